Context: an optimization exercise on an open-source flow, tuned for small area, a short achievable clock period and few clock cycles per item. The choices shown serve that exercise and are no tape-out recipe. At most, simulation tests tie the RTL to the original design; equivalence was not proved. The runs stand in the order in which they began. Some may have run side by side, so a run need not build on the results above it, and the first need not be the original design. Some runs may be left out. An edit can pass the tests and still lose a function that they never use. For run 3, only the layout was checked, not whether the RTL still works. Power and IR drop assume default switching activity.

==> flow/run.sh <==
#!/bin/bash
# synth_recipe.tcl (not shown) runs the flow's synth.tcl, then flattens the netlist and writes it again
# the make line also repeats each setting of config.mk as NAME=value (left out here)
make -C /OpenROAD-flow-scripts/flow DESIGN_CONFIG=/design/flow/config.mk WORK_HOME=/design/flow/orfs CLKGATE_MAP_FILE= SYNTH_SCRIPT=/design/flow/synth_recipe.tcl finish
==> flow/config.mk <==
export PLATFORM = sky130hd
export DESIGN_NAME = point_set_zscore_normalizer_core
export DESIGN_NICKNAME = point_set_zscore_normalizer_core
export VERILOG_FILES = /design/flow/design.v
export SDC_FILE = /design/flow/constraint.sdc
export NUM_CORES = 4
export LEC_CHECK = 0
export CAP_MARGIN = 20
export CORE_MARGIN = 2
export CORE_UTILIZATION = 40
export SLEW_MARGIN = 20
==> flow/design.v <==
`timescale 1ns / 1ps
package pszn_pkg;
    localparam int MAX_POINTS = 64;
    localparam int FRAC_BITS  = 12;
    localparam int COORD_W    = 10;
    localparam int OUT_W      = 16;
    localparam int PTR_W  = $clog2(MAX_POINTS);
    localparam int CNT_W  = $clog2(MAX_POINTS + 1);
    localparam int SUM_W  = COORD_W + CNT_W;
    localparam int SQ_W   = 2 * COORD_W;
    localparam int QSUM_W = SQ_W + CNT_W;
    localparam int NQ_W   = QSUM_W + CNT_W;
    localparam int SS_W   = 2 * SUM_W;
    localparam int D_W    = NQ_W;
    localparam int DIFF_W = ((SS_W > NQ_W) ? SS_W : NQ_W) + 1;
    localparam int ND_W   = D_W + CNT_W;
    localparam int NV_W   = CNT_W + 1 + COORD_W;
    localparam int E_W    = ((NV_W > SUM_W) ? NV_W : SUM_W) + 1;
    localparam int MAG_W  = E_W;
    localparam int E2_W   = 2 * MAG_W;
    localparam int R0_W   = E2_W + CNT_W;
    localparam int R_W    = R0_W + 2 * FRAC_BITS;
    localparam int ROOT_W = OUT_W - 1;
    localparam int SQIN_W = 2 * ROOT_W;
    localparam int SR_W   = ROOT_W + 3;
    localparam int ITER_W = $clog2(R_W);
    typedef enum logic [1:0] {
        ST_OK       = 2'd0,
        ST_FEW      = 2'd1,
        ST_ZERO_DEV = 2'd2,
        ST_DROPPED  = 2'd3
    } status_t;
    typedef enum logic [3:0] {
        OP_IDLE,
        OP_STORE,
        OP_DPROD,
        OP_DDIFF,
        OP_NDPROD,
        OP_READ,
        OP_ESCALE,
        OP_EDIFF,
        OP_ESQ,
        OP_RPROD,
        OP_DIV,
        OP_SQINIT,
        OP_SQRT,
        OP_RESULT,
        OP_NEXT,
        OP_CLEAR
    } dp_op_t;
    typedef enum logic [3:0] {
        S_LOAD,
        S_DPROD,
        S_DDIFF,
        S_NDPROD,
        S_READ,
        S_ESCALE,
        S_EDIFF,
        S_ESQ,
        S_RPROD,
        S_DIV,
        S_SQINIT,
        S_SQRT,
        S_RESULT,
        S_EMIT
    } state_t;
    typedef struct packed {
        dp_op_t op;
        logic   axis;
    } dp_cmd_t;
    typedef struct packed {
        logic rd_last;
    } dp_stat_t;
endpackage
`timescale 1ns / 1ps
module pszn_ram #(
    parameter int WIDTH = 8,
    parameter int DEPTH = 64
) (
    input  logic                     clk,
    input  logic                     we,
    input  logic [$clog2(DEPTH)-1:0] waddr,
    input  logic [WIDTH-1:0]         wdata,
    input  logic                     re,
    input  logic [$clog2(DEPTH)-1:0] raddr,
    output logic [WIDTH-1:0]         rdata
);
    logic [WIDTH-1:0] mem [DEPTH];
    logic [WIDTH-1:0] rdata_reg;
    always_ff @(posedge clk)
    begin
        if (we)
        begin
            mem[waddr] <= wdata;
        end
        if (re)
        begin
            rdata_reg <= mem[raddr];
        end
    end
    assign rdata = rdata_reg;
endmodule
`timescale 1ns / 1ps
import pszn_pkg::*;
module pszn_dp
(
    input  logic                      clk,
    input  logic                      rst_n,
    input  pszn_pkg::dp_cmd_t                   cmd,
    input  logic signed [COORD_W-1:0] point_x,
    input  logic signed [COORD_W-1:0] point_y,
    output pszn_pkg::dp_stat_t                  stat,
    output logic signed [OUT_W-1:0]   norm_x,
    output logic signed [OUT_W-1:0]   norm_y,
    output logic [1:0]                status,
    output logic                      last
);
    logic [CNT_W-1:0]        point_count_reg;
    logic                    overflow_reg;
    logic signed [SUM_W-1:0] sx_reg, sy_reg;
    logic [QSUM_W-1:0]       qx_reg, qy_reg;
    logic [PTR_W-1:0]        rd_idx_reg;
    logic [NQ_W-1:0] nqx_reg, nqy_reg;
    logic [SS_W-1:0] ssx_reg, ssy_reg;
    logic [D_W-1:0]  dx_reg, dy_reg;
    logic [ND_W-1:0] ndx_reg, ndy_reg;
    logic            zx_reg, zy_reg;
    pszn_pkg::status_t status_reg;
    logic signed [NV_W-1:0] nvx_reg, nvy_reg;
    logic [MAG_W-1:0]       exm_reg, eym_reg;
    logic                   exn_reg, eyn_reg;
    logic [E2_W-1:0]        e2_reg;
    logic [R_W-1:0]         q_reg;
    logic [ND_W-1:0]        rem_reg;
    logic [SR_W-1:0]        sr_reg;
    logic [ROOT_W-1:0]      root_reg;
    logic                   sat_reg;
    logic signed [OUT_W-1:0] out_x_reg, out_y_reg;
    logic                      can_store;
    logic                      ram_we;
    logic [2*COORD_W-1:0]      ram_rdata;
    logic signed [COORD_W-1:0] rd_x, rd_y;
    logic signed [SQ_W-1:0]    sq_x, sq_y;
    logic signed [SS_W-1:0]    ssx_w, ssy_w;
    logic [NQ_W-1:0]           nqx_w, nqy_w;
    logic [DIFF_W-1:0]         dx_diff, dy_diff;
    logic [ND_W-1:0]           ndx_w, ndy_w;
    logic signed [NV_W-1:0]    nvx_w, nvy_w;
    logic signed [E_W-1:0]     ex_w, ey_w;
    logic [MAG_W-1:0]          cur_mag;
    logic [E2_W-1:0]           e2_w;
    logic [CNT_W-1:0]          nm1;
    logic [R0_W-1:0]           r0_w;
    logic [ND_W-1:0]           div_d;
    logic [ND_W:0]             div_sh;
    logic                      div_ge;
    logic [SR_W-1:0]           sr_sh, sr_trial;
    logic                      sr_ge;
    logic                      cur_neg, cur_zero;
    logic signed [OUT_W-1:0]   result_w;
    logic                      few;
    assign can_store = point_count_reg < CNT_W'(MAX_POINTS);
    assign ram_we    = (cmd.op == OP_STORE) && can_store;
    pszn_ram #(
        .WIDTH (2 * COORD_W),
        .DEPTH (MAX_POINTS)
    ) u_store (
        .clk   (clk),
        .we    (ram_we),
        .waddr (point_count_reg[PTR_W-1:0]),
        .wdata ({point_y, point_x}),
        .re    (cmd.op == OP_READ),
        .raddr (rd_idx_reg),
        .rdata (ram_rdata)
    );
    assign rd_x = ram_rdata[COORD_W-1:0];
    assign rd_y = ram_rdata[2*COORD_W-1:COORD_W];
    assign sq_x = point_x * point_x;
    assign sq_y = point_y * point_y;
    assign nqx_w = point_count_reg * qx_reg;
    assign nqy_w = point_count_reg * qy_reg;
    assign ssx_w = sx_reg * sx_reg;
    assign ssy_w = sy_reg * sy_reg;
    assign dx_diff = DIFF_W'(nqx_reg) - DIFF_W'(ssx_reg);
    assign dy_diff = DIFF_W'(nqy_reg) - DIFF_W'(ssy_reg);
    assign ndx_w = dx_reg * point_count_reg;
    assign ndy_w = dy_reg * point_count_reg;
    assign nvx_w = $signed({1'b0, point_count_reg}) * rd_x;
    assign nvy_w = $signed({1'b0, point_count_reg}) * rd_y;
    assign ex_w = E_W'(nvx_reg) - E_W'(sx_reg);
    assign ey_w = E_W'(nvy_reg) - E_W'(sy_reg);
    assign cur_mag = cmd.axis ? eym_reg : exm_reg;
    assign e2_w    = cur_mag * cur_mag;
    assign nm1     = point_count_reg - CNT_W'(1);
    assign r0_w    = e2_reg * nm1;
    assign div_d  = cmd.axis ? ndy_reg : ndx_reg;
    assign div_sh = {rem_reg, q_reg[R_W-1]};
    assign div_ge = div_sh >= {1'b0, div_d};
    assign sr_sh    = {sr_reg[SR_W-3:0], q_reg[SQIN_W-1:SQIN_W-2]};
    assign sr_trial = SR_W'({root_reg, 2'b01});
    assign sr_ge    = sr_sh >= sr_trial;
    assign cur_neg  = cmd.axis ? eyn_reg : exn_reg;
    assign cur_zero = cmd.axis ? zy_reg : zx_reg;
    always_comb
    begin
        if (cur_zero)
        begin
            result_w = '0;
        end
        else if (sat_reg)
        begin
            result_w = cur_neg ? {1'b1, {(OUT_W-1){1'b0}}} : {1'b0, {(OUT_W-1){1'b1}}};
        end
        else if (cur_neg)
        begin
            result_w = -$signed({1'b0, root_reg});
        end
        else
        begin
            result_w = $signed({1'b0, root_reg});
        end
    end
    assign few = point_count_reg < CNT_W'(2);
    always_ff @(posedge clk or negedge rst_n)
    begin
        if (!rst_n)
        begin
            point_count_reg <= '0;
            overflow_reg    <= 1'b0;
            sx_reg          <= '0;
            sy_reg          <= '0;
            qx_reg          <= '0;
            qy_reg          <= '0;
            rd_idx_reg      <= '0;
        end
        else
        begin
            case (cmd.op)
                OP_STORE:
                begin
                    if (can_store)
                    begin
                        point_count_reg <= point_count_reg + CNT_W'(1);
                        sx_reg <= sx_reg + SUM_W'(point_x);
                        sy_reg <= sy_reg + SUM_W'(point_y);
                        qx_reg <= qx_reg + QSUM_W'(unsigned'(sq_x));
                        qy_reg <= qy_reg + QSUM_W'(unsigned'(sq_y));
                    end
                    else
                    begin
                        overflow_reg <= 1'b1;
                    end
                end
                OP_NEXT:
                begin
                    rd_idx_reg <= rd_idx_reg + PTR_W'(1);
                end
                OP_CLEAR:
                begin
                    point_count_reg <= '0;
                    overflow_reg    <= 1'b0;
                    sx_reg          <= '0;
                    sy_reg          <= '0;
                    qx_reg          <= '0;
                    qy_reg          <= '0;
                    rd_idx_reg      <= '0;
                end
                default:
                begin
                end
            endcase
        end
    end
    always_ff @(posedge clk)
    begin
        case (cmd.op)
            OP_DPROD:
            begin
                nqx_reg <= nqx_w;
                nqy_reg <= nqy_w;
                ssx_reg <= unsigned'(ssx_w);
                ssy_reg <= unsigned'(ssy_w);
            end
            OP_DDIFF:
            begin
                dx_reg <= dx_diff[D_W-1:0];
                dy_reg <= dy_diff[D_W-1:0];
            end
            OP_NDPROD:
            begin
                ndx_reg <= ndx_w;
                ndy_reg <= ndy_w;
                zx_reg  <= few || (dx_reg == '0);
                zy_reg  <= few || (dy_reg == '0);
                if (few)
                begin
                    status_reg <= ST_FEW;
                end
                else if (overflow_reg)
                begin
                    status_reg <= ST_DROPPED;
                end
                else if ((dx_reg == '0) || (dy_reg == '0))
                begin
                    status_reg <= ST_ZERO_DEV;
                end
                else
                begin
                    status_reg <= ST_OK;
                end
            end
            OP_ESCALE:
            begin
                nvx_reg <= nvx_w;
                nvy_reg <= nvy_w;
            end
            OP_EDIFF:
            begin
                exn_reg <= ex_w[E_W-1];
                eyn_reg <= ey_w[E_W-1];
                exm_reg <= ex_w[E_W-1] ? MAG_W'(unsigned'(-ex_w)) : MAG_W'(unsigned'(ex_w));
                eym_reg <= ey_w[E_W-1] ? MAG_W'(unsigned'(-ey_w)) : MAG_W'(unsigned'(ey_w));
            end
            OP_ESQ:
            begin
                e2_reg <= e2_w;
            end
            OP_RPROD:
            begin
                q_reg   <= {r0_w, {(2*FRAC_BITS){1'b0}}};
                rem_reg <= '0;
            end
            OP_DIV:
            begin
                q_reg   <= {q_reg[R_W-2:0], div_ge};
                rem_reg <= div_ge ? ND_W'(div_sh - {1'b0, div_d}) : div_sh[ND_W-1:0];
            end
            OP_SQINIT:
            begin
                sat_reg  <= |q_reg[R_W-1:SQIN_W];
                sr_reg   <= '0;
                root_reg <= '0;
            end
            OP_SQRT:
            begin
                q_reg    <= {q_reg[R_W-3:0], 2'b00};
                sr_reg   <= sr_ge ? SR_W'(sr_sh - sr_trial) : sr_sh;
                root_reg <= {root_reg[ROOT_W-2:0], sr_ge};
            end
            OP_RESULT:
            begin
                if (cmd.axis)
                begin
                    out_y_reg <= result_w;
                end
                else
                begin
                    out_x_reg <= result_w;
                end
            end
            default:
            begin
            end
        endcase
    end
    assign stat.rd_last = (CNT_W'(rd_idx_reg) + CNT_W'(1)) == point_count_reg;
    assign norm_x = out_x_reg;
    assign norm_y = out_y_reg;
    assign status = status_reg;
    assign last   = stat.rd_last;
endmodule
`timescale 1ns / 1ps
import pszn_pkg::*;
module pszn_ctrl
(
    input  logic     clk,
    input  logic     rst_n,
    input  logic     in_valid,
    input  logic     end_of_set,
    input  logic     out_stall,
    input  pszn_pkg::dp_stat_t stat,
    output logic     in_stall,
    output logic     out_valid,
    output pszn_pkg::dp_cmd_t  cmd
);
    pszn_pkg::state_t  state_reg, state_next;
    logic              axis_reg, axis_next;
    logic [ITER_W-1:0] iter_reg, iter_next;
    always_ff @(posedge clk or negedge rst_n)
    begin
        if (!rst_n)
        begin
            state_reg <= S_LOAD;
            axis_reg  <= 1'b0;
            iter_reg  <= '0;
        end
        else
        begin
            state_reg <= state_next;
            axis_reg  <= axis_next;
            iter_reg  <= iter_next;
        end
    end
    always_comb
    begin
        state_next = state_reg;
        axis_next  = axis_reg;
        iter_next  = iter_reg;
        in_stall   = 1'b1;
        out_valid  = 1'b0;
        cmd.op     = OP_IDLE;
        cmd.axis   = axis_reg;
        unique case (state_reg)
            S_LOAD:
            begin
                in_stall = 1'b0;
                if (in_valid)
                begin
                    cmd.op = OP_STORE;
                    if (end_of_set)
                    begin
                        state_next = S_DPROD;
                    end
                end
            end
            S_DPROD:
            begin
                cmd.op     = OP_DPROD;
                state_next = S_DDIFF;
            end
            S_DDIFF:
            begin
                cmd.op     = OP_DDIFF;
                state_next = S_NDPROD;
            end
            S_NDPROD:
            begin
                cmd.op     = OP_NDPROD;
                state_next = S_READ;
            end
            S_READ:
            begin
                cmd.op     = OP_READ;
                state_next = S_ESCALE;
            end
            S_ESCALE:
            begin
                cmd.op     = OP_ESCALE;
                state_next = S_EDIFF;
            end
            S_EDIFF:
            begin
                cmd.op     = OP_EDIFF;
                axis_next  = 1'b0;
                state_next = S_ESQ;
            end
            S_ESQ:
            begin
                cmd.op     = OP_ESQ;
                state_next = S_RPROD;
            end
            S_RPROD:
            begin
                cmd.op     = OP_RPROD;
                iter_next  = '0;
                state_next = S_DIV;
            end
            S_DIV:
            begin
                cmd.op    = OP_DIV;
                iter_next = iter_reg + ITER_W'(1);
                if (iter_reg == ITER_W'(R_W - 1))
                begin
                    state_next = S_SQINIT;
                end
            end
            S_SQINIT:
            begin
                cmd.op     = OP_SQINIT;
                iter_next  = '0;
                state_next = S_SQRT;
            end
            S_SQRT:
            begin
                cmd.op    = OP_SQRT;
                iter_next = iter_reg + ITER_W'(1);
                if (iter_reg == ITER_W'(ROOT_W - 1))
                begin
                    state_next = S_RESULT;
                end
            end
            S_RESULT:
            begin
                cmd.op = OP_RESULT;
                if (axis_reg)
                begin
                    axis_next  = 1'b0;
                    state_next = S_EMIT;
                end
                else
                begin
                    axis_next  = 1'b1;
                    state_next = S_ESQ;
                end
            end
            S_EMIT:
            begin
                out_valid = 1'b1;
                if (!out_stall)
                begin
                    if (stat.rd_last)
                    begin
                        cmd.op     = OP_CLEAR;
                        state_next = S_LOAD;
                    end
                    else
                    begin
                        cmd.op     = OP_NEXT;
                        state_next = S_READ;
                    end
                end
            end
            default:
            begin
                state_next = S_LOAD;
            end
        endcase
    end
endmodule
`timescale 1ns / 1ps
import pszn_pkg::*;
module point_set_zscore_normalizer_core
(
    input  logic                      clk,
    input  logic                      rst_n,
    input  logic                      in_valid,
    output logic                      in_stall,
    input  logic signed [COORD_W-1:0] point_x,
    input  logic signed [COORD_W-1:0] point_y,
    input  logic                      end_of_set,
    output logic                      out_valid,
    input  logic                      out_stall,
    output logic signed [OUT_W-1:0]   norm_x,
    output logic signed [OUT_W-1:0]   norm_y,
    output logic [1:0]                status,
    output logic                      last
);
    pszn_pkg::dp_cmd_t  cmd;
    pszn_pkg::dp_stat_t stat;
    pszn_ctrl u_ctrl (
        .clk        (clk),
        .rst_n      (rst_n),
        .in_valid   (in_valid),
        .end_of_set (end_of_set),
        .out_stall  (out_stall),
        .stat       (stat),
        .in_stall   (in_stall),
        .out_valid  (out_valid),
        .cmd        (cmd)
    );
    pszn_dp u_dp (
        .clk     (clk),
        .rst_n   (rst_n),
        .cmd     (cmd),
        .point_x (point_x),
        .point_y (point_y),
        .stat    (stat),
        .norm_x  (norm_x),
        .norm_y  (norm_y),
        .status  (status),
        .last    (last)
    );
endmodule
==> flow/constraint.sdc <==
create_clock -name core_clock -period 10.0 [get_ports {clk}]
set_input_delay 2.0000 -clock core_clock [delete_from_list [all_inputs] [get_ports {clk}]]
set_output_delay 2.0000 -clock core_clock [all_outputs]
set_load 0.01 [all_outputs]
==> flow_summary.html, run 1 <==
<table>
<tr><th>Metric</th><th>Value</th></tr>
<tr><th colspan="2">Synth</th></tr>
<tr><td>#FFs+latches synth</td><td>1989</td></tr>
<tr><td>Top_reg_cell synth</td><td>edfxtp_1</td></tr>
<tr><td>Share of the yosys chip area belonging to registers</td><td>36.8%</td></tr>
<tr><td>Number of library cell types mapped by synthesis</td><td>99</td></tr>
<tr><td>Post-Syn Instances</td><td>13841</td></tr>
<tr><td>Yosys top cell area share</td><td>35.0%</td></tr>
<tr><td>Synth Area per Inst</td><td>11.6 um^2</td></tr>
<tr><td>Largest area contributor in the synthesized netlist</td><td>edfxtp_1</td></tr>
<tr><td>Post-synthesis instance area</td><td>161000 um^2</td></tr>
<tr><td>Share of flip-flops with an asynchronous set or reset</td><td>5.73%</td></tr>
<tr><td>EDFF count, synth</td><td>1875</td></tr>
<tr><td>Total of warnings raised by yosys</td><td>3</td></tr>
<tr><td>Top area cells in the synthesized netlist</td><td>edfxtp_1 35%, fa_1 23%, ha_1 7.7%</td></tr>
<tr><th colspan="2">Timing</th></tr>
<tr><td>Worst hold slack after final layout</td><td>0.561 ns</td></tr>
<tr><td>Unrepaired setup endpoints after global routing</td><td>no</td></tr>
<tr><td>Setup violations, final</td><td>0</td></tr>
<tr><td>Count of endpoints failing hold in the final timing report</td><td>0</td></tr>
<tr><td>Tmin final</td><td>8.34 ns</td></tr>
<tr><td>Worst-margin pin slew</td><td>1.12 ns</td></tr>
<tr><td>Setup TNS after final layout</td><td>0 ns</td></tr>
<tr><td>Headroom to the max-slew limit</td><td>25.4%</td></tr>
<tr><td>Highest achievable clock rate</td><td>120 MHz</td></tr>
<tr><td>Post-route clock skew</td><td>0.0764 ns</td></tr>
<tr><td>Final Max Slew Viols</td><td>0</td></tr>
<tr><td>Final worst-path cycle share</td><td>83.4%</td></tr>
<tr><th colspan="2">Worst setup path</th></tr>
<tr><td>Largest driver fanout on the critical path</td><td>25</td></tr>
<tr><td>Critical path required time</td><td>10.62 ns</td></tr>
<tr><td>Worst path buffer plus inverter count</td><td>5</td></tr>
<tr><td>Delay of the slowest cell on the worst path</td><td>0.68 ns</td></tr>
<tr><td>Type of the setup path with the least slack</td><td>reg2reg</td></tr>
<tr><td>Data arrival time of the worst path</td><td>8.96 ns</td></tr>
<tr><td>CP endpoint kind</td><td>flip-flop</td></tr>
<tr><td>CP top delay family</td><td>adder cells</td></tr>
<tr><td>Crit path launch type</td><td>flip-flop</td></tr>
<tr><td>Critical path's slowest cell</td><td>dfrtp_4</td></tr>
<tr><td>Crit path cell chain</td><td>mux2_2 &gt; inv_1 &gt; nor2_1 &gt; fa_1 &gt; fa_1 &gt; fa_1 &gt; inv_1 &gt; fa_1 &gt; inv_1 &gt; ha_1 &gt; inv_1 &gt; fa_1 &gt; inv_1 &gt; ha_1 &gt; a2111oi_0 &gt; o21ai_1 &gt; a31oi_1 &gt; nor2_1 &gt; a21oi_1 &gt; o21ai_1 &gt; or4_1 &gt; a31o_1 &gt; a31oi_1 &gt; xnor2_1</td></tr>
<tr><th colspan="2">CTS</th></tr>
<tr><td>CTS H-Tree Depth</td><td>4</td></tr>
<tr><td>Resized Gates After CTS</td><td>0</td></tr>
<tr><td>Quantity of hold-fixing buffers added after cts</td><td>0</td></tr>
<tr><td>CTS Buf Count</td><td>215</td></tr>
<tr><td>TritonCTS clock tree</td><td>done</td></tr>
<tr><td>Later-pin clock latency in the skew report</td><td>0.94 ns</td></tr>
<tr><td>Buffer depth of the longest clock path</td><td>4</td></tr>
<tr><td>Setup fix buffers added after clock tree synthesis</td><td>0</td></tr>
<tr><td>Clock-pin slew of the registers on the worst-case setup and hold paths</td><td>0.07 ns</td></tr>
<tr><td>Clock sink total</td><td>1989</td></tr>
<tr><td>Library cell used as clock root buffer</td><td>clkbuf_16</td></tr>
<tr><th colspan="2">Layout</th></tr>
<tr><td>Most common cell after layout, fill and taps aside</td><td>inv_1</td></tr>
<tr><td>Synth-to-Final Area Change</td><td>8.69%</td></tr>
<tr><td>Commonest non-fill, non-tap cells in the layout</td><td>2258 x inv_1, 1875 x edfxtp_1, 1817 x fa_1, 1515 x nand2_1, 992 x ha_1</td></tr>
<tr><td>Share of final-layout standard cells stronger than drive strength 1</td><td>7.97%</td></tr>
<tr><td>Flip-flop count of the largest register, all copies and words added</td><td>1280</td></tr>
<tr><td>Net total in the final layout</td><td>16598</td></tr>
<tr><td>Finished Layout Cells</td><td>19206</td></tr>
<tr><th colspan="2">Global route</th></tr>
<tr><td>Vias in the first global route</td><td>104961</td></tr>
<tr><td>All-layer global routing usage</td><td>19.7%</td></tr>
<tr><td>Wire length of the first global-routing pass</td><td>624000 um</td></tr>
<tr><td>Gr ovfl total</td><td>0</td></tr>
<tr><td>Number of antenna violations at the first check in global routing</td><td>24</td></tr>
<tr><td>Largest net degree at the start of global routing</td><td>149</td></tr>
<tr><th colspan="2">Min path</th></tr>
<tr><td>Worst hold path class</td><td>reg2reg</td></tr>
<tr><th colspan="2">Route</th></tr>
<tr><td>1st-iter DRT viols</td><td>7640</td></tr>
<tr><td>Via count</td><td>101767</td></tr>
<tr><td>Number of iterations in the first detailed-routing pass</td><td>7</td></tr>
<tr><td>Residual antenna-violating net count after detailed routing</td><td>0</td></tr>
<tr><td>Overall routed net length</td><td>399000 um</td></tr>
<tr><td>Average wire per standard cell</td><td>20.8 um</td></tr>
<tr><td>Via-per-instance ratio</td><td>5.30</td></tr>
<tr><td>Post-detailed-route DRC marker count</td><td>0</td></tr>
<tr><th colspan="2">Floorplan</th></tr>
<tr><td>Area of the die</td><td>407000 um^2</td></tr>
<tr><td>Initial standard-cell utilization of the core</td><td>40.2%</td></tr>
<tr><td>X dimension of the die</td><td>638 um</td></tr>
<tr><td>Site Rows</td><td>232</td></tr>
<tr><td>Die height</td><td>638 um</td></tr>
<tr><td># IOs</td><td>62</td></tr>
<tr><td>Core area</td><td>400000 um^2</td></tr>
<tr><th colspan="2">Job</th></tr>
<tr><td># Max-Cap Violations</td><td>0</td></tr>
<tr><th colspan="2">Placement</th></tr>
<tr><td>Port buffer count</td><td>61</td></tr>
<tr><td>Placed insts</td><td>18812</td></tr>
<tr><td>Detailed placement HPWL</td><td>288000 um</td></tr>
<tr><td>Final GP Congestion</td><td>0.870</td></tr>
<tr><th colspan="2">Outcome</th></tr>
<tr><td>Outcome</td><td>finished clean</td></tr>
</table>
==> final cells by class <==
type,count,area [um^2]
Fill cell,36906,225000
Timing Repair Buffer,228,1820
Sequential cell,1989,59200
Clock buffer,255,5580
Antenna cell,7,17.5
Multi-Input combinational cell,9047,91700
Tap cell,5265,6590
Inverter,2283,8570
Clock inverter,132,1410
==> cells in the mapped netlist (51+ instances only) <==
cell	number
o21ai_1	136
a211oi_1	59
fa_1	1817
dfrtp_1	114
buf_1	118
mux4_2	420
and3_1	67
edfxtp_1	1875
or3_1	55
a21oi_1	476
nand4_1	51
mux2i_1	100
clkbuf_1	403
xnor2_1	415
nand2b_1	112
nor3_1	113
o21ai_0	218
inv_1	2258
a21o_1	196
and2_1	452
nand2_1	1516
nor2_1	695
nor2b_1	85
o21bai_1	67
xor2_1	176
ha_1	992
o21a_1	81
nand3_1	163
==> path summary, 6_finish.rpt <==
check	cells past startpoint	slack, ns	end	from
setup / recovery	24	1.66	u_dp.e2_reg[37]$_DFFE_PN_	u_ctrl.axis_reg$_DFFE_PN0P_
hold / removal	1	0.56	u_ctrl.iter_reg[0]$_DFFE_PN0P_	u_ctrl.iter_reg[0]$_DFFE_PN0P_
setup reg to reg	24	1.66	u_dp.e2_reg[37]$_DFFE_PN_	u_ctrl.axis_reg$_DFFE_PN0P_
hold reg to reg	1	0.56	u_ctrl.iter_reg[0]$_DFFE_PN0P_	u_ctrl.iter_reg[0]$_DFFE_PN0P_
max in group asynchronous	2	7.38	u_ctrl.axis_reg$_DFFE_PN0P_	rst_n
min in group asynchronous	1	1.09	u_dp.qy_reg[24]$_DFFE_PN0P_	rst_n
==> stage by stage <==
stage / setup slack (ns) / cell area, um^2 / util, %
2_1_floorplan: 1.95 / 161000 / -
5_1_grt: 1.30 / 175000 / 43.7
3_3_place_gp: 1.01 / 168000 / 42.0
6_report: 1.66 / 175000 / 43.7
4_1_cts: 1.79 / 175000 / 43.7
3_5_place_dp: 0.974 / 168000 / 42.0
==> cell families (layout without fill, tap and decap cells) <==
family                     after synthesis  after routing  share of synthesized area, %
xor gates and xnor gates               591            591                          3.22
other                                    2             14                       0.00467
adders and majority gates             2809           2809                          30.3
and+or+nand+nor                       3434           3434                          9.77
muxes                                  542            542                          6.65
DFF                                   1989           1989                          36.8
buffers and inverters                 2810           2898                          6.56
AOI/OAI and AO/OA                     1664           1664                          6.71
==> worst register-to-register path: cells and delay by family, from the launching register on <==
| kind | cells | cell delay [ns] |
|---|---|---|
| AO/OA/AOI/OAI | 7 | 2.06 |
| XOR/XNOR | 1 | 0.09 |
| adder cells (fa/ha/maj) | 7 | 3.20 |
| buffers and inverters | 5 | 0.73 |
| flip-flops | 1 | 0.68 |
| multiplexers | 1 | 0.57 |
| AND/OR/NAND/NOR | 3 | 0.76 |
==> layer usage <==
layer	global-route usage (%)	wire length (um)	vias to the layer above
li1	-	-	46254
met1	27.7	178000	52364
met2	32.6	189000	2678
met3	2.56	22900	461
met4	4.15	8990	10
met5	0	63	-
Testbench counts, summed over its fixed seeds: cycles 370,164, items 2,044.
Power of run 1 is not shown: default switching activity piles up to over one toggle a cycle in this logic, so the estimate is an artifact.
==> run 2, diff against run 1 <==
==> flow/design.v (replaced) <==
`timescale 1ns / 1ps
package pszn_pkg;
    localparam int MAX_POINTS = 64;
    localparam int FRAC_BITS  = 12;
    localparam int COORD_W    = 10;
    localparam int OUT_W      = 16;
    localparam int TF   = 26;
    localparam int TW   = TF + 12;   
    localparam int RW   = 57;        
    localparam int PW   = TF + 15;   
endpackage
`timescale 1ns / 1ps
module pszn_ring #(
    parameter int WIDTH = 20,
    parameter int DEPTH = 64
) (
    input  logic                     clk,
    input  logic                     we,
    input  logic [WIDTH-1:0]         wdata,
    input  logic [$clog2(DEPTH)-1:0] rsel,
    output logic [WIDTH-1:0]         rdata
);
    logic [DEPTH*WIDTH-1:0] stages;
    always_ff @(posedge clk)
    begin
        stages <= {stages[(DEPTH-1)*WIDTH-1:0],
                   we ? wdata : stages[DEPTH*WIDTH-1 -: WIDTH]};
    end
    assign rdata = stages[rsel*WIDTH +: WIDTH];
endmodule
`timescale 1ns / 1ps
import pszn_pkg::*;
module pszn_scale_step
(
    input  logic [RW-1:0] r,
    input  logic [RW-1:0] tr,
    input  logic [30:0]   d,
    input  logic [1:0]    vbits,
    output logic [RW-1:0] r_nxt,
    output logic [RW-1:0] tr_nxt,
    output logic          bit_nxt
);
    logic [RW-1:0] r4;
    logic [RW:0]   diff;
    logic [RW-1:0] t_one, t_zero;
    assign r4      = {r[RW-3:0], vbits};
    assign diff    = {1'b0, r4} - {1'b0, tr};
    assign bit_nxt = ~diff[RW];
    assign t_one   = {tr[RW-2:0], 1'b0} + RW'({d, 1'b0}) + RW'(d);
    assign t_zero  = {tr[RW-2:0], 1'b0} - RW'(d);
    assign r_nxt   = bit_nxt ? diff[RW-1:0] : r4;
    assign tr_nxt  = bit_nxt ? t_one : t_zero;
endmodule
`timescale 1ns / 1ps
module pszn_check
(
    input  logic        clk,
    input  logic        rst_n,
    input  logic        start,
    input  logic [15:0] e_mag,
    input  logic [14:0] m_low,
    input  logic [6:0]  n,
    input  logic [30:0] d,
    output logic        busy,
    output logic        done,
    output logic        inc
);
    logic [69:0] acc;
    logic [39:0] mx;
    logic [31:0] my;
    logic [37:0] rr;
    logic [2:0]  op;
    logic [4:0]  cnt;
    logic [69:0] acc_nxt;
    assign acc_nxt = {acc[68:0], 1'b0} + (my[31] ? {30'd0, mx} : 70'd0);
    logic [15:0] a;
    assign a = {1'b0, m_low} + 16'd1;
    always_ff @(posedge clk or negedge rst_n)
    begin
        if (!rst_n)
        begin
            busy <= 1'b0;
            done <= 1'b0;
            op   <= '0;
            cnt  <= '0;
        end
        else
        begin
            done <= 1'b0;
            if (start && !busy)
            begin
                busy <= 1'b1;
                op   <= 3'd0;
                cnt  <= '0;
            end
            else if (busy)
            begin
                cnt <= cnt + 5'd1;
                if (cnt == 5'd31)
                begin
                    if (op == 3'd4)
                    begin
                        busy <= 1'b0;
                        done <= 1'b1;
                    end
                    else
                    begin
                        op <= op + 3'd1;
                    end
                end
            end
        end
    end
    always_ff @(posedge clk)
    begin
        if (start && !busy)
        begin
            acc <= '0;
            mx  <= {24'd0, e_mag};
            my  <= {16'd0, e_mag};
        end
        else if (busy)
        begin
            if (cnt == 5'd31)
            begin
                acc <= '0;
                case (op)
                    3'd0:
                    begin
                        mx <= acc_nxt[39:0];
                        my <= {25'd0, n - 7'd1};
                    end
                    3'd1:
                    begin
                        rr <= acc_nxt[37:0];
                        mx <= {24'd0, a};
                        my <= {16'd0, a};
                    end
                    3'd2:
                    begin
                        mx <= acc_nxt[39:0];
                        my <= {25'd0, n};
                    end
                    3'd3:
                    begin
                        mx <= acc_nxt[39:0];
                        my <= {1'b0, d};
                    end
                    default:
                    begin
                        inc <= acc_nxt <= {8'd0, rr, 24'd0};
                    end
                endcase
            end
            else
            begin
                acc <= acc_nxt;
                my  <= {my[30:0], 1'b0};
            end
        end
    end
endmodule
`timescale 1ns / 1ps
import pszn_pkg::*;
module point_set_zscore_normalizer_core
(
    input  logic                      clk,
    input  logic                      rst_n,
    input  logic                      in_valid,
    output logic                      in_stall,
    input  logic signed [COORD_W-1:0] point_x,
    input  logic signed [COORD_W-1:0] point_y,
    input  logic                      end_of_set,
    output logic                      out_valid,
    input  logic                      out_stall,
    output logic signed [OUT_W-1:0]   norm_x,
    output logic signed [OUT_W-1:0]   norm_y,
    output logic [1:0]                status,
    output logic                      last
);
    logic [1:0]  iq_cnt;
    logic [20:0] iq0, iq1;        
    logic        in_stall_r;
    logic        push, pop;
    logic [1:0]  iq_cnt_nxt;
    assign in_stall = in_stall_r;
    assign push     = in_valid && !in_stall_r;
    assign iq_cnt_nxt = iq_cnt + {1'b0, push} - {1'b0, pop};
    always_ff @(posedge clk or negedge rst_n)
    begin
        if (!rst_n)
        begin
            iq_cnt     <= '0;
            in_stall_r <= 1'b0;
        end
        else
        begin
            iq_cnt     <= iq_cnt_nxt;
            in_stall_r <= iq_cnt_nxt == 2'd2;
        end
    end
    always_ff @(posedge clk)
    begin
        if (pop)
        begin
            if (iq_cnt == 2'd2)
                iq0 <= iq1;
            else
                iq0 <= {end_of_set, point_y, point_x};
            iq1 <= {end_of_set, point_y, point_x};
        end
        else if (push)
        begin
            if (iq_cnt == 2'd0)
                iq0 <= {end_of_set, point_y, point_x};
            iq1 <= {end_of_set, point_y, point_x};
        end
    end
    logic                      h_eos;
    logic signed [COORD_W-1:0] h_x, h_y;
    assign h_eos = iq0[20];
    assign h_y   = iq0[19:10];
    assign h_x   = iq0[9:0];
    logic [5:0] ph;               
    logic [5:0] wp, rp;           
    logic [6:0] r_cnt;            
    logic [5:0] rsel;             
    logic [6:0] n_load;           
    logic       keep, can_write, can_close, wr, rd;
    logic       cs_v;             
    logic       a_v, a_keep, a_eos;
    logic       b_v, b_keep, b_eos;
    logic [19:0] ring_q;
    assign keep      = n_load != 7'd64;
    assign can_write = (r_cnt == 7'd0) || ((ph == wp) && (r_cnt != 7'd64));
    assign can_close = !cs_v && !(a_v && a_eos) && !(b_v && b_eos);
    assign pop       = (iq_cnt != 2'd0) && (!keep || can_write) && (!h_eos || can_close);
    assign wr        = pop && keep;
    pszn_ring #(
        .WIDTH (20),
        .DEPTH (64)
    ) u_ring (
        .clk   (clk),
        .we    (wr),
        .wdata ({h_y, h_x}),
        .rsel  (rsel),
        .rdata (ring_q)
    );
    logic [5:0] rp_nxt;
    always_comb
    begin
        rp_nxt = rp;
        if (rd)
            rp_nxt = rp + 6'd1;
        else if (wr && r_cnt == 7'd0)
            rp_nxt = ph;
    end
    always_ff @(posedge clk or negedge rst_n)
    begin
        if (!rst_n)
        begin
            ph     <= '0;
            wp     <= '0;
            rp     <= '0;
            r_cnt  <= '0;
            rsel   <= '0;
            n_load <= '0;
        end
        else
        begin
            ph    <= ph + 6'd1;
            rp    <= rp_nxt;
            rsel  <= ph - rp_nxt;
            r_cnt <= r_cnt + {6'd0, wr} - {6'd0, rd};
            if (wr)
                wp <= ph + 6'd1;
            if (pop)
            begin
                if (h_eos)
                    n_load <= '0;
                else if (keep)
                    n_load <= n_load + 7'd1;
            end
        end
    end
    logic signed [COORD_W-1:0] a_x, a_y, b_x, b_y;
    logic [19:0]               b_xx, b_yy;
    logic [6:0]                s_n;
    logic                      s_drop;
    logic signed [16:0]        s_sx, s_sy;
    logic [24:0]               s_qx, s_qy;
    logic signed [16:0]        sx_new, sy_new;
    logic [24:0]               qx_new, qy_new;
    logic [6:0]                n_new;
    logic [6:0]         cs_n;
    logic               cs_drop;
    logic signed [16:0] cs_sx, cs_sy;
    logic [24:0]        cs_qx, cs_qy;
    logic               cs_take;
    logic signed [19:0] a_xx_s, a_yy_s;
    logic [19:0]        a_xx, a_yy;
    logic signed [16:0] b_x17, b_y17;
    assign a_xx_s = a_x * a_x;
    assign a_yy_s = a_y * a_y;
    assign a_xx   = a_xx_s;
    assign a_yy   = a_yy_s;
    assign b_x17  = b_x;
    assign b_y17  = b_y;
    assign sx_new = s_sx + (b_keep ? b_x17 : 17'sd0);
    assign sy_new = s_sy + (b_keep ? b_y17 : 17'sd0);
    assign qx_new = s_qx + (b_keep ? 25'(b_xx) : 25'd0);
    assign qy_new = s_qy + (b_keep ? 25'(b_yy) : 25'd0);
    assign n_new  = s_n + {6'd0, b_keep};
    always_ff @(posedge clk or negedge rst_n)
    begin
        if (!rst_n)
        begin
            a_v    <= 1'b0;
            b_v    <= 1'b0;
            s_n    <= '0;
            s_drop <= 1'b0;
            s_sx   <= '0;
            s_sy   <= '0;
            s_qx   <= '0;
            s_qy   <= '0;
            cs_v   <= 1'b0;
        end
        else
        begin
            a_v <= pop;
            b_v <= a_v;
            if (b_v)
            begin
                if (b_eos)
                begin
                    s_n    <= '0;
                    s_drop <= 1'b0;
                    s_sx   <= '0;
                    s_sy   <= '0;
                    s_qx   <= '0;
                    s_qy   <= '0;
                end
                else
                begin
                    s_n    <= n_new;
                    s_drop <= s_drop || !b_keep;
                    s_sx   <= sx_new;
                    s_sy   <= sy_new;
                    s_qx   <= qx_new;
                    s_qy   <= qy_new;
                end
            end
            if (b_v && b_eos)
                cs_v <= 1'b1;
            else if (cs_take)
                cs_v <= 1'b0;
        end
    end
    always_ff @(posedge clk)
    begin
        a_x    <= h_x;
        a_y    <= h_y;
        a_keep <= keep;
        a_eos  <= h_eos;
        b_x    <= a_x;
        b_y    <= a_y;
        b_xx   <= a_xx;
        b_yy   <= a_yy;
        b_keep <= a_keep;
        b_eos  <= a_eos;
        if (b_v && b_eos)
        begin
            cs_n    <= n_new;
            cs_drop <= s_drop || !b_keep;
            cs_sx   <= sx_new;
            cs_sy   <= sy_new;
            cs_qx   <= qx_new;
            cs_qy   <= qy_new;
        end
    end
    logic [1:0]             dv;           
    logic [1:0]             rv;           
    logic [1:0][6:0]        d_n;
    logic [1:0][16:0]       d_sx, d_sy;
    logic [1:0][TW-1:0]     d_tx, d_ty;
    logic [1:0][30:0]       d_dx, d_dy;
    logic [1:0]             d_zx, d_zy;
    logic [1:0][1:0]        d_st;
    localparam logic [2:0] U_IDLE = 3'd0, U_PX = 3'd1, U_PY = 3'd2, U_DY = 3'd3,
                           U_REC = 3'd4, U_DONE = 3'd5;
    logic [2:0]         u_st;
    logic [5:0]         u_k;
    logic               u_ws;            
    logic [6:0]         u_n;
    logic               u_drop;
    logic signed [16:0] u_sx, u_sy;
    logic [31:0]        u_pq;
    logic [33:0]        u_ps;
    logic [30:0]        u_dx, u_dy;
    logic [6:0]         u_g;              
    logic [RW-1:0]      u_rx, u_tx, u_ry, u_ty;
    logic [TW-1:0]      u_xx, u_xy;
    logic [6:0]         mul_n;
    logic [24:0]        mul_q;
    logic signed [16:0] mul_s;
    logic [30:0]        d_sub;
    assign mul_n = (u_st == U_IDLE) ? cs_n : u_n;
    assign mul_q = (u_st == U_IDLE) ? cs_qx : cs_qy;
    assign mul_s = (u_st == U_IDLE) ? cs_sx : cs_sy;
    logic [31:0]        mul_pq;
    logic signed [33:0] mul_ps;
    logic [31:0]        d_diff;
    assign mul_pq = mul_n * mul_q;
    assign mul_ps = mul_s * mul_s;
    assign d_diff = u_pq - u_ps[31:0];
    assign d_sub  = d_diff[30:0];
    assign cs_take = (u_st == U_PY);
    logic [7:0] g1, g2;
    logic       gb1, gb0;
    logic [6:0] g_r1, g_r2;
    assign g1   = {u_g, 1'b0};
    assign gb1  = g1 >= {1'b0, u_n};
    assign g_r1 = gb1 ? 7'(g1 - {1'b0, u_n}) : g1[6:0];
    assign g2   = {g_r1, 1'b0};
    assign gb0  = g2 >= {1'b0, u_n};
    assign g_r2 = gb0 ? 7'(g2 - {1'b0, u_n}) : g2[6:0];
    logic [RW-1:0] rx_nxt, tx_nxt, ry_nxt, ty_nxt;
    logic          bx_nxt, by_nxt;
    pszn_scale_step u_stepx (
        .r       (u_rx),
        .tr      (u_tx),
        .d       (u_dx),
        .vbits   ({gb1, gb0}),
        .r_nxt   (rx_nxt),
        .tr_nxt  (tx_nxt),
        .bit_nxt (bx_nxt)
    );
    pszn_scale_step u_stepy (
        .r       (u_ry),
        .tr      (u_ty),
        .d       (u_dy),
        .vbits   ({gb1, gb0}),
        .r_nxt   (ry_nxt),
        .tr_nxt  (ty_nxt),
        .bit_nxt (by_nxt)
    );
    logic u_few, u_zx, u_zy;
    assign u_few = u_n < 7'd2;
    assign u_zx  = u_few || (u_dx == '0);
    assign u_zy  = u_few || (u_dy == '0);
    always_ff @(posedge clk or negedge rst_n)
    begin
        if (!rst_n)
        begin
            u_st <= U_IDLE;
            u_k  <= '0;
            u_ws <= 1'b0;
        end
        else
        begin
            case (u_st)
                U_IDLE:
                    if (cs_v)
                        u_st <= U_PX;
                U_PX:
                    u_st <= U_PY;
                U_PY:
                    u_st <= U_DY;
                U_DY:
                begin
                    u_st <= U_REC;
                    u_k  <= '0;
                end
                U_REC:
                begin
                    u_k <= u_k + 6'd1;
                    if (u_k == 6'(TW - 1))
                        u_st <= U_DONE;
                end
                U_DONE:
                    if (!dv[u_ws])
                    begin
                        u_st <= U_IDLE;
                        u_ws <= !u_ws;
                    end
                default:
                    u_st <= U_IDLE;
            endcase
        end
    end
    always_ff @(posedge clk)
    begin
        case (u_st)
            U_IDLE:
            begin
                u_n    <= cs_n;
                u_drop <= cs_drop;
                u_sx   <= cs_sx;
                u_sy   <= cs_sy;
                u_pq   <= mul_pq;
                u_ps   <= mul_ps;
            end
            U_PX:
            begin
                u_dx <= d_sub;
                u_pq <= mul_pq;
                u_ps <= mul_ps;
            end
            U_PY:
            begin
                u_dy <= d_sub;
            end
            U_DY:
            begin
                u_g  <= u_n - 7'd1;
                u_rx <= '0;
                u_ry <= '0;
                u_tx <= RW'(u_dx);
                u_ty <= RW'(u_dy);
                u_xx <= '0;
                u_xy <= '0;
            end
            U_REC:
            begin
                u_g  <= g_r2;
                u_rx <= rx_nxt;
                u_tx <= tx_nxt;
                u_ry <= ry_nxt;
                u_ty <= ty_nxt;
                u_xx <= {u_xx[TW-2:0], bx_nxt};
                u_xy <= {u_xy[TW-2:0], by_nxt};
            end
            default:
            begin
            end
        endcase
    end
    logic desc_we;
    assign desc_we = (u_st == U_DONE) && !dv[u_ws];
    always_ff @(posedge clk)
    begin
        if (desc_we)
        begin
            d_n[u_ws]  <= u_n;
            d_sx[u_ws] <= u_sx;
            d_sy[u_ws] <= u_sy;
            d_tx[u_ws] <= u_xx;
            d_ty[u_ws] <= u_xy;
            d_dx[u_ws] <= u_dx;
            d_dy[u_ws] <= u_dy;
            d_zx[u_ws] <= u_zx;
            d_zy[u_ws] <= u_zy;
            if (u_few)
                d_st[u_ws] <= 2'd1;
            else if (u_drop)
                d_st[u_ws] <= 2'd3;
            else if (u_dx == '0 || u_dy == '0)
                d_st[u_ws] <= 2'd2;
            else
                d_st[u_ws] <= 2'd0;
        end
    end
    logic       adv;
    logic       cur;              
    logic [5:0] iidx;             
    logic       i_last;
    assign i_last = {1'b0, iidx} == (d_n[cur] - 7'd1);
    assign rd     = adv && (r_cnt != 7'd0) && rv[cur];
    logic                      p0_v, p0_s, p0_l;
    logic signed [COORD_W-1:0] p0_x, p0_y;
    logic                      p1_v, p1_s, p1_l;
    logic [15:0]               p1_ex, p1_ey;
    logic                      p1_nx, p1_ny;
    logic                      p2_v, p2_s, p2_l;
    logic [15:0]               p2_ex, p2_ey;
    logic                      p2_nx, p2_ny;
    logic [PW-1:0]             p2_lx, p2_ly;
    logic [PW-9:0]             p2_hx, p2_hy;
    logic                      p3_v, p3_s, p3_l;
    logic [15:0]               p3_ex, p3_ey;
    logic                      p3_nx, p3_ny;
    logic [PW-1:0]             p3_px, p3_py;
    logic                      p4_v, p4_s, p4_l;
    logic [15:0]               p4_ex, p4_ey;
    logic                      p4_nx, p4_ny;
    logic [14:0]               p4_mx, p4_my;
    logic                      p4_ax, p4_ay;
    logic                      o_v, o_s;
    logic signed [17:0] np_x, np_y, epx, enx, epy, eny;
    logic signed [7:0]  p0_n;
    logic signed [16:0] p0_sx, p0_sy;
    assign p0_n  = $signed({1'b0, d_n[p0_s]});
    assign p0_sx = $signed(d_sx[p0_s]);
    assign p0_sy = $signed(d_sy[p0_s]);
    assign np_x = p0_n * p0_x;
    assign np_y = p0_n * p0_y;
    assign epx  = np_x - p0_sx;
    assign enx  = p0_sx - np_x;
    assign epy  = np_y - p0_sy;
    assign eny  = p0_sy - np_y;
    logic [TW-1:0] p1_tx, p1_ty;
    logic [PW-1:0] mlx, mly;
    logic [PW-9:0] mhx, mhy;
    assign p1_tx = d_tx[p1_s];
    assign p1_ty = d_ty[p1_s];
    assign mlx = p1_ex[7:0] * p1_tx;
    assign mly = p1_ey[7:0] * p1_ty;
    assign mhx = p1_ex[15:8] * p1_tx;
    assign mhy = p1_ey[15:8] * p1_ty;
    logic [TF:0] fx, fy;
    assign fx = {1'b0, p3_px[TF-1:0]} + (TF+1)'(p3_ex);
    assign fy = {1'b0, p3_py[TF-1:0]} + (TF+1)'(p3_ey);
    localparam logic [1:0] SL_IDLE = 2'd0, SL_GO = 2'd1, SL_RUN = 2'd2, SL_DONE = 2'd3;
    logic [1:0] sl_st;
    logic       sl_axis, sl_incx, sl_incy;
    logic       chk_busy, chk_done, chk_inc;
    logic       p4_block;
    assign p4_block = p4_v && (p4_ax || p4_ay) && (sl_st != SL_DONE);
    assign adv      = (!o_v || !out_stall) && !p4_block;
    pszn_check u_check (
        .clk   (clk),
        .rst_n (rst_n),
        .start (sl_st == SL_GO),
        .e_mag (sl_axis ? p4_ey : p4_ex),
        .m_low (sl_axis ? p4_my : p4_mx),
        .n     (d_n[p4_s]),
        .d     (sl_axis ? d_dy[p4_s] : d_dx[p4_s]),
        .busy  (chk_busy),
        .done  (chk_done),
        .inc   (chk_inc)
    );
    always_ff @(posedge clk or negedge rst_n)
    begin
        if (!rst_n)
        begin
            sl_st   <= SL_IDLE;
            sl_axis <= 1'b0;
            sl_incx <= 1'b0;
            sl_incy <= 1'b0;
        end
        else
        begin
            case (sl_st)
                SL_IDLE:
                    if (p4_block)
                    begin
                        sl_axis <= !p4_ax;
                        sl_st   <= SL_GO;
                    end
                SL_GO:
                    sl_st <= SL_RUN;
                SL_RUN:
                    if (chk_done)
                    begin
                        if (!sl_axis)
                        begin
                            sl_incx <= chk_inc;
                            if (p4_ay)
                            begin
                                sl_axis <= 1'b1;
                                sl_st   <= SL_GO;
                            end
                            else
                                sl_st <= SL_DONE;
                        end
                        else
                        begin
                            sl_incy <= chk_inc;
                            sl_st   <= SL_DONE;
                        end
                    end
                default:
                    if (adv)
                    begin
                        sl_st   <= SL_IDLE;
                        sl_incx <= 1'b0;
                        sl_incy <= 1'b0;
                    end
            endcase
        end
    end
    logic [15:0]              mx_fin, my_fin;
    logic signed [OUT_W-1:0]  zx_val, zy_val;
    assign mx_fin = {1'b0, p4_mx} + {15'd0, sl_incx};
    assign my_fin = {1'b0, p4_my} + {15'd0, sl_incy};
    assign zx_val = d_zx[p4_s] ? 16'sd0 : (p4_nx ? -$signed(mx_fin) : $signed(mx_fin));
    assign zy_val = d_zy[p4_s] ? 16'sd0 : (p4_ny ? -$signed(my_fin) : $signed(my_fin));
    always_ff @(posedge clk or negedge rst_n)
    begin
        if (!rst_n)
        begin
            p0_v <= 1'b0;
            p1_v <= 1'b0;
            p2_v <= 1'b0;
            p3_v <= 1'b0;
            p4_v <= 1'b0;
            o_v  <= 1'b0;
            cur  <= 1'b0;
            iidx <= '0;
            dv   <= '0;
            rv   <= '0;
        end
        else
        begin
            if (adv)
            begin
                p0_v <= rd;
                p1_v <= p0_v;
                p2_v <= p1_v;
                p3_v <= p2_v;
                p4_v <= p3_v;
            end
            if (!o_v || !out_stall)
                o_v <= adv && p4_v;
            if (rd)
            begin
                if (i_last)
                begin
                    iidx <= '0;
                    cur  <= !cur;
                end
                else
                    iidx <= iidx + 6'd1;
            end
            if (desc_we && !u_ws)
            begin
                dv[0] <= 1'b1;
                rv[0] <= 1'b1;
            end
            else
            begin
                if (rd && i_last && !cur)
                    rv[0] <= 1'b0;
                if (o_v && !out_stall && last && !o_s)
                    dv[0] <= 1'b0;
            end
            if (desc_we && u_ws)
            begin
                dv[1] <= 1'b1;
                rv[1] <= 1'b1;
            end
            else
            begin
                if (rd && i_last && cur)
                    rv[1] <= 1'b0;
                if (o_v && !out_stall && last && o_s)
                    dv[1] <= 1'b0;
            end
        end
    end
    always_ff @(posedge clk)
    begin
        if (adv)
        begin
            p0_s <= cur;
            p0_l <= i_last;
            p0_x <= $signed(ring_q[9:0]);
            p0_y <= $signed(ring_q[19:10]);
            p1_s  <= p0_s;
            p1_l  <= p0_l;
            p1_nx <= epx[17];
            p1_ny <= epy[17];
            p1_ex <= epx[17] ? enx[15:0] : epx[15:0];
            p1_ey <= epy[17] ? eny[15:0] : epy[15:0];
            p2_s  <= p1_s;
            p2_l  <= p1_l;
            p2_nx <= p1_nx;
            p2_ny <= p1_ny;
            p2_ex <= p1_ex;
            p2_ey <= p1_ey;
            p2_lx <= mlx;
            p2_ly <= mly;
            p2_hx <= mhx;
            p2_hy <= mhy;
            p3_s  <= p2_s;
            p3_l  <= p2_l;
            p3_nx <= p2_nx;
            p3_ny <= p2_ny;
            p3_ex <= p2_ex;
            p3_ey <= p2_ey;
            p3_px <= p2_lx + {p2_hx, 8'd0};
            p3_py <= p2_ly + {p2_hy, 8'd0};
            p4_s  <= p3_s;
            p4_l  <= p3_l;
            p4_nx <= p3_nx;
            p4_ny <= p3_ny;
            p4_ex <= p3_ex;
            p4_ey <= p3_ey;
            p4_mx <= p3_px[PW-1:TF];
            p4_my <= p3_py[PW-1:TF];
            p4_ax <= fx[TF] && (fx[TF-1:0] != '0) && !d_zx[p3_s];
            p4_ay <= fy[TF] && (fy[TF-1:0] != '0) && !d_zy[p3_s];
        end
        if (adv && p4_v)
        begin
            norm_x <= zx_val;
            norm_y <= zy_val;
            status <= d_st[p4_s];
            last   <= p4_l;
            o_s    <= p4_s;
        end
    end
    assign out_valid = o_v;
endmodule
==> run 2 against run 1 <==
  * Still clean on timing, DRC and antenna
  * Sequential share of layout area is 3.6 points higher
  * Via count increased by 20%
  * Global-route usage decreased by 0.82 points
  * Maximum frequency down 4.5%
  * Critical path depth is 8 higher
  * Utilization grew 0.41 points
  * First-iteration DRC count increased by 8.2%
  * Count of clock-buffer cells in the layout is 211 higher
  * Design area rose by 21%
  * Routed wire length is 15% higher
  * Die area grew 19%
  * Hold slack got worse by 0.25 ns
  * Critical path type unchanged
==> flow_summary.html, run 2 <==
<table>
<tr><th>Metric</th><th>Value</th></tr>
<tr><th colspan="2">Outcome</th></tr>
<tr><td>Outcome</td><td>finished clean</td></tr>
<tr><th colspan="2">Route</th></tr>
<tr><td>Via count</td><td>122517</td></tr>
<tr><td>Overall routed net length</td><td>459000 um</td></tr>
<tr><td>1st-iter DRT viols</td><td>8263</td></tr>
<tr><td>Average wire per standard cell</td><td>19.5 um</td></tr>
<tr><td>Post-detailed-route DRC marker count</td><td>0</td></tr>
<tr><td>Residual antenna-violating net count after detailed routing</td><td>0</td></tr>
<tr><td>Via-per-instance ratio</td><td>5.20</td></tr>
<tr><td>Number of iterations in the first detailed-routing pass</td><td>7</td></tr>
<tr><th colspan="2">Placement</th></tr>
<tr><td>Final GP Congestion</td><td>0.895</td></tr>
<tr><td>Detailed placement HPWL</td><td>336000 um</td></tr>
<tr><td>Pre-CTS setup slack</td><td>1.34 ns</td></tr>
<tr><td>Port buffer count</td><td>61</td></tr>
<tr><td>Post-placement cell area</td><td>199000 um^2</td></tr>
<tr><th colspan="2">Synth</th></tr>
<tr><td>XOR/XNOR Fraction of Synth Area</td><td>4.25%</td></tr>
<tr><td>Synth Area per Inst</td><td>11.3 um^2</td></tr>
<tr><td>Share of the yosys chip area belonging to registers</td><td>41.2%</td></tr>
<tr><td>Simple-gate portion of the synthesized area</td><td>11.0%</td></tr>
<tr><td>#FFs+latches synth</td><td>3154</td></tr>
<tr><td>Leading cell types by count after synthesis</td><td>1898 x inv_1, 1631 x nand2_1, 1500 x edfxtp_1</td></tr>
<tr><td>Total of warnings raised by yosys</td><td>3</td></tr>
<tr><td>Yosys top cell area share</td><td>23.5%</td></tr>
<tr><td>Post-Syn Instances</td><td>16945</td></tr>
<tr><td>Library cell with the highest instance count after synthesis</td><td>inv_1</td></tr>
<tr><td>Multiplexer share of the synthesized area</td><td>7.07%</td></tr>
<tr><td>Share of flip-flops with an asynchronous set or reset</td><td>5.64%</td></tr>
<tr><td>Share of the synthesized area in compound gates (AO/OA/AOI/OAI)</td><td>8.81%</td></tr>
<tr><td>Largest family of logic cells by synthesized area</td><td>adder cells</td></tr>
<tr><td>Largest area contributor in the synthesized netlist</td><td>edfxtp_1</td></tr>
<tr><td>Top_reg_cell synth</td><td>edfxtp_1</td></tr>
<tr><td>Post-synthesis instance area</td><td>192000 um^2</td></tr>
<tr><td>Post-synthesis share of cell area spent on full adders, half adders and majority gates</td><td>22.7%</td></tr>
<tr><td>Top area cells in the synthesized netlist</td><td>edfxtp_1 24%, dfxtp_1 15%, fa_1 15%</td></tr>
<tr><td>EDFF count, synth</td><td>1500</td></tr>
<tr><td>Number of library cell types mapped by synthesis</td><td>102</td></tr>
<tr><th colspan="2">Timing</th></tr>
<tr><td>Tmin final</td><td>8.74 ns</td></tr>
<tr><td>Unrepaired setup endpoints after global routing</td><td>no</td></tr>
<tr><td>Worst-margin pin slew</td><td>1.14 ns</td></tr>
<tr><td>Final Max Slew Viols</td><td>0</td></tr>
<tr><td>Setup violations, final</td><td>0</td></tr>
<tr><td>Setup TNS after final layout</td><td>0 ns</td></tr>
<tr><td>Worst hold slack after final layout</td><td>0.306 ns</td></tr>
<tr><td>Post-route clock skew</td><td>0.0989 ns</td></tr>
<tr><td>Final worst-path cycle share</td><td>87.4%</td></tr>
<tr><td>Highest achievable clock rate</td><td>114 MHz</td></tr>
<tr><td>Setup slack of the critical path after layout</td><td>1.26 ns</td></tr>
<tr><td>Headroom to the max-slew limit</td><td>23.7%</td></tr>
<tr><td>Count of endpoints failing hold in the final timing report</td><td>0</td></tr>
<tr><th colspan="2">Worst setup path</th></tr>
<tr><td>Logic depth of the worst register-to-register path</td><td>32</td></tr>
<tr><td>Crit path from</td><td>u_n[0]$_DFF_P_</td></tr>
<tr><td>Critical path's slowest cell</td><td>nor4_2</td></tr>
<tr><td>Critical path required time</td><td>10.65 ns</td></tr>
<tr><td>CP most frequent cell</td><td>a21o_1</td></tr>
<tr><td>Delay of the slowest cell on the worst path</td><td>0.91 ns</td></tr>
<tr><td>Critical Path Sink</td><td>u_tx[55]$_SDFFCE_PN0P_</td></tr>
<tr><td>Minimum setup slack among reg-to-reg paths</td><td>1.26 ns</td></tr>
<tr><td>Crit path launch type</td><td>flip-flop</td></tr>
<tr><td>Largest driver fanout on the critical path</td><td>28</td></tr>
<tr><td>Type of the setup path with the least slack</td><td>reg2reg</td></tr>
<tr><td>CP endpoint kind</td><td>flip-flop</td></tr>
<tr><td>Endpoint of the lowest-slack register-to-register path</td><td>u_tx[55]$_SDFFCE_PN0P_</td></tr>
<tr><td>Data arrival time of the worst path</td><td>9.38 ns</td></tr>
<tr><td>Startpoint of the lowest-slack register-to-register path</td><td>u_n[0]$_DFF_P_</td></tr>
<tr><th colspan="2">Global route</th></tr>
<tr><td>Wire length of the first global-routing pass</td><td>724000 um</td></tr>
<tr><td>Gr ovfl total</td><td>0</td></tr>
<tr><td>Vias in the first global route</td><td>124737</td></tr>
<tr><td>All-layer global routing usage</td><td>18.9%</td></tr>
<tr><td>Number of antenna violations at the first check in global routing</td><td>10</td></tr>
<tr><td>Largest net degree at the start of global routing</td><td>181</td></tr>
<tr><th colspan="2">Layout</th></tr>
<tr><td>Share of final-layout standard cells stronger than drive strength 1</td><td>8.23%</td></tr>
<tr><td>Area occupied by registers</td><td>79100 um^2</td></tr>
<tr><td>Most common cell after layout, fill and taps aside</td><td>inv_1</td></tr>
<tr><td>Net total in the final layout</td><td>19498</td></tr>
<tr><td>Area of the multi-input gates</td><td>103000 um^2</td></tr>
<tr><td>Synth-to-Final Area Change</td><td>10.1%</td></tr>
<tr><td>FILL cells</td><td>44481</td></tr>
<tr><td>Final cell area excluding filler cells</td><td>211000 um^2</td></tr>
<tr><td>Commonest non-fill, non-tap cells in the layout</td><td>1895 x inv_1, 1630 x nand2_1, 1500 x edfxtp_1, 1475 x dfxtp_1, 1454 x fa_1</td></tr>
<tr><td>Flip-flop count of the largest register, all copies and words added</td><td>1280</td></tr>
<tr><td>Top reg by flops</td><td>u_ring.stages</td></tr>
<tr><th colspan="2">CTS</th></tr>
<tr><td>TritonCTS clock tree</td><td>done</td></tr>
<tr><td>Clock-pin slew of the registers on the worst-case setup and hold paths</td><td>0.06 ns</td></tr>
<tr><td>Later-pin clock latency in the skew report</td><td>0.99 ns</td></tr>
<tr><td>Library cell used as clock root buffer</td><td>clkbuf_16</td></tr>
<tr><td>CTS Buf Count</td><td>341</td></tr>
<tr><td>Buffer depth of the longest clock path</td><td>4</td></tr>
<tr><td>CTS H-Tree Depth</td><td>5</td></tr>
<tr><td>Clock sink total</td><td>3154</td></tr>
<tr><td>Setup fix buffers added after clock tree synthesis</td><td>0</td></tr>
<tr><td>Quantity of hold-fixing buffers added after cts</td><td>0</td></tr>
<tr><td>Resized Gates After CTS</td><td>0</td></tr>
<tr><th colspan="2">Floorplan</th></tr>
<tr><td>Site Rows</td><td>254</td></tr>
<tr><td># IOs</td><td>62</td></tr>
<tr><td>X dimension of the die</td><td>696 um</td></tr>
<tr><td>Die height</td><td>696 um</td></tr>
<tr><td>Area of the die</td><td>485000 um^2</td></tr>
<tr><td>Core area</td><td>478000 um^2</td></tr>
<tr><td>Initial standard-cell utilization of the core</td><td>40.1%</td></tr>
<tr><th colspan="2">Min path</th></tr>
<tr><td>Worst hold path class</td><td>reg2reg</td></tr>
<tr><td>Worst min-delay path startpoint</td><td>u_ring.stages[123]$_DFF_P_</td></tr>
<tr><th colspan="2">Job</th></tr>
<tr><td># Max-Cap Violations</td><td>0</td></tr>
</table>
==> run 2: stage by stage <==
| step | instances | utilization, % |
|---|---|---|
| finish | 23566 | 44.1 |
| global route | 23558 | 44.1 |
| CTS | 23555 | 44.1 |
| detailed placement | 22933 | 41.7 |
| global placement | 22933 | 41.7 |
| floorplan | 16945 | - |
==> run 2: metal layers <==
metal	up-vias	GRT usage [%]	wire, um
met5	-	0	0
met4	0	4.95	12700
met3	594	2.44	23900
met2	2696	30.8	212000
met1	61404	26.5	210000
li1	57823	-	-
==> run 2: kinds of logic after synthesis <==
family | count (synthesis)
XOR/XNOR | 930
AO/OA/AOI/OAI | 2583
buffers and inverters | 2515
AND/OR/NAND/NOR | 4397
flip-flops | 3154
adder cells (fa/ha/maj) | 2597
multiplexers | 769
==> run 2: how the worst min path moves through the flow <==
stage / end / slack, ns / cells past startpoint
floorplan: b_keep$_DFF_P_ / 0.31 / 0
global placement: b_keep$_DFF_P_ / 0.32 / 0
detailed placement: b_keep$_DFF_P_ / 0.33 / 0
CTS: u_ring.stages[143]$_DFF_P_ / 0.29 / 0
global route: u_ring.stages[143]$_DFF_P_ / 0.30 / 0
finish: u_ring.stages[143]$_DFF_P_ / 0.31 / 0
==> run 2: layout make-up <==
cell class	instances	share of cell area (%)
Antenna cell	11	0.0130
Clock buffer	466	4.53
Clock inverter	156	0.921
Inverter	1908	3.40
Multi-Input combinational cell	11276	49.0
Sequential cell	3154	37.5
Tap cell	6400	3.80
Timing Repair Buffer	195	0.858
==> run 2: worst max-delay path: cells and delay by family, from the launching register on <==
| kind | cells | cell delay [ns] |
|---|---|---|
| AO/OA/AOI/OAI | 19 | 4.63 |
| adder cells (fa/ha/maj) | 3 | 0.97 |
| buffers and inverters | 2 | 0.35 |
| XOR/XNOR | 1 | 0.19 |
| multiplexers | 1 | 0.40 |
| flip-flops | 1 | 0.49 |
| AND/OR/NAND/NOR | 6 | 1.31 |
Testbench counts for the RTL of run 2, summed over its fixed seeds: cycles 5,262, items 2,044.
Power of run 2 is left out for the same reason.
==> run 3, diff against run 2 <==
--- a/flow/design.v
+++ b/flow/design.v
@@ -7,5 +7,5 @@
     localparam int TF   = 26;
     localparam int TW   = TF + 12;   
-    localparam int RW   = 57;        
+    localparam int RW   = 62;        
     localparam int PW   = TF + 15;   
 endpackage
@@ -35,6 +35,5 @@
     input  logic [RW-1:0] r,
     input  logic [RW-1:0] tr,
-    input  logic [30:0]   d,
-    input  logic [1:0]    vbits,
+    input  logic [36:0]   b,
     output logic [RW-1:0] r_nxt,
     output logic [RW-1:0] tr_nxt,
@@ -44,9 +43,9 @@
     logic [RW:0]   diff;
     logic [RW-1:0] t_one, t_zero;
-    assign r4      = {r[RW-3:0], vbits};
+    assign r4      = {r[RW-3:0], 2'b00};
     assign diff    = {1'b0, r4} - {1'b0, tr};
     assign bit_nxt = ~diff[RW];
-    assign t_one   = {tr[RW-2:0], 1'b0} + RW'({d, 1'b0}) + RW'(d);
-    assign t_zero  = {tr[RW-2:0], 1'b0} - RW'(d);
+    assign t_one   = {tr[RW-2:0], 1'b0} + RW'({b, 1'b0}) + RW'(b);
+    assign t_zero  = {tr[RW-2:0], 1'b0} - RW'(b);
     assign r_nxt   = bit_nxt ? diff[RW-1:0] : r4;
     assign tr_nxt  = bit_nxt ? t_one : t_zero;
@@ -61,5 +60,5 @@
     input  logic [14:0] m_low,
     input  logic [6:0]  n,
-    input  logic [30:0] d,
+    input  logic [36:0] b,
     output logic        busy,
     output logic        done,
@@ -99,5 +98,5 @@
                 if (cnt == 5'd31)
                 begin
-                    if (op == 3'd4)
+                    if (op == 3'd3)
                     begin
                         busy <= 1'b0;
@@ -139,11 +138,6 @@
                     3'd2:
                     begin
-                        mx <= acc_nxt[39:0];
-                        my <= {25'd0, n};
-                    end
-                    3'd3:
-                    begin
-                        mx <= acc_nxt[39:0];
-                        my <= {1'b0, d};
+                        mx <= {3'd0, b};
+                        my <= acc_nxt[31:0];
                     end
                     default:
@@ -384,11 +378,10 @@
     logic [1:0][16:0]       d_sx, d_sy;
     logic [1:0][TW-1:0]     d_tx, d_ty;
-    logic [1:0][30:0]       d_dx, d_dy;
+    logic [1:0][36:0]       d_bx, d_by;
     logic [1:0]             d_zx, d_zy;
     logic [1:0][1:0]        d_st;
-    localparam logic [2:0] U_IDLE = 3'd0, U_PX = 3'd1, U_PY = 3'd2, U_DY = 3'd3,
+    localparam logic [2:0] U_IDLE = 3'd0, U_PX = 3'd1, U_PY = 3'd2, U_BY = 3'd3,
                            U_REC = 3'd4, U_DONE = 3'd5;
     logic [2:0]         u_st;
-    logic [5:0]         u_k;
     logic               u_ws;            
     logic [6:0]         u_n;
@@ -398,5 +391,6 @@
     logic [33:0]        u_ps;
     logic [30:0]        u_dx, u_dy;
-    logic [6:0]         u_g;              
+    logic [36:0]        u_bx, u_by;
+    logic [5:0]         u_kx, u_ky;      
     logic [RW-1:0]      u_rx, u_tx, u_ry, u_ty;
     logic [TW-1:0]      u_xx, u_xy;
@@ -416,13 +410,22 @@
     assign d_sub  = d_diff[30:0];
     assign cs_take = (u_st == U_PY);
-    logic [7:0] g1, g2;
-    logic       gb1, gb0;
-    logic [6:0] g_r1, g_r2;
-    assign g1   = {u_g, 1'b0};
-    assign gb1  = g1 >= {1'b0, u_n};
-    assign g_r1 = gb1 ? 7'(g1 - {1'b0, u_n}) : g1[6:0];
-    assign g2   = {g_r1, 1'b0};
-    assign gb0  = g2 >= {1'b0, u_n};
-    assign g_r2 = gb0 ? 7'(g2 - {1'b0, u_n}) : g2[6:0];
+    logic [30:0] mb_d;
+    logic [36:0] mb;
+    assign mb_d = (u_st == U_PY) ? u_dx : u_dy;
+    assign mb   = u_n * mb_d;
+    logic [3:0] mb_k;
+    always_comb
+    begin
+        mb_k = '0;
+        for (int i = 1; i < 15; i++)
+        begin
+            if (mb_d[2*i] || mb_d[2*i+1])
+                mb_k = 4'(i);
+        end
+        if (mb_d[30])
+            mb_k = 4'd15;
+    end
+    logic [RW-1:0] mb_r;
+    assign mb_r = RW'({30'd0, u_n - 7'd1}) << {mb_k, 1'b0};
     logic [RW-1:0] rx_nxt, tx_nxt, ry_nxt, ty_nxt;
     logic          bx_nxt, by_nxt;
@@ -430,6 +433,5 @@
         .r       (u_rx),
         .tr      (u_tx),
-        .d       (u_dx),
-        .vbits   ({gb1, gb0}),
+        .b       (u_bx),
         .r_nxt   (rx_nxt),
         .tr_nxt  (tx_nxt),
@@ -439,6 +441,5 @@
         .r       (u_ry),
         .tr      (u_ty),
-        .d       (u_dy),
-        .vbits   ({gb1, gb0}),
+        .b       (u_by),
         .r_nxt   (ry_nxt),
         .tr_nxt  (ty_nxt),
@@ -449,4 +450,7 @@
     assign u_zx  = u_few || (u_dx == '0);
     assign u_zy  = u_few || (u_dy == '0);
+    logic step_x, step_y;
+    assign step_x = (u_st == U_BY || u_st == U_REC) && (u_kx != '0);
+    assign step_y = (u_st == U_REC) && (u_ky != '0);
     always_ff @(posedge clk or negedge rst_n)
     begin
@@ -454,5 +458,4 @@
         begin
             u_st <= U_IDLE;
-            u_k  <= '0;
             u_ws <= 1'b0;
         end
@@ -466,16 +469,10 @@
                     u_st <= U_PY;
                 U_PY:
-                    u_st <= U_DY;
-                U_DY:
-                begin
+                    u_st <= U_BY;
+                U_BY:
                     u_st <= U_REC;
-                    u_k  <= '0;
-                end
                 U_REC:
-                begin
-                    u_k <= u_k + 6'd1;
-                    if (u_k == 6'(TW - 1))
+                    if ((u_kx == 6'd0 || u_kx == 6'd1) && (u_ky == 6'd0 || u_ky == 6'd1))
                         u_st <= U_DONE;
-                end
                 U_DONE:
                     if (!dv[u_ws])
@@ -510,24 +507,17 @@
             begin
                 u_dy <= d_sub;
-            end
-            U_DY:
-            begin
-                u_g  <= u_n - 7'd1;
-                u_rx <= '0;
-                u_ry <= '0;
-                u_tx <= RW'(u_dx);
-                u_ty <= RW'(u_dy);
+                u_bx <= mb;
+                u_tx <= RW'(mb);
+                u_rx <= mb_r;
+                u_kx <= 6'(TW) - {2'd0, mb_k};
                 u_xx <= '0;
-                u_xy <= '0;
             end
-            U_REC:
+            U_BY:
             begin
-                u_g  <= g_r2;
-                u_rx <= rx_nxt;
-                u_tx <= tx_nxt;
-                u_ry <= ry_nxt;
-                u_ty <= ty_nxt;
-                u_xx <= {u_xx[TW-2:0], bx_nxt};
-                u_xy <= {u_xy[TW-2:0], by_nxt};
+                u_by <= mb;
+                u_ty <= RW'(mb);
+                u_ry <= mb_r;
+                u_ky <= 6'(TW) - {2'd0, mb_k};
+                u_xy <= '0;
             end
             default:
@@ -535,4 +525,18 @@
             end
         endcase
+        if (step_x)
+        begin
+            u_rx <= rx_nxt;
+            u_tx <= tx_nxt;
+            u_xx <= {u_xx[TW-2:0], bx_nxt};
+            u_kx <= u_kx - 6'd1;
+        end
+        if (step_y)
+        begin
+            u_ry <= ry_nxt;
+            u_ty <= ty_nxt;
+            u_xy <= {u_xy[TW-2:0], by_nxt};
+            u_ky <= u_ky - 6'd1;
+        end
     end
     logic desc_we;
@@ -547,6 +551,6 @@
             d_tx[u_ws] <= u_xx;
             d_ty[u_ws] <= u_xy;
-            d_dx[u_ws] <= u_dx;
-            d_dy[u_ws] <= u_dy;
+            d_bx[u_ws] <= u_bx;
+            d_by[u_ws] <= u_by;
             d_zx[u_ws] <= u_zx;
             d_zy[u_ws] <= u_zy;
@@ -625,5 +629,5 @@
         .m_low (sl_axis ? p4_my : p4_mx),
         .n     (d_n[p4_s]),
-        .d     (sl_axis ? d_dy[p4_s] : d_dx[p4_s]),
+        .b     (sl_axis ? d_by[p4_s] : d_bx[p4_s]),
         .busy  (chk_busy),
         .done  (chk_done),
--- a/flow/config.mk
+++ b/flow/config.mk
@@ -6,6 +6,8 @@
 export NUM_CORES = 4
 export LEC_CHECK = 0
+export ABC_CLOCK_PERIOD_IN_PS = 4000
 export CAP_MARGIN = 20
 export CORE_MARGIN = 2
 export CORE_UTILIZATION = 40
+export SETUP_SLACK_MARGIN = 5
 export SLEW_MARGIN = 20
==> run 3 against run 2 <==
  * Clock skew down 0.022 ns
  * Design area up 16%
  * Hold slack better by 0.0023 ns
  * Sequential share of layout area down 3.8 points
  * Maximum frequency up 25%
  * Utilization up 3.4 points
  * Register-to-register slack better by 1.8 ns
  * Highest routed layer is now met5
  * Non-clock buffer count up 937
  * Routed wire length up 19%
  * Die area up 8.1%
  * Critical endpoint is now p1_ex[9]$_DFFE_PP_
==> flow_summary.html, run 3 <==
<table>
<tr><th>Metric</th><th>Value</th></tr>
<tr><th colspan="2">Timing</th></tr>
<tr><td>Headroom to the max-slew limit</td><td>17.3%</td></tr>
<tr><td>Final worst-path cycle share</td><td>69.7%</td></tr>
<tr><td>Tmin final</td><td>6.97 ns</td></tr>
<tr><td>Setup TNS after final layout</td><td>0 ns</td></tr>
<tr><td>Setup violations, final</td><td>0</td></tr>
<tr><td>Final Max Slew Viols</td><td>0</td></tr>
<tr><td>Highest achievable clock rate</td><td>143 MHz</td></tr>
<tr><td>Count of endpoints failing hold in the final timing report</td><td>0</td></tr>
<tr><td>Post-route clock skew</td><td>0.0771 ns</td></tr>
<tr><td>Unrepaired setup endpoints after global routing</td><td>yes</td></tr>
<tr><td>Worst-margin pin slew</td><td>1.24 ns</td></tr>
<tr><th colspan="2">Worst setup path</th></tr>
<tr><td>Minimum setup slack among reg-to-reg paths</td><td>3.03 ns</td></tr>
<tr><td>Critical path's slowest cell</td><td>fa_1</td></tr>
<tr><td>Logic depth of the worst register-to-register path</td><td>28</td></tr>
<tr><td>Type of the setup path with the least slack</td><td>reg2reg</td></tr>
<tr><td>Crit path launch type</td><td>flip-flop</td></tr>
<tr><td>CP endpoint kind</td><td>flip-flop</td></tr>
<tr><td>Data arrival time of the worst path</td><td>7.72 ns</td></tr>
<tr><td>Endpoint of the lowest-slack register-to-register path</td><td>p1_ex[9]$_DFFE_PP_</td></tr>
<tr><td>Delay of the slowest cell on the worst path</td><td>0.56 ns</td></tr>
<tr><td>Critical path required time</td><td>10.75 ns</td></tr>
<tr><td>Startpoint of the lowest-slack register-to-register path</td><td>p0_s$_DFFE_PP_</td></tr>
<tr><td>Largest driver fanout on the critical path</td><td>7</td></tr>
<tr><th colspan="2">Synth</th></tr>
<tr><td>Post-synthesis share of cell area spent on full adders, half adders and majority gates</td><td>22.7%</td></tr>
<tr><td>Yosys top cell area share</td><td>23.5%</td></tr>
<tr><td>#FFs+latches synth</td><td>3271</td></tr>
<tr><td>Number of library cell types mapped by synthesis</td><td>118</td></tr>
<tr><td>Post-Syn Instances</td><td>18773</td></tr>
<tr><td>Leading cell types by count after synthesis</td><td>2097 x inv_1, 1860 x nand2_1, 1623 x edfxtp_1</td></tr>
<tr><td>Simple-gate portion of the synthesized area</td><td>12.0%</td></tr>
<tr><td>Share of the yosys chip area belonging to registers</td><td>39.8%</td></tr>
<tr><td>Top_reg_cell synth</td><td>edfxtp_1</td></tr>
<tr><td>Share of flip-flops with an asynchronous set or reset</td><td>5.26%</td></tr>
<tr><td>Synth Area per Inst</td><td>11.0 um^2</td></tr>
<tr><td>XOR/XNOR Fraction of Synth Area</td><td>4.03%</td></tr>
<tr><td>Post-synthesis instance area</td><td>207000 um^2</td></tr>
<tr><td>Library cell with the highest instance count after synthesis</td><td>inv_1</td></tr>
<tr><td>Total of warnings raised by yosys</td><td>3</td></tr>
<tr><td>EDFF count, synth</td><td>1623</td></tr>
<tr><td>Top area cells in the synthesized netlist</td><td>edfxtp_1 24%, fa_1 16%, dfxtp_1 14%</td></tr>
<tr><td>Multiplexer share of the synthesized area</td><td>6.77%</td></tr>
<tr><td>Largest family of logic cells by synthesized area</td><td>adder cells</td></tr>
<tr><td>Share of the synthesized area in compound gates (AO/OA/AOI/OAI)</td><td>9.59%</td></tr>
<tr><td>Largest area contributor in the synthesized netlist</td><td>edfxtp_1</td></tr>
<tr><th colspan="2">Placement</th></tr>
<tr><td>Port buffer count</td><td>61</td></tr>
<tr><td>Detailed placement HPWL</td><td>374000 um</td></tr>
<tr><td>Final GP Congestion</td><td>0.906</td></tr>
<tr><th colspan="2">Min path</th></tr>
<tr><td>Worst hold path class</td><td>reg2reg</td></tr>
<tr><td>Cell depth of the worst hold path</td><td>0</td></tr>
<tr><td>Endpoint of the worst hold-timing path</td><td>u_ring.stages[710]$_DFF_P_</td></tr>
<tr><td>Worst min-delay path startpoint</td><td>u_ring.stages[690]$_DFF_P_</td></tr>
<tr><th colspan="2">Route</th></tr>
<tr><td>Post-detailed-route DRC marker count</td><td>0</td></tr>
<tr><td>Average wire per standard cell</td><td>20.3 um</td></tr>
<tr><td>Number of iterations in the first detailed-routing pass</td><td>9</td></tr>
<tr><td>Residual antenna-violating net count after detailed routing</td><td>0</td></tr>
<tr><td>Via count</td><td>142381</td></tr>
<tr><td>Via-per-instance ratio</td><td>5.32</td></tr>
<tr><td>1st-iter DRT viols</td><td>10222</td></tr>
<tr><td>Overall routed net length</td><td>544000 um</td></tr>
<tr><th colspan="2">CTS</th></tr>
<tr><td>TritonCTS clock tree</td><td>done</td></tr>
<tr><td>CTS Buf Count</td><td>358</td></tr>
<tr><td>Later-pin clock latency in the skew report</td><td>0.98 ns</td></tr>
<tr><td>Library cell used as clock root buffer</td><td>clkbuf_16</td></tr>
<tr><td>Clock-pin slew of the registers on the worst-case setup and hold paths</td><td>0.06 ns</td></tr>
<tr><td>Quantity of hold-fixing buffers added after cts</td><td>0</td></tr>
<tr><td>CTS H-Tree Depth</td><td>5</td></tr>
<tr><td>Buffer depth of the longest clock path</td><td>4</td></tr>
<tr><td>Clock sink total</td><td>3271</td></tr>
<tr><th colspan="2">Job</th></tr>
<tr><td># Max-Cap Violations</td><td>0</td></tr>
<tr><th colspan="2">Floorplan</th></tr>
<tr><td>Area of the die</td><td>524000 um^2</td></tr>
<tr><td>Die height</td><td>724 um</td></tr>
<tr><td>Site Rows</td><td>264</td></tr>
<tr><td># IOs</td><td>62</td></tr>
<tr><td>Initial standard-cell utilization of the core</td><td>40.1%</td></tr>
<tr><td>X dimension of the die</td><td>724 um</td></tr>
<tr><td>Core area</td><td>517000 um^2</td></tr>
<tr><th colspan="2">Layout</th></tr>
<tr><td>Share of final-layout standard cells stronger than drive strength 1</td><td>18.5%</td></tr>
<tr><td>Synth-to-Final Area Change</td><td>18.3%</td></tr>
<tr><td>Most common cell after layout, fill and taps aside</td><td>inv_1</td></tr>
<tr><td>Net total in the final layout</td><td>22374</td></tr>
<tr><td>Commonest non-fill, non-tap cells in the layout</td><td>1965 x inv_1, 1734 x nand2_1, 1623 x edfxtp_1, 1551 x fa_1, 1454 x dfxtp_1</td></tr>
<tr><th colspan="2">Global route</th></tr>
<tr><td>Vias in the first global route</td><td>144597</td></tr>
<tr><td>Gr ovfl total</td><td>0</td></tr>
<tr><td>All-layer global routing usage</td><td>20.3%</td></tr>
<tr><td>Number of antenna violations at the first check in global routing</td><td>25</td></tr>
<tr><td>Largest net degree at the start of global routing</td><td>157</td></tr>
<tr><td>Wire length of the first global-routing pass</td><td>844000 um</td></tr>
<tr><th colspan="2">Outcome</th></tr>
<tr><td>Outcome</td><td>finished clean</td></tr>
</table>
-- run 3: how the worst max path moves through the flow --
stage,start,end,slack [ns]
floorplan,out_stall,p0_l$_DFFE_PP_,0.94
global placement,p0_s$_DFFE_PP_,p1_ex[9]$_DFFE_PP_,1.76
detailed placement,p0_s$_DFFE_PP_,p1_ex[9]$_DFFE_PP_,1.68
CTS,p0_s$_DFFE_PP_,p1_ex[14]$_DFFE_PP_,3.07
global route,p0_s$_DFFE_PP_,p1_ex[15]$_DFFE_PP_,2.84
finish,p0_s$_DFFE_PP_,p1_ex[9]$_DFFE_PP_,3.03
-- run 3: layer usage --
metal / global-route usage [%] / up-vias / share of wire (%)
li1: - / 66072 / -
met1: 29.3 / 71783 / 46
met2: 32.3 / 3731 / 45
met3: 2.19 / 787 / 5.3
met4: 5.99 / 8 / 3.2
met5: 0 / - / 0.012
-- run 3: cells by family (layout without fill, tap and decap cells) --
| family | after synthesis | in the layout |
|---|---|---|
| other | 0 | 7 |
| flip-flops | 3271 | 3271 |
| multiplexers | 795 | 810 |
| AO/OA/AOI/OAI | 3036 | 3037 |
| AND/OR/NAND/NOR | 5088 | 5094 |
| buffers and inverters | 2838 | 3901 |
| XOR/XNOR | 954 | 954 |
| adder cells (fa/ha/maj) | 2791 | 2791 |
-- run 3: cell type report --
class / count / area (um^2)
Timing Repair Buffer: 1132 / 11000
Multi-Input combinational cell: 12686 / 123000
Clock inverter: 174 / 2010
Sequential cell: 3271 / 82700
Timing Repair inverter: 2 / 12.5
Inverter: 2107 / 8000
Antenna cell: 7 / 17.5
Tap cell: 6916 / 8650
Clock buffer: 486 / 10200
Fill cell: 46279 / 271000
-- run 3: repair_timing --
item / 4_1_cts / 5_1_grt
setup endpoints to repair: 449 / 413
setup buffers: 674 / 228
pin swaps: 512 / 502
cloned: 39 / 4
gates resized for setup: 1391 / 632
-- run 3: critical path, delay by kind of cell, from the launching register on --
family	cells	cell delay, ns
AOI/OAI and AO/OA	8	1.44
xor gates and xnor gates	1	0.09
adders and majority gates	6	2.29
buffers and inverters	6	0.72
DFF	1	0.39
muxes	2	0.87
and+or+nand+nor	5	0.99
-- run 3: through the flow --
stage	util, %	hold WS, ns	cells	area [um^2]	setup slack (ns)
2_1_floorplan	-	0.310	18773	208000	0.938
3_5_place_dp	41.8	0.316	25168	216000	1.68
6_report	47.5	0.309	26781	245000	3.03
3_3_place_gp	41.8	0.312	25168	216000	1.76
4_1_cts	46.6	0.304	26541	241000	3.07
5_1_grt	47.5	0.325	26776	245000	2.84
Power of run 3 is left out for the same reason.
==> run 4, diff against run 3 <==
--- a/flow/design.v
+++ b/flow/design.v
@@ -5,7 +5,8 @@
     localparam int COORD_W    = 10;
     localparam int OUT_W      = 16;
+    localparam int RING_D = 96;
     localparam int TF   = 26;
     localparam int TW   = TF + 12;   
-    localparam int RW   = 62;        
+    localparam int RW   = 64;        
     localparam int PW   = TF + 15;   
 endpackage
@@ -17,15 +18,28 @@
     input  logic                     clk,
     input  logic                     we,
+    input  logic                     keep,
+    input  logic                     clr,
     input  logic [WIDTH-1:0]         wdata,
     input  logic [$clog2(DEPTH)-1:0] rsel,
-    output logic [WIDTH-1:0]         rdata
+    output logic [WIDTH-1:0]         rdata,
+    output logic                     rvalid
 );
     logic [DEPTH*WIDTH-1:0] stages;
+    logic [DEPTH-1:0]       valid;
+    logic [DEPTH-1:0]       kill;
+    always_comb
+    begin
+        kill = '0;
+        kill[rsel] = clr;
+    end
     always_ff @(posedge clk)
     begin
         stages <= {stages[(DEPTH-1)*WIDTH-1:0],
                    we ? wdata : stages[DEPTH*WIDTH-1 -: WIDTH]};
+        valid  <= {valid[DEPTH-2:0] & ~kill[DEPTH-2:0],
+                   we || (valid[DEPTH-1] && keep && !kill[DEPTH-1])};
     end
-    assign rdata = stages[rsel*WIDTH +: WIDTH];
+    assign rdata  = stages[rsel*WIDTH +: WIDTH];
+    assign rvalid = valid[rsel];
 endmodule
 `timescale 1ns / 1ps
@@ -33,21 +47,18 @@
 module pszn_scale_step
 (
-    input  logic [RW-1:0] r,
-    input  logic [RW-1:0] tr,
+    input  logic [RW-1:0] z,
+    input  logic [RW-1:0] v,
     input  logic [36:0]   b,
-    output logic [RW-1:0] r_nxt,
-    output logic [RW-1:0] tr_nxt,
-    output logic          bit_nxt
+    output logic [RW-1:0] z_nxt,
+    output logic [RW-1:0] v_nxt,
+    output logic          bit_now
 );
-    logic [RW-1:0] r4;
-    logic [RW:0]   diff;
-    logic [RW-1:0] t_one, t_zero;
-    assign r4      = {r[RW-3:0], 2'b00};
-    assign diff    = {1'b0, r4} - {1'b0, tr};
-    assign bit_nxt = ~diff[RW];
-    assign t_one   = {tr[RW-2:0], 1'b0} + RW'({b, 1'b0}) + RW'(b);
-    assign t_zero  = {tr[RW-2:0], 1'b0} - RW'(b);
-    assign r_nxt   = bit_nxt ? diff[RW-1:0] : r4;
-    assign tr_nxt  = bit_nxt ? t_one : t_zero;
+    logic [RW-1:0] bx, b4, vop;
+    assign bit_now = !z[RW-1];
+    assign bx      = RW'(b);
+    assign b4      = RW'({b, 2'b00});
+    assign vop     = bit_now ? ~v : v;
+    assign z_nxt   = {z[RW-3:0], 2'b00} + ~bx + vop + (bit_now ? RW'(2) : RW'(1));
+    assign v_nxt   = bit_now ? ({v[RW-2:0], 1'b0} + b4) : ({v[RW-2:0], 1'b0} - b4);
 endmodule
 `timescale 1ns / 1ps
@@ -71,4 +82,5 @@
     logic [2:0]  op;
     logic [4:0]  cnt;
+    logic        cmp;
     logic [69:0] acc_nxt;
     assign acc_nxt = {acc[68:0], 1'b0} + (my[31] ? {30'd0, mx} : 70'd0);
@@ -83,4 +95,5 @@
             op   <= '0;
             cnt  <= '0;
+            cmp  <= 1'b0;
         end
         else
@@ -93,4 +106,10 @@
                 cnt  <= '0;
             end
+            else if (cmp)
+            begin
+                cmp  <= 1'b0;
+                busy <= 1'b0;
+                done <= 1'b1;
+            end
             else if (busy)
             begin
@@ -99,12 +118,7 @@
                 begin
                     if (op == 3'd3)
-                    begin
-                        busy <= 1'b0;
-                        done <= 1'b1;
-                    end
+                        cmp <= 1'b1;
                     else
-                    begin
                         op <= op + 3'd1;
-                    end
                 end
             end
@@ -119,7 +133,11 @@
             my  <= {16'd0, e_mag};
         end
+        else if (cmp)
+        begin
+            inc <= acc <= {8'd0, rr, 24'd0};
+        end
         else if (busy)
         begin
-            if (cnt == 5'd31)
+            if (cnt == 5'd31 && op != 3'd3)
             begin
                 acc <= '0;
@@ -143,5 +161,4 @@
                     default:
                     begin
-                        inc <= acc_nxt <= {8'd0, rr, 24'd0};
                     end
                 endcase
@@ -178,6 +195,6 @@
     logic        push, pop;
     logic [1:0]  iq_cnt_nxt;
-    assign in_stall = in_stall_r;
-    assign push     = in_valid && !in_stall_r;
+    assign in_stall   = in_stall_r;
+    assign push       = in_valid && !in_stall_r;
     assign iq_cnt_nxt = iq_cnt + {1'b0, push} - {1'b0, pop};
     always_ff @(posedge clk or negedge rst_n)
@@ -216,60 +233,76 @@
     assign h_y   = iq0[19:10];
     assign h_x   = iq0[9:0];
-    logic [5:0] ph;               
-    logic [5:0] wp, rp;           
-    logic [6:0] r_cnt;            
-    logic [5:0] rsel;             
-    logic [6:0] n_load;           
-    logic       keep, can_write, can_close, wr, rd;
-    logic       cs_v;             
-    logic       a_v, a_keep, a_eos;
-    logic       b_v, b_keep, b_eos;
-    logic [19:0] ring_q;
+    localparam int SW = $clog2(RING_D);
+    logic [SW-1:0] occ;           
+    logic [SW-1:0] rsel;          
+    logic [SW-1:0] ph_off;
+    logic [6:0]    n_load;        
+    logic          keep, can_write, can_close, wr, rd, skip, rds, ph_taken;
+    logic          cs_v;          
+    logic          a_v, a_keep, a_eos;
+    logic          b_v, b_keep, b_eos;
+    logic [19:0]   ring_q;
+    logic          ring_v;
+    logic [SW-1:0] h_cur, h_new;
+    logic [SW:0]   h_sum;
+    assign ph_off    = (rsel == SW'(RING_D - 1)) ? '0 : rsel + SW'(1);
+    assign ph_taken  = ph_off < occ;
+    assign h_new     = ph_off - occ;
+    assign h_sum     = {1'b0, h_cur} + {1'b0, h_new};
     assign keep      = n_load != 7'd64;
-    assign can_write = (r_cnt == 7'd0) || ((ph == wp) && (r_cnt != 7'd64));
+    assign can_write = (occ == '0)
+                    || ((ph_off == occ) && (occ != SW'(RING_D - 1)))
+                    || (!ph_taken && (ph_off != SW'(RING_D - 1))
+                        && (h_sum <= (SW+1)'(RING_D - 65)));
     assign can_close = !cs_v && !(a_v && a_eos) && !(b_v && b_eos);
     assign pop       = (iq_cnt != 2'd0) && (!keep || can_write) && (!h_eos || can_close);
     assign wr        = pop && keep;
+    assign skip      = (occ != '0) && !ring_v;
+    assign rds       = rd || skip;
     pszn_ring #(
         .WIDTH (20),
-        .DEPTH (64)
+        .DEPTH (RING_D)
     ) u_ring (
-        .clk   (clk),
-        .we    (wr),
-        .wdata ({h_y, h_x}),
-        .rsel  (rsel),
-        .rdata (ring_q)
+        .clk    (clk),
+        .we     (wr),
+        .keep   (ph_taken),
+        .clr    (rds),
+        .wdata  ({h_y, h_x}),
+        .rsel   (rsel),
+        .rdata  (ring_q),
+        .rvalid (ring_v)
     );
-    logic [5:0] rp_nxt;
-    always_comb
-    begin
-        rp_nxt = rp;
-        if (rd)
-            rp_nxt = rp + 6'd1;
-        else if (wr && r_cnt == 7'd0)
-            rp_nxt = ph;
-    end
     always_ff @(posedge clk or negedge rst_n)
     begin
         if (!rst_n)
         begin
-            ph     <= '0;
-            wp     <= '0;
-            rp     <= '0;
-            r_cnt  <= '0;
+            occ    <= '0;
             rsel   <= '0;
             n_load <= '0;
+            h_cur  <= '0;
         end
         else
         begin
-            ph    <= ph + 6'd1;
-            rp    <= rp_nxt;
-            rsel  <= ph - rp_nxt;
-            r_cnt <= r_cnt + {6'd0, wr} - {6'd0, rd};
-            if (wr)
-                wp <= ph + 6'd1;
+            if (wr && occ == '0)
+            begin
+                rsel <= '0;
+                occ  <= SW'(1);
+            end
+            else
+            begin
+                if (!rds)
+                    rsel <= ph_off;
+                if (wr)
+                    occ <= rds ? ph_off : ph_off + SW'(1);
+                else if (rds)
+                    occ <= occ - SW'(1);
+            end
             if (pop)
             begin
                 if (h_eos)
+                    h_cur <= '0;
+                else if (wr && occ != '0)
+                    h_cur <= h_sum[SW-1:0];
+                if (h_eos)
                     n_load <= '0;
                 else if (keep)
@@ -279,5 +312,6 @@
     end
     logic signed [COORD_W-1:0] a_x, a_y, b_x, b_y;
-    logic [19:0]               b_xx, b_yy;
+    logic [9:0]                b_hhx, b_hhy, b_llx, b_lly;
+    logic signed [10:0]        b_hlx, b_hly;
     logic [6:0]                s_n;
     logic                      s_drop;
@@ -290,20 +324,33 @@
     logic               cs_drop;
     logic signed [16:0] cs_sx, cs_sy;
+    logic [15:0]        cs_ax, cs_ay;     
     logic [24:0]        cs_qx, cs_qy;
     logic               cs_take;
-    logic signed [19:0] a_xx_s, a_yy_s;
-    logic [19:0]        a_xx, a_yy;
+    logic signed [4:0]  a_hx, a_hy;
+    logic signed [5:0]  a_lx, a_ly;
+    logic signed [10:0] a_hlx, a_hly;
+    logic signed [9:0]  a_hhx_s, a_hhy_s;
+    logic [24:0]        b_xx, b_yy;
     logic signed [16:0] b_x17, b_y17;
-    assign a_xx_s = a_x * a_x;
-    assign a_yy_s = a_y * a_y;
-    assign a_xx   = a_xx_s;
-    assign a_yy   = a_yy_s;
+    logic signed [16:0] sx_neg, sy_neg;
+    assign a_hx    = a_x[9:5];
+    assign a_hy    = a_y[9:5];
+    assign a_lx    = {1'b0, a_x[4:0]};
+    assign a_ly    = {1'b0, a_y[4:0]};
+    assign a_hhx_s = a_hx * a_hx;
+    assign a_hhy_s = a_hy * a_hy;
+    assign a_hlx   = a_hx * a_lx;
+    assign a_hly   = a_hy * a_ly;
+    assign b_xx    = {5'd0, b_hhx, 10'd0} + {{8{b_hlx[10]}}, b_hlx, 6'd0} + {15'd0, b_llx};
+    assign b_yy    = {5'd0, b_hhy, 10'd0} + {{8{b_hly[10]}}, b_hly, 6'd0} + {15'd0, b_lly};
     assign b_x17  = b_x;
     assign b_y17  = b_y;
     assign sx_new = s_sx + (b_keep ? b_x17 : 17'sd0);
     assign sy_new = s_sy + (b_keep ? b_y17 : 17'sd0);
-    assign qx_new = s_qx + (b_keep ? 25'(b_xx) : 25'd0);
-    assign qy_new = s_qy + (b_keep ? 25'(b_yy) : 25'd0);
+    assign qx_new = s_qx + (b_keep ? b_xx : 25'd0);
+    assign qy_new = s_qy + (b_keep ? b_yy : 25'd0);
     assign n_new  = s_n + {6'd0, b_keep};
+    assign sx_neg = -sx_new;
+    assign sy_neg = -sy_new;
     always_ff @(posedge clk or negedge rst_n)
     begin
@@ -359,8 +406,17 @@
         b_x    <= a_x;
         b_y    <= a_y;
-        b_xx   <= a_xx;
-        b_yy   <= a_yy;
+        b_hhx  <= a_hhx_s;
+        b_hhy  <= a_hhy_s;
+        b_hlx  <= a_hlx;
+        b_hly  <= a_hly;
+        b_llx  <= a_x[4:0] * a_x[4:0];
+        b_lly  <= a_y[4:0] * a_y[4:0];
         b_keep <= a_keep;
         b_eos  <= a_eos;
+        if (u_st == U_IDLE && cs_v)
+        begin
+            cs_qx <= cs_qy;
+            cs_ax <= cs_ay;
+        end
         if (b_v && b_eos)
         begin
@@ -369,4 +425,6 @@
             cs_sx   <= sx_new;
             cs_sy   <= sy_new;
+            cs_ax   <= sx_new[16] ? sx_neg[15:0] : sx_new[15:0];
+            cs_ay   <= sy_new[16] ? sy_neg[15:0] : sy_new[15:0];
             cs_qx   <= qx_new;
             cs_qy   <= qy_new;
@@ -382,5 +440,5 @@
     logic [1:0][1:0]        d_st;
     localparam logic [2:0] U_IDLE = 3'd0, U_PX = 3'd1, U_PY = 3'd2, U_BY = 3'd3,
-                           U_REC = 3'd4, U_DONE = 3'd5;
+                           U_REC1 = 3'd4, U_REC = 3'd5, U_DONE = 3'd6;
     logic [2:0]         u_st;
     logic               u_ws;            
@@ -388,30 +446,38 @@
     logic               u_drop;
     logic signed [16:0] u_sx, u_sy;
-    logic [31:0]        u_pq;
-    logic [33:0]        u_ps;
-    logic [30:0]        u_dx, u_dy;
+    logic [19:0]        u_pql;
+    logic [18:0]        u_pqh;
+    logic [15:0]        u_shh, u_shl, u_sll;
+    logic [22:0]        u_bl;
+    logic [21:0]        u_bh;
+    logic [30:0]        u_dm;            
+    logic               u_dzx, u_dzy;    
     logic [36:0]        u_bx, u_by;
+    logic [35:0]        u_ri;            
     logic [5:0]         u_kx, u_ky;      
-    logic [RW-1:0]      u_rx, u_tx, u_ry, u_ty;
+    logic [RW-1:0]      u_zx, u_vx, u_zy, u_vy;
     logic [TW-1:0]      u_xx, u_xy;
-    logic [6:0]         mul_n;
-    logic [24:0]        mul_q;
-    logic signed [16:0] mul_s;
-    logic [30:0]        d_sub;
-    assign mul_n = (u_st == U_IDLE) ? cs_n : u_n;
-    assign mul_q = (u_st == U_IDLE) ? cs_qx : cs_qy;
-    assign mul_s = (u_st == U_IDLE) ? cs_sx : cs_sy;
-    logic [31:0]        mul_pq;
-    logic signed [33:0] mul_ps;
-    logic [31:0]        d_diff;
-    assign mul_pq = mul_n * mul_q;
-    assign mul_ps = mul_s * mul_s;
-    assign d_diff = u_pq - u_ps[31:0];
-    assign d_sub  = d_diff[30:0];
+    logic [6:0]   mul_n;
+    logic [24:0]  mul_q;
+    logic [15:0]  mul_a;
+    logic [19:0]  mul_pql;
+    logic [18:0]  mul_pqh;
+    logic [31:0]  d_diff;
+    assign mul_n   = cs_n;
+    assign mul_q   = cs_qx;
+    assign mul_a   = cs_ax;
+    assign mul_pql = mul_n * mul_q[12:0];
+    assign mul_pqh = mul_n * mul_q[24:13];
+    assign d_diff  = {12'd0, u_pql} + {u_pqh, 13'd0}
+                   - {u_shh, 16'd0} - {7'd0, u_shl, 9'd0} - {16'd0, u_sll};
     assign cs_take = (u_st == U_PY);
     logic [30:0] mb_d;
-    logic [36:0] mb;
-    assign mb_d = (u_st == U_PY) ? u_dx : u_dy;
-    assign mb   = u_n * mb_d;
+    logic [22:0] mb_l;
+    logic [21:0] mb_h;
+    logic [36:0] b_sum;
+    assign mb_d  = u_dm;
+    assign mb_l  = u_n * mb_d[15:0];
+    assign mb_h  = u_n * mb_d[30:16];
+    assign b_sum = {14'd0, u_bl} + {u_bh[20:0], 16'd0};
     logic [3:0] mb_k;
     always_comb
@@ -426,30 +492,32 @@
             mb_k = 4'd15;
     end
-    logic [RW-1:0] mb_r;
-    assign mb_r = RW'({30'd0, u_n - 7'd1}) << {mb_k, 1'b0};
-    logic [RW-1:0] rx_nxt, tx_nxt, ry_nxt, ty_nxt;
-    logic          bx_nxt, by_nxt;
+    logic [35:0] mb_r;
+    assign mb_r = {30'd0, u_n - 7'd1} << {mb_k, 1'b0};
+    logic [RW-1:0] zx_nxt, vx_nxt, zy_nxt, vy_nxt;
+    logic          bx_now, by_now;
     pszn_scale_step u_stepx (
-        .r       (u_rx),
-        .tr      (u_tx),
+        .z       (u_zx),
+        .v       (u_vx),
         .b       (u_bx),
-        .r_nxt   (rx_nxt),
-        .tr_nxt  (tx_nxt),
-        .bit_nxt (bx_nxt)
+        .z_nxt   (zx_nxt),
+        .v_nxt   (vx_nxt),
+        .bit_now (bx_now)
     );
     pszn_scale_step u_stepy (
-        .r       (u_ry),
-        .tr      (u_ty),
+        .z       (u_zy),
+        .v       (u_vy),
         .b       (u_by),
-        .r_nxt   (ry_nxt),
-        .tr_nxt  (ty_nxt),
-        .bit_nxt (by_nxt)
+        .z_nxt   (zy_nxt),
+        .v_nxt   (vy_nxt),
+        .bit_now (by_now)
     );
-    logic u_few, u_zx, u_zy;
+    logic [RW-1:0] z0;
+    assign z0     = {26'd0, u_ri, 2'b00} - RW'(u_bl) - RW'({u_bh, 16'd0});
+    logic u_few, u_zx0, u_zy0;
     assign u_few = u_n < 7'd2;
-    assign u_zx  = u_few || (u_dx == '0);
-    assign u_zy  = u_few || (u_dy == '0);
+    assign u_zx0 = u_few || u_dzx;
+    assign u_zy0 = u_few || u_dzy;
     logic step_x, step_y;
-    assign step_x = (u_st == U_BY || u_st == U_REC) && (u_kx != '0);
+    assign step_x = (u_st == U_REC1 || u_st == U_REC) && (u_kx != '0);
     assign step_y = (u_st == U_REC) && (u_ky != '0);
     always_ff @(posedge clk or negedge rst_n)
@@ -471,7 +539,9 @@
                     u_st <= U_BY;
                 U_BY:
+                    u_st <= U_REC1;
+                U_REC1:
                     u_st <= U_REC;
                 U_REC:
-                    if ((u_kx == 6'd0 || u_kx == 6'd1) && (u_ky == 6'd0 || u_ky == 6'd1))
+                    if ((u_kx <= 6'd1) && (u_ky <= 6'd1))
                         u_st <= U_DONE;
                 U_DONE:
@@ -495,29 +565,46 @@
                 u_sx   <= cs_sx;
                 u_sy   <= cs_sy;
-                u_pq   <= mul_pq;
-                u_ps   <= mul_ps;
+                u_pql  <= mul_pql;
+                u_pqh  <= mul_pqh;
+                u_shh  <= mul_a[15:8] * mul_a[15:8];
+                u_shl  <= mul_a[15:8] * mul_a[7:0];
+                u_sll  <= mul_a[7:0] * mul_a[7:0];
             end
             U_PX:
             begin
-                u_dx <= d_sub;
-                u_pq <= mul_pq;
-                u_ps <= mul_ps;
+                u_dm  <= d_diff[30:0];
+                u_dzx <= d_diff[30:0] == '0;
+                u_pql <= mul_pql;
+                u_pqh <= mul_pqh;
+                u_shh <= mul_a[15:8] * mul_a[15:8];
+                u_shl <= mul_a[15:8] * mul_a[7:0];
+                u_sll <= mul_a[7:0] * mul_a[7:0];
             end
             U_PY:
             begin
-                u_dy <= d_sub;
-                u_bx <= mb;
-                u_tx <= RW'(mb);
-                u_rx <= mb_r;
-                u_kx <= 6'(TW) - {2'd0, mb_k};
-                u_xx <= '0;
+                u_dm  <= d_diff[30:0];
+                u_dzy <= d_diff[30:0] == '0;
+                u_bl  <= mb_l;
+                u_bh  <= mb_h;
+                u_ri  <= mb_r;
+                u_kx  <= 6'(TW) - {2'd0, mb_k};
             end
             U_BY:
             begin
-                u_by <= mb;
-                u_ty <= RW'(mb);
-                u_ry <= mb_r;
-                u_ky <= 6'(TW) - {2'd0, mb_k};
-                u_xy <= '0;
+                u_bl  <= mb_l;
+                u_bh  <= mb_h;
+                u_ri  <= mb_r;
+                u_ky  <= 6'(TW) - {2'd0, mb_k};
+                u_bx  <= b_sum;
+                u_zx  <= z0;
+                u_vx  <= RW'({b_sum, 2'b00});
+                u_xx  <= '0;
+            end
+            U_REC1:
+            begin
+                u_by  <= b_sum;
+                u_zy  <= z0;
+                u_vy  <= RW'({b_sum, 2'b00});
+                u_xy  <= '0;
             end
             default:
@@ -527,14 +614,14 @@
         if (step_x)
         begin
-            u_rx <= rx_nxt;
-            u_tx <= tx_nxt;
-            u_xx <= {u_xx[TW-2:0], bx_nxt};
+            u_zx <= zx_nxt;
+            u_vx <= vx_nxt;
+            u_xx <= {u_xx[TW-2:0], bx_now};
             u_kx <= u_kx - 6'd1;
         end
         if (step_y)
         begin
-            u_ry <= ry_nxt;
-            u_ty <= ty_nxt;
-            u_xy <= {u_xy[TW-2:0], by_nxt};
+            u_zy <= zy_nxt;
+            u_vy <= vy_nxt;
+            u_xy <= {u_xy[TW-2:0], by_now};
             u_ky <= u_ky - 6'd1;
         end
@@ -553,11 +640,11 @@
             d_bx[u_ws] <= u_bx;
             d_by[u_ws] <= u_by;
-            d_zx[u_ws] <= u_zx;
-            d_zy[u_ws] <= u_zy;
+            d_zx[u_ws] <= u_zx0;
+            d_zy[u_ws] <= u_zy0;
             if (u_few)
                 d_st[u_ws] <= 2'd1;
             else if (u_drop)
                 d_st[u_ws] <= 2'd3;
-            else if (u_dx == '0 || u_dy == '0)
+            else if (u_dzx || u_dzy)
                 d_st[u_ws] <= 2'd2;
             else
@@ -570,19 +657,20 @@
     logic       i_last;
     assign i_last = {1'b0, iidx} == (d_n[cur] - 7'd1);
-    assign rd     = adv && (r_cnt != 7'd0) && rv[cur];
+    assign rd     = adv && (occ != '0) && ring_v && rv[cur];
     logic                      p0_v, p0_s, p0_l;
     logic signed [COORD_W-1:0] p0_x, p0_y;
+    logic [6:0]                p0_n;
+    logic signed [16:0]        p0_sx, p0_sy;
     logic                      p1_v, p1_s, p1_l;
-    logic [15:0]               p1_ex, p1_ey;
-    logic                      p1_nx, p1_ny;
+    logic signed [17:0]        p1_npx, p1_npy;
+    logic signed [16:0]        p1_sx, p1_sy;
     logic                      p2_v, p2_s, p2_l;
     logic [15:0]               p2_ex, p2_ey;
     logic                      p2_nx, p2_ny;
-    logic [PW-1:0]             p2_lx, p2_ly;
-    logic [PW-9:0]             p2_hx, p2_hy;
     logic                      p3_v, p3_s, p3_l;
     logic [15:0]               p3_ex, p3_ey;
     logic                      p3_nx, p3_ny;
-    logic [PW-1:0]             p3_px, p3_py;
+    logic [3:0][TW+3:0]        p3_qx, p3_qy;    
+    logic [16:0]               p3_thx, p3_thy;  
     logic                      p4_v, p4_s, p4_l;
     logic [15:0]               p4_ex, p4_ey;
@@ -590,29 +678,43 @@
     logic [14:0]               p4_mx, p4_my;
     logic                      p4_ax, p4_ay;
+    logic                      p4_zx, p4_zy;
+    logic [1:0]                p4_st;
     logic                      o_v, o_s;
-    logic signed [17:0] np_x, np_y, epx, enx, epy, eny;
-    logic signed [7:0]  p0_n;
-    logic signed [16:0] p0_sx, p0_sy;
-    assign p0_n  = $signed({1'b0, d_n[p0_s]});
-    assign p0_sx = $signed(d_sx[p0_s]);
-    assign p0_sy = $signed(d_sy[p0_s]);
-    assign np_x = p0_n * p0_x;
-    assign np_y = p0_n * p0_y;
-    assign epx  = np_x - p0_sx;
-    assign enx  = p0_sx - np_x;
-    assign epy  = np_y - p0_sy;
-    assign eny  = p0_sy - np_y;
-    logic [TW-1:0] p1_tx, p1_ty;
-    logic [PW-1:0] mlx, mly;
-    logic [PW-9:0] mhx, mhy;
-    assign p1_tx = d_tx[p1_s];
-    assign p1_ty = d_ty[p1_s];
-    assign mlx = p1_ex[7:0] * p1_tx;
-    assign mly = p1_ey[7:0] * p1_ty;
-    assign mhx = p1_ex[15:8] * p1_tx;
-    assign mhy = p1_ey[15:8] * p1_ty;
-    logic [TF:0] fx, fy;
-    assign fx = {1'b0, p3_px[TF-1:0]} + (TF+1)'(p3_ex);
-    assign fy = {1'b0, p3_py[TF-1:0]} + (TF+1)'(p3_ey);
+    logic signed [7:0]  p0_ns;
+    logic signed [17:0] np_x, np_y;
+    assign p0_ns = $signed({1'b0, p0_n});
+    assign np_x  = p0_ns * p0_x;
+    assign np_y  = p0_ns * p0_y;
+    logic signed [17:0] epx, enx, epy, eny;
+    assign epx = p1_npx - p1_sx;
+    assign enx = p1_sx - p1_npx;
+    assign epy = p1_npy - p1_sy;
+    assign eny = p1_sy - p1_npy;
+    logic [TW-1:0]        p2_tx, p2_ty;
+    logic [3:0][TW+3:0]   mqx, mqy;
+    assign p2_tx = d_tx[p2_s];
+    assign p2_ty = d_ty[p2_s];
+    always_comb
+    begin
+        for (int i = 0; i < 4; i++)
+        begin
+            mqx[i] = p2_ex[4*i +: 4] * p2_tx;
+            mqy[i] = p2_ey[4*i +: 4] * p2_ty;
+        end
+    end
+    logic [PW-1:0] px, py;
+    logic          ax_w, ay_w;
+    always_comb
+    begin
+        px = '0;
+        py = '0;
+        for (int i = 0; i < 4; i++)
+        begin
+            px = px + (PW'(p3_qx[i]) << (4*i));
+            py = py + (PW'(p3_qy[i]) << (4*i));
+        end
+    end
+    assign ax_w = (&px[TF-1:16]) && ({1'b0, px[15:0]} > p3_thx);
+    assign ay_w = (&py[TF-1:16]) && ({1'b0, py[15:0]} > p3_thy);
     localparam logic [1:0] SL_IDLE = 2'd0, SL_GO = 2'd1, SL_RUN = 2'd2, SL_DONE = 2'd3;
     logic [1:0] sl_st;
@@ -684,10 +786,14 @@
         end
     end
-    logic [15:0]              mx_fin, my_fin;
+    logic [15:0]              mx_p1, my_p1, mx_ng, my_ng;
     logic signed [OUT_W-1:0]  zx_val, zy_val;
-    assign mx_fin = {1'b0, p4_mx} + {15'd0, sl_incx};
-    assign my_fin = {1'b0, p4_my} + {15'd0, sl_incy};
-    assign zx_val = d_zx[p4_s] ? 16'sd0 : (p4_nx ? -$signed(mx_fin) : $signed(mx_fin));
-    assign zy_val = d_zy[p4_s] ? 16'sd0 : (p4_ny ? -$signed(my_fin) : $signed(my_fin));
+    assign mx_p1  = {1'b0, p4_mx} + 16'd1;
+    assign my_p1  = {1'b0, p4_my} + 16'd1;
+    assign mx_ng  = ~{1'b0, p4_mx} + 16'd1;
+    assign my_ng  = ~{1'b0, p4_my} + 16'd1;
+    assign zx_val = p4_zx ? 16'sd0 : p4_nx ? (sl_incx ? ~{1'b0, p4_mx} : mx_ng)
+                                          : (sl_incx ? mx_p1 : {1'b0, p4_mx});
+    assign zy_val = p4_zy ? 16'sd0 : p4_ny ? (sl_incy ? ~{1'b0, p4_my} : my_ng)
+                                          : (sl_incy ? my_p1 : {1'b0, p4_my});
     always_ff @(posedge clk or negedge rst_n)
     begin
@@ -757,24 +863,23 @@
         if (adv)
         begin
-            p0_s <= cur;
-            p0_l <= i_last;
-            p0_x <= $signed(ring_q[9:0]);
-            p0_y <= $signed(ring_q[19:10]);
-            p1_s  <= p0_s;
-            p1_l  <= p0_l;
-            p1_nx <= epx[17];
-            p1_ny <= epy[17];
-            p1_ex <= epx[17] ? enx[15:0] : epx[15:0];
-            p1_ey <= epy[17] ? eny[15:0] : epy[15:0];
+            p0_s  <= cur;
+            p0_l  <= i_last;
+            p0_x  <= $signed(ring_q[9:0]);
+            p0_y  <= $signed(ring_q[19:10]);
+            p0_n  <= d_n[cur];
+            p0_sx <= $signed(d_sx[cur]);
+            p0_sy <= $signed(d_sy[cur]);
+            p1_s   <= p0_s;
+            p1_l   <= p0_l;
+            p1_npx <= np_x;
+            p1_npy <= np_y;
+            p1_sx  <= p0_sx;
+            p1_sy  <= p0_sy;
             p2_s  <= p1_s;
             p2_l  <= p1_l;
-            p2_nx <= p1_nx;
-            p2_ny <= p1_ny;
-            p2_ex <= p1_ex;
-            p2_ey <= p1_ey;
-            p2_lx <= mlx;
-            p2_ly <= mly;
-            p2_hx <= mhx;
-            p2_hy <= mhy;
+            p2_nx <= epx[17];
+            p2_ny <= epy[17];
+            p2_ex <= epx[17] ? enx[15:0] : epx[15:0];
+            p2_ey <= epy[17] ? eny[15:0] : epy[15:0];
             p3_s  <= p2_s;
             p3_l  <= p2_l;
@@ -783,6 +888,8 @@
             p3_ex <= p2_ex;
             p3_ey <= p2_ey;
-            p3_px <= p2_lx + {p2_hx, 8'd0};
-            p3_py <= p2_ly + {p2_hy, 8'd0};
+            p3_qx <= mqx;
+            p3_qy <= mqy;
+            p3_thx <= 17'h10000 - {1'b0, p2_ex};
+            p3_thy <= 17'h10000 - {1'b0, p2_ey};
             p4_s  <= p3_s;
             p4_l  <= p3_l;
@@ -791,8 +898,11 @@
             p4_ex <= p3_ex;
             p4_ey <= p3_ey;
-            p4_mx <= p3_px[PW-1:TF];
-            p4_my <= p3_py[PW-1:TF];
-            p4_ax <= fx[TF] && (fx[TF-1:0] != '0) && !d_zx[p3_s];
-            p4_ay <= fy[TF] && (fy[TF-1:0] != '0) && !d_zy[p3_s];
+            p4_mx <= px[PW-1:TF];
+            p4_my <= py[PW-1:TF];
+            p4_ax <= ax_w && !d_zx[p3_s];
+            p4_ay <= ay_w && !d_zy[p3_s];
+            p4_zx <= d_zx[p3_s];
+            p4_zy <= d_zy[p3_s];
+            p4_st <= d_st[p3_s];
         end
         if (adv && p4_v)
@@ -800,5 +910,5 @@
             norm_x <= zx_val;
             norm_y <= zy_val;
-            status <= d_st[p4_s];
+            status <= p4_st;
             last   <= p4_l;
             o_s    <= p4_s;
--- a/flow/config.mk
+++ b/flow/config.mk
@@ -6,8 +6,8 @@
 export NUM_CORES = 4
 export LEC_CHECK = 0
-export ABC_CLOCK_PERIOD_IN_PS = 4000
+export ABC_CLOCK_PERIOD_IN_PS = 5000
 export CAP_MARGIN = 20
 export CORE_MARGIN = 2
 export CORE_UTILIZATION = 40
-export SETUP_SLACK_MARGIN = 5
+export SETUP_SLACK_MARGIN = 4.5
 export SLEW_MARGIN = 20
==> run 4 against run 3 <==
  * Utilization down 2.4 points
  * Still clean
  * Synthesized area up 14%
  * Design area up 8.3%
  * Count of clock-buffer cells in the layout up 98
  * Critical path depth down 8
  * Setup slack better by 1.6 ns
==> flow_summary.html, run 4 <==
<table>
<tr><th>Metric</th><th>Value</th></tr>
<tr><th colspan="2">Worst setup path</th></tr>
<tr><td>Largest driver fanout on the critical path</td><td>8</td></tr>
<tr><td>Crit path launch type</td><td>flip-flop</td></tr>
<tr><td>Type of the setup path with the least slack</td><td>reg2reg</td></tr>
<tr><td>CP endpoint kind</td><td>flip-flop</td></tr>
<tr><td>Data arrival time of the worst path</td><td>6.17 ns</td></tr>
<tr><td>Critical path required time</td><td>10.79 ns</td></tr>
<tr><th colspan="2">Synth</th></tr>
<tr><td>Top area cells in the synthesized netlist</td><td>edfxtp_1 24%, dfxtp_1 19%, fa_1 10%</td></tr>
<tr><td>#FFs+latches synth</td><td>4291</td></tr>
<tr><td>Library cell with the highest instance count after synthesis</td><td>dfxtp_1</td></tr>
<tr><td>EDFF count, synth</td><td>1904</td></tr>
<tr><td>Share of the yosys chip area belonging to registers</td><td>44.7%</td></tr>
<tr><td>Total of warnings raised by yosys</td><td>3</td></tr>
<tr><td>Share of the synthesized area in compound gates (AO/OA/AOI/OAI)</td><td>9.52%</td></tr>
<tr><td>Multiplexer share of the synthesized area</td><td>7.53%</td></tr>
<tr><td>Post-Syn Instances</td><td>20643</td></tr>
<tr><td>Largest family of logic cells by synthesized area</td><td>adder cells</td></tr>
<tr><td>Simple-gate portion of the synthesized area</td><td>10.2%</td></tr>
<tr><td>Largest area contributor in the synthesized netlist</td><td>edfxtp_1</td></tr>
<tr><td>Synth Area per Inst</td><td>11.5 um^2</td></tr>
<tr><td>Top_reg_cell synth</td><td>dfxtp_1</td></tr>
<tr><td>Number of library cell types mapped by synthesis</td><td>98</td></tr>
<tr><td>Leading cell types by count after synthesis</td><td>2224 x dfxtp_1, 1994 x nand2_1, 1904 x edfxtp_1</td></tr>
<tr><td>XOR/XNOR Fraction of Synth Area</td><td>5.16%</td></tr>
<tr><td>Yosys top cell area share</td><td>24.2%</td></tr>
<tr><td>Post-synthesis instance area</td><td>236000 um^2</td></tr>
<tr><td>Share of flip-flops with an asynchronous set or reset</td><td>3.80%</td></tr>
<tr><td>Post-synthesis share of cell area spent on full adders, half adders and majority gates</td><td>18.5%</td></tr>
<tr><th colspan="2">Placement</th></tr>
<tr><td>Final GP Congestion</td><td>0.873</td></tr>
<tr><td>Port buffer count</td><td>61</td></tr>
<tr><td>Detailed placement HPWL</td><td>393000 um</td></tr>
<tr><th colspan="2">Min path</th></tr>
<tr><td>Worst hold path class</td><td>reg2reg</td></tr>
<tr><th colspan="2">Timing</th></tr>
<tr><td>Worst hold slack after final layout</td><td>0.311 ns</td></tr>
<tr><td>Setup TNS after final layout</td><td>0 ns</td></tr>
<tr><td>Final worst-path cycle share</td><td>53.9%</td></tr>
<tr><td>Highest achievable clock rate</td><td>186 MHz</td></tr>
<tr><td>Unrepaired setup endpoints after global routing</td><td>yes</td></tr>
<tr><td>Post-route clock skew</td><td>0.0752 ns</td></tr>
<tr><td>Worst-margin pin slew</td><td>1.15 ns</td></tr>
<tr><td>Count of endpoints failing hold in the final timing report</td><td>0</td></tr>
<tr><td>Final Max Slew Viols</td><td>0</td></tr>
<tr><td>Headroom to the max-slew limit</td><td>22.2%</td></tr>
<tr><td>Tmin final</td><td>5.39 ns</td></tr>
<tr><td>Setup violations, final</td><td>0</td></tr>
<tr><th colspan="2">Global route</th></tr>
<tr><td>Most congested layer reported by global routing</td><td>met2</td></tr>
<tr><td>Vias in the first global route</td><td>153821</td></tr>
<tr><td>Met3 Use GR</td><td>2.18%</td></tr>
<tr><td>Largest net degree at the start of global routing</td><td>164</td></tr>
<tr><td>Gr ovfl total</td><td>0</td></tr>
<tr><td>Number of antenna violations at the first check in global routing</td><td>20</td></tr>
<tr><td>GR Layer Usage met1</td><td>25.3%</td></tr>
<tr><td>All-layer global routing usage</td><td>18.2%</td></tr>
<tr><td>Met2 GRT Util</td><td>30.1%</td></tr>
<tr><td>Wire length of the first global-routing pass</td><td>878000 um</td></tr>
<tr><th colspan="2">Floorplan</th></tr>
<tr><td>Core area</td><td>589000 um^2</td></tr>
<tr><td>Area of the die</td><td>597000 um^2</td></tr>
<tr><td># IOs</td><td>62</td></tr>
<tr><td>Initial standard-cell utilization of the core</td><td>40.1%</td></tr>
<tr><td>Site Rows</td><td>282</td></tr>
<tr><td>X dimension of the die</td><td>773 um</td></tr>
<tr><td>Die height</td><td>773 um</td></tr>
<tr><th colspan="2">Layout</th></tr>
<tr><td>Most common cell after layout, fill and taps aside</td><td>dfxtp_1</td></tr>
<tr><td>Synth-to-Final Area Change</td><td>12.3%</td></tr>
<tr><td>Flip-flop count of the largest register, all copies and words added</td><td>1920</td></tr>
<tr><td>Area occupied by registers</td><td>106000 um^2</td></tr>
<tr><td>Share of final-layout standard cells stronger than drive strength 1</td><td>11.5%</td></tr>
<tr><td>Commonest non-fill, non-tap cells in the layout</td><td>2224 x dfxtp_1, 1967 x nand2_1, 1904 x edfxtp_1, 1873 x inv_1, 1510 x ha_1</td></tr>
<tr><td>Area of the multi-input gates</td><td>123000 um^2</td></tr>
<tr><td>FILL cells</td><td>54096</td></tr>
<tr><td>Top reg by flops</td><td>u_ring.stages</td></tr>
<tr><td>Net total in the final layout</td><td>23612</td></tr>
<tr><th colspan="2">CTS</th></tr>
<tr><td>CTS Buf Count</td><td>443</td></tr>
<tr><td>Clock-pin slew of the registers on the worst-case setup and hold paths</td><td>0.06 ns</td></tr>
<tr><td>Clock sink total</td><td>4291</td></tr>
<tr><td>CTS H-Tree Depth</td><td>5</td></tr>
<tr><td>Buffer depth of the longest clock path</td><td>4</td></tr>
<tr><td>Library cell used as clock root buffer</td><td>clkbuf_16</td></tr>
<tr><td>Quantity of hold-fixing buffers added after cts</td><td>0</td></tr>
<tr><td>Later-pin clock latency in the skew report</td><td>1.05 ns</td></tr>
<tr><td>TritonCTS clock tree</td><td>done</td></tr>
<tr><th colspan="2">Route</th></tr>
<tr><td>Via count</td><td>152033</td></tr>
<tr><td>Via-per-instance ratio</td><td>5.24</td></tr>
<tr><td>Average wire per standard cell</td><td>19.3 um</td></tr>
<tr><td>Residual antenna-violating net count after detailed routing</td><td>0</td></tr>
<tr><td>Post-detailed-route DRC marker count</td><td>0</td></tr>
<tr><td>Number of iterations in the first detailed-routing pass</td><td>6</td></tr>
<tr><td>1st-iter DRT viols</td><td>9867</td></tr>
<tr><td>Overall routed net length</td><td>559000 um</td></tr>
<tr><th colspan="2">Job</th></tr>
<tr><td># Max-Cap Violations</td><td>0</td></tr>
<tr><th colspan="2">Outcome</th></tr>
<tr><td>Outcome</td><td>finished clean</td></tr>
<tr><th colspan="2">Power and ir drop</th></tr>
<tr><td>Leakage power</td><td>110 nW</td></tr>
<tr><td>Pwr dens</td><td>142 nW/um^2</td></tr>
<tr><td>Peak VDD IR</td><td>0.199 mV</td></tr>
</table>
[run 4: stage by stage]
stage	setup WS (ns)	utilization, %	area [um^2]	power (mW)	cells
2_1_floorplan	-1.52	-	237000	20.6	20643
3_3_place_gp	2.94	41.7	246000	21.1	27895
3_5_place_dp	2.86	41.7	246000	21.1	27896
4_1_cts	4.38	44.6	263000	38.2	28832
5_1_grt	4.36	45.1	266000	39.2	29008
6_report	4.61	45.1	266000	37.8	29016
[run 4: final cells by class]
class                      count  share of cell area [%]
clock inverter               232                    1.11
timing repair buffer         523                    1.79
sequential                  4291                    39.8
timing repair inverter         2                 0.00471
antenna                        9                 0.00848
clock buffer                 584                    4.58
tap                         7810                    3.68
inverter                    1902                    2.70
multi-input combinational  13663                    46.3
[run 4: metal layers]
| layer | vias up | routed length [um] |
|---|---|---|
| met5 | - | 34 |
| met4 | 4 | 15800 |
| met3 | 838 | 24800 |
| met2 | 2993 | 261000 |
| met1 | 76141 | 257000 |
| li1 | 72057 | - |
[run 4: what timing repair did]
item / CTS / global route
pin swaps: 35 / 152
cloned: 8 / 9
endpoints found under the setup margin: 512 / 337
gates resized for setup: 202 / 314
setup buffers: 112 / 164
[run 4: cell families after synthesis]
family | Yosys count
AO/OA/AOI/OAI | 3506
buffers and inverters | 2698
XOR/XNOR | 1393
multiplexers | 925
AND/OR/NAND/NOR | 5065
flip-flops | 4291
adder cells (fa/ha/maj) | 2765
[run 4: worst paths after layout]
check,start,endpoint,slack [ns],cells past startpoint
max in group asynchronous,rst_n,s_qx[13]$_DFFE_PN0P_,7.59,2
worst max-delay path,p2_s$_DFFE_PP_,p3_qy[40]$_DFFE_PP_,4.61,20
min in group asynchronous,rst_n,u_check.cmp$_DFFE_PN0N_,0.99,1
worst min-delay path,u_ring.stages[1762]$_DFF_P_,u_ring.stages[1782]$_DFF_P_,0.31,0
worst min register to register,u_ring.stages[1762]$_DFF_P_,u_ring.stages[1782]$_DFF_P_,0.31,0
worst max register to register,p2_s$_DFFE_PP_,p3_qy[40]$_DFFE_PP_,4.61,20
[run 4: report_power, final]
part           internal, mW  switching [mW]  total (mW)
logic                 0.972            1.27        2.24
registers              18.4           0.145        18.5
clock network          9.86            7.22        17.1
total                  29.2            8.63        37.8
[run 4: critical path, stage by stage (launching register included)]
cell and delay [ns]:
edfxtp_1 0.41, buf_12 0.18, buf_16 0.15, mux2_4 0.22, buf_4 0.11, nand2_1 0.07
fa_1 0.55, inv_1 0.05, fa_1 0.43, ha_2 0.21, or4_1 0.52, a21oi_2 0.21
o31ai_4 0.11, nor3b_4 0.19, o41a_1 0.44, a21oi_2 0.27, o311ai_4 0.13, or4_4 0.44
a31o_2 0.25, a21oi_2 0.14, xnor2_1 0.07
Testbench counts for the RTL of run 4, summed over its fixed seeds: cycles 3,564, items 2,044.
==> run 5, diff against run 4 <==
--- a/flow/config.mk
+++ b/flow/config.mk
@@ -10,4 +10,3 @@
 export CORE_MARGIN = 2
 export CORE_UTILIZATION = 40
-export SETUP_SLACK_MARGIN = 4.5
 export SLEW_MARGIN = 20
==> run 5 against run 4 <==
  * Clock skew is 0.014 ns higher
  * Design area is 1.7% lower
  * Sequential power hardly changed
  * Critical endpoint is now iq1[2]$_DFFE_PP_
  * Total power is 0.58% higher
  * Die area stayed put
  * Highest routed layer unchanged
==> flow_summary.html, run 5 <==
<table>
<tr><th>Metric</th><th>Value</th></tr>
<tr><th colspan="2">Outcome</th></tr>
<tr><td>Outcome</td><td>finished clean</td></tr>
<tr><th colspan="2">Layout</th></tr>
<tr><td>FILL cells</td><td>54305</td></tr>
<tr><td>Synth-to-Final Area Change</td><td>10.4%</td></tr>
<tr><td>Most common cell after layout, fill and taps aside</td><td>dfxtp_1</td></tr>
<tr><td>Flip-flop count of the largest register, all copies and words added</td><td>1920</td></tr>
<tr><td>Net total in the final layout</td><td>23328</td></tr>
<tr><td>Top reg by flops</td><td>u_ring.stages</td></tr>
<tr><td>Commonest non-fill, non-tap cells in the layout</td><td>2224 x dfxtp_1, 1984 x nand2_1, 1904 x edfxtp_1, 1886 x inv_1, 1543 x ha_1</td></tr>
<tr><td>Share of final-layout standard cells stronger than drive strength 1</td><td>9.00%</td></tr>
<tr><th colspan="2">Power and ir drop</th></tr>
<tr><td>Part of the power in registers</td><td>48.7%</td></tr>
<tr><td>Internal Dissipation</td><td>29.4 mW</td></tr>
<tr><td>Portion of total power attributed to the clock network</td><td>45.4%</td></tr>
<tr><td>Switching power of the nets</td><td>8.67 mW</td></tr>
<tr><td>Leakage power</td><td>108 nW</td></tr>
<tr><td>Pwr dens</td><td>146 nW/um^2</td></tr>
<tr><td>Combinational power share</td><td>5.9%</td></tr>
<tr><td>Sw Ratio</td><td>22.8%</td></tr>
<tr><td>Peak VDD IR</td><td>0.179 mV</td></tr>
<tr><th colspan="2">Timing</th></tr>
<tr><td>Highest achievable clock rate</td><td>143 MHz</td></tr>
<tr><td>Setup violations, final</td><td>0</td></tr>
<tr><td>Setup slack of the critical path after layout</td><td>3.01 ns</td></tr>
<tr><td>Worst-margin pin slew</td><td>1.10 ns</td></tr>
<tr><td>Final worst-path cycle share</td><td>69.9%</td></tr>
<tr><td>Count of endpoints failing hold in the final timing report</td><td>0</td></tr>
<tr><td>Final Max Slew Viols</td><td>0</td></tr>
<tr><td>Unrepaired setup endpoints after global routing</td><td>no</td></tr>
<tr><td>Post-route clock skew</td><td>0.0894 ns</td></tr>
<tr><td>Headroom to the max-slew limit</td><td>26.5%</td></tr>
<tr><td>Tmin final</td><td>6.99 ns</td></tr>
<tr><td>Setup TNS after final layout</td><td>0 ns</td></tr>
<tr><th colspan="2">Synth</th></tr>
<tr><td>Largest area contributor in the synthesized netlist</td><td>edfxtp_1</td></tr>
<tr><td>#FFs+latches synth</td><td>4291</td></tr>
<tr><td>Total of warnings raised by yosys</td><td>3</td></tr>
<tr><td>Top area cells in the synthesized netlist</td><td>edfxtp_1 24%, dfxtp_1 19%, fa_1 10%</td></tr>
<tr><td>EDFF count, synth</td><td>1904</td></tr>
<tr><td>Top_reg_cell synth</td><td>dfxtp_1</td></tr>
<tr><td>Yosys top cell area share</td><td>24.2%</td></tr>
<tr><td>Post-synthesis instance area</td><td>236000 um^2</td></tr>
<tr><td>Synth Area per Inst</td><td>11.5 um^2</td></tr>
<tr><td>Post-Syn Instances</td><td>20643</td></tr>
<tr><td>Share of the yosys chip area belonging to registers</td><td>44.7%</td></tr>
<tr><td>Leading cell types by count after synthesis</td><td>2224 x dfxtp_1, 1994 x nand2_1, 1904 x edfxtp_1</td></tr>
<tr><td>Number of library cell types mapped by synthesis</td><td>98</td></tr>
<tr><td>Share of flip-flops with an asynchronous set or reset</td><td>3.80%</td></tr>
<tr><td>Library cell with the highest instance count after synthesis</td><td>dfxtp_1</td></tr>
<tr><th colspan="2">Global route</th></tr>
<tr><td>All-layer global routing usage</td><td>18.0%</td></tr>
<tr><td>Vias in the first global route</td><td>152352</td></tr>
<tr><td>Number of antenna violations at the first check in global routing</td><td>26</td></tr>
<tr><td>Wire length of the first global-routing pass</td><td>871000 um</td></tr>
<tr><td>Gr ovfl total</td><td>0</td></tr>
<tr><td>Largest net degree at the start of global routing</td><td>141</td></tr>
<tr><th colspan="2">Min path</th></tr>
<tr><td>Worst hold path class</td><td>reg2reg</td></tr>
<tr><th colspan="2">Placement</th></tr>
<tr><td>Pre-CTS setup slack</td><td>2.70 ns</td></tr>
<tr><td>Final GP Congestion</td><td>0.881</td></tr>
<tr><td>Port buffer count</td><td>61</td></tr>
<tr><td>Detailed placement HPWL</td><td>394000 um</td></tr>
<tr><th colspan="2">Worst setup path</th></tr>
<tr><td>CP endpoint kind</td><td>flip-flop</td></tr>
<tr><td>Critical path required time</td><td>10.63 ns</td></tr>
<tr><td>Delay of the slowest cell on the worst path</td><td>1.08 ns</td></tr>
<tr><td>Data arrival time of the worst path</td><td>7.61 ns</td></tr>
<tr><td>Crit path launch type</td><td>flip-flop</td></tr>
<tr><td>Largest driver fanout on the critical path</td><td>69</td></tr>
<tr><td>Crit path cell chain</td><td>inv_1 &gt; ha_1 &gt; inv_1 &gt; nor2_1 &gt; inv_2 &gt; fa_1 &gt; maj3_1 &gt; nor2_1 &gt; nor2_1 &gt; xnor2_1 &gt; ha_1 &gt; a21boi_0 &gt; nand3_1 &gt; o22a_1 &gt; o22ai_1 &gt; a31o_2 &gt; o211ai_1 &gt; nor2_1 &gt; inv_1 &gt; ha_1 &gt; inv_1</td></tr>
<tr><td>Minimum setup slack among reg-to-reg paths</td><td>3.01 ns</td></tr>
<tr><td>Type of the setup path with the least slack</td><td>reg2reg</td></tr>
<tr><td>Critical path's slowest cell</td><td>dfrtp_4</td></tr>
<tr><th colspan="2">CTS</th></tr>
<tr><td>Quantity of hold-fixing buffers added after cts</td><td>0</td></tr>
<tr><td>Resized Gates After CTS</td><td>0</td></tr>
<tr><td>Clock sink total</td><td>4291</td></tr>
<tr><td>TritonCTS clock tree</td><td>done</td></tr>
<tr><td>CTS Buf Count</td><td>445</td></tr>
<tr><td>Later-pin clock latency in the skew report</td><td>1.07 ns</td></tr>
<tr><td>CTS H-Tree Depth</td><td>5</td></tr>
<tr><td>Buffer depth of the longest clock path</td><td>4</td></tr>
<tr><td>Library cell used as clock root buffer</td><td>clkbuf_16</td></tr>
<tr><td>Clock-pin slew of the registers on the worst-case setup and hold paths</td><td>0.07 ns</td></tr>
<tr><td>Setup fix buffers added after clock tree synthesis</td><td>0</td></tr>
<tr><th colspan="2">Route</th></tr>
<tr><td>Number of iterations in the first detailed-routing pass</td><td>6</td></tr>
<tr><td>Via count</td><td>150271</td></tr>
<tr><td>Post-detailed-route DRC marker count</td><td>0</td></tr>
<tr><td>Via-per-instance ratio</td><td>5.23</td></tr>
<tr><td>Average wire per standard cell</td><td>19.0 um</td></tr>
<tr><td>Overall routed net length</td><td>547000 um</td></tr>
<tr><td>1st-iter DRT viols</td><td>9667</td></tr>
<tr><td>Residual antenna-violating net count after detailed routing</td><td>0</td></tr>
<tr><th colspan="2">Floorplan</th></tr>
<tr><td>X dimension of the die</td><td>773 um</td></tr>
<tr><td>Core area</td><td>589000 um^2</td></tr>
<tr><td># IOs</td><td>62</td></tr>
<tr><td>Initial standard-cell utilization of the core</td><td>40.1%</td></tr>
<tr><td>Area of the die</td><td>597000 um^2</td></tr>
<tr><td>Site Rows</td><td>282</td></tr>
<tr><td>Die height</td><td>773 um</td></tr>
<tr><th colspan="2">Job</th></tr>
<tr><td># Max-Cap Violations</td><td>0</td></tr>
</table>
## run 5: cell count changes in the layout (fill, tap and decap cells not counted), moves of 25 or more
cell / before / now
mux2_4: 49 / 0
mux2_2: 112 / 159
a21oi_2: 48 / 0
buf_4: 396 / 177
ha_1: 1510 / 1543
a21boi_0: 32 / 68
a21oi_1: 968 / 1021
o21ai_0: 665 / 692
buf_12: 33 / 8
a21boi_1: 68 / 33
## run 5: worst paths after layout
kind	startpoint	end	depth (start not counted)
min in group asynchronous	rst_n	u_check.cmp$_DFFE_PN0N_	1
max	rsel[1]$_DFFE_PN0P_	iq1[2]$_DFFE_PP_	21
min	u_ring.stages[1678]$_DFF_P_	u_ring.stages[1698]$_DFF_P_	0
max in group asynchronous	rst_n	rsel[0]$_DFFE_PN0P_	2
min reg2reg	u_ring.stages[1678]$_DFF_P_	u_ring.stages[1698]$_DFF_P_	0
max reg2reg	rsel[1]$_DFFE_PN0P_	iq1[2]$_DFFE_PP_	21
## run 5: layout make-up
| type | instances | area, um^2 | area share (%) |
|---|---|---|---|
| multi-input combinational | 13654 | 121000 | 46.3 |
| inverter | 1902 | 7160 | 2.74 |
| sequential | 4291 | 106000 | 40.5 |
| antenna | 3 | 7.51 | 0.00288 |
| timing repair buffer | 248 | 2140 | 0.821 |
| clock inverter | 239 | 2800 | 1.07 |
| tap | 7810 | 9770 | 3.74 |
| clock buffer | 589 | 12500 | 4.80 |
## run 5: cells by family after synthesis
logic type                 share of synthesized area [%]
xor gates and xnor gates                            5.16
AOI/OAI and AO/OA                                   9.52
and+or+nand+nor                                     10.2
buffers and inverters                               4.32
DFF                                                 44.7
adders and majority gates                           18.5
muxes                                               7.53
## run 5: stage by stage
step                power [mW]  area [um^2]  hold slack [ns]  cells  util [%]
floorplan                 20.6       237000            0.310  20643         -
global placement          21.1       246000            0.313  27902      41.7
detailed placement        21.1       246000            0.315  27902      41.7
CTS                       38.5       261000            0.292  28730      44.3
global route              39.5       261000            0.305  28735      44.3
finish                    38.1       261000            0.296  28736      44.3
## run 5: power groups by stage
stage	Clock [mW]	Combinational [mW]	Sequential, mW
global route	18.4	2.57	18.5
floorplan	0	1.79	18.8
detailed placement	0	2.24	18.9
global placement	0	2.20	18.9
CTS	17.7	2.26	18.5
finish	17.3	2.25	18.5
## run 5: critical path, delay by kind of cell (launching register included)
family,cells,cell delay (ns)
fa+ha+maj,5,1.92
buf+inv,5,1.32
compound gates,5,1.21
flops,1,1.08
simple gates,5,0.91
xor+xnor,1,0.12
## run 5: routing by layer
metal	vias up	part of all wire (%)	wire length, um	GRT usage (%)
met5	-	0.0031	17	0
met4	2	2.9	15600	4.86
met3	791	4.5	24700	2.11
met2	2994	46	254000	29.6
met1	74952	46	253000	25.2
li1	71532	-	-	-
==> run 6, diff against run 5 <==
--- a/flow/design.v
+++ b/flow/design.v
@@ -50,15 +50,35 @@
     input  logic [RW-1:0] v,
     input  logic [36:0]   b,
+    input  logic [38:0]   b3,        
+    input  logic [40:0]   b9,        
     output logic [RW-1:0] z_nxt,
     output logic [RW-1:0] v_nxt,
-    output logic          bit_now
+    output logic          bit0,
+    output logic          bit1
 );
-    logic [RW-1:0] bx, b4, vop;
-    assign bit_now = !z[RW-1];
-    assign bx      = RW'(b);
-    assign b4      = RW'({b, 2'b00});
-    assign vop     = bit_now ? ~v : v;
-    assign z_nxt   = {z[RW-3:0], 2'b00} + ~bx + vop + (bit_now ? RW'(2) : RW'(1));
-    assign v_nxt   = bit_now ? ({v[RW-2:0], 1'b0} + b4) : ({v[RW-2:0], 1'b0} - b4);
+    logic [RW-1:0] z1, za, zc, v4, va, vc;
+    logic [RW-1:0] v1op, v2op, v4op;
+    logic [RW-1:0] bx, b4x, b9x, b12x;
+    assign bx   = RW'(b);
+    assign b4x  = RW'({b, 2'b00});
+    assign b9x  = RW'(b9);
+    assign b12x = RW'({b3, 2'b00});
+    assign bit0 = !z[RW-1];
+    assign v1op = bit0 ? ~v : v;
+    assign v2op = bit0 ? ~{v[RW-2:0], 1'b0} : {v[RW-2:0], 1'b0};
+    assign v4op = bit0 ? ~{v[RW-3:0], 2'b00} : {v[RW-3:0], 2'b00};
+    assign z1   = {z[RW-3:0], 2'b00} + ~bx + v1op + (bit0 ? RW'(2) : RW'(1));
+    assign bit1 = !z1[RW-1];
+    assign za   = {z[RW-5:0], 4'b0000} + ~b9x + v4op + v2op + (bit0 ? RW'(3) : RW'(1));
+    assign zc   = {z[RW-5:0], 4'b0000} + ~bx + v2op + (bit0 ? RW'(2) : RW'(1));
+    assign v4   = {v[RW-3:0], 2'b00};
+    assign va   = bit0 ? v4 + b12x : v4 - b12x;
+    assign vc   = bit0 ? v4 + b4x : v4 - b4x;
+    logic          same;
+    logic [RW-1:0] same_m;
+    assign same   = bit1 == bit0;
+    assign same_m = {RW{same}};
+    assign z_nxt  = (za & same_m) | (zc & ~same_m);
+    assign v_nxt  = (va & same_m) | (vc & ~same_m);
 endmodule
 `timescale 1ns / 1ps
@@ -454,4 +474,6 @@
     logic               u_dzx, u_dzy;    
     logic [36:0]        u_bx, u_by;
+    logic [38:0]        u_b3x, u_b3y;    
+    logic [40:0]        u_b9x, u_b9y;    
     logic [35:0]        u_ri;            
     logic [5:0]         u_kx, u_ky;      
@@ -480,4 +502,8 @@
     assign mb_h  = u_n * mb_d[30:16];
     assign b_sum = {14'd0, u_bl} + {u_bh[20:0], 16'd0};
+    logic [38:0] b3_sum;
+    logic [40:0] b9_sum;
+    assign b3_sum = {16'd0, u_bl} + {15'd0, u_bl, 1'b0} + {1'b0, u_bh, 16'd0} + {u_bh, 17'd0};
+    assign b9_sum = {18'd0, u_bl} + {15'd0, u_bl, 3'd0} + {3'd0, u_bh, 16'd0} + {u_bh, 19'd0};
     logic [3:0] mb_k;
     always_comb
@@ -495,20 +521,26 @@
     assign mb_r = {30'd0, u_n - 7'd1} << {mb_k, 1'b0};
     logic [RW-1:0] zx_nxt, vx_nxt, zy_nxt, vy_nxt;
-    logic          bx_now, by_now;
+    logic          bx0, bx1, by0, by1;
     pszn_scale_step u_stepx (
-        .z       (u_zx),
-        .v       (u_vx),
-        .b       (u_bx),
-        .z_nxt   (zx_nxt),
-        .v_nxt   (vx_nxt),
-        .bit_now (bx_now)
+        .z     (u_zx),
+        .v     (u_vx),
+        .b     (u_bx),
+        .b3    (u_b3x),
+        .b9    (u_b9x),
+        .z_nxt (zx_nxt),
+        .v_nxt (vx_nxt),
+        .bit0  (bx0),
+        .bit1  (bx1)
     );
     pszn_scale_step u_stepy (
-        .z       (u_zy),
-        .v       (u_vy),
-        .b       (u_by),
-        .z_nxt   (zy_nxt),
-        .v_nxt   (vy_nxt),
-        .bit_now (by_now)
+        .z     (u_zy),
+        .v     (u_vy),
+        .b     (u_by),
+        .b3    (u_b3y),
+        .b9    (u_b9y),
+        .z_nxt (zy_nxt),
+        .v_nxt (vy_nxt),
+        .bit0  (by0),
+        .bit1  (by1)
     );
     logic [RW-1:0] z0;
@@ -543,5 +575,5 @@
                     u_st <= U_REC;
                 U_REC:
-                    if ((u_kx <= 6'd1) && (u_ky <= 6'd1))
+                    if ((u_kx <= 6'd2) && (u_ky <= 6'd2))
                         u_st <= U_DONE;
                 U_DONE:
@@ -597,4 +629,6 @@
                 u_ky  <= 6'(TW) - {2'd0, mb_k};
                 u_bx  <= b_sum;
+                u_b3x <= b3_sum;
+                u_b9x <= b9_sum;
                 u_zx  <= z0;
                 u_vx  <= RW'({b_sum, 2'b00});
@@ -604,4 +638,6 @@
             begin
                 u_by  <= b_sum;
+                u_b3y <= b3_sum;
+                u_b9y <= b9_sum;
                 u_zy  <= z0;
                 u_vy  <= RW'({b_sum, 2'b00});
@@ -616,6 +652,14 @@
             u_zx <= zx_nxt;
             u_vx <= vx_nxt;
-            u_xx <= {u_xx[TW-2:0], bx_now};
-            u_kx <= u_kx - 6'd1;
+            if (u_kx == 6'd1)
+            begin
+                u_xx <= {u_xx[TW-2:0], bx0};
+                u_kx <= 6'd0;
+            end
+            else
+            begin
+                u_xx <= {u_xx[TW-3:0], bx0, bx1};
+                u_kx <= u_kx - 6'd2;
+            end
         end
         if (step_y)
@@ -623,6 +667,14 @@
             u_zy <= zy_nxt;
             u_vy <= vy_nxt;
-            u_xy <= {u_xy[TW-2:0], by_now};
-            u_ky <= u_ky - 6'd1;
+            if (u_ky == 6'd1)
+            begin
+                u_xy <= {u_xy[TW-2:0], by0};
+                u_ky <= 6'd0;
+            end
+            else
+            begin
+                u_xy <= {u_xy[TW-3:0], by0, by1};
+                u_ky <= u_ky - 6'd2;
+            end
         end
     end
@@ -691,8 +743,6 @@
     assign epy = p1_npy - p1_sy;
     assign eny = p1_sy - p1_npy;
-    logic [TW-1:0]        p2_tx, p2_ty;
+    logic [TW-1:0]        p2_tx, p2_ty;    
     logic [3:0][TW+3:0]   mqx, mqy;
-    assign p2_tx = d_tx[p2_s];
-    assign p2_ty = d_ty[p2_s];
     always_comb
     begin
@@ -882,4 +932,6 @@
             p2_ex <= epx[17] ? enx[15:0] : epx[15:0];
             p2_ey <= epy[17] ? eny[15:0] : epy[15:0];
+            p2_tx <= d_tx[p1_s];
+            p2_ty <= d_ty[p1_s];
             p3_s  <= p2_s;
             p3_l  <= p2_l;
--- a/flow/config.mk
+++ b/flow/config.mk
@@ -6,7 +6,8 @@
 export NUM_CORES = 4
 export LEC_CHECK = 0
-export ABC_CLOCK_PERIOD_IN_PS = 5000
+export ABC_CLOCK_PERIOD_IN_PS = 4500
 export CAP_MARGIN = 20
 export CORE_MARGIN = 2
 export CORE_UTILIZATION = 40
+export SETUP_SLACK_MARGIN = 5
 export SLEW_MARGIN = 20
==> run 6 against run 5 <==
  * Still clean on timing, DRC and antenna
  * Routed wire length up 39%
  * Final cell count rose by 23%
  * Register-to-register slack better by 0.71 ns
  * Setup slack gained 0.71 ns
  * Count of clock-buffer cells in the layout increased by 30
  * Sequential share of layout area fell by 5.5 points
  * Critical path depth is 8 higher
  * Die area up 16%
==> flow_summary.html, run 6 <==
<table>
<tr><th>Metric</th><th>Value</th></tr>
<tr><th colspan="2">Worst setup path</th></tr>
<tr><td>Type of the setup path with the least slack</td><td>reg2reg</td></tr>
<tr><td>Data arrival time of the worst path</td><td>7.02 ns</td></tr>
<tr><td>Largest driver fanout on the critical path</td><td>5</td></tr>
<tr><td>Critical path's slowest cell</td><td>edfxtp_1</td></tr>
<tr><td>CP endpoint kind</td><td>flip-flop</td></tr>
<tr><td>Delay of the slowest cell on the worst path</td><td>0.42 ns</td></tr>
<tr><td>Crit path launch type</td><td>flip-flop</td></tr>
<tr><td>CP most frequent cell</td><td>o21a_1</td></tr>
<tr><td>Critical path required time</td><td>10.75 ns</td></tr>
<tr><th colspan="2">Job</th></tr>
<tr><td># Max-Cap Violations</td><td>0</td></tr>
<tr><th colspan="2">Route</th></tr>
<tr><td>Via count</td><td>192167</td></tr>
<tr><td>Average wire per standard cell</td><td>21.4 um</td></tr>
<tr><td>Via-per-instance ratio</td><td>5.43</td></tr>
<tr><td>Overall routed net length</td><td>758000 um</td></tr>
<tr><td>1st-iter DRT viols</td><td>15000</td></tr>
<tr><td>Post-detailed-route DRC marker count</td><td>0</td></tr>
<tr><td>Residual antenna-violating net count after detailed routing</td><td>0</td></tr>
<tr><td>Number of iterations in the first detailed-routing pass</td><td>6</td></tr>
<tr><th colspan="2">Floorplan</th></tr>
<tr><td>Core area</td><td>685000 um^2</td></tr>
<tr><td># IOs</td><td>62</td></tr>
<tr><td>Die height</td><td>833 um</td></tr>
<tr><td>Site Rows</td><td>304</td></tr>
<tr><td>X dimension of the die</td><td>833 um</td></tr>
<tr><td>Area of the die</td><td>694000 um^2</td></tr>
<tr><td>Initial standard-cell utilization of the core</td><td>40.1%</td></tr>
<tr><th colspan="2">Layout</th></tr>
<tr><td>FILL cells</td><td>62059</td></tr>
<tr><td>Top reg by flops</td><td>u_ring.stages</td></tr>
<tr><td>Flip-flop count of the largest register, all copies and words added</td><td>1920</td></tr>
<tr><td>Share of final-layout standard cells stronger than drive strength 1</td><td>16.6%</td></tr>
<tr><td>Area occupied by registers</td><td>113000 um^2</td></tr>
<tr><td>Area of the multi-input gates</td><td>159000 um^2</td></tr>
<tr><td>Commonest non-fill, non-tap cells in the layout</td><td>2263 x inv_1, 2222 x dfxtp_1, 2203 x nand2_1, 2132 x edfxtp_1, 2039 x ha_1</td></tr>
<tr><td>Net total in the final layout</td><td>29459</td></tr>
<tr><td>Most common cell after layout, fill and taps aside</td><td>inv_1</td></tr>
<tr><td>Synth-to-Final Area Change</td><td>17.0%</td></tr>
<tr><th colspan="2">CTS</th></tr>
<tr><td>Later-pin clock latency in the skew report</td><td>1.08 ns</td></tr>
<tr><td>Buffer depth of the longest clock path</td><td>4</td></tr>
<tr><td>Clock sink total</td><td>4519</td></tr>
<tr><td>Library cell used as clock root buffer</td><td>clkbuf_16</td></tr>
<tr><td>Quantity of hold-fixing buffers added after cts</td><td>0</td></tr>
<tr><td>CTS Buf Count</td><td>470</td></tr>
<tr><td>Clock-pin slew of the registers on the worst-case setup and hold paths</td><td>0.07 ns</td></tr>
<tr><td>TritonCTS clock tree</td><td>done</td></tr>
<tr><td>CTS H-Tree Depth</td><td>5</td></tr>
<tr><th colspan="2">Synth</th></tr>
<tr><td>Total of warnings raised by yosys</td><td>3</td></tr>
<tr><td>Largest area contributor in the synthesized netlist</td><td>edfxtp_1</td></tr>
<tr><td>Share of the yosys chip area belonging to registers</td><td>40.9%</td></tr>
<tr><td>Top_reg_cell synth</td><td>dfxtp_1</td></tr>
<tr><td>Post-synthesis share of cell area spent on full adders, half adders and majority gates</td><td>20.8%</td></tr>
<tr><td>XOR/XNOR Fraction of Synth Area</td><td>5.52%</td></tr>
<tr><td>EDFF count, synth</td><td>2132</td></tr>
<tr><td>Leading cell types by count after synthesis</td><td>2303 x inv_1, 2263 x nand2_1, 2224 x dfxtp_1</td></tr>
<tr><td>Top area cells in the synthesized netlist</td><td>edfxtp_1 23%, dfxtp_1 16%, fa_1 11%</td></tr>
<tr><td>Synth Area per Inst</td><td>11.1 um^2</td></tr>
<tr><td>Library cell with the highest instance count after synthesis</td><td>inv_1</td></tr>
<tr><td>Yosys top cell area share</td><td>23.3%</td></tr>
<tr><td>Share of the synthesized area in compound gates (AO/OA/AOI/OAI)</td><td>11.3%</td></tr>
<tr><td>Post-synthesis instance area</td><td>275000 um^2</td></tr>
<tr><td>Simple-gate portion of the synthesized area</td><td>10.4%</td></tr>
<tr><td>#FFs+latches synth</td><td>4519</td></tr>
<tr><td>Share of flip-flops with an asynchronous set or reset</td><td>3.61%</td></tr>
<tr><td>Multiplexer share of the synthesized area</td><td>6.66%</td></tr>
<tr><td>Post-Syn Instances</td><td>24872</td></tr>
<tr><td>Largest family of logic cells by synthesized area</td><td>adder cells</td></tr>
<tr><td>Number of library cell types mapped by synthesis</td><td>111</td></tr>
<tr><th colspan="2">Timing</th></tr>
<tr><td>Final Max Slew Viols</td><td>0</td></tr>
<tr><td>Highest achievable clock rate</td><td>159 MHz</td></tr>
<tr><td>Worst-margin pin slew</td><td>1.36 ns</td></tr>
<tr><td>Count of endpoints failing hold in the final timing report</td><td>0</td></tr>
<tr><td>Headroom to the max-slew limit</td><td>8.48%</td></tr>
<tr><td>Final worst-path cycle share</td><td>62.7%</td></tr>
<tr><td>Post-route clock skew</td><td>0.106 ns</td></tr>
<tr><td>Setup TNS after final layout</td><td>0 ns</td></tr>
<tr><td>Setup violations, final</td><td>0</td></tr>
<tr><td>Unrepaired setup endpoints after global routing</td><td>yes</td></tr>
<tr><td>Tmin final</td><td>6.27 ns</td></tr>
<tr><th colspan="2">Global route</th></tr>
<tr><td>Number of antenna violations at the first check in global routing</td><td>49</td></tr>
<tr><td>Most congested layer reported by global routing</td><td>met2</td></tr>
<tr><td>Wire length of the first global-routing pass</td><td>1140000 um</td></tr>
<tr><td>Largest net degree at the start of global routing</td><td>163</td></tr>
<tr><td>Gr ovfl total</td><td>0</td></tr>
<tr><td>All-layer global routing usage</td><td>20.9%</td></tr>
<tr><td>Vias in the first global route</td><td>191518</td></tr>
<tr><td>Met2 GRT Util</td><td>33.7%</td></tr>
<tr><td>Met3 Use GR</td><td>2.59%</td></tr>
<tr><td>GR Layer Usage met1</td><td>29.5%</td></tr>
<tr><th colspan="2">Outcome</th></tr>
<tr><td>Outcome</td><td>finished clean</td></tr>
<tr><th colspan="2">Placement</th></tr>
<tr><td>Final GP Congestion</td><td>0.915</td></tr>
<tr><td>Detailed placement HPWL</td><td>529000 um</td></tr>
<tr><td>Port buffer count</td><td>61</td></tr>
<tr><th colspan="2">Min path</th></tr>
<tr><td>Worst hold path class</td><td>reg2reg</td></tr>
</table>
-- run 6: routing by layer --
metal | share of wire (%) | vias up
li1 | - | 88998
met1 | 44 | 96582
met2 | 46 | 5357
met3 | 6.0 | 1224
met4 | 3.9 | 6
met5 | 0.0049 | -
-- run 6: layout make-up --
type | count | area share (%)
flip-flops and latches | 4519 | 35.0
diodes | 31 | 0.0241
repair buffers | 1354 | 4.20
well taps | 9180 | 3.57
clock buffers | 619 | 4.09
inverters | 2307 | 2.70
clock inverters | 255 | 0.897
repair inverters | 1 | 0.00233
multi-input cells | 17113 | 49.5
-- run 6: critical path, delay by kind of cell (launching register included) --
kind | cells | cell delay, ns
and+or+nand+nor | 8 | 1.12
xor gates and xnor gates | 1 | 0.13
DFF | 1 | 0.42
buffers and inverters | 3 | 0.45
AOI/OAI and AO/OA | 15 | 3.37
adders and majority gates | 2 | 0.48
-- run 6: cells by family after synthesis --
group                    Yosys count
AO/OA/AOI/OAI                   4790
XOR/XNOR                        1731
adder cells (fa/ha/maj)         3670
buffers and inverters           3242
flip-flops                      4519
multiplexers                     949
AND/OR/NAND/NOR                 5971
-- run 6: per-stage QoR --
stage / cells / cell area (um^2) / setup slack, ns / utilization, % / hold WS [ns]
finish: 35379 / 322000 / 3.73 / 47.0 / 0.308
global route: 35362 / 322000 / 3.55 / 47.0 / 0.315
CTS: 34911 / 314000 / 4.02 / 45.9 / 0.307
detailed placement: 33409 / 286000 / 2.43 / 41.7 / 0.317
global placement: 33407 / 286000 / 1.79 / 41.7 / 0.310
floorplan: 24872 / 275000 / -2.67 / - / 0.310
-- run 6: repair_timing --
action | 4_1_cts | 5_1_grt
pin swaps | 508 | 694
endpoints found under the setup margin | 703 | 507
cloned | 38 | 24
setup buffers | 590 | 412
gates resized for setup | 1270 | 826
-- run 6: path summary, 6_finish.rpt --
path,from,to,slack (ns),depth (start not counted)
min in group asynchronous,rst_n,u_check.op[1]$_DFFE_PN0P_,0.90,1
max,u_bl[2]$_DFFE_PP_,u_zy[63]$_DFFE_PP_,3.73,29
max reg2reg,u_bl[2]$_DFFE_PP_,u_zy[63]$_DFFE_PP_,3.73,29
min,u_ring.stages[1535]$_DFF_P_,u_ring.stages[1555]$_DFF_P_,0.31,0
min reg2reg,u_ring.stages[1535]$_DFF_P_,u_ring.stages[1555]$_DFF_P_,0.31,0
max in group asynchronous,rst_n,rsel[2]$_DFFE_PN0P_,7.58,3
Testbench counts for the RTL of run 6, summed over its fixed seeds: cycles 2,895, items 2,044.
Power of run 6 is left out: the tool's default activity adds up to more than one toggle a clock period on the data nets, which glitch-free logic cannot reach.
==> run 7, diff against run 6 <==
--- a/flow/design.v
+++ b/flow/design.v
@@ -5,5 +5,5 @@
     localparam int COORD_W    = 10;
     localparam int OUT_W      = 16;
-    localparam int RING_D = 96;
+    localparam int RING_D = 112;
     localparam int TF   = 26;
     localparam int TW   = TF + 12;   
@@ -50,35 +50,15 @@
     input  logic [RW-1:0] v,
     input  logic [36:0]   b,
-    input  logic [38:0]   b3,        
-    input  logic [40:0]   b9,        
     output logic [RW-1:0] z_nxt,
     output logic [RW-1:0] v_nxt,
-    output logic          bit0,
-    output logic          bit1
+    output logic          bit_now
 );
-    logic [RW-1:0] z1, za, zc, v4, va, vc;
-    logic [RW-1:0] v1op, v2op, v4op;
-    logic [RW-1:0] bx, b4x, b9x, b12x;
-    assign bx   = RW'(b);
-    assign b4x  = RW'({b, 2'b00});
-    assign b9x  = RW'(b9);
-    assign b12x = RW'({b3, 2'b00});
-    assign bit0 = !z[RW-1];
-    assign v1op = bit0 ? ~v : v;
-    assign v2op = bit0 ? ~{v[RW-2:0], 1'b0} : {v[RW-2:0], 1'b0};
-    assign v4op = bit0 ? ~{v[RW-3:0], 2'b00} : {v[RW-3:0], 2'b00};
-    assign z1   = {z[RW-3:0], 2'b00} + ~bx + v1op + (bit0 ? RW'(2) : RW'(1));
-    assign bit1 = !z1[RW-1];
-    assign za   = {z[RW-5:0], 4'b0000} + ~b9x + v4op + v2op + (bit0 ? RW'(3) : RW'(1));
-    assign zc   = {z[RW-5:0], 4'b0000} + ~bx + v2op + (bit0 ? RW'(2) : RW'(1));
-    assign v4   = {v[RW-3:0], 2'b00};
-    assign va   = bit0 ? v4 + b12x : v4 - b12x;
-    assign vc   = bit0 ? v4 + b4x : v4 - b4x;
-    logic          same;
-    logic [RW-1:0] same_m;
-    assign same   = bit1 == bit0;
-    assign same_m = {RW{same}};
-    assign z_nxt  = (za & same_m) | (zc & ~same_m);
-    assign v_nxt  = (va & same_m) | (vc & ~same_m);
+    logic [RW-1:0] bx, b4, vop;
+    assign bit_now = !z[RW-1];
+    assign bx      = RW'(b);
+    assign b4      = RW'({b, 2'b00});
+    assign vop     = bit_now ? ~v : v;
+    assign z_nxt   = {z[RW-3:0], 2'b00} + ~bx + vop + (bit_now ? RW'(2) : RW'(1));
+    assign v_nxt   = bit_now ? ({v[RW-2:0], 1'b0} + b4) : ({v[RW-2:0], 1'b0} - b4);
 endmodule
 `timescale 1ns / 1ps
@@ -474,6 +454,4 @@
     logic               u_dzx, u_dzy;    
     logic [36:0]        u_bx, u_by;
-    logic [38:0]        u_b3x, u_b3y;    
-    logic [40:0]        u_b9x, u_b9y;    
     logic [35:0]        u_ri;            
     logic [5:0]         u_kx, u_ky;      
@@ -502,8 +480,4 @@
     assign mb_h  = u_n * mb_d[30:16];
     assign b_sum = {14'd0, u_bl} + {u_bh[20:0], 16'd0};
-    logic [38:0] b3_sum;
-    logic [40:0] b9_sum;
-    assign b3_sum = {16'd0, u_bl} + {15'd0, u_bl, 1'b0} + {1'b0, u_bh, 16'd0} + {u_bh, 17'd0};
-    assign b9_sum = {18'd0, u_bl} + {15'd0, u_bl, 3'd0} + {3'd0, u_bh, 16'd0} + {u_bh, 19'd0};
     logic [3:0] mb_k;
     always_comb
@@ -521,26 +495,20 @@
     assign mb_r = {30'd0, u_n - 7'd1} << {mb_k, 1'b0};
     logic [RW-1:0] zx_nxt, vx_nxt, zy_nxt, vy_nxt;
-    logic          bx0, bx1, by0, by1;
+    logic          bx_now, by_now;
     pszn_scale_step u_stepx (
-        .z     (u_zx),
-        .v     (u_vx),
-        .b     (u_bx),
-        .b3    (u_b3x),
-        .b9    (u_b9x),
-        .z_nxt (zx_nxt),
-        .v_nxt (vx_nxt),
-        .bit0  (bx0),
-        .bit1  (bx1)
+        .z       (u_zx),
+        .v       (u_vx),
+        .b       (u_bx),
+        .z_nxt   (zx_nxt),
+        .v_nxt   (vx_nxt),
+        .bit_now (bx_now)
     );
     pszn_scale_step u_stepy (
-        .z     (u_zy),
-        .v     (u_vy),
-        .b     (u_by),
-        .b3    (u_b3y),
-        .b9    (u_b9y),
-        .z_nxt (zy_nxt),
-        .v_nxt (vy_nxt),
-        .bit0  (by0),
-        .bit1  (by1)
+        .z       (u_zy),
+        .v       (u_vy),
+        .b       (u_by),
+        .z_nxt   (zy_nxt),
+        .v_nxt   (vy_nxt),
+        .bit_now (by_now)
     );
     logic [RW-1:0] z0;
@@ -575,5 +543,5 @@
                     u_st <= U_REC;
                 U_REC:
-                    if ((u_kx <= 6'd2) && (u_ky <= 6'd2))
+                    if ((u_kx <= 6'd1) && (u_ky <= 6'd1))
                         u_st <= U_DONE;
                 U_DONE:
@@ -629,6 +597,4 @@
                 u_ky  <= 6'(TW) - {2'd0, mb_k};
                 u_bx  <= b_sum;
-                u_b3x <= b3_sum;
-                u_b9x <= b9_sum;
                 u_zx  <= z0;
                 u_vx  <= RW'({b_sum, 2'b00});
@@ -638,6 +604,4 @@
             begin
                 u_by  <= b_sum;
-                u_b3y <= b3_sum;
-                u_b9y <= b9_sum;
                 u_zy  <= z0;
                 u_vy  <= RW'({b_sum, 2'b00});
@@ -652,14 +616,6 @@
             u_zx <= zx_nxt;
             u_vx <= vx_nxt;
-            if (u_kx == 6'd1)
-            begin
-                u_xx <= {u_xx[TW-2:0], bx0};
-                u_kx <= 6'd0;
-            end
-            else
-            begin
-                u_xx <= {u_xx[TW-3:0], bx0, bx1};
-                u_kx <= u_kx - 6'd2;
-            end
+            u_xx <= {u_xx[TW-2:0], bx_now};
+            u_kx <= u_kx - 6'd1;
         end
         if (step_y)
@@ -667,14 +623,6 @@
             u_zy <= zy_nxt;
             u_vy <= vy_nxt;
-            if (u_ky == 6'd1)
-            begin
-                u_xy <= {u_xy[TW-2:0], by0};
-                u_ky <= 6'd0;
-            end
-            else
-            begin
-                u_xy <= {u_xy[TW-3:0], by0, by1};
-                u_ky <= u_ky - 6'd2;
-            end
+            u_xy <= {u_xy[TW-2:0], by_now};
+            u_ky <= u_ky - 6'd1;
         end
     end
--- a/flow/config.mk
+++ b/flow/config.mk
@@ -6,8 +6,8 @@
 export NUM_CORES = 4
 export LEC_CHECK = 0
-export ABC_CLOCK_PERIOD_IN_PS = 4500
+export ABC_CLOCK_PERIOD_IN_PS = 5000
 export CAP_MARGIN = 20
 export CORE_MARGIN = 2
 export CORE_UTILIZATION = 40
-export SETUP_SLACK_MARGIN = 5
+export SETUP_SLACK_MARGIN = 4.5
 export SLEW_MARGIN = 20
==> run 7 against run 6 <==
  * Synthesized cell count fell by 14%
  * Synthesized area fell by 9.4%
  * Final cell count fell by 15%
  * Count of clock-buffer cells in the layout rose by 18
  * Maximum frequency rose by 15%
  * Die area fell by 9.4%
  * Setup slack improved by 0.84 ns
  * Design area fell by 13%
  * Utilization fell by 1.9 points
  * Flip-flop and latch count rose by 184
  * Critical endpoint is now u_vy[42]$_SDFFCE_PN0P_
  * Highest routed layer unchanged
==> flow_summary.html, run 7 <==
<table>
<tr><th>Metric</th><th>Value</th></tr>
<tr><th colspan="2">Outcome</th></tr>
<tr><td>Outcome</td><td>finished clean</td></tr>
<tr><th colspan="2">Synth</th></tr>
<tr><td>Yosys top cell area share</td><td>23.9%</td></tr>
<tr><td>EDFF count, synth</td><td>1980</td></tr>
<tr><td>Post-Syn Instances</td><td>21347</td></tr>
<tr><td>Post-synthesis instance area</td><td>249000 um^2</td></tr>
<tr><td>Top area cells in the synthesized netlist</td><td>edfxtp_1 24%, dfxtp_1 21%, fa_1 9.8%</td></tr>
<tr><td>Share of flip-flops with an asynchronous set or reset</td><td>3.47%</td></tr>
<tr><td>Largest area contributor in the synthesized netlist</td><td>edfxtp_1</td></tr>
<tr><td>Share of the yosys chip area belonging to registers</td><td>46.1%</td></tr>
<tr><td>Leading cell types by count after synthesis</td><td>2560 x dfxtp_1, 1996 x nand2_1, 1980 x edfxtp_1</td></tr>
<tr><td>Top_reg_cell synth</td><td>dfxtp_1</td></tr>
<tr><td>Library cell with the highest instance count after synthesis</td><td>dfxtp_1</td></tr>
<tr><td>Synth Area per Inst</td><td>11.7 um^2</td></tr>
<tr><td>Total of warnings raised by yosys</td><td>3</td></tr>
<tr><td>Number of library cell types mapped by synthesis</td><td>104</td></tr>
<tr><td>#FFs+latches synth</td><td>4703</td></tr>
<tr><th colspan="2">Global route</th></tr>
<tr><td>GR Layer Usage met1</td><td>25.5%</td></tr>
<tr><td>Met2 GRT Util</td><td>29.7%</td></tr>
<tr><td>Most congested layer reported by global routing</td><td>met2</td></tr>
<tr><td>Vias in the first global route</td><td>158341</td></tr>
<tr><td>Gr ovfl total</td><td>0</td></tr>
<tr><td>All-layer global routing usage</td><td>18.2%</td></tr>
<tr><td>Number of antenna violations at the first check in global routing</td><td>27</td></tr>
<tr><td>Wire length of the first global-routing pass</td><td>916000 um</td></tr>
<tr><td>Largest net degree at the start of global routing</td><td>161</td></tr>
<tr><td>Met3 Use GR</td><td>2.14%</td></tr>
<tr><th colspan="2">Route</th></tr>
<tr><td>1st-iter DRT viols</td><td>10340</td></tr>
<tr><td>Via count</td><td>157317</td></tr>
<tr><td>Post-detailed-route DRC marker count</td><td>0</td></tr>
<tr><td>Via-per-instance ratio</td><td>5.21</td></tr>
<tr><td>Average wire per standard cell</td><td>19.4 um</td></tr>
<tr><td>Number of iterations in the first detailed-routing pass</td><td>6</td></tr>
<tr><td>Residual antenna-violating net count after detailed routing</td><td>0</td></tr>
<tr><td>Overall routed net length</td><td>586000 um</td></tr>
<tr><th colspan="2">CTS</th></tr>
<tr><td>TritonCTS clock tree</td><td>done</td></tr>
<tr><td>CTS H-Tree Depth</td><td>5</td></tr>
<tr><td>CTS Buf Count</td><td>475</td></tr>
<tr><td>Quantity of hold-fixing buffers added after cts</td><td>0</td></tr>
<tr><td>Clock sink total</td><td>4703</td></tr>
<tr><td>Clock-pin slew of the registers on the worst-case setup and hold paths</td><td>0.06 ns</td></tr>
<tr><td>Later-pin clock latency in the skew report</td><td>1.10 ns</td></tr>
<tr><td>Buffer depth of the longest clock path</td><td>4</td></tr>
<tr><td>Library cell used as clock root buffer</td><td>clkbuf_16</td></tr>
<tr><th colspan="2">Floorplan</th></tr>
<tr><td>Site Rows</td><td>289</td></tr>
<tr><td>Core area</td><td>620000 um^2</td></tr>
<tr><td>X dimension of the die</td><td>793 um</td></tr>
<tr><td>Area of the die</td><td>629000 um^2</td></tr>
<tr><td>Initial standard-cell utilization of the core</td><td>40.2%</td></tr>
<tr><td># IOs</td><td>62</td></tr>
<tr><td>Die height</td><td>793 um</td></tr>
<tr><th colspan="2">Layout</th></tr>
<tr><td>Finished Core Util</td><td>45.0%</td></tr>
<tr><td>Commonest non-fill, non-tap cells in the layout</td><td>2560 x dfxtp_1, 1980 x edfxtp_1, 1975 x nand2_1, 1907 x inv_1, 1545 x ha_1</td></tr>
<tr><td>Synth-to-Final Area Change</td><td>12.1%</td></tr>
<tr><td>Top reg by flops</td><td>u_ring.stages</td></tr>
<tr><td>Flip-flop count of the largest register, all copies and words added</td><td>2240</td></tr>
<tr><td>Most common cell after layout, fill and taps aside</td><td>dfxtp_1</td></tr>
<tr><td>Net total in the final layout</td><td>24257</td></tr>
<tr><td>Share of final-layout standard cells stronger than drive strength 1</td><td>11.5%</td></tr>
<tr><th colspan="2">Worst setup path</th></tr>
<tr><td>Crit path cell chain</td><td>buf_16 &gt; inv_1 &gt; buf_4 &gt; o21ai_0 &gt; xnor2_1 &gt; ha_1 &gt; nand2_1 &gt; o211ai_1 &gt; nand4_1 &gt; a21oi_1 &gt; o21ai_1 &gt; a21boi_1 &gt; a21oi_1 &gt; o21ai_0 &gt; a41o_1 &gt; xnor2_1 &gt; nor2_1</td></tr>
<tr><td>Logic depth of the worst setup path including buffers</td><td>17</td></tr>
<tr><td>Critical Path Sink</td><td>u_vy[42]$_SDFFCE_PN0P_</td></tr>
<tr><td>Critical path's slowest cell</td><td>o21ai_0</td></tr>
<tr><td>Crit path from</td><td>u_zy[63]$_DFFE_PP_</td></tr>
<tr><td>CP endpoint kind</td><td>flip-flop</td></tr>
<tr><td>CP top delay family</td><td>compound AO/OA/AOI/OAI gates</td></tr>
<tr><td>Minimum setup slack among reg-to-reg paths</td><td>4.57 ns</td></tr>
<tr><td>Endpoint of the lowest-slack register-to-register path</td><td>u_vy[42]$_SDFFCE_PN0P_</td></tr>
<tr><td>Data arrival time of the worst path</td><td>6.14 ns</td></tr>
<tr><td>Startpoint of the lowest-slack register-to-register path</td><td>u_zy[63]$_DFFE_PP_</td></tr>
<tr><td>Crit path launch type</td><td>flip-flop</td></tr>
<tr><td>Critical path required time</td><td>10.71 ns</td></tr>
<tr><td>Logic depth of the worst register-to-register path</td><td>17</td></tr>
<tr><td>Largest driver fanout on the critical path</td><td>50</td></tr>
<tr><td>Delay of the slowest cell on the worst path</td><td>0.55 ns</td></tr>
<tr><td>Worst path buffer plus inverter count</td><td>3</td></tr>
<tr><td>Type of the setup path with the least slack</td><td>reg2reg</td></tr>
<tr><th colspan="2">Timing</th></tr>
<tr><td>Worst-margin pin slew</td><td>1.06 ns</td></tr>
<tr><td>Tmin final</td><td>5.43 ns</td></tr>
<tr><td>Setup violations, final</td><td>0</td></tr>
<tr><td>Final worst-path cycle share</td><td>54.3%</td></tr>
<tr><td>Highest achievable clock rate</td><td>184 MHz</td></tr>
<tr><td>Setup TNS after final layout</td><td>0 ns</td></tr>
<tr><td>Post-route clock skew</td><td>0.107 ns</td></tr>
<tr><td>Count of endpoints failing hold in the final timing report</td><td>0</td></tr>
<tr><td>Setup slack of the critical path after layout</td><td>4.57 ns</td></tr>
<tr><td>Unrepaired setup endpoints after global routing</td><td>no</td></tr>
<tr><td>Headroom to the max-slew limit</td><td>28.5%</td></tr>
<tr><td>Final Max Slew Viols</td><td>0</td></tr>
<tr><th colspan="2">Min path</th></tr>
<tr><td>Worst hold path class</td><td>reg2reg</td></tr>
<tr><th colspan="2">Placement</th></tr>
<tr><td>Detailed placement HPWL</td><td>414000 um</td></tr>
<tr><td>Port buffer count</td><td>61</td></tr>
<tr><td>Final GP Congestion</td><td>0.883</td></tr>
<tr><td>Pre-CTS setup slack</td><td>2.65 ns</td></tr>
<tr><th colspan="2">Job</th></tr>
<tr><td># Max-Cap Violations</td><td>0</td></tr>
</table>
run 7: cell count changes after synthesis, sizes merged, moves of 216 or more:
cell   previous run  this run
dfxtp          2224      2560
nor2           1137       921
a21oi          1438       950
ha             2163      1555
xnor2          1251       967
fa             1505      1217
inv            2303      1922
nand2          2263      1997
run 7: layer usage:
| metal | routed length [um] | up-vias | part of all wire [%] |
|---|---|---|---|
| met5 | 27 | - | 0.0046 |
| met4 | 19900 | 4 | 3.4 |
| met3 | 27100 | 891 | 4.6 |
| met2 | 271000 | 3292 | 46 |
| met1 | 267000 | 78652 | 46 |
| li1 | - | 74478 | - |
run 7: metrics by stage:
| step | hold slack (ns) | area [um^2] | instances |
|---|---|---|---|
| after floorplan | 0.310 | 249000 | 21347 |
| after global placement | 0.328 | 259000 | 29032 |
| after detailed placement | 0.331 | 259000 | 29032 |
| after CTS | 0.260 | 277000 | 30042 |
| after global routing | 0.253 | 279000 | 30177 |
| final | 0.285 | 279000 | 30188 |
run 7: kinds of logic after synthesis:
family                     count (synthesis)  synth area share [%]
AOI/OAI and AO/OA                       3485                  9.00
xor gates and xnor gates                1377                  4.84
adders and majority gates               2775                  17.6
buffers and inverters                   2779                  4.22
DFF                                     4703                  46.1
muxes                                   1068                  8.35
and+or+nand+nor                         5160                  9.92
run 7: layout make-up:
cell class	count	area (um^2)
fillers	56620	341000
multi-input cells	13870	125000
flip-flops and latches	4703	115000
clock buffers	637	13400
well taps	8293	10400
inverters	1923	7250
repair buffers	486	4820
clock inverters	262	3150
diodes	13	32.5
repair inverters	1	7.51
run 7: worst min-delay path by stage:
stage,start,slack (ns),depth (start not counted),end
4_1_cts,u_ring.stages[510]$_DFF_P_,0.26,0,u_ring.stages[530]$_DFF_P_
3_3_place_gp,u_ring.stages[221]$_DFF_P_,0.33,0,u_ring.stages[241]$_DFF_P_
3_5_place_dp,u_ring.stages[1015]$_DFF_P_,0.33,0,u_ring.stages[1035]$_DFF_P_
2_1_floorplan,a_keep$_DFF_P_,0.31,0,b_keep$_DFF_P_
5_1_grt,u_ring.stages[510]$_DFF_P_,0.25,0,u_ring.stages[530]$_DFF_P_
6_report,u_ring.stages[510]$_DFF_P_,0.28,0,u_ring.stages[530]$_DFF_P_
run 7: worst reg2reg max path, stage by stage (launching register included):
cell	delay, ns
edfxtp_1	0.45
buf_16	0.21
inv_1	0.35
buf_4	0.38
o21ai_0	0.20
xnor2_1	0.17
ha_1	0.35
nand2_1	0.09
o211ai_1	0.35
nand4_1	0.23
a21oi_1	0.35
o21ai_1	0.32
a21boi_1	0.47
a21oi_1	0.22
o21ai_0	0.55
a41o_1	0.27
xnor2_1	0.14
nor2_1	0.06
run 7: timing repair:
action,CTS,global route
gates cloned,8,6
setup endpoints to repair,417,266
resized for setup,162,216
pin swaps,24,59
setup buffers,103,125
Testbench counts for the RTL of run 7, summed over its fixed seeds: cycles 3,180, items 2,044.
Power of run 7 is left out for the same reason.
==> run 8, diff against run 7 <==
--- a/flow/config.mk
+++ b/flow/config.mk
@@ -9,5 +9,5 @@
 export CAP_MARGIN = 20
 export CORE_MARGIN = 2
-export CORE_UTILIZATION = 40
+export CORE_UTILIZATION = 60
 export SETUP_SLACK_MARGIN = 4.5
 export SLEW_MARGIN = 20
==> run 8 against run 7 <==
  * Die area shrank 33%
  * Register-to-register slack is essentially flat
  * Maximum frequency grew 0.17%
  * Global-route usage grew 11 points
  * Critical path type unchanged
  * Critical endpoint is now u_vx[56]$_SDFFCE_PN0P_
==> flow_summary.html, run 8 <==
<table>
<tr><th>Metric</th><th>Value</th></tr>
<tr><th colspan="2">Floorplan</th></tr>
<tr><td>Initial standard-cell utilization of the core</td><td>60.3%</td></tr>
<tr><td>Area of the die</td><td>420000 um^2</td></tr>
<tr><td>Die height</td><td>648 um</td></tr>
<tr><td>X dimension of the die</td><td>648 um</td></tr>
<tr><td>Core area</td><td>413000 um^2</td></tr>
<tr><td>Site Rows</td><td>236</td></tr>
<tr><td># IOs</td><td>62</td></tr>
<tr><th colspan="2">Layout</th></tr>
<tr><td>Finished Layout Cells</td><td>27357</td></tr>
<tr><td>Share of final-layout standard cells stronger than drive strength 1</td><td>11.7%</td></tr>
<tr><td>Synth-to-Final Area Change</td><td>10.8%</td></tr>
<tr><td>Final cell area excluding filler cells</td><td>276000 um^2</td></tr>
<tr><td>Top reg by flops</td><td>u_ring.stages</td></tr>
<tr><td>Most common cell after layout, fill and taps aside</td><td>dfxtp_1</td></tr>
<tr><td>Flip-flop count of the largest register, all copies and words added</td><td>2240</td></tr>
<tr><td>Commonest non-fill, non-tap cells in the layout</td><td>2559 x dfxtp_1, 1980 x edfxtp_1, 1974 x nand2_1, 1901 x inv_1, 1544 x ha_1</td></tr>
<tr><td>Net total in the final layout</td><td>24269</td></tr>
<tr><th colspan="2">Placement</th></tr>
<tr><td>Detailed placement HPWL</td><td>432000 um</td></tr>
<tr><td>Port buffer count</td><td>61</td></tr>
<tr><td>Post-placement cell area</td><td>255000 um^2</td></tr>
<tr><td>Placed insts</td><td>26214</td></tr>
<tr><td>Final GP Congestion</td><td>0.929</td></tr>
<tr><th colspan="2">Synth</th></tr>
<tr><td>Top area cells in the synthesized netlist</td><td>edfxtp_1 24%, dfxtp_1 21%, fa_1 9.8%</td></tr>
<tr><td>Post-synthesis instance area</td><td>249000 um^2</td></tr>
<tr><td>Post-Syn Instances</td><td>21347</td></tr>
<tr><td>#FFs+latches synth</td><td>4703</td></tr>
<tr><td>Share of flip-flops with an asynchronous set or reset</td><td>3.47%</td></tr>
<tr><td>Largest area contributor in the synthesized netlist</td><td>edfxtp_1</td></tr>
<tr><td>Yosys top cell area share</td><td>23.9%</td></tr>
<tr><td>Library cell with the highest instance count after synthesis</td><td>dfxtp_1</td></tr>
<tr><td>Synth Area per Inst</td><td>11.7 um^2</td></tr>
<tr><td>Share of the yosys chip area belonging to registers</td><td>46.1%</td></tr>
<tr><td>Leading cell types by count after synthesis</td><td>2560 x dfxtp_1, 1996 x nand2_1, 1980 x edfxtp_1</td></tr>
<tr><td>Total of warnings raised by yosys</td><td>3</td></tr>
<tr><td>Top_reg_cell synth</td><td>dfxtp_1</td></tr>
<tr><td>EDFF count, synth</td><td>1980</td></tr>
<tr><td>Number of library cell types mapped by synthesis</td><td>104</td></tr>
<tr><th colspan="2">Timing</th></tr>
<tr><td>Setup violations, final</td><td>0</td></tr>
<tr><td>Tmin final</td><td>5.42 ns</td></tr>
<tr><td>Unrepaired setup endpoints after global routing</td><td>yes</td></tr>
<tr><td>Highest achievable clock rate</td><td>184 MHz</td></tr>
<tr><td>Final worst-path cycle share</td><td>54.2%</td></tr>
<tr><td>Count of endpoints failing hold in the final timing report</td><td>0</td></tr>
<tr><td>Post-route clock skew</td><td>0.112 ns</td></tr>
<tr><td>Worst-margin pin slew</td><td>1.24 ns</td></tr>
<tr><td>Headroom to the max-slew limit</td><td>17.0%</td></tr>
<tr><td>Final Max Slew Viols</td><td>0</td></tr>
<tr><th colspan="2">Worst setup path</th></tr>
<tr><td>Critical path required time</td><td>10.68 ns</td></tr>
<tr><td>Crit path launch type</td><td>flip-flop</td></tr>
<tr><td>Type of the setup path with the least slack</td><td>reg2reg</td></tr>
<tr><td>Largest driver fanout on the critical path</td><td>4</td></tr>
<tr><td>Data arrival time of the worst path</td><td>6.10 ns</td></tr>
<tr><td>CP endpoint kind</td><td>flip-flop</td></tr>
<tr><th colspan="2">Route</th></tr>
<tr><td>Overall routed net length</td><td>610000 um</td></tr>
<tr><td>1st-iter DRT viols</td><td>12025</td></tr>
<tr><td>Number of iterations in the first detailed-routing pass</td><td>8</td></tr>
<tr><td>Average wire per standard cell</td><td>22.3 um</td></tr>
<tr><td>Via-per-instance ratio</td><td>5.83</td></tr>
<tr><td>Residual antenna-violating net count after detailed routing</td><td>0</td></tr>
<tr><td>Via count</td><td>159356</td></tr>
<tr><td>Post-detailed-route DRC marker count</td><td>0</td></tr>
<tr><th colspan="2">Min path</th></tr>
<tr><td>Worst hold path class</td><td>reg2reg</td></tr>
<tr><th colspan="2">CTS</th></tr>
<tr><td>Library cell used as clock root buffer</td><td>clkbuf_16</td></tr>
<tr><td>Clock sink total</td><td>4703</td></tr>
<tr><td>CTS H-Tree Depth</td><td>5</td></tr>
<tr><td>Clock-pin slew of the registers on the worst-case setup and hold paths</td><td>0.06 ns</td></tr>
<tr><td>Buffer depth of the longest clock path</td><td>4</td></tr>
<tr><td>CTS Buf Count</td><td>464</td></tr>
<tr><td>Later-pin clock latency in the skew report</td><td>1.06 ns</td></tr>
<tr><td>TritonCTS clock tree</td><td>done</td></tr>
<tr><th colspan="2">Outcome</th></tr>
<tr><td>Outcome</td><td>finished clean</td></tr>
<tr><th colspan="2">Global route</th></tr>
<tr><td>Largest net degree at the start of global routing</td><td>153</td></tr>
<tr><td>Vias in the first global route</td><td>159983</td></tr>
<tr><td>Gr ovfl total</td><td>0</td></tr>
<tr><td>All-layer global routing usage</td><td>28.9%</td></tr>
<tr><td>Number of antenna violations at the first check in global routing</td><td>36</td></tr>
<tr><td>Wire length of the first global-routing pass</td><td>943000 um</td></tr>
<tr><th colspan="2">Job</th></tr>
<tr><td># Max-Cap Violations</td><td>0</td></tr>
</table>
[run 8: cell counts after synthesis]
Identical to the previous run, type by type.
[run 8: layout make-up]
type	count	area (um^2)
repair inverters	2	15.0
repair buffers	508	4990
flip-flops and latches	4703	115000
inverters	1923	7250
clock inverters	261	3180
fillers	31280	137000
diodes	10	25.0
multi-input cells	13870	126000
well taps	5474	6850
clock buffers	606	13000
[run 8: per-layer routing]
metal / vias to the layer above / global-route usage, % / routed length [um]
met2: 4046 / 45.9 / 279000
met4: 6 / 10.3 / 24100
met5: - / 0 / 39
li1: 74541 / - / -
met3: 901 / 3.38 / 33900
met1: 79862 / 41.2 / 272000
[run 8: final timing paths]
kind,startpoint,end,slack (ns),depth (start not counted)
setup / recovery,u_bx[11]$_DFFE_PP_,u_vx[56]$_SDFFCE_PN0P_,4.58,20
hold / removal,u_ring.stages[691]$_DFF_P_,u_ring.stages[711]$_DFF_P_,0.28,0
setup reg to reg,u_bx[11]$_DFFE_PP_,u_vx[56]$_SDFFCE_PN0P_,4.58,20
hold reg to reg,u_ring.stages[691]$_DFF_P_,u_ring.stages[711]$_DFF_P_,0.28,0
max in group asynchronous,rst_n,rsel[2]$_DFFE_PN0P_,7.69,2
min in group asynchronous,rst_n,u_check.busy$_DFFE_PN0P_,0.94,1
[run 8: through the flow]
stage          hold slack, ns  setup WS (ns)  util (%)  TNS (ns)
2_1_floorplan           0.310          -2.66         -  -2173.46
6_report                0.277           4.58      66.8         0
3_3_place_gp            0.314           2.40      61.7         0
5_1_grt                 0.252           4.43      66.8         0
4_1_cts                 0.249           4.48      66.2         0
3_5_place_dp            0.320           2.43      61.7         0
[run 8: cells by family (layout without fill, tap and decap cells)]
| kind of cell | Yosys count | in the layout | synth area share [%] |
|---|---|---|---|
| xor+xnor | 1377 | 1377 | 4.84 |
| other cells | 0 | 10 | 0 |
| mux | 1068 | 1068 | 8.35 |
| fa+ha+maj | 2775 | 2775 | 17.6 |
| compound gates | 3485 | 3485 | 9.00 |
| flops | 4703 | 4703 | 46.1 |
| simple gates | 5160 | 5165 | 9.92 |
| buf+inv | 2779 | 3300 | 4.22 |
[run 8: what timing repair did]
item | in CTS | in global routing
hold buffers | 0 | 0
pin swaps | 24 | 79
setup buffers | 128 | 120
gates cloned | 8 | 9
endpoints found under the setup margin | 355 | 312
resized for setup | 198 | 272
hold endpoints to repair | 0 | 0
[run 8: worst max-delay path: stages, from the launching register on]
cell	delay, ns
edfxtp_1	0.44
or3_4	0.44
nor3_4	0.22
and3_4	0.25
nand2_4	0.08
nor3_4	0.27
and2_4	0.23
a41oi_2	0.14
xnor2_1	0.19
ha_2	0.31
a21oi_2	0.16
nor3b_2	0.20
a31oi_2	0.15
o311a_4	0.43
a311o_2	0.44
a41o_1	0.29
o311a_1	0.34
nor2_4	0.20
o21bai_1	0.11
xnor2_1	0.15
nor2_1	0.05
Power of run 8 is left out for the same reason.
==> run 9, diff against run 8 <==
--- a/flow/design.v
+++ b/flow/design.v
@@ -6,7 +6,7 @@
     localparam int OUT_W      = 16;
     localparam int RING_D = 112;
-    localparam int TF   = 26;
+    localparam int TF   = 24;
     localparam int TW   = TF + 12;   
-    localparam int RW   = 64;        
+    localparam int RW   = TF + 37;   
     localparam int PW   = TF + 15;   
 endpackage
@@ -513,5 +513,5 @@
     );
     logic [RW-1:0] z0;
-    assign z0     = {26'd0, u_ri, 2'b00} - RW'(u_bl) - RW'({u_bh, 16'd0});
+    assign z0     = RW'({u_ri, 2'b00}) - RW'(u_bl) - RW'({u_bh, 16'd0});
     logic u_few, u_zx0, u_zy0;
     assign u_few = u_n < 7'd2;
--- a/flow/config.mk
+++ b/flow/config.mk
@@ -9,5 +9,5 @@
 export CAP_MARGIN = 20
 export CORE_MARGIN = 2
-export CORE_UTILIZATION = 60
+export CORE_UTILIZATION = 40
 export SETUP_SLACK_MARGIN = 4.5
 export SLEW_MARGIN = 20
==> run 9 against run 8 <==
  * Non-clock buffer count is 67 lower
  * Maximum frequency down 1.0%
  * Critical path type unchanged
  * Hold slack gained 0.0071 ns
  * Synthesized cell count decreased by 2.9%
  * Sequential share of layout area hardly changed
  * Still clean
  * Flip-flop and latch count down 44
  * Global-route usage decreased by 11 points
  * Register-to-register slack got worse by 0.06 ns
==> flow_summary.html, run 9 <==
<table>
<tr><th>Metric</th><th>Value</th></tr>
<tr><th colspan="2">Layout</th></tr>
<tr><td>Net total in the final layout</td><td>23546</td></tr>
<tr><td>Synth-to-Final Area Change</td><td>12.0%</td></tr>
<tr><td>Most common cell after layout, fill and taps aside</td><td>dfxtp_1</td></tr>
<tr><td>Share of final-layout standard cells stronger than drive strength 1</td><td>11.6%</td></tr>
<tr><td>Top reg by flops</td><td>u_ring.stages</td></tr>
<tr><td>Final cell area excluding filler cells</td><td>273000 um^2</td></tr>
<tr><td>Flip-flop count of the largest register, all copies and words added</td><td>2240</td></tr>
<tr><td>Commonest non-fill, non-tap cells in the layout</td><td>2560 x dfxtp_1, 1936 x edfxtp_1, 1888 x nand2_1, 1854 x inv_1, 1489 x ha_1</td></tr>
<tr><td>FILL cells</td><td>55195</td></tr>
<tr><th colspan="2">Timing</th></tr>
<tr><td>Unrepaired setup endpoints after global routing</td><td>yes</td></tr>
<tr><td>Post-route clock skew</td><td>0.102 ns</td></tr>
<tr><td>Final worst-path cycle share</td><td>54.8%</td></tr>
<tr><td>Worst-margin pin slew</td><td>1.12 ns</td></tr>
<tr><td>Tmin final</td><td>5.48 ns</td></tr>
<tr><td>Headroom to the max-slew limit</td><td>24.4%</td></tr>
<tr><td>Setup slack of the critical path after layout</td><td>4.52 ns</td></tr>
<tr><td>Setup violations, final</td><td>0</td></tr>
<tr><td>Final Max Slew Viols</td><td>0</td></tr>
<tr><td>Setup TNS after final layout</td><td>0 ns</td></tr>
<tr><td>Count of endpoints failing hold in the final timing report</td><td>0</td></tr>
<tr><td>Highest achievable clock rate</td><td>183 MHz</td></tr>
<tr><td>Worst hold slack after final layout</td><td>0.284 ns</td></tr>
<tr><th colspan="2">Synth</th></tr>
<tr><td>Top_reg_cell synth</td><td>dfxtp_1</td></tr>
<tr><td>Leading cell types by count after synthesis</td><td>2560 x dfxtp_1, 1936 x edfxtp_1, 1906 x nand2_1</td></tr>
<tr><td>Yosys top cell area share</td><td>23.9%</td></tr>
<tr><td>Library cell with the highest instance count after synthesis</td><td>dfxtp_1</td></tr>
<tr><td>EDFF count, synth</td><td>1936</td></tr>
<tr><td>Largest area contributor in the synthesized netlist</td><td>edfxtp_1</td></tr>
<tr><td>Post-Syn Instances</td><td>20731</td></tr>
<tr><td>Synth Area per Inst</td><td>11.7 um^2</td></tr>
<tr><td>#FFs+latches synth</td><td>4659</td></tr>
<tr><td>Top area cells in the synthesized netlist</td><td>edfxtp_1 24%, dfxtp_1 21%, fa_1 9.7%</td></tr>
<tr><td>Number of library cell types mapped by synthesis</td><td>95</td></tr>
<tr><td>Total of warnings raised by yosys</td><td>3</td></tr>
<tr><td>Share of the yosys chip area belonging to registers</td><td>46.6%</td></tr>
<tr><td>Share of flip-flops with an asynchronous set or reset</td><td>3.50%</td></tr>
<tr><td>Post-synthesis instance area</td><td>244000 um^2</td></tr>
<tr><th colspan="2">Worst setup path</th></tr>
<tr><td>Crit path launch type</td><td>flip-flop</td></tr>
<tr><td>CP endpoint kind</td><td>flip-flop</td></tr>
<tr><td>Critical path required time</td><td>10.89 ns</td></tr>
<tr><td>Largest driver fanout on the critical path</td><td>4</td></tr>
<tr><td>Type of the setup path with the least slack</td><td>reg2reg</td></tr>
<tr><td>Data arrival time of the worst path</td><td>6.36 ns</td></tr>
<tr><th colspan="2">CTS</th></tr>
<tr><td>Library cell used as clock root buffer</td><td>clkbuf_16</td></tr>
<tr><td>CTS H-Tree Depth</td><td>5</td></tr>
<tr><td>Clock sink total</td><td>4659</td></tr>
<tr><td>CTS Buf Count</td><td>469</td></tr>
<tr><td>Buffer depth of the longest clock path</td><td>4</td></tr>
<tr><td>Clock-pin slew of the registers on the worst-case setup and hold paths</td><td>0.06 ns</td></tr>
<tr><td>Quantity of hold-fixing buffers added after cts</td><td>0</td></tr>
<tr><td>Later-pin clock latency in the skew report</td><td>1.06 ns</td></tr>
<tr><td>TritonCTS clock tree</td><td>done</td></tr>
<tr><th colspan="2">Global route</th></tr>
<tr><td>GR Layer Usage met1</td><td>24.1%</td></tr>
<tr><td>Met3 Use GR</td><td>1.85%</td></tr>
<tr><td>All-layer global routing usage</td><td>17.7%</td></tr>
<tr><td>Met2 GRT Util</td><td>30.0%</td></tr>
<tr><td>Wire length of the first global-routing pass</td><td>877000 um</td></tr>
<tr><td>Largest net degree at the start of global routing</td><td>149</td></tr>
<tr><td>Vias in the first global route</td><td>155062</td></tr>
<tr><td>Gr ovfl total</td><td>0</td></tr>
<tr><td>Number of antenna violations at the first check in global routing</td><td>19</td></tr>
<tr><td>Most congested layer reported by global routing</td><td>met2</td></tr>
<tr><th colspan="2">Floorplan</th></tr>
<tr><td>Site Rows</td><td>286</td></tr>
<tr><td>Die height</td><td>784 um</td></tr>
<tr><td>X dimension of the die</td><td>784 um</td></tr>
<tr><td># IOs</td><td>62</td></tr>
<tr><td>Initial standard-cell utilization of the core</td><td>40.1%</td></tr>
<tr><td>Core area</td><td>607000 um^2</td></tr>
<tr><td>Area of the die</td><td>615000 um^2</td></tr>
<tr><th colspan="2">Power and ir drop</th></tr>
<tr><td>Portion of total power attributed to the clock network</td><td>44.6%</td></tr>
<tr><td>Sw Ratio</td><td>22.8%</td></tr>
<tr><td>Switching power of the nets</td><td>9.19 mW</td></tr>
<tr><td>Part of the power in registers</td><td>49.6%</td></tr>
<tr><td>Combinational power share</td><td>5.8%</td></tr>
<tr><td>Peak VDD IR</td><td>0.188 mV</td></tr>
<tr><td>Pwr dens</td><td>148 nW/um^2</td></tr>
<tr><td>Leakage power</td><td>113 nW</td></tr>
<tr><td>Internal Dissipation</td><td>31.2 mW</td></tr>
<tr><th colspan="2">Route</th></tr>
<tr><td>1st-iter DRT viols</td><td>9453</td></tr>
<tr><td>Residual antenna-violating net count after detailed routing</td><td>0</td></tr>
<tr><td>Number of iterations in the first detailed-routing pass</td><td>6</td></tr>
<tr><td>Post-detailed-route DRC marker count</td><td>0</td></tr>
<tr><td>Average wire per standard cell</td><td>19.0 um</td></tr>
<tr><td>Via-per-instance ratio</td><td>5.19</td></tr>
<tr><td>Overall routed net length</td><td>556000 um</td></tr>
<tr><td>Via count</td><td>152291</td></tr>
<tr><th colspan="2">Placement</th></tr>
<tr><td>Final GP Congestion</td><td>0.882</td></tr>
<tr><td>Detailed placement HPWL</td><td>394000 um</td></tr>
<tr><td>Port buffer count</td><td>61</td></tr>
<tr><td>Post-placement cell area</td><td>253000 um^2</td></tr>
<tr><td>Pre-CTS setup slack</td><td>2.76 ns</td></tr>
<tr><th colspan="2">Min path</th></tr>
<tr><td>Worst hold path class</td><td>reg2reg</td></tr>
<tr><th colspan="2">Outcome</th></tr>
<tr><td>Outcome</td><td>finished clean</td></tr>
<tr><th colspan="2">Job</th></tr>
<tr><td># Max-Cap Violations</td><td>0</td></tr>
</table>
-- run 9: cell count changes in the layout (fill, tap and decap cells not counted), sizes merged, moves of 42 or more --
cell / before / now
inv: 1948 / 1885
xnor2: 967 / 925
nand2: 2000 / 1912
edfxtp: 1980 / 1936
ha: 1555 / 1506
buf: 430 / 373
nor2: 922 / 817
-- run 9: critical path, cell delays in order (launching register included) --
cell      delay, ns
edfxtp_1       0.38
ha_1           0.28
inv_1          0.05
fa_1           0.48
ha_4           0.30
ha_4           0.20
a211o_4        0.34
o21ai_4        0.16
xnor2_2        0.09
or4b_4         0.56
or4_4          0.43
or3_1          0.32
or4_4          0.49
or4_4          0.42
or4b_4         0.50
nor4_4         0.16
buf_6          0.16
-- run 9: final timing paths --
check                                                  from                           to  slack (ns)  depth (start not counted)
worst max-delay path                    u_sll[10]$_DFFE_PP_              u_dzx$_DFFE_PN_        4.52                         16
worst min-delay path            u_ring.stages[1585]$_DFF_P_  u_ring.stages[1605]$_DFF_P_        0.28                          0
worst max register to register          u_sll[10]$_DFFE_PP_              u_dzx$_DFFE_PN_        4.52                         16
worst min register to register  u_ring.stages[1585]$_DFF_P_  u_ring.stages[1605]$_DFF_P_        0.28                          0
max in group asynchronous                             rst_n          rsel[3]$_DFFE_PN0P_        7.47                          3
min in group asynchronous                             rst_n          sl_incx$_DFFE_PN0P_        0.88                          1
-- run 9: what timing repair did --
item                                    CTS  global route
endpoints found under the setup margin  370           338
setup buffers                            89           101
resized for setup                       241           210
pin swaps                                31            59
cloned                                   12             4
-- run 9: kinds of logic (layout without fill, tap and decap cells) --
| family | after synthesis | count (layout) | share of synthesized area [%] |
|---|---|---|---|
| AND/OR/NAND/NOR | 4915 | 4923 | 9.72 |
| flip-flops | 4659 | 4659 | 46.6 |
| AO/OA/AOI/OAI | 3393 | 3393 | 8.81 |
| buffers and inverters | 2688 | 3193 | 4.15 |
| adder cells (fa/ha/maj) | 2685 | 2685 | 17.4 |
| XOR/XNOR | 1335 | 1335 | 4.80 |
| multiplexers | 1055 | 1055 | 8.50 |
| other | 1 | 10 | 0.00154 |
-- run 9: final cells by class --
type	count	area (um^2)	share of cell area (%)
repair buffers	441	4270	1.56
multi-input cells	13393	122000	44.7
inverters	1871	7080	2.60
well taps	8064	10100	3.70
diodes	8	20.0	0.00734
repair inverters	3	23.8	0.00871
clock inverters	236	2860	1.05
flip-flops and latches	4659	113000	41.6
clock buffers	642	13200	4.83
-- run 9: power groups by stage --
stage / registers, mW / clock network, mW / logic (mW)
floorplan: 20.3 / 0 / 1.84
global placement: 20.4 / 0 / 2.27
detailed placement: 20.4 / 0 / 2.31
CTS: 20.0 / 18.4 / 2.35
global route: 20.0 / 19.2 / 2.66
finish: 20.0 / 18.0 / 2.34
-- run 9: per-layer routing --
metal	wire length (um)	vias to the layer above	part of all wire [%]
met4	17800	0	3.2
li1	-	72355	-
met1	249000	76096	45
met2	264000	2996	48
met5	0	-	0
met3	24900	844	4.5
-- run 9: per-stage QoR --
stage	cells	utilization, %	power (mW)
after floorplan	20732	-	22.2
after global placement	28221	41.7	22.7
after detailed placement	28222	41.7	22.7
after CTS	29201	44.7	40.8
after global routing	29311	45.0	41.9
final	29317	45.0	40.4
Testbench counts for the RTL of run 9, summed over its fixed seeds: cycles 3,121, items 2,044.
==> run 10, diff against run 9 <==
--- a/flow/config.mk
+++ b/flow/config.mk
@@ -6,8 +6,8 @@
 export NUM_CORES = 4
 export LEC_CHECK = 0
-export ABC_CLOCK_PERIOD_IN_PS = 5000
+export ABC_CLOCK_PERIOD_IN_PS = 4500
 export CAP_MARGIN = 20
 export CORE_MARGIN = 2
 export CORE_UTILIZATION = 40
-export SETUP_SLACK_MARGIN = 4.5
+export SETUP_SLACK_MARGIN = 5
 export SLEW_MARGIN = 20
==> run 10 against run 9 <==
  * Clock skew shrank 0.0066 ns
  * Final cell count increased by 1.2%
  * Clock power increased by 6%
  * Critical path depth grew 10
  * Non-clock buffer count grew 326
  * Setup slack worse by 0.026 ns
  * Global-route usage increased by 0.58 points
  * Still clean
  * First-iteration DRC count up 5.2%
  * Design area up 2.7%
==> flow_summary.html, run 10 <==
<table>
<tr><th>Metric</th><th>Value</th></tr>
<tr><th colspan="2">Timing</th></tr>
<tr><td>Headroom to the max-slew limit</td><td>26.9%</td></tr>
<tr><td>Tmin final</td><td>5.50 ns</td></tr>
<tr><td>Final worst-path cycle share</td><td>55.0%</td></tr>
<tr><td>Highest achievable clock rate</td><td>182 MHz</td></tr>
<tr><td>Unrepaired setup endpoints after global routing</td><td>yes</td></tr>
<tr><td>Worst-margin pin slew</td><td>1.10 ns</td></tr>
<tr><td>Post-route clock skew</td><td>0.0952 ns</td></tr>
<tr><td>Setup violations, final</td><td>0</td></tr>
<tr><td>Final Max Slew Viols</td><td>0</td></tr>
<tr><td>Worst hold slack after final layout</td><td>0.271 ns</td></tr>
<tr><td>Setup slack of the critical path after layout</td><td>4.50 ns</td></tr>
<tr><td>Count of endpoints failing hold in the final timing report</td><td>0</td></tr>
<tr><th colspan="2">Placement</th></tr>
<tr><td>Pre-CTS setup slack</td><td>2.59 ns</td></tr>
<tr><td>Detailed placement HPWL</td><td>393000 um</td></tr>
<tr><td>Placed insts</td><td>28218</td></tr>
<tr><td>Port buffer count</td><td>61</td></tr>
<tr><td>Final GP Congestion</td><td>0.868</td></tr>
<tr><th colspan="2">Layout</th></tr>
<tr><td>Share of final-layout standard cells stronger than drive strength 1</td><td>15.1%</td></tr>
<tr><td>Net total in the final layout</td><td>23885</td></tr>
<tr><td>Finished Core Util</td><td>46.2%</td></tr>
<tr><td>Finished Layout Cells</td><td>29681</td></tr>
<tr><td>Area of the multi-input gates</td><td>124000 um^2</td></tr>
<tr><td>Flip-flop count of the largest register, all copies and words added</td><td>2240</td></tr>
<tr><td>FILL cells</td><td>54411</td></tr>
<tr><td>Area occupied by registers</td><td>113000 um^2</td></tr>
<tr><td>Commonest non-fill, non-tap cells in the layout</td><td>2559 x dfxtp_1, 1936 x edfxtp_1, 1847 x nand2_1, 1834 x inv_1, 1428 x ha_1</td></tr>
<tr><td>Synth-to-Final Area Change</td><td>15.1%</td></tr>
<tr><td>Top reg by flops</td><td>u_ring.stages</td></tr>
<tr><td>Most common cell after layout, fill and taps aside</td><td>dfxtp_1</td></tr>
<tr><th colspan="2">Synth</th></tr>
<tr><td>#FFs+latches synth</td><td>4659</td></tr>
<tr><td>Yosys top cell area share</td><td>23.9%</td></tr>
<tr><td>Largest area contributor in the synthesized netlist</td><td>edfxtp_1</td></tr>
<tr><td>Post-Syn Instances</td><td>20731</td></tr>
<tr><td>Share of the yosys chip area belonging to registers</td><td>46.6%</td></tr>
<tr><td>EDFF count, synth</td><td>1936</td></tr>
<tr><td>Share of flip-flops with an asynchronous set or reset</td><td>3.50%</td></tr>
<tr><td>Number of library cell types mapped by synthesis</td><td>95</td></tr>
<tr><td>Top area cells in the synthesized netlist</td><td>edfxtp_1 24%, dfxtp_1 21%, fa_1 9.7%</td></tr>
<tr><td>Synth Area per Inst</td><td>11.7 um^2</td></tr>
<tr><td>Top_reg_cell synth</td><td>dfxtp_1</td></tr>
<tr><td>Post-synthesis instance area</td><td>244000 um^2</td></tr>
<tr><td>Library cell with the highest instance count after synthesis</td><td>dfxtp_1</td></tr>
<tr><td>Total of warnings raised by yosys</td><td>3</td></tr>
<tr><td>Leading cell types by count after synthesis</td><td>2560 x dfxtp_1, 1936 x edfxtp_1, 1906 x nand2_1</td></tr>
<tr><th colspan="2">CTS</th></tr>
<tr><td>Library cell used as clock root buffer</td><td>clkbuf_16</td></tr>
<tr><td>Clock-pin slew of the registers on the worst-case setup and hold paths</td><td>0.07 ns</td></tr>
<tr><td>CTS H-Tree Depth</td><td>5</td></tr>
<tr><td>Buffer depth of the longest clock path</td><td>4</td></tr>
<tr><td>Later-pin clock latency in the skew report</td><td>1.05 ns</td></tr>
<tr><td>CTS Buf Count</td><td>480</td></tr>
<tr><td>Quantity of hold-fixing buffers added after cts</td><td>0</td></tr>
<tr><td>TritonCTS clock tree</td><td>done</td></tr>
<tr><td>Clock sink total</td><td>4659</td></tr>
<tr><th colspan="2">Global route</th></tr>
<tr><td>Wire length of the first global-routing pass</td><td>902000 um</td></tr>
<tr><td>Vias in the first global route</td><td>156602</td></tr>
<tr><td>All-layer global routing usage</td><td>18.3%</td></tr>
<tr><td>Number of antenna violations at the first check in global routing</td><td>31</td></tr>
<tr><td>Largest net degree at the start of global routing</td><td>166</td></tr>
<tr><td>Gr ovfl total</td><td>0</td></tr>
<tr><th colspan="2">Route</th></tr>
<tr><td>Via count</td><td>155094</td></tr>
<tr><td>Overall routed net length</td><td>581000 um</td></tr>
<tr><td>Post-detailed-route DRC marker count</td><td>0</td></tr>
<tr><td>Via-per-instance ratio</td><td>5.23</td></tr>
<tr><td>Number of iterations in the first detailed-routing pass</td><td>6</td></tr>
<tr><td>Average wire per standard cell</td><td>19.6 um</td></tr>
<tr><td>Residual antenna-violating net count after detailed routing</td><td>0</td></tr>
<tr><td>1st-iter DRT viols</td><td>9948</td></tr>
<tr><th colspan="2">Floorplan</th></tr>
<tr><td>Site Rows</td><td>286</td></tr>
<tr><td>Core area</td><td>607000 um^2</td></tr>
<tr><td>Area of the die</td><td>615000 um^2</td></tr>
<tr><td>X dimension of the die</td><td>784 um</td></tr>
<tr><td>Die height</td><td>784 um</td></tr>
<tr><td># IOs</td><td>62</td></tr>
<tr><td>Initial standard-cell utilization of the core</td><td>40.1%</td></tr>
<tr><th colspan="2">Worst setup path</th></tr>
<tr><td>Type of the setup path with the least slack</td><td>reg2reg</td></tr>
<tr><td>Logic depth of the worst register-to-register path</td><td>26</td></tr>
<tr><td>Largest driver fanout on the critical path</td><td>5</td></tr>
<tr><td>CP most frequent cell</td><td>a21oi_1</td></tr>
<tr><td>Startpoint of the lowest-slack register-to-register path</td><td>u_bl[11]$_DFFE_PP_</td></tr>
<tr><td>Data arrival time of the worst path</td><td>6.41 ns</td></tr>
<tr><td>Endpoint of the lowest-slack register-to-register path</td><td>u_zy[46]$_DFFE_PP_</td></tr>
<tr><td>Critical path's slowest cell</td><td>edfxtp_1</td></tr>
<tr><td>Crit path launch type</td><td>flip-flop</td></tr>
<tr><td>Critical path required time</td><td>10.91 ns</td></tr>
<tr><td>Minimum setup slack among reg-to-reg paths</td><td>4.50 ns</td></tr>
<tr><td>CP endpoint kind</td><td>flip-flop</td></tr>
<tr><td>Delay of the slowest cell on the worst path</td><td>0.49 ns</td></tr>
<tr><td>Crit path from</td><td>u_bl[11]$_DFFE_PP_</td></tr>
<tr><th colspan="2">Job</th></tr>
<tr><td># Max-Cap Violations</td><td>0</td></tr>
<tr><th colspan="2">Power and ir drop</th></tr>
<tr><td>Peak VDD IR</td><td>0.162 mV</td></tr>
<tr><td>Leakage power</td><td>116 nW</td></tr>
<tr><td>Pwr dens</td><td>148 nW/um^2</td></tr>
<tr><th colspan="2">Min path</th></tr>
<tr><td>Endpoint of the worst hold-timing path</td><td>u_ring.stages[381]$_DFF_P_</td></tr>
<tr><td>Worst hold path class</td><td>reg2reg</td></tr>
<tr><td>Cell depth of the worst hold path</td><td>0</td></tr>
<tr><td>Worst min-delay path startpoint</td><td>u_ring.stages[361]$_DFF_P_</td></tr>
<tr><th colspan="2">Outcome</th></tr>
<tr><td>Outcome</td><td>finished clean</td></tr>
</table>
## run 10: changes by cell type in the layout (fill, tap and decap cells not counted), moves of 24 or more
cell | before | now
buf_4 | 299 | 519
a21oi_2 | 23 | 95
o21ai_2 | 51 | 77
ha_1 | 1489 | 1428
o21ai_1 | 31 | 62
a21oi_1 | 955 | 873
o21ai_0 | 675 | 610
clkbuf_1 | 100 | 74
buf_12 | 36 | 67
nand2_2 | 12 | 41
nand2_1 | 1888 | 1847
clkbuf_16 | 479 | 503
buf_6 | 28 | 71
ha_4 | 10 | 58
## run 10: kinds of logic after synthesis
logic type | Yosys count | share of synthesized area [%]
flip-flops | 4659 | 46.6
other | 1 | 0.00154
multiplexers | 1055 | 8.50
adder cells (fa/ha/maj) | 2685 | 17.4
AO/OA/AOI/OAI | 3393 | 8.81
XOR/XNOR | 1335 | 4.80
AND/OR/NAND/NOR | 4915 | 9.72
buffers and inverters | 2688 | 4.15
## run 10: final cells by class
cell class,instances,area share (%)
well taps,8064,3.60
multi-input cells,13394,44.4
clock inverters,275,1.29
repair inverters,4,0.0112
clock buffers,636,4.81
inverters,1871,2.53
repair buffers,767,2.83
diodes,11,0.00982
flip-flops and latches,4659,40.5
## run 10: stage by stage
step / total power [mW] / area, um^2 / setup TNS [ns]
3_3_place_gp: 22.6 / 253000 / 0
2_1_floorplan: 22.2 / 244000 / -1888.45
5_1_grt: 42.9 / 280000 / 0
3_5_place_dp: 22.7 / 253000 / 0
4_1_cts: 41.7 / 276000 / 0
6_report: 41.4 / 280000 / 0
## run 10: power breakdown
part	internal, mW	switching [mW]
logic	1.05	1.31
clock network	11.1	7.90
registers	19.9	0.143
## run 10: per-layer routing
| layer | track usage, % | wire [um] | part of all wire, % | up-vias |
|---|---|---|---|---|
| met3 | 2.38 | 29300 | 5.0 | 857 |
| met1 | 25.2 | 261000 | 45 | 77808 |
| met4 | 4.78 | 16500 | 2.8 | 4 |
| li1 | - | - | - | 73097 |
| met5 | 0 | 31 | 0.0053 | - |
| met2 | 30.5 | 274000 | 47 | 3328 |
## run 10: worst max path at each step
stage,endpoint,slack [ns],depth (start not counted)
after global routing,u_zy[40]$_DFFE_PP_,4.29,29
after global placement,h_cur[4]$_DFFE_PN0P_,2.63,22
after floorplan,p0_l$_DFFE_PP_,-2.36,3
after detailed placement,u_ring.valid[68]$_DFF_P_,2.59,10
final,u_zy[46]$_DFFE_PP_,4.50,26
after CTS,u_dzy$_DFFE_PP_,4.52,16
## run 10: worst max-delay path, delay by kind of cell (launching register included)
family	cells	cell delay [ns]
AO/OA/AOI/OAI	13	2.83
XOR/XNOR	1	0.20
adder cells (fa/ha/maj)	2	0.63
buffers and inverters	3	0.38
flip-flops	1	0.49
AND/OR/NAND/NOR	7	0.88
## run 10: timing repair
item	4_1_cts	5_1_grt
setup buffers	313	180
gates cloned	30	17
setup endpoints to repair	576	426
hold endpoints to repair	0	0
resized for setup	591	558
pin swaps	156	362
==> run 11, diff against run 10 <==
--- a/flow/design.v
+++ b/flow/design.v
@@ -62,4 +62,61 @@
     assign v_nxt   = bit_now ? ({v[RW-2:0], 1'b0} + b4) : ({v[RW-2:0], 1'b0} - b4);
 endmodule
+module pszn_mul_cs #(
+    parameter int AW   = 16,
+    parameter int BW   = 16,
+    parameter int PWID = 32
+) (
+    input  logic [AW-1:0]   a,
+    input  logic [BW-1:0]   b,
+    output logic [PWID-1:0] s,
+    output logic [PWID-1:0] c
+);
+    logic [15:0][PWID-1:0] r;
+    logic [10:0][PWID-1:0] l1;
+    logic [7:0][PWID-1:0]  l2;
+    logic [5:0][PWID-1:0]  l3;
+    logic [3:0][PWID-1:0]  l4;
+    logic [2:0][PWID-1:0]  l5;
+    always_comb
+    begin
+        for (int i = 0; i < 16; i++)
+        begin
+            if (i < AW)
+                r[i] = a[i] ? (PWID'(b) << i) : '0;
+            else
+                r[i] = '0;
+        end
+    end
+    function automatic logic [2*PWID-1:0] csa(input logic [PWID-1:0] x, input logic [PWID-1:0] y,
+                                              input logic [PWID-1:0] z);
+        logic [PWID-1:0] sm, cy;
+        sm  = x ^ y ^ z;
+        cy  = (x & y) | (x & z) | (y & z);
+        csa = {sm, cy[PWID-2:0], 1'b0};
+    endfunction
+    always_comb
+    begin
+        {l1[0], l1[1]}  = csa(r[0], r[1], r[2]);
+        {l1[2], l1[3]}  = csa(r[3], r[4], r[5]);
+        {l1[4], l1[5]}  = csa(r[6], r[7], r[8]);
+        {l1[6], l1[7]}  = csa(r[9], r[10], r[11]);
+        {l1[8], l1[9]}  = csa(r[12], r[13], r[14]);
+        l1[10]          = r[15];
+        {l2[0], l2[1]}  = csa(l1[0], l1[1], l1[2]);
+        {l2[2], l2[3]}  = csa(l1[3], l1[4], l1[5]);
+        {l2[4], l2[5]}  = csa(l1[6], l1[7], l1[8]);
+        l2[6]           = l1[9];
+        l2[7]           = l1[10];
+        {l3[0], l3[1]}  = csa(l2[0], l2[1], l2[2]);
+        {l3[2], l3[3]}  = csa(l2[3], l2[4], l2[5]);
+        l3[4]           = l2[6];
+        l3[5]           = l2[7];
+        {l4[0], l4[1]}  = csa(l3[0], l3[1], l3[2]);
+        {l4[2], l4[3]}  = csa(l3[3], l3[4], l3[5]);
+        {l5[0], l5[1]}  = csa(l4[0], l4[1], l4[2]);
+        l5[2]           = l4[3];
+        {s, c}          = csa(l5[0], l5[1], l5[2]);
+    end
+endmodule
 `timescale 1ns / 1ps
 module pszn_check
@@ -461,12 +518,16 @@
     logic [24:0]  mul_q;
     logic [15:0]  mul_a;
-    logic [19:0]  mul_pql;
-    logic [18:0]  mul_pqh;
+    logic [15:0]  mul_hh, mul_hl, mul_ll;
     logic [31:0]  d_diff;
     assign mul_n   = cs_n;
     assign mul_q   = cs_qx;
     assign mul_a   = cs_ax;
+    logic [19:0]  mul_pql;
+    logic [18:0]  mul_pqh;
     assign mul_pql = mul_n * mul_q[12:0];
     assign mul_pqh = mul_n * mul_q[24:13];
+    assign mul_hh  = mul_a[15:8] * mul_a[15:8];
+    assign mul_hl  = mul_a[15:8] * mul_a[7:0];
+    assign mul_ll  = mul_a[7:0] * mul_a[7:0];
     assign d_diff  = {12'd0, u_pql} + {u_pqh, 13'd0}
                    - {u_shh, 16'd0} - {7'd0, u_shl, 9'd0} - {16'd0, u_sll};
@@ -567,22 +628,21 @@
                 u_pql  <= mul_pql;
                 u_pqh  <= mul_pqh;
-                u_shh  <= mul_a[15:8] * mul_a[15:8];
-                u_shl  <= mul_a[15:8] * mul_a[7:0];
-                u_sll  <= mul_a[7:0] * mul_a[7:0];
+                u_shh  <= mul_hh;
+                u_shl  <= mul_hl;
+                u_sll  <= mul_ll;
             end
             U_PX:
             begin
                 u_dm  <= d_diff[30:0];
-                u_dzx <= d_diff[30:0] == '0;
                 u_pql <= mul_pql;
                 u_pqh <= mul_pqh;
-                u_shh <= mul_a[15:8] * mul_a[15:8];
-                u_shl <= mul_a[15:8] * mul_a[7:0];
-                u_sll <= mul_a[7:0] * mul_a[7:0];
+                u_shh <= mul_hh;
+                u_shl <= mul_hl;
+                u_sll <= mul_ll;
             end
             U_PY:
             begin
                 u_dm  <= d_diff[30:0];
-                u_dzy <= d_diff[30:0] == '0;
+                u_dzx <= u_dm == '0;
                 u_bl  <= mb_l;
                 u_bh  <= mb_h;
@@ -592,4 +652,5 @@
             U_BY:
             begin
+                u_dzy <= u_dm == '0;
                 u_bl  <= mb_l;
                 u_bh  <= mb_h;
@@ -661,8 +722,6 @@
     logic signed [COORD_W-1:0] p0_x, p0_y;
     logic [6:0]                p0_n;
-    logic signed [16:0]        p0_sx, p0_sy;
     logic                      p1_v, p1_s, p1_l;
     logic signed [17:0]        p1_npx, p1_npy;
-    logic signed [16:0]        p1_sx, p1_sy;
     logic                      p2_v, p2_s, p2_l;
     logic [15:0]               p2_ex, p2_ey;
@@ -671,5 +730,5 @@
     logic [15:0]               p3_ex, p3_ey;
     logic                      p3_nx, p3_ny;
-    logic [3:0][TW+3:0]        p3_qx, p3_qy;    
+    logic [PW-1:0]             p3_sx, p3_cx, p3_sy, p3_cy;    
     logic [16:0]               p3_thx, p3_thy;  
     logic                      p4_v, p4_s, p4_l;
@@ -687,4 +746,7 @@
     assign np_y  = p0_ns * p0_y;
     logic signed [17:0] epx, enx, epy, eny;
+    logic signed [16:0] p1_sx, p1_sy;
+    assign p1_sx = $signed(d_sx[p1_s]);
+    assign p1_sy = $signed(d_sy[p1_s]);
     assign epx = p1_npx - p1_sx;
     assign enx = p1_sx - p1_npx;
@@ -692,25 +754,11 @@
     assign eny = p1_sy - p1_npy;
     logic [TW-1:0]        p2_tx, p2_ty;    
-    logic [3:0][TW+3:0]   mqx, mqy;
-    always_comb
-    begin
-        for (int i = 0; i < 4; i++)
-        begin
-            mqx[i] = p2_ex[4*i +: 4] * p2_tx;
-            mqy[i] = p2_ey[4*i +: 4] * p2_ty;
-        end
-    end
+    logic [PW-1:0]        mqx_s, mqx_c, mqy_s, mqy_c;
+    pszn_mul_cs #(.AW(16), .BW(TW), .PWID(PW)) u_mqx (.a(p2_ex), .b(p2_tx), .s(mqx_s), .c(mqx_c));
+    pszn_mul_cs #(.AW(16), .BW(TW), .PWID(PW)) u_mqy (.a(p2_ey), .b(p2_ty), .s(mqy_s), .c(mqy_c));
     logic [PW-1:0] px, py;
     logic          ax_w, ay_w;
-    always_comb
-    begin
-        px = '0;
-        py = '0;
-        for (int i = 0; i < 4; i++)
-        begin
-            px = px + (PW'(p3_qx[i]) << (4*i));
-            py = py + (PW'(p3_qy[i]) << (4*i));
-        end
-    end
+    assign px = p3_sx + p3_cx;
+    assign py = p3_sy + p3_cy;
     assign ax_w = (&px[TF-1:16]) && ({1'b0, px[15:0]} > p3_thx);
     assign ay_w = (&py[TF-1:16]) && ({1'b0, py[15:0]} > p3_thy);
@@ -866,12 +914,8 @@
             p0_y  <= $signed(ring_q[19:10]);
             p0_n  <= d_n[cur];
-            p0_sx <= $signed(d_sx[cur]);
-            p0_sy <= $signed(d_sy[cur]);
             p1_s   <= p0_s;
             p1_l   <= p0_l;
             p1_npx <= np_x;
             p1_npy <= np_y;
-            p1_sx  <= p0_sx;
-            p1_sy  <= p0_sy;
             p2_s  <= p1_s;
             p2_l  <= p1_l;
@@ -888,6 +932,8 @@
             p3_ex <= p2_ex;
             p3_ey <= p2_ey;
-            p3_qx <= mqx;
-            p3_qy <= mqy;
+            p3_sx <= mqx_s;
+            p3_cx <= mqx_c;
+            p3_sy <= mqy_s;
+            p3_cy <= mqy_c;
             p3_thx <= 17'h10000 - {1'b0, p2_ex};
             p3_thy <= 17'h10000 - {1'b0, p2_ey};
--- a/flow/config.mk
+++ b/flow/config.mk
@@ -6,8 +6,8 @@
 export NUM_CORES = 4
 export LEC_CHECK = 0
-export ABC_CLOCK_PERIOD_IN_PS = 4500
+export ABC_CLOCK_PERIOD_IN_PS = 5000
 export CAP_MARGIN = 20
 export CORE_MARGIN = 2
 export CORE_UTILIZATION = 40
-export SETUP_SLACK_MARGIN = 5
+export SETUP_SLACK_MARGIN = 4.5
 export SLEW_MARGIN = 20
==> run 11 against run 10 <==
  * Sequential share of layout area increased by 0.76 points
  * Synthesized cell count is 5.4% lower
  * Setup slack improved by 0.048 ns
  * Maximum frequency grew 0.88%
  * First-iteration DRC count down 6.7%
  * Die area decreased by 3.8%
  * Register-to-register slack improved by 0.05 ns
  * Flip-flop and latch count fell by 190
  * Hold slack worse by 0.012 ns
  * Critical endpoint is now u_zx[56]$_DFFE_PP_
==> flow_summary.html, run 11 <==
<table>
<tr><th>Metric</th><th>Value</th></tr>
<tr><th colspan="2">Synth</th></tr>
<tr><td>Library cell with the highest instance count after synthesis</td><td>dfxtp_1</td></tr>
<tr><td>EDFF count, synth</td><td>1746</td></tr>
<tr><td>Leading cell types by count after synthesis</td><td>2560 x dfxtp_1, 2002 x inv_1, 1746 x edfxtp_1</td></tr>
<tr><td>Share of the yosys chip area belonging to registers</td><td>46.0%</td></tr>
<tr><td>Total of warnings raised by yosys</td><td>4</td></tr>
<tr><td>Post-synthesis instance area</td><td>234000 um^2</td></tr>
<tr><td>Share of flip-flops with an asynchronous set or reset</td><td>3.65%</td></tr>
<tr><td>Top area cells in the synthesized netlist</td><td>edfxtp_1 22%, dfxtp_1 22%, fa_1 12%</td></tr>
<tr><td>Largest area contributor in the synthesized netlist</td><td>edfxtp_1</td></tr>
<tr><td>Post-Syn Instances</td><td>19616</td></tr>
<tr><td>Synth Area per Inst</td><td>11.9 um^2</td></tr>
<tr><td>Number of library cell types mapped by synthesis</td><td>99</td></tr>
<tr><td>Top_reg_cell synth</td><td>dfxtp_1</td></tr>
<tr><td>Yosys top cell area share</td><td>22.4%</td></tr>
<tr><td>#FFs+latches synth</td><td>4469</td></tr>
<tr><th colspan="2">Route</th></tr>
<tr><td>Overall routed net length</td><td>555000 um</td></tr>
<tr><td>Post-detailed-route DRC marker count</td><td>0</td></tr>
<tr><td>Average wire per standard cell</td><td>20.0 um</td></tr>
<tr><td>Via-per-instance ratio</td><td>5.18</td></tr>
<tr><td>Residual antenna-violating net count after detailed routing</td><td>0</td></tr>
<tr><td>Via count</td><td>143898</td></tr>
<tr><td>Number of iterations in the first detailed-routing pass</td><td>6</td></tr>
<tr><td>1st-iter DRT viols</td><td>9279</td></tr>
<tr><th colspan="2">Timing</th></tr>
<tr><td>Final Max Slew Viols</td><td>0</td></tr>
<tr><td>Worst-margin pin slew</td><td>1.18 ns</td></tr>
<tr><td>Unrepaired setup endpoints after global routing</td><td>yes</td></tr>
<tr><td>Final worst-path cycle share</td><td>54.6%</td></tr>
<tr><td>Tmin final</td><td>5.46 ns</td></tr>
<tr><td>Setup TNS after final layout</td><td>0 ns</td></tr>
<tr><td>Count of endpoints failing hold in the final timing report</td><td>0</td></tr>
<tr><td>Setup violations, final</td><td>0</td></tr>
<tr><td>Post-route clock skew</td><td>0.148 ns</td></tr>
<tr><td>Highest achievable clock rate</td><td>183 MHz</td></tr>
<tr><td>Headroom to the max-slew limit</td><td>21.4%</td></tr>
<tr><th colspan="2">CTS</th></tr>
<tr><td>CTS H-Tree Depth</td><td>5</td></tr>
<tr><td>Library cell used as clock root buffer</td><td>clkbuf_16</td></tr>
<tr><td>Clock-pin slew of the registers on the worst-case setup and hold paths</td><td>0.06 ns</td></tr>
<tr><td>TritonCTS clock tree</td><td>done</td></tr>
<tr><td>Later-pin clock latency in the skew report</td><td>1.11 ns</td></tr>
<tr><td>Buffer depth of the longest clock path</td><td>4</td></tr>
<tr><td>CTS Buf Count</td><td>443</td></tr>
<tr><td>Clock sink total</td><td>4469</td></tr>
<tr><th colspan="2">Global route</th></tr>
<tr><td>Largest net degree at the start of global routing</td><td>163</td></tr>
<tr><td>Wire length of the first global-routing pass</td><td>874000 um</td></tr>
<tr><td>All-layer global routing usage</td><td>18.6%</td></tr>
<tr><td>Number of antenna violations at the first check in global routing</td><td>19</td></tr>
<tr><td>Vias in the first global route</td><td>149508</td></tr>
<tr><td>Gr ovfl total</td><td>0</td></tr>
<tr><th colspan="2">Layout</th></tr>
<tr><td>Most common cell after layout, fill and taps aside</td><td>dfxtp_1</td></tr>
<tr><td>Top reg by flops</td><td>u_ring.stages</td></tr>
<tr><td>Commonest non-fill, non-tap cells in the layout</td><td>2560 x dfxtp_1, 1988 x inv_1, 1746 x edfxtp_1, 1405 x fa_1, 1394 x nand2_1</td></tr>
<tr><td>Flip-flop count of the largest register, all copies and words added</td><td>2240</td></tr>
<tr><td>Share of final-layout standard cells stronger than drive strength 1</td><td>11.2%</td></tr>
<tr><td>Synth-to-Final Area Change</td><td>11.5%</td></tr>
<tr><td>Net total in the final layout</td><td>22351</td></tr>
<tr><th colspan="2">Worst setup path</th></tr>
<tr><td>Critical path required time</td><td>10.81 ns</td></tr>
<tr><td>CP endpoint kind</td><td>flip-flop</td></tr>
<tr><td>Minimum setup slack among reg-to-reg paths</td><td>4.54 ns</td></tr>
<tr><td>Data arrival time of the worst path</td><td>6.26 ns</td></tr>
<tr><td>Crit path launch type</td><td>flip-flop</td></tr>
<tr><td>Largest driver fanout on the critical path</td><td>7</td></tr>
<tr><td>Type of the setup path with the least slack</td><td>reg2reg</td></tr>
<tr><th colspan="2">Placement</th></tr>
<tr><td>Detailed placement HPWL</td><td>390000 um</td></tr>
<tr><td>Port buffer count</td><td>61</td></tr>
<tr><td>Final GP Congestion</td><td>0.917</td></tr>
<tr><th colspan="2">Floorplan</th></tr>
<tr><td>Core area</td><td>585000 um^2</td></tr>
<tr><td>Initial standard-cell utilization of the core</td><td>40.1%</td></tr>
<tr><td>X dimension of the die</td><td>769 um</td></tr>
<tr><td>Site Rows</td><td>281</td></tr>
<tr><td>Die height</td><td>769 um</td></tr>
<tr><td>Area of the die</td><td>592000 um^2</td></tr>
<tr><td># IOs</td><td>62</td></tr>
<tr><th colspan="2">Outcome</th></tr>
<tr><td>Outcome</td><td>finished clean</td></tr>
<tr><th colspan="2">Min path</th></tr>
<tr><td>Worst hold path class</td><td>reg2reg</td></tr>
<tr><th colspan="2">Job</th></tr>
<tr><td># Max-Cap Violations</td><td>0</td></tr>
</table>
[run 11: final cells by class]
type,instances,area (um^2)
antenna,4,10.0
fill,53288,323000
multi-input combinational,12321,117000
timing repair buffer,385,3590
tap,7782,9740
clock buffer,581,12200
clock inverter,234,3100
sequential,4469,108000
inverter,2008,7580
[run 11: kinds of logic (layout without fill, tap and decap cells)]
group | after synthesis | count (layout) | share of synthesized area [%]
adder cells (fa/ha/maj) | 2701 | 2701 | 18.9
AO/OA/AOI/OAI | 2896 | 2897 | 7.84
flip-flops | 4469 | 4469 | 46.0
buffers and inverters | 2833 | 3208 | 4.58
AND/OR/NAND/NOR | 4536 | 4542 | 9.76
multiplexers | 1038 | 1038 | 8.63
other | 0 | 4 | 0
XOR/XNOR | 1143 | 1143 | 4.27
[run 11: worst max-delay path, cell delays in order, from the launching register on]
cell	delay, ns
edfxtp_1	0.43
inv_2	0.13
ha_4	0.22
a21o_1	0.17
a21oi_1	0.15
inv_1	0.10
o21ai_4	0.16
a31oi_4	0.12
o41a_1	0.40
o211ai_1	0.32
a21o_1	0.18
a21oi_2	0.05
or2_4	0.30
buf_4	0.14
xnor2_1	0.12
ha_1	0.37
nand3_1	0.13
nand2_2	0.08
o31ai_4	0.33
o221ai_2	0.17
nand4_1	0.10
nand3b_1	0.08
a21o_1	0.17
o211ai_1	0.27
buf_6	0.29
nand2_8	0.12
o21ai_1	0.12
[run 11: what timing repair did]
item,CTS,global route
pin swaps,37,83
hold buffers,0,0
resized for setup,131,160
setup buffers,80,68
setup endpoints to repair,344,196
gates cloned,4,4
[run 11: final timing paths]
kind,cells past startpoint,endpoint,startpoint
max,26,u_zx[56]$_DFFE_PP_,u_bl[5]$_DFFE_PP_
min,0,u_ring.stages[933]$_DFF_P_,u_ring.stages[913]$_DFF_P_
max reg2reg,26,u_zx[56]$_DFFE_PP_,u_bl[5]$_DFFE_PP_
min reg2reg,0,u_ring.stages[933]$_DFF_P_,u_ring.stages[913]$_DFF_P_
max in group asynchronous,3,rsel[2]$_DFFE_PN0P_,rst_n
min in group asynchronous,1,u_check.op[1]$_DFFE_PN0P_,rst_n
[run 11: routing by layer]
metal,part of all wire (%),GRT usage [%],vias up
li1,-,-,67355
met1,45,25.7,72528
met2,47,30.9,3147
met3,4.4,1.96,866
met4,3.2,5.46,2
met5,0.0014,0,-
[run 11: through the flow]
step / util [%] / hold slack (ns) / instance area [um^2] / instances / setup WS [ns]
after floorplan: - / 0.310 / 234000 / 19616 / 0.484
after global placement: 41.6 / 0.312 / 243000 / 26804 / 2.67
after detailed placement: 41.6 / 0.312 / 243000 / 26805 / 2.63
after CTS: 44.4 / 0.253 / 260000 / 27704 / 4.44
after global routing: 44.7 / 0.258 / 261000 / 27782 / 4.38
final: 44.7 / 0.259 / 261000 / 27784 / 4.54
Testbench counts for the RTL of run 11, summed over its fixed seeds: cycles 3,121, items 2,044.
Power of run 11 is not shown: default switching activity piles up to over one toggle a cycle in this logic, so the estimate is an artifact.
==> run 12, diff against run 11 <==
--- a/flow/design.v
+++ b/flow/design.v
@@ -579,5 +579,7 @@
     assign u_zx0 = u_few || u_dzx;
     assign u_zy0 = u_few || u_dzy;
-    logic step_x, step_y;
+    logic step_x, step_y, rec_last;
+    logic [TW-1:0] tx_fin, ty_fin;
+    assign rec_last = (u_st == U_REC) && (u_kx <= 6'd1) && (u_ky <= 6'd1);
     assign step_x = (u_st == U_REC1 || u_st == U_REC) && (u_kx != '0);
     assign step_y = (u_st == U_REC) && (u_ky != '0);
@@ -604,6 +606,14 @@
                     u_st <= U_REC;
                 U_REC:
-                    if ((u_kx <= 6'd1) && (u_ky <= 6'd1))
-                        u_st <= U_DONE;
+                    if (rec_last)
+                    begin
+                        if (!dv[u_ws])
+                        begin
+                            u_st <= U_IDLE;
+                            u_ws <= !u_ws;
+                        end
+                        else
+                            u_st <= U_DONE;
+                    end
                 U_DONE:
                     if (!dv[u_ws])
@@ -658,6 +668,4 @@
                 u_ky  <= 6'(TW) - {2'd0, mb_k};
                 u_bx  <= b_sum;
-                u_zx  <= z0;
-                u_vx  <= RW'({b_sum, 2'b00});
                 u_xx  <= '0;
             end
@@ -665,6 +673,4 @@
             begin
                 u_by  <= b_sum;
-                u_zy  <= z0;
-                u_vy  <= RW'({b_sum, 2'b00});
                 u_xy  <= '0;
             end
@@ -675,6 +681,4 @@
         if (step_x)
         begin
-            u_zx <= zx_nxt;
-            u_vx <= vx_nxt;
             u_xx <= {u_xx[TW-2:0], bx_now};
             u_kx <= u_kx - 6'd1;
@@ -682,12 +686,19 @@
         if (step_y)
         begin
-            u_zy <= zy_nxt;
-            u_vy <= vy_nxt;
             u_xy <= {u_xy[TW-2:0], by_now};
             u_ky <= u_ky - 6'd1;
         end
     end
+    always_ff @(posedge clk)
+    begin
+        u_zx <= (u_st == U_BY) ? z0 : zx_nxt;
+        u_vx <= (u_st == U_BY) ? RW'({b_sum, 2'b00}) : vx_nxt;
+        u_zy <= (u_st == U_REC1) ? z0 : zy_nxt;
+        u_vy <= (u_st == U_REC1) ? RW'({b_sum, 2'b00}) : vy_nxt;
+    end
     logic desc_we;
-    assign desc_we = (u_st == U_DONE) && !dv[u_ws];
+    assign desc_we = (u_st == U_DONE || rec_last) && !dv[u_ws];
+    assign tx_fin  = step_x ? {u_xx[TW-2:0], bx_now} : u_xx;
+    assign ty_fin  = step_y ? {u_xy[TW-2:0], by_now} : u_xy;
     always_ff @(posedge clk)
     begin
@@ -697,6 +708,6 @@
             d_sx[u_ws] <= u_sx;
             d_sy[u_ws] <= u_sy;
-            d_tx[u_ws] <= u_xx;
-            d_ty[u_ws] <= u_xy;
+            d_tx[u_ws] <= tx_fin;
+            d_ty[u_ws] <= ty_fin;
             d_bx[u_ws] <= u_bx;
             d_by[u_ws] <= u_by;
==> run 12 against run 11 <==
  * Still clean
  * Design area fell by 0.75%
  * Clock skew shrank 0.052 ns
  * Routed wire length down 2.3%
  * Setup slack improved by 0.010 ns
  * Largest cell class unchanged
==> flow_summary.html, run 12 <==
<table>
<tr><th>Metric</th><th>Value</th></tr>
<tr><th colspan="2">Outcome</th></tr>
<tr><td>Outcome</td><td>finished clean</td></tr>
<tr><th colspan="2">Worst setup path</th></tr>
<tr><td>Crit path launch type</td><td>flip-flop</td></tr>
<tr><td>Largest driver fanout on the critical path</td><td>3</td></tr>
<tr><td>Data arrival time of the worst path</td><td>6.34 ns</td></tr>
<tr><td>Logic depth of the worst register-to-register path</td><td>27</td></tr>
<tr><td>CP endpoint kind</td><td>flip-flop</td></tr>
<tr><td>Type of the setup path with the least slack</td><td>reg2reg</td></tr>
<tr><td>Critical path required time</td><td>10.90 ns</td></tr>
<tr><th colspan="2">Floorplan</th></tr>
<tr><td>Area of the die</td><td>586000 um^2</td></tr>
<tr><td>Initial standard-cell utilization of the core</td><td>40.2%</td></tr>
<tr><td>Core area</td><td>578000 um^2</td></tr>
<tr><td>Site Rows</td><td>279</td></tr>
<tr><td>X dimension of the die</td><td>766 um</td></tr>
<tr><td>Die height</td><td>766 um</td></tr>
<tr><td># IOs</td><td>62</td></tr>
<tr><th colspan="2">Min path</th></tr>
<tr><td>Worst hold path class</td><td>reg2reg</td></tr>
<tr><td>Cell depth of the worst hold path</td><td>0</td></tr>
<tr><th colspan="2">Synth</th></tr>
<tr><td>Share of the yosys chip area belonging to registers</td><td>45.4%</td></tr>
<tr><td>#FFs+latches synth</td><td>4469</td></tr>
<tr><td>Multiplexer share of the synthesized area</td><td>8.91%</td></tr>
<tr><td>Post-synthesis share of cell area spent on full adders, half adders and majority gates</td><td>19.0%</td></tr>
<tr><td>Post-synthesis instance area</td><td>232000 um^2</td></tr>
<tr><td>Yosys top cell area share</td><td>24.1%</td></tr>
<tr><td>Synth Area per Inst</td><td>11.9 um^2</td></tr>
<tr><td>Largest area contributor in the synthesized netlist</td><td>dfxtp_1</td></tr>
<tr><td>EDFF count, synth</td><td>1508</td></tr>
<tr><td>Total of warnings raised by yosys</td><td>4</td></tr>
<tr><td>Top_reg_cell synth</td><td>dfxtp_1</td></tr>
<tr><td>Simple-gate portion of the synthesized area</td><td>9.73%</td></tr>
<tr><td>Number of library cell types mapped by synthesis</td><td>108</td></tr>
<tr><td>Library cell with the highest instance count after synthesis</td><td>dfxtp_1</td></tr>
<tr><td>Largest family of logic cells by synthesized area</td><td>adder cells</td></tr>
<tr><td>Top area cells in the synthesized netlist</td><td>dfxtp_1 24%, edfxtp_1 20%, fa_1 12%</td></tr>
<tr><td>Post-Syn Instances</td><td>19565</td></tr>
<tr><td>Share of the synthesized area in compound gates (AO/OA/AOI/OAI)</td><td>8.08%</td></tr>
<tr><td>Share of flip-flops with an asynchronous set or reset</td><td>3.65%</td></tr>
<tr><td>Leading cell types by count after synthesis</td><td>2798 x dfxtp_1, 2003 x inv_1, 1508 x edfxtp_1</td></tr>
<tr><td>XOR/XNOR Fraction of Synth Area</td><td>4.20%</td></tr>
<tr><th colspan="2">Layout</th></tr>
<tr><td>Flip-flop count of the largest register, all copies and words added</td><td>2240</td></tr>
<tr><td>Top reg by flops</td><td>u_ring.stages</td></tr>
<tr><td>Final cell area excluding filler cells</td><td>259000 um^2</td></tr>
<tr><td>Net total in the final layout</td><td>22342</td></tr>
<tr><td>Synth-to-Final Area Change</td><td>11.7%</td></tr>
<tr><td>Share of final-layout standard cells stronger than drive strength 1</td><td>11.7%</td></tr>
<tr><td>Commonest non-fill, non-tap cells in the layout</td><td>2796 x dfxtp_1, 1982 x inv_1, 1508 x edfxtp_1, 1405 x fa_1, 1320 x and2_1</td></tr>
<tr><td>Most common cell after layout, fill and taps aside</td><td>dfxtp_1</td></tr>
<tr><td>FILL cells</td><td>52716</td></tr>
<tr><th colspan="2">Timing</th></tr>
<tr><td>Count of endpoints failing hold in the final timing report</td><td>0</td></tr>
<tr><td>Tmin final</td><td>5.45 ns</td></tr>
<tr><td>Final worst-path cycle share</td><td>54.5%</td></tr>
<tr><td>Setup TNS after final layout</td><td>0 ns</td></tr>
<tr><td>Post-route clock skew</td><td>0.0954 ns</td></tr>
<tr><td>Unrepaired setup endpoints after global routing</td><td>yes</td></tr>
<tr><td>Setup violations, final</td><td>0</td></tr>
<tr><td>Highest achievable clock rate</td><td>184 MHz</td></tr>
<tr><td>Setup slack of the critical path after layout</td><td>4.55 ns</td></tr>
<tr><td>Final Max Slew Viols</td><td>0</td></tr>
<tr><td>Headroom to the max-slew limit</td><td>25.6%</td></tr>
<tr><td>Worst-margin pin slew</td><td>1.12 ns</td></tr>
<tr><th colspan="2">CTS</th></tr>
<tr><td>CTS Buf Count</td><td>446</td></tr>
<tr><td>Quantity of hold-fixing buffers added after cts</td><td>0</td></tr>
<tr><td>Clock-pin slew of the registers on the worst-case setup and hold paths</td><td>0.06 ns</td></tr>
<tr><td>Buffer depth of the longest clock path</td><td>4</td></tr>
<tr><td>TritonCTS clock tree</td><td>done</td></tr>
<tr><td>Library cell used as clock root buffer</td><td>clkbuf_16</td></tr>
<tr><td>CTS H-Tree Depth</td><td>5</td></tr>
<tr><td>Later-pin clock latency in the skew report</td><td>1.08 ns</td></tr>
<tr><td>Clock sink total</td><td>4469</td></tr>
<tr><th colspan="2">Placement</th></tr>
<tr><td>Pre-CTS setup slack</td><td>2.95 ns</td></tr>
<tr><td>Port buffer count</td><td>61</td></tr>
<tr><td>Detailed placement HPWL</td><td>377000 um</td></tr>
<tr><td>Final GP Congestion</td><td>0.889</td></tr>
<tr><td>Post-placement cell area</td><td>241000 um^2</td></tr>
<tr><th colspan="2">Route</th></tr>
<tr><td>Number of iterations in the first detailed-routing pass</td><td>6</td></tr>
<tr><td>1st-iter DRT viols</td><td>9632</td></tr>
<tr><td>Average wire per standard cell</td><td>19.6 um</td></tr>
<tr><td>Overall routed net length</td><td>543000 um</td></tr>
<tr><td>Residual antenna-violating net count after detailed routing</td><td>0</td></tr>
<tr><td>Via count</td><td>143490</td></tr>
<tr><td>Via-per-instance ratio</td><td>5.17</td></tr>
<tr><td>Post-detailed-route DRC marker count</td><td>0</td></tr>
<tr><th colspan="2">Job</th></tr>
<tr><td># Max-Cap Violations</td><td>0</td></tr>
<tr><th colspan="2">Global route</th></tr>
<tr><td>All-layer global routing usage</td><td>18.4%</td></tr>
<tr><td>Wire length of the first global-routing pass</td><td>857000 um</td></tr>
<tr><td>Gr ovfl total</td><td>0</td></tr>
<tr><td>Largest net degree at the start of global routing</td><td>153</td></tr>
<tr><td>Vias in the first global route</td><td>148084</td></tr>
<tr><td>Number of antenna violations at the first check in global routing</td><td>22</td></tr>
</table>
run 12: critical path, cell delays in order (launching register included):
cell and delay [ns]:
edfxtp_1 0.41, inv_2 0.11, ha_4 0.21, nor3b_4 0.15, o21a_1 0.19, o21a_1 0.21
o21a_1 0.20, o21a_1 0.21, o21ai_2 0.19, a21boi_2 0.10, o22a_2 0.24, a21o_1 0.18
a21oi_2 0.18, xnor2_2 0.10, buf_4 0.14, fa_2 0.34, a21o_1 0.17, a21oi_2 0.17
o21ai_2 0.08, a211o_1 0.28, a21oi_2 0.19, o21ai_2 0.08, o41ai_2 0.48, buf_4 0.19
o21bai_1 0.06, a21oi_1 0.17, xor2_1 0.23, a21oi_1 0.10
run 12: layout make-up:
cell class | count | area [um^2] | area share, %
timing repair buffer | 428 | 3940 | 1.52
sequential | 4469 | 105000 | 40.7
timing repair inverter | 1 | 7.51 | 0.00290
multi-input combinational | 12278 | 117000 | 45.2
antenna | 12 | 30.0 | 0.0116
inverter | 2007 | 7570 | 2.92
tap | 7727 | 9670 | 3.73
clock buffer | 602 | 12600 | 4.86
clock inverter | 234 | 2950 | 1.14
run 12: path summary, 6_finish.rpt:
path | to | from | slack, ns
worst min-delay path | u_ring.stages[2095]$_DFF_P_ | u_ring.stages[2075]$_DFF_P_ | 0.27
min in group asynchronous | u_check.busy$_DFFE_PN0P_ | rst_n | 0.97
worst max register to register | u_zy[34]$_DFF_P_ | u_bl[2]$_DFFE_PP_ | 4.55
worst min register to register | u_ring.stages[2095]$_DFF_P_ | u_ring.stages[2075]$_DFF_P_ | 0.27
worst max-delay path | u_zy[34]$_DFF_P_ | u_bl[2]$_DFFE_PP_ | 4.55
max in group asynchronous | s_qy[18]$_DFFE_PN0P_ | rst_n | 7.45
run 12: per-layer routing:
metal	GRT usage, %	part of all wire [%]	up-vias
met1	25.6	46	72413
li1	-	-	67269
met5	0	0	-
met2	30.3	47	3012
met3	2.33	4.8	796
met4	5.00	2.9	0
run 12: logic make-up after synthesis:
logic type / after synthesis
AO/OA/AOI/OAI: 2931
XOR/XNOR: 1114
adder cells (fa/ha/maj): 2690
buffers and inverters: 2820
flip-flops: 4469
multiplexers: 1066
other: 1
AND/OR/NAND/NOR: 4474
run 12: repair_timing:
| item | 4_1_cts | 5_1_grt |
|---|---|---|
| endpoints found under the setup margin | 357 | 240 |
| gates resized for setup | 79 | 215 |
| pin swaps | 15 | 87 |
| gates cloned | 5 | 6 |
| setup buffers | 77 | 107 |
run 12: metrics by stage:
| step | hold WS (ns) | utilization, % | cells |
|---|---|---|---|
| 6_report | 0.274 | 44.9 | 27758 |
| 3_3_place_gp | 0.315 | 41.7 | 26711 |
| 3_5_place_dp | 0.313 | 41.7 | 26714 |
| 2_1_floorplan | 0.310 | - | 19566 |
| 5_1_grt | 0.276 | 44.9 | 27748 |
| 4_1_cts | 0.276 | 44.6 | 27632 |
Testbench counts for the RTL of run 12, summed over its fixed seeds: cycles 3,094, items 2,044.
Power of run 12 is left out for the same reason.
==> run 13, diff against run 12 <==
--- a/flow/design.v
+++ b/flow/design.v
@@ -742,5 +742,4 @@
     logic                      p3_nx, p3_ny;
     logic [PW-1:0]             p3_sx, p3_cx, p3_sy, p3_cy;    
-    logic [16:0]               p3_thx, p3_thy;  
     logic                      p4_v, p4_s, p4_l;
     logic [15:0]               p4_ex, p4_ey;
@@ -772,6 +771,9 @@
     assign px = p3_sx + p3_cx;
     assign py = p3_sy + p3_cy;
-    assign ax_w = (&px[TF-1:16]) && ({1'b0, px[15:0]} > p3_thx);
-    assign ay_w = (&py[TF-1:16]) && ({1'b0, py[15:0]} > p3_thy);
+    logic [16:0] thx, thy;
+    assign thx  = 17'h10000 - {1'b0, p3_ex};
+    assign thy  = 17'h10000 - {1'b0, p3_ey};
+    assign ax_w = (&px[TF-1:16]) && ({1'b0, px[15:0]} > thx);
+    assign ay_w = (&py[TF-1:16]) && ({1'b0, py[15:0]} > thy);
     localparam logic [1:0] SL_IDLE = 2'd0, SL_GO = 2'd1, SL_RUN = 2'd2, SL_DONE = 2'd3;
     logic [1:0] sl_st;
@@ -947,6 +949,4 @@
             p3_sy <= mqy_s;
             p3_cy <= mqy_c;
-            p3_thx <= 17'h10000 - {1'b0, p2_ex};
-            p3_thy <= 17'h10000 - {1'b0, p2_ey};
             p4_s  <= p3_s;
             p4_l  <= p3_l;
--- a/flow/config.mk
+++ b/flow/config.mk
@@ -10,4 +10,5 @@
 export CORE_MARGIN = 2
 export CORE_UTILIZATION = 40
+export PLACE_DENSITY = 0.75
 export SETUP_SLACK_MARGIN = 4.5
 export SLEW_MARGIN = 20
==> run 13 against run 12 <==
  * Still clean
  * Setup slack lost 0.33 ns
  * Clock skew grew 0.054 ns
  * Global-route usage shrank 0.58 points
  * Non-clock buffer count shrank 42
  * Critical path type unchanged
==> flow_summary.html, run 13 <==
<table>
<tr><th>Metric</th><th>Value</th></tr>
<tr><th colspan="2">Layout</th></tr>
<tr><td>Finished Core Util</td><td>44.8%</td></tr>
<tr><td>Most common cell after layout, fill and taps aside</td><td>dfxtp_1</td></tr>
<tr><td>Share of final-layout standard cells stronger than drive strength 1</td><td>11.3%</td></tr>
<tr><td>Flip-flop count of the largest register, all copies and words added</td><td>2240</td></tr>
<tr><td>Area occupied by registers</td><td>104000 um^2</td></tr>
<tr><td>Top reg by flops</td><td>u_ring.stages</td></tr>
<tr><td>Synth-to-Final Area Change</td><td>11.4%</td></tr>
<tr><td>Final cell area excluding filler cells</td><td>257000 um^2</td></tr>
<tr><td>Commonest non-fill, non-tap cells in the layout</td><td>2796 x dfxtp_1, 1999 x inv_1, 1476 x edfxtp_1, 1403 x fa_1, 1322 x and2_1</td></tr>
<tr><td>Net total in the final layout</td><td>22108</td></tr>
<tr><td>Area of the multi-input gates</td><td>117000 um^2</td></tr>
<tr><td>FILL cells</td><td>50215</td></tr>
<tr><th colspan="2">Placement</th></tr>
<tr><td>Final GP Congestion</td><td>0.904</td></tr>
<tr><td>Post-placement cell area</td><td>239000 um^2</td></tr>
<tr><td>Port buffer count</td><td>61</td></tr>
<tr><td>Detailed placement HPWL</td><td>359000 um</td></tr>
<tr><th colspan="2">Route</th></tr>
<tr><td>Post-detailed-route DRC marker count</td><td>0</td></tr>
<tr><td>Average wire per standard cell</td><td>19.3 um</td></tr>
<tr><td>Residual antenna-violating net count after detailed routing</td><td>0</td></tr>
<tr><td>Via-per-instance ratio</td><td>5.28</td></tr>
<tr><td>Number of iterations in the first detailed-routing pass</td><td>6</td></tr>
<tr><td>Overall routed net length</td><td>528000 um</td></tr>
<tr><td>1st-iter DRT viols</td><td>10814</td></tr>
<tr><td>Via count</td><td>144216</td></tr>
<tr><th colspan="2">Timing</th></tr>
<tr><td>Unrepaired setup endpoints after global routing</td><td>yes</td></tr>
<tr><td>Worst-margin pin slew</td><td>1.23 ns</td></tr>
<tr><td>Highest achievable clock rate</td><td>173 MHz</td></tr>
<tr><td>Post-route clock skew</td><td>0.150 ns</td></tr>
<tr><td>Setup TNS after final layout</td><td>0 ns</td></tr>
<tr><td>Headroom to the max-slew limit</td><td>15.9%</td></tr>
<tr><td>Final Max Slew Viols</td><td>0</td></tr>
<tr><td>Setup violations, final</td><td>0</td></tr>
<tr><td>Final worst-path cycle share</td><td>57.7%</td></tr>
<tr><td>Tmin final</td><td>5.77 ns</td></tr>
<tr><td>Count of endpoints failing hold in the final timing report</td><td>0</td></tr>
<tr><th colspan="2">Floorplan</th></tr>
<tr><td>Die height</td><td>763 um</td></tr>
<tr><td>Core area</td><td>573000 um^2</td></tr>
<tr><td>Site Rows</td><td>278</td></tr>
<tr><td>X dimension of the die</td><td>763 um</td></tr>
<tr><td>Initial standard-cell utilization of the core</td><td>40.2%</td></tr>
<tr><td>Area of the die</td><td>582000 um^2</td></tr>
<tr><td># IOs</td><td>62</td></tr>
<tr><th colspan="2">Worst setup path</th></tr>
<tr><td>CP top delay family</td><td>compound AO/OA/AOI/OAI gates</td></tr>
<tr><td>Crit path from</td><td>u_bl[2]$_DFFE_PP_</td></tr>
<tr><td>Delay of the slowest cell on the worst path</td><td>0.42 ns</td></tr>
<tr><td>CP most frequent cell</td><td>a21o_1</td></tr>
<tr><td>Largest driver fanout on the critical path</td><td>6</td></tr>
<tr><td>Critical path's slowest cell</td><td>a2111o_1</td></tr>
<tr><td>Worst path buffer plus inverter count</td><td>4</td></tr>
<tr><td>Logic depth of the worst setup path including buffers</td><td>30</td></tr>
<tr><td>Minimum setup slack among reg-to-reg paths</td><td>4.23 ns</td></tr>
<tr><td>Critical Path Sink</td><td>u_zx[58]$_DFF_P_</td></tr>
<tr><td>Type of the setup path with the least slack</td><td>reg2reg</td></tr>
<tr><td>Startpoint of the lowest-slack register-to-register path</td><td>u_bl[2]$_DFFE_PP_</td></tr>
<tr><td>Data arrival time of the worst path</td><td>6.64 ns</td></tr>
<tr><td>Logic depth of the worst register-to-register path</td><td>30</td></tr>
<tr><td>Endpoint of the lowest-slack register-to-register path</td><td>u_zx[58]$_DFF_P_</td></tr>
<tr><td>CP endpoint kind</td><td>flip-flop</td></tr>
<tr><td>Crit path launch type</td><td>flip-flop</td></tr>
<tr><td>Critical path required time</td><td>10.86 ns</td></tr>
<tr><th colspan="2">Outcome</th></tr>
<tr><td>Outcome</td><td>finished clean</td></tr>
<tr><th colspan="2">CTS</th></tr>
<tr><td>Clock sink total</td><td>4437</td></tr>
<tr><td>Buffer depth of the longest clock path</td><td>4</td></tr>
<tr><td>Clock-pin slew of the registers on the worst-case setup and hold paths</td><td>0.07 ns</td></tr>
<tr><td>CTS H-Tree Depth</td><td>5</td></tr>
<tr><td>Later-pin clock latency in the skew report</td><td>1.10 ns</td></tr>
<tr><td>Library cell used as clock root buffer</td><td>clkbuf_16</td></tr>
<tr><td>TritonCTS clock tree</td><td>done</td></tr>
<tr><td>CTS Buf Count</td><td>413</td></tr>
<tr><th colspan="2">Synth</th></tr>
<tr><td>Synth Area per Inst</td><td>11.9 um^2</td></tr>
<tr><td>Top area cells in the synthesized netlist</td><td>dfxtp_1 24%, edfxtp_1 19%, fa_1 12%</td></tr>
<tr><td>EDFF count, synth</td><td>1476</td></tr>
<tr><td>Post-synthesis instance area</td><td>230000 um^2</td></tr>
<tr><td>Share of the yosys chip area belonging to registers</td><td>45.3%</td></tr>
<tr><td>Top_reg_cell synth</td><td>dfxtp_1</td></tr>
<tr><td>Total of warnings raised by yosys</td><td>4</td></tr>
<tr><td>Leading cell types by count after synthesis</td><td>2798 x dfxtp_1, 2013 x inv_1, 1476 x edfxtp_1</td></tr>
<tr><td>Library cell with the highest instance count after synthesis</td><td>dfxtp_1</td></tr>
<tr><td>Yosys top cell area share</td><td>24.3%</td></tr>
<tr><td>Largest area contributor in the synthesized netlist</td><td>dfxtp_1</td></tr>
<tr><td>#FFs+latches synth</td><td>4437</td></tr>
<tr><td>Share of flip-flops with an asynchronous set or reset</td><td>3.67%</td></tr>
<tr><td>Post-Syn Instances</td><td>19370</td></tr>
<tr><td>Number of library cell types mapped by synthesis</td><td>98</td></tr>
<tr><th colspan="2">Global route</th></tr>
<tr><td>Wire length of the first global-routing pass</td><td>838000 um</td></tr>
<tr><td>All-layer global routing usage</td><td>17.8%</td></tr>
<tr><td>Gr ovfl total</td><td>0</td></tr>
<tr><td>Number of antenna violations at the first check in global routing</td><td>20</td></tr>
<tr><td>Vias in the first global route</td><td>150158</td></tr>
<tr><td>Largest net degree at the start of global routing</td><td>179</td></tr>
<tr><th colspan="2">Job</th></tr>
<tr><td># Max-Cap Violations</td><td>0</td></tr>
<tr><th colspan="2">Min path</th></tr>
<tr><td>Worst hold path class</td><td>reg2reg</td></tr>
</table>
[run 13: worst reg2reg max path, delay by kind of cell (launching register included)]
family | cells | cell delay, ns
AO/OA/AOI/OAI | 20 | 3.99
XOR/XNOR | 1 | 0.09
adder cells (fa/ha/maj) | 2 | 0.41
buffers and inverters | 4 | 0.45
flip-flops | 1 | 0.41
AND/OR/NAND/NOR | 3 | 0.33
[run 13: metal layers]
metal  track usage (%)  wire (um)  vias up
met5                 0         48        -
met4              6.11      20400        6
met3              2.53      33100      999
met2              29.5     248000     4404
met1              23.9     227000    72531
li1                  -          -    66276
[run 13: metrics by stage]
stage | hold slack (ns) | std cells | setup slack (ns)
after floorplan | 0.310 | 19370 | 0.952
after global placement | 0.311 | 26345 | 2.87
after detailed placement | 0.316 | 26347 | 2.89
after CTS | 0.259 | 27201 | 4.30
after global routing | 0.273 | 27304 | 3.98
final | 0.267 | 27308 | 4.23
[run 13: repair_timing]
action	4_1_cts	5_1_grt
pin swaps	58	83
cloned	9	4
setup buffers	79	92
endpoints found under the setup margin	334	246
hold buffers	0	0
gates resized for setup	117	149
[run 13: worst min path at each step]
stage                           startpoint                          end  cells after the start
5_1_grt         u_ring.stages[190]$_DFF_P_   u_ring.stages[210]$_DFF_P_                      0
3_3_place_gp                a_keep$_DFF_P_               b_keep$_DFF_P_                      0
4_1_cts         u_ring.stages[190]$_DFF_P_   u_ring.stages[210]$_DFF_P_                      0
3_5_place_dp                a_keep$_DFF_P_               b_keep$_DFF_P_                      0
2_1_floorplan               a_keep$_DFF_P_               b_keep$_DFF_P_                      0
6_report       u_ring.stages[1920]$_DFF_P_  u_ring.stages[1940]$_DFF_P_                      0
[run 13: kinds of logic after synthesis]
logic type                 Yosys count  synth area share [%]
DFF                               4437                  45.3
and+or+nand+nor                   4384                  9.54
AOI/OAI and AO/OA                 2861                  8.02
buffers and inverters             2802                  4.60
adders and majority gates         2695                  19.2
xor gates and xnor gates          1132                  4.31
muxes                             1059                  8.99
[run 13: layout make-up]
class	count	area share, %
multi-input cells	12133	45.4
flip-flops and latches	4437	40.7
clock buffers	576	4.63
well taps	7560	3.69
inverters	2019	2.96
repair buffers	386	1.52
clock inverters	190	1.06
repair inverters	2	0.00488
diodes	5	0.00488
Testbench counts for the RTL of run 13, summed over its fixed seeds: cycles 3,094, items 2,044.
Power of run 13 is not shown: the default activity estimate is doubtful for this run.
==> run 14, diff against run 13 <==
--- a/flow/design.v
+++ b/flow/design.v
@@ -293,5 +293,7 @@
     logic [SW-1:0] occ;           
     logic [SW-1:0] rsel;          
-    logic [SW-1:0] ph_off;
+    logic [SW-1:0] ph_off;        
+    logic signed [SW+1:0] g;      
+    logic signed [SW+1:0] hs;     
     logic [6:0]    n_load;        
     logic          keep, can_write, can_close, wr, rd, skip, rds, ph_taken;
@@ -301,15 +303,10 @@
     logic [19:0]   ring_q;
     logic          ring_v;
-    logic [SW-1:0] h_cur, h_new;
-    logic [SW:0]   h_sum;
-    assign ph_off    = (rsel == SW'(RING_D - 1)) ? '0 : rsel + SW'(1);
-    assign ph_taken  = ph_off < occ;
-    assign h_new     = ph_off - occ;
-    assign h_sum     = {1'b0, h_cur} + {1'b0, h_new};
+    logic [SW-1:0] h_cur;
+    assign ph_taken  = g < 0;
     assign keep      = n_load != 7'd64;
     assign can_write = (occ == '0)
-                    || ((ph_off == occ) && (occ != SW'(RING_D - 1)))
-                    || (!ph_taken && (ph_off != SW'(RING_D - 1))
-                        && (h_sum <= (SW+1)'(RING_D - 65)));
+                    || ((g == 0) && (occ != SW'(RING_D - 1)))
+                    || ((g > 0) && (ph_off != SW'(RING_D - 1)) && (hs <= (SW+2)'(RING_D - 65)));
     assign can_close = !cs_v && !(a_v && a_eos) && !(b_v && b_eos);
     assign pop       = (iq_cnt != 2'd0) && (!keep || can_write) && (!h_eos || can_close);
@@ -330,4 +327,18 @@
         .rvalid (ring_v)
     );
+    logic                 realign, ph_wrap, eos_pop;
+    logic [SW-1:0]        ph_inc;
+    logic signed [SW+1:0] occ_s, g_inc, g_nxt, h_cur_s, h_nxt, hs_a, hs_b;
+    assign realign = wr && (occ == '0);
+    assign ph_wrap = ph_off == SW'(RING_D - 1);
+    assign ph_inc  = ph_wrap ? '0 : ph_off + SW'(1);
+    assign eos_pop = pop && h_eos;
+    assign occ_s   = $signed({2'b00, occ});
+    assign h_cur_s = $signed({2'b00, h_cur});
+    assign g_inc   = g + 1;
+    assign g_nxt   = wr ? '0 : ((!rds && ph_wrap) ? -occ_s : g_inc);
+    assign h_nxt   = eos_pop ? '0 : ((wr && occ != '0) ? hs : h_cur_s);
+    assign hs_a    = h_cur_s - occ_s;
+    assign hs_b    = hs + 1;
     always_ff @(posedge clk or negedge rst_n)
     begin
@@ -336,4 +347,7 @@
             occ    <= '0;
             rsel   <= '0;
+            ph_off <= SW'(1);
+            g      <= (SW+2)'(1);
+            hs     <= (SW+2)'(1);
             n_load <= '0;
             h_cur  <= '0;
@@ -341,13 +355,17 @@
         else
         begin
-            if (wr && occ == '0)
+            if (realign)
             begin
-                rsel <= '0;
-                occ  <= SW'(1);
+                rsel   <= '0;
+                ph_off <= SW'(1);
+                occ    <= SW'(1);
             end
             else
             begin
                 if (!rds)
-                    rsel <= ph_off;
+                begin
+                    rsel   <= ph_off;
+                    ph_off <= ph_inc;
+                end
                 if (wr)
                     occ <= rds ? ph_off : ph_off + SW'(1);
@@ -355,11 +373,15 @@
                     occ <= occ - SW'(1);
             end
+            g <= g_nxt;
+            if (wr)
+                hs <= h_nxt;
+            else if (eos_pop)
+                hs <= g_nxt;
+            else
+                hs <= (!rds && ph_wrap) ? hs_a : hs_b;
+            h_cur <= h_nxt[SW-1:0];
             if (pop)
             begin
                 if (h_eos)
-                    h_cur <= '0;
-                else if (wr && occ != '0)
-                    h_cur <= h_sum[SW-1:0];
-                if (h_eos)
                     n_load <= '0;
                 else if (keep)
@@ -503,9 +525,8 @@
     logic               u_drop;
     logic signed [16:0] u_sx, u_sy;
-    logic [19:0]        u_pql;
-    logic [18:0]        u_pqh;
+    logic [15:0]        u_pq0, u_pq1, u_pq2;    
     logic [15:0]        u_shh, u_shl, u_sll;
-    logic [22:0]        u_bl;
-    logic [21:0]        u_bh;
+    logic [17:0]        u_b0, u_b1;      
+    logic [15:0]        u_b2;
     logic [30:0]        u_dm;            
     logic               u_dzx, u_dzy;    
@@ -523,22 +544,23 @@
     assign mul_q   = cs_qx;
     assign mul_a   = cs_ax;
-    logic [19:0]  mul_pql;
-    logic [18:0]  mul_pqh;
-    assign mul_pql = mul_n * mul_q[12:0];
-    assign mul_pqh = mul_n * mul_q[24:13];
+    logic [15:0]  mul_pq0, mul_pq1, mul_pq2;
+    assign mul_pq0 = mul_n * mul_q[8:0];
+    assign mul_pq1 = mul_n * mul_q[16:9];
+    assign mul_pq2 = mul_n * mul_q[24:17];
     assign mul_hh  = mul_a[15:8] * mul_a[15:8];
     assign mul_hl  = mul_a[15:8] * mul_a[7:0];
     assign mul_ll  = mul_a[7:0] * mul_a[7:0];
-    assign d_diff  = {12'd0, u_pql} + {u_pqh, 13'd0}
+    assign d_diff  = {16'd0, u_pq0} + {7'd0, u_pq1, 9'd0} + {u_pq2[14:0], 17'd0}
                    - {u_shh, 16'd0} - {7'd0, u_shl, 9'd0} - {16'd0, u_sll};
     assign cs_take = (u_st == U_PY);
     logic [30:0] mb_d;
-    logic [22:0] mb_l;
-    logic [21:0] mb_h;
+    logic [17:0] mb_0, mb_1;
+    logic [15:0] mb_2;
     logic [36:0] b_sum;
     assign mb_d  = u_dm;
-    assign mb_l  = u_n * mb_d[15:0];
-    assign mb_h  = u_n * mb_d[30:16];
-    assign b_sum = {14'd0, u_bl} + {u_bh[20:0], 16'd0};
+    assign mb_0  = u_n * mb_d[10:0];
+    assign mb_1  = u_n * mb_d[21:11];
+    assign mb_2  = u_n * mb_d[30:22];
+    assign b_sum = {19'd0, u_b0} + {8'd0, u_b1, 11'd0} + {u_b2[14:0], 22'd0};
     logic [3:0] mb_k;
     always_comb
@@ -574,5 +596,17 @@
     );
     logic [RW-1:0] z0;
-    assign z0     = RW'({u_ri, 2'b00}) - RW'(u_bl) - RW'({u_bh, 16'd0});
+    logic [RW-1:0] z0_a, z0_b, z0_c, z0_d, z0_bp, z0_cp, z0_dp, z0_s1, z0_y1, z0_s2, z0_y2;
+    assign z0_a   = RW'({u_ri, 2'b00});
+    assign z0_bp  = RW'(u_b0);
+    assign z0_cp  = RW'({u_b1, 11'd0});
+    assign z0_dp  = RW'({u_b2, 22'd0});
+    assign z0_b   = ~z0_bp;
+    assign z0_c   = ~z0_cp;
+    assign z0_d   = ~z0_dp;
+    assign z0_s1  = z0_a ^ z0_b ^ z0_c;
+    assign z0_y1  = ((z0_a & z0_b) | (z0_a & z0_c) | (z0_b & z0_c)) << 1;
+    assign z0_s2  = z0_s1 ^ z0_y1 ^ z0_d;
+    assign z0_y2  = ((z0_s1 & z0_y1) | (z0_s1 & z0_d) | (z0_y1 & z0_d)) << 1;
+    assign z0     = z0_s2 + z0_y2 + RW'(3);
     logic u_few, u_zx0, u_zy0;
     assign u_few = u_n < 7'd2;
@@ -636,6 +670,7 @@
                 u_sx   <= cs_sx;
                 u_sy   <= cs_sy;
-                u_pql  <= mul_pql;
-                u_pqh  <= mul_pqh;
+                u_pq0  <= mul_pq0;
+                u_pq1  <= mul_pq1;
+                u_pq2  <= mul_pq2;
                 u_shh  <= mul_hh;
                 u_shl  <= mul_hl;
@@ -645,6 +680,7 @@
             begin
                 u_dm  <= d_diff[30:0];
-                u_pql <= mul_pql;
-                u_pqh <= mul_pqh;
+                u_pq0 <= mul_pq0;
+                u_pq1 <= mul_pq1;
+                u_pq2 <= mul_pq2;
                 u_shh <= mul_hh;
                 u_shl <= mul_hl;
@@ -655,6 +691,7 @@
                 u_dm  <= d_diff[30:0];
                 u_dzx <= u_dm == '0;
-                u_bl  <= mb_l;
-                u_bh  <= mb_h;
+                u_b0  <= mb_0;
+                u_b1  <= mb_1;
+                u_b2  <= mb_2;
                 u_ri  <= mb_r;
                 u_kx  <= 6'(TW) - {2'd0, mb_k};
@@ -663,6 +700,7 @@
             begin
                 u_dzy <= u_dm == '0;
-                u_bl  <= mb_l;
-                u_bh  <= mb_h;
+                u_b0  <= mb_0;
+                u_b1  <= mb_1;
+                u_b2  <= mb_2;
                 u_ri  <= mb_r;
                 u_ky  <= 6'(TW) - {2'd0, mb_k};
@@ -734,5 +772,6 @@
     logic [6:0]                p0_n;
     logic                      p1_v, p1_s, p1_l;
-    logic signed [17:0]        p1_npx, p1_npy;
+    logic [11:0]               p1_nlx, p1_nly;    
+    logic signed [11:0]        p1_nhx, p1_nhy;    
     logic                      p2_v, p2_s, p2_l;
     logic [15:0]               p2_ex, p2_ey;
@@ -751,16 +790,26 @@
     logic                      o_v, o_s;
     logic signed [7:0]  p0_ns;
-    logic signed [17:0] np_x, np_y;
+    logic [11:0]        nl_x, nl_y;
+    logic signed [11:0] nh_x, nh_y;
+    logic signed [4:0]  ph_x, ph_y;
     assign p0_ns = $signed({1'b0, p0_n});
-    assign np_x  = p0_ns * p0_x;
-    assign np_y  = p0_ns * p0_y;
-    logic signed [17:0] epx, enx, epy, eny;
+    assign ph_x  = p0_x[9:5];
+    assign ph_y  = p0_y[9:5];
+    assign nl_x  = p0_n * p0_x[4:0];
+    assign nl_y  = p0_n * p0_y[4:0];
+    assign nh_x  = p0_ns * ph_x;
+    assign nh_y  = p0_ns * ph_y;
+    logic signed [17:0] epx, enx, epy, eny, npx_l, npx_h, npy_l, npy_h;
+    assign npx_l = $signed({6'd0, p1_nlx});
+    assign npy_l = $signed({6'd0, p1_nly});
+    assign npx_h = $signed({p1_nhx, 5'd0});
+    assign npy_h = $signed({p1_nhy, 5'd0});
     logic signed [16:0] p1_sx, p1_sy;
     assign p1_sx = $signed(d_sx[p1_s]);
     assign p1_sy = $signed(d_sy[p1_s]);
-    assign epx = p1_npx - p1_sx;
-    assign enx = p1_sx - p1_npx;
-    assign epy = p1_npy - p1_sy;
-    assign eny = p1_sy - p1_npy;
+    assign epx = npx_l + npx_h - p1_sx;
+    assign enx = p1_sx - npx_l - npx_h;
+    assign epy = npy_l + npy_h - p1_sy;
+    assign eny = p1_sy - npy_l - npy_h;
     logic [TW-1:0]        p2_tx, p2_ty;    
     logic [PW-1:0]        mqx_s, mqx_c, mqy_s, mqy_c;
@@ -929,6 +978,8 @@
             p1_s   <= p0_s;
             p1_l   <= p0_l;
-            p1_npx <= np_x;
-            p1_npy <= np_y;
+            p1_nlx <= nl_x;
+            p1_nly <= nl_y;
+            p1_nhx <= nh_x;
+            p1_nhy <= nh_y;
             p2_s  <= p1_s;
             p2_l  <= p1_l;
--- a/flow/config.mk
+++ b/flow/config.mk
@@ -10,5 +10,4 @@
 export CORE_MARGIN = 2
 export CORE_UTILIZATION = 40
-export PLACE_DENSITY = 0.75
 export SETUP_SLACK_MARGIN = 4.5
 export SLEW_MARGIN = 20
==> run 14 against run 13 <==
  * Via count is 0.72% higher
  * Synthesized cell count is 3.3% higher
  * Routed wire length is 5.3% higher
  * Largest cell class unchanged
  * Maximum frequency is 9.4% higher
  * Count of clock-buffer cells in the layout is 18 higher
  * Die area is 1.4% higher
  * Still clean on timing, DRC and antenna
  * Critical path depth is 8 lower
==> flow_summary.html, run 14 <==
<table>
<tr><th>Metric</th><th>Value</th></tr>
<tr><th colspan="2">CTS</th></tr>
<tr><td>Buffer depth of the longest clock path</td><td>4</td></tr>
<tr><td>Clock-pin slew of the registers on the worst-case setup and hold paths</td><td>0.07 ns</td></tr>
<tr><td>Clock sink total</td><td>4488</td></tr>
<tr><td>TritonCTS clock tree</td><td>done</td></tr>
<tr><td>Quantity of hold-fixing buffers added after cts</td><td>0</td></tr>
<tr><td>Later-pin clock latency in the skew report</td><td>1.05 ns</td></tr>
<tr><td>Library cell used as clock root buffer</td><td>clkbuf_16</td></tr>
<tr><td>CTS Buf Count</td><td>444</td></tr>
<tr><td>CTS H-Tree Depth</td><td>5</td></tr>
<tr><th colspan="2">Timing</th></tr>
<tr><td>Headroom to the max-slew limit</td><td>20.7%</td></tr>
<tr><td>Post-route clock skew</td><td>0.0927 ns</td></tr>
<tr><td>Worst hold slack after final layout</td><td>0.323 ns</td></tr>
<tr><td>Final Max Slew Viols</td><td>0</td></tr>
<tr><td>Setup TNS after final layout</td><td>0 ns</td></tr>
<tr><td>Worst-margin pin slew</td><td>1.18 ns</td></tr>
<tr><td>Count of endpoints failing hold in the final timing report</td><td>0</td></tr>
<tr><td>Setup violations, final</td><td>0</td></tr>
<tr><td>Final worst-path cycle share</td><td>52.7%</td></tr>
<tr><td>Highest achievable clock rate</td><td>190 MHz</td></tr>
<tr><td>Tmin final</td><td>5.27 ns</td></tr>
<tr><td>Unrepaired setup endpoints after global routing</td><td>yes</td></tr>
<tr><th colspan="2">Synth</th></tr>
<tr><td>Post-synthesis instance area</td><td>234000 um^2</td></tr>
<tr><td>EDFF count, synth</td><td>1502</td></tr>
<tr><td>Share of the yosys chip area belonging to registers</td><td>45.3%</td></tr>
<tr><td>Largest area contributor in the synthesized netlist</td><td>dfxtp_1</td></tr>
<tr><td>Share of flip-flops with an asynchronous set or reset</td><td>4.19%</td></tr>
<tr><td>Top_reg_cell synth</td><td>dfxtp_1</td></tr>
<tr><td>Total of warnings raised by yosys</td><td>4</td></tr>
<tr><td>Top area cells in the synthesized netlist</td><td>dfxtp_1 24%, edfxtp_1 19%, fa_1 12%</td></tr>
<tr><td>#FFs+latches synth</td><td>4488</td></tr>
<tr><td>Post-Syn Instances</td><td>20005</td></tr>
<tr><td>Yosys top cell area share</td><td>24.0%</td></tr>
<tr><td>Library cell with the highest instance count after synthesis</td><td>dfxtp_1</td></tr>
<tr><td>Number of library cell types mapped by synthesis</td><td>113</td></tr>
<tr><td>Synth Area per Inst</td><td>11.7 um^2</td></tr>
<tr><td>Leading cell types by count after synthesis</td><td>2798 x dfxtp_1, 1991 x inv_1, 1529 x nand2_1</td></tr>
<tr><th colspan="2">Route</th></tr>
<tr><td>Top metal layer carrying routed signals</td><td>met5</td></tr>
<tr><td>Length of routed met2 wiring</td><td>263000 um</td></tr>
<tr><td>Overall routed net length</td><td>556000 um</td></tr>
<tr><td>Number of iterations in the first detailed-routing pass</td><td>6</td></tr>
<tr><td>Total routed wire length on the met1 layer</td><td>250000 um</td></tr>
<tr><td>Via-per-instance ratio</td><td>5.17</td></tr>
<tr><td>Met3 wire length</td><td>24300 um</td></tr>
<tr><td>Post-detailed-route DRC marker count</td><td>0</td></tr>
<tr><td>1st-iter DRT viols</td><td>9031</td></tr>
<tr><td>Residual antenna-violating net count after detailed routing</td><td>0</td></tr>
<tr><td>Via count</td><td>145248</td></tr>
<tr><td>Average wire per standard cell</td><td>19.8 um</td></tr>
<tr><th colspan="2">Global route</th></tr>
<tr><td>Vias in the first global route</td><td>151103</td></tr>
<tr><td>Gr ovfl total</td><td>0</td></tr>
<tr><td>Number of antenna violations at the first check in global routing</td><td>22</td></tr>
<tr><td>Wire length of the first global-routing pass</td><td>878000 um</td></tr>
<tr><td>Largest net degree at the start of global routing</td><td>166</td></tr>
<tr><td>All-layer global routing usage</td><td>18.7%</td></tr>
<tr><th colspan="2">Worst setup path</th></tr>
<tr><td>CP endpoint kind</td><td>flip-flop</td></tr>
<tr><td>Largest driver fanout on the critical path</td><td>5</td></tr>
<tr><td>Endpoint of the lowest-slack register-to-register path</td><td>u_vy[56]$_SDFF_PP0_</td></tr>
<tr><td>Critical Path Sink</td><td>u_vy[56]$_SDFF_PP0_</td></tr>
<tr><td>Crit path launch type</td><td>flip-flop</td></tr>
<tr><td>Crit path from</td><td>u_by[0]$_DFFE_PP_</td></tr>
<tr><td>Logic depth of the worst register-to-register path</td><td>22</td></tr>
<tr><td>Type of the setup path with the least slack</td><td>reg2reg</td></tr>
<tr><td>Data arrival time of the worst path</td><td>6.12 ns</td></tr>
<tr><td>Critical path required time</td><td>10.85 ns</td></tr>
<tr><td>Minimum setup slack among reg-to-reg paths</td><td>4.73 ns</td></tr>
<tr><td>Startpoint of the lowest-slack register-to-register path</td><td>u_by[0]$_DFFE_PP_</td></tr>
<tr><th colspan="2">Layout</th></tr>
<tr><td>Finished Core Util</td><td>44.6%</td></tr>
<tr><td>FILL cells</td><td>53417</td></tr>
<tr><td>Net total in the final layout</td><td>22786</td></tr>
<tr><td>Commonest non-fill, non-tap cells in the layout</td><td>2796 x dfxtp_1, 1982 x inv_1, 1521 x nand2_1, 1502 x edfxtp_1, 1440 x ha_1</td></tr>
<tr><td>Synth-to-Final Area Change</td><td>10.9%</td></tr>
<tr><td>Finished Layout Cells</td><td>28106</td></tr>
<tr><td>Top reg by flops</td><td>u_ring.stages</td></tr>
<tr><td>Final cell area excluding filler cells</td><td>259000 um^2</td></tr>
<tr><td>Share of final-layout standard cells stronger than drive strength 1</td><td>9.96%</td></tr>
<tr><td>Most common cell after layout, fill and taps aside</td><td>dfxtp_1</td></tr>
<tr><td>Flip-flop count of the largest register, all copies and words added</td><td>2240</td></tr>
<tr><th colspan="2">Placement</th></tr>
<tr><td>Port buffer count</td><td>61</td></tr>
<tr><td>Post-placement cell area</td><td>243000 um^2</td></tr>
<tr><td>Detailed placement HPWL</td><td>396000 um</td></tr>
<tr><td>Final GP Congestion</td><td>0.879</td></tr>
<tr><td>Placed insts</td><td>27223</td></tr>
<tr><th colspan="2">Power and ir drop</th></tr>
<tr><td>Pwr dens</td><td>156 nW/um^2</td></tr>
<tr><td>Peak VDD IR</td><td>0.183 mV</td></tr>
<tr><td>Leakage power</td><td>107 nW</td></tr>
<tr><th colspan="2">Floorplan</th></tr>
<tr><td>Core area</td><td>582000 um^2</td></tr>
<tr><td># IOs</td><td>62</td></tr>
<tr><td>Site Rows</td><td>280</td></tr>
<tr><td>X dimension of the die</td><td>768 um</td></tr>
<tr><td>Die height</td><td>768 um</td></tr>
<tr><td>Area of the die</td><td>590000 um^2</td></tr>
<tr><td>Initial standard-cell utilization of the core</td><td>40.2%</td></tr>
<tr><th colspan="2">Min path</th></tr>
<tr><td>Worst hold path class</td><td>reg2reg</td></tr>
<tr><th colspan="2">Outcome</th></tr>
<tr><td>Outcome</td><td>finished clean</td></tr>
<tr><th colspan="2">Job</th></tr>
<tr><td># Max-Cap Violations</td><td>0</td></tr>
</table>
[run 14: cell count changes in the layout (fill, tap and decap cells not counted), moves of 39 or more]
cell	change
nand2_1	+269
a21oi_1	+199
and2_1	-192
ha_1	+167
o21ai_0	+136
mux4_2	-121
mux2i_1	+95
nor2_1	+60
a21o_1	-51
o221ai_1	+50
xnor2_1	+50
o21a_1	-39
[run 14: worst min-delay path by stage]
| stage | from | end | slack (ns) | cells after the start |
|---|---|---|---|---|
| detailed placement | a_keep$_DFF_P_ | b_keep$_DFF_P_ | 0.31 | 0 |
| global route | u_ring.stages[2056]$_DFF_P_ | u_ring.stages[2076]$_DFF_P_ | 0.32 | 0 |
| CTS | u_ring.stages[66]$_DFF_P_ | u_ring.stages[86]$_DFF_P_ | 0.32 | 0 |
| floorplan | a_keep$_DFF_P_ | b_keep$_DFF_P_ | 0.31 | 0 |
| finish | u_ring.stages[66]$_DFF_P_ | u_ring.stages[86]$_DFF_P_ | 0.32 | 0 |
| global placement | a_keep$_DFF_P_ | b_keep$_DFF_P_ | 0.31 | 0 |
[run 14: cell type report]
| class | count | area, um^2 | share of cell area [%] |
|---|---|---|---|
| Tap cell | 7755 | 9700 | 3.74 |
| Inverter | 1999 | 7530 | 2.91 |
| Multi-Input combinational cell | 12717 | 118000 | 45.4 |
| Antenna cell | 9 | 22.5 | 0.00869 |
| Timing Repair Buffer | 302 | 2700 | 1.04 |
| Clock inverter | 242 | 3170 | 1.22 |
| Clock buffer | 594 | 12600 | 4.86 |
| Sequential cell | 4488 | 106000 | 40.9 |
[run 14: layer usage]
layer  GRT usage, %  vias up
met5              0        -
met4           5.64        4
met3           2.13      818
met2           31.5     2919
met1           25.4    73136
li1               -    68371
[run 14: what timing repair did]
item / 4_1_cts / 5_1_grt
resized for setup: 20 / 72
setup endpoints to repair: 60 / 95
setup buffers: 0 / 36
pin swaps: 0 / 8
[run 14: logic make-up (layout without fill, tap and decap cells)]
kind of cell | after synthesis | in the layout | synth area share, %
AOI/OAI and AO/OA | 3139 | 3139 | 8.50
adders and majority gates | 2810 | 2810 | 19.4
xor gates and xnor gates | 1163 | 1163 | 4.36
other | 0 | 9 | 0
and+or+nand+nor | 4550 | 4550 | 9.56
buffers and inverters | 2800 | 3137 | 4.64
DFF | 4488 | 4488 | 45.3
muxes | 1055 | 1055 | 8.21
[run 14: report_power, final]
group          internal (mW)  switching, mW  leakage, nW  total, mW
logic                   1.38           1.98         59.9       3.36
clock network           10.3           7.46         7.65       17.8
registers               19.1          0.279         39.1       19.4
total                   30.8           9.73          107       40.5
[run 14: stage by stage]
stage | power [mW] | worst slack [ns]
2_1_floorplan | 22.2 | 0.803
3_3_place_gp | 23.1 | 3.77
3_5_place_dp | 23.2 | 3.78
4_1_cts | 40.9 | 4.48
5_1_grt | 42.1 | 4.38
6_report | 40.5 | 4.73
[run 14: critical path, stage by stage, from the launching register on]
cell and delay [ns]:
edfxtp_1 0.50, inv_2 0.15, ha_1 0.26, inv_1 0.13, nor3_4 0.30, nand4_1 0.28, nor4_4 0.34, buf_4 0.18
a21oi_1 0.06, xnor2_1 0.15, ha_1 0.34, and2_1 0.23, nand3_1 0.11, o21ai_0 0.25, nand2_1 0.18, a31oi_4 0.25
o21ai_4 0.13, nor4_4 0.37, nor4_4 0.11, nor2_4 0.19, a21oi_2 0.09, o21bai_1 0.17, mux2_2 0.34
Testbench counts for the RTL of run 14, summed over its fixed seeds: cycles 3,094, items 2,044.
==> run 15, diff against run 14 <==
==> flow/design.v: back to that of run 12 <==
--- a/flow/config.mk
+++ b/flow/config.mk
@@ -10,4 +10,6 @@
 export CORE_MARGIN = 2
 export CORE_UTILIZATION = 40
+export CTS_BUF_LIST = sky130_fd_sc_hd__clkbuf_4 sky130_fd_sc_hd__clkbuf_8
+export CTS_CLUSTER_SIZE = 30
 export SETUP_SLACK_MARGIN = 4.5
 export SLEW_MARGIN = 20
==> run 15 against run 14 <==
  * Critical path type unchanged
  * Setup slack worse by 0.20 ns
  * Maximum frequency down 3.7%
  * First-iteration DRC count up 3.6%
==> flow_summary.html, run 15 <==
<table>
<tr><th>Metric</th><th>Value</th></tr>
<tr><th colspan="2">Route</th></tr>
<tr><td>Post-detailed-route DRC marker count</td><td>0</td></tr>
<tr><td>Via count</td><td>145218</td></tr>
<tr><td>Residual antenna-violating net count after detailed routing</td><td>0</td></tr>
<tr><td>Average wire per standard cell</td><td>19.4 um</td></tr>
<tr><td>Overall routed net length</td><td>546000 um</td></tr>
<tr><td>1st-iter DRT viols</td><td>9357</td></tr>
<tr><td>Via-per-instance ratio</td><td>5.15</td></tr>
<tr><td>Number of iterations in the first detailed-routing pass</td><td>6</td></tr>
<tr><th colspan="2">Job</th></tr>
<tr><td># Max-Cap Violations</td><td>0</td></tr>
<tr><th colspan="2">Layout</th></tr>
<tr><td>Synth-to-Final Area Change</td><td>11.9%</td></tr>
<tr><td>Net total in the final layout</td><td>22611</td></tr>
<tr><td>Commonest non-fill, non-tap cells in the layout</td><td>2796 x dfxtp_1, 1983 x inv_1, 1508 x edfxtp_1, 1405 x fa_1, 1319 x and2_1</td></tr>
<tr><td>Most common cell after layout, fill and taps aside</td><td>dfxtp_1</td></tr>
<tr><td>Share of final-layout standard cells stronger than drive strength 1</td><td>13.9%</td></tr>
<tr><td>Flip-flop count of the largest register, all copies and words added</td><td>2240</td></tr>
<tr><td>Top reg by flops</td><td>u_ring.stages</td></tr>
<tr><th colspan="2">Timing</th></tr>
<tr><td>Worst hold slack after final layout</td><td>0.301 ns</td></tr>
<tr><td>Unrepaired setup endpoints after global routing</td><td>yes</td></tr>
<tr><td>Highest achievable clock rate</td><td>183 MHz</td></tr>
<tr><td>Post-route clock skew</td><td>0.0974 ns</td></tr>
<tr><td>Final worst-path cycle share</td><td>54.8%</td></tr>
<tr><td>Worst-margin pin slew</td><td>1.18 ns</td></tr>
<tr><td>Setup TNS after final layout</td><td>0 ns</td></tr>
<tr><td>Setup slack of the critical path after layout</td><td>4.52 ns</td></tr>
<tr><td>Setup violations, final</td><td>0</td></tr>
<tr><td>Headroom to the max-slew limit</td><td>20.5%</td></tr>
<tr><td>Tmin final</td><td>5.48 ns</td></tr>
<tr><td>Final Max Slew Viols</td><td>0</td></tr>
<tr><td>Count of endpoints failing hold in the final timing report</td><td>0</td></tr>
<tr><th colspan="2">Worst setup path</th></tr>
<tr><td>Crit path launch type</td><td>flip-flop</td></tr>
<tr><td>Critical path required time</td><td>11.15 ns</td></tr>
<tr><td>Type of the setup path with the least slack</td><td>reg2reg</td></tr>
<tr><td>Delay of the slowest cell on the worst path</td><td>0.41 ns</td></tr>
<tr><td>Worst path buffer plus inverter count</td><td>3</td></tr>
<tr><td>Minimum setup slack among reg-to-reg paths</td><td>4.52 ns</td></tr>
<tr><td>Largest driver fanout on the critical path</td><td>5</td></tr>
<tr><td>CP top delay family</td><td>compound AO/OA/AOI/OAI gates</td></tr>
<tr><td>Critical path's slowest cell</td><td>edfxtp_1</td></tr>
<tr><td>CP most frequent cell</td><td>o21a_1</td></tr>
<tr><td>CP endpoint kind</td><td>flip-flop</td></tr>
<tr><td>Data arrival time of the worst path</td><td>6.63 ns</td></tr>
<tr><th colspan="2">Synth</th></tr>
<tr><td>Share of flip-flops with an asynchronous set or reset</td><td>3.65%</td></tr>
<tr><td>Synth Area per Inst</td><td>11.9 um^2</td></tr>
<tr><td>Library cell with the highest instance count after synthesis</td><td>dfxtp_1</td></tr>
<tr><td>Post-synthesis instance area</td><td>232000 um^2</td></tr>
<tr><td>Top area cells in the synthesized netlist</td><td>dfxtp_1 24%, edfxtp_1 20%, fa_1 12%</td></tr>
<tr><td>EDFF count, synth</td><td>1508</td></tr>
<tr><td>Largest area contributor in the synthesized netlist</td><td>dfxtp_1</td></tr>
<tr><td>Yosys top cell area share</td><td>24.1%</td></tr>
<tr><td>Leading cell types by count after synthesis</td><td>2798 x dfxtp_1, 2003 x inv_1, 1508 x edfxtp_1</td></tr>
<tr><td>#FFs+latches synth</td><td>4469</td></tr>
<tr><td>Share of the yosys chip area belonging to registers</td><td>45.4%</td></tr>
<tr><td>Post-Syn Instances</td><td>19565</td></tr>
<tr><td>Number of library cell types mapped by synthesis</td><td>108</td></tr>
<tr><td>Top_reg_cell synth</td><td>dfxtp_1</td></tr>
<tr><td>Total of warnings raised by yosys</td><td>4</td></tr>
<tr><th colspan="2">Global route</th></tr>
<tr><td>All-layer global routing usage</td><td>18.4%</td></tr>
<tr><td>Largest net degree at the start of global routing</td><td>153</td></tr>
<tr><td>Vias in the first global route</td><td>150752</td></tr>
<tr><td>Gr ovfl total</td><td>0</td></tr>
<tr><td>Number of antenna violations at the first check in global routing</td><td>21</td></tr>
<tr><td>Wire length of the first global-routing pass</td><td>862000 um</td></tr>
<tr><th colspan="2">CTS</th></tr>
<tr><td>Quantity of hold-fixing buffers added after cts</td><td>0</td></tr>
<tr><td>CTS Buf Count</td><td>710</td></tr>
<tr><td>Buffer depth of the longest clock path</td><td>4</td></tr>
<tr><td>TritonCTS clock tree</td><td>done</td></tr>
<tr><td>CTS H-Tree Depth</td><td>6</td></tr>
<tr><td>Later-pin clock latency in the skew report</td><td>1.29 ns</td></tr>
<tr><td>Library cell used as clock root buffer</td><td>clkbuf_8</td></tr>
<tr><td>Clock sink total</td><td>4469</td></tr>
<tr><td>Clock-pin slew of the registers on the worst-case setup and hold paths</td><td>0.06 ns</td></tr>
<tr><th colspan="2">Floorplan</th></tr>
<tr><td># IOs</td><td>62</td></tr>
<tr><td>X dimension of the die</td><td>766 um</td></tr>
<tr><td>Area of the die</td><td>586000 um^2</td></tr>
<tr><td>Die height</td><td>766 um</td></tr>
<tr><td>Core area</td><td>578000 um^2</td></tr>
<tr><td>Site Rows</td><td>279</td></tr>
<tr><td>Initial standard-cell utilization of the core</td><td>40.2%</td></tr>
<tr><th colspan="2">Placement</th></tr>
<tr><td>Final GP Congestion</td><td>0.889</td></tr>
<tr><td>Detailed placement HPWL</td><td>377000 um</td></tr>
<tr><td>Port buffer count</td><td>61</td></tr>
<tr><td>Pre-CTS setup slack</td><td>2.95 ns</td></tr>
<tr><th colspan="2">Min path</th></tr>
<tr><td>Worst hold path class</td><td>reg2reg</td></tr>
<tr><th colspan="2">Outcome</th></tr>
<tr><td>Outcome</td><td>finished clean</td></tr>
</table>
[run 15: cell count changes in the layout (fill, tap and decap cells not counted), sizes merged, moves of 41 or more]
cell / before / now
nand2: 1531 / 1288
mux4: 672 / 785
buf: 242 / 367
o221ai: 55 / 3
clkbuf: 594 / 1057
a21oi: 997 / 859
mux2i: 216 / 136
o21ai: 677 / 625
xnor2: 818 / 753
o21bai: 185 / 144
and2: 1132 / 1323
nor2: 859 / 765
ha: 1443 / 1280
[run 15: cells by family after synthesis]
| family | after synthesis | synth area share (%) |
|---|---|---|
| AO/OA/AOI/OAI | 2931 | 8.08 |
| XOR/XNOR | 1114 | 4.20 |
| adder cells (fa/ha/maj) | 2690 | 19.0 |
| buffers and inverters | 2820 | 4.62 |
| flip-flops | 4469 | 45.4 |
| multiplexers | 1066 | 8.91 |
| other | 1 | 0.00162 |
| AND/OR/NAND/NOR | 4474 | 9.73 |
[run 15: repair_timing]
item                                    4_1_cts  5_1_grt
endpoints found under the setup margin      358      245
pin swaps                                    15       80
setup buffers                                78      111
resized for setup                            79      211
cloned                                        5        6
[run 15: path summary, 6_finish.rpt]
| path | startpoint | to | cells past startpoint |
|---|---|---|---|
| worst max-delay path | u_bl[2]$_DFFE_PP_ | u_zy[60]$_DFF_P_ | 28 |
| worst min-delay path | u_ring.stages[1353]$_DFF_P_ | u_ring.stages[1373]$_DFF_P_ | 0 |
| worst max register to register | u_bl[2]$_DFFE_PP_ | u_zy[60]$_DFF_P_ | 28 |
| worst min register to register | u_ring.stages[1353]$_DFF_P_ | u_ring.stages[1373]$_DFF_P_ | 0 |
| max in group asynchronous | rst_n | s_qy[18]$_DFFE_PN0P_ | 2 |
| min in group asynchronous | rst_n | u_check.busy$_DFFE_PN0P_ | 1 |
[run 15: worst register-to-register path, delay by kind of cell, from the launching register on]
family | cells | cell delay, ns
AO/OA/AOI/OAI | 19 | 3.51
buffers and inverters | 3 | 0.48
adder cells (fa/ha/maj) | 2 | 0.47
AND/OR/NAND/NOR | 3 | 0.41
flip-flops | 1 | 0.41
XOR/XNOR | 1 | 0.15
[run 15: cell type report]
class,instances,area (um^2)
Clock inverter,242,2750
Tap cell,7727,9670
Fill cell,52917,318000
Timing Repair Buffer,433,3950
Timing Repair inverter,1,7.51
Multi-Input combinational cell,12278,117000
Sequential cell,4469,105000
Inverter,2007,7570
Clock buffer,1053,13200
Antenna cell,11,27.5
[run 15: per-stage QoR]
| stage | util (%) | cells | instance area (um^2) |
|---|---|---|---|
| 2_1_floorplan | - | 19566 | 232000 |
| 3_3_place_gp | 41.7 | 26711 | 241000 |
| 3_5_place_dp | 41.7 | 26714 | 241000 |
| 4_1_cts | 44.6 | 28092 | 258000 |
| 5_1_grt | 44.9 | 28212 | 260000 |
| 6_report | 44.9 | 28221 | 260000 |
[run 15: layer usage]
metal	GRT usage [%]	wire, um	up-vias
met5	0	24	-
met3	2.70	28100	884
met4	5.35	16400	4
met1	25.5	248000	73131
met2	30.3	254000	3292
li1	-	-	67907
Testbench counts for the RTL of run 15, summed over its fixed seeds: cycles 3,094, items 2,044.
Power of run 15 is not shown: default switching activity piles up to over one toggle a cycle in this logic, so the estimate is an artifact.
==> run 16, diff against run 15 <==
--- a/flow/design.v
+++ b/flow/design.v
@@ -60,5 +60,7 @@
     assign vop     = bit_now ? ~v : v;
     assign z_nxt   = {z[RW-3:0], 2'b00} + ~bx + vop + (bit_now ? RW'(2) : RW'(1));
-    assign v_nxt   = bit_now ? ({v[RW-2:0], 1'b0} + b4) : ({v[RW-2:0], 1'b0} - b4);
+    logic [RW-1:0] bop;
+    assign bop     = bit_now ? b4 : ~b4;
+    assign v_nxt   = {v[RW-2:0], 1'b0} + bop + RW'(!bit_now);
 endmodule
 module pszn_mul_cs #(
@@ -293,5 +295,7 @@
     logic [SW-1:0] occ;           
     logic [SW-1:0] rsel;          
-    logic [SW-1:0] ph_off;
+    logic [SW-1:0] ph_off;        
+    logic signed [SW+1:0] g;      
+    logic signed [SW+1:0] hs;     
     logic [6:0]    n_load;        
     logic          keep, can_write, can_close, wr, rd, skip, rds, ph_taken;
@@ -301,15 +305,10 @@
     logic [19:0]   ring_q;
     logic          ring_v;
-    logic [SW-1:0] h_cur, h_new;
-    logic [SW:0]   h_sum;
-    assign ph_off    = (rsel == SW'(RING_D - 1)) ? '0 : rsel + SW'(1);
-    assign ph_taken  = ph_off < occ;
-    assign h_new     = ph_off - occ;
-    assign h_sum     = {1'b0, h_cur} + {1'b0, h_new};
+    logic [SW-1:0] h_cur;
+    assign ph_taken  = g < 0;
     assign keep      = n_load != 7'd64;
     assign can_write = (occ == '0)
-                    || ((ph_off == occ) && (occ != SW'(RING_D - 1)))
-                    || (!ph_taken && (ph_off != SW'(RING_D - 1))
-                        && (h_sum <= (SW+1)'(RING_D - 65)));
+                    || ((g == 0) && (occ != SW'(RING_D - 1)))
+                    || ((g > 0) && (ph_off != SW'(RING_D - 1)) && (hs <= (SW+2)'(RING_D - 65)));
     assign can_close = !cs_v && !(a_v && a_eos) && !(b_v && b_eos);
     assign pop       = (iq_cnt != 2'd0) && (!keep || can_write) && (!h_eos || can_close);
@@ -330,4 +329,18 @@
         .rvalid (ring_v)
     );
+    logic                 realign, ph_wrap, eos_pop;
+    logic [SW-1:0]        ph_inc;
+    logic signed [SW+1:0] occ_s, g_inc, g_nxt, h_cur_s, h_nxt, hs_a, hs_b;
+    assign realign = wr && (occ == '0);
+    assign ph_wrap = ph_off == SW'(RING_D - 1);
+    assign ph_inc  = ph_wrap ? '0 : ph_off + SW'(1);
+    assign eos_pop = pop && h_eos;
+    assign occ_s   = $signed({2'b00, occ});
+    assign h_cur_s = $signed({2'b00, h_cur});
+    assign g_inc   = g + 1;
+    assign g_nxt   = wr ? '0 : ((!rds && ph_wrap) ? -occ_s : g_inc);
+    assign h_nxt   = eos_pop ? '0 : ((wr && occ != '0) ? hs : h_cur_s);
+    assign hs_a    = h_cur_s - occ_s;
+    assign hs_b    = hs + 1;
     always_ff @(posedge clk or negedge rst_n)
     begin
@@ -336,4 +349,7 @@
             occ    <= '0;
             rsel   <= '0;
+            ph_off <= SW'(1);
+            g      <= (SW+2)'(1);
+            hs     <= (SW+2)'(1);
             n_load <= '0;
             h_cur  <= '0;
@@ -341,13 +357,17 @@
         else
         begin
-            if (wr && occ == '0)
+            if (realign)
             begin
-                rsel <= '0;
-                occ  <= SW'(1);
+                rsel   <= '0;
+                ph_off <= SW'(1);
+                occ    <= SW'(1);
             end
             else
             begin
                 if (!rds)
-                    rsel <= ph_off;
+                begin
+                    rsel   <= ph_off;
+                    ph_off <= ph_inc;
+                end
                 if (wr)
                     occ <= rds ? ph_off : ph_off + SW'(1);
@@ -355,11 +375,15 @@
                     occ <= occ - SW'(1);
             end
+            g <= g_nxt;
+            if (wr)
+                hs <= h_nxt;
+            else if (eos_pop)
+                hs <= g_nxt;
+            else
+                hs <= (!rds && ph_wrap) ? hs_a : hs_b;
+            h_cur <= h_nxt[SW-1:0];
             if (pop)
             begin
                 if (h_eos)
-                    h_cur <= '0;
-                else if (wr && occ != '0)
-                    h_cur <= h_sum[SW-1:0];
-                if (h_eos)
                     n_load <= '0;
                 else if (keep)
@@ -503,9 +527,8 @@
     logic               u_drop;
     logic signed [16:0] u_sx, u_sy;
-    logic [19:0]        u_pql;
-    logic [18:0]        u_pqh;
+    logic [15:0]        u_pq0, u_pq1, u_pq2;    
     logic [15:0]        u_shh, u_shl, u_sll;
-    logic [22:0]        u_bl;
-    logic [21:0]        u_bh;
+    logic [17:0]        u_b0, u_b1;      
+    logic [15:0]        u_b2;
     logic [30:0]        u_dm;            
     logic               u_dzx, u_dzy;    
@@ -523,22 +546,23 @@
     assign mul_q   = cs_qx;
     assign mul_a   = cs_ax;
-    logic [19:0]  mul_pql;
-    logic [18:0]  mul_pqh;
-    assign mul_pql = mul_n * mul_q[12:0];
-    assign mul_pqh = mul_n * mul_q[24:13];
+    logic [15:0]  mul_pq0, mul_pq1, mul_pq2;
+    assign mul_pq0 = mul_n * mul_q[8:0];
+    assign mul_pq1 = mul_n * mul_q[16:9];
+    assign mul_pq2 = mul_n * mul_q[24:17];
     assign mul_hh  = mul_a[15:8] * mul_a[15:8];
     assign mul_hl  = mul_a[15:8] * mul_a[7:0];
     assign mul_ll  = mul_a[7:0] * mul_a[7:0];
-    assign d_diff  = {12'd0, u_pql} + {u_pqh, 13'd0}
+    assign d_diff  = {16'd0, u_pq0} + {7'd0, u_pq1, 9'd0} + {u_pq2[14:0], 17'd0}
                    - {u_shh, 16'd0} - {7'd0, u_shl, 9'd0} - {16'd0, u_sll};
     assign cs_take = (u_st == U_PY);
     logic [30:0] mb_d;
-    logic [22:0] mb_l;
-    logic [21:0] mb_h;
+    logic [17:0] mb_0, mb_1;
+    logic [15:0] mb_2;
     logic [36:0] b_sum;
     assign mb_d  = u_dm;
-    assign mb_l  = u_n * mb_d[15:0];
-    assign mb_h  = u_n * mb_d[30:16];
-    assign b_sum = {14'd0, u_bl} + {u_bh[20:0], 16'd0};
+    assign mb_0  = u_n * mb_d[10:0];
+    assign mb_1  = u_n * mb_d[21:11];
+    assign mb_2  = u_n * mb_d[30:22];
+    assign b_sum = {19'd0, u_b0} + {8'd0, u_b1, 11'd0} + {u_b2[14:0], 22'd0};
     logic [3:0] mb_k;
     always_comb
@@ -574,5 +598,17 @@
     );
     logic [RW-1:0] z0;
-    assign z0     = RW'({u_ri, 2'b00}) - RW'(u_bl) - RW'({u_bh, 16'd0});
+    logic [RW-1:0] z0_a, z0_b, z0_c, z0_d, z0_bp, z0_cp, z0_dp, z0_s1, z0_y1, z0_s2, z0_y2;
+    assign z0_a   = RW'({u_ri, 2'b00});
+    assign z0_bp  = RW'(u_b0);
+    assign z0_cp  = RW'({u_b1, 11'd0});
+    assign z0_dp  = RW'({u_b2, 22'd0});
+    assign z0_b   = ~z0_bp;
+    assign z0_c   = ~z0_cp;
+    assign z0_d   = ~z0_dp;
+    assign z0_s1  = z0_a ^ z0_b ^ z0_c;
+    assign z0_y1  = ((z0_a & z0_b) | (z0_a & z0_c) | (z0_b & z0_c)) << 1;
+    assign z0_s2  = z0_s1 ^ z0_y1 ^ z0_d;
+    assign z0_y2  = ((z0_s1 & z0_y1) | (z0_s1 & z0_d) | (z0_y1 & z0_d)) << 1;
+    assign z0     = z0_s2 + z0_y2 + RW'(3);
     logic u_few, u_zx0, u_zy0;
     assign u_few = u_n < 7'd2;
@@ -636,6 +672,7 @@
                 u_sx   <= cs_sx;
                 u_sy   <= cs_sy;
-                u_pql  <= mul_pql;
-                u_pqh  <= mul_pqh;
+                u_pq0  <= mul_pq0;
+                u_pq1  <= mul_pq1;
+                u_pq2  <= mul_pq2;
                 u_shh  <= mul_hh;
                 u_shl  <= mul_hl;
@@ -645,6 +682,7 @@
             begin
                 u_dm  <= d_diff[30:0];
-                u_pql <= mul_pql;
-                u_pqh <= mul_pqh;
+                u_pq0 <= mul_pq0;
+                u_pq1 <= mul_pq1;
+                u_pq2 <= mul_pq2;
                 u_shh <= mul_hh;
                 u_shl <= mul_hl;
@@ -655,6 +693,7 @@
                 u_dm  <= d_diff[30:0];
                 u_dzx <= u_dm == '0;
-                u_bl  <= mb_l;
-                u_bh  <= mb_h;
+                u_b0  <= mb_0;
+                u_b1  <= mb_1;
+                u_b2  <= mb_2;
                 u_ri  <= mb_r;
                 u_kx  <= 6'(TW) - {2'd0, mb_k};
@@ -663,6 +702,7 @@
             begin
                 u_dzy <= u_dm == '0;
-                u_bl  <= mb_l;
-                u_bh  <= mb_h;
+                u_b0  <= mb_0;
+                u_b1  <= mb_1;
+                u_b2  <= mb_2;
                 u_ri  <= mb_r;
                 u_ky  <= 6'(TW) - {2'd0, mb_k};
@@ -734,5 +774,6 @@
     logic [6:0]                p0_n;
     logic                      p1_v, p1_s, p1_l;
-    logic signed [17:0]        p1_npx, p1_npy;
+    logic [11:0]               p1_nlx, p1_nly;    
+    logic signed [11:0]        p1_nhx, p1_nhy;    
     logic                      p2_v, p2_s, p2_l;
     logic [15:0]               p2_ex, p2_ey;
@@ -742,5 +783,4 @@
     logic                      p3_nx, p3_ny;
     logic [PW-1:0]             p3_sx, p3_cx, p3_sy, p3_cy;    
-    logic [16:0]               p3_thx, p3_thy;  
     logic                      p4_v, p4_s, p4_l;
     logic [15:0]               p4_ex, p4_ey;
@@ -752,16 +792,26 @@
     logic                      o_v, o_s;
     logic signed [7:0]  p0_ns;
-    logic signed [17:0] np_x, np_y;
+    logic [11:0]        nl_x, nl_y;
+    logic signed [11:0] nh_x, nh_y;
+    logic signed [4:0]  ph_x, ph_y;
     assign p0_ns = $signed({1'b0, p0_n});
-    assign np_x  = p0_ns * p0_x;
-    assign np_y  = p0_ns * p0_y;
-    logic signed [17:0] epx, enx, epy, eny;
+    assign ph_x  = p0_x[9:5];
+    assign ph_y  = p0_y[9:5];
+    assign nl_x  = p0_n * p0_x[4:0];
+    assign nl_y  = p0_n * p0_y[4:0];
+    assign nh_x  = p0_ns * ph_x;
+    assign nh_y  = p0_ns * ph_y;
+    logic signed [17:0] epx, enx, epy, eny, npx_l, npx_h, npy_l, npy_h;
+    assign npx_l = $signed({6'd0, p1_nlx});
+    assign npy_l = $signed({6'd0, p1_nly});
+    assign npx_h = $signed({p1_nhx, 5'd0});
+    assign npy_h = $signed({p1_nhy, 5'd0});
     logic signed [16:0] p1_sx, p1_sy;
     assign p1_sx = $signed(d_sx[p1_s]);
     assign p1_sy = $signed(d_sy[p1_s]);
-    assign epx = p1_npx - p1_sx;
-    assign enx = p1_sx - p1_npx;
-    assign epy = p1_npy - p1_sy;
-    assign eny = p1_sy - p1_npy;
+    assign epx = npx_l + npx_h - p1_sx;
+    assign enx = p1_sx - npx_l - npx_h;
+    assign epy = npy_l + npy_h - p1_sy;
+    assign eny = p1_sy - npy_l - npy_h;
     logic [TW-1:0]        p2_tx, p2_ty;    
     logic [PW-1:0]        mqx_s, mqx_c, mqy_s, mqy_c;
@@ -772,6 +822,9 @@
     assign px = p3_sx + p3_cx;
     assign py = p3_sy + p3_cy;
-    assign ax_w = (&px[TF-1:16]) && ({1'b0, px[15:0]} > p3_thx);
-    assign ay_w = (&py[TF-1:16]) && ({1'b0, py[15:0]} > p3_thy);
+    logic [16:0] thx, thy;
+    assign thx  = 17'h10000 - {1'b0, p3_ex};
+    assign thy  = 17'h10000 - {1'b0, p3_ey};
+    assign ax_w = (&px[TF-1:16]) && ({1'b0, px[15:0]} > thx);
+    assign ay_w = (&py[TF-1:16]) && ({1'b0, py[15:0]} > thy);
     localparam logic [1:0] SL_IDLE = 2'd0, SL_GO = 2'd1, SL_RUN = 2'd2, SL_DONE = 2'd3;
     logic [1:0] sl_st;
@@ -927,6 +980,8 @@
             p1_s   <= p0_s;
             p1_l   <= p0_l;
-            p1_npx <= np_x;
-            p1_npy <= np_y;
+            p1_nlx <= nl_x;
+            p1_nly <= nl_y;
+            p1_nhx <= nh_x;
+            p1_nhy <= nh_y;
             p2_s  <= p1_s;
             p2_l  <= p1_l;
@@ -947,6 +1002,4 @@
             p3_sy <= mqy_s;
             p3_cy <= mqy_c;
-            p3_thx <= 17'h10000 - {1'b0, p2_ex};
-            p3_thy <= 17'h10000 - {1'b0, p2_ey};
             p4_s  <= p3_s;
             p4_l  <= p3_l;
--- a/flow/config.mk
+++ b/flow/config.mk
@@ -10,6 +10,4 @@
 export CORE_MARGIN = 2
 export CORE_UTILIZATION = 40
-export CTS_BUF_LIST = sky130_fd_sc_hd__clkbuf_4 sky130_fd_sc_hd__clkbuf_8
-export CTS_CLUSTER_SIZE = 30
 export SETUP_SLACK_MARGIN = 4.5
 export SLEW_MARGIN = 20
==> run 16 against run 15 <==
  * Still clean on timing, DRC and antenna
  * Global-route usage is 0.27 points lower
  * Register-to-register slack better by 0.14 ns
  * Setup slack better by 0.14 ns
  * Clock skew is 0.026 ns higher
  * Routed wire length is 1.1% lower
  * First-iteration DRC count is 1.4% higher
  * Synthesized area is 0.34% higher
  * Die area is 0.34% higher
  * Utilization is 0.42 points lower
  * Critical path depth is 14 lower
  * Non-clock buffer count is 175 lower
  * Critical path type unchanged
==> flow_summary.html, run 16 <==
<table>
<tr><th>Metric</th><th>Value</th></tr>
<tr><th colspan="2">Timing</th></tr>
<tr><td>Final worst-path cycle share</td><td>53.4%</td></tr>
<tr><td>Highest achievable clock rate</td><td>187 MHz</td></tr>
<tr><td>Unrepaired setup endpoints after global routing</td><td>yes</td></tr>
<tr><td>Worst-margin pin slew</td><td>1.32 ns</td></tr>
<tr><td>Post-route clock skew</td><td>0.123 ns</td></tr>
<tr><td>Setup TNS after final layout</td><td>0 ns</td></tr>
<tr><td>Worst hold slack after final layout</td><td>0.267 ns</td></tr>
<tr><td>Tmin final</td><td>5.34 ns</td></tr>
<tr><td>Headroom to the max-slew limit</td><td>11.1%</td></tr>
<tr><td>Count of endpoints failing hold in the final timing report</td><td>0</td></tr>
<tr><td>Setup violations, final</td><td>0</td></tr>
<tr><td>Final Max Slew Viols</td><td>0</td></tr>
<tr><th colspan="2">Layout</th></tr>
<tr><td>Commonest non-fill, non-tap cells in the layout</td><td>2796 x dfxtp_1, 1963 x inv_1, 1502 x edfxtp_1, 1452 x ha_1, 1425 x nand2_1</td></tr>
<tr><td>Area occupied by registers</td><td>106000 um^2</td></tr>
<tr><td>Final cell area excluding filler cells</td><td>258000 um^2</td></tr>
<tr><td>Most common cell after layout, fill and taps aside</td><td>dfxtp_1</td></tr>
<tr><td>Flip-flop count of the largest register, all copies and words added</td><td>2240</td></tr>
<tr><td>Finished Layout Cells</td><td>27713</td></tr>
<tr><td>Net total in the final layout</td><td>22395</td></tr>
<tr><td>Top reg by flops</td><td>u_ring.stages</td></tr>
<tr><td>Area of the multi-input gates</td><td>117000 um^2</td></tr>
<tr><td>Share of final-layout standard cells stronger than drive strength 1</td><td>10.3%</td></tr>
<tr><td>Synth-to-Final Area Change</td><td>11.0%</td></tr>
<tr><td>FILL cells</td><td>53121</td></tr>
<tr><th colspan="2">CTS</th></tr>
<tr><td>Clock-pin slew of the registers on the worst-case setup and hold paths</td><td>0.07 ns</td></tr>
<tr><td>CTS Buf Count</td><td>452</td></tr>
<tr><td>Library cell used as clock root buffer</td><td>clkbuf_16</td></tr>
<tr><td>Later-pin clock latency in the skew report</td><td>1.06 ns</td></tr>
<tr><td>Clock sink total</td><td>4488</td></tr>
<tr><td>TritonCTS clock tree</td><td>done</td></tr>
<tr><td>Buffer depth of the longest clock path</td><td>4</td></tr>
<tr><td>CTS H-Tree Depth</td><td>5</td></tr>
<tr><th colspan="2">Global route</th></tr>
<tr><td>Number of antenna violations at the first check in global routing</td><td>35</td></tr>
<tr><td>All-layer global routing usage</td><td>18.2%</td></tr>
<tr><td>Vias in the first global route</td><td>148991</td></tr>
<tr><td>Wire length of the first global-routing pass</td><td>856000 um</td></tr>
<tr><td>Gr ovfl total</td><td>0</td></tr>
<tr><td>Largest net degree at the start of global routing</td><td>177</td></tr>
<tr><th colspan="2">Floorplan</th></tr>
<tr><td>X dimension of the die</td><td>767 um</td></tr>
<tr><td>Core area</td><td>581000 um^2</td></tr>
<tr><td># IOs</td><td>62</td></tr>
<tr><td>Site Rows</td><td>280</td></tr>
<tr><td>Die height</td><td>767 um</td></tr>
<tr><td>Initial standard-cell utilization of the core</td><td>40.1%</td></tr>
<tr><td>Area of the die</td><td>588000 um^2</td></tr>
<tr><th colspan="2">Synth</th></tr>
<tr><td>XOR/XNOR Fraction of Synth Area</td><td>4.19%</td></tr>
<tr><td>Library cell with the highest instance count after synthesis</td><td>dfxtp_1</td></tr>
<tr><td>Synth Area per Inst</td><td>11.9 um^2</td></tr>
<tr><td>Share of the yosys chip area belonging to registers</td><td>45.4%</td></tr>
<tr><td>#FFs+latches synth</td><td>4488</td></tr>
<tr><td>Post-synthesis share of cell area spent on full adders, half adders and majority gates</td><td>19.6%</td></tr>
<tr><td>Share of flip-flops with an asynchronous set or reset</td><td>4.19%</td></tr>
<tr><td>Largest area contributor in the synthesized netlist</td><td>dfxtp_1</td></tr>
<tr><td>Post-Syn Instances</td><td>19633</td></tr>
<tr><td>Top_reg_cell synth</td><td>dfxtp_1</td></tr>
<tr><td>Simple-gate portion of the synthesized area</td><td>9.50%</td></tr>
<tr><td>Number of library cell types mapped by synthesis</td><td>88</td></tr>
<tr><td>Leading cell types by count after synthesis</td><td>2798 x dfxtp_1, 1967 x inv_1, 1502 x edfxtp_1</td></tr>
<tr><td>Share of the synthesized area in compound gates (AO/OA/AOI/OAI)</td><td>7.89%</td></tr>
<tr><td>Yosys top cell area share</td><td>24.1%</td></tr>
<tr><td>Largest family of logic cells by synthesized area</td><td>adder cells</td></tr>
<tr><td>EDFF count, synth</td><td>1502</td></tr>
<tr><td>Total of warnings raised by yosys</td><td>4</td></tr>
<tr><td>Top area cells in the synthesized netlist</td><td>dfxtp_1 24%, edfxtp_1 19%, fa_1 12%</td></tr>
<tr><td>Post-synthesis instance area</td><td>233000 um^2</td></tr>
<tr><td>Multiplexer share of the synthesized area</td><td>8.94%</td></tr>
<tr><th colspan="2">Placement</th></tr>
<tr><td>Detailed placement HPWL</td><td>386000 um</td></tr>
<tr><td>Port buffer count</td><td>61</td></tr>
<tr><td>Post-placement cell area</td><td>242000 um^2</td></tr>
<tr><td>Placed insts</td><td>26824</td></tr>
<tr><td>Final GP Congestion</td><td>0.892</td></tr>
<tr><th colspan="2">Route</th></tr>
<tr><td>Via count</td><td>143109</td></tr>
<tr><td>Via-per-instance ratio</td><td>5.16</td></tr>
<tr><td>Overall routed net length</td><td>540000 um</td></tr>
<tr><td>Number of iterations in the first detailed-routing pass</td><td>6</td></tr>
<tr><td>1st-iter DRT viols</td><td>9491</td></tr>
<tr><td>Post-detailed-route DRC marker count</td><td>0</td></tr>
<tr><td>Average wire per standard cell</td><td>19.5 um</td></tr>
<tr><td>Residual antenna-violating net count after detailed routing</td><td>0</td></tr>
<tr><th colspan="2">Worst setup path</th></tr>
<tr><td>Critical path required time</td><td>10.86 ns</td></tr>
<tr><td>Minimum setup slack among reg-to-reg paths</td><td>4.66 ns</td></tr>
<tr><td>Type of the setup path with the least slack</td><td>reg2reg</td></tr>
<tr><td>CP endpoint kind</td><td>flip-flop</td></tr>
<tr><td>Largest driver fanout on the critical path</td><td>19</td></tr>
<tr><td>Crit path launch type</td><td>flip-flop</td></tr>
<tr><td>Data arrival time of the worst path</td><td>6.20 ns</td></tr>
<tr><th colspan="2">Min path</th></tr>
<tr><td>Worst hold path class</td><td>reg2reg</td></tr>
<tr><th colspan="2">Job</th></tr>
<tr><td># Max-Cap Violations</td><td>0</td></tr>
<tr><th colspan="2">Outcome</th></tr>
<tr><td>Outcome</td><td>finished clean</td></tr>
</table>
-- run 16: path summary, 6_finish.rpt --
| path | start | end | cells past startpoint |
|---|---|---|---|
| worst min-delay path | u_ring.stages[342]$_DFF_P_ | u_ring.stages[362]$_DFF_P_ | 0 |
| max in group asynchronous | rst_n | rsel[1]$_DFFE_PN0P_ | 2 |
| min in group asynchronous | rst_n | sl_incy$_DFFE_PN0P_ | 1 |
| worst max register to register | u_zy[60]$_DFF_P_ | u_vy[57]$_SDFF_PP0_ | 14 |
| worst max-delay path | u_zy[60]$_DFF_P_ | u_vy[57]$_SDFF_PP0_ | 14 |
| worst min register to register | u_ring.stages[342]$_DFF_P_ | u_ring.stages[362]$_DFF_P_ | 0 |
-- run 16: cells by family (layout without fill, tap and decap cells) --
logic type / count (synthesis) / after routing
simple gates: 4496 / 4496
flops: 4488 / 4488
compound gates: 2884 / 2884
fa+ha+maj: 2821 / 2821
buf+inv: 2764 / 3078
xor+xnor: 1114 / 1114
mux: 1066 / 1066
other cells: 0 / 11
-- run 16: per-stage QoR --
| step | utilization, % | setup slack [ns] |
|---|---|---|
| finish | 44.5 | 4.66 |
| global route | 44.5 | 4.48 |
| CTS | 44.4 | 4.52 |
| detailed placement | 41.7 | 4.04 |
| global placement | 41.7 | 4.02 |
| floorplan | - | 0.805 |
-- run 16: cell type report --
cell class,instances,area share [%]
well taps,7755,3.76
clock inverters,218,1.14
flip-flops and latches,4488,41.0
repair buffers,258,0.936
diodes,11,0.0107
multi-input cells,12381,45.2
inverters,1972,2.87
clock buffers,630,5.08
-- run 16: worst max-delay path, stage by stage, from the launching register on --
cell,delay (ns)
dfxtp_4,0.59
inv_1,0.15
ha_1,0.35
ha_1,0.37
nand4_1,0.16
a211oi_1,0.47
o2111ai_1,0.31
a21oi_1,0.66
a211o_1,0.26
a21oi_1,0.17
o31ai_1,0.71
a2111oi_0,0.34
o41ai_1,0.38
xnor2_1,0.16
nor2_1,0.05
-- run 16: layer usage --
layer | track usage, % | up-vias | wire, um
met5 | 0 | - | 39
met4 | 4.82 | 6 | 15900
met3 | 2.29 | 871 | 26800
met1 | 25.2 | 71915 | 246000
met2 | 30.2 | 2990 | 252000
li1 | - | 67327 | -
-- run 16: repair_timing --
item                       in CTS  in global routing
setup endpoints to repair      35                 40
resized for setup               9                 10
setup buffers                   4                 24
hold endpoints to repair        0                  0
hold buffers                    0                  0
Testbench counts for the RTL of run 16, summed over its fixed seeds: cycles 3,094, items 2,044.
Power of run 16 is left out for the same reason.
==> run 17, diff against run 16 <==
--- a/flow/config.mk
+++ b/flow/config.mk
@@ -10,4 +10,4 @@
 export CORE_MARGIN = 2
 export CORE_UTILIZATION = 40
-export SETUP_SLACK_MARGIN = 4.5
+export SETUP_SLACK_MARGIN = 4.8
 export SLEW_MARGIN = 20
==> run 17 against run 16 <==
  * Die area stayed put
  * Maximum frequency up 6.4%
  * Synthesized area is the same
  * Global-route usage fell by 0.51 points
  * Still clean
  * Synthesized cell count stayed put
  * Design area up 0.18%
  * Count of clock-buffer cells in the layout down 6
  * Final cell count rose by 0.17%
  * Non-clock buffer count up 16
  * Setup slack improved by 0.32 ns
  * Clock skew rose by 0.010 ns
  * Utilization grew 0.082 points
==> flow_summary.html, run 17 <==
<table>
<tr><th>Metric</th><th>Value</th></tr>
<tr><th colspan="2">Route</th></tr>
<tr><td>Via count</td><td>142696</td></tr>
<tr><td>Average wire per standard cell</td><td>19.1 um</td></tr>
<tr><td>Via-per-instance ratio</td><td>5.14</td></tr>
<tr><td>Post-detailed-route DRC marker count</td><td>0</td></tr>
<tr><td>Number of iterations in the first detailed-routing pass</td><td>6</td></tr>
<tr><td>1st-iter DRT viols</td><td>9064</td></tr>
<tr><td>Overall routed net length</td><td>530000 um</td></tr>
<tr><td>Residual antenna-violating net count after detailed routing</td><td>0</td></tr>
<tr><th colspan="2">Layout</th></tr>
<tr><td>Share of final-layout standard cells stronger than drive strength 1</td><td>10.7%</td></tr>
<tr><td>Area occupied by registers</td><td>106000 um^2</td></tr>
<tr><td>FILL cells</td><td>53076</td></tr>
<tr><td>Top reg by flops</td><td>u_ring.stages</td></tr>
<tr><td>Finished Layout Cells</td><td>27760</td></tr>
<tr><td>Most common cell after layout, fill and taps aside</td><td>dfxtp_1</td></tr>
<tr><td>Commonest non-fill, non-tap cells in the layout</td><td>2795 x dfxtp_1, 1961 x inv_1, 1502 x edfxtp_1, 1448 x ha_1, 1427 x nand2_1</td></tr>
<tr><td>Area of the multi-input gates</td><td>117000 um^2</td></tr>
<tr><td>Flip-flop count of the largest register, all copies and words added</td><td>2240</td></tr>
<tr><td>Synth-to-Final Area Change</td><td>11.2%</td></tr>
<tr><td>Net total in the final layout</td><td>22419</td></tr>
<tr><th colspan="2">Worst setup path</th></tr>
<tr><td>Data arrival time of the worst path</td><td>5.72 ns</td></tr>
<tr><td>Logic depth of the worst register-to-register path</td><td>19</td></tr>
<tr><td>Critical path required time</td><td>10.71 ns</td></tr>
<tr><td>Crit path cell chain</td><td>buf_12 &gt; and2_1 &gt; fa_1 &gt; inv_1 &gt; fa_1 &gt; inv_1 &gt; fa_1 &gt; inv_1 &gt; fa_1 &gt; inv_1 &gt; ha_4 &gt; a21oi_2 &gt; o21bai_1 &gt; a21oi_2 &gt; o21ai_1 &gt; or4_4 &gt; a41o_1 &gt; a21oi_2 &gt; xnor2_1</td></tr>
<tr><td>Type of the setup path with the least slack</td><td>reg2reg</td></tr>
<tr><td>Endpoint of the lowest-slack register-to-register path</td><td>u_b2[15]$_DFFE_PP_</td></tr>
<tr><td>CP endpoint kind</td><td>flip-flop</td></tr>
<tr><td>Crit path from</td><td>u_n[1]$_DFFE_PN_</td></tr>
<tr><td>Minimum setup slack among reg-to-reg paths</td><td>4.98 ns</td></tr>
<tr><td>Critical path's slowest cell</td><td>fa_1</td></tr>
<tr><td>Worst path buffer plus inverter count</td><td>5</td></tr>
<tr><td>Largest driver fanout on the critical path</td><td>18</td></tr>
<tr><td>Crit path launch type</td><td>flip-flop</td></tr>
<tr><td>Delay of the slowest cell on the worst path</td><td>0.53 ns</td></tr>
<tr><td>Startpoint of the lowest-slack register-to-register path</td><td>u_n[1]$_DFFE_PN_</td></tr>
<tr><td>CP top delay family</td><td>adder cells</td></tr>
<tr><th colspan="2">CTS</th></tr>
<tr><td>Clock-pin slew of the registers on the worst-case setup and hold paths</td><td>0.07 ns</td></tr>
<tr><td>TritonCTS clock tree</td><td>done</td></tr>
<tr><td>Later-pin clock latency in the skew report</td><td>1.08 ns</td></tr>
<tr><td>CTS H-Tree Depth</td><td>5</td></tr>
<tr><td>CTS Buf Count</td><td>459</td></tr>
<tr><td>Clock sink total</td><td>4488</td></tr>
<tr><td>Library cell used as clock root buffer</td><td>clkbuf_16</td></tr>
<tr><td>Buffer depth of the longest clock path</td><td>4</td></tr>
<tr><th colspan="2">Synth</th></tr>
<tr><td>Library cell with the highest instance count after synthesis</td><td>dfxtp_1</td></tr>
<tr><td>Post-synthesis instance area</td><td>233000 um^2</td></tr>
<tr><td>Synth Area per Inst</td><td>11.9 um^2</td></tr>
<tr><td>Share of flip-flops with an asynchronous set or reset</td><td>4.19%</td></tr>
<tr><td>Top_reg_cell synth</td><td>dfxtp_1</td></tr>
<tr><td>Share of the yosys chip area belonging to registers</td><td>45.4%</td></tr>
<tr><td>#FFs+latches synth</td><td>4488</td></tr>
<tr><td>Yosys top cell area share</td><td>24.1%</td></tr>
<tr><td>Number of library cell types mapped by synthesis</td><td>88</td></tr>
<tr><td>Total of warnings raised by yosys</td><td>4</td></tr>
<tr><td>Post-Syn Instances</td><td>19633</td></tr>
<tr><td>Largest area contributor in the synthesized netlist</td><td>dfxtp_1</td></tr>
<tr><td>Leading cell types by count after synthesis</td><td>2798 x dfxtp_1, 1967 x inv_1, 1502 x edfxtp_1</td></tr>
<tr><td>Top area cells in the synthesized netlist</td><td>dfxtp_1 24%, edfxtp_1 19%, fa_1 12%</td></tr>
<tr><td>EDFF count, synth</td><td>1502</td></tr>
<tr><th colspan="2">Floorplan</th></tr>
<tr><td>Area of the die</td><td>588000 um^2</td></tr>
<tr><td>Initial standard-cell utilization of the core</td><td>40.1%</td></tr>
<tr><td>Die height</td><td>767 um</td></tr>
<tr><td>X dimension of the die</td><td>767 um</td></tr>
<tr><td># IOs</td><td>62</td></tr>
<tr><td>Site Rows</td><td>280</td></tr>
<tr><td>Core area</td><td>581000 um^2</td></tr>
<tr><th colspan="2">Job</th></tr>
<tr><td># Max-Cap Violations</td><td>0</td></tr>
<tr><th colspan="2">Min path</th></tr>
<tr><td>Cell depth of the worst hold path</td><td>0</td></tr>
<tr><td>Endpoint of the worst hold-timing path</td><td>u_ring.stages[1042]$_DFF_P_</td></tr>
<tr><td>Worst hold path class</td><td>reg2reg</td></tr>
<tr><td>Worst min-delay path startpoint</td><td>u_ring.stages[1022]$_DFF_P_</td></tr>
<tr><th colspan="2">Global route</th></tr>
<tr><td>Wire length of the first global-routing pass</td><td>838000 um</td></tr>
<tr><td>Most congested layer reported by global routing</td><td>met2</td></tr>
<tr><td>Met2 GRT Util</td><td>28.3%</td></tr>
<tr><td>Largest net degree at the start of global routing</td><td>162</td></tr>
<tr><td>Met3 Use GR</td><td>2.52%</td></tr>
<tr><td>Gr ovfl total</td><td>0</td></tr>
<tr><td>GR Layer Usage met1</td><td>25.1%</td></tr>
<tr><td>All-layer global routing usage</td><td>17.7%</td></tr>
<tr><td>Number of antenna violations at the first check in global routing</td><td>36</td></tr>
<tr><td>Vias in the first global route</td><td>146511</td></tr>
<tr><th colspan="2">Timing</th></tr>
<tr><td>Setup TNS after final layout</td><td>0 ns</td></tr>
<tr><td>Final Max Slew Viols</td><td>0</td></tr>
<tr><td>Worst hold slack after final layout</td><td>0.266 ns</td></tr>
<tr><td>Post-route clock skew</td><td>0.133 ns</td></tr>
<tr><td>Worst-margin pin slew</td><td>1.27 ns</td></tr>
<tr><td>Setup violations, final</td><td>0</td></tr>
<tr><td>Final worst-path cycle share</td><td>50.2%</td></tr>
<tr><td>Highest achievable clock rate</td><td>199 MHz</td></tr>
<tr><td>Headroom to the max-slew limit</td><td>14.9%</td></tr>
<tr><td>Unrepaired setup endpoints after global routing</td><td>no</td></tr>
<tr><td>Count of endpoints failing hold in the final timing report</td><td>0</td></tr>
<tr><td>Tmin final</td><td>5.02 ns</td></tr>
<tr><th colspan="2">Placement</th></tr>
<tr><td>Detailed placement HPWL</td><td>373000 um</td></tr>
<tr><td>Final GP Congestion</td><td>0.876</td></tr>
<tr><td>Placed insts</td><td>26820</td></tr>
<tr><td>Port buffer count</td><td>61</td></tr>
<tr><th colspan="2">Outcome</th></tr>
<tr><td>Outcome</td><td>finished clean</td></tr>
</table>
[run 17: per-layer routing]
layer  part of all wire, %  vias up
met4                   2.9        6
met2                    45     3021
met5                0.0068        -
li1                      -    67395
met1                    47    71538
met3                   5.1      736
[run 17: repair_timing]
item / CTS / global route
hold buffers: 0 / 0
setup endpoints to repair: 178 / 155
pin swaps: 1 / 11
cloned: 1 / 5
setup buffers: 13 / 31
gates resized for setup: 26 / 68
[run 17: stage by stage]
stage	cell area, um^2	setup slack (ns)	util, %
after detailed placement	242000	4.20	41.7
after floorplan	233000	0.805	-
after global placement	242000	4.25	41.6
final	259000	4.98	44.6
after global routing	259000	4.79	44.6
after CTS	258000	4.82	44.4
[run 17: how the worst max path moves through the flow]
stage	endpoint	depth (start not counted)	slack, ns
global placement	u_zx[55]$_DFF_P_	17	4.25
floorplan	p0_l$_DFFE_PN_	3	0.80
detailed placement	u_zx[43]$_DFF_P_	15	4.20
CTS	u_zx[43]$_DFF_P_	15	4.82
global route	u_b2[15]$_DFFE_PP_	19	4.79
finish	u_b2[15]$_DFFE_PP_	19	4.98
[run 17: cell families (layout without fill, tap and decap cells)]
kind of cell	Yosys count	after routing	share of synthesized area, %
DFF	4488	4488	45.4
muxes	1066	1066	8.94
and+or+nand+nor	4496	4496	9.50
adders and majority gates	2821	2821	19.6
other	0	25	0
buffers and inverters	2764	3110	4.48
AOI/OAI and AO/OA	2884	2884	7.89
xor gates and xnor gates	1114	1115	4.19
[run 17: layout make-up]
| cell class | instances | area share (%) |
|---|---|---|
| timing repair buffer | 274 | 1.06 |
| multi-input combinational | 12382 | 45.3 |
| inverter | 1972 | 2.87 |
| tap | 7755 | 3.75 |
| clock inverter | 240 | 1.06 |
| clock buffer | 624 | 5.08 |
| antenna | 25 | 0.0242 |
| sequential | 4488 | 40.9 |
Power of run 17 is left out for the same reason.
==> run 18, diff against run 17 <==
--- a/flow/config.mk
+++ b/flow/config.mk
@@ -10,4 +10,4 @@
 export CORE_MARGIN = 2
 export CORE_UTILIZATION = 40
-export SETUP_SLACK_MARGIN = 4.8
+export SETUP_SLACK_MARGIN = 5
 export SLEW_MARGIN = 20
==> run 18 against run 17 <==
  * Still clean on timing, DRC and antenna
  * Sequential share of layout area fell by 0.072 points
  * Hold slack lost 0.013 ns
  * Via count rose by 0.63%
  * Critical path depth unchanged
  * Die area unchanged
  * Synthesized area unchanged
  * Register-to-register slack improved by 0.04 ns
  * Synthesized cell count unchanged
  * Clock skew rose by 0.019 ns
==> flow_summary.html, run 18 <==
<table>
<tr><th>Metric</th><th>Value</th></tr>
<tr><th colspan="2">Outcome</th></tr>
<tr><td>Outcome</td><td>finished clean</td></tr>
<tr><th colspan="2">Worst setup path</th></tr>
<tr><td>Logic depth of the worst register-to-register path</td><td>19</td></tr>
<tr><td>Data arrival time of the worst path</td><td>5.71 ns</td></tr>
<tr><td>Crit path launch type</td><td>flip-flop</td></tr>
<tr><td>Largest driver fanout on the critical path</td><td>17</td></tr>
<tr><td>Minimum setup slack among reg-to-reg paths</td><td>5.02 ns</td></tr>
<tr><td>CP endpoint kind</td><td>flip-flop</td></tr>
<tr><td>Type of the setup path with the least slack</td><td>reg2reg</td></tr>
<tr><td>Critical path required time</td><td>10.73 ns</td></tr>
<tr><td>Endpoint of the lowest-slack register-to-register path</td><td>u_b2[15]$_DFFE_PP_</td></tr>
<tr><td>Startpoint of the lowest-slack register-to-register path</td><td>u_n[1]$_DFFE_PN_</td></tr>
<tr><th colspan="2">Floorplan</th></tr>
<tr><td>Die height</td><td>767 um</td></tr>
<tr><td>Initial standard-cell utilization of the core</td><td>40.1%</td></tr>
<tr><td>Site Rows</td><td>280</td></tr>
<tr><td>Area of the die</td><td>588000 um^2</td></tr>
<tr><td>X dimension of the die</td><td>767 um</td></tr>
<tr><td># IOs</td><td>62</td></tr>
<tr><td>Core area</td><td>581000 um^2</td></tr>
<tr><th colspan="2">Layout</th></tr>
<tr><td>Flip-flop count of the largest register, all copies and words added</td><td>2240</td></tr>
<tr><td>Top reg by flops</td><td>u_ring.stages</td></tr>
<tr><td>Finished Layout Cells</td><td>27770</td></tr>
<tr><td>Synth-to-Final Area Change</td><td>11.4%</td></tr>
<tr><td>FILL cells</td><td>53099</td></tr>
<tr><td>Share of final-layout standard cells stronger than drive strength 1</td><td>11.0%</td></tr>
<tr><td>Net total in the final layout</td><td>22454</td></tr>
<tr><td>Commonest non-fill, non-tap cells in the layout</td><td>2795 x dfxtp_1, 1952 x inv_1, 1502 x edfxtp_1, 1444 x ha_1, 1424 x nand2_1</td></tr>
<tr><td>Most common cell after layout, fill and taps aside</td><td>dfxtp_1</td></tr>
<tr><th colspan="2">Route</th></tr>
<tr><td>1st-iter DRT viols</td><td>8905</td></tr>
<tr><td>Post-detailed-route DRC marker count</td><td>0</td></tr>
<tr><td>Via count</td><td>143596</td></tr>
<tr><td>Residual antenna-violating net count after detailed routing</td><td>0</td></tr>
<tr><td>Average wire per standard cell</td><td>19.5 um</td></tr>
<tr><td>Via-per-instance ratio</td><td>5.17</td></tr>
<tr><td>Number of iterations in the first detailed-routing pass</td><td>7</td></tr>
<tr><td>Overall routed net length</td><td>541000 um</td></tr>
<tr><th colspan="2">Job</th></tr>
<tr><td># Max-Cap Violations</td><td>0</td></tr>
<tr><th colspan="2">Synth</th></tr>
<tr><td>Simple-gate portion of the synthesized area</td><td>9.50%</td></tr>
<tr><td>XOR/XNOR Fraction of Synth Area</td><td>4.19%</td></tr>
<tr><td>Yosys top cell area share</td><td>24.1%</td></tr>
<tr><td>Library cell with the highest instance count after synthesis</td><td>dfxtp_1</td></tr>
<tr><td>Top_reg_cell synth</td><td>dfxtp_1</td></tr>
<tr><td>Share of the synthesized area in compound gates (AO/OA/AOI/OAI)</td><td>7.89%</td></tr>
<tr><td>#FFs+latches synth</td><td>4488</td></tr>
<tr><td>Largest family of logic cells by synthesized area</td><td>adder cells</td></tr>
<tr><td>Total of warnings raised by yosys</td><td>4</td></tr>
<tr><td>Largest area contributor in the synthesized netlist</td><td>dfxtp_1</td></tr>
<tr><td>Share of flip-flops with an asynchronous set or reset</td><td>4.19%</td></tr>
<tr><td>Synth Area per Inst</td><td>11.9 um^2</td></tr>
<tr><td>Leading cell types by count after synthesis</td><td>2798 x dfxtp_1, 1967 x inv_1, 1502 x edfxtp_1</td></tr>
<tr><td>Post-synthesis share of cell area spent on full adders, half adders and majority gates</td><td>19.6%</td></tr>
<tr><td>Share of the yosys chip area belonging to registers</td><td>45.4%</td></tr>
<tr><td>Post-Syn Instances</td><td>19633</td></tr>
<tr><td>Top area cells in the synthesized netlist</td><td>dfxtp_1 24%, edfxtp_1 19%, fa_1 12%</td></tr>
<tr><td>Number of library cell types mapped by synthesis</td><td>88</td></tr>
<tr><td>EDFF count, synth</td><td>1502</td></tr>
<tr><td>Post-synthesis instance area</td><td>233000 um^2</td></tr>
<tr><td>Multiplexer share of the synthesized area</td><td>8.94%</td></tr>
<tr><th colspan="2">Timing</th></tr>
<tr><td>Final worst-path cycle share</td><td>49.8%</td></tr>
<tr><td>Unrepaired setup endpoints after global routing</td><td>yes</td></tr>
<tr><td>Worst-margin pin slew</td><td>1.15 ns</td></tr>
<tr><td>Headroom to the max-slew limit</td><td>23.4%</td></tr>
<tr><td>Tmin final</td><td>4.98 ns</td></tr>
<tr><td>Post-route clock skew</td><td>0.152 ns</td></tr>
<tr><td>Count of endpoints failing hold in the final timing report</td><td>0</td></tr>
<tr><td>Highest achievable clock rate</td><td>201 MHz</td></tr>
<tr><td>Setup violations, final</td><td>0</td></tr>
<tr><td>Setup TNS after final layout</td><td>0 ns</td></tr>
<tr><td>Final Max Slew Viols</td><td>0</td></tr>
<tr><th colspan="2">Min path</th></tr>
<tr><td>Worst min-delay path startpoint</td><td>u_ring.stages[1730]$_DFF_P_</td></tr>
<tr><td>Endpoint of the worst hold-timing path</td><td>u_ring.stages[1750]$_DFF_P_</td></tr>
<tr><td>Cell depth of the worst hold path</td><td>0</td></tr>
<tr><td>Worst hold path class</td><td>reg2reg</td></tr>
<tr><th colspan="2">Global route</th></tr>
<tr><td>Wire length of the first global-routing pass</td><td>855000 um</td></tr>
<tr><td>Largest net degree at the start of global routing</td><td>180</td></tr>
<tr><td>Number of antenna violations at the first check in global routing</td><td>21</td></tr>
<tr><td>Gr ovfl total</td><td>0</td></tr>
<tr><td>All-layer global routing usage</td><td>18.1%</td></tr>
<tr><td>Vias in the first global route</td><td>148022</td></tr>
<tr><th colspan="2">Placement</th></tr>
<tr><td>Detailed placement HPWL</td><td>381000 um</td></tr>
<tr><td>Port buffer count</td><td>61</td></tr>
<tr><td>Placed insts</td><td>26831</td></tr>
<tr><td>Final GP Congestion</td><td>0.908</td></tr>
<tr><th colspan="2">CTS</th></tr>
<tr><td>CTS Buf Count</td><td>447</td></tr>
<tr><td>Clock sink total</td><td>4488</td></tr>
<tr><td>TritonCTS clock tree</td><td>done</td></tr>
<tr><td>Library cell used as clock root buffer</td><td>clkbuf_16</td></tr>
<tr><td>Quantity of hold-fixing buffers added after cts</td><td>0</td></tr>
<tr><td>Buffer depth of the longest clock path</td><td>4</td></tr>
<tr><td>CTS H-Tree Depth</td><td>5</td></tr>
<tr><td>Later-pin clock latency in the skew report</td><td>1.07 ns</td></tr>
<tr><td>Clock-pin slew of the registers on the worst-case setup and hold paths</td><td>0.07 ns</td></tr>
</table>
run 18: cell families (layout without fill, tap and decap cells):
group | after synthesis | in the layout
AO/OA/AOI/OAI | 2884 | 2884
XOR/XNOR | 1114 | 1114
AND/OR/NAND/NOR | 4496 | 4496
other | 0 | 8
multiplexers | 1066 | 1066
adder cells (fa/ha/maj) | 2821 | 2821
flip-flops | 4488 | 4488
buffers and inverters | 2764 | 3138
run 18: critical path: stages (launching register included):
cell,delay (ns)
edfxtp_1,0.43
buf_12,0.18
and2_1,0.17
fa_1,0.53
inv_1,0.05
fa_1,0.52
inv_1,0.05
fa_1,0.47
inv_1,0.05
fa_1,0.47
inv_1,0.06
ha_4,0.23
a21oi_2,0.17
o21bai_1,0.09
a21oi_2,0.17
o21ai_1,0.11
or4_1,0.43
a41o_1,0.25
a21oi_1,0.17
xnor2_1,0.11
run 18: metrics by stage:
stage                     hold WS (ns)  setup WS [ns]  instance area (um^2)  utilization [%]
after floorplan                  0.310          0.805                233000                -
after global placement           0.327           4.06                242000             41.7
after detailed placement         0.331           4.08                242000             41.7
after CTS                        0.234           5.00                258000             44.5
after global routing             0.228           4.84                259000             44.7
final                            0.253           5.02                259000             44.7
run 18: how the worst max path moves through the flow:
stage,startpoint,endpoint,slack [ns],depth (start not counted)
after floorplan,out_stall,p0_l$_DFFE_PN_,0.80,3
after global placement,u_zy[60]$_DFF_P_,u_zy[55]$_DFF_P_,4.06,18
after detailed placement,u_zx[60]$_DFF_P_,u_vx[60]$_SDFF_PP0_,4.08,15
after CTS,cs_ax[13]$_DFFE_PP_,u_shl[15]$_DFFE_PP_,5.00,20
after global routing,u_n[1]$_DFFE_PN_,u_b1[16]$_DFFE_PP_,4.84,19
final,u_n[1]$_DFFE_PN_,u_b2[15]$_DFFE_PP_,5.02,19
run 18: timing repair:
item	in CTS	in global routing
endpoints found under the hold margin	0	0
cloned	2	5
setup endpoints to repair	291	219
pin swaps	12	49
setup buffers	54	24
gates resized for setup	76	123
run 18: layout make-up:
cell class	instances	area (um^2)	area share, %
diodes	8	20.0	0.00772
clock buffers	613	12700	4.88
clock inverters	231	2970	1.14
inverters	1972	7430	2.87
multi-input cells	12381	117000	45.3
flip-flops and latches	4488	106000	40.8
well taps	7755	9700	3.74
repair buffers	322	3200	1.23
run 18: metal layers:
layer / wire length (um) / GRT usage, % / part of all wire, % / up-vias
met2: 251000 / 29.7 / 46 / 3168
met4: 15000 / 4.93 / 2.8 / 4
li1: - / - / - / 67481
met3: 26900 / 2.39 / 5.0 / 791
met5: 27 / 0 / 0.0050 / -
met1: 248000 / 25.3 / 46 / 72152
Power of run 18 is left out for the same reason.
==> run 19, diff against run 18 <==
--- a/flow/config.mk
+++ b/flow/config.mk
@@ -6,5 +6,5 @@
 export NUM_CORES = 4
 export LEC_CHECK = 0
-export ABC_CLOCK_PERIOD_IN_PS = 5000
+export ABC_CLOCK_PERIOD_IN_PS = 4000
 export CAP_MARGIN = 20
 export CORE_MARGIN = 2
==> run 19 against run 18 <==
  * Design area unchanged
  * Routed wire length did not move
  * Utilization is the same
  * Via count is the same
  * Global-route usage stayed put
  * First-iteration DRC count stayed put
  * Synthesized cell count did not move
  * Sequential share of layout area unchanged
  * Critical endpoint unchanged
==> flow_summary.html, run 19 <==
<table>
<tr><th>Metric</th><th>Value</th></tr>
<tr><th colspan="2">Layout</th></tr>
<tr><td>Most common cell after layout, fill and taps aside</td><td>dfxtp_1</td></tr>
<tr><td>Net total in the final layout</td><td>22454</td></tr>
<tr><td>Flip-flop count of the largest register, all copies and words added</td><td>2240</td></tr>
<tr><td>Share of final-layout standard cells stronger than drive strength 1</td><td>11.0%</td></tr>
<tr><td>Synth-to-Final Area Change</td><td>11.4%</td></tr>
<tr><td>Top reg by flops</td><td>u_ring.stages</td></tr>
<tr><td>Commonest non-fill, non-tap cells in the layout</td><td>2795 x dfxtp_1, 1952 x inv_1, 1502 x edfxtp_1, 1444 x ha_1, 1424 x nand2_1</td></tr>
<tr><th colspan="2">Global route</th></tr>
<tr><td>Number of antenna violations at the first check in global routing</td><td>21</td></tr>
<tr><td>Wire length of the first global-routing pass</td><td>855000 um</td></tr>
<tr><td>Largest net degree at the start of global routing</td><td>180</td></tr>
<tr><td>All-layer global routing usage</td><td>18.1%</td></tr>
<tr><td>Gr ovfl total</td><td>0</td></tr>
<tr><td>Vias in the first global route</td><td>148022</td></tr>
<tr><th colspan="2">CTS</th></tr>
<tr><td>Clock-pin slew of the registers on the worst-case setup and hold paths</td><td>0.07 ns</td></tr>
<tr><td>Library cell used as clock root buffer</td><td>clkbuf_16</td></tr>
<tr><td>Later-pin clock latency in the skew report</td><td>1.07 ns</td></tr>
<tr><td>CTS H-Tree Depth</td><td>5</td></tr>
<tr><td>TritonCTS clock tree</td><td>done</td></tr>
<tr><td>Clock sink total</td><td>4488</td></tr>
<tr><td>Buffer depth of the longest clock path</td><td>4</td></tr>
<tr><td>CTS Buf Count</td><td>447</td></tr>
<tr><th colspan="2">Worst setup path</th></tr>
<tr><td>CP endpoint kind</td><td>flip-flop</td></tr>
<tr><td>Critical path required time</td><td>10.73 ns</td></tr>
<tr><td>Crit path launch type</td><td>flip-flop</td></tr>
<tr><td>CP top delay family</td><td>adder cells</td></tr>
<tr><td>Largest driver fanout on the critical path</td><td>17</td></tr>
<tr><td>Type of the setup path with the least slack</td><td>reg2reg</td></tr>
<tr><td>Delay of the slowest cell on the worst path</td><td>0.53 ns</td></tr>
<tr><td>Minimum setup slack among reg-to-reg paths</td><td>5.02 ns</td></tr>
<tr><td>Critical path's slowest cell</td><td>fa_1</td></tr>
<tr><td>Crit path cell chain</td><td>buf_12 &gt; and2_1 &gt; fa_1 &gt; inv_1 &gt; fa_1 &gt; inv_1 &gt; fa_1 &gt; inv_1 &gt; fa_1 &gt; inv_1 &gt; ha_4 &gt; a21oi_2 &gt; o21bai_1 &gt; a21oi_2 &gt; o21ai_1 &gt; or4_1 &gt; a41o_1 &gt; a21oi_1 &gt; xnor2_1</td></tr>
<tr><td>Critical Path Sink</td><td>u_b2[15]$_DFFE_PP_</td></tr>
<tr><td>Startpoint of the lowest-slack register-to-register path</td><td>u_n[1]$_DFFE_PN_</td></tr>
<tr><td>Worst path buffer plus inverter count</td><td>5</td></tr>
<tr><td>Data arrival time of the worst path</td><td>5.71 ns</td></tr>
<tr><td>Logic depth of the worst setup path including buffers</td><td>19</td></tr>
<tr><td>Logic depth of the worst register-to-register path</td><td>19</td></tr>
<tr><td>Endpoint of the lowest-slack register-to-register path</td><td>u_b2[15]$_DFFE_PP_</td></tr>
<tr><td>Crit path from</td><td>u_n[1]$_DFFE_PN_</td></tr>
<tr><th colspan="2">Synth</th></tr>
<tr><td>#FFs+latches synth</td><td>4488</td></tr>
<tr><td>Synth Area per Inst</td><td>11.9 um^2</td></tr>
<tr><td>EDFF count, synth</td><td>1502</td></tr>
<tr><td>Top area cells in the synthesized netlist</td><td>dfxtp_1 24%, edfxtp_1 19%, fa_1 12%</td></tr>
<tr><td>Multiplexer share of the synthesized area</td><td>8.94%</td></tr>
<tr><td>Top_reg_cell synth</td><td>dfxtp_1</td></tr>
<tr><td>Share of the yosys chip area belonging to registers</td><td>45.4%</td></tr>
<tr><td>XOR/XNOR Fraction of Synth Area</td><td>4.19%</td></tr>
<tr><td>Number of library cell types mapped by synthesis</td><td>88</td></tr>
<tr><td>Yosys top cell area share</td><td>24.1%</td></tr>
<tr><td>Share of the synthesized area in compound gates (AO/OA/AOI/OAI)</td><td>7.89%</td></tr>
<tr><td>Post-Syn Instances</td><td>19633</td></tr>
<tr><td>Post-synthesis share of cell area spent on full adders, half adders and majority gates</td><td>19.6%</td></tr>
<tr><td>Post-synthesis instance area</td><td>233000 um^2</td></tr>
<tr><td>Share of flip-flops with an asynchronous set or reset</td><td>4.19%</td></tr>
<tr><td>Library cell with the highest instance count after synthesis</td><td>dfxtp_1</td></tr>
<tr><td>Simple-gate portion of the synthesized area</td><td>9.50%</td></tr>
<tr><td>Total of warnings raised by yosys</td><td>4</td></tr>
<tr><td>Largest area contributor in the synthesized netlist</td><td>dfxtp_1</td></tr>
<tr><td>Leading cell types by count after synthesis</td><td>2798 x dfxtp_1, 1967 x inv_1, 1502 x edfxtp_1</td></tr>
<tr><td>Largest family of logic cells by synthesized area</td><td>adder cells</td></tr>
<tr><th colspan="2">Floorplan</th></tr>
<tr><td>Die height</td><td>767 um</td></tr>
<tr><td>Core area</td><td>581000 um^2</td></tr>
<tr><td>Initial standard-cell utilization of the core</td><td>40.1%</td></tr>
<tr><td>Site Rows</td><td>280</td></tr>
<tr><td>Area of the die</td><td>588000 um^2</td></tr>
<tr><td># IOs</td><td>62</td></tr>
<tr><td>X dimension of the die</td><td>767 um</td></tr>
<tr><th colspan="2">Placement</th></tr>
<tr><td>Port buffer count</td><td>61</td></tr>
<tr><td>Detailed placement HPWL</td><td>381000 um</td></tr>
<tr><td>Final GP Congestion</td><td>0.908</td></tr>
<tr><th colspan="2">Timing</th></tr>
<tr><td>Worst-margin pin slew</td><td>1.15 ns</td></tr>
<tr><td>Count of endpoints failing hold in the final timing report</td><td>0</td></tr>
<tr><td>Final Max Slew Viols</td><td>0</td></tr>
<tr><td>Final worst-path cycle share</td><td>49.8%</td></tr>
<tr><td>Post-route clock skew</td><td>0.152 ns</td></tr>
<tr><td>Headroom to the max-slew limit</td><td>23.4%</td></tr>
<tr><td>Tmin final</td><td>4.98 ns</td></tr>
<tr><td>Setup violations, final</td><td>0</td></tr>
<tr><td>Setup TNS after final layout</td><td>0 ns</td></tr>
<tr><td>Highest achievable clock rate</td><td>201 MHz</td></tr>
<tr><td>Unrepaired setup endpoints after global routing</td><td>yes</td></tr>
<tr><th colspan="2">Route</th></tr>
<tr><td>Average wire per standard cell</td><td>19.5 um</td></tr>
<tr><td>1st-iter DRT viols</td><td>8905</td></tr>
<tr><td>Via-per-instance ratio</td><td>5.17</td></tr>
<tr><td>Via count</td><td>143596</td></tr>
<tr><td>Residual antenna-violating net count after detailed routing</td><td>0</td></tr>
<tr><td>Overall routed net length</td><td>541000 um</td></tr>
<tr><td>Number of iterations in the first detailed-routing pass</td><td>7</td></tr>
<tr><td>Post-detailed-route DRC marker count</td><td>0</td></tr>
<tr><th colspan="2">Min path</th></tr>
<tr><td>Worst min-delay path startpoint</td><td>u_ring.stages[1730]$_DFF_P_</td></tr>
<tr><td>Worst hold path class</td><td>reg2reg</td></tr>
<tr><th colspan="2">Job</th></tr>
<tr><td># Max-Cap Violations</td><td>0</td></tr>
<tr><th colspan="2">Outcome</th></tr>
<tr><td>Outcome</td><td>finished clean</td></tr>
</table>
## run 19: cell counts after synthesis
No cell type changed its count.
## run 19: final cells by class
cell class                 instances  area [um^2]
fill                           53099       321000
clock inverter                   231         2970
inverter                        1972         7430
tap                             7755         9700
clock buffer                     613        12700
sequential                      4488       106000
antenna                            8         20.0
multi-input combinational      12381       117000
timing repair buffer             322         3200
## run 19: how the worst min path moves through the flow
stage	to	slack (ns)	depth (start not counted)
floorplan	b_keep$_DFF_P_	0.31	0
CTS	u_ring.stages[1750]$_DFF_P_	0.23	0
global route	u_ring.stages[1750]$_DFF_P_	0.23	0
finish	u_ring.stages[1750]$_DFF_P_	0.25	0
global placement	u_ring.stages[166]$_DFF_P_	0.33	0
detailed placement	u_ring.stages[1105]$_DFF_P_	0.33	0
## run 19: cell families after synthesis
family / after synthesis
XOR/XNOR: 1114
buffers and inverters: 2764
multiplexers: 1066
adder cells (fa/ha/maj): 2821
flip-flops: 4488
AND/OR/NAND/NOR: 4496
AO/OA/AOI/OAI: 2884
## run 19: metrics by stage
stage          hold slack (ns)  utilization (%)  cells  setup WS [ns]  instance area, um^2
2_1_floorplan            0.310                -  19633          0.805               233000
6_report                 0.253             44.7  27770           5.02               259000
3_5_place_dp             0.331             41.7  26831           4.08               242000
5_1_grt                  0.228             44.7  27766           4.84               259000
3_3_place_gp             0.327             41.7  26830           4.06               242000
4_1_cts                  0.234             44.5  27731           5.00               258000
## run 19: repair_timing
| action | in CTS | in global routing |
|---|---|---|
| pin swaps | 12 | 49 |
| resized for setup | 76 | 123 |
| setup buffers | 54 | 24 |
| endpoints found under the setup margin | 291 | 219 |
| cloned | 2 | 5 |
| hold buffers | 0 | 0 |
## run 19: worst register-to-register path, delay by kind of cell, from the launching register on
family,cells,cell delay (ns)
xor+xnor,1,0.11
buf+inv,5,0.39
flops,1,0.43
compound gates,6,0.96
fa+ha+maj,5,2.22
simple gates,2,0.61
## run 19: layer usage
layer | up-vias | wire [um] | GRT usage, %
li1 | 67481 | - | -
met1 | 72152 | 248000 | 25.3
met2 | 3168 | 251000 | 29.7
met5 | - | 27 | 0
met4 | 4 | 15000 | 4.93
met3 | 791 | 26900 | 2.39
Power of run 19 is left out for the same reason.
==> run 20, diff against run 19 <==
--- a/flow/config.mk
+++ b/flow/config.mk
@@ -6,8 +6,8 @@
 export NUM_CORES = 4
 export LEC_CHECK = 0
-export ABC_CLOCK_PERIOD_IN_PS = 4000
+export ABC_CLOCK_PERIOD_IN_PS = 4500
 export CAP_MARGIN = 20
 export CORE_MARGIN = 2
 export CORE_UTILIZATION = 40
-export SETUP_SLACK_MARGIN = 5
+export SETUP_SLACK_MARGIN = 4.9
 export SLEW_MARGIN = 20
==> run 20 against run 19 <==
  * Still clean
  * Synthesized cell count did not move
  * Non-clock buffer count rose by 15
  * Die area did not move
  * Synthesized area did not move
  * Critical path type unchanged
  * Critical endpoint is now u_b0[16]$_DFFE_PP_
==> flow_summary.html, run 20 <==
<table>
<tr><th>Metric</th><th>Value</th></tr>
<tr><th colspan="2">Floorplan</th></tr>
<tr><td># IOs</td><td>62</td></tr>
<tr><td>Site Rows</td><td>280</td></tr>
<tr><td>Core area</td><td>581000 um^2</td></tr>
<tr><td>Die height</td><td>767 um</td></tr>
<tr><td>Area of the die</td><td>588000 um^2</td></tr>
<tr><td>Initial standard-cell utilization of the core</td><td>40.1%</td></tr>
<tr><td>X dimension of the die</td><td>767 um</td></tr>
<tr><th colspan="2">Global route</th></tr>
<tr><td>Number of antenna violations at the first check in global routing</td><td>36</td></tr>
<tr><td>Vias in the first global route</td><td>149210</td></tr>
<tr><td>Largest net degree at the start of global routing</td><td>146</td></tr>
<tr><td>Gr ovfl total</td><td>0</td></tr>
<tr><td>All-layer global routing usage</td><td>18.3%</td></tr>
<tr><td>Wire length of the first global-routing pass</td><td>864000 um</td></tr>
<tr><th colspan="2">Layout</th></tr>
<tr><td>Share of final-layout standard cells stronger than drive strength 1</td><td>11.0%</td></tr>
<tr><td>Synth-to-Final Area Change</td><td>11.4%</td></tr>
<tr><td>Finished Core Util</td><td>44.7%</td></tr>
<tr><td>Commonest non-fill, non-tap cells in the layout</td><td>2796 x dfxtp_1, 1953 x inv_1, 1502 x edfxtp_1, 1442 x ha_1, 1425 x nand2_1</td></tr>
<tr><td>Most common cell after layout, fill and taps aside</td><td>dfxtp_1</td></tr>
<tr><td>Top reg by flops</td><td>u_ring.stages</td></tr>
<tr><td>FILL cells</td><td>53109</td></tr>
<tr><td>Net total in the final layout</td><td>22475</td></tr>
<tr><td>Flip-flop count of the largest register, all copies and words added</td><td>2240</td></tr>
<tr><th colspan="2">Route</th></tr>
<tr><td>Overall routed net length</td><td>548000 um</td></tr>
<tr><td>Via-per-instance ratio</td><td>5.17</td></tr>
<tr><td>Average wire per standard cell</td><td>19.7 um</td></tr>
<tr><td>1st-iter DRT viols</td><td>9428</td></tr>
<tr><td>Post-detailed-route DRC marker count</td><td>0</td></tr>
<tr><td>Number of iterations in the first detailed-routing pass</td><td>8</td></tr>
<tr><td>Residual antenna-violating net count after detailed routing</td><td>0</td></tr>
<tr><td>Via count</td><td>143739</td></tr>
<tr><th colspan="2">Timing</th></tr>
<tr><td>Final Max Slew Viols</td><td>0</td></tr>
<tr><td>Setup violations, final</td><td>0</td></tr>
<tr><td>Worst-margin pin slew</td><td>1.21 ns</td></tr>
<tr><td>Highest achievable clock rate</td><td>201 MHz</td></tr>
<tr><td>Count of endpoints failing hold in the final timing report</td><td>0</td></tr>
<tr><td>Setup TNS after final layout</td><td>0 ns</td></tr>
<tr><td>Headroom to the max-slew limit</td><td>18.5%</td></tr>
<tr><td>Unrepaired setup endpoints after global routing</td><td>yes</td></tr>
<tr><td>Tmin final</td><td>4.98 ns</td></tr>
<tr><td>Final worst-path cycle share</td><td>49.8%</td></tr>
<tr><td>Post-route clock skew</td><td>0.143 ns</td></tr>
<tr><td>Worst hold slack after final layout</td><td>0.259 ns</td></tr>
<tr><th colspan="2">CTS</th></tr>
<tr><td>Clock-pin slew of the registers on the worst-case setup and hold paths</td><td>0.07 ns</td></tr>
<tr><td>Library cell used as clock root buffer</td><td>clkbuf_16</td></tr>
<tr><td>CTS H-Tree Depth</td><td>5</td></tr>
<tr><td>Clock sink total</td><td>4488</td></tr>
<tr><td>CTS Buf Count</td><td>452</td></tr>
<tr><td>TritonCTS clock tree</td><td>done</td></tr>
<tr><td>Later-pin clock latency in the skew report</td><td>1.06 ns</td></tr>
<tr><td>Quantity of hold-fixing buffers added after cts</td><td>0</td></tr>
<tr><td>Buffer depth of the longest clock path</td><td>4</td></tr>
<tr><th colspan="2">Worst setup path</th></tr>
<tr><td>Minimum setup slack among reg-to-reg paths</td><td>5.02 ns</td></tr>
<tr><td>Crit path launch type</td><td>flip-flop</td></tr>
<tr><td>Delay of the slowest cell on the worst path</td><td>0.50 ns</td></tr>
<tr><td>Startpoint of the lowest-slack register-to-register path</td><td>u_n[2]$_DFFE_PN_</td></tr>
<tr><td>CP most frequent cell</td><td>fa_1</td></tr>
<tr><td>Worst path buffer plus inverter count</td><td>4</td></tr>
<tr><td>CP endpoint kind</td><td>flip-flop</td></tr>
<tr><td>Crit path cell chain</td><td>buf_4 &gt; clkbuf_16 &gt; and2_1 &gt; fa_1 &gt; fa_1 &gt; fa_1 &gt; inv_1 &gt; fa_1 &gt; inv_1 &gt; ha_1 &gt; a21oi_2 &gt; o21bai_1 &gt; a21oi_2 &gt; o21ai_2 &gt; o41a_1 &gt; a21o_1 &gt; a21oi_2 &gt; xnor2_1</td></tr>
<tr><td>Largest driver fanout on the critical path</td><td>7</td></tr>
<tr><td>Logic depth of the worst register-to-register path</td><td>18</td></tr>
<tr><td>Critical path required time</td><td>10.71 ns</td></tr>
<tr><td>Type of the setup path with the least slack</td><td>reg2reg</td></tr>
<tr><td>Endpoint of the lowest-slack register-to-register path</td><td>u_b0[16]$_DFFE_PP_</td></tr>
<tr><td>Critical path's slowest cell</td><td>fa_1</td></tr>
<tr><td>Data arrival time of the worst path</td><td>5.70 ns</td></tr>
<tr><td>CP top delay family</td><td>adder cells</td></tr>
<tr><th colspan="2">Synth</th></tr>
<tr><td>Number of library cell types mapped by synthesis</td><td>88</td></tr>
<tr><td>Post-synthesis instance area</td><td>233000 um^2</td></tr>
<tr><td>Largest area contributor in the synthesized netlist</td><td>dfxtp_1</td></tr>
<tr><td>EDFF count, synth</td><td>1502</td></tr>
<tr><td>Yosys top cell area share</td><td>24.1%</td></tr>
<tr><td>Total of warnings raised by yosys</td><td>4</td></tr>
<tr><td>Synth Area per Inst</td><td>11.9 um^2</td></tr>
<tr><td>#FFs+latches synth</td><td>4488</td></tr>
<tr><td>Leading cell types by count after synthesis</td><td>2798 x dfxtp_1, 1967 x inv_1, 1502 x edfxtp_1</td></tr>
<tr><td>Library cell with the highest instance count after synthesis</td><td>dfxtp_1</td></tr>
<tr><td>Post-Syn Instances</td><td>19633</td></tr>
<tr><td>Share of the yosys chip area belonging to registers</td><td>45.4%</td></tr>
<tr><td>Top_reg_cell synth</td><td>dfxtp_1</td></tr>
<tr><td>Top area cells in the synthesized netlist</td><td>dfxtp_1 24%, edfxtp_1 19%, fa_1 12%</td></tr>
<tr><td>Share of flip-flops with an asynchronous set or reset</td><td>4.19%</td></tr>
<tr><th colspan="2">Min path</th></tr>
<tr><td>Endpoint of the worst hold-timing path</td><td>u_ring.stages[845]$_DFF_P_</td></tr>
<tr><td>Worst hold path class</td><td>reg2reg</td></tr>
<tr><td>Worst min-delay path startpoint</td><td>u_ring.stages[825]$_DFF_P_</td></tr>
<tr><td>Cell depth of the worst hold path</td><td>0</td></tr>
<tr><th colspan="2">Placement</th></tr>
<tr><td>Port buffer count</td><td>61</td></tr>
<tr><td>Final GP Congestion</td><td>0.911</td></tr>
<tr><td>Detailed placement HPWL</td><td>389000 um</td></tr>
<tr><th colspan="2">Job</th></tr>
<tr><td># Max-Cap Violations</td><td>0</td></tr>
<tr><th colspan="2">Outcome</th></tr>
<tr><td>Outcome</td><td>finished clean</td></tr>
</table>
[run 20: cell types whose count changed in the layout (fill, tap and decap cells not counted), moves of 4 or more]
| cell | previous run | this run |
|---|---|---|
| clkbuf_8 | 70 | 64 |
| xnor2_1 | 706 | 710 |
| buf_12 | 26 | 35 |
| a21oi_2 | 30 | 20 |
| bufinv_16 | 47 | 41 |
| clkbuf_16 | 459 | 468 |
| xnor2_2 | 10 | 6 |
| clkinv_2 | 75 | 81 |
| clkinv_1 | 43 | 26 |
| clkinvlp_4 | 21 | 31 |
| a21oi_1 | 835 | 843 |
[run 20: per-stage QoR]
stage          instances  setup WS, ns  cell area [um^2]
2_1_floorplan      19633         0.805            233000
3_3_place_gp       26832          3.95            242000
3_5_place_dp       26834          3.92            242000
4_1_cts            27719          4.90            258000
5_1_grt            27779          4.82            259000
6_report           27788          5.02            259000
[run 20: cell families after synthesis]
kind of cell	Yosys count	share of synthesized area, %
xor gates and xnor gates	1114	4.19
muxes	1066	8.94
buffers and inverters	2764	4.48
AOI/OAI and AO/OA	2884	7.89
DFF	4488	45.4
and+or+nand+nor	4496	9.50
adders and majority gates	2821	19.6
[run 20: worst max-delay path by stage]
stage / cells after the start / startpoint / slack, ns / to
floorplan: 3 / out_stall / 0.80 / p0_l$_DFFE_PN_
global placement: 14 / u_zx[60]$_DFF_P_ / 3.95 / u_vx[60]$_SDFF_PP0_
detailed placement: 14 / u_zx[60]$_DFF_P_ / 3.92 / u_vx[60]$_SDFF_PP0_
CTS: 19 / u_n[2]$_DFFE_PN_ / 4.90 / u_b1[16]$_DFFE_PP_
global route: 21 / u_n[2]$_DFFE_PN_ / 4.82 / u_b0[16]$_DFFE_PP_
finish: 18 / u_n[2]$_DFFE_PN_ / 5.02 / u_b0[16]$_DFFE_PP_
[run 20: timing repair]
item                                    CTS  global route
pin swaps                                 5            52
endpoints found under the hold margin     0             0
resized for setup                        49           132
gates cloned                              2            11
setup buffers                            39            46
endpoints found under the setup margin  365           107
[run 20: cell type report]
class,instances,area (um^2),area share [%]
diodes,10,25.0,0.00965
clock buffers,616,12700,4.89
clock inverters,228,2870,1.11
inverters,1972,7420,2.86
multi-input cells,12382,117000,45.2
flip-flops and latches,4488,106000,40.8
well taps,7755,9700,3.74
repair buffers,337,3510,1.35
[run 20: per-layer routing]
| layer | GRT usage (%) | wire, um |
|---|---|---|
| met1 | 25.5 | 247000 |
| met2 | 30.3 | 257000 |
| met3 | 2.22 | 27400 |
| met4 | 4.93 | 16500 |
| met5 | 0 | 71 |
Power of run 20 is left out for the same reason.

port drivers added, routing unchanged:
The results above use ideal ports. As a check the final layouts listed here were re-extracted and re-timed, cells and wires unchanged.
Step 1 (the two cells are an assumption about what drives the block):
set clk [get_ports {clk}]
set_driving_cell -lib_cell sky130_fd_sc_hd__clkbuf_16 $clk
set_driving_cell -lib_cell sky130_fd_sc_hd__buf_2 [delete_from_list [all_inputs] $clk]
Step 2 also shifts input and output timing later by t, the mid clock arrival at the registers, as if the neighbouring blocks saw the same clock.
Three values: no drivers, after step 1, after step 2; two values: the first two.
run	t, ns	setup WS [ns]	worst register clock-pin slew, ns	worst slew at a driven data input, ns	cell pins on the clock port's net
run 1	0.994	1.658 / 1.658 / 0.854	0.07 / 0.07	0.19	1
run 2	1.069	1.263 / 1.263 / 1.263	0.07 / 0.07	0.14	1
run 3	1.071	3.027 / 3.027 / 3.027	0.07 / 0.07	0.05	1
run 4	1.129	4.614 / 4.614 / 3.862	0.07 / 0.07	0.13	1
run 5	1.137	3.014 / 3.014 / 3.014	0.08 / 0.08	0.09	1
run 6	1.155	3.728 / 3.728 / 3.728	0.08 / 0.08	0.28	1
run 7	1.154	4.570 / 4.570 / 3.842	0.08 / 0.08	0.09	1
run 8	1.115	4.579 / 4.579 / 3.583	0.08 / 0.08	0.16	1
run 9	1.137	4.523 / 4.523 / 3.672	0.07 / 0.07	0.23	1
run 10	1.135	4.497 / 4.497 / 4.136	0.07 / 0.07	0.19	1
run 11	1.143	4.545 / 4.545 / 4.254	0.07 / 0.07	0.04	1
run 12	1.143	4.555 / 4.555 / 4.555	0.08 / 0.08	0.10	1
run 13	1.135	4.229 / 4.229 / 4.229	0.07 / 0.07	0.06	1
run 14	1.120	4.725 / 4.725 / 4.357	0.07 / 0.07	0.05	1
run 15	1.363	4.523 / 4.523 / 4.509	0.08 / 0.08	0.09	1
run 16	1.128	4.665 / 4.665 / 4.529	0.07 / 0.07	0.12	1
run 17	1.139	4.984 / 4.984 / 4.565	0.08 / 0.08	0.13	1
run 18	1.112	5.023 / 5.023 / 4.388	0.07 / 0.07	0.14	1
run 19	1.112	5.023 / 5.023 / 4.388	0.07 / 0.07	0.14	1
run 20	1.115	5.019 / 5.019 / 4.186	0.07 / 0.07	0.09	1
After both steps every run listed still meets setup and hold. The setup slack of run 8, which loses most, moves by 0.000 ns with the drivers and by -0.996 ns with both steps.
